From an optimization exercise on the open Yosys and OpenROAD flow, aimed at a short achievable clock period and few clock cycles; shortcuts taken in it are not production practice.
RTL that was checked went through simulation tests only; none was proved equivalent to the original.
Order is by start time. A run may have started before the one above it ended, and the first run may already hold edits.
Some runs may be left out. An edit can pass the tests and still lose a function that they never use.
No functional check of the RTL was part of runs 1 to 7, 10, 11, 13, 16, 18, 23 to 34, 37 and 38.
The clock port is modelled as an ideal driver; clocking choices that lean on that would not hold on a real chip.
Power figures rest on the tool's default switching activity, not on a simulated workload.

--- config.mk ---
export PLATFORM = sky130hd
export DESIGN_NAME = axiToAhbBridge
export DESIGN_NICKNAME = axiToAhbBridge
export VERILOG_FILES = /design/flow/design.v
export SDC_FILE = /design/flow/constraint.sdc
export NUM_CORES = 4
export LEC_CHECK = 0
export CAP_MARGIN = 20
export CORE_MARGIN = 2
export CORE_UTILIZATION = 40
export SLEW_MARGIN = 20
--- constraint.sdc ---
create_clock -name core_clock -period 5.5 [get_ports {ACLK}]
set_input_delay 1.1000 -clock core_clock [delete_from_list [all_inputs] [get_ports {ACLK}]]
set_output_delay 1.1000 -clock core_clock [all_outputs]
set_load 0.01 [all_outputs]
--- design.v ---
`default_nettype none
package axiAhbPkg;
    localparam int AddrWidth    = 32;
    localparam int DataWidth    = 32;
    localparam int IdWidth      = 4;
    localparam int MaxBeats     = 16;
    localparam int BeatIdxWidth = 4;
    typedef enum logic [1:0]
    {
        OKAY   = 2'd0,
        SLVERR = 2'd2
    } axiResp_e;
    typedef enum logic [1:0]
    {
        IDLE   = 2'd0,
        NONSEQ = 2'd2
    } ahbTrans_e;
    typedef enum logic [2:0]
    {
        BYTE = 3'd0,
        HALF = 3'd1,
        WORD = 3'd2
    } axiSize_e;
    typedef struct packed
    {
        logic [IdWidth-1:0]      id;
        logic [AddrWidth-1:0]    addr;
        logic [BeatIdxWidth-1:0] len;
        axiSize_e                size;
    } burstReq_t;
    typedef struct packed
    {
        logic [DataWidth-1:0] data;
        logic                 err;
    } readBeat_t;
endpackage
`default_nettype wire
`timescale 1ns/1ps
`default_nettype none
import axiAhbPkg::*;
module axiToAhbBridge (
    input  wire                                 ACLK,
    input  wire                                 rst,
    input  wire                                 awValid,
    output logic                                awReady,
    input  wire [axiAhbPkg::IdWidth-1:0]        awId,
    input  wire [axiAhbPkg::AddrWidth-1:0]      awAddr,
    input  wire [axiAhbPkg::BeatIdxWidth-1:0]   awLen,
    input  wire axiAhbPkg::axiSize_e            awSize,
    input  wire                                 wValid,
    output logic                                wReady,
    input  wire [axiAhbPkg::DataWidth-1:0]      wData,
    input  wire                                 wLast,
    output logic                                bValid,
    input  wire                                 bReady,
    output logic [axiAhbPkg::IdWidth-1:0]       bId,
    output axiAhbPkg::axiResp_e                 bResp,
    input  wire                                 arValid,
    output logic                                arReady,
    input  wire [axiAhbPkg::IdWidth-1:0]        arId,
    input  wire [axiAhbPkg::AddrWidth-1:0]      arAddr,
    input  wire [axiAhbPkg::BeatIdxWidth-1:0]   arLen,
    input  wire axiAhbPkg::axiSize_e            arSize,
    output logic                                rValid,
    input  wire                                 rReady,
    output logic [axiAhbPkg::IdWidth-1:0]       rId,
    output logic [axiAhbPkg::DataWidth-1:0]     rData,
    output axiAhbPkg::axiResp_e                 rResp,
    output logic                                rLast,
    output logic [axiAhbPkg::AddrWidth-1:0]     hAddr,
    output logic                                hWrite,
    output logic [2:0]                          hSize,
    output axiAhbPkg::ahbTrans_e                hTrans,
    output logic [axiAhbPkg::DataWidth-1:0]     hWData,
    input  wire [axiAhbPkg::DataWidth-1:0]      hRData,
    input  wire                                 hReady,
    input  wire                                 hResp
);
    logic                 awFull;
    logic [IdWidth-1:0]   awIdQ;
    logic [AddrWidth-1:0] awAddrQ;
    logic [3:0]           awLenQ;
    logic [2:0]           awSizeQ;
    logic                 arFull;
    logic [IdWidth-1:0]   arIdQ;
    logic [AddrWidth-1:0] arAddrQ;
    logic [3:0]           arLenQ;
    logic [2:0]           arSizeQ;
    logic [1:0]           wCnt;
    logic [DataWidth-1:0] wBuf0;
    logic [DataWidth-1:0] wBuf1;
    logic                 wReadyQ;
    logic                 hTransQ;
    logic                 hWriteQ;
    logic [AddrWidth-1:0] hAddrQ;
    logic [2:0]           hSizeQ;
    logic                 hLastQ;     
    logic                 curAct;     
    logic [3:0]           curLeft;    
    logic [DataWidth-1:0] wdPend;     
    logic                 dpAct;
    logic                 dpWr;
    logic                 dpLast;
    logic [DataWidth-1:0] hWDataQ;
    logic                 wrBusy;
    logic [IdWidth-1:0]   wrId;
    logic                 errAcc;
    logic                 bValidQ;
    logic                 bErrQ;
    logic                 rdBusy;
    logic [IdWidth-1:0]   rdId;
    logic [2:0]           rdOut;      
    logic                 rValidQ;
    logic [DataWidth-1:0] rDataQ;
    logic                 rErrQ;
    logic                 rLastQ;
    logic [DataWidth+1:0] rBuf [4];
    logic [1:0]           rBufRd;
    logic [1:0]           rBufWr;
    logic [2:0]           rBufCnt;
    assign awReady = !awFull;
    assign arReady = !arFull;
    assign wReady  = wReadyQ;
    assign hTrans  = hTransQ ? NONSEQ : IDLE;
    assign hWrite  = hWriteQ;
    assign hAddr   = hAddrQ;
    assign hSize   = hSizeQ;
    assign hWData  = hWDataQ;
    assign bValid  = bValidQ;
    assign bId     = wrId;
    assign bResp   = bErrQ ? SLVERR : OKAY;
    assign rValid  = rValidQ;
    assign rId     = rdId;
    assign rData   = rDataQ;
    assign rResp   = rErrQ ? SLVERR : OKAY;
    assign rLast   = rLastQ;
    logic                 awAvail;
    logic [IdWidth-1:0]   awIdS;
    logic [AddrWidth-1:0] awAddrS;
    logic [3:0]           awLenS;
    logic [2:0]           awSizeS;
    logic                 arAvail;
    logic [IdWidth-1:0]   arIdS;
    logic [AddrWidth-1:0] arAddrS;
    logic [3:0]           arLenS;
    logic [2:0]           arSizeS;
    assign awAvail = awFull || awValid;
    assign awIdS   = awFull ? awIdQ   : awId;
    assign awAddrS = awFull ? awAddrQ : awAddr;
    assign awLenS  = awFull ? awLenQ  : awLen;
    assign awSizeS = awFull ? awSizeQ : awSize;
    assign arAvail = arFull || arValid;
    assign arIdS   = arFull ? arIdQ   : arId;
    assign arAddrS = arFull ? arAddrQ : arAddr;
    assign arLenS  = arFull ? arLenQ  : arLen;
    assign arSizeS = arFull ? arSizeQ : arSize;
    logic                 wIn;
    logic                 wAvail;
    logic [DataWidth-1:0] wHead;
    assign wIn    = wValid && wReadyQ;
    assign wAvail = (wCnt != 2'd0) || wIn;
    assign wHead  = (wCnt != 2'd0) ? wBuf0 : wData;
    logic canUpd;
    logic accept;
    logic contNow;
    logic startWr;
    logic startRd;
    logic presWr;
    logic presRd;
    assign canUpd  = !hTransQ || hReady;
    assign accept  = hTransQ && hReady;
    assign contNow = canUpd && curAct && (hWriteQ ? wAvail : (rdOut <= 3'd4));
    assign startWr = canUpd && !curAct && awAvail && wAvail && !wrBusy;
    assign startRd = canUpd && !curAct && !startWr && arAvail && !rdBusy;
    assign presWr  = (contNow && hWriteQ) || startWr;
    assign presRd  = (contNow && !hWriteQ) || startRd;
    logic wPop;
    logic wPush;
    assign wPop  = presWr && (wCnt != 2'd0);
    assign wPush = wIn && !(presWr && (wCnt == 2'd0));
    logic [1:0] wCntN;
    always_comb
    begin
        wCntN = wCnt;
        if (wPush && !wPop)
            wCntN = wCnt + 2'd1;
        else if (wPop && !wPush)
            wCntN = wCnt - 2'd1;
    end
    logic rdDone;
    logic wrDoneBeat;
    assign rdDone     = dpAct && !dpWr && hReady;
    assign wrDoneBeat = dpAct && dpWr && hReady;
    logic rHand;
    logic rOutFree;
    assign rHand    = rValidQ && rReady;
    assign rOutFree = !rValidQ || rReady;
    logic [11:0] addrInc;
    assign addrInc = hAddrQ[11:0] + (12'd1 << hSizeQ);
    always_ff @(posedge ACLK)
    begin
        if (rst)
        begin
            awFull  <= 1'b0;
            arFull  <= 1'b0;
            wCnt    <= 2'd0;
            wReadyQ <= 1'b1;
            hTransQ <= 1'b0;
            curAct  <= 1'b0;
            dpAct   <= 1'b0;
            wrBusy  <= 1'b0;
            bValidQ <= 1'b0;
            rdBusy  <= 1'b0;
            rdOut   <= 3'd0;
            rValidQ <= 1'b0;
            rBufRd  <= 2'd0;
            rBufWr  <= 2'd0;
            rBufCnt <= 3'd0;
        end
        else
        begin
            if (awFull)
                awFull <= !startWr;
            else
                awFull <= awValid && !startWr;
            if (arFull)
                arFull <= !startRd;
            else
                arFull <= arValid && !startRd;
            wCnt    <= wCntN;
            wReadyQ <= (wCntN != 2'd2);
            if (canUpd)
            begin
                hTransQ <= presWr || presRd;
                if (contNow)
                    curAct <= (curLeft != 4'd1);
                else if (startWr)
                    curAct <= (awLenS != 4'd0);
                else if (startRd)
                    curAct <= (arLenS != 4'd0);
            end
            if (hReady)
                dpAct <= hTransQ;
            if (startWr)
                wrBusy <= 1'b1;
            else if (bValidQ && bReady)
                wrBusy <= 1'b0;
            if (wrDoneBeat && dpLast)
                bValidQ <= 1'b1;
            else if (bReady)
                bValidQ <= 1'b0;
            if (startRd)
                rdBusy <= 1'b1;
            else if (rHand && rLastQ)
                rdBusy <= 1'b0;
            rdOut <= rdOut + {2'd0, presRd} - {2'd0, rHand};
            if (rOutFree)
                rValidQ <= (rBufCnt != 3'd0) || rdDone;
            if (rOutFree && (rBufCnt != 3'd0))
                rBufRd <= rBufRd + 2'd1;
            if (rdDone && !(rOutFree && (rBufCnt == 3'd0)))
                rBufWr <= rBufWr + 2'd1;
            rBufCnt <= rBufCnt
                     + {2'd0, rdDone && !(rOutFree && (rBufCnt == 3'd0))}
                     - {2'd0, rOutFree && (rBufCnt != 3'd0)};
        end
    end
    always_ff @(posedge ACLK)
    begin
        if (!awFull)
        begin
            awIdQ   <= awId;
            awAddrQ <= awAddr;
            awLenQ  <= awLen;
            awSizeQ <= awSize;
        end
        if (!arFull)
        begin
            arIdQ   <= arId;
            arAddrQ <= arAddr;
            arLenQ  <= arLen;
            arSizeQ <= arSize;
        end
        if (wPop)
        begin
            wBuf0 <= (wCnt == 2'd2) ? wBuf1 : wData;
            if (wPush)
                wBuf1 <= wData;
        end
        else if (wPush)
        begin
            if (wCnt == 2'd0)
                wBuf0 <= wData;
            else
                wBuf1 <= wData;
        end
        if (contNow)
        begin
            hAddrQ[11:0] <= addrInc;
            curLeft      <= curLeft - 4'd1;
            hLastQ       <= (curLeft == 4'd1);
        end
        else if (startWr)
        begin
            hAddrQ  <= awAddrS;
            hWriteQ <= 1'b1;
            hSizeQ  <= awSizeS;
            curLeft <= awLenS;
            hLastQ  <= (awLenS == 4'd0);
            wrId    <= awIdS;
        end
        else if (startRd)
        begin
            hAddrQ  <= arAddrS;
            hWriteQ <= 1'b0;
            hSizeQ  <= arSizeS;
            curLeft <= arLenS;
            hLastQ  <= (arLenS == 4'd0);
            rdId    <= arIdS;
        end
        if (presWr)
            wdPend <= wHead;
        if (hReady)
        begin
            dpWr   <= hWriteQ;
            dpLast <= hLastQ;
        end
        if (accept && hWriteQ)
            hWDataQ <= wdPend;
        if (startWr)
            errAcc <= 1'b0;
        else if (wrDoneBeat)
            errAcc <= errAcc || hResp;
        if (wrDoneBeat && dpLast)
            bErrQ <= errAcc || hResp;
        if (rdDone && !(rOutFree && (rBufCnt == 3'd0)))
            rBuf[rBufWr] <= {hRData, hResp, dpLast};
        if (rOutFree)
        begin
            if (rBufCnt != 3'd0)
                {rDataQ, rErrQ, rLastQ} <= rBuf[rBufRd];
            else
                {rDataQ, rErrQ, rLastQ} <= {hRData, hResp, dpLast};
        end
    end
endmodule
`default_nettype wire
--- run.sh ---
#!/bin/bash
# synth_recipe.tcl (not shown) runs the flow's synth.tcl, then flattens the netlist and writes it again
# the make line also repeats each setting of config.mk as NAME=value (left out here)
make -C /OpenROAD-flow-scripts/flow DESIGN_CONFIG=/design/flow/config.mk WORK_HOME=/design/flow/orfs CLKGATE_MAP_FILE= SYNTH_SCRIPT=/design/flow/synth_recipe.tcl finish
==> results of run 1 <==
[final timing paths]
path,from,endpoint,slack [ps],depth (start not counted)
worst max register to register,wCnt[0]$_SDFF_PP0_,rdOut[2]$_SDFF_PP0_,1840,13
worst max-delay path,hReady,rdOut[2]$_SDFF_PP0_,1280,12
worst min-delay path,wdPend[28]$_DFFE_PN_,hWDataQ[28]$_DFFE_PP_,420,0
worst min register to register,wdPend[28]$_DFFE_PN_,hWDataQ[28]$_DFFE_PP_,420,0
[logic make-up (layout without fill, tap and decap cells)]
| kind of cell | after synthesis | count (layout) | share of synthesized area |
|---|---|---|---|
| flops | 461 | 461 | 0.7175 |
| mux | 244 | 244 | 0.1761 |
| simple gates | 116 | 116 | 0.03335 |
| buf+inv | 71 | 401 | 0.01988 |
| compound gates | 63 | 63 | 0.02651 |
| fa+ha+maj | 23 | 23 | 0.01749 |
| xor+xnor | 18 | 18 | 0.008884 |
| other cells | 1 | 5 | 0.0002113 |
[layer usage]
layer / up-vias / wire length, um
li1: 4412 / -
met1: 4745 / 15810
met2: 252 / 17250
met3: 69 / 3047
met4: 4 / 964
met5: - / 27
[flip-flops by register name (all words and copies together), names as in the netlist, 32 cells and up, named ones only]
register and cells:
arAddrQ 32, wBuf1 32, rBuf 136, wBuf0 32
awAddrQ 32, hWDataQ 32, rDataQ 32, wdPend 32
hAddrQ 32
[report_power, final]
group	switching (mW)	internal [mW]
logic	1.68	1.73
clock network	1.32	1.82
registers	0.368	4.89
[cells in the final DEF, fill, tap and decap left out, drive strengths merged, types with 6 or more instances in the layout]
| cell type | instances |
|---|---|
| xnor2 | 12 |
| ha | 20 |
| o21ai | 11 |
| mux2 | 206 |
| and2 | 10 |
| mux4 | 34 |
| clkbuf | 68 |
| clkdlybuf4s50 | 275 |
| inv | 27 |
| xor2 | 6 |
| nand2 | 32 |
| dfxtp | 111 |
| clkinv | 19 |
| buf | 10 |
| a221o | 6 |
| edfxtp | 350 |
| nor2 | 31 |
| nor3 | 13 |
| a21oi | 14 |
| o211ai | 8 |
[per-stage QoR]
step / hold WS, ps / power [mW] / setup slack, ps / cells
2_1_floorplan: 400.3 / 7.374 / 1438 / 999
3_3_place_gp: 401.9 / 8.759 / 646.4 / 1831
3_5_place_dp: 404.5 / 8.803 / 581.9 / 1831
4_1_cts: 417.1 / 12.00 / 1215 / 1921
5_1_grt: 427.1 / 12.44 / 1014 / 1923
6_report: 418.2 / 11.80 / 1282 / 1923
[final cells by class]
class / instances / area, um2 / area share
Clock buffer: 68 / 1391 / 0.06141
Tap cell: 592 / 740.7 / 0.03269
Sequential cell: 461 / 12740 / 0.5622
Clock inverter: 22 / 145.1 / 0.006406
Inverter: 26 / 110.1 / 0.004860
Antenna cell: 2 / 5.005 / 0.0002209
Timing Repair Buffer: 285 / 2828 / 0.1248
Multi-Input combinational cell: 467 / 4698 / 0.2074
==> results.txt, run 1 <==
Worst-Skew Late Latency=570 ps; Placer Congestion=0.7919; max_slew headroom=0.3419; area leader, netlist=edfxtp_1; die width=214.6 um; initial antenna violation count=4; status=timing/DRC/antenna clean; H-tree depth=2; DP Wirelength=23220 um; CP endpoint kind=flip-flop; Worst-Margin Slew=987.1 ps; drt total wl=37100 um; Seq/Total Area, Yosys=0.7175; Async S/R FF share, synth=0; Distinct cells, synth=59; root buffer cell=clkbuf_16; Cells after Synth=997; largest net degree at the start of global routing=46; met2 Use GR=0.2566; critical path buffer and inverter count=3; Final Critical Period=4218 ps; routed vias=9482; RSZ-0062 raised after global routing=no; layout cell share with drive strength beyond 1=0.2588; Post-CTS Setup Bufs=0; num ports=280; routed length per instance=19.29 um; Clock Path Buffers=3; fin. max-slew vios=0; Clk pin slew, worst setup/hold paths=60 ps; post-cts sizing count=0; Mean Syn Cell Area=17.80 um2; Hold/Removal Path Class=flip-flop to flip-flop; area post-placement=21110 um2; YS warnings=1; Cell Pwr Density=520.9 nW/um2; Overflow after GRT=0; Synth top area share=0.5923; post-DR vias/cell=4.931; Synth top cells by count=edfxtp_1 (350), mux2_2 (205), dfxtp_1 (111), mux4_2 (34), nand2_1 (32); setup_tns=0 ps; Post-CTS Hold Buffers=0; Post-route DRC=0; post-layout util=0.5146; Worst setup SP type=input pin; Post-Syn Area=17740 um2; Die ar.=46060 um2; Worst Path Class, Setup=input pin to flip-flop; global-route met3 utilization=0.06156; Core ar.=44030 um2; initial core utilization=0.4030; Detail Route Antenna Nets=0; Layout Area Growth over Synthesis=27.68%; Final Skew=8.134 ps; most common cell in the netlist=edfxtp_1; M1 GR Usage=0.2012; CP required=5920 ps; # clock sinks=461; Worst EP arrival=4640 ps; Worst path slowest cell=clkdlybuf4s50_1; Fillers=3705; TritonCTS clock tree=built; DRT Pass-1 Iters=5; worst path cell trace=clkdlybuf4s50_1 -> nor2b_4 -> or4_4 -> clkinv_8 -> nor2_1 -> a31oi_1 -> ha_1 -> inv_1 -> ha_1 -> fa_1 -> xnor2_1 -> nor2_1; #FFs+latches synth=461; nets@finish=1473; global-route wire length before repair=57020 um; Fin. Hold Viols=0; Final Instance Area=22660 um2; Primary FF master, synth=edfxtp_1; Tot GR Track Use=0.1603; final setup fails=0; FP Rows=77; Die H=214.6 um; max cap viols=0; CP delay by family, top=simple AND/OR/NAND/NOR gates; Peak VDD IR=0.2748 mV; IO Port Bufs=275; fmax=0.2371 GHz; busiest metal layer after global routing=met2; Pleak=7.801 nW; EDFF count, synth=350; number of buffers created by CTS=49; crit-path max cell delay=670 ps; vias in the first global route=9744; top post-synthesis cells by area=edfxtp_1 (59%), mux2_2 (13%), dfxtp_1 (13%); Critical Path Fanout Max=27; Iteration-0 DRC Markers=476; Tcrit/Tclk final=0.7669
==> run 2, diff against run 1 <==
--- a/config.mk
+++ b/config.mk
@@ -7,2 +7,3 @@
 export LEC_CHECK = 0
+export ABC_CLOCK_PERIOD_IN_PS = 2000
 export CAP_MARGIN = 20
@@ -10,2 +11,3 @@
 export CORE_UTILIZATION = 40
+export SETUP_SLACK_MARGIN = 3.3
 export SLEW_MARGIN = 20
==> run 2 against run 1 <==
  * Clock power is 2% higher
  * Register-to-register slack gained 1000 ps
  * Hold slack got worse by 1.7 ps
  * Setup slack improved by 1600 ps
  * Via count grew 5.5%
  * Die area is the same
  * Clock skew increased by 3.9 ps
  * Sequential power is essentially flat
  * Critical endpoint is now rdOut[1]$_SDFF_PP0_
==> results.txt, run 2 <==
Seq/Total Area, Yosys=0.7175 (unchanged); num ports=280 (unchanged); Die H=214.6 um (unchanged); commonest cells after routing, fill and taps aside=edfxtp_1 (350), mux2_2 (174), clkdlybuf4s50_1 (152) (was edfxtp_1 (350), clkdlybuf4s50_1 (275), mux2_2 (205)); top post-synthesis cells by area=edfxtp_1 (59%), mux2_2 (13%), dfxtp_1 (13%) (unchanged); area leader, netlist=edfxtp_1 (unchanged); Tcrit/Tclk final=0.4785 (was 0.7669); Placement Setup Slack=961.5 ps (was 581.9 ps); CP delay by family, top=adder cells (was simple AND/OR/NAND/NOR gates); fmax=0.3800 GHz (was 0.2371 GHz); critical path buffer and inverter count=3 (unchanged); global-route wire length before repair=62820 um (was 57020 um); Crit. Startpoint=wValid (was hReady); P_sw=3.793 mW (was 3.364 mW); max cap viols=0 (unchanged); most common cell in the netlist=edfxtp_1 (unchanged); Worst-Skew Late Latency=570 ps (about the same); Hold/Removal Path Class=flip-flop to flip-flop (unchanged); fin. max-slew vios=0 (unchanged); Worst setup SP type=input pin (unchanged); Fillers=3575 (was 3705); crit-path max cell delay=550 ps (was 670 ps); Post-Syn Area=17740 um2 (unchanged); Peak VDD IR=0.3168 mV (was 0.2748 mV); FP Rows=77 (unchanged); EDFF count, synth=350 (unchanged); final setup fails=0 (unchanged); max_slew headroom=0.3122 (was 0.3419); worst path cell trace=buf_4 -> a21boi_4 -> or4_4 -> clkinv_8 -> nor2_4 -> a31oi_2 -> ha_1 -> inv_2 -> ha_4 -> fa_2 -> nor2b_1 (was clkdlybuf4s50_1 -> nor2b_4 -> or4_4 -> clkinv_8 -> nor2_1 -> a31oi_1 -> ha_1 -> inv_1 -> ha_1 -> fa_1 -> xnor2_1 -> nor2_1); Register-to-Register Setup Slack=2870 ps (was 1840 ps); Distinct cells, synth=59 (unchanged); Synth top cells by count=edfxtp_1 (350), mux2_2 (205), dfxtp_1 (111), mux4_2 (34), nand2_1 (32) (unchanged); max reg flops=136 (unchanged); Worst-Margin Slew=1032 ps (was 987.1 ps); layout cell share with drive strength beyond 1=0.4362 (was 0.2588); # clock sinks=461 (unchanged); Pleak=8.656 nW (was 7.801 nW); RSZ-0062 raised after global routing=yes (was no); die width=214.6 um (unchanged); Worst path slowest cell=or4_4 (was clkdlybuf4s50_1); routed vias=9999 (was 9482); Cells after Synth=997 (unchanged); Final Critical Period=2632 ps (was 4218 ps); Core ar.=44030 um2 (unchanged); worst reg2reg path depth=12 (was 13); Overflow after GRT=0 (unchanged); Primary FF master, synth=edfxtp_1 (unchanged); RR Startpoint=wCnt[0]$_SDFF_PP0_ (unchanged); Tot GR Track Use=0.1797 (was 0.1603); Final Skew=12.08 ps (was 8.134 ps); setup_tns=0 ps (unchanged); Iteration-0 DRC Markers=567 (was 476); number of buffers created by CTS=49 (unchanged); initial antenna violation count=2 (was 4); Async S/R FF share, synth=0 (unchanged); post-DR vias/cell=4.967 (was 4.931); Clock Path Buffers=3 (unchanged); P_int=9.034 mW (was 8.438 mW); IO Port Bufs=275 (unchanged); root buffer cell=clkbuf_16 (unchanged); initial core utilization=0.4030 (unchanged); Detail Route Antenna Nets=0 (unchanged); switching share of total power=0.2957 (was 0.2851); TritonCTS clock tree=built (unchanged); worst setup margin=2868 ps (was 1282 ps); largest net degree at the start of global routing=38 (was 46); YS warnings=1 (unchanged); Clk pin slew, worst setup/hold paths=50 ps (was 60 ps); Mean Syn Cell Area=17.80 um2 (unchanged); Crit path depth=11 (was 12); DRT Pass-1 Iters=5 (unchanged); H-tree depth=2 (unchanged); CP endpoint=rdOut[1]$_SDFF_PP0_ (was rdOut[2]$_SDFF_PP0_); sequential fraction of design power=0.407 (was 0.445); routed length per instance=21.08 um (was 19.29 um); Layout Area Growth over Synthesis=34.63% (was 27.68%); Critical Path Fanout Max=3 (was 27); nets@finish=1563 (was 1473); Clk network pwr share=0.249 (was 0.265); Worst EP arrival=3050 ps (was 4640 ps); DP Wirelength=23440 um (was 23220 um); most common cell after layout, fill and taps aside=edfxtp_1 (unchanged); CP endpoint kind=flip-flop (unchanged); Post-route DRC=0 (unchanged); Placer Congestion=0.7771 (was 0.7919); Die ar.=46060 um2 (unchanged); Fin. Hold Viols=0 (unchanged); Synth top area share=0.5923 (unchanged); vias in the first global route=10497 (was 9744); Worst Path Class, Setup=input pin to flip-flop (unchanged); drt total wl=42440 um (was 37100 um); Cell Pwr Density=536.9 nW/um2 (was 520.9 nW/um2); worst reg2reg endpoint=rdOut[1]$_SDFF_PP0_ (was rdOut[2]$_SDFF_PP0_); #FFs+latches synth=461 (unchanged); combinational share of power=0.344 (was 0.289); CP required=5920 ps (about the same); status=timing/DRC/antenna clean (unchanged)
-- run 2: cell counts after synthesis --
Identical to the previous run, type by type.
-- run 2: per-layer routing --
metal / wire length [um] / vias to the layer above / GRT usage
met5: 0 / - / 0
met4: 1040 / 0 / 0.05926
met3: 2502 / 62 / 0.04496
met2: 20520 / 274 / 0.2943
met1: 18380 / 5063 / 0.2348
li1: - / 4600 / -
-- run 2: worst min-delay path by stage --
stage,depth (start not counted),end,start
floorplan,0,dpLast$_DFFE_PP_,hLastQ$_DFFE_PP_
global placement,0,hWDataQ[4]$_DFFE_PP_,wdPend[4]$_DFFE_PN_
detailed placement,0,hWDataQ[16]$_DFFE_PP_,wdPend[16]$_DFFE_PN_
CTS,0,hWDataQ[21]$_DFFE_PP_,wdPend[21]$_DFFE_PN_
global route,0,hWDataQ[17]$_DFFE_PP_,wdPend[17]$_DFFE_PN_
finish,0,hWDataQ[23]$_DFFE_PP_,wdPend[23]$_DFFE_PN_
-- run 2: power by group through the flow --
stage / Clock, mW / Sequential, mW / Combinational [mW]
2_1_floorplan: 0 / 5.35 / 2.11
3_3_place_gp: 0 / 5.32 / 3.52
3_5_place_dp: 0 / 5.34 / 3.55
4_1_cts: 3.28 / 5.23 / 3.95
5_1_grt: 3.42 / 5.32 / 4.75
6_report: 3.19 / 5.23 / 4.41
-- run 2: worst reg2reg max path: stages, from the launching register on --
cell      delay [ps]
dfxtp_2          340
inv_2             60
ha_4             160
a21boi_4         140
or4_4            550
clkinv_8          80
nor2_4            30
a31oi_2          130
ha_1             250
inv_2             70
ha_4             130
fa_2             420
nor2b_1          130
-- run 2: repair_timing --
action,in CTS,in global routing
resized for setup,592,64
endpoints found under the setup margin,523,251
hold buffers,0,0
pin swaps,27,36
setup buffers,52,20
cloned,11,8
-- run 2: area by class of cell --
| cell class | instances | area [um2] | area share |
|---|---|---|---|
| Antenna cell | 2 | 5.005 | 0.0002095 |
| Inverter | 26 | 117.6 | 0.004923 |
| Timing Repair inverter | 1 | 8.758 | 0.0003666 |
| Clock buffer | 71 | 1433 | 0.05997 |
| Sequential cell | 461 | 12760 | 0.5341 |
| Clock inverter | 19 | 140.1 | 0.005866 |
| Timing Repair Buffer | 368 | 3430 | 0.1436 |
| Tap cell | 592 | 740.7 | 0.03101 |
| Multi-Input combinational cell | 473 | 5255 | 0.2200 |
-- run 2: kinds of logic (layout without fill, tap and decap cells) --
kind of cell	after synthesis	after routing	synth area share
and+or+nand+nor	116	122	0.03335
buffers and inverters	71	485	0.01988
DFF	461	461	0.7175
adders and majority gates	23	23	0.01749
muxes	244	244	0.1761
xor gates and xnor gates	18	18	0.008884
other	1	5	0.0002113
AOI/OAI and AO/OA	63	63	0.02651
-- run 2: stage by stage --
step                      total power, mW    util  hold slack [ps]  area (um2)  instances
final                               12.83  0.5426            416.5       23890       2013
after global routing                13.48  0.5425            422.8       23890       2012
after CTS                           12.46  0.5290            414.9       23290       1982
after detailed placement            8.889  0.4839            404.5       21300       1829
after global placement              8.838  0.4839            401.5       21300       1829
after floorplan                     7.462       -            400.3       18010        999
==> run 3, diff against run 2 <==
--- a/config.mk
+++ b/config.mk
@@ -7,3 +7,3 @@
 export LEC_CHECK = 0
-export ABC_CLOCK_PERIOD_IN_PS = 2000
+export ABC_CLOCK_PERIOD_IN_PS = 1000
 export CAP_MARGIN = 20
@@ -11,3 +11,4 @@
 export CORE_UTILIZATION = 40
-export SETUP_SLACK_MARGIN = 3.3
+export SETUP_SLACK_MARGIN = 3.8
 export SLEW_MARGIN = 20
+export TNS_END_PERCENT = 100
==> run 3 against run 2 <==
  * Via count grew 5.0%
  * Power up 6.6%
  * Flip-flop and latch count unchanged
  * Cell area is 7.0% higher
  * Global-route usage is 1.3 points higher
  * Area after synthesis stayed put
  * Clock power grew 9.7%
  * Clock skew decreased by 4.2 ps
  * Critical endpoint unchanged
  * Largest cell class unchanged
  * Largest power group unchanged
==> results.txt, run 3 <==
Final Instance Area=25570 um2 (was 23890 um2); H-tree depth=2 (unchanged); Core ar.=44030 um2 (unchanged); Worst-Skew Late Latency=570 ps (about the same); Async S/R FF share, synth=0 (unchanged); nets@finish=1641 (was 1563); num ports=280 (unchanged); FP Rows=77 (unchanged); fin. max-slew vios=0 (unchanged); CP required=5940 ps (was 5920 ps); crit-path max cell delay=580 ps (was 550 ps); Layout Area Growth over Synthesis=44.09% (was 34.63%); Detail Route Antenna Nets=0 (unchanged); Post-Syn Area=17740 um2 (unchanged); drt total wl=45530 um (was 42440 um); max cap viols=0 (unchanged); Synth top cells by count=edfxtp_1 (350), mux2_2 (205), dfxtp_1 (111), mux4_2 (34), nand2_1 (32) (unchanged); Worst Path Class, Setup=input pin to flip-flop (unchanged); Overflow after GRT=0 (unchanged); Worst setup SP type=input pin (unchanged); EDFF count, synth=350 (unchanged); P_sw=4.043 mW (was 3.793 mW); #FFs+latches synth=461 (unchanged); max_slew headroom=0.6039 (was 0.3122); P_int=9.636 mW (was 9.034 mW); hold path depth=0 (unchanged); commonest cells after routing, fill and taps aside=edfxtp_1 (350), mux2_2 (170), clkdlybuf4s50_1 (152) (was edfxtp_1 (350), mux2_2 (174), clkdlybuf4s50_1 (152)); Synth top area share=0.5923 (unchanged); routed vias=10494 (was 9999); Distinct cells, synth=59 (unchanged); DP Cell Count=1829 (unchanged); Overall Power=13.68 mW (was 12.83 mW); Iteration-0 DRC Markers=486 (was 567); most common cell after layout, fill and taps aside=edfxtp_1 (unchanged); setup_tns=0 ps (unchanged); IO Port Bufs=275 (unchanged); initial antenna violation count=2 (unchanged); Worst path slowest cell=or4_4 (unchanged); DP Wirelength=23150 um (was 23440 um); Final Critical Period=2630 ps (was 2632 ps); # clock sinks=461 (unchanged); fmax=0.3803 GHz (was 0.3800 GHz); RR Startpoint=wCnt[1]$_SDFF_PP0_ (was wCnt[0]$_SDFF_PP0_); root buffer cell=clkbuf_16 (unchanged); TritonCTS clock tree=built (unchanged); Mean Syn Cell Area=17.80 um2 (unchanged); Die ar.=46060 um2 (unchanged); Pleak=9.375 nW (was 8.656 nW); largest net degree at the start of global routing=42 (was 38); CP endpoint kind=flip-flop (unchanged); Hold EP=hWDataQ[10]$_DFFE_PP_ (was hWDataQ[23]$_DFFE_PP_); switching share of total power=0.2956 (was 0.2957); Non-Filler Instances=2091 (was 2013); vias in the first global route=10915 (was 10497); max reg flops=136 (unchanged); post-DR vias/cell=5.019 (was 4.967); Crit. Startpoint=awValid (was wValid); number of buffers created by CTS=49 (unchanged); die width=214.6 um (unchanged); Die H=214.6 um (unchanged); Placer Congestion=0.7983 (was 0.7771); Clk network pwr share=0.255 (was 0.249); area leader, netlist=edfxtp_1 (unchanged); Final Skew=7.835 ps (was 12.08 ps); Post-route DRC=0 (unchanged); layout cell share with drive strength beyond 1=0.4706 (was 0.4362); RSZ-0062 raised after global routing=yes (unchanged); sequential fraction of design power=0.381 (was 0.407); area post-placement=21330 um2 (was 21300 um2); worst reg2reg endpoint=rdOut[1]$_SDFF_PP0_ (unchanged); Seq/Total Area, Yosys=0.7175 (unchanged); CP delay by family, top=adder cells (unchanged); initial core utilization=0.4030 (unchanged); Worst-Margin Slew=594.1 ps (was 1032 ps); critical path buffer and inverter count=3 (unchanged); most common cell in the netlist=edfxtp_1 (unchanged); Register-to-Register Setup Slack=2960 ps (was 2870 ps); Cells after Synth=997 (unchanged); YS warnings=1 (unchanged); Clock Path Buffers=3 (unchanged); combinational share of power=0.363 (was 0.344); Peak VDD IR=0.3080 mV (was 0.3168 mV); Primary FF master, synth=edfxtp_1 (unchanged); Clk pin slew, worst setup/hold paths=60 ps (was 50 ps); Fillers=3397 (was 3575); Tot GR Track Use=0.1925 (was 0.1797); final setup fails=0 (unchanged); top post-synthesis cells by area=edfxtp_1 (59%), mux2_2 (13%), dfxtp_1 (13%) (unchanged); HP Start=wdPend[10]$_DFFE_PN_ (was wdPend[23]$_DFFE_PN_); Critical Path Fanout Max=2 (was 3); global-route wire length before repair=67270 um (was 62820 um); worst reg2reg path depth=12 (unchanged); DRT Pass-1 Iters=5 (unchanged); Fin. Hold Viols=0 (unchanged); Tcrit/Tclk final=0.4781 (was 0.4785); worst path cell trace=buf_8 -> o21bai_4 -> or4_4 -> clkinv_8 -> nor2_4 -> a31oi_1 -> ha_1 -> inv_2 -> ha_4 -> fa_2 -> nor2b_1 (was buf_4 -> a21boi_4 -> or4_4 -> clkinv_8 -> nor2_4 -> a31oi_2 -> ha_1 -> inv_2 -> ha_4 -> fa_2 -> nor2b_1); Worst EP arrival=3070 ps (was 3050 ps); Cell Pwr Density=535.0 nW/um2 (was 536.9 nW/um2); routed length per instance=21.77 um (was 21.08 um); Hold/Removal Path Class=flip-flop to flip-flop (unchanged); status=timing/DRC/antenna clean (unchanged)
[run 3: kinds of logic after synthesis]
kind of cell | Yosys count | synth area share
mux | 244 | 0.1761
flops | 461 | 0.7175
buf+inv | 71 | 0.01988
other cells | 1 | 0.0002113
xor+xnor | 18 | 0.008884
fa+ha+maj | 23 | 0.01749
simple gates | 116 | 0.03335
compound gates | 63 | 0.02651
[run 3: how the worst max path moves through the flow]
stage | end | slack (ps) | depth (start not counted)
after floorplan | rdOut[1]$_SDFF_PP0_ | 2360 | 11
after global placement | rdOut[2]$_SDFF_PP0_ | 1000 | 12
after detailed placement | rdOut[2]$_SDFF_PP0_ | 940 | 12
after CTS | rdOut[1]$_SDFF_PP0_ | 2850 | 12
after global routing | rdOut[1]$_SDFF_PP0_ | 2840 | 11
final | rdOut[1]$_SDFF_PP0_ | 2870 | 11
[run 3: through the flow]
| stage | hold WS (ps) | utilization | setup WS, ps |
|---|---|---|---|
| final | 413.0 | 0.5807 | 2870 |
| after global routing | 419.2 | 0.5807 | 2841 |
| after CTS | 415.5 | 0.5638 | 2854 |
| after detailed placement | 404.5 | 0.4845 | 942.7 |
| after global placement | 400.9 | 0.4845 | 1002 |
| after floorplan | 400.3 | - | 2357 |
[run 3: cell type report]
| type | instances | area [um2] | share of cell area |
|---|---|---|---|
| timing repair buffer | 435 | 4712 | 0.1843 |
| timing repair inverter | 2 | 32.53 | 0.001272 |
| tap | 592 | 740.7 | 0.02897 |
| sequential | 461 | 12770 | 0.4994 |
| inverter | 26 | 125.1 | 0.004894 |
| antenna | 1 | 2.502 | 0.00009787 |
| multi-input combinational | 483 | 5480 | 0.2143 |
| clock buffer | 67 | 1368 | 0.05349 |
| clock inverter | 24 | 339.1 | 0.01326 |
[run 3: metal layers]
metal,GRT usage,wire (um)
met1,0.2417,18760
met2,0.3266,22910
met3,0.05333,3004
met4,0.05486,841
met5,0,11
[run 3: timing repair]
| action | 4_1_cts | 5_1_grt |
|---|---|---|
| endpoints found under the setup margin | 629 | 501 |
| pin swaps | 35 | 28 |
| gates resized for setup | 664 | 74 |
| gates cloned | 36 | 5 |
| setup buffers | 95 | 34 |
| hold buffers | 0 | 0 |
[run 3: power by group through the flow]
stage	logic (mW)	clock network (mW)	registers, mW
2_1_floorplan	2.14	0	5.36
3_3_place_gp	3.51	0	5.32
3_5_place_dp	3.54	0	5.34
4_1_cts	4.53	3.58	5.22
5_1_grt	5.32	3.71	5.30
6_report	4.97	3.50	5.21
==> run 4, diff against run 3 <==
--- a/design.v
+++ b/design.v
@@ -78,3 +78,3 @@
 );
-    logic                 awFull;
+    logic                 awReadyQ;   
     logic [IdWidth-1:0]   awIdQ;
@@ -83,3 +83,3 @@
     logic [2:0]           awSizeQ;
-    logic                 arFull;
+    logic                 arReadyQ;
     logic [IdWidth-1:0]   arIdQ;
@@ -88,5 +88,5 @@
     logic [2:0]           arSizeQ;
-    logic [1:0]           wCnt;
-    logic [DataWidth-1:0] wBuf0;
-    logic [DataWidth-1:0] wBuf1;
+    logic [DataWidth-1:0] wBuf [2];
+    logic [1:0]           wWr;
+    logic [1:0]           wRd;
     logic                 wReadyQ;
@@ -104,3 +104,3 @@
     logic [DataWidth-1:0] hWDataQ;
-    logic                 wrBusy;
+    logic                 wrBusy;     
     logic [IdWidth-1:0]   wrId;
@@ -109,5 +109,4 @@
     logic                 bErrQ;
-    logic                 rdBusy;
+    logic                 rdBusy;     
     logic [IdWidth-1:0]   rdId;
-    logic [2:0]           rdOut;      
     logic                 rValidQ;
@@ -117,7 +116,6 @@
     logic [DataWidth+1:0] rBuf [4];
-    logic [1:0]           rBufRd;
-    logic [1:0]           rBufWr;
-    logic [2:0]           rBufCnt;
-    assign awReady = !awFull;
-    assign arReady = !arFull;
+    logic [2:0]           rWr;
+    logic [2:0]           rRd;
+    assign awReady = awReadyQ;
+    assign arReady = arReadyQ;
     assign wReady  = wReadyQ;
@@ -146,13 +144,14 @@
     logic [2:0]           arSizeS;
-    assign awAvail = awFull || awValid;
-    assign awIdS   = awFull ? awIdQ   : awId;
-    assign awAddrS = awFull ? awAddrQ : awAddr;
-    assign awLenS  = awFull ? awLenQ  : awLen;
-    assign awSizeS = awFull ? awSizeQ : awSize;
-    assign arAvail = arFull || arValid;
-    assign arIdS   = arFull ? arIdQ   : arId;
-    assign arAddrS = arFull ? arAddrQ : arAddr;
-    assign arLenS  = arFull ? arLenQ  : arLen;
-    assign arSizeS = arFull ? arSizeQ : arSize;
+    assign awAvail = !awReadyQ || awValid;
+    assign awIdS   = awReadyQ ? awId   : awIdQ;
+    assign awAddrS = awReadyQ ? awAddr : awAddrQ;
+    assign awLenS  = awReadyQ ? awLen  : awLenQ;
+    assign awSizeS = awReadyQ ? awSize : awSizeQ;
+    assign arAvail = !arReadyQ || arValid;
+    assign arIdS   = arReadyQ ? arId   : arIdQ;
+    assign arAddrS = arReadyQ ? arAddr : arAddrQ;
+    assign arLenS  = arReadyQ ? arLen  : arLenQ;
+    assign arSizeS = arReadyQ ? arSize : arSizeQ;
     logic                 wIn;
+    logic                 wEmpty;
     logic                 wAvail;
@@ -160,6 +159,14 @@
     assign wIn    = wValid && wReadyQ;
-    assign wAvail = (wCnt != 2'd0) || wIn;
-    assign wHead  = (wCnt != 2'd0) ? wBuf0 : wData;
+    assign wEmpty = (wWr == wRd);
+    assign wAvail = !wEmpty || wIn;
+    assign wHead  = wEmpty ? wData : wBuf[wRd[0]];
+    logic [2:0] rCnt;
+    logic [2:0] rdOut;
+    logic       credOK;
+    assign rCnt   = rWr - rRd;
+    assign rdOut  = rCnt + {2'd0, hTransQ && !hWriteQ} + {2'd0, dpAct && !dpWr}
+                  + {2'd0, rValidQ};
+    assign credOK = (rdOut <= 3'd4);
     logic canUpd;
-    logic accept;
+    logic wrSel;
     logic contNow;
@@ -168,23 +175,8 @@
     logic presWr;
-    logic presRd;
     assign canUpd  = !hTransQ || hReady;
-    assign accept  = hTransQ && hReady;
-    assign contNow = canUpd && curAct && (hWriteQ ? wAvail : (rdOut <= 3'd4));
-    assign startWr = canUpd && !curAct && awAvail && wAvail && !wrBusy;
-    assign startRd = canUpd && !curAct && !startWr && arAvail && !rdBusy;
+    assign wrSel   = awAvail && !wrBusy;
+    assign contNow = canUpd && curAct && (hWriteQ ? wAvail : credOK);
+    assign startWr = canUpd && !curAct && wrSel && wAvail;
+    assign startRd = canUpd && !curAct && !wrSel && arAvail && !rdBusy;
     assign presWr  = (contNow && hWriteQ) || startWr;
-    assign presRd  = (contNow && !hWriteQ) || startRd;
-    logic wPop;
-    logic wPush;
-    assign wPop  = presWr && (wCnt != 2'd0);
-    assign wPush = wIn && !(presWr && (wCnt == 2'd0));
-    logic [1:0] wCntN;
-    always_comb
-    begin
-        wCntN = wCnt;
-        if (wPush && !wPop)
-            wCntN = wCnt + 2'd1;
-        else if (wPop && !wPush)
-            wCntN = wCnt - 2'd1;
-    end
     logic rdDone;
@@ -193,8 +185,14 @@
     assign wrDoneBeat = dpAct && dpWr && hReady;
-    logic rHand;
     logic rOutFree;
-    assign rHand    = rValidQ && rReady;
+    logic rEmpty;
+    logic rPop;
+    logic rPush;
     assign rOutFree = !rValidQ || rReady;
+    assign rEmpty   = (rWr == rRd);
+    assign rPop     = rOutFree && !rEmpty;
+    assign rPush    = rdDone && !(rOutFree && rEmpty);
     logic [11:0] addrInc;
     assign addrInc = hAddrQ[11:0] + (12'd1 << hSizeQ);
+    logic [1:0] wCntN;
+    assign wCntN = (wWr + {1'b0, wIn}) - (wRd + {1'b0, presWr});
     always_ff @(posedge ACLK)
@@ -203,17 +201,16 @@
         begin
-            awFull  <= 1'b0;
-            arFull  <= 1'b0;
-            wCnt    <= 2'd0;
-            wReadyQ <= 1'b1;
-            hTransQ <= 1'b0;
-            curAct  <= 1'b0;
-            dpAct   <= 1'b0;
-            wrBusy  <= 1'b0;
-            bValidQ <= 1'b0;
-            rdBusy  <= 1'b0;
-            rdOut   <= 3'd0;
-            rValidQ <= 1'b0;
-            rBufRd  <= 2'd0;
-            rBufWr  <= 2'd0;
-            rBufCnt <= 3'd0;
+            awReadyQ <= 1'b1;
+            arReadyQ <= 1'b1;
+            wWr      <= 2'd0;
+            wRd      <= 2'd0;
+            wReadyQ  <= 1'b1;
+            hTransQ  <= 1'b0;
+            curAct   <= 1'b0;
+            dpAct    <= 1'b0;
+            wrBusy   <= 1'b0;
+            bValidQ  <= 1'b0;
+            rdBusy   <= 1'b0;
+            rValidQ  <= 1'b0;
+            rWr      <= 3'd0;
+            rRd      <= 3'd0;
         end
@@ -221,11 +218,8 @@
         begin
-            if (awFull)
-                awFull <= !startWr;
-            else
-                awFull <= awValid && !startWr;
-            if (arFull)
-                arFull <= !startRd;
-            else
-                arFull <= arValid && !startRd;
-            wCnt    <= wCntN;
+            awReadyQ <= awReadyQ ? (!awValid || startWr) : startWr;
+            arReadyQ <= arReadyQ ? (!arValid || startRd) : startRd;
+            if (wIn)
+                wWr <= wWr + 2'd1;
+            if (presWr)
+                wRd <= wRd + 2'd1;
             wReadyQ <= (wCntN != 2'd2);
@@ -233,9 +227,8 @@
             begin
-                hTransQ <= presWr || presRd;
-                if (contNow)
-                    curAct <= (curLeft != 4'd1);
-                else if (startWr)
-                    curAct <= (awLenS != 4'd0);
-                else if (startRd)
-                    curAct <= (arLenS != 4'd0);
+                hTransQ <= contNow || startWr || startRd;
+                if (curAct)
+                    curAct <= !(contNow && (curLeft == 4'd1));
+                else
+                    curAct <= wrSel ? (startWr && (awLenS != 4'd0))
+                                    : (startRd && (arLenS != 4'd0));
             end
@@ -253,14 +246,10 @@
                 rdBusy <= 1'b1;
-            else if (rHand && rLastQ)
+            else if (rValidQ && rReady && rLastQ)
                 rdBusy <= 1'b0;
-            rdOut <= rdOut + {2'd0, presRd} - {2'd0, rHand};
             if (rOutFree)
-                rValidQ <= (rBufCnt != 3'd0) || rdDone;
-            if (rOutFree && (rBufCnt != 3'd0))
-                rBufRd <= rBufRd + 2'd1;
-            if (rdDone && !(rOutFree && (rBufCnt == 3'd0)))
-                rBufWr <= rBufWr + 2'd1;
-            rBufCnt <= rBufCnt
-                     + {2'd0, rdDone && !(rOutFree && (rBufCnt == 3'd0))}
-                     - {2'd0, rOutFree && (rBufCnt != 3'd0)};
+                rValidQ <= !rEmpty || rdDone;
+            if (rPop)
+                rRd <= rRd + 3'd1;
+            if (rPush)
+                rWr <= rWr + 3'd1;
         end
@@ -269,3 +258,3 @@
     begin
-        if (!awFull)
+        if (awReadyQ)
         begin
@@ -276,3 +265,3 @@
         end
-        if (!arFull)
+        if (arReadyQ)
         begin
@@ -283,48 +272,43 @@
         end
-        if (wPop)
+        if (wIn)
+            wBuf[wWr[0]] <= wData;
+        if (canUpd)
         begin
-            wBuf0 <= (wCnt == 2'd2) ? wBuf1 : wData;
-            if (wPush)
-                wBuf1 <= wData;
-        end
-        else if (wPush)
-        begin
-            if (wCnt == 2'd0)
-                wBuf0 <= wData;
+            wdPend <= wHead;
+            if (curAct)
+            begin
+                if (contNow)
+                begin
+                    hAddrQ[11:0] <= addrInc;
+                    curLeft      <= curLeft - 4'd1;
+                    hLastQ       <= (curLeft == 4'd1);
+                end
+            end
+            else if (wrSel)
+            begin
+                hAddrQ  <= awAddrS;
+                hWriteQ <= 1'b1;
+                hSizeQ  <= awSizeS;
+                curLeft <= awLenS;
+                hLastQ  <= (awLenS == 4'd0);
+            end
             else
-                wBuf1 <= wData;
-        end
-        if (contNow)
-        begin
-            hAddrQ[11:0] <= addrInc;
-            curLeft      <= curLeft - 4'd1;
-            hLastQ       <= (curLeft == 4'd1);
-        end
-        else if (startWr)
-        begin
-            hAddrQ  <= awAddrS;
-            hWriteQ <= 1'b1;
-            hSizeQ  <= awSizeS;
-            curLeft <= awLenS;
-            hLastQ  <= (awLenS == 4'd0);
-            wrId    <= awIdS;
-        end
-        else if (startRd)
-        begin
-            hAddrQ  <= arAddrS;
-            hWriteQ <= 1'b0;
-            hSizeQ  <= arSizeS;
-            curLeft <= arLenS;
-            hLastQ  <= (arLenS == 4'd0);
-            rdId    <= arIdS;
+            begin
+                hAddrQ  <= arAddrS;
+                hWriteQ <= 1'b0;
+                hSizeQ  <= arSizeS;
+                curLeft <= arLenS;
+                hLastQ  <= (arLenS == 4'd0);
+            end
         end
-        if (presWr)
-            wdPend <= wHead;
+        if (startWr)
+            wrId <= awIdS;
+        if (startRd)
+            rdId <= arIdS;
         if (hReady)
         begin
-            dpWr   <= hWriteQ;
-            dpLast <= hLastQ;
-        end
-        if (accept && hWriteQ)
+            dpWr    <= hWriteQ;
+            dpLast  <= hLastQ;
             hWDataQ <= wdPend;
+        end
         if (startWr)
@@ -335,10 +319,10 @@
             bErrQ <= errAcc || hResp;
-        if (rdDone && !(rOutFree && (rBufCnt == 3'd0)))
-            rBuf[rBufWr] <= {hRData, hResp, dpLast};
+        if (rPush)
+            rBuf[rWr[1:0]] <= {hRData, hResp, dpLast};
         if (rOutFree)
         begin
-            if (rBufCnt != 3'd0)
-                {rDataQ, rErrQ, rLastQ} <= rBuf[rBufRd];
-            else
+            if (rEmpty)
                 {rDataQ, rErrQ, rLastQ} <= {hRData, hResp, dpLast};
+            else
+                {rDataQ, rErrQ, rLastQ} <= rBuf[rRd[1:0]];
         end
--- a/config.mk
+++ b/config.mk
@@ -7,3 +7,3 @@
 export LEC_CHECK = 0
-export ABC_CLOCK_PERIOD_IN_PS = 1000
+export ABC_CLOCK_PERIOD_IN_PS = 2000
 export CAP_MARGIN = 20
@@ -11,4 +11,3 @@
 export CORE_UTILIZATION = 40
-export SETUP_SLACK_MARGIN = 3.8
+export SETUP_SLACK_MARGIN = 3.3
 export SLEW_MARGIN = 20
-export TNS_END_PERCENT = 100
==> run 4 against run 3 <==
  * Still clean
  * Sequential share of layout area up 3.6 points
  * Sequential power shrank 4.6%
  * Clock power decreased by 5%
  * Utilization decreased by 4.2 points
  * Fmax shrank 13%
  * Combinational power decreased by 27%
  * Critical path type is now flip-flop to flip-flop
  * Highest routed layer unchanged
==> results.txt, run 4 <==
largest net degree at the start of global routing=55 (was 42); Placement Setup Slack=1832 ps (was 942.7 ps); global-route wire length before repair=62240 um (was 67270 um); Overflow after GRT=0 (unchanged); H-tree depth=2 (unchanged); max reg flops=136 (unchanged); root buffer cell=clkbuf_16 (unchanged); vias in the first global route=10630 (was 10915); YS warnings=1 (unchanged); Worst EP arrival=3350 ps (was 3070 ps); num ports=280 (unchanged); DR top layer=met5 (unchanged); Seq/Total Area, Yosys=0.7129 (was 0.7175); drt total wl=41900 um (was 45530 um); Async S/R FF share, synth=0 (unchanged); Tot GR Track Use=0.1760 (was 0.1925); Layout Area Growth over Synthesis=33.35% (was 44.09%); Die ar.=46280 um2 (was 46060 um2); Met3 Wirelength=3545 um (was 3004 um); DP Wirelength=22920 um (was 23150 um); area of the multi-input gates=5052 um2 (was 5480 um2); largest family of logic cells by synthesized area=multiplexers (unchanged); most common cell in the netlist=edfxtp_1 (unchanged); Worst Path Class, Setup=flip-flop to flip-flop (was input pin to flip-flop); max_slew headroom=0.2956 (was 0.6039); Synth top cells by count=edfxtp_1 (350), mux2_2 (140), dfxtp_1 (110), nor2_1 (60), mux2i_1 (51) (was edfxtp_1 (350), mux2_2 (205), dfxtp_1 (111), mux4_2 (34), nand2_1 (32)); Adder-Cell Fraction of Synth Area=0.01810 (was 0.01749); nets@finish=1603 (was 1641); layout cell share with drive strength beyond 1=0.3788 (was 0.4706); top post-synthesis cells by area=edfxtp_1 (59%), dfxtp_1 (12%), mux2_2 (8.8%) (was edfxtp_1 (59%), mux2_2 (13%), dfxtp_1 (13%)); Peak VDD IR=0.3482 mV (was 0.3080 mV); most common cell after layout, fill and taps aside=edfxtp_1 (unchanged); Final Skew=13.44 ps (was 7.835 ps); Post-route DRC=0 (unchanged); number of buffers created by CTS=49 (unchanged); post-DR vias/cell=4.924 (was 5.019); Cells after Synth=1025 (was 997); post-synthesis xor/xnor area fraction=0.01298 (was 0.008885); Hold/Removal Path Class=flip-flop to flip-flop (unchanged); CP endpoint kind=flip-flop (unchanged); Fillers=3709 (was 3397); routed length per instance=20.40 um (was 21.77 um); setup_tns=0 ps (unchanged); Cell Pwr Density=501.7 nW/um2 (was 535.0 nW/um2); initial core utilization=0.4041 (was 0.4030); Distinct cells, synth=69 (was 59); # clock sinks=460 (was 461); Die H=215.1 um (was 214.6 um); Clock Path Buffers=3 (unchanged); IO Port Bufs=275 (unchanged); TritonCTS clock tree=built (unchanged); max cap viols=0 (unchanged); Worst-Skew Late Latency=590 ps (was 570 ps); Compound-Gate Fraction of Synth Area=0.03024 (was 0.02651); DRT Pass-1 Iters=6 (was 5); Detail Route Antenna Nets=0 (unchanged); EDFF count, synth=350 (unchanged); Placer Congestion=0.7288 (was 0.7983); FP Rows=77 (unchanged); simple-gate share of the synthesized area=0.04112 (was 0.03335); Post-CTS Hold Buffers=0 (unchanged); die width=215.1 um (was 214.6 um); Primary FF master, synth=edfxtp_1 (unchanged); wl on met1=17620 um (was 18760 um); status=timing/DRC/antenna clean (unchanged); RSZ-0062 raised after global routing=yes (unchanged); #FFs+latches synth=460 (was 461); Final Critical Period=3011 ps (was 2630 ps); Clk pin slew, worst setup/hold paths=60 ps (about the same); fmax=0.3322 GHz (was 0.3803 GHz); DP Cell Count=1855 (was 1829); Core ar.=44120 um2 (was 44030 um2); WL met2=19750 um (was 22910 um); commonest cells after routing, fill and taps aside=edfxtp_1 (350), clkdlybuf4s50_1 (154), mux2_2 (140) (was edfxtp_1 (350), mux2_2 (170), clkdlybuf4s50_1 (152)); Mean Syn Cell Area=17.40 um2 (was 17.80 um2); Synth top area share=0.5894 (was 0.5923); Tcrit/Tclk final=0.5474 (was 0.4781); Sequential Area=12740 um2 (was 12770 um2); Post-Syn Area=17830 um2 (was 17740 um2); routed vias=10113 (was 10494); Pleak=8.746 nW (was 9.375 nW); Worst-Margin Slew=1057 ps (was 594.1 ps); CP required=5840 ps (was 5940 ps); area leader, netlist=edfxtp_1 (unchanged); Non-Filler Instances=2054 (was 2091); final setup fails=0 (unchanged); worst setup margin=2489 ps (was 2870 ps); initial antenna violation count=8 (was 2); Iteration-0 DRC Markers=514 (was 486); post-layout util=0.5389 (was 0.5807); Critical Path Fanout Max=17 (was 2); worst hold slack=417.0 ps (was 413.0 ps); Fin. Hold Viols=0 (unchanged); post-synthesis mux area share=0.1631 (was 0.1761); Worst setup SP type=flip-flop (was input pin); fin. max-slew vios=0 (unchanged)
run 4: cell count changes after synthesis, moves of 7 or more:
cell | previous run | this run
nor2_1 | 31 | 60
mux2i_1 | 4 | 51
a21oi_1 | 13 | 44
mux2_2 | 205 | 140
buf_2 | 7 | 18
nand2_1 | 32 | 14
clkbuf_1 | 15 | 8
o211ai_1 | 8 | 0
run 4: final cells by class:
cell class,count,area share
diodes,2,0.0002105
inverters,19,0.003262
flip-flops and latches,460,0.5356
multi-input cells,504,0.2125
repair buffers,385,0.1488
clock inverters,31,0.01237
well taps,592,0.03115
clock buffers,61,0.05609
run 4: report_power, final:
group          switching [mW]  leakage (nW)  internal, mW
clock network            1.35         0.793          1.96
registers               0.293          4.26          4.68
logic                    1.82          3.69          1.84
total                    3.46          8.75          8.47
run 4: critical path, cell delays in order, from the launching register on:
cell     delay (ps)
dfxtp_4         360
inv_4            40
ha_4            250
inv_2            30
fa_1            530
ha_2            170
inv_2            40
fa_2            330
xnor3_1         220
xnor2_2         180
o31ai_4         330
a21oi_4         100
buf_12          170
run 4: what timing repair did:
item                                    CTS  global route
pin swaps                                29            19
cloned                                    8             5
gates resized for setup                 548            37
setup buffers                            44            47
endpoints found under the setup margin  395           341
run 4: stage by stage:
step	instance area, um2	total power, mW
2_1_floorplan	17940	6.981
3_3_place_gp	21190	8.203
3_5_place_dp	21190	8.260
4_1_cts	23150	11.87
5_1_grt	23770	12.56
6_report	23780	11.93
run 4: cell families after synthesis:
| family | Yosys count |
|---|---|
| xor gates and xnor gates | 21 |
| other | 1 |
| buffers and inverters | 68 |
| and+or+nand+nor | 140 |
| muxes | 230 |
| DFF | 460 |
| adders and majority gates | 24 |
| AOI/OAI and AO/OA | 81 |
run 4: per-layer routing:
layer  vias to the layer above  track usage
met5                         -            0
met4                        10      0.04874
met3                        73      0.06893
met2                       271       0.2846
met1                      5037       0.2200
li1                       4722            -
run 4: path summary, 6_finish.rpt:
| check | start | end | slack, ps | depth (start not counted) |
|---|---|---|---|---|
| worst min register to register | wdPend[25]$_DFFE_PN_ | hWDataQ[25]$_DFFE_PP_ | 420 | 0 |
| worst max-delay path | rWr[0]$_SDFFE_PP0P_ | hAddrQ[1]$_DFFE_PP_ | 2490 | 12 |
| worst min-delay path | wdPend[25]$_DFFE_PN_ | hWDataQ[25]$_DFFE_PP_ | 420 | 0 |
| worst max register to register | rWr[0]$_SDFFE_PP0P_ | hAddrQ[1]$_DFFE_PP_ | 2490 | 12 |
==> run 5, diff against run 4 <==
--- a/design.v
+++ b/design.v
@@ -126,10 +126,10 @@
     assign hWData  = hWDataQ;
-    assign bValid  = bValidQ;
+    assign bValid  = bValidQ || (wrDoneBeat && dpLast);
     assign bId     = wrId;
-    assign bResp   = bErrQ ? SLVERR : OKAY;
-    assign rValid  = rValidQ;
+    assign bResp   = (bValidQ ? bErrQ : (errAcc || hResp)) ? SLVERR : OKAY;
+    assign rValid  = rValidQ || rdDone;
     assign rId     = rdId;
-    assign rData   = rDataQ;
-    assign rResp   = rErrQ ? SLVERR : OKAY;
-    assign rLast   = rLastQ;
+    assign rData   = rValidQ ? rDataQ : hRData;
+    assign rResp   = (rValidQ ? rErrQ : hResp) ? SLVERR : OKAY;
+    assign rLast   = rValidQ ? rLastQ : dpLast;
     logic                 awAvail;
@@ -185,3 +185,2 @@
     assign wrDoneBeat = dpAct && dpWr && hReady;
-    logic rOutFree;
     logic rEmpty;
@@ -189,6 +188,7 @@
     logic rPush;
-    assign rOutFree = !rValidQ || rReady;
-    assign rEmpty   = (rWr == rRd);
-    assign rPop     = rOutFree && !rEmpty;
-    assign rPush    = rdDone && !(rOutFree && rEmpty);
+    logic rLoad;
+    assign rEmpty = (rWr == rRd);
+    assign rPop   = rValidQ && rReady && !rEmpty;
+    assign rPush  = rdDone && rValidQ && !(rReady && rEmpty);
+    assign rLoad  = rValidQ ? rReady : !rReady;
     logic [11:0] addrInc;
@@ -238,14 +238,13 @@
                 wrBusy <= 1'b1;
-            else if (bValidQ && bReady)
+            else if (bValid && bReady)
                 wrBusy <= 1'b0;
-            if (wrDoneBeat && dpLast)
-                bValidQ <= 1'b1;
-            else if (bReady)
-                bValidQ <= 1'b0;
+            bValidQ <= bValid && !bReady;
             if (startRd)
                 rdBusy <= 1'b1;
-            else if (rValidQ && rReady && rLastQ)
+            else if (rValid && rReady && rLast)
                 rdBusy <= 1'b0;
-            if (rOutFree)
-                rValidQ <= !rEmpty || rdDone;
+            if (rValidQ)
+                rValidQ <= !rReady || !rEmpty || rdDone;
+            else
+                rValidQ <= rdDone && !rReady;
             if (rPop)
@@ -317,3 +316,3 @@
             errAcc <= errAcc || hResp;
-        if (wrDoneBeat && dpLast)
+        if (!bValidQ)
             bErrQ <= errAcc || hResp;
@@ -321,3 +320,3 @@
             rBuf[rWr[1:0]] <= {hRData, hResp, dpLast};
-        if (rOutFree)
+        if (rLoad)
         begin
==> run 5 against run 4 <==
  * Synthesized cell count increased by 4.2%
  * Clock skew grew 3.5 ps
  * Non-clock buffer count grew 12
  * First-iteration DRC count grew 7.4%
  * Register-to-register slack about the same
  * Global-route usage grew 0.27 points
  * Combinational power is 12% lower
  * Still clean
  * Critical path depth is 2 higher
  * Sequential power fell by 3%
  * Area after synthesis grew 2.8%
  * Routed wire length increased by 2.7%
  * Flip-flop and latch count did not move
==> results.txt, run 5 <==
Clock Path Buffers=3 (unchanged); area leader, netlist=edfxtp_1 (unchanged); Clk pin slew, worst setup/hold paths=60 ps (about the same); CP required=5790 ps (was 5840 ps); Primary FF master, synth=edfxtp_1 (unchanged); top post-synthesis cells by area=edfxtp_1 (57%), dfxtp_1 (12%), mux2_2 (8.9%) (was edfxtp_1 (59%), dfxtp_1 (12%), mux2_2 (8.8%)); global-route wire length before repair=64080 um (was 62240 um); Die H=218.0 um (was 215.1 um); initial antenna violation count=5 (was 8); commonest cells after routing, fill and taps aside=edfxtp_1 (349), clkdlybuf4s50_1 (121), dfxtp_1 (101) (was edfxtp_1 (350), clkdlybuf4s50_1 (154), mux2_2 (140)); layout cell share with drive strength beyond 1=0.4183 (was 0.3788); EDFF count, synth=349 (was 350); Final Critical Period=3016 ps (was 3011 ps); Cells after Synth=1068 (was 1025); Worst EP arrival=3310 ps (was 3350 ps); Iteration-0 DRC Markers=552 (was 514); Tcrit/Tclk final=0.5484 (was 0.5474); most common cell after layout, fill and taps aside=edfxtp_1 (unchanged); RSZ-0062 raised after global routing=yes (unchanged); largest family of logic cells by synthesized area=multiplexers (unchanged); Sequential Area=12730 um2 (was 12740 um2); post-synthesis xor/xnor area fraction=0.01202 (was 0.01298); Detail Route Antenna Nets=0 (unchanged); max reg flops=136 (unchanged); Pleak=9.374 nW (was 8.746 nW); routed length per instance=20.38 um (was 20.40 um); max cap viols=0 (unchanged); Compound-Gate Fraction of Synth Area=0.02964 (was 0.03024); DP Wirelength=23700 um (was 22920 um); FP Rows=78 (was 77); Fillers=3732 (was 3709); Mean Syn Cell Area=17.16 um2 (was 17.40 um2); #FFs+latches synth=460 (unchanged); Peak VDD IR=0.2759 mV (was 0.3482 mV); Final Skew=16.92 ps (was 13.44 ps); combinational share of power=0.286 (was 0.306); TritonCTS clock tree=built (unchanged); status=timing/DRC/antenna clean (unchanged); Clk network pwr share=0.286 (was 0.277); Hold/Removal Path Class=flip-flop to flip-flop (unchanged); Placer Congestion=0.7354 (was 0.7288); post-synthesis mux area share=0.1856 (was 0.1631); Tot GR Track Use=0.1787 (was 0.1760); fmax=0.3315 GHz (was 0.3322 GHz); worst hold slack=418.6 ps (was 417.0 ps); number of buffers created by CTS=49 (unchanged); Post-CTS Hold Buffers=0 (unchanged); Worst-Skew Late Latency=580 ps (was 590 ps); setup_tns=0 ps (unchanged); area post-placement=21950 um2 (was 21190 um2); DRT Pass-1 Iters=4 (was 6); # diodes=0 (was 2); P_int=8.099 mW (was 8.471 mW); Overflow after GRT=0 (unchanged); largest net degree at the start of global routing=65 (was 55); DP Cell Count=1906 (was 1855); root buffer cell=clkbuf_16 (unchanged); drt total wl=43030 um (was 41900 um); area of the multi-input gates=5807 um2 (was 5052 um2); Cell Pwr Density=456.7 nW/um2 (was 501.7 nW/um2); YS warnings=1 (unchanged); Adder-Cell Fraction of Synth Area=0.01830 (was 0.01810); Die ar.=47530 um2 (was 46280 um2); final setup fails=0 (unchanged); Core ar.=45280 um2 (was 44120 um2); fin. max-slew vios=0 (unchanged); # clock sinks=460 (unchanged); Critical Path Fanout Max=5 (was 17); most common cell in the netlist=edfxtp_1 (unchanged); Post-Syn Area=18320 um2 (was 17830 um2); Worst Path Class, Setup=flip-flop to flip-flop (unchanged); vias in the first global route=10862 (was 10630); num ports=280 (unchanged); Fin. Hold Viols=0 (unchanged); routed vias=10452 (was 10113); Seq/Total Area, Yosys=0.6933 (was 0.7129); initial core utilization=0.4046 (was 0.4041); CP endpoint kind=flip-flop (unchanged); Non-Filler Instances=2111 (was 2054); Synth top area share=0.5720 (was 0.5894); P_sw=3.191 mW (was 3.458 mW); Worst setup SP type=flip-flop (unchanged); Post-route DRC=0 (unchanged); max_slew headroom=0.3034 (was 0.2956); Layout Area Growth over Synthesis=34.92% (was 33.35%); sequential fraction of design power=0.428 (was 0.417); Final Instance Area=24720 um2 (was 23780 um2); nets@finish=1658 (was 1603); simple-gate share of the synthesized area=0.04049 (was 0.04112); die width=218.0 um (was 215.1 um); H-tree depth=2 (unchanged); switching share of total power=0.2827 (was 0.2899); Async S/R FF share, synth=0 (unchanged); IO Port Bufs=275 (unchanged); Worst-Margin Slew=1045 ps (was 1057 ps); Distinct cells, synth=74 (was 69); post-DR vias/cell=4.951 (was 4.924); Synth top cells by count=edfxtp_1 (349), mux2_2 (145), dfxtp_1 (111), nor2_1 (62), mux2i_1 (51) (was edfxtp_1 (350), mux2_2 (140), dfxtp_1 (110), nor2_1 (60), mux2i_1 (51))
run 5: what timing repair did:
item / in CTS / in global routing
gates resized for setup: 678 / 108
endpoints found under the setup margin: 418 / 265
hold endpoints to repair: 0 / 0
setup buffers: 77 / 22
gates cloned: 14 / 1
pin swaps: 36 / 22
run 5: power groups by stage:
stage	clock, mW	sequential, mW	combinational, mW
2_1_floorplan	0	4.96	1.59
3_3_place_gp	0	4.97	2.63
3_5_place_dp	0	4.99	2.66
4_1_cts	3.33	4.87	2.98
5_1_grt	3.45	4.90	3.51
6_report	3.23	4.84	3.23
run 5: logic make-up (layout without fill, tap and decap cells):
| family | Yosys count | in the layout |
|---|---|---|
| XOR/XNOR | 21 | 21 |
| AO/OA/AOI/OAI | 83 | 83 |
| flip-flops | 460 | 460 |
| other | 1 | 3 |
| multiplexers | 264 | 264 |
| AND/OR/NAND/NOR | 144 | 149 |
| buffers and inverters | 70 | 506 |
| adder cells (fa/ha/maj) | 25 | 25 |
run 5: per-layer routing:
metal | up-vias | global-route usage | wire (um) | share of wire
met1 | 5232 | 0.2113 | 17080 | 0.40
met5 | - | 0 | 48 | 0.0011
met3 | 60 | 0.06039 | 3233 | 0.075
met4 | 8 | 0.04422 | 757 | 0.018
li1 | 4895 | - | - | -
met2 | 257 | 0.3119 | 21920 | 0.51
run 5: final timing paths:
kind | startpoint | endpoint | slack, ps | depth (start not counted)
setup / recovery | rWr[0]$_SDFFE_PP0P_ | hAddrQ[6]$_DFFE_PP_ | 2480 | 14
hold / removal | wdPend[23]$_DFFE_PN_ | hWDataQ[23]$_DFFE_PP_ | 420 | 0
hold reg to reg | wdPend[23]$_DFFE_PN_ | hWDataQ[23]$_DFFE_PP_ | 420 | 0
setup reg to reg | rWr[0]$_SDFFE_PP0P_ | hAddrQ[6]$_DFFE_PP_ | 2480 | 14
run 5: layout make-up:
type                       instances  share of cell area
clock inverter                    20            0.006985
sequential                       460              0.5149
clock buffer                      69             0.05639
timing repair inverter             1           0.0003037
tap                              600             0.03037
timing repair buffer             397              0.1529
multi-input combinational        545              0.2349
inverter                          19            0.003290
run 5: stage by stage:
stage | util | power, mW | setup slack, ps
finish | 0.5459 | 11.29 | 2484
floorplan | - | 6.553 | 2199
global route | 0.5459 | 11.86 | 2382
detailed placement | 0.4847 | 7.647 | 1750
CTS | 0.5348 | 11.18 | 2463
global placement | 0.4847 | 7.600 | 1795
run 5: worst max-delay path: stages, from the launching register on:
cell     delay, ps
dfxtp_2        330
inv_2           50
ha_4           260
inv_2           30
fa_1           470
ha_2           170
inv_2           40
fa_2           350
xnor3_1        220
xnor2_2        170
o31ai_2         70
buf_4          150
a21oi_4        150
buf_6          150
buf_12         130
==> run 6, diff against run 5 <==
--- a/design.v
+++ b/design.v
@@ -89,5 +89,7 @@
     logic [DataWidth-1:0] wBuf [2];
-    logic [1:0]           wWr;
-    logic [1:0]           wRd;
-    logic                 wReadyQ;
+    logic                 wWr;
+    logic                 wRd;
+    logic                 wEmpty;
+    logic                 wReadyQ;    
+    logic                 bAct;
     logic                 hTransQ;
@@ -97,3 +99,2 @@
     logic                 hLastQ;     
-    logic                 curAct;     
     logic [3:0]           curLeft;    
@@ -116,4 +117,5 @@
     logic [DataWidth+1:0] rBuf [4];
-    logic [2:0]           rWr;
-    logic [2:0]           rRd;
+    logic [1:0]           rWr;
+    logic [1:0]           rRd;
+    logic [4:0]           rCnt;       
     assign awReady = awReadyQ;
@@ -126,10 +128,10 @@
     assign hWData  = hWDataQ;
-    assign bValid  = bValidQ || (wrDoneBeat && dpLast);
+    assign bValid  = bValidQ;
     assign bId     = wrId;
-    assign bResp   = (bValidQ ? bErrQ : (errAcc || hResp)) ? SLVERR : OKAY;
-    assign rValid  = rValidQ || rdDone;
+    assign bResp   = bErrQ ? SLVERR : OKAY;
+    assign rValid  = rValidQ;
     assign rId     = rdId;
-    assign rData   = rValidQ ? rDataQ : hRData;
-    assign rResp   = (rValidQ ? rErrQ : hResp) ? SLVERR : OKAY;
-    assign rLast   = rValidQ ? rLastQ : dpLast;
+    assign rData   = rDataQ;
+    assign rResp   = rErrQ ? SLVERR : OKAY;
+    assign rLast   = rLastQ;
     logic                 awAvail;
@@ -155,3 +157,2 @@
     logic                 wIn;
-    logic                 wEmpty;
     logic                 wAvail;
@@ -159,24 +160,28 @@
     assign wIn    = wValid && wReadyQ;
-    assign wEmpty = (wWr == wRd);
     assign wAvail = !wEmpty || wIn;
-    assign wHead  = wEmpty ? wData : wBuf[wRd[0]];
-    logic [2:0] rCnt;
-    logic [2:0] rdOut;
-    logic       credOK;
-    assign rCnt   = rWr - rRd;
-    assign rdOut  = rCnt + {2'd0, hTransQ && !hWriteQ} + {2'd0, dpAct && !dpWr}
-                  + {2'd0, rValidQ};
-    assign credOK = (rdOut <= 3'd4);
+    assign wHead  = wEmpty ? wData : wBuf[wRd];
+    logic credOK;
+    assign credOK = rCnt[0] || rCnt[1];
     logic canUpd;
+    logic endB;
     logic wrSel;
-    logic contNow;
     logic startWr;
     logic startRd;
+    logic pres;
     logic presWr;
     assign canUpd  = !hTransQ || hReady;
+    assign endB    = hTransQ && hLastQ;
     assign wrSel   = awAvail && !wrBusy;
-    assign contNow = canUpd && curAct && (hWriteQ ? wAvail : credOK);
-    assign startWr = canUpd && !curAct && wrSel && wAvail;
-    assign startRd = canUpd && !curAct && !wrSel && arAvail && !rdBusy;
-    assign presWr  = (contNow && hWriteQ) || startWr;
+    assign startWr = canUpd && !bAct && wrSel;
+    assign startRd = canUpd && !bAct && !wrSel && arAvail && !rdBusy;
+    always_comb
+    begin
+        if (bAct)
+            pres = !endB && (hWriteQ ? wAvail : credOK);
+        else if (wrSel)
+            pres = awAvail && wAvail;
+        else
+            pres = arAvail && !rdBusy;
+    end
+    assign presWr = canUpd && pres && (bAct ? hWriteQ : wrSel);
     logic rdDone;
@@ -185,2 +190,3 @@
     assign wrDoneBeat = dpAct && dpWr && hReady;
+    logic rOutFree;
     logic rEmpty;
@@ -188,11 +194,8 @@
     logic rPush;
-    logic rLoad;
-    assign rEmpty = (rWr == rRd);
-    assign rPop   = rValidQ && rReady && !rEmpty;
-    assign rPush  = rdDone && rValidQ && !(rReady && rEmpty);
-    assign rLoad  = rValidQ ? rReady : !rReady;
+    assign rOutFree = !rValidQ || rReady;
+    assign rEmpty   = rCnt[0];
+    assign rPop     = rOutFree && !rEmpty;
+    assign rPush    = rdDone && !(rOutFree && rEmpty);
     logic [11:0] addrInc;
     assign addrInc = hAddrQ[11:0] + (12'd1 << hSizeQ);
-    logic [1:0] wCntN;
-    assign wCntN = (wWr + {1'b0, wIn}) - (wRd + {1'b0, presWr});
     always_ff @(posedge ACLK)
@@ -203,7 +206,8 @@
             arReadyQ <= 1'b1;
-            wWr      <= 2'd0;
-            wRd      <= 2'd0;
+            wWr      <= 1'b0;
+            wRd      <= 1'b0;
+            wEmpty   <= 1'b1;
             wReadyQ  <= 1'b1;
+            bAct     <= 1'b0;
             hTransQ  <= 1'b0;
-            curAct   <= 1'b0;
             dpAct    <= 1'b0;
@@ -213,4 +217,5 @@
             rValidQ  <= 1'b0;
-            rWr      <= 3'd0;
-            rRd      <= 3'd0;
+            rWr      <= 2'd0;
+            rRd      <= 2'd0;
+            rCnt     <= 5'b00001;
         end
@@ -221,14 +226,22 @@
             if (wIn)
-                wWr <= wWr + 2'd1;
+                wWr <= !wWr;
             if (presWr)
-                wRd <= wRd + 2'd1;
-            wReadyQ <= (wCntN != 2'd2);
+                wRd <= !wRd;
+            if (wIn && !presWr)
+            begin
+                wEmpty  <= 1'b0;
+                wReadyQ <= wEmpty;
+            end
+            else if (presWr && !wIn)
+            begin
+                wEmpty  <= wReadyQ;
+                wReadyQ <= 1'b1;
+            end
             if (canUpd)
             begin
-                hTransQ <= contNow || startWr || startRd;
-                if (curAct)
-                    curAct <= !(contNow && (curLeft == 4'd1));
+                hTransQ <= pres;
+                if (bAct)
+                    bAct <= !endB;
                 else
-                    curAct <= wrSel ? (startWr && (awLenS != 4'd0))
-                                    : (startRd && (arLenS != 4'd0));
+                    bAct <= startWr || startRd;
             end
@@ -238,17 +251,22 @@
                 wrBusy <= 1'b1;
-            else if (bValid && bReady)
+            else if (bValidQ && bReady)
                 wrBusy <= 1'b0;
-            bValidQ <= bValid && !bReady;
+            if (wrDoneBeat && dpLast)
+                bValidQ <= 1'b1;
+            else if (bReady)
+                bValidQ <= 1'b0;
             if (startRd)
                 rdBusy <= 1'b1;
-            else if (rValid && rReady && rLast)
+            else if (rValidQ && rReady && rLastQ)
                 rdBusy <= 1'b0;
-            if (rValidQ)
-                rValidQ <= !rReady || !rEmpty || rdDone;
-            else
-                rValidQ <= rdDone && !rReady;
+            if (rOutFree)
+                rValidQ <= !rEmpty || rdDone;
             if (rPop)
-                rRd <= rRd + 3'd1;
+                rRd <= rRd + 2'd1;
             if (rPush)
-                rWr <= rWr + 3'd1;
+                rWr <= rWr + 2'd1;
+            if (rPush && !rPop)
+                rCnt <= {rCnt[3:0], 1'b0};
+            else if (rPop && !rPush)
+                rCnt <= {1'b0, rCnt[4:1]};
         end
@@ -272,3 +290,3 @@
         if (wIn)
-            wBuf[wWr[0]] <= wData;
+            wBuf[wWr] <= wData;
         if (canUpd)
@@ -276,5 +294,5 @@
             wdPend <= wHead;
-            if (curAct)
+            if (bAct)
             begin
-                if (contNow)
+                if (hTransQ)
                 begin
@@ -316,7 +334,7 @@
             errAcc <= errAcc || hResp;
-        if (!bValidQ)
+        if (wrDoneBeat && dpLast)
             bErrQ <= errAcc || hResp;
         if (rPush)
-            rBuf[rWr[1:0]] <= {hRData, hResp, dpLast};
-        if (rLoad)
+            rBuf[rWr] <= {hRData, hResp, dpLast};
+        if (rOutFree)
         begin
@@ -325,3 +343,3 @@
             else
-                {rDataQ, rErrQ, rLastQ} <= rBuf[rRd[1:0]];
+                {rDataQ, rErrQ, rLastQ} <= rBuf[rRd];
         end
==> run 6 against run 5 <==
  * First-iteration DRC count is 4.3% higher
  * Utilization is 0.64 points lower
  * Clock power is 2% lower
  * Cell area is 5.6% lower
  * Area after synthesis is 3.8% lower
  * Flip-flop and latch count is 2 higher
  * Clock skew is 3.2 ps lower
  * Sequential share of layout area is 3.3 points higher
  * Sequential power is 9.9% lower
  * Fmax is 27% higher
  * Critical endpoint is now hSize[1]
==> results.txt, run 6 <==
status=timing/DRC/antenna clean (unchanged); H-tree depth=2 (unchanged); area of the multi-input gates=4841 um2 (was 5807 um2); IO Port Bufs=275 (unchanged); largest net degree at the start of global routing=69 (was 65); max cap viols=0 (unchanged); Peak VDD IR=0.2632 mV (was 0.2759 mV); Clk pin slew, worst setup/hold paths=60 ps (about the same); Critical Path Fanout Max=2 (was 5); Iteration-0 DRC Markers=576 (was 552); Layout Area Growth over Synthesis=32.45% (was 34.92%); commonest cells after routing, fill and taps aside=edfxtp_1 (350), clkdlybuf4s50_1 (153), mux2_2 (140) (was edfxtp_1 (349), clkdlybuf4s50_1 (121), dfxtp_1 (101)); post-DR vias/cell=4.957 (was 4.951); fin. max-slew vios=0 (unchanged); Core ar.=43270 um2 (was 45280 um2); Post-CTS Hold Buffers=0 (unchanged); Final Skew=13.73 ps (was 16.92 ps); top post-synthesis cells by area=edfxtp_1 (60%), dfxtp_1 (13%), mux2_2 (9.1%) (was edfxtp_1 (57%), dfxtp_1 (12%), mux2_2 (8.9%)); drt total wl=42460 um (was 43030 um); Clock Path Buffers=3 (unchanged); global-route wire length before repair=63250 um (was 64080 um); fmax=0.4205 GHz (was 0.3315 GHz); layout cell share with drive strength beyond 1=0.3547 (was 0.4183); Seq/Total Area, Yosys=0.7236 (was 0.6933); worst hold slack=416.4 ps (was 418.6 ps); Pleak=8.641 nW (was 9.374 nW); vias in the first global route=10301 (was 10862); final setup fails=0 (unchanged); Detail Route Antenna Nets=0 (unchanged); setup_tns=0 ps (unchanged); Final Critical Period=2378 ps (was 3016 ps); Die ar.=45750 um2 (was 47530 um2); most common cell after layout, fill and taps aside=edfxtp_1 (unchanged); Post-Syn Area=17620 um2 (was 18320 um2); nets@finish=1587 (was 1658); max reg flops=136 (unchanged); Overall Power=9.202 mW (was 11.29 mW); most common cell in the netlist=edfxtp_1 (unchanged); number of buffers created by CTS=51 (was 49); Placer Congestion=0.7663 (was 0.7354); FP Rows=76 (was 78); # clock sinks=462 (was 460); Fin. Hold Viols=0 (unchanged); Sequential Area=12780 um2 (was 12730 um2); #FFs+latches synth=462 (was 460); EDFF count, synth=350 (was 349); root buffer cell=clkbuf_16 (unchanged); Tot GR Track Use=0.1812 (was 0.1787); CP required=4400 ps (was 5790 ps); max_slew headroom=0.3369 (was 0.3034); Post-route DRC=0 (unchanged); Async S/R FF share, synth=0 (unchanged); Cells after Synth=1032 (was 1068); area leader, netlist=edfxtp_1 (unchanged); area post-placement=21030 um2 (was 21950 um2); DRT Pass-1 Iters=7 (was 4); Worst-Margin Slew=993.0 ps (was 1045 ps); initial antenna violation count=5 (unchanged); Primary FF master, synth=edfxtp_1 (unchanged); Overflow after GRT=0 (unchanged); routed vias=10113 (was 10452); Cell Pwr Density=394.2 nW/um2 (was 456.7 nW/um2); YS warnings=1 (unchanged); Worst Path Class, Setup=flip-flop to output pin (was flip-flop to flip-flop); Worst-Skew Late Latency=570 ps (was 580 ps); Final Instance Area=23340 um2 (was 24720 um2); initial core utilization=0.4073 (was 0.4046); RSZ-0062 raised after global routing=yes (unchanged); Distinct cells, synth=55 (was 74); post-layout util=0.5395 (was 0.5459); die width=213.9 um (was 218.0 um); DP Wirelength=23560 um (was 23700 um); Fillers=3606 (was 3732); Mean Syn Cell Area=17.08 um2 (was 17.16 um2); Synth top cells by count=edfxtp_1 (350), mux2_2 (142), dfxtp_1 (112), mux2i_1 (57), nand2_1 (51) (was edfxtp_1 (349), mux2_2 (145), dfxtp_1 (111), nor2_1 (62), mux2i_1 (51)); Tcrit/Tclk final=0.4323 (was 0.5484); num ports=280 (unchanged); Synth top area share=0.5964 (was 0.5720); routed length per instance=20.81 um (was 20.38 um); Die H=213.9 um (was 218.0 um); Worst setup SP type=flip-flop (unchanged); CP endpoint kind=output pin (was flip-flop); TritonCTS clock tree=built (unchanged); Worst EP arrival=1280 ps (was 3310 ps); Hold/Removal Path Class=flip-flop to flip-flop (unchanged)
## run 6: cell types whose count changed in the layout (fill, tap and decap cells not counted), sizes merged, moves of 6 or more
cell	delta
clkbuf	-8
mux2i	+6
clkinv	+10
mux2	-37
a21oi	-19
nand2	+35
ha	-6
clkdlybuf4s50	+32
xnor2	-6
nor2	-20
o21ai	+36
buf	-59
## run 6: path summary, 6_finish.rpt
path	from	to	slack, ps	cells after the start
hold reg to reg	wdPend[19]$_DFFE_PN_	hWDataQ[19]$_DFFE_PP_	420	0
hold / removal	wdPend[19]$_DFFE_PN_	hWDataQ[19]$_DFFE_PP_	420	0
setup reg to reg	hSizeQ[1]$_DFFE_PP_	hAddrQ[10]$_DFFE_PP_	3140	10
setup / recovery	hSizeQ[1]$_DFFE_PP_	hSize[1]	3120	2
## run 6: cells by family (layout without fill, tap and decap cells)
| family | count (synthesis) | after routing | share of synthesized area |
|---|---|---|---|
| flip-flops | 462 | 462 | 0.7236 |
| adder cells (fa/ha/maj) | 17 | 17 | 0.01250 |
| other | 1 | 6 | 0.0002128 |
| XOR/XNOR | 13 | 13 | 0.006461 |
| multiplexers | 233 | 233 | 0.1689 |
| buffers and inverters | 70 | 481 | 0.02045 |
| AO/OA/AOI/OAI | 96 | 96 | 0.03131 |
| AND/OR/NAND/NOR | 140 | 147 | 0.03656 |
## run 6: cell type report
cell class                      instances  area share
Sequential cell                       462      0.5475
Clock buffer                           68     0.06009
Antenna cell                            3   0.0003216
Tap cell                              585     0.03136
Multi-Input combinational cell        509      0.2074
Inverter                               17    0.003270
Timing Repair inverter                  2   0.0006433
Clock inverter                         27    0.006486
Timing Repair Buffer                  367      0.1430
## run 6: worst max-delay path, stage by stage (launching register included)
cell      delay, ps
edfxtp_1        430
buf_4           170
buf_6           110
## run 6: what timing repair did
item                       in CTS  in global routing
setup endpoints to repair     401                126
cloned                         15                  2
pin swaps                      19                 19
setup buffers                  46                 28
resized for setup             527                 51
## run 6: per-layer routing
metal	up-vias	GRT usage	share of wire
li1	4709	-	-
met1	5044	0.2314	0.42
met2	285	0.2885	0.48
met3	71	0.06191	0.079
met4	4	0.06270	0.023
met5	-	0	0.00059
## run 6: report_power, final
part           switching [mW]  internal [mW]  leakage [nW]  total, mW
Clock                    1.33           1.83         0.760       3.16
Sequential              0.143           4.21          4.28       4.36
Combinational           0.834          0.855          3.60       1.69
## run 6: stage by stage
| stage | worst slack (ps) | cells |
|---|---|---|
| floorplan | 2932 | 1034 |
| global placement | 1979 | 1850 |
| detailed placement | 1989 | 1851 |
| CTS | 2997 | 2007 |
| global route | 3015 | 2039 |
| finish | 3122 | 2040 |
==> run 7, diff against run 6 <==
--- a/design.v
+++ b/design.v
@@ -199,3 +199,51 @@
     logic [11:0] addrInc;
-    assign addrInc = hAddrQ[11:0] + (12'd1 << hSizeQ);
+    always_comb
+    begin
+        logic [11:0] m;
+        logic [11:0] q;
+        logic [11:0] c;
+        logic        p;
+        for (int i = 0; i < 12; i++)
+        begin
+            m[i] = (i >= int'(hSizeQ));
+            q[i] = hAddrQ[i] || !m[i];
+        end
+        p = 1'b1;
+        for (int i = 0; i < 12; i++)
+        begin
+            c[i] = m[i] && p;
+            p    = p && q[i];
+        end
+        addrInc = hAddrQ[11:0] ^ c;
+    end
+    logic [11:0] hAddrLoN;
+    logic [19:0] hAddrHiN;
+    logic [2:0]  hSizeN;
+    logic        hWriteN;
+    always_comb
+    begin
+        if (bAct)
+        begin
+            hAddrLoN = hTransQ ? addrInc : hAddrQ[11:0];
+            hAddrHiN = hAddrQ[31:12];
+            hSizeN   = hSizeQ;
+            hWriteN  = hWriteQ;
+        end
+        else if (wrSel)
+        begin
+            hAddrLoN = awAddrS[11:0];
+            hAddrHiN = awAddrS[31:12];
+            hSizeN   = awSizeS;
+            hWriteN  = 1'b1;
+        end
+        else
+        begin
+            hAddrLoN = arAddrS[11:0];
+            hAddrHiN = arAddrS[31:12];
+            hSizeN   = arSizeS;
+            hWriteN  = 1'b0;
+        end
+    end
+    logic [DataWidth+1:0] rNext;
+    assign rNext = rEmpty ? {hRData, hResp, dpLast} : rBuf[rRd];
     always_ff @(posedge ACLK)
@@ -298,5 +346,4 @@
                 begin
-                    hAddrQ[11:0] <= addrInc;
-                    curLeft      <= curLeft - 4'd1;
-                    hLastQ       <= (curLeft == 4'd1);
+                    curLeft <= curLeft - 4'd1;
+                    hLastQ  <= (curLeft == 4'd1);
                 end
@@ -305,5 +352,2 @@
             begin
-                hAddrQ  <= awAddrS;
-                hWriteQ <= 1'b1;
-                hSizeQ  <= awSizeS;
                 curLeft <= awLenS;
@@ -313,5 +357,2 @@
             begin
-                hAddrQ  <= arAddrS;
-                hWriteQ <= 1'b0;
-                hSizeQ  <= arSizeS;
                 curLeft <= arLenS;
@@ -320,12 +361,14 @@
         end
-        if (startWr)
-            wrId <= awIdS;
-        if (startRd)
-            rdId <= arIdS;
+        hAddrQ[11:0]  <= (hAddrLoN & {12{canUpd}}) | (hAddrQ[11:0] & {12{!canUpd}});
+        hAddrQ[31:12] <= (hAddrHiN & {20{canUpd}}) | (hAddrQ[31:12] & {20{!canUpd}});
+        hSizeQ        <= (hSizeN & {3{canUpd}}) | (hSizeQ & {3{!canUpd}});
+        hWriteQ       <= (hWriteN && canUpd) || (hWriteQ && !canUpd);
+        wrId          <= (awIdS & {IdWidth{startWr}}) | (wrId & {IdWidth{!startWr}});
+        rdId          <= (arIdS & {IdWidth{startRd}}) | (rdId & {IdWidth{!startRd}});
         if (hReady)
         begin
-            dpWr    <= hWriteQ;
-            dpLast  <= hLastQ;
-            hWDataQ <= wdPend;
+            dpWr   <= hWriteQ;
+            dpLast <= hLastQ;
         end
+        hWDataQ <= (wdPend & {DataWidth{hReady}}) | (hWDataQ & {DataWidth{!hReady}});
         if (startWr)
@@ -334,13 +377,8 @@
             errAcc <= errAcc || hResp;
-        if (wrDoneBeat && dpLast)
-            bErrQ <= errAcc || hResp;
+        bErrQ <= ((errAcc || hResp) && wrDoneBeat && dpLast)
+              || (bErrQ && !(wrDoneBeat && dpLast));
         if (rPush)
             rBuf[rWr] <= {hRData, hResp, dpLast};
-        if (rOutFree)
-        begin
-            if (rEmpty)
-                {rDataQ, rErrQ, rLastQ} <= {hRData, hResp, dpLast};
-            else
-                {rDataQ, rErrQ, rLastQ} <= rBuf[rRd];
-        end
+        {rDataQ, rErrQ, rLastQ} <= (rNext & {(DataWidth+2){rOutFree}})
+                                 | ({rDataQ, rErrQ, rLastQ} & {(DataWidth+2){!rOutFree}});
     end
==> run 7 against run 6 <==
  * Combinational power is 25% higher
  * Still clean on timing, DRC and antenna
  * Register-to-register slack better by 90 ps
  * Critical path type unchanged
  * Critical endpoint unchanged
  * Sequential share of layout area is 0.69 points higher
  * Non-clock buffer count is 2 lower
  * Via count is 4.1% lower
  * Cell count is 1.4% lower
  * Die area is 1.5% lower
  * Clock power hardly changed
  * Clock skew is 6.4 ps higher
  * First-iteration DRC count is 12% lower
==> results.txt, run 7 <==
root buffer cell=clkbuf_16 (unchanged); CP delay by family, top=flip-flops (unchanged); area post-placement=20830 um2 (was 21030 um2); P_int=7.340 mW (was 6.896 mW); fmax=0.4383 GHz (was 0.4205 GHz); setup_tns=0 ps (unchanged); YS warnings=1 (unchanged); most common cell in the netlist=edfxtp_1 (unchanged); die width=212.3 um (was 213.9 um); status=timing/DRC/antenna clean (unchanged); CP required=4400 ps (about the same); Synth top area share=0.6040 (was 0.5964); final setup fails=0 (unchanged); critical path buffer and inverter count=1 (was 2); worst hold slack=415.7 ps (was 416.4 ps); TritonCTS clock tree=built (unchanged); nets@finish=1556 (was 1587); Worst-Skew Late Latency=570 ps (about the same); P_sw=2.583 mW (was 2.306 mW); Clock Path Buffers=3 (unchanged); Mean Syn Cell Area=17.11 um2 (was 17.08 um2); EDFF count, synth=349 (was 350); number of buffers created by CTS=49 (was 51); Worst Path Class, Setup=flip-flop to output pin (unchanged); Post-Syn Area=17350 um2 (was 17620 um2); DP Wirelength=22210 um (was 23560 um); initial core utilization=0.4037 (was 0.4073); Overflow after GRT=0 (unchanged); fin. max-slew vios=0 (unchanged); H-tree depth=2 (unchanged); num ports=280 (unchanged); routed length per instance=19.61 um (was 20.81 um); # clock sinks=462 (unchanged); crit-path max cell delay=440 ps (was 430 ps); top post-synthesis cells by area=edfxtp_1 (60%), dfxtp_1 (13%), mux2_2 (9.3%) (was edfxtp_1 (60%), dfxtp_1 (13%), mux2_2 (9.1%)); CP endpoint kind=output pin (unchanged); Clk pin slew, worst setup/hold paths=60 ps (about the same); Worst path slowest cell=edfxtp_1 (unchanged); Worst setup SP type=flip-flop (unchanged); combinational share of power=0.213 (was 0.184); Async S/R FF share, synth=0 (unchanged); Die H=212.3 um (was 213.9 um); Worst-Margin Slew=1042 ps (was 993.0 ps); Layout Area Growth over Synthesis=32.77% (was 32.45%); IO Port Bufs=275 (unchanged); Clk network pwr share=0.321 (was 0.343); FP Rows=76 (unchanged); vias in the first global route=9783 (was 10301); initial antenna violation count=3 (was 5); sequential fraction of design power=0.466 (was 0.473); Primary FF master, synth=edfxtp_1 (unchanged); Die ar.=45060 um2 (was 45750 um2); Final Skew=20.11 ps (was 13.73 ps); Detail Route Antenna Nets=0 (unchanged); RSZ-0062 raised after global routing=yes (unchanged); Non-Filler Instances=2011 (was 2040); Hold/Removal Path Class=flip-flop to flip-flop (unchanged); Cells after Synth=1014 (was 1032); largest net degree at the start of global routing=68 (was 69); post-DR vias/cell=4.820 (was 4.957); Fin. Hold Viols=0 (unchanged); Pleak=8.419 nW (was 8.641 nW); worst path cell trace=buf_2 (was buf_4 -> buf_6); Critical Path Fanout Max=2 (unchanged); Final Critical Period=2281 ps (was 2378 ps); Post-route DRC=0 (unchanged); Distinct cells, synth=49 (was 55); max cap viols=0 (unchanged); #FFs+latches synth=462 (unchanged); DP Cell Count=1832 (was 1851); DRT Pass-1 Iters=4 (was 7); Worst EP arrival=1180 ps (was 1280 ps); global-route wire length before repair=58230 um (was 63250 um); drt total wl=39440 um (was 42460 um); area leader, netlist=edfxtp_1 (unchanged); Core ar.=42980 um2 (was 43270 um2); Synth top cells by count=edfxtp_1 (349), mux2_2 (143), dfxtp_1 (113), nor2_1 (54), nand2_1 (48) (was edfxtp_1 (350), mux2_2 (142), dfxtp_1 (112), mux2i_1 (57), nand2_1 (51)); switching share of total power=0.2603 (was 0.2506); Cell Pwr Density=430.8 nW/um2 (was 394.2 nW/um2); Peak VDD IR=0.3080 mV (was 0.2632 mV); max_slew headroom=0.3053 (was 0.3369); commonest cells after routing, fill and taps aside=edfxtp_1 (349), clkdlybuf4s50_1 (152), mux2_2 (142) (was edfxtp_1 (350), clkdlybuf4s50_1 (153), mux2_2 (140)); Tcrit/Tclk final=0.4148 (was 0.4323); most common cell after layout, fill and taps aside=edfxtp_1 (unchanged); Final Instance Area=23040 um2 (was 23340 um2); routed vias=9694 (was 10113); Tot GR Track Use=0.1723 (was 0.1812); Seq/Total Area, Yosys=0.7344 (was 0.7236); Overall Power=9.923 mW (was 9.202 mW); layout cell share with drive strength beyond 1=0.3652 (was 0.3547); Placer Congestion=0.7574 (was 0.7663); Iteration-0 DRC Markers=505 (was 576)
run 7: cell count changes in the layout (fill, tap and decap cells not counted), moves of 5 or more:
cell	change
mux4_1	-11
mux2i_1	-8
o32ai_1	+6
buf_6	-7
buf_4	-5
buf_12	+8
nor2_1	+9
mux4_2	+11
buf_2	+7
run 7: worst paths after layout:
check,start,to,slack [ps],cells past startpoint
worst max register to register,flip-flop,flip-flop,3230,12
worst max-delay path,flip-flop,hSize[1],3220,1
worst min-delay path,wdPend[2]$_DFFE_PN_,flip-flop,420,0
worst min register to register,wdPend[2]$_DFFE_PN_,flip-flop,420,0
run 7: timing repair:
| item | in CTS | in global routing |
|---|---|---|
| resized for setup | 534 | 21 |
| pin swaps | 16 | 6 |
| hold buffers | 0 | 0 |
| gates cloned | 11 | 0 |
| setup buffers | 55 | 19 |
| endpoints found under the setup margin | 388 | 155 |
run 7: power by group through the flow:
stage / clock (mW) / sequential (mW) / combinational [mW]
CTS: 3.29 / 4.62 / 2.06
floorplan: 0 / 4.77 / 1.02
global route: 3.44 / 4.67 / 2.30
global placement: 0 / 4.72 / 1.94
finish: 3.19 / 4.62 / 2.12
detailed placement: 0 / 4.74 / 1.95
run 7: kinds of logic after synthesis:
family	after synthesis	share of synthesized area
multiplexers	224	0.1642
other	1	0.0002161
XOR/XNOR	13	0.006562
buffers and inverters	70	0.01832
AO/OA/AOI/OAI	89	0.03022
flip-flops	462	0.7344
AND/OR/NAND/NOR	142	0.03671
adder cells (fa/ha/maj)	13	0.009375
run 7: stage by stage:
step	utilization	setup WS (ps)
2_1_floorplan	-	2736
3_3_place_gp	0.4847	1808
3_5_place_dp	0.4847	1802
4_1_cts	0.5308	3054
5_1_grt	0.5359	3104
6_report	0.5360	3219
run 7: metal layers:
metal  up-vias  track usage  share of wire
li1       4592            -              -
met1      4815       0.2236           0.43
met2       219       0.2839           0.49
met3        64      0.04609          0.055
met4         4      0.05233          0.022
met5         -            0        0.00035
run 7: area by class of cell:
cell class	instances	area, um2
repair inverters	1	7.507
multi-input cells	489	4601
inverters	15	60.06
repair buffers	365	3292
fillers	3632	19950
clock buffers	63	1351
clock inverters	29	217.7
flip-flops and latches	462	12770
diodes	2	5.005
well taps	585	732.0
==> run 8, diff against run 7 <==
--- a/design.v
+++ b/design.v
@@ -198,2 +198,5 @@
     assign rPush    = rdDone && !(rOutFree && rEmpty);
+    logic [11:0] sizeMask;    
+    logic [11:0] onesBelow;   
+    logic [11:0] carryIn;
     logic [11:0] addrInc;
@@ -201,49 +204,13 @@
     begin
-        logic [11:0] m;
-        logic [11:0] q;
-        logic [11:0] c;
-        logic        p;
         for (int i = 0; i < 12; i++)
         begin
-            m[i] = (i >= int'(hSizeQ));
-            q[i] = hAddrQ[i] || !m[i];
+            sizeMask[i]  = (i >= int'(hSizeQ));
+            onesBelow[i] = hAddrQ[i] || !sizeMask[i];
         end
-        p = 1'b1;
+        carryIn[0] = sizeMask[0];
+        for (int i = 1; i < 12; i++)
+            carryIn[i] = sizeMask[i] && (&(onesBelow | ~((12'd1 << i) - 12'd1)));
         for (int i = 0; i < 12; i++)
-        begin
-            c[i] = m[i] && p;
-            p    = p && q[i];
-        end
-        addrInc = hAddrQ[11:0] ^ c;
-    end
-    logic [11:0] hAddrLoN;
-    logic [19:0] hAddrHiN;
-    logic [2:0]  hSizeN;
-    logic        hWriteN;
-    always_comb
-    begin
-        if (bAct)
-        begin
-            hAddrLoN = hTransQ ? addrInc : hAddrQ[11:0];
-            hAddrHiN = hAddrQ[31:12];
-            hSizeN   = hSizeQ;
-            hWriteN  = hWriteQ;
-        end
-        else if (wrSel)
-        begin
-            hAddrLoN = awAddrS[11:0];
-            hAddrHiN = awAddrS[31:12];
-            hSizeN   = awSizeS;
-            hWriteN  = 1'b1;
-        end
-        else
-        begin
-            hAddrLoN = arAddrS[11:0];
-            hAddrHiN = arAddrS[31:12];
-            hSizeN   = arSizeS;
-            hWriteN  = 1'b0;
-        end
+            addrInc[i] = carryIn[i] ? !hAddrQ[i] : hAddrQ[i];
     end
-    logic [DataWidth+1:0] rNext;
-    assign rNext = rEmpty ? {hRData, hResp, dpLast} : rBuf[rRd];
     always_ff @(posedge ACLK)
@@ -346,4 +313,5 @@
                 begin
-                    curLeft <= curLeft - 4'd1;
-                    hLastQ  <= (curLeft == 4'd1);
+                    hAddrQ[11:0] <= addrInc;
+                    curLeft      <= curLeft - 4'd1;
+                    hLastQ       <= (curLeft == 4'd1);
                 end
@@ -352,2 +320,5 @@
             begin
+                hAddrQ  <= awAddrS;
+                hWriteQ <= 1'b1;
+                hSizeQ  <= awSizeS;
                 curLeft <= awLenS;
@@ -357,2 +328,5 @@
             begin
+                hAddrQ  <= arAddrS;
+                hWriteQ <= 1'b0;
+                hSizeQ  <= arSizeS;
                 curLeft <= arLenS;
@@ -361,14 +335,12 @@
         end
-        hAddrQ[11:0]  <= (hAddrLoN & {12{canUpd}}) | (hAddrQ[11:0] & {12{!canUpd}});
-        hAddrQ[31:12] <= (hAddrHiN & {20{canUpd}}) | (hAddrQ[31:12] & {20{!canUpd}});
-        hSizeQ        <= (hSizeN & {3{canUpd}}) | (hSizeQ & {3{!canUpd}});
-        hWriteQ       <= (hWriteN && canUpd) || (hWriteQ && !canUpd);
-        wrId          <= (awIdS & {IdWidth{startWr}}) | (wrId & {IdWidth{!startWr}});
-        rdId          <= (arIdS & {IdWidth{startRd}}) | (rdId & {IdWidth{!startRd}});
+        if (startWr)
+            wrId <= awIdS;
+        if (startRd)
+            rdId <= arIdS;
         if (hReady)
         begin
-            dpWr   <= hWriteQ;
-            dpLast <= hLastQ;
+            dpWr    <= hWriteQ;
+            dpLast  <= hLastQ;
+            hWDataQ <= wdPend;
         end
-        hWDataQ <= (wdPend & {DataWidth{hReady}}) | (hWDataQ & {DataWidth{!hReady}});
         if (startWr)
@@ -377,8 +349,13 @@
             errAcc <= errAcc || hResp;
-        bErrQ <= ((errAcc || hResp) && wrDoneBeat && dpLast)
-              || (bErrQ && !(wrDoneBeat && dpLast));
+        if (wrDoneBeat && dpLast)
+            bErrQ <= errAcc || hResp;
         if (rPush)
             rBuf[rWr] <= {hRData, hResp, dpLast};
-        {rDataQ, rErrQ, rLastQ} <= (rNext & {(DataWidth+2){rOutFree}})
-                                 | ({rDataQ, rErrQ, rLastQ} & {(DataWidth+2){!rOutFree}});
+        if (rOutFree)
+        begin
+            if (rEmpty)
+                {rDataQ, rErrQ, rLastQ} <= {hRData, hResp, dpLast};
+            else
+                {rDataQ, rErrQ, rLastQ} <= rBuf[rRd];
+        end
     end
--- a/config.mk
+++ b/config.mk
@@ -11,2 +11,4 @@
 export CORE_UTILIZATION = 40
+export CTS_CLUSTER_DIAMETER = 150
+export CTS_CLUSTER_SIZE = 30
 export SETUP_SLACK_MARGIN = 3.3
==> run 8 against run 7 <==
  * Critical path depth is the same
  * Area after synthesis grew 0.53%
  * Hold slack got worse by 7.2 ps
  * Non-clock buffer count decreased by 26
  * Via count is 3.7% lower
  * Fmax is 0.72% higher
  * Synthesized cell count fell by 0.99%
==> results.txt, run 8 <==
status=timing/DRC/antenna clean (unchanged); Clk pin slew, worst setup/hold paths=110 ps (was 60 ps); max_slew headroom=0.3319 (was 0.3053); Hold EP=hWDataQ[27]$_DFFE_PP_; crit-path max cell delay=460 ps (was 440 ps); # clock sinks=462 (unchanged); Synth top area share=0.6026 (was 0.6040); final setup fails=0 (unchanged); YS warnings=1 (unchanged); initial antenna violation count=3 (unchanged); Seq/Total Area, Yosys=0.7311 (was 0.7344); num ports=280 (unchanged); Clock Path Buffers=3 (unchanged); routed vias=9336 (was 9694); Worst-Margin Slew=1002 ps (was 1042 ps); max reg flops=136; CP delay by family, top=flip-flops (unchanged); Distinct cells, synth=56 (was 49); RSZ-0062 raised after global routing=yes (unchanged); post-DR vias/cell=4.875 (was 4.820); worst setup margin=3235 ps (was 3219 ps); DRT Pass-1 Iters=4 (unchanged); worst path cell trace=buf_6 (was buf_2); initial core utilization=0.4049 (was 0.4037); most common cell after layout, fill and taps aside=edfxtp_1 (unchanged); top post-synthesis cells by area=edfxtp_1 (60%), dfxtp_1 (13%), mux2_2 (9.2%) (was edfxtp_1 (60%), dfxtp_1 (13%), mux2_2 (9.3%)); Mean Syn Cell Area=17.37 um2 (was 17.11 um2); RR Startpoint=awReadyQ$_SDFF_PP1_; layout cell share with drive strength beyond 1=0.3281 (was 0.3652); Layout Area Growth over Synthesis=24.02% (was 32.77%); H-tree depth=1 (was 2); Overflow after GRT=0 (unchanged); IO Port Bufs=275 (unchanged); Pleak=7.670 nW (was 8.419 nW); largest net degree at the start of global routing=70 (was 68); Worst path slowest cell=edfxtp_1 (unchanged); Async S/R FF share, synth=0 (unchanged); #FFs+latches synth=462 (unchanged); root buffer cell=clkbuf_16 (unchanged); Worst EP arrival=1170 ps (was 1180 ps); EDFF count, synth=350 (was 349); Peak VDD IR=0.2509 mV (was 0.3080 mV); sequential fraction of design power=0.593 (was 0.466); Die H=212.8 um (was 212.3 um); hold path depth=0 (unchanged); Register-to-Register Setup Slack=3410 ps (was 3230 ps); vias in the first global route=9605 (was 9783); die width=212.8 um (was 212.3 um); Post-CTS Hold Buffers=0 (unchanged); Cell Pwr Density=339.2 nW/um2 (was 430.8 nW/um2); FP Rows=76 (unchanged); Core ar.=43080 um2 (was 42980 um2); fin. max-slew vios=0 (unchanged); Primary FF master, synth=edfxtp_1 (unchanged); max cap viols=0 (unchanged); nets@finish=1485 (was 1556); fmax=0.4415 GHz (was 0.4383 GHz); combinational share of power=0.174 (was 0.213); setup_tns=0 ps (unchanged); Critical Path Fanout Max=2 (unchanged); area post-placement=20810 um2 (was 20830 um2); HP Start=wdPend[27]$_DFFE_PN_ (was wdPend[2]$_DFFE_PN_); Iteration-0 DRC Markers=518 (was 505); Placer Congestion=0.7174 (was 0.7574); P_int=5.517 mW (was 7.340 mW); Post-route DRC=0 (unchanged); Post-Syn Area=17440 um2 (was 17350 um2); worst reg2reg endpoint=rdId[2]$_DFFE_PP_; Worst setup SP type=flip-flop (unchanged); switching share of total power=0.2482 (was 0.2603); routed length per instance=19.34 um (was 19.61 um); CP endpoint kind=output pin (unchanged); P_sw=1.821 mW (was 2.583 mW); Crit. Startpoint=hAddrQ[4]$_DFFE_PP_; Fin. Hold Viols=0 (unchanged); TritonCTS clock tree=built (unchanged); commonest cells after routing, fill and taps aside=edfxtp_1 (350), clkdlybuf4s50_1 (155), mux2_2 (143) (was edfxtp_1 (349), clkdlybuf4s50_1 (152), mux2_2 (142)); CP required=4400 ps (about the same); global-route wire length before repair=55990 um (was 58230 um); Tcrit/Tclk final=0.4118 (was 0.4148); Final Instance Area=21630 um2 (was 23040 um2); Detail Route Antenna Nets=0 (unchanged); Cells after Synth=1004 (was 1014); worst reg2reg path depth=6 (was 12); Final Skew=31.77 ps (was 20.11 ps); Hold/Removal Path Class=flip-flop to flip-flop (unchanged); area leader, netlist=edfxtp_1 (unchanged); Placement Setup Slack=1968 ps (was 1802 ps); Die ar.=45290 um2 (was 45060 um2); Clk network pwr share=0.233 (was 0.321); Worst Path Class, Setup=flip-flop to output pin (unchanged); most common cell in the netlist=edfxtp_1 (unchanged); critical path buffer and inverter count=1 (unchanged); Synth top cells by count=edfxtp_1 (350), mux2_2 (143), dfxtp_1 (112), mux2i_1 (63), nand2_1 (49) (was edfxtp_1 (349), mux2_2 (143), dfxtp_1 (113), nor2_1 (54), nand2_1 (48)); DP Wirelength=22450 um (was 22210 um); Worst-Skew Late Latency=560 ps (was 570 ps); number of buffers created by CTS=19 (was 49); Tot GR Track Use=0.1626 (was 0.1723); drt total wl=37040 um (was 39440 um); Final Critical Period=2265 ps (was 2281 ps)
## run 8: kinds of logic after synthesis
family | Yosys count | share of synthesized area
mux | 240 | 0.1724
buf+inv | 68 | 0.02073
compound gates | 97 | 0.03235
flops | 462 | 0.7311
simple gates | 121 | 0.03393
fa+ha+maj | 8 | 0.005739
xor+xnor | 7 | 0.003515
other cells | 1 | 0.0002150
## run 8: power by group through the flow
stage	combinational (mW)	sequential [mW]	clock, mW
6_report	1.28	4.35	1.71
5_1_grt	1.41	4.39	1.90
4_1_cts	1.27	4.35	1.79
3_5_place_dp	1.26	4.46	0
3_3_place_gp	1.24	4.45	0
2_1_floorplan	0.682	4.44	0
## run 8: layer usage
layer | part of all wire | GRT usage
met2 | 0.48 | 0.2705
met1 | 0.42 | 0.2081
met5 | 0.00068 | 0
met3 | 0.078 | 0.05118
met4 | 0.019 | 0.03810
## run 8: layout make-up
| cell class | count | area, um2 |
|---|---|---|
| antenna | 1 | 2.502 |
| clock buffer | 31 | 520.5 |
| clock inverter | 2 | 28.78 |
| fill | 3663 | 21450 |
| inverter | 12 | 53.80 |
| multi-input combinational | 483 | 4548 |
| sequential | 462 | 12780 |
| tap | 585 | 732.0 |
| timing repair buffer | 339 | 2965 |
## run 8: how the worst max path moves through the flow
stage                                end  slack, ps  cells after the start
floorplan           wReadyQ$_SDFFE_PP1P_       2960                      6
CTS                             hSize[1]       3080                      1
finish                          hAddr[4]       3230                      1
global route                       rLast       3180                      1
global placement    hAddrQ[26]$_DFFE_PP_       1940                      5
detailed placement  hAddrQ[28]$_DFFE_PP_       1970                      5
## run 8: timing repair
item / in CTS / in global routing
setup buffers: 47 / 7
cloned: 8 / 0
endpoints found under the setup margin: 355 / 151
pin swaps: 8 / 3
gates resized for setup: 509 / 22
## run 8: stage by stage
stage                     cells  hold WS, ps    util  power, mW
after CTS                  1907        411.6  0.4992      7.410
after floorplan            1006        400.3       -      5.120
after global placement     1819        400.3  0.4830      5.697
after detailed placement   1819        404.5  0.4830      5.721
after global routing       1914        409.8  0.5021      7.700
final                      1915        408.5  0.5021      7.338
Testbench counts for the RTL of run 8, summed over its fixed seeds: cycles 21,232.
==> run 9, diff against run 8 <==
--- a/config.mk
+++ b/config.mk
@@ -11,4 +11,2 @@
 export CORE_UTILIZATION = 40
-export CTS_CLUSTER_DIAMETER = 150
-export CTS_CLUSTER_SIZE = 30
 export SETUP_SLACK_MARGIN = 3.3
==> run 9 against run 8 <==
  * Non-clock buffer count down 16
  * Count of clock-buffer cells in the layout is 43 higher
  * Area after synthesis did not move
  * Synthesized cell count unchanged
  * Critical endpoint unchanged
  * Critical path depth did not move
  * Largest cell class unchanged
  * Clock power is 87% higher
  * First-iteration DRC count decreased by 13%
==> results.txt, run 9 <==
IO Port Bufs=275 (unchanged); nets@finish=1499 (was 1485); Iteration-0 DRC Markers=450 (was 518); most common cell after layout, fill and taps aside=edfxtp_1 (unchanged); fin. max-slew vios=0 (unchanged); area leader, netlist=edfxtp_1 (unchanged); Synth top area share=0.6026 (unchanged); # clock sinks=462 (unchanged); Worst-Skew Late Latency=590 ps (was 560 ps); Sequential Area=12780 um2 (unchanged); commonest cells after routing, fill and taps aside=edfxtp_1 (350), clkdlybuf4s50_1 (155), mux2_2 (143) (unchanged); Cells after Synth=1004 (unchanged); Hold/Removal Path Class=flip-flop to flip-flop (unchanged); TritonCTS clock tree=built (unchanged); worst path cell trace=buf_6 (unchanged); DP Cell Count=1819 (unchanged); max_slew headroom=0.3429 (was 0.3319); Distinct cells, synth=56 (unchanged); number of buffers created by CTS=49 (was 19); most common cell in the netlist=edfxtp_1 (unchanged); Non-Filler Instances=1958 (was 1915); Crit. Startpoint=hAddrQ[4]$_DFFE_PP_ (unchanged); Die ar.=45290 um2 (unchanged); setup_tns=0 ps (unchanged); Post-route DRC=0 (unchanged); critical path buffer and inverter count=1 (unchanged); max reg flops=136 (unchanged); fmax=0.4382 GHz (was 0.4415 GHz); YS warnings=1 (unchanged); Tot GR Track Use=0.1659 (was 0.1626); initial core utilization=0.4049 (unchanged); post-DR vias/cell=4.865 (was 4.875); Post-Syn Area=17440 um2 (unchanged); Primary FF master, synth=edfxtp_1 (unchanged); Overflow after GRT=0 (unchanged); Final Critical Period=2282 ps (was 2265 ps); HP Start=wdPend[3]$_DFFE_PN_ (was wdPend[27]$_DFFE_PN_); Clock Path Buffers=3 (unchanged); Fillers=3627 (was 3663); global-route wire length before repair=56660 um (was 55990 um); Seq/Total Area, Yosys=0.7311 (unchanged); area of the multi-input gates=4534 um2 (was 4548 um2); initial antenna violation count=3 (unchanged); DP Wirelength=22450 um (unchanged); Worst-Margin Slew=985.7 ps (was 1002 ps); Pleak=8.056 nW (was 7.670 nW); DRT Pass-1 Iters=4 (unchanged); Worst EP arrival=1180 ps (was 1170 ps); top post-synthesis cells by area=edfxtp_1 (60%), dfxtp_1 (13%), mux2_2 (9.2%) (unchanged); worst hold slack=416.9 ps (was 408.5 ps); final setup fails=0 (unchanged); Cell Pwr Density=393.5 nW/um2 (was 339.2 nW/um2); Async S/R FF share, synth=0 (unchanged); num ports=280 (unchanged); Clk pin slew, worst setup/hold paths=60 ps (was 110 ps); Mean Syn Cell Area=17.37 um2 (unchanged); H-tree depth=2 (was 1); Critical Path Fanout Max=2 (unchanged); #FFs+latches synth=462 (unchanged); die width=212.8 um (unchanged); status=timing/DRC/antenna clean (unchanged); Tcrit/Tclk final=0.4149 (was 0.4118); CP required=4400 ps (about the same); CP endpoint kind=output pin (unchanged); Core ar.=43080 um2 (unchanged); CP delay by family, top=flip-flops (unchanged); vias in the first global route=9876 (was 9605); routed length per instance=18.98 um (was 19.34 um); drt total wl=37160 um (was 37040 um); max cap viols=0 (unchanged); Layout Area Growth over Synthesis=28.30% (was 24.02%); Synth top cells by count=edfxtp_1 (350), mux2_2 (143), dfxtp_1 (112), mux2i_1 (63), nand2_1 (49) (unchanged); Worst Path Class, Setup=flip-flop to output pin (unchanged); Peak VDD IR=0.2622 mV (was 0.2509 mV); Fin. Hold Viols=0 (unchanged); root buffer cell=clkbuf_16 (unchanged); routed vias=9525 (was 9336); layout cell share with drive strength beyond 1=0.3389 (was 0.3281); Worst setup SP type=flip-flop (unchanged); EDFF count, synth=350 (unchanged); crit-path max cell delay=440 ps (was 460 ps); Detail Route Antenna Nets=0 (unchanged); RSZ-0062 raised after global routing=yes (unchanged); largest net degree at the start of global routing=70 (unchanged); RR Startpoint=awReadyQ$_SDFF_PP1_ (unchanged); Final Skew=26.69 ps (was 31.77 ps); Worst path slowest cell=edfxtp_1 (unchanged); FP Rows=76 (unchanged); Die H=212.8 um (unchanged); Placer Congestion=0.7174 (unchanged)
==> run 9: cell types whose count changed in the layout (fill, tap and decap cells not counted), sizes merged <==
cell          change
dlygate4sd2       -1
dlymetal6s2s      +1
bufinv            +3
clkinv           +12
clkbuf           +44
buf              -17
clkinvlp          +1
==> run 9: power breakdown <==
part	switching, mW	total, mW	internal [mW]
clock	1.32	3.19	1.87
sequential	0.163	4.36	4.20
combinational	0.616	1.26	0.641
total	2.10	8.81	6.71
==> run 9: cells by family after synthesis <==
| logic type | Yosys count | share of synthesized area |
|---|---|---|
| buffers and inverters | 68 | 0.02073 |
| adder cells (fa/ha/maj) | 8 | 0.005739 |
| flip-flops | 462 | 0.7311 |
| AND/OR/NAND/NOR | 121 | 0.03393 |
| XOR/XNOR | 7 | 0.003515 |
| other | 1 | 0.0002150 |
| AO/OA/AOI/OAI | 97 | 0.03235 |
| multiplexers | 240 | 0.1724 |
==> run 9: area by class of cell <==
cell class	count	share of cell area
inverters	12	0.002404
clock inverters	18	0.008890
repair buffers	323	0.1209
multi-input cells	483	0.2026
diodes	1	0.0001118
clock buffers	74	0.06128
flip-flops and latches	462	0.5711
well taps	585	0.03271
==> run 9: stage by stage <==
stage	worst slack (ps)	utilization	power (mW)	area (um2)
floorplan	2960	-	5.120	17590
global placement	1939	0.4830	5.697	20810
detailed placement	1968	0.4830	5.721	20810
CTS	3073	0.5172	8.927	22280
global route	3173	0.5194	9.226	22380
finish	3218	0.5195	8.807	22380
==> run 9: per-layer routing <==
layer  track usage  vias up  part of all wire
li1              -     4506                 -
met1        0.2087     4707              0.42
met2        0.2649      253              0.47
met3       0.06192       55             0.085
met4       0.05546        4             0.022
met5             0        -           0.00067
==> run 9: path summary, 6_finish.rpt <==
| path | cells past startpoint | slack (ps) | end |
|---|---|---|---|
| min | 0 | 420 | hWDataQ[3]$_DFFE_PP_ |
| max | 1 | 3220 | hAddr[4] |
| min reg2reg | 0 | 420 | hWDataQ[3]$_DFFE_PP_ |
| max reg2reg | 6 | 3410 | rdId[3]$_DFFE_PP_ |
==> run 9: what timing repair did <==
action | 4_1_cts | 5_1_grt
pin swaps | 7 | 2
cloned | 8 | 0
endpoints found under the setup margin | 353 | 247
setup buffers | 33 | 5
gates resized for setup | 511 | 19
hold buffers | 0 | 0
==> run 10, diff against run 9 <==
--- a/design.v
+++ b/design.v
@@ -120,2 +120,12 @@
     logic [4:0]           rCnt;       
+    logic                 hWriteO;
+    logic [AddrWidth-1:0] hAddrO;
+    logic [2:0]           hSizeO;
+    logic [DataWidth-1:0] hWDataO;
+    logic [IdWidth-1:0]   wrIdO;
+    logic                 bErrO;
+    logic [IdWidth-1:0]   rdIdO;
+    logic [DataWidth-1:0] rDataO;
+    logic                 rErrO;
+    logic                 rLastO;
     assign awReady = awReadyQ;
@@ -124,14 +134,14 @@
     assign hTrans  = hTransQ ? NONSEQ : IDLE;
-    assign hWrite  = hWriteQ;
-    assign hAddr   = hAddrQ;
-    assign hSize   = hSizeQ;
-    assign hWData  = hWDataQ;
+    assign hWrite  = hWriteO;
+    assign hAddr   = hAddrO;
+    assign hSize   = hSizeO;
+    assign hWData  = hWDataO;
     assign bValid  = bValidQ;
-    assign bId     = wrId;
-    assign bResp   = bErrQ ? SLVERR : OKAY;
+    assign bId     = wrIdO;
+    assign bResp   = bErrO ? SLVERR : OKAY;
     assign rValid  = rValidQ;
-    assign rId     = rdId;
-    assign rData   = rDataQ;
-    assign rResp   = rErrQ ? SLVERR : OKAY;
-    assign rLast   = rLastQ;
+    assign rId     = rdIdO;
+    assign rData   = rDataO;
+    assign rResp   = rErrO ? SLVERR : OKAY;
+    assign rLast   = rLastO;
     logic                 awAvail;
@@ -215,2 +225,28 @@
     end
+    logic [AddrWidth-1:0] hAddrN;
+    logic [2:0]           hSizeN;
+    logic                 hWriteN;
+    always_comb
+    begin
+        if (bAct)
+        begin
+            hAddrN  = hTransQ ? {hAddrQ[31:12], addrInc} : hAddrQ;
+            hSizeN  = hSizeQ;
+            hWriteN = hWriteQ;
+        end
+        else if (wrSel)
+        begin
+            hAddrN  = awAddrS;
+            hSizeN  = awSizeS;
+            hWriteN = 1'b1;
+        end
+        else
+        begin
+            hAddrN  = arAddrS;
+            hSizeN  = arSizeS;
+            hWriteN = 1'b0;
+        end
+    end
+    logic [DataWidth+1:0] rNext;
+    assign rNext = rEmpty ? {hRData, hResp, dpLast} : rBuf[rRd];
     always_ff @(posedge ACLK)
@@ -309,2 +345,5 @@
             wdPend <= wHead;
+            hAddrQ  <= hAddrN;
+            hWriteQ <= hWriteN;
+            hSizeQ  <= hSizeN;
             if (bAct)
@@ -313,5 +352,4 @@
                 begin
-                    hAddrQ[11:0] <= addrInc;
-                    curLeft      <= curLeft - 4'd1;
-                    hLastQ       <= (curLeft == 4'd1);
+                    curLeft <= curLeft - 4'd1;
+                    hLastQ  <= (curLeft == 4'd1);
                 end
@@ -320,5 +358,2 @@
             begin
-                hAddrQ  <= awAddrS;
-                hWriteQ <= 1'b1;
-                hSizeQ  <= awSizeS;
                 curLeft <= awLenS;
@@ -328,5 +363,2 @@
             begin
-                hAddrQ  <= arAddrS;
-                hWriteQ <= 1'b0;
-                hSizeQ  <= arSizeS;
                 curLeft <= arLenS;
@@ -354,8 +386,11 @@
         if (rOutFree)
-        begin
-            if (rEmpty)
-                {rDataQ, rErrQ, rLastQ} <= {hRData, hResp, dpLast};
-            else
-                {rDataQ, rErrQ, rLastQ} <= rBuf[rRd];
-        end
+            {rDataQ, rErrQ, rLastQ} <= rNext;
+        hAddrO  <= canUpd ? hAddrN : hAddrQ;
+        hSizeO  <= canUpd ? hSizeN : hSizeQ;
+        hWriteO <= canUpd ? hWriteN : hWriteQ;
+        hWDataO <= hReady ? wdPend : hWDataQ;
+        wrIdO   <= startWr ? awIdS : wrId;
+        rdIdO   <= startRd ? arIdS : rdId;
+        bErrO   <= (wrDoneBeat && dpLast) ? (errAcc || hResp) : bErrQ;
+        {rDataO, rErrO, rLastO} <= rOutFree ? rNext : {rDataQ, rErrQ, rLastQ};
     end
--- a/config.mk
+++ b/config.mk
@@ -10,4 +10,5 @@
 export CORE_MARGIN = 2
-export CORE_UTILIZATION = 40
-export SETUP_SLACK_MARGIN = 3.3
+export CORE_UTILIZATION = 62
+export PLACE_DENSITY = 0.7
+export SETUP_SLACK_MARGIN = 3.5
 export SLEW_MARGIN = 20
==> run 10 against run 9 <==
  * Global-route usage is 9.3 points higher
  * First-iteration DRC count grew 71%
  * Clock power grew 2%
  * Utilization up 29 points
  * Cell area rose by 6.9%
  * Fmax is 1.8% higher
  * Critical path depth stayed put
  * Setup slack improved by 40 ps
  * Flip-flop and latch count up 34
  * Count of clock-buffer cells in the layout decreased by 1
==> results.txt, run 10 <==
hold path depth=0 (unchanged); Placer Congestion=0.7575 (was 0.7174); Seq/Total Area, Yosys=0.7197 (was 0.7311); Final Critical Period=2242 ps (was 2282 ps); routed vias=10890 (was 9525); Layout Area Growth over Synthesis=28.17% (was 28.30%); commonest cells after routing, fill and taps aside=edfxtp_1 (350), clkdlybuf4s50_1 (142), mux2_2 (119), dfxtp_1 (119), buf_2 (86) (was edfxtp_1 (350), clkdlybuf4s50_1 (155), mux2_2 (143)); root buffer cell=clkbuf_16 (unchanged); Post-route DRC=0 (unchanged); RSZ-0062 raised after global routing=yes (unchanged); top post-synthesis cells by area=edfxtp_1 (56%), dfxtp_1 (16%), mux2_2 (7.8%) (was edfxtp_1 (60%), dfxtp_1 (13%), mux2_2 (9.2%)); max cap viols=0 (unchanged); combinational share of power=0.156 (was 0.143); die width=177.5 um (was 212.8 um); Hold EP=hWDataO[9]$_DFFE_PP_ (was hWDataQ[3]$_DFFE_PP_); DRT Pass-1 Iters=6 (was 4); Register-to-Register Setup Slack=3570 ps (was 3410 ps); largest net degree at the start of global routing=71 (was 70); routed length per instance=21.89 um (was 18.98 um); initial core utilization=0.6298 (was 0.4049); CP endpoint kind=output pin (unchanged); vias in the first global route=11000 (was 9876); worst reg2reg endpoint=wReadyQ$_SDFFE_PP1P_ (was rdId[3]$_DFFE_PP_); most common cell after layout, fill and taps aside=edfxtp_1 (unchanged); FP Rows=63 (was 76); DP Wirelength=23120 um (was 22450 um); Worst path slowest cell=edfxtp_1 (unchanged); Hold/Removal Path Class=flip-flop to flip-flop (unchanged); Die ar.=31510 um2 (was 45290 um2); TritonCTS clock tree=built (unchanged); Clk network pwr share=0.345 (was 0.362); Post-Syn Area=18670 um2 (was 17440 um2); worst path cell trace=buf_6 (unchanged); status=timing/DRC/antenna clean (unchanged); Worst EP arrival=1140 ps (was 1180 ps); max_slew headroom=0.2742 (was 0.3429); Placement Setup Slack=1862 ps (was 1968 ps); post-layout util=0.8072 (was 0.5195); Detail Route Antenna Nets=0 (unchanged); YS warnings=1 (unchanged); initial antenna violation count=6 (was 3); final setup fails=0 (unchanged); critical path buffer and inverter count=1 (unchanged); max reg flops=136 (unchanged); HP Start=wdPend[9]$_DFFE_PN_ (was wdPend[3]$_DFFE_PN_); most common cell in the netlist=edfxtp_1 (unchanged); Crit path depth=1 (unchanged); Worst-Margin Slew=1089 ps (was 985.7 ps); CP delay by family, top=flip-flops (unchanged); EDFF count, synth=350 (unchanged); # clock sinks=496 (was 462); P_int=7.184 mW (was 6.710 mW); global-route wire length before repair=61660 um (was 56660 um); Core ar.=29640 um2 (was 43080 um2); sequential fraction of design power=0.499 (was 0.495); #FFs+latches synth=496 (was 462); Tot GR Track Use=0.2586 (was 0.1659); setup_tns=0 ps (unchanged); Pleak=8.990 nW (was 8.056 nW); number of buffers created by CTS=49 (unchanged); Cells after Synth=1134 (was 1004); Fin. Hold Viols=0 (unchanged); switching share of total power=0.2385 (was 0.2380); worst reg2reg path depth=8 (was 6); Clk pin slew, worst setup/hold paths=60 ps (about the same); Worst-Skew Late Latency=560 ps (was 590 ps); Peak VDD IR=0.3509 mV (was 0.2622 mV); Primary FF master, synth=edfxtp_1 (unchanged); Post-CTS Hold Buffers=0 (unchanged); IO Port Bufs=275 (unchanged); CP required=4400 ps (about the same); Fillers=1640 (was 3627); Worst Path Class, Setup=flip-flop to output pin (unchanged); Worst setup SP type=flip-flop (unchanged); Final Skew=22.01 ps (was 26.69 ps); Die H=177.5 um (was 212.8 um); Synth top area share=0.5631 (was 0.6026); Iteration-0 DRC Markers=768 (was 450); Tcrit/Tclk final=0.4076 (was 0.4149); Synth top cells by count=edfxtp_1 (350), dfxtp_1 (146), mux2_2 (129), o21ai_0 (59), nor2_1 (50) (was edfxtp_1 (350), mux2_2 (143), dfxtp_1 (112), mux2i_1 (63), nand2_1 (49)); area leader, netlist=edfxtp_1 (unchanged); Mean Syn Cell Area=16.46 um2 (was 17.37 um2); Critical Path Fanout Max=3 (was 2); RR Startpoint=bAct$_SDFFE_PP0N_ (was awReadyQ$_SDFF_PP1_); H-tree depth=2 (unchanged); num ports=280 (unchanged); layout cell share with drive strength beyond 1=0.3426 (was 0.3389); fin. max-slew vios=0 (unchanged); worst setup margin=3258 ps (was 3218 ps); drt total wl=41550 um (was 37160 um); Overflow after GRT=0 (unchanged); Distinct cells, synth=54 (was 56); Async S/R FF share, synth=0 (unchanged); Clock Path Buffers=3 (unchanged); P_sw=2.250 mW (was 2.096 mW); Cell Pwr Density=394.3 nW/um2 (was 393.5 nW/um2); post-DR vias/cell=5.738 (was 4.865); crit-path max cell delay=450 ps (was 440 ps); nets@finish=1633 (was 1499); fmax=0.4461 GHz (was 0.4382 GHz)
==> run 10: worst max-delay path by stage <==
| stage | endpoint | start |
|---|---|---|
| final | hAddr[0] | hAddrQ[0]$_DFFE_PP_ |
| after global routing | hAddr[0] | hAddrQ[0]$_DFFE_PP_ |
| after CTS | hAddr[0] | hAddrQ[0]$_DFFE_PP_ |
| after detailed placement | wReadyQ$_SDFFE_PP1P_ | awValid |
| after global placement | wReadyQ$_SDFFE_PP1P_ | awValid |
| after floorplan | wReadyQ$_SDFFE_PP1P_ | awValid |
==> run 10: layer usage <==
metal	part of all wire	wire, um	track usage
met1	0.40	16480	0.3298
met2	0.49	20380	0.4252
met3	0.089	3681	0.08398
met4	0.024	1001	0.07753
met5	0.00031	13	0
==> run 10: cell type report <==
class	instances	area [um2]	share of cell area
Antenna cell	5	12.51	0.0005230
Clock inverter	16	177.7	0.007426
Sequential cell	496	13490	0.5638
Inverter	14	58.81	0.002458
Timing Repair inverter	1	7.507	0.0003138
Clock buffer	73	1396	0.05837
Timing Repair Buffer	339	3162	0.1322
Tap cell	390	488.0	0.02040
Multi-Input combinational cell	564	5132	0.2145
==> run 10: cell families after synthesis <==
logic type / share of synthesized area
DFF: 0.7197
muxes: 0.1652
and+or+nand+nor: 0.04779
AOI/OAI and AO/OA: 0.03613
buffers and inverters: 0.02232
adders and majority gates: 0.005363
xor gates and xnor gates: 0.003285
other: 0.0002009
==> run 10: repair_timing <==
| action | CTS | global route |
|---|---|---|
| setup endpoints to repair | 505 | 260 |
| gates resized for setup | 553 | 61 |
| setup buffers | 33 | 14 |
| pin swaps | 11 | 14 |
| gates cloned | 15 | 1 |
==> run 10: power by group through the flow <==
stage / clock, mW / combinational [mW] / sequential, mW
2_1_floorplan: 0 / 0.772 / 4.75
3_3_place_gp: 0 / 1.33 / 4.78
3_5_place_dp: 0 / 1.37 / 4.80
4_1_cts: 3.31 / 1.40 / 4.70
5_1_grt: 3.46 / 1.58 / 4.75
6_report: 3.25 / 1.48 / 4.71
==> run 10: per-stage QoR <==
stage	hold slack, ps	instances	instance area (um2)	power [mW]
3_3_place_gp	400.7	1741	21800	6.110
4_1_cts	419.8	1878	23580	9.418
6_report	418.1	1898	23920	9.434
2_1_floorplan	400.3	1136	18900	5.519
3_5_place_dp	405.2	1741	21810	6.166
5_1_grt	422.8	1894	23910	9.781
==> run 11, diff against run 10 <==
--- a/config.mk
+++ b/config.mk
@@ -10,5 +10,4 @@
 export CORE_MARGIN = 2
-export CORE_UTILIZATION = 62
-export PLACE_DENSITY = 0.7
-export SETUP_SLACK_MARGIN = 3.5
+export CORE_UTILIZATION = 55
+export SETUP_SLACK_MARGIN = 3.3
 export SLEW_MARGIN = 20
==> run 11 against run 10 <==
  * Non-clock buffer count increased by 5
  * Critical path type unchanged
  * Global-route usage decreased by 3.3 points
  * Largest power group unchanged
  * Largest cell class unchanged
  * Register-to-register slack got worse by 210 ps
  * Critical endpoint is now hSize[0]
  * Highest routed layer unchanged
==> results.txt, run 11 <==
Worst-Margin Slew=1089 ps (about the same); Peak VDD IR=0.2590 mV (was 0.3509 mV); Primary FF master, synth=edfxtp_1 (unchanged); Hold/Removal Path Class=flip-flop to flip-flop (unchanged); Synth top area share=0.5631 (unchanged); top post-synthesis cells by area=edfxtp_1 (56%), dfxtp_1 (16%), mux2_2 (7.8%) (unchanged); max_slew headroom=0.2739 (was 0.2742); Tot GR Track Use=0.2257 (was 0.2586); TritonCTS clock tree=built (unchanged); nets@finish=1639 (was 1633); Worst setup SP type=flip-flop (unchanged); H-tree depth=2 (unchanged); Clk pin slew, worst setup/hold paths=60 ps (about the same); Clk network pwr share=0.352 (was 0.345); Clock Path Buffers=3 (unchanged); drt total wl=39900 um (was 41550 um); Layout Area Growth over Synthesis=27.81% (was 28.17%); YS warnings=1 (unchanged); P_sw=2.225 mW (was 2.250 mW); initial antenna violation count=6 (unchanged); fmax=0.4344 GHz (was 0.4461 GHz); P_int=7.169 mW (was 7.184 mW); Cells after Synth=1134 (unchanged); routed length per instance=20.33 um (was 21.89 um); root buffer cell=clkbuf_16 (unchanged); number of buffers created by CTS=50 (was 49); DP Wirelength=22270 um (was 23120 um); Final Skew=14.38 ps (was 22.01 ps); EDFF count, synth=350 (unchanged); initial core utilization=0.5580 (was 0.6298); IO Port Bufs=275 (unchanged); final setup fails=0 (unchanged); Tcrit/Tclk final=0.4186 (was 0.4076); Distinct cells, synth=54 (unchanged); setup_tns=0 ps (unchanged); fin. max-slew vios=0 (unchanged); # clock sinks=496 (unchanged); max reg flops=136 (unchanged); switching share of total power=0.2368 (was 0.2385); max cap viols=0 (unchanged); Mean Syn Cell Area=16.46 um2 (unchanged); commonest cells after routing, fill and taps aside=edfxtp_1 (350), clkdlybuf4s50_1 (153), dfxtp_1 (134) (was edfxtp_1 (350), clkdlybuf4s50_1 (142), mux2_2 (119), dfxtp_1 (119), buf_2 (86)); combinational share of power=0.149 (was 0.156); vias in the first global route=10728 (was 11000); CP required=4400 ps (about the same); Post-CTS Hold Buffers=0 (unchanged); Worst-Skew Late Latency=550 ps (was 560 ps); worst hold slack=417.2 ps (was 418.1 ps); die width=188.2 um (was 177.5 um); Core ar.=33450 um2 (was 29640 um2); Detail Route Antenna Nets=0 (unchanged); crit-path max cell delay=400 ps (was 450 ps); CP delay by family, top=flip-flops (unchanged); RSZ-0062 raised after global routing=yes (unchanged); status=timing/DRC/antenna clean (unchanged); routed vias=10594 (was 10890); Post-Syn Area=18670 um2 (unchanged); Fillers=2224 (was 1640); Die H=188.2 um (was 177.5 um); Pleak=8.829 nW (was 8.990 nW); CP endpoint kind=output pin (unchanged); sequential fraction of design power=0.499 (about the same); Worst EP arrival=1200 ps (was 1140 ps); layout cell share with drive strength beyond 1=0.3300 (was 0.3426); Post-route DRC=0 (unchanged); Overflow after GRT=0 (unchanged); Critical Path Fanout Max=2 (was 3); Placer Congestion=0.7537 (was 0.7575); Fin. Hold Viols=0 (unchanged); #FFs+latches synth=496 (unchanged); DRT Pass-1 Iters=7 (was 6); area leader, netlist=edfxtp_1 (unchanged); post-DR vias/cell=5.397 (was 5.738); Synth top cells by count=edfxtp_1 (350), dfxtp_1 (146), mux2_2 (129), o21ai_0 (59), nor2_1 (50) (unchanged); FP Rows=67 (was 63); Iteration-0 DRC Markers=610 (was 768); Final Critical Period=2302 ps (was 2242 ps); Cell Pwr Density=393.8 nW/um2 (was 394.3 nW/um2); Async S/R FF share, synth=0 (unchanged); most common cell after layout, fill and taps aside=edfxtp_1 (unchanged); Die ar.=35430 um2 (was 31510 um2); Worst path slowest cell=edfxtp_1 (unchanged); Worst Path Class, Setup=flip-flop to output pin (unchanged); num ports=280 (unchanged); Seq/Total Area, Yosys=0.7197 (unchanged); most common cell in the netlist=edfxtp_1 (unchanged); largest net degree at the start of global routing=68 (was 71); critical path buffer and inverter count=1 (unchanged); worst path cell trace=clkdlybuf4s15_1 (was buf_6); global-route wire length before repair=61470 um (was 61660 um)
run 11: cell families (layout without fill, tap and decap cells):
family                   after synthesis  count (layout)  synth area share
flip-flops                           496             496            0.7197
multiplexers                         233             233            0.1652
AND/OR/NAND/NOR                      189             196           0.04779
AO/OA/AOI/OAI                        116             116           0.03613
buffers and inverters                 84             453           0.02232
adder cells (fa/ha/maj)                8               8          0.005363
XOR/XNOR                               7               7          0.003285
other                                  1               6         0.0002009
run 11: area by class of cell:
class                      count  area, um2  share of cell area
antenna                        3      7.507           0.0003147
clock buffer                  76       1503             0.06299
tap                          448      560.5             0.02350
timing repair inverter         2      12.51           0.0005245
sequential                   496      13470              0.5645
timing repair buffer         344       3059              0.1282
clock inverter                17      127.6            0.005350
multi-input combinational    563       5055              0.2119
inverter                      14      65.06            0.002727
run 11: routing by layer:
metal,routed length (um),share of wire,global-route usage
met1,16500,0.41,0.2939
met2,19680,0.49,0.3761
met3,2785,0.070,0.05942
met4,893,0.022,0.06541
met5,46,0.0012,0
run 11: path summary, 6_finish.rpt:
path                   startpoint  slack, ps                     to  cells after the start
max reg2reg   awReadyQ$_SDFF_PP1_       3360      rdId[2]$_DFFE_PP_                      7
max           hSizeO[0]$_DFFE_PP_       3200               hSize[0]                      1
min          wdPend[29]$_DFFE_PN_        420  hWDataO[29]$_DFFE_PP_                      0
min reg2reg  wdPend[29]$_DFFE_PN_        420  hWDataO[29]$_DFFE_PP_                      0
run 11: stage by stage:
step	power [mW]	util	setup slack (ps)	cell area (um2)	std cells
6_report	9.394	0.7132	3198	23860	1963
4_1_cts	9.443	0.7118	3141	23810	1949
3_3_place_gp	6.101	0.6520	2188	21810	1799
2_1_floorplan	5.500	-	3011	18810	1136
5_1_grt	9.781	0.7131	3170	23850	1962
3_5_place_dp	6.134	0.6520	2164	21810	1799
run 11: power groups by stage:
stage | registers (mW) | logic, mW | clock network [mW]
after floorplan | 4.74 | 0.756 | 0
after global placement | 4.79 | 1.31 | 0
after detailed placement | 4.80 | 1.34 | 0
after CTS | 4.70 | 1.37 | 3.37
after global routing | 4.73 | 1.52 | 3.53
final | 4.69 | 1.40 | 3.31
run 11: timing repair:
item / CTS / global route
setup buffers: 46 / 11
endpoints found under the setup margin: 430 / 126
cloned: 11 / 0
resized for setup: 471 / 52
pin swaps: 7 / 2
==> run 12, diff against run 11 <==
==> design.v: back to that of run 8 <==
==> flow/run.sh (new file) <==
#!/bin/bash
# The standard layout, with repair allowed to resize cells across footprints.
set -euo pipefail
cd "$(dirname "$0")/.."
bash standard.sh MATCH_CELL_FOOTPRINT=0 finish > flow_make.log 2>&1
==> standard.sh (new file) <==
#!/bin/bash
# synth_recipe.tcl (not shown) runs the flow's synth.tcl, then flattens the netlist and writes it again
# the make line also repeats each setting of config.mk as NAME=value (left out here)
make -C /OpenROAD-flow-scripts/flow DESIGN_CONFIG=/design/flow/config.mk WORK_HOME=/design/flow/orfs CLKGATE_MAP_FILE= SYNTH_SCRIPT=/design/flow/synth_recipe.tcl "${@:-finish}"
removed: run.sh
==> run 12 against run 11 <==
  * Via count decreased by 9.6%
  * Synthesized cell count decreased by 11%
  * Still clean on timing, DRC and antenna
  * Area after synthesis decreased by 6.6%
  * Clock skew increased by 2.9 ps
  * Routed wire length decreased by 8.9%
  * Largest power group unchanged
  * Die area decreased by 6.4%
  * Critical path depth unchanged
  * Setup slack improved by 67 ps
==> results.txt, run 12 <==
status=timing/DRC/antenna clean (unchanged); CP endpoint=hAddr[8] (was hSize[0]); worst path cell trace=buf_6 (was clkdlybuf4s15_1); post-layout util=0.7090 (was 0.7132); Crit. Startpoint=hAddrQ[8]$_DFFE_PP_ (was hSizeO[0]$_DFFE_PP_); final setup fails=0 (unchanged); largest net degree at the start of global routing=69 (was 68); Worst Path Class, Setup=flip-flop to output pin (unchanged); Register-to-Register Setup Slack=3450 ps (was 3360 ps); Synth top cells by count=edfxtp_1 (350), mux2_2 (143), dfxtp_1 (112), mux2i_1 (63), nand2_1 (49) (was edfxtp_1 (350), dfxtp_1 (146), mux2_2 (129), o21ai_0 (59), nor2_1 (50)); Worst-Margin Slew=1084 ps (was 1089 ps); crit-path max cell delay=450 ps (was 400 ps); max_slew headroom=0.2775 (was 0.2739); RR Startpoint=rCnt[0]$_SDFFE_PP1P_ (was awReadyQ$_SDFF_PP1_); fin. max-slew vios=0 (unchanged); Peak VDD IR=0.3028 mV (was 0.2590 mV); initial core utilization=0.5556 (was 0.5580); most common cell in the netlist=edfxtp_1 (unchanged); setup_tns=0 ps (unchanged); initial antenna violation count=6 (unchanged); Worst EP arrival=1140 ps (was 1200 ps); Final Instance Area=22260 um2 (was 23860 um2); YS warnings=1 (unchanged); Die ar.=33150 um2 (was 35430 um2); worst reg2reg path depth=7 (unchanged); Overflow after GRT=0 (unchanged); routed vias=9582 (was 10594); die width=182.1 um (was 188.2 um); area post-placement=20560 um2 (was 21810 um2); Post-route DRC=0 (unchanged); global-route wire length before repair=55580 um (was 61470 um); Post-Syn Area=17440 um2 (was 18670 um2); Seq/Total Area, Yosys=0.7311 (was 0.7197); nets@finish=1505 (was 1639); IO Port Bufs=275 (unchanged); vias in the first global route=9795 (was 10728); top post-synthesis cells by area=edfxtp_1 (60%), dfxtp_1 (13%), mux2_2 (9.2%) (was edfxtp_1 (56%), dfxtp_1 (16%), mux2_2 (7.8%)); Crit path depth=1 (unchanged); Layout Area Growth over Synthesis=27.62% (was 27.81%); CP endpoint kind=output pin (unchanged); Worst-Skew Late Latency=540 ps (was 550 ps); Primary FF master, synth=edfxtp_1 (unchanged); TritonCTS clock tree=built (unchanged); Clock Path Buffers=3 (unchanged); Detail Route Antenna Nets=0 (unchanged); Critical Path Fanout Max=4 (was 2); Worst path slowest cell=edfxtp_1 (unchanged); Tot GR Track Use=0.2184 (was 0.2257); CP delay by family, top=flip-flops (unchanged); area leader, netlist=edfxtp_1 (unchanged); Async S/R FF share, synth=0 (unchanged); layout cell share with drive strength beyond 1=0.3222 (was 0.3300); Distinct cells, synth=56 (was 54); fmax=0.4473 GHz (was 0.4344 GHz); routed length per instance=20.45 um (was 20.33 um); DRT Pass-1 Iters=5 (was 7); Final Skew=17.32 ps (was 14.38 ps); Mean Syn Cell Area=17.37 um2 (was 16.46 um2); DP Wirelength=20990 um (was 22270 um); Tcrit/Tclk final=0.4065 (was 0.4186); max cap viols=0 (unchanged); Placer Congestion=0.7409 (was 0.7537); Die H=182.1 um (was 188.2 um); Iteration-0 DRC Markers=722 (was 610); Clk pin slew, worst setup/hold paths=60 ps (about the same); #FFs+latches synth=462 (was 496); RSZ-0062 raised after global routing=yes (unchanged); max reg flops=136 (unchanged); post-DR vias/cell=5.389 (was 5.397); H-tree depth=2 (unchanged); Worst setup SP type=flip-flop (unchanged); FP Rows=65 (was 67); Fillers=2100 (was 2224); Pleak=8.255 nW (was 8.829 nW); num ports=280 (unchanged); EDFF count, synth=350 (unchanged); most common cell after layout, fill and taps aside=edfxtp_1 (unchanged); drt total wl=36370 um (was 39900 um); Sequential Area=12770 um2 (was 13470 um2); Hold/Removal Path Class=flip-flop to flip-flop (unchanged); Final Critical Period=2236 ps (was 2302 ps); worst reg2reg endpoint=rCnt[1]$_SDFFE_PP0P_ (was rdId[2]$_DFFE_PP_); CP required=4400 ps (about the same); Synth top area share=0.6026 (was 0.5631); Post-CTS Hold Buffers=0 (unchanged); root buffer cell=clkbuf_16 (unchanged); critical path buffer and inverter count=1 (unchanged); Fin. Hold Viols=0 (unchanged); # clock sinks=462 (was 496); number of buffers created by CTS=47 (was 50); area of the multi-input gates=4528 um2 (was 5055 um2); Overall Power=8.592 mW (was 9.394 mW); commonest cells after routing, fill and taps aside=edfxtp_1 (350), clkdlybuf4s50_1 (154), mux2_2 (143) (was edfxtp_1 (350), clkdlybuf4s50_1 (153), dfxtp_1 (134)); Cells after Synth=1004 (was 1134); Cell Pwr Density=386.0 nW/um2 (was 393.8 nW/um2); Core ar.=31390 um2 (was 33450 um2)
## run 12: cell count changes after synthesis, sizes merged, moves of 3 or more
cell    change
nand2       +4
or3        -13
clkbuf     -22
mux2       -16
a311oi      +3
o211ai     -12
buf         +8
mux2i      +23
dfxtp      -34
o21ai      -14
nor2       -24
nand2b      +3
nor3       -40
## run 12: cell type report
class	instances	share of cell area
flip-flops and latches	462	0.5739
multi-input cells	483	0.2034
repair buffers	330	0.1332
clock buffers	71	0.05970
well taps	402	0.02260
clock inverters	16	0.004384
inverters	12	0.002417
repair inverters	1	0.0003373
diodes	1	0.0001124
## run 12: cell families after synthesis
| logic type | count (synthesis) | synth area share |
|---|---|---|
| flops | 462 | 0.7311 |
| buf+inv | 68 | 0.02073 |
| xor+xnor | 7 | 0.003515 |
| other cells | 1 | 0.0002150 |
| mux | 240 | 0.1724 |
| fa+ha+maj | 8 | 0.005739 |
| simple gates | 121 | 0.03393 |
| compound gates | 97 | 0.03235 |
## run 12: how the worst min path moves through the flow
stage / end / slack, ps / depth (start not counted) / from
2_1_floorplan: hWDataQ[0]$_DFFE_PP_ / 400 / 0 / wdPend[0]$_DFFE_PN_
3_3_place_gp: hWDataQ[25]$_DFFE_PP_ / 400 / 0 / wdPend[25]$_DFFE_PN_
3_5_place_dp: hWDataQ[26]$_DFFE_PP_ / 400 / 0 / wdPend[26]$_DFFE_PN_
4_1_cts: hWDataQ[26]$_DFFE_PP_ / 410 / 0 / wdPend[26]$_DFFE_PN_
5_1_grt: hWDataQ[26]$_DFFE_PP_ / 420 / 0 / wdPend[26]$_DFFE_PN_
6_report: hWDataQ[25]$_DFFE_PP_ / 410 / 0 / wdPend[25]$_DFFE_PN_
## run 12: through the flow
step	cells	hold WS, ps	setup slack (ps)
finish	1778	412.5	3264
global route	1777	418.4	3211
CTS	1767	412.3	3027
detailed placement	1634	404.5	2066
global placement	1634	401.1	2085
floorplan	1006	400.3	2960
## run 12: routing by layer
metal,global-route usage,share of wire,up-vias
li1,-,-,4515
met1,0.2734,0.41,4698
met2,0.3600,0.48,297
met3,0.07583,0.085,64
met4,0.06935,0.028,8
met5,0,0.0015,-
## run 12: what timing repair did
action                     4_1_cts  5_1_grt
setup buffers                   35        8
pin swaps                        9        2
setup endpoints to repair      362      259
cloned                          11        2
resized for setup              216       65
## run 12: power by group
part	switching (mW)	internal [mW]
clock	1.24	1.71
sequential	0.172	4.20
combinational	0.618	0.660
total	2.03	6.57
Testbench counts for the RTL of run 12, summed over its fixed seeds: cycles 21,232.
==> run 13, diff against run 12 <==
--- a/design.v
+++ b/design.v
@@ -79,2 +79,3 @@
     logic                 awReadyQ;   
+    logic                 awFullQ;    
     logic [IdWidth-1:0]   awIdQ;
@@ -84,2 +85,3 @@
     logic                 arReadyQ;
+    logic                 arFullQ;
     logic [IdWidth-1:0]   arIdQ;
@@ -95,5 +97,8 @@
     logic                 hTransQ;
-    logic                 hWriteQ;
-    logic [AddrWidth-1:0] hAddrQ;
-    logic [2:0]           hSizeQ;
+    logic                 hWriteI;
+    logic [AddrWidth-1:0] hAddrI;
+    logic [2:0]           hSizeI;
+    logic                 hWriteO;
+    logic [AddrWidth-1:0] hAddrO;
+    logic [2:0]           hSizeO;
     logic                 hLastQ;     
@@ -104,3 +109,4 @@
     logic                 dpLast;
-    logic [DataWidth-1:0] hWDataQ;
+    logic [DataWidth-1:0] hWDataS;    
+    logic [DataWidth-1:0] hWDataO;
     logic                 wrBusy;     
@@ -113,5 +119,8 @@
     logic                 rValidQ;
-    logic [DataWidth-1:0] rDataQ;
-    logic                 rErrQ;
-    logic                 rLastQ;
+    logic [DataWidth-1:0] rDataI;
+    logic                 rErrI;
+    logic                 rLastI;
+    logic [DataWidth-1:0] rDataO;
+    logic                 rErrO;
+    logic                 rLastO;
     logic [DataWidth+1:0] rBuf [4];
@@ -124,6 +133,6 @@
     assign hTrans  = hTransQ ? NONSEQ : IDLE;
-    assign hWrite  = hWriteQ;
-    assign hAddr   = hAddrQ;
-    assign hSize   = hSizeQ;
-    assign hWData  = hWDataQ;
+    assign hWrite  = hWriteO;
+    assign hAddr   = hAddrO;
+    assign hSize   = hSizeO;
+    assign hWData  = hWDataO;
     assign bValid  = bValidQ;
@@ -133,5 +142,5 @@
     assign rId     = rdId;
-    assign rData   = rDataQ;
-    assign rResp   = rErrQ ? SLVERR : OKAY;
-    assign rLast   = rLastQ;
+    assign rData   = rDataO;
+    assign rResp   = rErrO ? SLVERR : OKAY;
+    assign rLast   = rLastO;
     logic                 awAvail;
@@ -146,12 +155,12 @@
     logic [2:0]           arSizeS;
-    assign awAvail = !awReadyQ || awValid;
-    assign awIdS   = awReadyQ ? awId   : awIdQ;
-    assign awAddrS = awReadyQ ? awAddr : awAddrQ;
-    assign awLenS  = awReadyQ ? awLen  : awLenQ;
-    assign awSizeS = awReadyQ ? awSize : awSizeQ;
-    assign arAvail = !arReadyQ || arValid;
-    assign arIdS   = arReadyQ ? arId   : arIdQ;
-    assign arAddrS = arReadyQ ? arAddr : arAddrQ;
-    assign arLenS  = arReadyQ ? arLen  : arLenQ;
-    assign arSizeS = arReadyQ ? arSize : arSizeQ;
+    assign awAvail = awFullQ || awValid;
+    assign awIdS   = awFullQ ? awIdQ   : awId;
+    assign awAddrS = awFullQ ? awAddrQ : awAddr;
+    assign awLenS  = awFullQ ? awLenQ  : awLen;
+    assign awSizeS = awFullQ ? awSizeQ : awSize;
+    assign arAvail = arFullQ || arValid;
+    assign arIdS   = arFullQ ? arIdQ   : arId;
+    assign arAddrS = arFullQ ? arAddrQ : arAddr;
+    assign arLenS  = arFullQ ? arLenQ  : arLen;
+    assign arSizeS = arFullQ ? arSizeQ : arSize;
     logic                 wIn;
@@ -179,3 +188,3 @@
         if (bAct)
-            pres = !endB && (hWriteQ ? wAvail : credOK);
+            pres = !endB && (hWriteI ? wAvail : credOK);
         else if (wrSel)
@@ -185,3 +194,3 @@
     end
-    assign presWr = canUpd && pres && (bAct ? hWriteQ : wrSel);
+    assign presWr = canUpd && pres && (bAct ? hWriteI : wrSel);
     logic rdDone;
@@ -206,4 +215,4 @@
         begin
-            sizeMask[i]  = (i >= int'(hSizeQ));
-            onesBelow[i] = hAddrQ[i] || !sizeMask[i];
+            sizeMask[i]  = (i >= int'(hSizeI));
+            onesBelow[i] = hAddrI[i] || !sizeMask[i];
         end
@@ -213,4 +222,32 @@
         for (int i = 0; i < 12; i++)
-            addrInc[i] = carryIn[i] ? !hAddrQ[i] : hAddrQ[i];
+            addrInc[i] = carryIn[i] ? !hAddrI[i] : hAddrI[i];
     end
+    logic [AddrWidth-1:0] hAddrN;
+    logic [2:0]           hSizeN;
+    logic                 hWriteN;
+    always_comb
+    begin
+        if (bAct)
+        begin
+            hAddrN  = hTransQ ? {hAddrI[31:12], addrInc} : hAddrI;
+            hSizeN  = hSizeI;
+            hWriteN = hWriteI;
+        end
+        else if (wrSel)
+        begin
+            hAddrN  = awAddrS;
+            hSizeN  = awSizeS;
+            hWriteN = 1'b1;
+        end
+        else
+        begin
+            hAddrN  = arAddrS;
+            hSizeN  = arSizeS;
+            hWriteN = 1'b0;
+        end
+    end
+    logic [DataWidth+1:0] rNext;
+    logic                 rLoadNew;
+    assign rNext    = rEmpty ? {hRData, hResp, dpLast} : rBuf[rRd];
+    assign rLoadNew = rOutFree && (!rEmpty || rdDone);
     always_ff @(posedge ACLK)
@@ -221,2 +258,4 @@
             arReadyQ <= 1'b1;
+            awFullQ  <= 1'b0;
+            arFullQ  <= 1'b0;
             wWr      <= 1'b0;
@@ -238,4 +277,6 @@
         begin
-            awReadyQ <= awReadyQ ? (!awValid || startWr) : startWr;
-            arReadyQ <= arReadyQ ? (!arValid || startRd) : startRd;
+            awReadyQ <= awFullQ ? startWr : (!awValid || startWr);
+            arReadyQ <= arFullQ ? startRd : (!arValid || startRd);
+            awFullQ  <= awFullQ ? !startWr : (awValid && !startWr);
+            arFullQ  <= arFullQ ? !startRd : (arValid && !startRd);
             if (wIn)
@@ -274,3 +315,3 @@
                 rdBusy <= 1'b1;
-            else if (rValidQ && rReady && rLastQ)
+            else if (rValidQ && rReady && rLastI)
                 rdBusy <= 1'b0;
@@ -290,3 +331,3 @@
     begin
-        if (awReadyQ)
+        if (!awFullQ)
         begin
@@ -297,3 +338,3 @@
         end
-        if (arReadyQ)
+        if (!arFullQ)
         begin
@@ -313,3 +354,3 @@
                 begin
-                    hAddrQ[11:0] <= addrInc;
+                    hAddrI[11:0] <= addrInc;
                     curLeft      <= curLeft - 4'd1;
@@ -320,5 +361,5 @@
             begin
-                hAddrQ  <= awAddrS;
-                hWriteQ <= 1'b1;
-                hSizeQ  <= awSizeS;
+                hAddrI  <= awAddrS;
+                hWriteI <= 1'b1;
+                hSizeI  <= awSizeS;
                 curLeft <= awLenS;
@@ -328,5 +369,5 @@
             begin
-                hAddrQ  <= arAddrS;
-                hWriteQ <= 1'b0;
-                hSizeQ  <= arSizeS;
+                hAddrI  <= arAddrS;
+                hWriteI <= 1'b0;
+                hSizeI  <= arSizeS;
                 curLeft <= arLenS;
@@ -341,5 +382,4 @@
         begin
-            dpWr    <= hWriteQ;
+            dpWr    <= hWriteI;
             dpLast  <= hLastQ;
-            hWDataQ <= wdPend;
         end
@@ -353,9 +393,11 @@
             rBuf[rWr] <= {hRData, hResp, dpLast};
-        if (rOutFree)
-        begin
-            if (rEmpty)
-                {rDataQ, rErrQ, rLastQ} <= {hRData, hResp, dpLast};
-            else
-                {rDataQ, rErrQ, rLastQ} <= rBuf[rRd];
-        end
+        if (rLoadNew)
+            {rDataI, rErrI, rLastI} <= rNext;
+        if (hReady && hTransQ && hWriteI)
+            hWDataS <= wdPend;
+        hAddrO  <= canUpd ? hAddrN : hAddrI;
+        hSizeO  <= canUpd ? hSizeN : hSizeI;
+        hWriteO <= canUpd ? hWriteN : hWriteI;
+        hWDataO <= hReady ? wdPend : hWDataS;
+        {rDataO, rErrO, rLastO} <= rOutFree ? rNext : {rDataI, rErrI, rLastI};
     end
==> run.sh (new file) <==
#!/bin/bash
# synth_recipe.tcl (not shown) runs the flow's synth.tcl, then flattens the netlist and writes it again
# the make line also repeats each setting of config.mk as NAME=value (left out here)
make -C /OpenROAD-flow-scripts/flow DESIGN_CONFIG=/design/flow/config.mk WORK_HOME=/design/flow/orfs CLKGATE_MAP_FILE= SYNTH_SCRIPT=/design/flow/synth_recipe.tcl finish
removed: flow/run.sh
removed: standard.sh
==> run 13 against run 12 <==
  * Sequential share of layout area is 0.97 points lower
  * Routed wire length is 27% higher
  * Area after synthesis is 20% higher
  * Via count is 28% higher
  * First-iteration DRC count is 18% lower
  * Critical endpoint is now hWrite
  * Cell area is 18% higher
  * Cell count is 29% higher
  * Non-clock buffer count is 1 higher
  * Critical path depth stayed put
  * Utilization is 0.98 points lower
  * Fmax is 1.9% lower
==> results.txt, run 13 <==
status=timing/DRC/antenna clean (unchanged); Synth top cells by count=edfxtp_1 (350), dfxtp_1 (212), nor2_1 (172), mux2_2 (154) (was edfxtp_1 (350), mux2_2 (143), dfxtp_1 (112), mux2i_1 (63), nand2_1 (49)); Post-route DRC=0 (unchanged); Hold/Removal Path Class=flip-flop to flip-flop (unchanged); Worst EP arrival=1180 ps (was 1140 ps); num ports=280 (unchanged); Crit. Startpoint=hWriteI$_DFFE_PP_ (was hAddrQ[8]$_DFFE_PP_); Iteration-0 DRC Markers=594 (was 722); IO Port Bufs=275 (unchanged); Detail Route Antenna Nets=0 (unchanged); Peak VDD IR=0.2642 mV (was 0.3028 mV); Post-Syn Area=20870 um2 (was 17440 um2); Die ar.=39520 um2 (was 33150 um2); Adder-Cell Fraction of Synth Area=0.005996 (was 0.005739); Worst-Margin Slew=1109 ps (was 1084 ps); layout cell share with drive strength beyond 1=0.2834 (was 0.3222); YS warnings=1 (unchanged); vias in the first global route=12568 (was 9795); Clock Path Buffers=3 (unchanged); Distinct cells, synth=56 (unchanged); Seq/Total Area, Yosys=0.7070 (was 0.7311); Final Instance Area=26210 um2 (was 22260 um2); DRT Pass-1 Iters=5 (unchanged); global-route wire length before repair=70230 um (was 55580 um); fmax=0.4390 GHz (was 0.4473 GHz); setup_tns=0 ps (unchanged); top post-synthesis cells by area=edfxtp_1 (50%), dfxtp_1 (20%), mux2_2 (8.3%) (was edfxtp_1 (60%), dfxtp_1 (13%), mux2_2 (9.2%)); simple-gate share of the synthesized area=0.05918 (was 0.03393); root buffer cell=clkbuf_16 (unchanged); Cells after Synth=1413 (was 1004); CP endpoint=hWrite (was hAddr[8]); Clk pin slew, worst setup/hold paths=70 ps (was 60 ps); max reg flops=136 (unchanged); Fillers=2681 (was 2100); initial core utilization=0.5567 (was 0.5556); number of buffers created by CTS=55 (was 47); Tot GR Track Use=0.2361 (was 0.2184); largest family of logic cells by synthesized area=multiplexers (unchanged); Worst-Skew Late Latency=600 ps (was 540 ps); DP Wirelength=26740 um (was 20990 um); commonest cells after routing, fill and taps aside=edfxtp_1 (350), dfxtp_1 (194), nor2_1 (168) (was edfxtp_1 (350), clkdlybuf4s50_1 (154), mux2_2 (143)); Synth top area share=0.5036 (was 0.6026); post-DR vias/cell=5.357 (was 5.389); # clock sinks=562 (was 462); Overall Power=11.07 mW (was 8.592 mW); initial antenna violation count=6 (unchanged); nets@finish=1901 (was 1505); Overflow after GRT=0 (unchanged); most common cell in the netlist=edfxtp_1 (unchanged); fin. max-slew vios=0 (unchanged); Final Skew=15.17 ps (was 17.32 ps); Compound-Gate Fraction of Synth Area=0.04473 (was 0.03235); Fin. Hold Viols=0 (unchanged); worst reg2reg endpoint=wReadyQ$_SDFFE_PP1P_ (was rCnt[1]$_SDFFE_PP0P_); largest net degree at the start of global routing=69 (unchanged); Mean Syn Cell Area=14.77 um2 (was 17.37 um2); Critical Path Fanout Max=2 (was 4); routed vias=12267 (was 9582); Async S/R FF share, synth=0 (unchanged); Crit path depth=1 (unchanged); most common cell after layout, fill and taps aside=edfxtp_1 (unchanged); Final Critical Period=2278 ps (was 2236 ps); Die H=198.8 um (was 182.1 um); Post-CTS Hold Buffers=0 (unchanged); Pleak=9.710 nW (was 8.255 nW); EDFF count, synth=350 (unchanged); max cap viols=0 (unchanged); CP endpoint kind=output pin (unchanged); routed length per instance=20.20 um (was 20.45 um); area leader, netlist=edfxtp_1 (unchanged); Register-to-Register Setup Slack=3340 ps (was 3450 ps); FP Rows=71 (was 65); final setup fails=0 (unchanged); #FFs+latches synth=562 (was 462); RSZ-0062 raised after global routing=yes (unchanged); crit-path max cell delay=420 ps (was 450 ps); area post-placement=24160 um2 (was 20560 um2); Cell Pwr Density=422.2 nW/um2 (was 386.0 nW/um2); post-synthesis mux area share=0.1524 (was 0.1724); drt total wl=46260 um (was 36370 um); Placer Congestion=0.8122 (was 0.7409); RR Startpoint=hWriteI$_DFFE_PP_ (was rCnt[0]$_SDFFE_PP1P_); max_slew headroom=0.2588 (was 0.2775); Layout Area Growth over Synthesis=25.61% (was 27.62%); Primary FF master, synth=edfxtp_1 (unchanged); post-synthesis xor/xnor area fraction=0.005876 (was 0.003515); Worst path slowest cell=edfxtp_1 (unchanged); critical path buffer and inverter count=1 (unchanged); worst reg2reg path depth=9 (was 7); H-tree depth=2 (unchanged); TritonCTS clock tree=built (unchanged); worst hold slack=445.9 ps (was 412.5 ps); Worst setup SP type=flip-flop (unchanged); Tcrit/Tclk final=0.4142 (was 0.4065); Worst Path Class, Setup=flip-flop to output pin (unchanged); worst path cell trace=buf_6 (unchanged); CP required=4400 ps (about the same); die width=198.8 um (was 182.1 um); CP delay by family, top=flip-flops (unchanged); Core ar.=37490 um2 (was 31390 um2)
[run 13: cell types whose count changed after synthesis, moves of 7 or more]
cell	change
buf_1	+7
inv_1	+31
nor2_1	+147
dfxtp_1	+100
xnor2_1	+8
a21oi_1	+42
mux2_2	+11
buf_6	-7
clkbuf_1	+24
nand2b_1	-7
[run 13: per-stage QoR]
stage / std cells / setup slack [ps] / utilization
final: 2290 / 3222 / 0.6993
after global placement: 2137 / 2002 / 0.6445
after floorplan: 1415 / 2705 / -
after global routing: 2290 / 3186 / 0.6993
after CTS: 2285 / 3195 / 0.6966
after detailed placement: 2137 / 1971 / 0.6445
[run 13: per-layer routing]
metal / part of all wire / track usage
met5: 0.00050 / 0
met4: 0.031 / 0.09453
met3: 0.062 / 0.05646
met2: 0.50 / 0.4043
met1: 0.41 / 0.2891
[run 13: worst min path at each step]
stage / endpoint / start / slack, ps / cells past startpoint
after floorplan: hWDataS[0]$_DFFE_PP_ / wdPend[0]$_DFFE_PN_ / 420 / 0
after global placement: hWDataS[21]$_DFFE_PP_ / wdPend[21]$_DFFE_PN_ / 420 / 0
after detailed placement: hWDataS[21]$_DFFE_PP_ / wdPend[21]$_DFFE_PN_ / 430 / 0
after CTS: hWDataS[12]$_DFFE_PP_ / wdPend[12]$_DFFE_PN_ / 440 / 0
after global routing: hWDataS[12]$_DFFE_PP_ / wdPend[12]$_DFFE_PN_ / 450 / 0
final: hWDataS[7]$_DFFE_PP_ / wdPend[7]$_DFFE_PN_ / 450 / 0
[run 13: timing repair]
item	4_1_cts	5_1_grt
gates cloned	12	0
setup endpoints to repair	550	81
setup buffers	35	1
pin swaps	13	1
gates resized for setup	544	22
[run 13: logic make-up after synthesis]
kind of cell             count (synthesis)
AND/OR/NAND/NOR                        289
multiplexers                           256
XOR/XNOR                                14
other                                    1
buffers and inverters                  122
AO/OA/AOI/OAI                          159
adder cells (fa/ha/maj)                 10
flip-flops                             562
[run 13: power by group]
group	switching, mW	internal (mW)	leakage, nW
clock	1.52	2.03	0.821
sequential	0.275	5.19	5.05
combinational	1.10	0.953	3.83
[run 13: cell type report]
type | count | area (um2) | share of cell area
Clock buffer | 85 | 1559 | 0.05947
Timing Repair inverter | 1 | 5.005 | 0.0001909
Inverter | 44 | 185.2 | 0.007064
Clock inverter | 16 | 128.9 | 0.004916
Antenna cell | 4 | 10.01 | 0.0003818
Multi-Input combinational cell | 736 | 5894 | 0.2249
Tap cell | 511 | 639.4 | 0.02439
Sequential cell | 562 | 14790 | 0.5642
Timing Repair Buffer | 331 | 3003 | 0.1146
==> run 14, diff against run 13 <==
==> design.v: back to that of run 8 <==
==> run 14 against run 13 <==
  * Still clean
  * Synthesized cell count decreased by 29%
  * Count of clock-buffer cells in the layout decreased by 21
  * Via count decreased by 21%
  * Combinational power decreased by about 40%
  * Sequential power decreased by about 20%
  * Area after synthesis decreased by 16%
  * Critical endpoint is now awReady
  * Highest routed layer unchanged
==> results.txt, run 14 <==
status=timing/DRC/antenna clean (unchanged); number of buffers created by CTS=45 (was 55); Distinct cells, synth=56 (unchanged); routed length per instance=20.27 um (was 20.20 um); RR Startpoint=awReadyQ$_SDFF_PP1_ (was hWriteI$_DFFE_PP_); initial core utilization=0.5556 (was 0.5567); area post-placement=20560 um2 (was 24160 um2); Iteration-0 DRC Markers=654 (was 594); Layout Area Growth over Synthesis=28.39% (was 25.61%); TritonCTS clock tree=built (unchanged); EDFF count, synth=350 (unchanged); drt total wl=36310 um (was 46260 um); largest net degree at the start of global routing=47 (was 69); CP endpoint kind=output pin (unchanged); Synth top cells by count=edfxtp_1 (350), mux2_2 (143), dfxtp_1 (112), mux2i_1 (63), nand2_1 (49) (was edfxtp_1 (350), dfxtp_1 (212), nor2_1 (172), mux2_2 (154)); Worst-Skew Late Latency=530 ps (was 600 ps); most common cell in the netlist=edfxtp_1 (unchanged); setup_tns=0 ps (unchanged); Detail Route Antenna Nets=0 (unchanged); Register-to-Register Setup Slack=3340 ps (about the same); #FFs+latches synth=462 (was 562); Placer Congestion=0.7386 (was 0.8122); Mean Syn Cell Area=17.37 um2 (was 14.77 um2); Seq/Total Area, Yosys=0.7311 (was 0.7070); Overflow after GRT=0 (unchanged); DP Cell Count=1634 (was 2137); Clk pin slew, worst setup/hold paths=60 ps (was 70 ps); # clock sinks=462 (was 562); Worst Path Class, Setup=flip-flop to output pin (unchanged); Final Critical Period=2225 ps (was 2278 ps); area of the multi-input gates=4521 um2 (was 5894 um2); max reg flops=136 (unchanged); YS warnings=1 (unchanged); hold path depth=0 (unchanged); Cells after Synth=1004 (was 1413); Overall Power=8.610 mW (was 11.07 mW); DP Wirelength=21150 um (was 26740 um); root buffer cell=clkbuf_16 (unchanged); layout cell share with drive strength beyond 1=0.3509 (was 0.2834); Pleak=8.165 nW (was 9.710 nW); Clock Path Buffers=3 (unchanged); die width=182.1 um (was 198.8 um); routed vias=9637 (was 12267); FP Rows=65 (was 71); Sequential Area=12780 um2 (was 14790 um2); worst reg2reg path depth=3 (was 9); Post-route DRC=0 (unchanged); Tcrit/Tclk final=0.4045 (was 0.4142); Final Skew=15.66 ps (was 15.17 ps); nets@finish=1520 (was 1901); H-tree depth=2 (unchanged); Post-Syn Area=17440 um2 (was 20870 um2); most common cell after layout, fill and taps aside=edfxtp_1 (unchanged); Non-Filler Instances=1791 (was 2290); HP Start=wdPend[17]$_DFFE_PN_ (was wdPend[7]$_DFFE_PN_); fin. max-slew vios=0 (unchanged); vias in the first global route=9694 (was 12568); Synth top area share=0.6026 (was 0.5036); fmax=0.4495 GHz (was 0.4390 GHz); worst reg2reg endpoint=wrId[3]$_DFFE_PP_ (was wReadyQ$_SDFFE_PP1P_); Primary FF master, synth=edfxtp_1 (unchanged); top post-synthesis cells by area=edfxtp_1 (60%), dfxtp_1 (13%), mux2_2 (9.2%) (was edfxtp_1 (50%), dfxtp_1 (20%), mux2_2 (8.3%)); IO Port Bufs=275 (unchanged); Critical Path Fanout Max=3 (was 2); num ports=280 (unchanged); post-layout util=0.7134 (was 0.6993); Hold EP=hWDataQ[17]$_DFFE_PP_ (was hWDataS[7]$_DFFE_PP_); area leader, netlist=edfxtp_1 (unchanged); Placement Setup Slack=2096 ps (was 1971 ps); Fin. Hold Viols=0 (unchanged); Core ar.=31390 um2 (was 37490 um2); Tot GR Track Use=0.2158 (was 0.2361); Fillers=2094 (was 2681); worst hold slack=416.2 ps (was 445.9 ps); worst setup margin=3275 ps (was 3222 ps); final setup fails=0 (unchanged); Peak VDD IR=0.3154 mV (was 0.2642 mV); Die ar.=33150 um2 (was 39520 um2); CP required=4400 ps (about the same); max cap viols=0 (unchanged); Cell Pwr Density=384.5 nW/um2 (was 422.2 nW/um2); Async S/R FF share, synth=0 (unchanged); Worst-Margin Slew=1146 ps (was 1109 ps); Post-CTS Hold Buffers=0 (unchanged); post-DR vias/cell=5.381 (was 5.357); commonest cells after routing, fill and taps aside=edfxtp_1 (350), clkdlybuf4s50_1 (154), mux2_2 (143) (was edfxtp_1 (350), dfxtp_1 (194), nor2_1 (168)); global-route wire length before repair=54840 um (was 70230 um); Worst EP arrival=1120 ps (was 1180 ps); Worst setup SP type=flip-flop (unchanged); max_slew headroom=0.2357 (was 0.2588); Final Instance Area=22390 um2 (was 26210 um2); RSZ-0062 raised after global routing=yes (unchanged); DRT Pass-1 Iters=5 (unchanged); Die H=182.1 um (was 198.8 um); Hold/Removal Path Class=flip-flop to flip-flop (unchanged); initial antenna violation count=4 (was 6)
-- run 14: cell count changes in the layout (fill, tap and decap cells not counted), sizes merged, moves of 11 or more --
| cell | change |
|---|---|
| a21oi | -41 |
| buf | +16 |
| clkbuf | -17 |
| dfxtp | -100 |
| inv | -31 |
| mux2 | -11 |
| nor2 | -145 |
-- run 14: area by class of cell --
| class | count | share of cell area |
|---|---|---|
| flip-flops and latches | 462 | 0.5709 |
| multi-input cells | 483 | 0.2019 |
| repair buffers | 347 | 0.1368 |
| clock buffers | 64 | 0.05760 |
| well taps | 402 | 0.02246 |
| clock inverters | 19 | 0.007375 |
| inverters | 12 | 0.002514 |
| repair inverters | 1 | 0.0003352 |
| diodes | 1 | 0.0001117 |
-- run 14: what timing repair did --
| item | in CTS | in global routing |
|---|---|---|
| setup buffers | 53 | 10 |
| endpoints found under the setup margin | 411 | 141 |
| gates resized for setup | 498 | 26 |
| pin swaps | 8 | 3 |
| gates cloned | 7 | 3 |
-- run 14: worst max-delay path by stage --
stage | startpoint | endpoint | slack, ps | cells after the start
floorplan | hReady | wReadyQ$_SDFFE_PP1P_ | 2960 | 6
global placement | awValid | hSizeQ[2]$_DFFE_PP_ | 2120 | 5
detailed placement | awValid | hAddrQ[17]$_DFFE_PP_ | 2100 | 5
CTS | hReady | wdPend[14]$_DFFE_PN_ | 3040 | 3
global route | hWriteQ$_DFFE_PP_ | hWrite | 3240 | 1
finish | awReadyQ$_SDFF_PP1_ | awReady | 3280 | 2
-- run 14: report_power, final --
group	switching, mW	leakage (nW)	internal [mW]
registers	0.189	4.28	4.19
logic	0.587	3.17	0.637
clock network	1.23	0.718	1.77
-- run 14: logic make-up (layout without fill, tap and decap cells) --
| family | Yosys count | count (layout) | share of synthesized area |
|---|---|---|---|
| AOI/OAI and AO/OA | 97 | 97 | 0.03235 |
| xor gates and xnor gates | 7 | 7 | 0.003515 |
| adders and majority gates | 8 | 8 | 0.005739 |
| buffers and inverters | 68 | 443 | 0.02073 |
| DFF | 462 | 462 | 0.7311 |
| muxes | 240 | 240 | 0.1724 |
| other | 1 | 4 | 0.0002150 |
| and+or+nand+nor | 121 | 128 | 0.03393 |
-- run 14: layer usage --
metal  global-route usage  vias to the layer above  wire [um]
met5                    0                        -         39
met3              0.07344                       55       3075
met2               0.3602                      283      17870
met4              0.05032                        6        712
li1                     -                     4544          -
met1               0.2751                     4749      14620
-- run 14: worst max-delay path: stages, from the launching register on --
cell and delay [ps]:
dfxtp_4 360, buf_12 120, buf_6 110
Testbench counts for the RTL of run 14, summed over its fixed seeds: cycles 21,232.
==> run 15, diff against run 14 <==
--- a/config.mk
+++ b/config.mk
@@ -11,3 +11,3 @@
 export CORE_UTILIZATION = 55
-export SETUP_SLACK_MARGIN = 3.3
+export SETUP_SLACK_MARGIN = 3.45
 export SLEW_MARGIN = 20
==> run 15 against run 14 <==
  * Cell count grew 1.3%
  * Highest routed layer unchanged
  * Power grew 0.93%
  * Sequential power is essentially flat
  * Critical path type unchanged
  * Setup slack lost 15 ps
  * Count of clock-buffer cells in the layout grew 1
  * Cell area grew 1.8%
  * Synthesized cell count is the same
  * Clock power shrank 2%
==> results.txt, run 15 <==
status=timing/DRC/antenna clean (unchanged); Fin. Hold Viols=0 (unchanged); YS warnings=1 (unchanged); #FFs+latches synth=462 (unchanged); Placer Congestion=0.7430 (was 0.7386); routed length per instance=20.88 um (was 20.27 um); most common cell in the netlist=edfxtp_1 (unchanged); worst hold slack=401.2 ps (was 416.2 ps); H-tree depth=2 (unchanged); Final Critical Period=2240 ps (was 2225 ps); Worst-Skew Late Latency=540 ps (was 530 ps); DRT Pass-1 Iters=5 (unchanged); Cell Pwr Density=381.2 nW/um2 (was 384.5 nW/um2); Tcrit/Tclk final=0.4072 (was 0.4045); Die H=182.1 um (unchanged); WL met2=18740 um (was 17870 um); Die ar.=33150 um2 (unchanged); CP required=4400 ps (about the same); # clock sinks=462 (unchanged); die width=182.1 um (unchanged); Overall Power=8.690 mW (was 8.610 mW); number of buffers created by CTS=47 (was 45); drt total wl=37870 um (was 36310 um); nets@finish=1539 (was 1520); Final Instance Area=22800 um2 (was 22390 um2); max_slew headroom=0.3662 (was 0.2357); Met3 Wirelength=3056 um (was 3075 um); Worst-Margin Slew=950.7 ps (was 1146 ps); Mean Syn Cell Area=17.37 um2 (unchanged); largest net degree at the start of global routing=69 (was 47); RSZ-0062 raised after global routing=yes (unchanged); Worst setup SP type=flip-flop (unchanged); Post-Syn Area=17440 um2 (unchanged); P_int=6.602 mW (was 6.603 mW); Worst path slowest cell=dfxtp_4 (unchanged); crit-path max cell delay=350 ps (was 360 ps); setup_tns=0 ps (unchanged); post-DR vias/cell=5.356 (was 5.381); Synth top area share=0.6026 (unchanged); most common cell after layout, fill and taps aside=edfxtp_1 (unchanged); Hold/Removal Path Class=flip-flop to flip-flop (unchanged); top post-synthesis cells by area=edfxtp_1 (60%), dfxtp_1 (13%), mux2_2 (9.2%) (unchanged); Final Skew=13.94 ps (was 15.66 ps); largest family of logic cells by synthesized area=multiplexers (unchanged); Cells after Synth=1004 (unchanged); P_sw=2.088 mW (was 2.007 mW); post-synthesis xor/xnor area fraction=0.003515 (unchanged); FP Rows=65 (unchanged); Overflow after GRT=0 (unchanged); sequential fraction of design power=0.501 (was 0.509); commonest cells after routing, fill and taps aside=edfxtp_1 (350), clkdlybuf4s50_1 (153), mux2_2 (120) (was edfxtp_1 (350), clkdlybuf4s50_1 (154), mux2_2 (143)); Core ar.=31390 um2 (unchanged); post-synthesis mux area share=0.1724 (unchanged); Async S/R FF share, synth=0 (unchanged); Pleak=8.455 nW (was 8.165 nW); routed vias=9716 (was 9637); max cap viols=0 (unchanged); Clock Path Buffers=3 (unchanged); DP Wirelength=20880 um (was 21150 um); vias in the first global route=10086 (was 9694); IO Port Bufs=275 (unchanged); layout cell share with drive strength beyond 1=0.3603 (was 0.3509); wl on met1=15200 um (was 14620 um); fmax=0.4465 GHz (was 0.4495 GHz); Primary FF master, synth=edfxtp_1 (unchanged); area post-placement=20670 um2 (was 20560 um2); initial core utilization=0.5556 (unchanged); simple-gate share of the synthesized area=0.03393 (unchanged); final setup fails=0 (unchanged); Critical Path Fanout Max=7 (was 3); Worst Path Class, Setup=flip-flop to output pin (unchanged); Fillers=2087 (was 2094); fin. max-slew vios=0 (unchanged); Synth top cells by count=edfxtp_1 (350), mux2_2 (143), dfxtp_1 (112), mux2i_1 (63), nand2_1 (49) (unchanged); Clk pin slew, worst setup/hold paths=70 ps (was 60 ps); EDFF count, synth=350 (unchanged); switching share of total power=0.2403 (was 0.2331); worst path cell trace=buf_12 -> clkbuf_2 (was buf_12 -> buf_6); Post-route DRC=0 (unchanged); Peak VDD IR=0.3040 mV (was 0.3154 mV); Distinct cells, synth=56 (unchanged); Worst EP arrival=1140 ps (was 1120 ps); num ports=280 (unchanged); root buffer cell=clkbuf_16 (unchanged); Seq/Total Area, Yosys=0.7311 (unchanged); Post-CTS Hold Buffers=0 (unchanged); Layout Area Growth over Synthesis=30.72% (was 28.39%); max reg flops=136 (unchanged); Compound-Gate Fraction of Synth Area=0.03235 (unchanged); combinational share of power=0.161 (was 0.142); DR top layer=met5 (unchanged); post-layout util=0.7263 (was 0.7134); TritonCTS clock tree=built (unchanged); Iteration-0 DRC Markers=621 (was 654); Detail Route Antenna Nets=0 (unchanged); CP endpoint kind=output pin (unchanged); Tot GR Track Use=0.2289 (was 0.2158); global-route wire length before repair=57710 um (was 54840 um); Adder-Cell Fraction of Synth Area=0.005739 (unchanged); area leader, netlist=edfxtp_1 (unchanged); initial antenna violation count=7 (was 4); Clk network pwr share=0.337 (was 0.349)
[run 15: cell counts after synthesis]
Identical to the previous run, type by type.
[run 15: kinds of logic (layout without fill, tap and decap cells)]
| group | count (synthesis) | after routing |
|---|---|---|
| compound gates | 97 | 97 |
| xor+xnor | 7 | 7 |
| fa+ha+maj | 8 | 8 |
| buf+inv | 68 | 460 |
| flops | 462 | 462 |
| mux | 240 | 240 |
| other cells | 1 | 8 |
| simple gates | 121 | 130 |
[run 15: metal layers]
layer | GRT usage | up-vias
met4 | 0.05935 | 4
met1 | 0.2872 | 4765
met2 | 0.3867 | 281
li1 | - | 4602
met3 | 0.07484 | 64
met5 | 0 | -
[run 15: cell type report]
class	instances	area [um2]	area share
multi-input combinational	485	4674	0.2050
inverter	12	56.30	0.002470
timing repair buffer	362	3357	0.1472
tap	402	503.0	0.02206
clock buffer	65	1274	0.05587
antenna	5	12.51	0.0005488
sequential	462	12780	0.5606
clock inverter	20	132.6	0.005817
timing repair inverter	1	7.507	0.0003293
[run 15: path summary, 6_finish.rpt]
check | startpoint | endpoint | slack, ps | depth (start not counted)
setup / recovery | awReadyQ$_SDFF_PP1_ | awReady | 3260 | 2
hold / removal | wdPend[3]$_DFFE_PN_ | hWDataQ[3]$_DFFE_PP_ | 400 | 0
setup reg to reg | rCnt[0]$_SDFFE_PP1P_ | rCnt[1]$_SDFFE_PP0P_ | 3530 | 7
hold reg to reg | wdPend[3]$_DFFE_PN_ | hWDataQ[3]$_DFFE_PP_ | 400 | 0
[run 15: power by group through the flow]
stage / sequential (mW) / clock, mW / combinational, mW
6_report: 4.36 / 2.93 / 1.40
5_1_grt: 4.39 / 3.12 / 1.52
4_1_cts: 4.36 / 2.99 / 1.35
3_5_place_dp: 4.46 / 0 / 1.28
3_3_place_gp: 4.44 / 0 / 1.26
2_1_floorplan: 4.44 / 0 / 0.716
[run 15: repair_timing]
item,CTS,global route
setup endpoints to repair,436,203
pin swaps,11,6
endpoints found under the hold margin,0,0
gates cloned,18,1
resized for setup,532,32
setup buffers,55,14
[run 15: metrics by stage]
stage,cells,setup slack [ps]
floorplan,1006,2960
global placement,1635,1953
detailed placement,1635,1970
CTS,1793,2996
global route,1813,3221
finish,1814,3260
[run 15: critical path: cells and delay by family (launching register included)]
| kind | cells | cell delay [ps] |
|---|---|---|
| DFF | 1 | 350 |
| buffers and inverters | 2 | 250 |
==> run 16, diff against run 15 <==
--- a/design.v
+++ b/design.v
@@ -79,2 +79,3 @@
     logic                 awReadyQ;   
+    logic                 awFullQ;    
     logic [IdWidth-1:0]   awIdQ;
@@ -84,2 +85,3 @@
     logic                 arReadyQ;
+    logic                 arFullQ;
     logic [IdWidth-1:0]   arIdQ;
@@ -93,7 +95,12 @@
     logic                 wReadyQ;    
+    logic                 wFullQ;     
     logic                 bAct;
     logic                 hTransQ;
-    logic                 hWriteQ;
-    logic [AddrWidth-1:0] hAddrQ;
-    logic [2:0]           hSizeQ;
+    logic                 hTransO;    
+    logic                 hWriteI;
+    logic [AddrWidth-1:0] hAddrI;
+    logic [2:0]           hSizeI;
+    logic                 hWriteO;
+    logic [AddrWidth-1:0] hAddrO;
+    logic [2:0]           hSizeO;
     logic                 hLastQ;     
@@ -104,5 +111,7 @@
     logic                 dpLast;
-    logic [DataWidth-1:0] hWDataQ;
+    logic [DataWidth-1:0] hWDataS;    
+    logic [DataWidth-1:0] hWDataO;
     logic                 wrBusy;     
     logic [IdWidth-1:0]   wrId;
+    logic [IdWidth-1:0]   wrIdO;
     logic                 errAcc;
@@ -110,8 +119,13 @@
     logic                 bErrQ;
+    logic                 bErrO;
     logic                 rdBusy;     
     logic [IdWidth-1:0]   rdId;
+    logic [IdWidth-1:0]   rdIdO;
     logic                 rValidQ;
-    logic [DataWidth-1:0] rDataQ;
-    logic                 rErrQ;
-    logic                 rLastQ;
+    logic [DataWidth-1:0] rDataI;
+    logic                 rErrI;
+    logic                 rLastI;
+    logic [DataWidth-1:0] rDataO;
+    logic                 rErrO;
+    logic                 rLastO;
     logic [DataWidth+1:0] rBuf [4];
@@ -123,15 +137,15 @@
     assign wReady  = wReadyQ;
-    assign hTrans  = hTransQ ? NONSEQ : IDLE;
-    assign hWrite  = hWriteQ;
-    assign hAddr   = hAddrQ;
-    assign hSize   = hSizeQ;
-    assign hWData  = hWDataQ;
+    assign hTrans  = hTransO ? NONSEQ : IDLE;
+    assign hWrite  = hWriteO;
+    assign hAddr   = hAddrO;
+    assign hSize   = hSizeO;
+    assign hWData  = hWDataO;
     assign bValid  = bValidQ;
-    assign bId     = wrId;
-    assign bResp   = bErrQ ? SLVERR : OKAY;
+    assign bId     = wrIdO;
+    assign bResp   = bErrO ? SLVERR : OKAY;
     assign rValid  = rValidQ;
-    assign rId     = rdId;
-    assign rData   = rDataQ;
-    assign rResp   = rErrQ ? SLVERR : OKAY;
-    assign rLast   = rLastQ;
+    assign rId     = rdIdO;
+    assign rData   = rDataO;
+    assign rResp   = rErrO ? SLVERR : OKAY;
+    assign rLast   = rLastO;
     logic                 awAvail;
@@ -146,12 +160,12 @@
     logic [2:0]           arSizeS;
-    assign awAvail = !awReadyQ || awValid;
-    assign awIdS   = awReadyQ ? awId   : awIdQ;
-    assign awAddrS = awReadyQ ? awAddr : awAddrQ;
-    assign awLenS  = awReadyQ ? awLen  : awLenQ;
-    assign awSizeS = awReadyQ ? awSize : awSizeQ;
-    assign arAvail = !arReadyQ || arValid;
-    assign arIdS   = arReadyQ ? arId   : arIdQ;
-    assign arAddrS = arReadyQ ? arAddr : arAddrQ;
-    assign arLenS  = arReadyQ ? arLen  : arLenQ;
-    assign arSizeS = arReadyQ ? arSize : arSizeQ;
+    assign awAvail = awFullQ || awValid;
+    assign awIdS   = awFullQ ? awIdQ   : awId;
+    assign awAddrS = awFullQ ? awAddrQ : awAddr;
+    assign awLenS  = awFullQ ? awLenQ  : awLen;
+    assign awSizeS = awFullQ ? awSizeQ : awSize;
+    assign arAvail = arFullQ || arValid;
+    assign arIdS   = arFullQ ? arIdQ   : arId;
+    assign arAddrS = arFullQ ? arAddrQ : arAddr;
+    assign arLenS  = arFullQ ? arLenQ  : arLen;
+    assign arSizeS = arFullQ ? arSizeQ : arSize;
     logic                 wIn;
@@ -159,3 +173,3 @@
     logic [DataWidth-1:0] wHead;
-    assign wIn    = wValid && wReadyQ;
+    assign wIn    = wValid && !wFullQ;
     assign wAvail = !wEmpty || wIn;
@@ -179,3 +193,3 @@
         if (bAct)
-            pres = !endB && (hWriteQ ? wAvail : credOK);
+            pres = !endB && (hWriteI ? wAvail : credOK);
         else if (wrSel)
@@ -185,3 +199,3 @@
     end
-    assign presWr = canUpd && pres && (bAct ? hWriteQ : wrSel);
+    assign presWr = canUpd && pres && (bAct ? hWriteI : wrSel);
     logic rdDone;
@@ -206,4 +220,4 @@
         begin
-            sizeMask[i]  = (i >= int'(hSizeQ));
-            onesBelow[i] = hAddrQ[i] || !sizeMask[i];
+            sizeMask[i]  = (i >= int'(hSizeI));
+            onesBelow[i] = hAddrI[i] || !sizeMask[i];
         end
@@ -213,4 +227,32 @@
         for (int i = 0; i < 12; i++)
-            addrInc[i] = carryIn[i] ? !hAddrQ[i] : hAddrQ[i];
+            addrInc[i] = carryIn[i] ? !hAddrI[i] : hAddrI[i];
     end
+    logic [AddrWidth-1:0] hAddrN;
+    logic [2:0]           hSizeN;
+    logic                 hWriteN;
+    always_comb
+    begin
+        if (bAct)
+        begin
+            hAddrN  = hTransQ ? {hAddrI[31:12], addrInc} : hAddrI;
+            hSizeN  = hSizeI;
+            hWriteN = hWriteI;
+        end
+        else if (wrSel)
+        begin
+            hAddrN  = awAddrS;
+            hSizeN  = awSizeS;
+            hWriteN = 1'b1;
+        end
+        else
+        begin
+            hAddrN  = arAddrS;
+            hSizeN  = arSizeS;
+            hWriteN = 1'b0;
+        end
+    end
+    logic [DataWidth+1:0] rNext;
+    logic                 rLoadNew;
+    assign rNext    = rEmpty ? {hRData, hResp, dpLast} : rBuf[rRd];
+    assign rLoadNew = rOutFree && (!rEmpty || rdDone);
     always_ff @(posedge ACLK)
@@ -221,2 +263,4 @@
             arReadyQ <= 1'b1;
+            awFullQ  <= 1'b0;
+            arFullQ  <= 1'b0;
             wWr      <= 1'b0;
@@ -225,2 +269,3 @@
             wReadyQ  <= 1'b1;
+            wFullQ   <= 1'b0;
             bAct     <= 1'b0;
@@ -238,4 +283,6 @@
         begin
-            awReadyQ <= awReadyQ ? (!awValid || startWr) : startWr;
-            arReadyQ <= arReadyQ ? (!arValid || startRd) : startRd;
+            awReadyQ <= awFullQ ? startWr : (!awValid || startWr);
+            arReadyQ <= arFullQ ? startRd : (!arValid || startRd);
+            awFullQ  <= awFullQ ? !startWr : (awValid && !startWr);
+            arFullQ  <= arFullQ ? !startRd : (arValid && !startRd);
             if (wIn)
@@ -248,2 +295,3 @@
                 wReadyQ <= wEmpty;
+                wFullQ  <= !wEmpty;
             end
@@ -251,4 +299,5 @@
             begin
-                wEmpty  <= wReadyQ;
+                wEmpty  <= !wFullQ;
                 wReadyQ <= 1'b1;
+                wFullQ  <= 1'b0;
             end
@@ -274,3 +323,3 @@
                 rdBusy <= 1'b1;
-            else if (rValidQ && rReady && rLastQ)
+            else if (rValidQ && rReady && rLastI)
                 rdBusy <= 1'b0;
@@ -290,3 +339,3 @@
     begin
-        if (awReadyQ)
+        if (!awFullQ)
         begin
@@ -297,3 +346,3 @@
         end
-        if (arReadyQ)
+        if (!arFullQ)
         begin
@@ -313,3 +362,3 @@
                 begin
-                    hAddrQ[11:0] <= addrInc;
+                    hAddrI[11:0] <= addrInc;
                     curLeft      <= curLeft - 4'd1;
@@ -320,5 +369,3 @@
             begin
-                hAddrQ  <= awAddrS;
-                hWriteQ <= 1'b1;
-                hSizeQ  <= awSizeS;
+                hAddrI  <= awAddrS;
                 curLeft <= awLenS;
@@ -328,5 +375,3 @@
             begin
-                hAddrQ  <= arAddrS;
-                hWriteQ <= 1'b0;
-                hSizeQ  <= arSizeS;
+                hAddrI  <= arAddrS;
                 curLeft <= arLenS;
@@ -335,11 +380,18 @@
         end
-        if (startWr)
-            wrId <= awIdS;
-        if (startRd)
-            rdId <= arIdS;
+        if (!bAct && wrSel)
+        begin
+            hWriteI <= 1'b1;
+            hSizeI  <= awSizeS;
+            wrId    <= awIdS;
+        end
+        else if (!bAct && arAvail && !rdBusy)
+        begin
+            hWriteI <= 1'b0;
+            hSizeI  <= arSizeS;
+            rdId    <= arIdS;
+        end
         if (hReady)
         begin
-            dpWr    <= hWriteQ;
+            dpWr    <= hWriteI;
             dpLast  <= hLastQ;
-            hWDataQ <= wdPend;
         end
@@ -349,13 +401,19 @@
             errAcc <= errAcc || hResp;
-        if (wrDoneBeat && dpLast)
+        if (wrDoneBeat && dpLast && !bValidQ)
             bErrQ <= errAcc || hResp;
+        bErrO <= (wrDoneBeat && dpLast) ? (errAcc || hResp) : bErrQ;
+        wrIdO <= startWr ? awIdS : wrId;
+        rdIdO <= startRd ? arIdS : rdId;
+        hTransO <= canUpd ? (pres && !rst) : hTransQ;
         if (rPush)
             rBuf[rWr] <= {hRData, hResp, dpLast};
-        if (rOutFree)
-        begin
-            if (rEmpty)
-                {rDataQ, rErrQ, rLastQ} <= {hRData, hResp, dpLast};
-            else
-                {rDataQ, rErrQ, rLastQ} <= rBuf[rRd];
-        end
+        if (rLoadNew)
+            {rDataI, rErrI, rLastI} <= rNext;
+        if (hReady && hTransQ && hWriteI)
+            hWDataS <= wdPend;
+        hAddrO  <= canUpd ? hAddrN : hAddrI;
+        hSizeO  <= canUpd ? hSizeN : hSizeI;
+        hWriteO <= canUpd ? hWriteN : hWriteI;
+        hWDataO <= hReady ? wdPend : hWDataS;
+        {rDataO, rErrO, rLastO} <= rOutFree ? rNext : {rDataI, rErrI, rLastI};
     end
--- a/config.mk
+++ b/config.mk
@@ -11,3 +11,3 @@
 export CORE_UTILIZATION = 55
-export SETUP_SLACK_MARGIN = 3.45
+export SETUP_SLACK_MARGIN = 3.3
 export SLEW_MARGIN = 20
==> run 16 against run 15 <==
  * Still clean on timing, DRC and antenna
  * First-iteration DRC count increased by 24%
  * Clock skew increased by 13 ps
  * Utilization decreased by 3.1 points
  * Hold slack improved by 35 ps
  * Non-clock buffer count decreased by 30
  * Cell count increased by 26%
  * Via count increased by 27%
  * Global-route usage decreased by 0.28 points
  * Combinational power increased by 31%
  * Critical path type is now input pin to flip-flop
  * Largest cell class unchanged
==> results.txt, run 16 <==
hold path depth=0 (unchanged); max_slew headroom=0.3191 (was 0.3662); Core ar.=38650 um2 (was 31390 um2); # clock sinks=577 (was 462); final setup fails=0 (unchanged); fin. max-slew vios=0 (unchanged); worst reg2reg endpoint=rDataO[6]$_DFF_P_ (was rCnt[1]$_SDFFE_PP0P_); IO Port Bufs=275 (unchanged); Async S/R FF share, synth=0 (unchanged); YS warnings=1 (unchanged); Worst-Skew Late Latency=600 ps (was 540 ps); TritonCTS clock tree=built (unchanged); vias in the first global route=12576 (was 10086); Primary FF master, synth=edfxtp_1 (unchanged); root buffer cell=clkbuf_16 (unchanged); top post-synthesis cells by area=edfxtp_1 (49%), dfxtp_1 (21%), mux2_2 (8.4%) (was edfxtp_1 (60%), dfxtp_1 (13%), mux2_2 (9.2%)); Post-route DRC=0 (unchanged); Worst setup SP type=input pin (was flip-flop); commonest cells after routing, fill and taps aside=edfxtp_1 (349), dfxtp_1 (207), mux2_2 (159) (was edfxtp_1 (350), clkdlybuf4s50_1 (153), mux2_2 (120)); Non-Filler Instances=2279 (was 1814); Tcrit/Tclk final=0.3973 (was 0.4072); Iteration-0 DRC Markers=771 (was 621); Detail Route Antenna Nets=0 (unchanged); crit-path max cell delay=320 ps (was 350 ps); drt total wl=46720 um (was 37870 um); Peak VDD IR=0.2712 mV (was 0.3040 mV); Synth top cells by count=edfxtp_1 (349), dfxtp_1 (228), mux2_2 (161), mux2i_1 (77), nor2_1 (68) (was edfxtp_1 (350), mux2_2 (143), dfxtp_1 (112), mux2i_1 (63), nand2_1 (49)); most common cell after layout, fill and taps aside=edfxtp_1 (unchanged); DRT Pass-1 Iters=5 (unchanged); Placement Setup Slack=1610 ps (was 1970 ps); Worst-Margin Slew=1021 ps (was 950.7 ps); routed vias=12362 (was 9716); worst reg2reg path depth=3 (was 7); layout cell share with drive strength beyond 1=0.3191 (was 0.3603); Hold/Removal Path Class=flip-flop to flip-flop (unchanged); fmax=0.4577 GHz (was 0.4465 GHz); H-tree depth=2 (unchanged); DP Wirelength=26920 um (was 20880 um); post-DR vias/cell=5.424 (was 5.356); initial core utilization=0.5581 (was 0.5556); Cells after Synth=1385 (was 1004); worst path cell trace=clkdlybuf4s15_1 -> o21bai_4 -> buf_4 -> mux2_4 -> a221o_1 (was buf_12 -> clkbuf_2); EDFF count, synth=349 (was 350); nets@finish=1880 (was 1539); Distinct cells, synth=62 (was 56); Mean Syn Cell Area=15.57 um2 (was 17.37 um2); Cell Pwr Density=412.9 nW/um2 (was 381.2 nW/um2); largest net degree at the start of global routing=68 (was 69); routed length per instance=20.50 um (was 20.88 um); setup_tns=0 ps (unchanged); global-route wire length before repair=70900 um (was 57710 um); Final Skew=26.90 ps (was 13.94 ps); HP Start=wdPend[17]$_DFFE_PN_ (was wdPend[3]$_DFFE_PN_); Critical Path Fanout Max=7 (unchanged); Synth top area share=0.4859 (was 0.6026); max cap viols=0 (unchanged); Tot GR Track Use=0.2261 (was 0.2289); number of buffers created by CTS=56 (was 47); Final Critical Period=2185 ps (was 2240 ps); Worst path slowest cell=o21bai_4 (was dfxtp_4); Register-to-Register Setup Slack=3390 ps (was 3530 ps); FP Rows=72 (was 65); DP Cell Count=2112 (was 1635); Seq/Total Area, Yosys=0.6975 (was 0.7311); num ports=280 (unchanged); Hold EP=hWDataS[17]$_DFFE_PP_ (was hWDataQ[3]$_DFFE_PP_); Worst Path Class, Setup=input pin to flip-flop (was flip-flop to output pin); Die H=202.0 um (was 182.1 um); met2 Use GR=0.3779 (was 0.3867); M1 GR Usage=0.2976 (was 0.2872); RSZ-0062 raised after global routing=yes (unchanged); CP required=5840 ps (was 4400 ps); CP endpoint kind=flip-flop (was output pin); Layout Area Growth over Synthesis=24.51% (was 30.72%); Fin. Hold Viols=0 (unchanged); global-route met3 utilization=0.04434 (was 0.07484); Clock Path Buffers=3 (unchanged); area leader, netlist=edfxtp_1 (unchanged); worst setup margin=3315 ps (was 3260 ps); max reg flops=136 (unchanged); Overflow after GRT=0 (unchanged); Placer Congestion=0.7497 (was 0.7430); #FFs+latches synth=577 (was 462); Die ar.=40820 um2 (was 33150 um2); Post-Syn Area=21570 um2 (was 17440 um2); most common cell in the netlist=edfxtp_1 (unchanged); status=timing/DRC/antenna clean (unchanged); Clk pin slew, worst setup/hold paths=60 ps (was 70 ps); die width=202.0 um (was 182.1 um); busiest metal layer after global routing=met2 (unchanged); Fillers=2705 (was 2087); Worst EP arrival=2520 ps (was 1140 ps); initial antenna violation count=3 (was 7); Pleak=10.07 nW (was 8.455 nW)
run 16: changes by cell type after synthesis, sizes merged, moves of 19 or more:
| cell | change |
|---|---|
| dfxtp | +116 |
| inv | +33 |
| mux2 | +48 |
| nor2 | +42 |
| clkbuf | +19 |
| a21oi | +26 |
run 16: final cells by class:
type | instances | area, um2 | area share
tap | 518 | 648.1 | 0.02413
sequential | 577 | 15080 | 0.5615
timing repair buffer | 332 | 2824 | 0.1051
clock inverter | 23 | 172.7 | 0.006429
antenna | 3 | 7.507 | 0.0002795
timing repair inverter | 1 | 5.005 | 0.0001863
inverter | 45 | 180.2 | 0.006709
multi-input combinational | 697 | 6282 | 0.2339
clock buffer | 83 | 1657 | 0.06168
run 16: through the flow:
step                power (mW)  hold slack (ps)  cell area, um2  utilization
global placement         7.397            423.4           24790       0.6415
global route             11.54            447.6           26860       0.6949
floorplan                6.642            420.4           21830            -
detailed placement       7.445            432.2           24790       0.6415
finish                   11.09            436.2           26860       0.6949
CTS                      11.15            442.5           26630       0.6891
run 16: how the worst max path moves through the flow:
stage / slack [ps] / cells past startpoint / from / endpoint
floorplan: 2940 / 4 / rReady / rDataI[0]$_DFFE_PP_
global placement: 1630 / 7 / hReady / hAddrO[31]$_DFF_P_
finish: 3320 / 5 / awValid / hAddrI[7]$_DFFE_PP_
global route: 3280 / 7 / hReady / rdIdO[2]$_DFF_P_
detailed placement: 1610 / 7 / hReady / hAddrO[19]$_DFF_P_
CTS: 3200 / 4 / wValid / wBuf[1][4]$_DFFE_PP_
run 16: cell families (layout without fill, tap and decap cells):
family          count (synthesis)  after routing  share of synthesized area
other cells                     1              6                  0.0001739
flops                         577            577                     0.6975
fa+ha+maj                      10             10                   0.005801
simple gates                  192            203                    0.04043
compound gates                167            168                    0.04768
mux                           302            302                     0.1769
buf+inv                       125            484                    0.02709
xor+xnor                       11             11                   0.004467
run 16: repair_timing:
action / in CTS / in global routing
pin swaps: 10 / 5
setup buffers: 34 / 8
gates resized for setup: 523 / 25
endpoints found under the setup margin: 542 / 196
gates cloned: 11 / 5
hold endpoints to repair: 0 / 0
hold buffers: 0 / 0
run 16: routing by layer:
| layer | up-vias | part of all wire |
|---|---|---|
| li1 | 5826 | - |
| met1 | 6173 | 0.42 |
| met2 | 301 | 0.50 |
| met3 | 62 | 0.056 |
| met4 | 0 | 0.021 |
| met5 | - | 0 |
run 16: report_power, final:
group / total, mW / internal, mW / leakage [nW] / switching, mW
sequential: 5.48 / 5.22 / 5.17 / 0.258
clock: 3.77 / 2.18 / 0.916 / 1.59
combinational: 1.84 / 0.876 / 3.98 / 0.968
total: 11.1 / 8.27 / 10.1 / 2.81
run 16: worst max-delay path, delay by kind of cell:
kind                   cells  cell delay, ps
buffers and inverters      2             480
AO/OA/AOI/OAI              2             630
multiplexers               1             310
==> run 17, diff against run 16 <==
==> design.v: back to that of run 8 <==
--- a/config.mk
+++ b/config.mk
@@ -10,3 +10,4 @@
 export CORE_MARGIN = 2
-export CORE_UTILIZATION = 55
+export CORE_UTILIZATION = 60
+export PLACE_DENSITY = 0.75
 export SETUP_SLACK_MARGIN = 3.3
==> run 17 against run 16 <==
  * Highest routed layer is now met5
  * Still clean on timing, DRC and antenna
  * Largest cell class unchanged
  * Via count is 21% lower
  * Global-route usage is 1.8 points higher
  * Power is 22% lower
==> results.txt, run 17 <==
area leader, netlist=edfxtp_1 (unchanged); most common cell after layout, fill and taps aside=edfxtp_1 (unchanged); Worst setup SP type=flip-flop (was input pin); Non-Filler Instances=1762 (was 2279); RR Startpoint=awReadyQ$_SDFF_PP1_; worst path cell trace=buf_6 (was clkdlybuf4s15_1 -> o21bai_4 -> buf_4 -> mux2_4 -> a221o_1); Overall Power=8.641 mW (was 11.09 mW); commonest cells after routing, fill and taps aside=edfxtp_1 (350), clkdlybuf4s50_1 (154), mux2_2 (143) (was edfxtp_1 (349), dfxtp_1 (207), mux2_2 (159)); DP Cell Count=1618 (was 2112); critical path buffer and inverter count=1 (was 2); #FFs+latches synth=462 (was 577); layout cell share with drive strength beyond 1=0.3411 (was 0.3191); Cells after Synth=1004 (was 1385); initial antenna violation count=4 (was 3); Iteration-0 DRC Markers=729 (was 771); Worst EP arrival=1140 ps (was 2520 ps); worst reg2reg path depth=7 (was 3); H-tree depth=2 (unchanged); Worst Path Class, Setup=flip-flop to output pin (was input pin to flip-flop); largest family of logic cells by synthesized area=multiplexers (unchanged); die width=174.5 um (was 202.0 um); Clk pin slew, worst setup/hold paths=60 ps (about the same); Compound-Gate Fraction of Synth Area=0.03235 (was 0.04768); TritonCTS clock tree=built (unchanged); Die ar.=30450 um2 (was 40820 um2); Worst-Margin Slew=1114 ps (was 1021 ps); FP Rows=62 (was 72); routed vias=9750 (was 12362); post-synthesis mux area share=0.1724 (was 0.1769); Async S/R FF share, synth=0 (unchanged); Clk network pwr share=0.342 (was 0.340); Synth top cells by count=edfxtp_1 (350), mux2_2 (143), dfxtp_1 (112), mux2i_1 (63), nand2_1 (49) (was edfxtp_1 (349), dfxtp_1 (228), mux2_2 (161), mux2i_1 (77), nor2_1 (68)); Register-to-Register Setup Slack=3360 ps (was 3390 ps); number of buffers created by CTS=46 (was 56); Final Skew=20.28 ps (was 26.90 ps); Die H=174.5 um (was 202.0 um); nets@finish=1507 (was 1880); YS warnings=1 (unchanged); Mean Syn Cell Area=17.37 um2 (was 15.57 um2); CP delay by family, top=flip-flops (was compound AO/OA/AOI/OAI gates); post-layout util=0.7755 (was 0.6949); Tot GR Track Use=0.2445 (was 0.2261); status=timing/DRC/antenna clean (unchanged); Fillers=1688 (was 2705); Hold/Removal Path Class=flip-flop to flip-flop (unchanged); Worst path slowest cell=edfxtp_1 (was o21bai_4); Synth top area share=0.6026 (was 0.4859); fmax=0.4457 GHz (was 0.4577 GHz); Pleak=8.107 nW (was 10.07 nW); Hold EP=hWDataQ[3]$_DFFE_PP_ (was hWDataS[17]$_DFFE_PP_); Critical Path Fanout Max=2 (was 7); Clock Path Buffers=3 (unchanged); Core ar.=28630 um2 (was 38650 um2); Post-CTS Hold Buffers=0 (unchanged); setup_tns=0 ps (unchanged); combinational share of power=0.153 (was 0.166); root buffer cell=clkbuf_16 (unchanged); RSZ-0062 raised after global routing=yes (unchanged); CP endpoint kind=output pin (was flip-flop); EDFF count, synth=350 (was 349); max reg flops=136 (unchanged); Cell Pwr Density=389.3 nW/um2 (was 412.9 nW/um2); vias in the first global route=10266 (was 12576); Final Critical Period=2244 ps (was 2185 ps); post-DR vias/cell=5.533 (was 5.424); initial core utilization=0.6093 (was 0.5581); Worst-Skew Late Latency=550 ps (was 600 ps); final setup fails=0 (unchanged); switching share of total power=0.2377 (was 0.2538); Seq/Total Area, Yosys=0.7311 (was 0.6975); routed length per instance=20.94 um (was 20.50 um); most common cell in the netlist=edfxtp_1 (unchanged); top post-synthesis cells by area=edfxtp_1 (60%), dfxtp_1 (13%), mux2_2 (9.2%) (was edfxtp_1 (49%), dfxtp_1 (21%), mux2_2 (8.4%)); largest net degree at the start of global routing=69 (was 68); max cap viols=0 (unchanged); num ports=280 (unchanged); Post-route DRC=0 (unchanged); simple-gate share of the synthesized area=0.03393 (was 0.04043); Tcrit/Tclk final=0.4080 (was 0.3973); Overflow after GRT=0 (unchanged); worst reg2reg endpoint=rdId[3]$_DFFE_PP_ (was rDataO[6]$_DFF_P_); crit-path max cell delay=440 ps (was 320 ps); Distinct cells, synth=56 (was 62); # clock sinks=462 (was 577); Fin. Hold Viols=0 (unchanged); post-synthesis xor/xnor area fraction=0.003515 (was 0.004467); sequential fraction of design power=0.505 (was 0.494); DRT Pass-1 Iters=5 (unchanged); Peak VDD IR=0.3183 mV (was 0.2712 mV); DP Wirelength=21440 um (was 26920 um); Primary FF master, synth=edfxtp_1 (unchanged); HP Start=wdPend[3]$_DFFE_PN_ (was wdPend[17]$_DFFE_PN_); global-route wire length before repair=57080 um (was 70900 um); Adder-Cell Fraction of Synth Area=0.005739 (was 0.005801); Final Instance Area=22200 um2 (was 26860 um2); fin. max-slew vios=0 (unchanged); Layout Area Growth over Synthesis=27.27% (was 24.51%); Placer Congestion=0.7389 (was 0.7497); drt total wl=36890 um (was 46720 um); hold path depth=0 (unchanged); P_sw=2.054 mW (was 2.815 mW); IO Port Bufs=275 (unchanged); Detail Route Antenna Nets=0 (unchanged); area post-placement=20550 um2 (was 24790 um2); CP required=4400 ps (was 5840 ps); Post-Syn Area=17440 um2 (was 21570 um2); max_slew headroom=0.2570 (was 0.3191); P_int=6.587 mW (was 8.275 mW)
run 17: area by class of cell:
type                            instances  area [um2]  share of cell area
Sequential cell                       462       12780              0.5757
Multi-Input combinational cell        482        4529              0.2040
Timing Repair Buffer                  334        2900              0.1307
Clock buffer                           66        1319             0.05941
Tap cell                              384       480.5             0.02164
Clock inverter                         18       120.1            0.005411
Inverter                               12       53.80            0.002424
Timing Repair inverter                  1       7.507           0.0003382
Antenna cell                            3       7.507           0.0003382
run 17: power by group through the flow:
stage	Sequential, mW	Combinational, mW	Clock, mW
after global routing	4.40	1.42	3.15
after CTS	4.36	1.28	3.01
after global placement	4.44	1.23	0
after detailed placement	4.46	1.25	0
after floorplan	4.44	0.682	0
final	4.36	1.32	2.96
run 17: per-stage QoR:
stage,hold slack [ps],worst slack [ps]
4_1_cts,418.3,3112
6_report,418.6,3256
3_5_place_dp,404.5,2076
5_1_grt,424.0,3231
3_3_place_gp,401.4,2076
2_1_floorplan,400.3,2960
run 17: worst max-delay path by stage:
stage                         from                   end  depth (start not counted)
2_1_floorplan               hReady  wReadyQ$_SDFFE_PP1P_                          6
3_3_place_gp               awValid  hAddrQ[17]$_DFFE_PP_                          5
3_5_place_dp               awValid  hAddrQ[14]$_DFFE_PP_                          5
4_1_cts        arReadyQ$_SDFF_PP1_               arReady                          2
5_1_grt        hSizeQ[1]$_DFFE_PP_              hSize[1]                          1
6_report       hSizeQ[1]$_DFFE_PP_              hSize[1]                          1
run 17: cell families after synthesis:
group | count (synthesis)
compound gates | 97
xor+xnor | 7
fa+ha+maj | 8
buf+inv | 68
flops | 462
mux | 240
other cells | 1
simple gates | 121
run 17: routing by layer:
layer | wire [um] | part of all wire | track usage | vias up
met2 | 18470 | 0.50 | 0.4201 | 318
met5 | 26 | 0.00070 | 0 | -
met4 | 833 | 0.023 | 0.06806 | 4
met1 | 14450 | 0.39 | 0.2969 | 4848
li1 | - | - | - | 4511
met3 | 3105 | 0.084 | 0.08202 | 69
run 17: timing repair:
item,CTS,global route
resized for setup,510,26
pin swaps,7,1
cloned,11,0
hold endpoints to repair,0,0
setup buffers,38,8
endpoints found under the setup margin,383,133
Testbench counts for the RTL of run 17, summed over its fixed seeds: cycles 21,232.
==> run 18, diff against run 17 <==
==> design.v: back to that of run 16 <==
==> flow/run.sh (new file) <==
#!/bin/bash
# The standard layout, with repair allowed to resize cells across footprints.
set -euo pipefail
cd "$(dirname "$0")/.."
bash standard.sh MATCH_CELL_FOOTPRINT=0 finish > flow_make.log 2>&1
==> standard.sh (new file) <==
#!/bin/bash
# synth_recipe.tcl (not shown) runs the flow's synth.tcl, then flattens the netlist and writes it again
# the make line also repeats each setting of config.mk as NAME=value (left out here)
make -C /OpenROAD-flow-scripts/flow DESIGN_CONFIG=/design/flow/config.mk WORK_HOME=/design/flow/orfs CLKGATE_MAP_FILE= SYNTH_SCRIPT=/design/flow/synth_recipe.tcl "${@:-finish}"
--- a/config.mk
+++ b/config.mk
@@ -10,4 +10,3 @@
 export CORE_MARGIN = 2
-export CORE_UTILIZATION = 60
-export PLACE_DENSITY = 0.75
+export CORE_UTILIZATION = 55
 export SETUP_SLACK_MARGIN = 3.3
removed: run.sh
==> run 18 against run 17 <==
  * Still clean
  * Register-to-register slack better by 30 ps
  * Clock skew up 0.98 ps
  * Clock power increased by about 30%
  * Combinational power rose by 36%
  * Highest routed layer is now met4
==> results.txt, run 18 <==
status=timing/DRC/antenna clean (unchanged); Core ar.=38650 um2 (was 28630 um2); CP required=5730 ps (was 4400 ps); final setup fails=0 (unchanged); Worst setup SP type=input pin (was flip-flop); Final Instance Area=26820 um2 (was 22200 um2); worst path cell trace=buf_2 -> nand3b_1 -> a21oi_4 -> and2_4 (was buf_6); max reg flops=136 (unchanged); Clk pin slew, worst setup/hold paths=60 ps (about the same); setup_tns=0 ps (unchanged); max cap viols=0 (unchanged); crit-path max cell delay=560 ps (was 440 ps); routed vias=12140 (was 9750); Mean Syn Cell Area=15.57 um2 (was 17.37 um2); die width=202.0 um (was 174.5 um); Final Skew=21.27 ps (was 20.28 ps); Worst-Margin Slew=966.9 ps (was 1114 ps); Fin. Hold Viols=0 (unchanged); area leader, netlist=edfxtp_1 (unchanged); Clock Path Buffers=3 (unchanged); Register-to-Register Setup Slack=3390 ps (was 3360 ps); #FFs+latches synth=577 (was 462); initial antenna violation count=3 (was 4); EDFF count, synth=349 (was 350); Pleak=10.18 nW (was 8.107 nW); drt total wl=45540 um (was 36890 um); max_slew headroom=0.3549 (was 0.2570); Placer Congestion=0.7732 (was 0.7389); Die ar.=40820 um2 (was 30450 um2); Post-Syn Area=21570 um2 (was 17440 um2); Synth top cells by count=edfxtp_1 (349), dfxtp_1 (228), mux2_2 (161), mux2i_1 (77), nor2_1 (68) (was edfxtp_1 (350), mux2_2 (143), dfxtp_1 (112), mux2i_1 (63), nand2_1 (49)); Cell Pwr Density=416.4 nW/um2 (was 389.3 nW/um2); Final Critical Period=2251 ps (was 2244 ps); Critical Path Fanout Max=34 (was 2); nets@finish=1859 (was 1507); routed length per instance=20.17 um (was 20.94 um); Worst EP arrival=2480 ps (was 1140 ps); # clock sinks=577 (was 462); Seq/Total Area, Yosys=0.6975 (was 0.7311); Detail Route Antenna Nets=0 (unchanged); Post-route DRC=0 (unchanged); H-tree depth=2 (unchanged); Hold/Removal Path Class=flip-flop to flip-flop (unchanged); Cells after Synth=1385 (was 1004); Worst-Skew Late Latency=600 ps (was 550 ps); Primary FF master, synth=edfxtp_1 (unchanged); post-DR vias/cell=5.376 (was 5.533); fin. max-slew vios=0 (unchanged); DP Wirelength=27260 um (was 21440 um); vias in the first global route=12113 (was 10266); TritonCTS clock tree=built (unchanged); Tot GR Track Use=0.2226 (was 0.2445); fmax=0.4442 GHz (was 0.4457 GHz); most common cell after layout, fill and taps aside=edfxtp_1 (unchanged); Distinct cells, synth=62 (was 56); post-layout util=0.6940 (was 0.7755); FP Rows=72 (was 62); IO Port Bufs=275 (unchanged); Worst path slowest cell=and2_4 (was edfxtp_1); num ports=280 (unchanged); CP delay by family, top=simple AND/OR/NAND/NOR gates (was flip-flops); Iteration-0 DRC Markers=664 (was 729); Synth top area share=0.4859 (was 0.6026); Peak VDD IR=0.2945 mV (was 0.3183 mV); Overflow after GRT=0 (unchanged); DRT Pass-1 Iters=5 (unchanged); layout cell share with drive strength beyond 1=0.2999 (was 0.3411); Tcrit/Tclk final=0.4093 (was 0.4080); Worst Path Class, Setup=input pin to flip-flop (was flip-flop to output pin); area post-placement=24800 um2 (was 20550 um2); Async S/R FF share, synth=0 (unchanged); initial core utilization=0.5581 (was 0.6093); YS warnings=1 (unchanged); global-route wire length before repair=69540 um (was 57080 um); RSZ-0062 raised after global routing=yes (unchanged); top post-synthesis cells by area=edfxtp_1 (49%), dfxtp_1 (21%), mux2_2 (8.4%) (was edfxtp_1 (60%), dfxtp_1 (13%), mux2_2 (9.2%)); root buffer cell=clkbuf_16 (unchanged); most common cell in the netlist=edfxtp_1 (unchanged); Layout Area Growth over Synthesis=24.35% (was 27.27%); commonest cells after routing, fill and taps aside=edfxtp_1 (349), dfxtp_1 (203), mux2_2 (159) (was edfxtp_1 (350), clkdlybuf4s50_1 (154), mux2_2 (143)); number of buffers created by CTS=56 (was 46); critical path buffer and inverter count=1 (unchanged); largest net degree at the start of global routing=69 (unchanged); CP endpoint kind=flip-flop (was output pin); Die H=202.0 um (was 174.5 um)
-- run 18: cell types whose count changed after synthesis, moves of 12 or more --
cell      delta
dfxtp_1    +116
nor2_1      +43
inv_1       +32
mux2_4      +30
a21oi_1     +26
clkbuf_1    +19
mux2_2      +18
mux2i_1     +14
nand2_1     +12
-- run 18: worst reg2reg max path, delay by kind of cell (launching register included) --
family          cells  cell delay, ps
mux                 2             710
flops               1             410
compound gates      1             310
buf+inv             1             440
-- run 18: kinds of logic after synthesis --
logic type      after synthesis  share of synthesized area
simple gates                192                    0.04043
buf+inv                     125                    0.02709
other cells                   1                  0.0001739
fa+ha+maj                    10                   0.005801
mux                         302                     0.1769
xor+xnor                     11                   0.004467
compound gates              167                    0.04768
flops                       577                     0.6975
-- run 18: worst paths after layout --
kind	to	cells past startpoint	start
max	rBuf[2][7]$_DFFE_PP_	4	hReady
min	hWDataS[12]$_DFFE_PP_	0	wdPend[12]$_DFFE_PN_
max reg2reg	hAddrI[7]$_DFFE_PP_	4	awFullQ$_SDFF_PP0_
min reg2reg	hWDataS[12]$_DFFE_PP_	0	wdPend[12]$_DFFE_PN_
-- run 18: final cells by class --
type	instances	area, um2
flip-flops and latches	577	15090
fillers	2742	11830
multi-input cells	691	6220
repair buffers	318	2804
clock buffers	80	1645
well taps	518	648.1
clock inverters	26	231.5
inverters	45	177.7
diodes	3	7.507
-- run 18: report_power, final --
group | internal [mW] | total [mW] | switching [mW] | leakage, nW
Clock | 2.26 | 3.84 | 1.58 | 0.933
Sequential | 5.23 | 5.54 | 0.311 | 5.18
Combinational | 0.887 | 1.79 | 0.905 | 4.08
Total | 8.38 | 11.2 | 2.79 | 10.2
-- run 18: per-stage QoR --
| stage | total power, mW | hold WS [ps] | setup slack, ps | instances |
|---|---|---|---|---|
| after global placement | 7.398 | 423.9 | 2004 | 2113 |
| after CTS | 11.24 | 443.3 | 3197 | 2246 |
| final | 11.17 | 445.4 | 3249 | 2258 |
| after detailed placement | 7.451 | 431.0 | 1955 | 2113 |
| after global routing | 11.64 | 454.8 | 3161 | 2257 |
| after floorplan | 6.642 | 420.4 | 2941 | 1387 |
-- run 18: repair_timing --
action,4_1_cts,5_1_grt
hold buffers,0,0
pin swaps,7,5
setup buffers,23,7
gates resized for setup,233,88
endpoints found under the hold margin,0,0
gates cloned,4,2
endpoints found under the setup margin,520,276
-- run 18: routing by layer --
metal / global-route usage / part of all wire / routed length [um] / vias up
met5: 0 / 0 / 0 / -
met1: 0.2915 / 0.42 / 19080 / 6013
met3: 0.05111 / 0.062 / 2806 / 50
li1: - / - / - / 5762
met2: 0.3775 / 0.50 / 23000 / 315
met4: 0.05541 / 0.014 / 652 / 0
==> run 19, diff against run 18 <==
--- a/design.v
+++ b/design.v
@@ -188,4 +188,4 @@
     assign wrSel   = awAvail && !wrBusy;
-    assign startWr = canUpd && !bAct && wrSel;
-    assign startRd = canUpd && !bAct && !wrSel && arAvail && !rdBusy;
+    assign startWr = !bAct && wrSel;
+    assign startRd = !bAct && !wrSel && arAvail && !rdBusy;
     always_comb
@@ -380,14 +380,11 @@
         end
-        if (!bAct && wrSel)
+        if (!bAct)
         begin
-            hWriteI <= 1'b1;
-            hSizeI  <= awSizeS;
-            wrId    <= awIdS;
-        end
-        else if (!bAct && arAvail && !rdBusy)
-        begin
-            hWriteI <= 1'b0;
-            hSizeI  <= arSizeS;
-            rdId    <= arIdS;
+            hWriteI <= wrSel;
+            hSizeI  <= wrSel ? awSizeS : arSizeS;
         end
+        if (!wrBusy)
+            wrId <= awIdS;
+        if (!rdBusy)
+            rdId <= arIdS;
         if (hReady)
==> run.sh (new file) <==
#!/bin/bash
# synth_recipe.tcl (not shown) runs the flow's synth.tcl, then flattens the netlist and writes it again
# the make line also repeats each setting of config.mk as NAME=value (left out here)
make -C /OpenROAD-flow-scripts/flow DESIGN_CONFIG=/design/flow/config.mk WORK_HOME=/design/flow/orfs CLKGATE_MAP_FILE= SYNTH_SCRIPT=/design/flow/synth_recipe.tcl finish
removed: flow/run.sh
removed: standard.sh
==> run 19 against run 18 <==
  * Flip-flop and latch count stayed put
  * Combinational power is 2% lower
  * Routed wire length is 1.0% lower
  * Hold slack worse by 1.8 ps
  * Still clean
  * Non-clock buffer count is 19 lower
  * Sequential share of layout area is 0.95 points higher
  * Cell area is 1.8% lower
  * Count of clock-buffer cells in the layout is 10 higher
  * Register-to-register slack hardly changed
  * Sequential power hardly changed
  * Clock power hardly changed
==> results.txt, run 19 <==
Overflow after GRT=0 (unchanged); Critical Path Fanout Max=1 (was 34); Die H=201.3 um (was 202.0 um); drt total wl=45070 um (was 45540 um); Worst-Margin Slew=1058 ps (was 966.9 ps); Distinct cells, synth=65 (was 62); initial antenna violation count=4 (was 3); top post-synthesis cells by area=edfxtp_1 (49%), dfxtp_1 (22%), mux2_2 (10%) (was edfxtp_1 (49%), dfxtp_1 (21%), mux2_2 (8.4%)); #FFs+latches synth=577 (unchanged); DP Wirelength=26380 um (was 27260 um); Async S/R FF share, synth=0 (unchanged); num ports=280 (unchanged); max cap viols=0 (unchanged); Die ar.=40520 um2 (was 40820 um2); DP Cell Count=2109 (was 2113); critical path buffer and inverter count=1 (unchanged); post-DR vias/cell=5.383 (was 5.376); Worst EP arrival=1070 ps (was 2480 ps); final setup fails=0 (unchanged); YS warnings=1 (unchanged); Worst Path Class, Setup=flip-flop to output pin (was input pin to flip-flop); Synth top cells by count=edfxtp_1 (346), dfxtp_1 (231), mux2_2 (191), mux2i_1 (76), nand2_1 (70) (was edfxtp_1 (349), dfxtp_1 (228), mux2_2 (161), mux2i_1 (77), nor2_1 (68)); Clock Path Buffers=3 (unchanged); Iteration-0 DRC Markers=681 (was 664); crit-path max cell delay=350 ps (was 560 ps); routed vias=12057 (was 12140); max reg flops=136 (unchanged); largest net degree at the start of global routing=68 (was 69); worst path cell trace=buf_6 (was buf_2 -> nand3b_1 -> a21oi_4 -> and2_4); Tot GR Track Use=0.2239 (was 0.2226); most common cell in the netlist=edfxtp_1 (unchanged); worst reg2reg path depth=5 (was 4); setup_tns=0 ps (unchanged); Post-CTS Hold Buffers=0 (unchanged); root buffer cell=clkbuf_16 (unchanged); Post-Syn Area=21410 um2 (was 21570 um2); H-tree depth=2 (unchanged); max_slew headroom=0.2943 (was 0.3549); number of buffers created by CTS=57 (was 56); Clk pin slew, worst setup/hold paths=60 ps (about the same); Worst setup SP type=flip-flop (was input pin); Cell Pwr Density=423.4 nW/um2 (was 416.4 nW/um2); die width=201.3 um (was 202.0 um); CP delay by family, top=flip-flops (was simple AND/OR/NAND/NOR gates); Final Skew=17.02 ps (was 21.27 ps); fin. max-slew vios=0 (unchanged); Placer Congestion=0.7667 (was 0.7732); Final Critical Period=2169 ps (was 2251 ps); Seq/Total Area, Yosys=0.7013 (was 0.6975); Layout Area Growth over Synthesis=23.06% (was 24.35%); vias in the first global route=12413 (was 12113); nets@finish=1840 (was 1859); Core ar.=38560 um2 (was 38650 um2); Post-route DRC=0 (unchanged); CP required=4400 ps (was 5730 ps); Peak VDD IR=0.2935 mV (was 0.2945 mV); RSZ-0062 raised after global routing=yes (unchanged); Non-Filler Instances=2240 (was 2258); EDFF count, synth=346 (was 349); Tcrit/Tclk final=0.3944 (was 0.4093); hold path depth=0 (unchanged); Detail Route Antenna Nets=0 (unchanged); routed length per instance=20.12 um (was 20.17 um); Fin. Hold Viols=0 (unchanged); CP endpoint kind=output pin (was flip-flop); Cells after Synth=1386 (was 1385); initial core utilization=0.5553 (was 0.5581); # clock sinks=577 (unchanged); FP Rows=72 (unchanged); Worst path slowest cell=dfxtp_4 (was and2_4); global-route wire length before repair=70100 um (was 69540 um); Worst-Skew Late Latency=600 ps (about the same); Synth top area share=0.4853 (was 0.4859); status=timing/DRC/antenna clean (unchanged); layout cell share with drive strength beyond 1=0.3126 (was 0.2999); most common cell after layout, fill and taps aside=edfxtp_1 (unchanged); DRT Pass-1 Iters=5 (unchanged); IO Port Bufs=275 (unchanged); TritonCTS clock tree=built (unchanged); Crit path depth=1 (was 4); commonest cells after routing, fill and taps aside=edfxtp_1 (346), dfxtp_1 (200), mux2_2 (185) (was edfxtp_1 (349), dfxtp_1 (203), mux2_2 (159)); Primary FF master, synth=edfxtp_1 (unchanged); worst hold slack=443.6 ps (was 445.4 ps); Pleak=9.637 nW (was 10.18 nW); area leader, netlist=edfxtp_1 (unchanged); Fillers=2858 (was 2742); fmax=0.4610 GHz (was 0.4442 GHz); Mean Syn Cell Area=15.45 um2 (was 15.57 um2); Hold/Removal Path Class=flip-flop to flip-flop (unchanged)
run 19: cell types whose count changed in the layout (fill, tap and decap cells not counted), sizes merged, moves of 7 or more:
| cell | delta |
|---|---|
| clkinv | -10 |
| o21ai | +7 |
| buf | +68 |
| clkbuf | -54 |
| a21oi | -12 |
| dlymetal6s2s | -23 |
| nand2 | +9 |
run 19: final timing paths:
| path | to | from | slack [ps] |
|---|---|---|---|
| min | hWDataS[9]$_DFFE_PP_ | wdPend[9]$_DFFE_PN_ | 440 |
| min reg2reg | hWDataS[9]$_DFFE_PP_ | wdPend[9]$_DFFE_PN_ | 440 |
| max reg2reg | hAddrI[10]$_DFFE_PP_ | hSizeI[2]$_DFF_P_ | 3400 |
| max | rResp[1] | rErrO$_DFF_P_ | 3330 |
run 19: timing repair:
action | in CTS | in global routing
endpoints found under the setup margin | 395 | 216
resized for setup | 528 | 21
cloned | 7 | 0
setup buffers | 10 | 3
pin swaps | 10 | 4
endpoints found under the hold margin | 0 | 0
run 19: logic make-up after synthesis:
logic type / after synthesis / synth area share
flip-flops: 577 / 0.7013
multiplexers: 301 / 0.1718
AND/OR/NAND/NOR: 198 / 0.04260
AO/OA/AOI/OAI: 159 / 0.04699
buffers and inverters: 129 / 0.02682
XOR/XNOR: 11 / 0.004500
adder cells (fa/ha/maj): 10 / 0.005844
other: 1 / 0.0001752
run 19: final cells by class:
type | instances | area, um2 | area share
inverters | 46 | 196.4 | 0.007456
well taps | 518 | 648.1 | 0.02460
flip-flops and latches | 577 | 15070 | 0.5720
multi-input cells | 688 | 6097 | 0.2314
clock buffers | 90 | 1745 | 0.06625
diodes | 4 | 10.01 | 0.0003799
clock inverters | 17 | 137.6 | 0.005224
repair inverters | 1 | 5.005 | 0.0001900
repair buffers | 299 | 2436 | 0.09246
run 19: metal layers:
layer  track usage  share of wire  vias to the layer above
met5             0              0                        -
met4       0.06880          0.023                        0
li1              -              -                     5718
met2        0.3800           0.49                      319
met3       0.05021          0.062                       63
met1        0.2889           0.42                     5957
run 19: per-stage QoR:
step | setup slack [ps] | power [mW] | area [um2] | utilization
4_1_cts | 3205 | 11.25 | 26260 | 0.6810
2_1_floorplan | 2917 | 6.700 | 21650 | -
6_report | 3331 | 11.16 | 26350 | 0.6833
3_5_place_dp | 1840 | 7.521 | 24670 | 0.6399
5_1_grt | 3286 | 11.64 | 26340 | 0.6831
3_3_place_gp | 1867 | 7.461 | 24670 | 0.6399
run 19: power breakdown:
part	switching [mW]	internal, mW	total, mW
clock network	1.58	2.27	3.85
logic	0.911	0.838	1.75
registers	0.323	5.24	5.56
total	2.81	8.34	11.2
Testbench counts for the RTL of run 19, summed over its fixed seeds: cycles 21,232.
==> run 20, diff against run 19 <==
--- a/config.mk
+++ b/config.mk
@@ -11,3 +11,3 @@
 export CORE_UTILIZATION = 55
-export SETUP_SLACK_MARGIN = 3.3
+export SETUP_SLACK_MARGIN = 3.45
 export SLEW_MARGIN = 20
==> run 20 against run 19 <==
  * Still clean
  * Fmax down 0.45%
  * Utilization increased by 3.0 points
  * Sequential share of layout area decreased by 2.1 points
  * Critical path depth did not move
  * First-iteration DRC count shrank 6.2%
  * Power grew 2.1%
  * Area after synthesis is the same
  * Hold slack about the same
  * Highest routed layer unchanged
==> results.txt, run 20 <==
HP Start=wdPend[11]$_DFFE_PN_ (was wdPend[9]$_DFFE_PN_); max reg flops=136 (unchanged); Post-route DRC=0 (unchanged); routed length per instance=20.18 um (was 20.12 um); CP delay by family, top=flip-flops (unchanged); Final Skew=9.825 ps (was 17.02 ps); final setup fails=0 (unchanged); Tot GR Track Use=0.2251 (was 0.2239); Critical Path Fanout Max=2 (was 1); Distinct cells, synth=65 (unchanged); post-DR vias/cell=5.404 (was 5.383); RSZ-0062 raised after global routing=yes (unchanged); Seq/Total Area, Yosys=0.7013 (unchanged); Die ar.=40520 um2 (unchanged); busiest metal layer after global routing=met2 (unchanged); largest net degree at the start of global routing=68 (unchanged); Worst Path Class, Setup=flip-flop to output pin (unchanged); hold path depth=0 (unchanged); status=timing/DRC/antenna clean (unchanged); CP endpoint kind=output pin (unchanged); layout cell share with drive strength beyond 1=0.3734 (was 0.3126); Primary FF master, synth=edfxtp_1 (unchanged); worst path cell trace=buf_6 (unchanged); fmax=0.4589 GHz (was 0.4610 GHz); H-tree depth=2 (unchanged); Cell Pwr Density=414.4 nW/um2 (was 423.4 nW/um2); # clock sinks=577 (unchanged); Core ar.=38560 um2 (unchanged); Clk pin slew, worst setup/hold paths=60 ps (about the same); TritonCTS clock tree=built (unchanged); Peak VDD IR=0.2793 mV (was 0.2935 mV); Overflow after GRT=0 (unchanged); Final Critical Period=2179 ps (was 2169 ps); CP required=4400 ps (about the same); worst reg2reg endpoint=hAddrI[10]$_DFFE_PP_ (unchanged); max cap viols=0 (unchanged); fin. max-slew vios=0 (unchanged); Tcrit/Tclk final=0.3962 (was 0.3944); Iteration-0 DRC Markers=639 (was 681); top post-synthesis cells by area=edfxtp_1 (49%), dfxtp_1 (22%), mux2_2 (10%) (unchanged); Detail Route Antenna Nets=0 (unchanged); global-route met3 utilization=0.04697 (was 0.05021); initial core utilization=0.5553 (unchanged); Fin. Hold Viols=0 (unchanged); IO Port Bufs=275 (unchanged); area leader, netlist=edfxtp_1 (unchanged); Overall Power=11.39 mW (was 11.16 mW); Worst-Skew Late Latency=600 ps (about the same); Sequential Area=15160 um2 (was 15070 um2); Die H=201.3 um (unchanged); Placer Congestion=0.7889 (was 0.7667); met2 Use GR=0.3739 (was 0.3800); DRT Pass-1 Iters=5 (unchanged); num ports=280 (unchanged); global-route wire length before repair=70020 um (was 70100 um); area of the multi-input gates=6266 um2 (was 6097 um2); Worst EP arrival=1080 ps (was 1070 ps); Worst path slowest cell=dfxtp_4 (unchanged); critical path buffer and inverter count=1 (unchanged); Register-to-Register Setup Slack=3500 ps (was 3400 ps); commonest cells after routing, fill and taps aside=edfxtp_1 (346), mux2_2 (173), clkdlybuf4s50_1 (153) (was edfxtp_1 (346), dfxtp_1 (200), mux2_2 (185)); Async S/R FF share, synth=0 (unchanged); drt total wl=45980 um (was 45070 um); most common cell in the netlist=edfxtp_1 (unchanged); number of buffers created by CTS=56 (was 57); RR Startpoint=hAddrI[2]$_DFFE_PP_ (was hSizeI[2]$_DFF_P_); setup_tns=0 ps (unchanged); Mean Syn Cell Area=15.45 um2 (unchanged); EDFF count, synth=346 (unchanged); die width=201.3 um (unchanged); DP Wirelength=26420 um (was 26380 um); Layout Area Growth over Synthesis=28.40% (was 23.06%); #FFs+latches synth=577 (unchanged); routed vias=12311 (was 12057); crit-path max cell delay=360 ps (was 350 ps); nets@finish=1877 (was 1840); Hold EP=hWDataS[11]$_DFFE_PP_ (was hWDataS[9]$_DFFE_PP_); M1 GR Usage=0.2950 (was 0.2889); FP Rows=72 (unchanged); root buffer cell=clkbuf_16 (unchanged); Post-Syn Area=21410 um2 (unchanged); Worst setup SP type=flip-flop (unchanged); YS warnings=1 (unchanged); most common cell after layout, fill and taps aside=edfxtp_1 (unchanged); worst reg2reg path depth=4 (was 5); Clock Path Buffers=3 (unchanged); Synth top cells by count=edfxtp_1 (346), dfxtp_1 (231), mux2_2 (191), mux2i_1 (76), nand2_1 (70) (unchanged); vias in the first global route=12244 (was 12413); Hold/Removal Path Class=flip-flop to flip-flop (unchanged); Worst-Margin Slew=1042 ps (was 1058 ps); Fillers=2658 (was 2858); Cells after Synth=1386 (unchanged); initial antenna violation count=6 (was 4); max_slew headroom=0.3050 (was 0.2943); Synth top area share=0.4853 (unchanged); Post-CTS Hold Buffers=0 (unchanged); Pleak=10.07 nW (was 9.637 nW)
run 20: through the flow:
| step | util | setup WS (ps) | area [um2] | hold WS [ps] | cells |
|---|---|---|---|---|---|
| floorplan | - | 2917 | 21790 | 420.4 | 1388 |
| global placement | 0.6417 | 1756 | 24740 | 424.2 | 2107 |
| detailed placement | 0.6417 | 1779 | 24740 | 431.0 | 2107 |
| CTS | 0.6996 | 3284 | 26970 | 445.0 | 2253 |
| global route | 0.7128 | 3289 | 27490 | 454.1 | 2276 |
| finish | 0.7130 | 3321 | 27490 | 443.2 | 2278 |
run 20: cell families (layout without fill, tap and decap cells):
family,count (synthesis),in the layout,share of synthesized area
simple gates,198,206,0.04260
xor+xnor,11,11,0.004500
flops,577,577,0.7013
other cells,1,9,0.0001752
compound gates,159,160,0.04699
fa+ha+maj,10,10,0.005844
mux,301,301,0.1718
buf+inv,129,486,0.02682
run 20: report_power, final:
part / switching [mW] / internal [mW] / total [mW] / leakage [nW]
logic: 1.00 / 1.10 / 2.10 / 4.01
clock network: 1.56 / 2.13 / 3.69 / 0.874
registers: 0.332 / 5.26 / 5.60 / 5.18
run 20: routing by layer:
layer	wire, um	vias up
met5	0	-
met4	1356	0
met3	2949	80
met2	22640	338
met1	19040	6083
li1	-	5810
run 20: worst max-delay path by stage:
stage                                    start  cells after the start                   to  slack (ps)
after global placement                  rReady                      4  rDataI[7]$_DFFE_PP_        1760
final                     rValidQ$_SDFFE_PP0N_                      1               rValid        3320
after CTS                 rValidQ$_SDFFE_PP0N_                      1               rValid        3280
after global routing      rValidQ$_SDFFE_PP0N_                      1               rValid        3290
after detailed placement                rReady                      4  rDataI[7]$_DFFE_PP_        1780
after floorplan                         rReady                      4  rDataI[0]$_DFFE_PP_        2920
run 20: final cells by class:
class | instances | share of cell area
well taps | 518 | 0.02358
clock inverters | 16 | 0.005098
inverters | 46 | 0.007146
repair buffers | 334 | 0.1245
flip-flops and latches | 577 | 0.5515
repair inverters | 1 | 0.0001821
diodes | 6 | 0.0005462
multi-input cells | 691 | 0.2279
clock buffers | 89 | 0.05953
run 20: repair_timing:
item	in CTS	in global routing
endpoints found under the hold margin	0	0
endpoints found under the setup margin	544	227
pin swaps	13	13
cloned	11	1
resized for setup	667	83
setup buffers	30	18
==> run 21, diff against run 20 <==
--- a/config.mk
+++ b/config.mk
@@ -11,3 +11,5 @@
 export CORE_UTILIZATION = 55
-export SETUP_SLACK_MARGIN = 3.45
+export CTS_CLUSTER_DIAMETER = 50
+export CTS_CLUSTER_SIZE = 20
+export SETUP_SLACK_MARGIN = 3.3
 export SLEW_MARGIN = 20
==> run 21 against run 20 <==
  * Cell area down 5.4%
  * Largest power group unchanged
  * Non-clock buffer count down 32
  * Highest routed layer unchanged
  * Still clean on timing, DRC and antenna
  * Global-route usage down 0.16 points
==> results.txt, run 21 <==
worst path cell trace=buf_6 (unchanged); Worst EP arrival=1070 ps (was 1080 ps); Distinct cells, synth=65 (unchanged); Cell Pwr Density=410.7 nW/um2 (was 414.4 nW/um2); setup_tns=0 ps (unchanged); post-layout util=0.6744 (was 0.7130); Hold EP=hWDataS[17]$_DFFE_PP_ (was hWDataS[11]$_DFFE_PP_); Register-to-Register Setup Slack=3380 ps (was 3500 ps); hold path depth=0 (unchanged); Worst path slowest cell=dfxtp_4 (unchanged); Critical Path Fanout Max=1 (was 2); crit-path max cell delay=370 ps (was 360 ps); DP Wirelength=26380 um (was 26420 um); sequential fraction of design power=0.520 (was 0.491); Core ar.=38560 um2 (unchanged); num ports=280 (unchanged); Post-CTS Hold Buffers=0 (unchanged); status=timing/DRC/antenna clean (unchanged); root buffer cell=clkbuf_16 (unchanged); combinational share of power=0.164 (was 0.185); IO Port Bufs=275 (unchanged); global-route wire length before repair=69830 um (was 70020 um); max_slew headroom=0.2923 (was 0.3050); Detail Route Antenna Nets=0 (unchanged); routed vias=11983 (was 12311); DP Cell Count=2109 (was 2107); area leader, netlist=edfxtp_1 (unchanged); most common cell in the netlist=edfxtp_1 (unchanged); commonest cells after routing, fill and taps aside=edfxtp_1 (346), dfxtp_1 (196), mux2_2 (185) (was edfxtp_1 (346), mux2_2 (173), clkdlybuf4s50_1 (153)); fin. max-slew vios=0 (unchanged); #FFs+latches synth=577 (unchanged); critical path buffer and inverter count=1 (unchanged); vias in the first global route=12276 (was 12244); Final Skew=26.39 ps (was 9.825 ps); drt total wl=45070 um (was 45980 um); Post-Syn Area=21410 um2 (unchanged); Clk pin slew, worst setup/hold paths=80 ps (was 60 ps); Pleak=9.466 nW (was 10.07 nW); Primary FF master, synth=edfxtp_1 (unchanged); CP required=4400 ps (about the same); fmax=0.4608 GHz (was 0.4589 GHz); max cap viols=0 (unchanged); Synth top cells by count=edfxtp_1 (346), dfxtp_1 (231), mux2_2 (191), mux2i_1 (76), nand2_1 (70) (unchanged); CP endpoint kind=output pin (unchanged); HP Start=wdPend[17]$_DFFE_PN_ (was wdPend[11]$_DFFE_PN_); nets@finish=1832 (was 1877); Die H=201.3 um (unchanged); Worst-Margin Slew=1061 ps (was 1042 ps); RR Startpoint=hAddrI[2]$_DFFE_PP_ (unchanged); DRT Pass-1 Iters=5 (unchanged); CP delay by family, top=flip-flops (unchanged); Final Instance Area=26000 um2 (was 27490 um2); max reg flops=136 (unchanged); Clk network pwr share=0.316 (was 0.324); post-DR vias/cell=5.395 (was 5.404); switching share of total power=0.2692 (was 0.2544); EDFF count, synth=346 (unchanged); layout cell share with drive strength beyond 1=0.3184 (was 0.3734); Worst-Skew Late Latency=590 ps (was 600 ps); RSZ-0062 raised after global routing=yes (unchanged); Worst setup SP type=flip-flop (unchanged); # clock sinks=577 (unchanged); Peak VDD IR=0.2974 mV (was 0.2793 mV); Fillers=2900 (was 2658); Hold/Removal Path Class=flip-flop to flip-flop (unchanged); worst reg2reg endpoint=hAddrI[9]$_DFFE_PP_ (was hAddrI[10]$_DFFE_PP_); FP Rows=72 (unchanged); Post-route DRC=0 (unchanged); initial antenna violation count=5 (was 6); Non-Filler Instances=2221 (was 2278); Layout Area Growth over Synthesis=21.46% (was 28.40%); number of buffers created by CTS=45 (was 56); Iteration-0 DRC Markers=779 (was 639); Final Critical Period=2170 ps (was 2179 ps); Tot GR Track Use=0.2235 (was 0.2251); Clock Path Buffers=3 (unchanged); area post-placement=24670 um2 (was 24740 um2); Seq/Total Area, Yosys=0.7013 (unchanged); H-tree depth=2 (unchanged); top post-synthesis cells by area=edfxtp_1 (49%), dfxtp_1 (22%), mux2_2 (10%) (unchanged); Worst Path Class, Setup=flip-flop to output pin (unchanged); Die ar.=40520 um2 (unchanged); Cells after Synth=1386 (unchanged); Synth top area share=0.4853 (unchanged); die width=201.3 um (unchanged); Mean Syn Cell Area=15.45 um2 (unchanged); Placer Congestion=0.7667 (was 0.7889); Fin. Hold Viols=0 (unchanged); P_sw=2.875 mW (was 2.898 mW); TritonCTS clock tree=built (unchanged); Async S/R FF share, synth=0 (unchanged); Overflow after GRT=0 (unchanged); P_int=7.804 mW (was 8.494 mW); routed length per instance=20.29 um (was 20.18 um); YS warnings=1 (unchanged); initial core utilization=0.5553 (unchanged); Tcrit/Tclk final=0.3945 (was 0.3962); largest net degree at the start of global routing=68 (unchanged); worst reg2reg path depth=7 (was 4); most common cell after layout, fill and taps aside=edfxtp_1 (unchanged); Overall Power=10.68 mW (was 11.39 mW); final setup fails=0 (unchanged)
-- run 21: worst reg2reg max path, cell delays in order, from the launching register on --
cell      delay (ps)
edfxtp_1         560
a211oi_4         430
nor3_4           140
and3_1           210
ha_1             210
xor2_1           150
nand2_1           70
o21ai_0           90
-- run 21: cell type report --
| cell class | count | area (um2) | share of cell area |
|---|---|---|---|
| tap | 518 | 648.1 | 0.02492 |
| antenna | 4 | 10.01 | 0.0003849 |
| multi-input combinational | 689 | 6108 | 0.2349 |
| inverter | 46 | 196.4 | 0.007554 |
| clock inverter | 31 | 341.6 | 0.01314 |
| timing repair buffer | 302 | 2420 | 0.09306 |
| timing repair inverter | 1 | 5.005 | 0.0001925 |
| sequential | 577 | 15080 | 0.5798 |
| clock buffer | 53 | 1199 | 0.04610 |
-- run 21: routing by layer --
layer / track usage / vias to the layer above / wire [um]
met5: 0 / - / 0
met2: 0.3739 / 278 / 21960
met3: 0.04616 / 64 / 2550
met4: 0.07353 / 0 / 1074
li1: - / 5707 / -
met1: 0.2939 / 5934 / 19480
-- run 21: timing repair --
item	CTS	global route
setup buffers	12	4
pin swaps	10	2
gates resized for setup	530	18
cloned	8	0
endpoints found under the setup margin	403	212
-- run 21: logic make-up after synthesis --
kind of cell,count (synthesis),share of synthesized area
DFF,577,0.7013
adders and majority gates,10,0.005844
xor gates and xnor gates,11,0.004500
other,1,0.0001752
buffers and inverters,129,0.02682
muxes,301,0.1718
AOI/OAI and AO/OA,159,0.04699
and+or+nand+nor,198,0.04260
-- run 21: through the flow --
stage	setup slack, ps	hold slack (ps)
after floorplan	2917	420.4
after global routing	3284	456.9
after CTS	3194	447.7
after global placement	1867	423.6
final	3330	443.7
after detailed placement	1840	429.6
-- run 21: power by group through the flow --
stage / clock network [mW] / logic [mW] / registers [mW]
detailed placement: 0 / 1.88 / 5.64
finish: 3.38 / 1.75 / 5.56
CTS: 3.46 / 1.75 / 5.55
global placement: 0 / 1.85 / 5.62
floorplan: 0 / 1.14 / 5.56
global route: 3.62 / 1.91 / 5.63
-- run 21: how the worst max path moves through the flow --
stage / endpoint / slack, ps / startpoint / depth (start not counted)
after floorplan: rDataI[0]$_DFFE_PP_ / 2920 / rReady / 4
after global placement: rLastI$_DFFE_PP_ / 1870 / rReady / 4
after detailed placement: rDataI[4]$_DFFE_PP_ / 1840 / rReady / 4
after CTS: wBuf[1][14]$_DFFE_PP_ / 3190 / wValid / 4
after global routing: hAddrI[9]$_DFFE_PP_ / 3280 / hAddrI[2]$_DFFE_PP_ / 7
final: rResp[1] / 3330 / rErrO$_DFF_P_ / 1
==> run 22, diff against run 21 <==
--- a/config.mk
+++ b/config.mk
@@ -7,8 +7,8 @@
 export LEC_CHECK = 0
-export ABC_CLOCK_PERIOD_IN_PS = 2000
+export ABC_CLOCK_PERIOD_IN_PS = 1500
 export CAP_MARGIN = 20
 export CORE_MARGIN = 2
-export CORE_UTILIZATION = 55
-export CTS_CLUSTER_DIAMETER = 50
-export CTS_CLUSTER_SIZE = 20
+export CORE_UTILIZATION = 60
+export GPL_ROUTABILITY_DRIVEN = 0
+export GPL_TIMING_DRIVEN = 1
 export SETUP_SLACK_MARGIN = 3.3
==> run 22 against run 21 <==
  * Utilization grew 7.1 points
  * Hold slack better by 0.86 ps
  * Clock power up 14%
  * Routed wire length down 1.2%
  * Via count grew 2.0%
  * Critical endpoint is now wReadyQ$_SDFFE_PP1P_
  * Still clean on timing, DRC and antenna
  * Register-to-register slack about the same
  * Clock skew shrank 14 ps
  * Flip-flop and latch count stayed put
  * Area after synthesis stayed put
==> results.txt, run 22 <==
Final Skew=12.66 ps (was 26.39 ps); Cell Pwr Density=424.6 nW/um2 (was 410.7 nW/um2); H-tree depth=2 (unchanged); EDFF count, synth=346 (unchanged); num ports=280 (unchanged); TritonCTS clock tree=built (unchanged); Overall Power=11.18 mW (was 10.68 mW); Cells after Synth=1386 (unchanged); Distinct cells, synth=65 (unchanged); Seq/Total Area, Yosys=0.7013 (unchanged); top post-synthesis cells by area=edfxtp_1 (49%), dfxtp_1 (22%), mux2_2 (10%) (unchanged); Worst-Skew Late Latency=600 ps (was 590 ps); number of buffers created by CTS=56 (was 45); largest net degree at the start of global routing=68 (unchanged); most common cell in the netlist=edfxtp_1 (unchanged); Layout Area Growth over Synthesis=23.00% (was 21.46%); routed length per instance=20.36 um (was 20.29 um); Synth top area share=0.4853 (unchanged); Worst path slowest cell=dlygate4sd2_1 (was dfxtp_4); Post-route DRC=0 (unchanged); Peak VDD IR=0.3413 mV (was 0.2974 mV); FP Rows=69 (was 72); vias in the first global route=12202 (was 12276); Clock Path Buffers=3 (unchanged); worst path cell trace=dlygate4sd2_1 -> o21ba_4 -> mux2i_4 -> and4bb_2 -> inv_2 -> ha_4 -> nor2_1 -> nand2_1 -> a21o_1 (was buf_6); routed vias=12224 (was 11983); max_slew headroom=0.2892 (was 0.2923); Core ar.=35310 um2 (was 38560 um2); critical path buffer and inverter count=2 (was 1); Fin. Hold Viols=0 (unchanged); #FFs+latches synth=577 (unchanged); fin. max-slew vios=0 (unchanged); Worst Path Class, Setup=input pin to flip-flop (was flip-flop to output pin); Die ar.=37210 um2 (was 40520 um2); worst hold slack=444.6 ps (was 443.7 ps); Overflow after GRT=0 (unchanged); Clk pin slew, worst setup/hold paths=60 ps (was 80 ps); Primary FF master, synth=edfxtp_1 (unchanged); final setup fails=0 (unchanged); fmax=0.4613 GHz (was 0.4608 GHz); root buffer cell=clkbuf_16 (unchanged); Final Critical Period=2168 ps (was 2170 ps); Pleak=9.684 nW (was 9.466 nW); Async S/R FF share, synth=0 (unchanged); CP delay by family, top=simple AND/OR/NAND/NOR gates (was flip-flops); Detail Route Antenna Nets=0 (unchanged); initial core utilization=0.6063 (was 0.5553); nets@finish=1847 (was 1832); max reg flops=136 (unchanged); die width=192.9 um (was 201.3 um); CP endpoint kind=flip-flop (was output pin); initial antenna violation count=4 (was 5); DP Wirelength=25780 um (was 26380 um); status=timing/DRC/antenna clean (unchanged); Synth top cells by count=edfxtp_1 (346), dfxtp_1 (231), mux2_2 (191), mux2i_1 (76), nand2_1 (70) (unchanged); Hold/Removal Path Class=flip-flop to flip-flop (unchanged); Mean Syn Cell Area=15.45 um2 (unchanged); area leader, netlist=edfxtp_1 (unchanged); DRT Pass-1 Iters=5 (unchanged); Worst-Margin Slew=1066 ps (was 1061 ps); drt total wl=44550 um (was 45070 um); IO Port Bufs=275 (unchanged); commonest cells after routing, fill and taps aside=edfxtp_1 (346), dfxtp_1 (202), mux2_2 (185) (was edfxtp_1 (346), dfxtp_1 (196), mux2_2 (185)); Tcrit/Tclk final=0.3942 (was 0.3945); Critical Path Fanout Max=5 (was 1); most common cell after layout, fill and taps aside=edfxtp_1 (unchanged); Tot GR Track Use=0.2378 (was 0.2235); global-route wire length before repair=67060 um (was 69830 um); # clock sinks=577 (unchanged); Worst EP arrival=2660 ps (was 1070 ps); setup_tns=0 ps (unchanged); RSZ-0062 raised after global routing=yes (unchanged); crit-path max cell delay=280 ps (was 370 ps); Post-Syn Area=21410 um2 (unchanged); YS warnings=1 (unchanged); Worst setup SP type=input pin (was flip-flop); Iteration-0 DRC Markers=747 (was 779); post-DR vias/cell=5.587 (was 5.395); layout cell share with drive strength beyond 1=0.3173 (was 0.3184); Register-to-Register Setup Slack=3390 ps (was 3380 ps); Die H=192.9 um (was 201.3 um); CP required=5990 ps (was 4400 ps); max cap viols=0 (unchanged)
## run 22: worst reg2reg max path, stage by stage (launching register included)
cell and delay, ps:
dfxtp_1 480, buf_8 290, nor4b_1 340, a21oi_2 70, and4bb_2 250, inv_2 60
ha_4 200, nor2_1 80, nand2_1 80, a21o_1 150
## run 22: area by class of cell
| cell class | count | area, um2 |
|---|---|---|
| Inverter | 46 | 191.4 |
| Timing Repair inverter | 1 | 5.005 |
| Clock buffer | 84 | 1700 |
| Antenna cell | 3 | 7.507 |
| Timing Repair Buffer | 306 | 2470 |
| Tap cell | 461 | 576.8 |
| Multi-Input combinational cell | 689 | 6121 |
| Clock inverter | 21 | 187.7 |
| Fill cell | 2288 | 8977 |
| Sequential cell | 577 | 15070 |
## run 22: cells by family after synthesis
group	Yosys count	share of synthesized area
AND/OR/NAND/NOR	198	0.04260
multiplexers	301	0.1718
adder cells (fa/ha/maj)	10	0.005844
other	1	0.0001752
XOR/XNOR	11	0.004500
flip-flops	577	0.7013
buffers and inverters	129	0.02682
AO/OA/AOI/OAI	159	0.04699
## run 22: path summary, 6_finish.rpt
check / end / start / cells past startpoint
max: wReadyQ$_SDFFE_PP1P_ / awValid / 9
min: hWDataS[1]$_DFFE_PP_ / wdPend[1]$_DFFE_PN_ / 0
max reg2reg: wReadyQ$_SDFFE_PP1P_ / bAct$_SDFFE_PP0N_ / 9
min reg2reg: hWDataS[1]$_DFFE_PP_ / wdPend[1]$_DFFE_PN_ / 0
## run 22: what timing repair did
action                                  CTS  global route
endpoints found under the setup margin  434           202
pin swaps                                 6             4
gates resized for setup                 523            18
setup buffers                             9            13
cloned                                    8             0
hold buffers                              0             0
## run 22: per-layer routing
metal  share of wire  vias to the layer above  GRT usage  wire, um
li1                -                     5742          -         -
met1            0.41                     6088     0.3060     18460
met2            0.50                      336     0.4038     22400
met3           0.062                       58    0.05092      2782
met4           0.020                        0    0.07867       907
met5               0                        -          0         0
## run 22: through the flow
step / cell area [um2] / setup WS (ps) / instances / util
floorplan: 21650 / 2917 / 1388 / -
global placement: 24590 / 2040 / 2050 / 0.6963
detailed placement: 24590 / 2042 / 2050 / 0.6963
CTS: 26160 / 3181 / 2172 / 0.7407
global route: 26330 / 3244 / 2187 / 0.7457
finish: 26330 / 3332 / 2188 / 0.7458
## run 22: power breakdown
group	total (mW)	internal, mW	switching (mW)
sequential	5.57	5.24	0.332
clock	3.85	2.27	1.58
combinational	1.76	0.848	0.910
==> run 23, diff against run 22 <==
--- a/design.v
+++ b/design.v
@@ -177,3 +177,3 @@
     logic credOK;
-    assign credOK = rCnt[0] || rCnt[1];
+    assign credOK = rCnt[0];
     logic canUpd;
@@ -404,4 +404,3 @@
         hTransO <= canUpd ? (pres && !rst) : hTransQ;
-        if (rPush)
-            rBuf[rWr] <= {hRData, hResp, dpLast};
+        rBuf[rWr] <= {hRData, hResp, dpLast};
         if (rLoadNew)
--- a/config.mk
+++ b/config.mk
@@ -7,8 +7,6 @@
 export LEC_CHECK = 0
-export ABC_CLOCK_PERIOD_IN_PS = 1500
+export ABC_CLOCK_PERIOD_IN_PS = 2000
 export CAP_MARGIN = 20
 export CORE_MARGIN = 2
-export CORE_UTILIZATION = 60
-export GPL_ROUTABILITY_DRIVEN = 0
-export GPL_TIMING_DRIVEN = 1
+export CORE_UTILIZATION = 55
 export SETUP_SLACK_MARGIN = 3.3
==> run 23 against run 22 <==
  * Combinational power about the same
  * Routed wire length up 1.7%
  * Flip-flop and latch count unchanged
  * Power up 2.6%
  * Critical path depth down 8
  * Global-route usage down 1.9 points
  * Critical endpoint is now rValid
  * Largest power group unchanged
==> results.txt, run 23 <==
Seq/Total Area, Yosys=0.6980 (was 0.7013); H-tree depth=2 (unchanged); CP endpoint=rValid (was wReadyQ$_SDFFE_PP1P_); Die H=201.8 um (was 192.9 um); Worst-Skew Late Latency=610 ps (was 600 ps); Primary FF master, synth=edfxtp_1 (unchanged); Overflow after GRT=0 (unchanged); Worst-Margin Slew=655.8 ps (was 1066 ps); Worst path slowest cell=dfxtp_4 (was dlygate4sd2_1); fmax=0.4579 GHz (was 0.4613 GHz); IO Port Bufs=275 (unchanged); Final Instance Area=26820 um2 (was 26330 um2); Layout Area Growth over Synthesis=24.66% (was 23.00%); drt total wl=45310 um (was 44550 um); CP delay by family, top=flip-flops (was simple AND/OR/NAND/NOR gates); Final Critical Period=2184 ps (was 2168 ps); area post-placement=24660 um2 (was 24590 um2); RR Startpoint=hAddrI[2]$_DFFE_PP_ (was bAct$_SDFFE_PP0N_); worst reg2reg endpoint=hAddrI[9]$_DFFE_PP_ (was wReadyQ$_SDFFE_PP1P_); fin. max-slew vios=0 (unchanged); routed vias=12197 (was 12224); layout cell share with drive strength beyond 1=0.3224 (was 0.3173); CP endpoint kind=output pin (was flip-flop); YS warnings=1 (unchanged); critical path buffer and inverter count=1 (was 2); Synth top cells by count=edfxtp_1 (346), dfxtp_1 (231), mux2_2 (150), nand2_1 (134), nor2_1 (122) (was edfxtp_1 (346), dfxtp_1 (231), mux2_2 (191), mux2i_1 (76), nand2_1 (70)); top post-synthesis cells by area=edfxtp_1 (48%), dfxtp_1 (21%), mux2_2 (7.9%) (was edfxtp_1 (49%), dfxtp_1 (22%), mux2_2 (10%)); #FFs+latches synth=577 (unchanged); worst reg2reg path depth=9 (unchanged); Worst setup SP type=flip-flop (was input pin); commonest cells after routing, fill and taps aside=edfxtp_1 (346), dfxtp_1 (185), clkdlybuf4s50_1 (155) (was edfxtp_1 (346), dfxtp_1 (202), mux2_2 (185)); num ports=280 (unchanged); Tcrit/Tclk final=0.3971 (was 0.3942); Non-Filler Instances=2315 (was 2188); setup_tns=0 ps (unchanged); Hold/Removal Path Class=flip-flop to flip-flop (unchanged); Mean Syn Cell Area=14.89 um2 (was 15.45 um2); routed length per instance=19.57 um (was 20.36 um); Final Skew=11.40 ps (was 12.66 ps); global-route wire length before repair=68300 um (was 67060 um); Post-route DRC=0 (unchanged); RSZ-0062 raised after global routing=yes (unchanged); max cap viols=0 (unchanged); Synth top area share=0.4830 (was 0.4853); Fin. Hold Viols=0 (unchanged); Iteration-0 DRC Markers=601 (was 747); Critical Path Fanout Max=2 (was 5); DP Wirelength=26640 um (was 25780 um); largest net degree at the start of global routing=68 (unchanged); crit-path max cell delay=360 ps (was 280 ps); status=timing/DRC/antenna clean (unchanged); Core ar.=38650 um2 (was 35310 um2); nets@finish=1919 (was 1847); Peak VDD IR=0.2756 mV (was 0.3413 mV); DP Cell Count=2174 (was 2050); Tot GR Track Use=0.2190 (was 0.2378); # clock sinks=577 (unchanged); post-DR vias/cell=5.269 (was 5.587); area leader, netlist=edfxtp_1 (unchanged); Placer Congestion=0.7693; Cells after Synth=1445 (was 1386); Crit path depth=1 (was 9); Clk pin slew, worst setup/hold paths=70 ps (was 60 ps); final setup fails=0 (unchanged); root buffer cell=clkbuf_16 (unchanged); Crit. Startpoint=rValidQ$_SDFFE_PP0N_ (was awValid); die width=201.8 um (was 192.9 um); Post-Syn Area=21510 um2 (was 21410 um2); vias in the first global route=12006 (was 12202); Post-CTS Hold Buffers=0 (unchanged); Register-to-Register Setup Slack=3420 ps (was 3390 ps); EDFF count, synth=346 (unchanged); initial core utilization=0.5566 (was 0.6063); initial antenna violation count=2 (was 4); Distinct cells, synth=61 (was 65); Overall Power=11.47 mW (was 11.18 mW); CP required=4400 ps (was 5990 ps); Cell Pwr Density=427.7 nW/um2 (was 424.6 nW/um2); Die ar.=40710 um2 (was 37210 um2); Pleak=10.13 nW (was 9.684 nW); Worst EP arrival=1080 ps (was 2660 ps); Async S/R FF share, synth=0 (unchanged); max reg flops=136 (unchanged); most common cell in the netlist=edfxtp_1 (unchanged); worst path cell trace=buf_6 (was dlygate4sd2_1 -> o21ba_4 -> mux2i_4 -> and4bb_2 -> inv_2 -> ha_4 -> nor2_1 -> nand2_1 -> a21o_1); max_slew headroom=0.5612 (was 0.2892); most common cell after layout, fill and taps aside=edfxtp_1 (unchanged); FP Rows=72 (was 69); number of buffers created by CTS=56 (unchanged); DRT Pass-1 Iters=5 (unchanged); Worst Path Class, Setup=flip-flop to output pin (was input pin to flip-flop); Detail Route Antenna Nets=0 (unchanged); Clock Path Buffers=3 (unchanged); TritonCTS clock tree=built (unchanged)
run 23: changes by cell type after synthesis, moves of 5 or more:
cell,previous run,this run
o22ai_1,2,7
a21oi_1,41,23
buf_4,7,12
nor2_1,64,122
buf_2,20,29
mux2i_1,76,62
clkbuf_1,46,31
mux2_4,0,24
nor2_2,0,30
mux2_2,191,150
nand2_1,70,134
nand4_1,8,1
inv_1,44,24
run 23: worst min-delay path by stage:
stage                               startpoint                    end  slack, ps  cells after the start
after CTS                 wdPend[23]$_DFFE_PN_  hWDataS[23]$_DFFE_PP_        440                      0
after global placement    hAddrI[20]$_DFFE_PP_     hAddrO[20]$_DFF_P_        420                      2
after global routing       wdPend[1]$_DFFE_PN_   hWDataS[1]$_DFFE_PP_        450                      0
after detailed placement  wdPend[22]$_DFFE_PN_  hWDataS[22]$_DFFE_PP_        430                      0
final                     wdPend[18]$_DFFE_PN_  hWDataS[18]$_DFFE_PP_        440                      0
after floorplan           hAddrI[29]$_DFFE_PP_     hAddrO[29]$_DFF_P_        420                      2
run 23: area by class of cell:
type	count	area, um2
Timing Repair inverter	2	13.76
Inverter	25	127.6
Antenna cell	1	2.502
Fill cell	2714	11830
Clock inverter	30	414.1
Multi-Input combinational cell	766	6126
Timing Repair Buffer	321	2775
Tap cell	518	648.1
Sequential cell	577	15090
Clock buffer	75	1617
run 23: per-layer routing:
metal | track usage | vias to the layer above | wire [um]
met5 | 0 | - | 16
met4 | 0.07012 | 2 | 916
met3 | 0.04418 | 65 | 2333
met2 | 0.3651 | 259 | 22500
met1 | 0.2908 | 6016 | 19540
li1 | - | 5855 | -
run 23: cell families after synthesis:
logic type	after synthesis	share of synthesized area
other	1	0.0001743
adders and majority gates	10	0.005816
DFF	577	0.6980
buffers and inverters	108	0.02524
muxes	270	0.1599
AOI/OAI and AO/OA	128	0.03647
xor gates and xnor gates	16	0.006514
and+or+nand+nor	335	0.06794
run 23: repair_timing:
item                                    in CTS  in global routing
endpoints found under the setup margin     406                147
cloned                                       4                  4
gates resized for setup                    557                 33
pin swaps                                    3                  1
hold endpoints to repair                     0                  0
setup buffers                                5                 21
run 23: per-stage QoR:
stage	utilization	setup WS [ps]	hold WS (ps)
detailed placement	0.6382	1885	427.8
global placement	0.6382	1910	420.5
floorplan	-	3066	415.2
global route	0.6939	3255	451.0
CTS	0.6845	3181	442.2
finish	0.6939	3316	438.1
run 23: power breakdown:
part / switching (mW) / internal (mW) / total, mW
Combinational: 0.905 / 0.882 / 1.79
Sequential: 0.313 / 5.24 / 5.55
Clock: 1.60 / 2.53 / 4.13
Total: 2.82 / 8.65 / 11.5
==> run 24, diff against run 23 <==
--- a/design.v
+++ b/design.v
@@ -200,2 +200,4 @@
     assign presWr = canUpd && pres && (bAct ? hWriteI : wrSel);
+    logic popEn;
+    assign popEn = bAct ? (canUpd && !endB && hWriteI) : wrSel;
     logic rdDone;
@@ -291,13 +293,16 @@
                 wRd <= !wRd;
-            if (wIn && !presWr)
+            if (wEmpty)
             begin
-                wEmpty  <= 1'b0;
-                wReadyQ <= wEmpty;
-                wFullQ  <= !wEmpty;
+                wEmpty <= !(wIn && !popEn);
             end
-            else if (presWr && !wIn)
+            else if (wFullQ)
             begin
-                wEmpty  <= !wFullQ;
-                wReadyQ <= 1'b1;
-                wFullQ  <= 1'b0;
+                wFullQ  <= !popEn;
+                wReadyQ <= popEn;
+            end
+            else
+            begin
+                wEmpty  <= !wIn && popEn;
+                wFullQ  <= wIn && !popEn;
+                wReadyQ <= !(wIn && !popEn);
             end
@@ -331,5 +336,5 @@
                 rWr <= rWr + 2'd1;
-            if (rPush && !rPop)
+            if (rdDone && !rOutFree)
                 rCnt <= {rCnt[3:0], 1'b0};
-            else if (rPop && !rPush)
+            else if (!rEmpty && rOutFree && !rdDone)
                 rCnt <= {1'b0, rCnt[4:1]};
==> run 24 against run 23 <==
  * Critical path depth did not move
  * Global-route usage up 0.77 points
  * Sequential power shrank 3%
  * Clock power is 9.4% lower
  * Utilization down 1.2 points
  * Combinational power shrank 16%
  * Non-clock buffer count decreased by 6
  * Cell area is 2.3% lower
  * Routed wire length hardly changed
  * Still clean on timing, DRC and antenna
  * Cell count fell by 0.22%
  * Hold slack improved by 1.7 ps
==> results.txt, run 24 <==
Seq/Total Area, Yosys=0.7058 (was 0.6980); RR Startpoint=arFullQ$_SDFF_PP0_ (was hAddrI[2]$_DFFE_PP_); largest net degree at the start of global routing=67 (was 68); fin. max-slew vios=0 (unchanged); worst path cell trace=buf_6 (unchanged); root buffer cell=clkbuf_16 (unchanged); Post-Syn Area=21270 um2 (was 21510 um2); busiest metal layer after global routing=met2 (unchanged); initial antenna violation count=5 (was 2); vias in the first global route=12536 (was 12006); max cap viols=0 (unchanged); area leader, netlist=edfxtp_1 (unchanged); Register-to-Register Setup Slack=3420 ps (about the same); Fillers=2810 (was 2714); M1 GR Usage=0.3081 (was 0.2908); Crit. Startpoint=hWDataO[0]$_DFF_P_ (was rValidQ$_SDFFE_PP0N_); Mean Syn Cell Area=14.72 um2 (was 14.89 um2); setup_tns=0 ps (unchanged); # clock sinks=577 (unchanged); Worst setup SP type=flip-flop (unchanged); max_slew headroom=0.2748 (was 0.5612); worst setup margin=3328 ps (was 3316 ps); post-synthesis mux area share=0.1563 (was 0.1599); Pleak=9.741 nW (was 10.13 nW); fmax=0.4605 GHz (was 0.4579 GHz); most common cell after layout, fill and taps aside=edfxtp_1 (unchanged); Worst-Margin Slew=1088 ps (was 655.8 ps); Compound-Gate Fraction of Synth Area=0.04282 (was 0.03647); FP Rows=72 (unchanged); worst reg2reg path depth=4 (was 9); critical path buffer and inverter count=1 (unchanged); simple-gate share of the synthesized area=0.05770 (was 0.06793); max reg flops=136 (unchanged); largest family of logic cells by synthesized area=multiplexers (unchanged); Synth top cells by count=edfxtp_1 (346), dfxtp_1 (231), nor2_1 (162), mux2_2 (157), mux2i_1 (79) (was edfxtp_1 (346), dfxtp_1 (231), mux2_2 (150), nand2_1 (134), nor2_1 (122)); H-tree depth=2 (unchanged); met2 Use GR=0.3615 (was 0.3651); layout cell share with drive strength beyond 1=0.2767 (was 0.3224); Distinct cells, synth=54 (was 61); crit-path max cell delay=360 ps (about the same); status=timing/DRC/antenna clean (unchanged); global-route met3 utilization=0.05357 (was 0.04418); Worst path slowest cell=dfxtp_2 (was dfxtp_4); #FFs+latches synth=577 (unchanged); Tcrit/Tclk final=0.3949 (was 0.3971); Clock Path Buffers=3 (unchanged); Layout Area Growth over Synthesis=23.10% (was 24.66%); initial core utilization=0.5543 (was 0.5566); Worst Path Class, Setup=flip-flop to output pin (unchanged); CP delay by family, top=flip-flops (unchanged); Peak VDD IR=0.2872 mV (was 0.2756 mV); TritonCTS clock tree=built (unchanged); Synth top area share=0.4884 (was 0.4830); Primary FF master, synth=edfxtp_1 (unchanged); Overflow after GRT=0 (unchanged); Tot GR Track Use=0.2267 (was 0.2190); Fin. Hold Viols=0 (unchanged); CP endpoint=hWData[0] (was rValid); Core ar.=38380 um2 (was 38650 um2); Post-route DRC=0 (unchanged); Die ar.=40270 um2 (was 40710 um2); Hold/Removal Path Class=flip-flop to flip-flop (unchanged); final setup fails=0 (unchanged); die width=200.7 um (was 201.8 um); RSZ-0062 raised after global routing=no (was yes); area of the multi-input gates=5871 um2 (was 6126 um2); routed vias=12343 (was 12197); drt total wl=45320 um (was 45310 um); Final Skew=23.00 ps (was 11.40 ps); Cells after Synth=1445 (unchanged); CP endpoint kind=output pin (unchanged); Async S/R FF share, synth=0 (unchanged); post-synthesis xor/xnor area fraction=0.006999 (was 0.006514); CP required=4400 ps (about the same); EDFF count, synth=346 (unchanged); nets@finish=1909 (was 1919); Iteration-0 DRC Markers=591 (was 601); routed length per instance=19.62 um (was 19.57 um); Clk pin slew, worst setup/hold paths=60 ps (was 70 ps); Worst-Skew Late Latency=610 ps (about the same); Worst EP arrival=1070 ps (was 1080 ps); global-route wire length before repair=70640 um (was 68300 um); most common cell in the netlist=edfxtp_1 (unchanged); Critical Path Fanout Max=1 (was 2); worst reg2reg endpoint=hAddrI[0]$_DFFE_PP_ (was hAddrI[9]$_DFFE_PP_); DRT Pass-1 Iters=4 (was 5); commonest cells after routing, fill and taps aside=edfxtp_1 (346), dfxtp_1 (196), nor2_1 (159) (was edfxtp_1 (346), dfxtp_1 (185), clkdlybuf4s50_1 (155)); Post-CTS Hold Buffers=0 (unchanged); number of buffers created by CTS=57 (was 56); top post-synthesis cells by area=edfxtp_1 (49%), dfxtp_1 (22%), mux2_2 (8.3%) (was edfxtp_1 (48%), dfxtp_1 (21%), mux2_2 (7.9%)); DP Wirelength=27360 um (was 26640 um); YS warnings=1 (unchanged); Adder-Cell Fraction of Synth Area=0.004705 (was 0.005816); Sequential Area=15070 um2 (was 15090 um2); num ports=280 (unchanged); Die H=200.7 um (was 201.8 um); Placement Setup Slack=1973 ps (was 1885 ps); IO Port Bufs=275 (unchanged); Placer Congestion=0.7804 (was 0.7693); post-DR vias/cell=5.343 (was 5.269); Detail Route Antenna Nets=0 (unchanged); Final Critical Period=2172 ps (was 2184 ps); Cell Pwr Density=405.6 nW/um2 (was 427.7 nW/um2); Crit path depth=1 (unchanged)
run 24: changes by cell type after synthesis, moves of 7 or more:
cell,delta
inv_1,+19
mux2_4,-24
mux2_2,+7
clkbuf_1,+11
nand2_1,-65
nor2_2,-30
buf_2,-7
a21oi_1,+21
nor2_1,+40
mux2i_1,+17
run 24: final cells by class:
| type | count | share of cell area |
|---|---|---|
| multi-input combinational | 744 | 0.2242 |
| antenna | 3 | 0.0002867 |
| sequential | 577 | 0.5754 |
| clock buffer | 86 | 0.06178 |
| inverter | 46 | 0.006785 |
| tap | 518 | 0.02475 |
| clock inverter | 21 | 0.006976 |
| timing repair buffer | 315 | 0.09981 |
run 24: layer usage:
layer,wire [um],part of all wire
met3,2700,0.060
met4,1093,0.024
met2,21450,0.47
met5,24,0.00053
met1,20050,0.44
run 24: what timing repair did:
item | 4_1_cts | 5_1_grt
setup buffers | 10 | 11
endpoints found under the hold margin | 0 | 0
pin swaps | 4 | 3
gates cloned | 2 | 0
endpoints found under the setup margin | 361 | 120
resized for setup | 530 | 34
run 24: worst min path at each step:
stage / start / to / slack [ps] / cells past startpoint
global route: wdPend[1]$_DFFE_PN_ / hWDataS[1]$_DFFE_PP_ / 450 / 0
global placement: wdPend[4]$_DFFE_PN_ / hWDataS[4]$_DFFE_PP_ / 420 / 0
floorplan: hLastQ$_DFFE_PP_ / dpLast$_DFFE_PP_ / 420 / 0
detailed placement: wdPend[16]$_DFFE_PN_ / hWDataS[16]$_DFFE_PP_ / 430 / 0
CTS: wdPend[1]$_DFFE_PN_ / hWDataS[1]$_DFFE_PP_ / 440 / 0
finish: wdPend[23]$_DFFE_PN_ / hWDataS[23]$_DFFE_PP_ / 440 / 0
run 24: through the flow:
| stage | hold WS [ps] | cells | utilization | instance area [um2] | total power [mW] |
|---|---|---|---|---|---|
| CTS | 442.8 | 2295 | 0.6774 | 25990 | 10.67 |
| finish | 439.8 | 2310 | 0.6823 | 26190 | 10.62 |
| floorplan | 418.1 | 1447 | - | 21380 | 6.310 |
| global placement | 424.1 | 2176 | 0.6388 | 24510 | 6.968 |
| global route | 448.9 | 2310 | 0.6823 | 26190 | 11.10 |
| detailed placement | 432.4 | 2176 | 0.6388 | 24510 | 7.019 |
run 24: logic make-up after synthesis:
family                   count (synthesis)
other                                    1
AO/OA/AOI/OAI                          155
AND/OR/NAND/NOR                        289
adder cells (fa/ha/maj)                  8
flip-flops                             577
buffers and inverters                  128
multiplexers                           270
XOR/XNOR                                17
run 24: power breakdown:
part	switching (mW)	total [mW]	internal, mW	leakage, nW
sequential	0.252	5.39	5.14	5.23
combinational	0.775	1.50	0.721	3.64
clock	1.57	3.74	2.17	0.877
total	2.60	10.6	8.03	9.74
==> run 25, diff against run 24 <==
--- a/config.mk
+++ b/config.mk
@@ -10,3 +10,3 @@
 export CORE_MARGIN = 2
-export CORE_UTILIZATION = 55
+export CORE_UTILIZATION = 45
 export SETUP_SLACK_MARGIN = 3.3
==> run 25 against run 24 <==
  * Setup slack lost 15 ps
  * Non-clock buffer count fell by 8
  * Cell count is 3.7% higher
  * Critical path depth did not move
  * Flip-flop and latch count stayed put
==> results.txt, run 25 <==
status=timing/DRC/antenna clean (unchanged); # clock sinks=577 (unchanged); Placement Setup Slack=2174 ps (was 1973 ps); most common cell after layout, fill and taps aside=edfxtp_1 (unchanged); Cell Pwr Density=408.8 nW/um2 (was 405.6 nW/um2); CP endpoint kind=output pin (unchanged); worst setup margin=3313 ps (was 3328 ps); Synth top area share=0.4884 (unchanged); HP Start=wdPend[2]$_DFFE_PN_ (was wdPend[23]$_DFFE_PN_); critical path buffer and inverter count=1 (unchanged); Placer Congestion=0.7978 (was 0.7804); fin. max-slew vios=0 (unchanged); DP Wirelength=28200 um (was 27360 um); die width=221.4 um (was 200.7 um); Cells after Synth=1445 (unchanged); Clk network pwr share=0.365 (was 0.352); top post-synthesis cells by area=edfxtp_1 (49%), dfxtp_1 (22%), mux2_2 (8.3%) (unchanged); Tcrit/Tclk final=0.3976 (was 0.3949); Hold/Removal Path Class=flip-flop to flip-flop (unchanged); RR Startpoint=hSizeI[0]$_DFF_P_ (was arFullQ$_SDFF_PP0_); drt total wl=46610 um (was 45320 um); vias in the first global route=12368 (was 12536); Mean Syn Cell Area=14.72 um2 (unchanged); hold path depth=0 (unchanged); YS warnings=1 (unchanged); #FFs+latches synth=577 (unchanged); DRT Pass-1 Iters=18 (was 4); final setup fails=0 (unchanged); most common cell in the netlist=edfxtp_1 (unchanged); Worst EP arrival=1090 ps (was 1070 ps); number of buffers created by CTS=59 (was 57); commonest cells after routing, fill and taps aside=edfxtp_1 (346), dfxtp_1 (169), nor2_1 (160) (was edfxtp_1 (346), dfxtp_1 (196), nor2_1 (159)); TritonCTS clock tree=built (unchanged); max cap viols=0 (unchanged); P_int=8.261 mW (was 8.026 mW); max reg flops=136 (unchanged); Iteration-0 DRC Markers=641 (was 591); Final Critical Period=2187 ps (was 2172 ps); Peak VDD IR=0.2533 mV (was 0.2872 mV); worst path cell trace=buf_6 (unchanged); initial antenna violation count=7 (was 5); fmax=0.4573 GHz (was 0.4605 GHz); Worst Path Class, Setup=flip-flop to output pin (unchanged); Worst path slowest cell=dfxtp_4 (was dfxtp_2); Post-route DRC=0 (unchanged); Fillers=3850 (was 2810); Worst-Skew Late Latency=610 ps (about the same); H-tree depth=2 (unchanged); Overall Power=10.90 mW (was 10.62 mW); Pleak=9.862 nW (was 9.741 nW); Final Skew=15.96 ps (was 23.00 ps); Primary FF master, synth=edfxtp_1 (unchanged); global-route wire length before repair=70860 um (was 70640 um); Critical Path Fanout Max=4 (was 1); crit-path max cell delay=350 ps (was 360 ps); nets@finish=1905 (was 1909); root buffer cell=clkbuf_16 (unchanged); Hold EP=hWDataS[2]$_DFFE_PP_ (was hWDataS[23]$_DFFE_PP_); CP delay by family, top=flip-flops (unchanged); Clk pin slew, worst setup/hold paths=60 ps (about the same); EDFF count, synth=346 (unchanged); RSZ-0062 raised after global routing=yes (was no); worst reg2reg endpoint=hAddrI[8]$_DFFE_PP_ (was hAddrI[0]$_DFFE_PP_); Distinct cells, synth=54 (unchanged); sequential fraction of design power=0.498 (was 0.508); Synth top cells by count=edfxtp_1 (346), dfxtp_1 (231), nor2_1 (162), mux2_2 (157), mux2i_1 (79) (unchanged); post-DR vias/cell=5.118 (was 5.343); Post-Syn Area=21270 um2 (unchanged); Worst-Margin Slew=1084 ps (was 1088 ps); Core ar.=46650 um2 (was 38380 um2); setup_tns=0 ps (unchanged); combinational share of power=0.137 (was 0.141); routed vias=12263 (was 12343); Layout Area Growth over Synthesis=25.35% (was 23.10%); Register-to-Register Setup Slack=3380 ps (was 3420 ps); area leader, netlist=edfxtp_1 (unchanged); Detail Route Antenna Nets=0 (unchanged); FP Rows=79 (was 72); Clock Path Buffers=3 (unchanged); max_slew headroom=0.2773 (was 0.2748); routed length per instance=19.45 um (was 19.62 um); switching share of total power=0.2423 (was 0.2444); CP required=4400 ps (about the same); Die ar.=49030 um2 (was 40270 um2); Async S/R FF share, synth=0 (unchanged); Tot GR Track Use=0.1864 (was 0.2267); num ports=280 (unchanged); Fin. Hold Viols=0 (unchanged); Overflow after GRT=0 (unchanged); Die H=221.4 um (was 200.7 um); layout cell share with drive strength beyond 1=0.2919 (was 0.2767); initial core utilization=0.4560 (was 0.5543); worst reg2reg path depth=8 (was 4); largest net degree at the start of global routing=69 (was 67); Seq/Total Area, Yosys=0.7058 (unchanged); Worst setup SP type=flip-flop (unchanged); IO Port Bufs=275 (unchanged); P_sw=2.641 mW (was 2.596 mW)
## run 25: cell count changes in the layout (fill, tap and decap cells not counted), sizes merged
cell | previous run | this run
buf | 158 | 148
bufinv | 3 | 4
clkbuf | 87 | 91
clkdlybuf4s50 | 154 | 153
clkinv | 15 | 17
clkinvlp | 2 | 1
diode | 3 | 1
dlygate4sd2 | 0 | 1
dlymetal6s2s | 2 | 3
nand2b | 5 | 7
nor2b | 4 | 5
o21bai | 2 | 1
## run 25: worst register-to-register path: stages (launching register included)
cell and delay, ps:
dfxtp_4 390, nor3_1 60, ha_1 240, or3_4 430, nor2_4 160, and2_1 160
ha_2 280, nand2_1 60, o21ai_0 70
## run 25: power by group through the flow
| stage | combinational [mW] | clock (mW) | sequential (mW) |
|---|---|---|---|
| after floorplan | 0.881 | 0 | 5.43 |
| after global placement | 1.50 | 0 | 5.49 |
| after detailed placement | 1.52 | 0 | 5.51 |
| after CTS | 1.46 | 4.10 | 5.44 |
| after global routing | 1.64 | 4.26 | 5.49 |
| final | 1.50 | 3.98 | 5.43 |
## run 25: through the flow
| stage | instance area [um2] | hold WS, ps | cells | utilization |
|---|---|---|---|---|
| 2_1_floorplan | 21380 | 418.1 | 1447 | - |
| 3_3_place_gp | 24590 | 424.1 | 2258 | 0.5270 |
| 3_5_place_dp | 24590 | 433.7 | 2258 | 0.5271 |
| 4_1_cts | 26430 | 439.7 | 2377 | 0.5665 |
| 5_1_grt | 26660 | 443.1 | 2395 | 0.5715 |
| 6_report | 26670 | 441.9 | 2396 | 0.5716 |
## run 25: cell families (layout without fill, tap and decap cells)
kind of cell | after synthesis | count (layout) | share of synthesized area
flops | 577 | 577 | 0.7058
simple gates | 289 | 293 | 0.05770
mux | 270 | 270 | 0.1563
compound gates | 155 | 155 | 0.04282
buf+inv | 128 | 465 | 0.02553
xor+xnor | 17 | 17 | 0.007000
fa+ha+maj | 8 | 8 | 0.004706
other cells | 1 | 4 | 0.0001763
## run 25: layout make-up
type / count / area [um2] / share of cell area
sequential: 577 / 15110 / 0.5667
multi-input combinational: 746 / 5893 / 0.2210
timing repair buffer: 307 / 2760 / 0.1035
clock buffer: 89 / 1740 / 0.06527
tap: 607 / 759.5 / 0.02848
clock inverter: 23 / 220.2 / 0.008258
inverter: 46 / 177.7 / 0.006663
antenna: 1 / 2.502 / 0.00009384
## run 25: repair_timing
item                       in CTS  in global routing
hold buffers                    0                  0
setup endpoints to repair     330                126
cloned                          1                  3
pin swaps                       2                  2
gates resized for setup       595                 33
setup buffers                   6                 15
## run 25: worst max-delay path by stage
stage                         startpoint  cells after the start             endpoint
floorplan                         hReady                      3  rDataI[0]$_DFFE_PP_
global placement                  hReady                      7   hAddrO[17]$_DFF_P_
detailed placement                hReady                      7   hAddrO[22]$_DFF_P_
CTS                 rValidQ$_SDFFE_PP0N_                      1               rValid
global route        rValidQ$_SDFFE_PP0N_                      1               rValid
finish              rValidQ$_SDFFE_PP0N_                      1               rValid
## run 25: metal layers
metal / vias up / GRT usage / routed length (um)
li1: 5865 / - / -
met1: 6034 / 0.2420 / 20160
met2: 281 / 0.3051 / 22220
met3: 75 / 0.05364 / 3216
met4: 8 / 0.05514 / 955
met5: - / 0 / 56
==> run 26, diff against run 25 <==
--- a/config.mk
+++ b/config.mk
@@ -10,3 +10,3 @@
 export CORE_MARGIN = 2
-export CORE_UTILIZATION = 45
+export CORE_UTILIZATION = 65
 export SETUP_SLACK_MARGIN = 3.3
==> run 26 against run 25 <==
  * Non-clock buffer count fell by 4
  * Via count increased by 1.7%
  * Clock skew increased by 3.1 ps
  * Count of clock-buffer cells in the layout shrank 1
  * First-iteration DRC count grew 32%
  * Register-to-register slack hardly changed
  * Utilization rose by 23 points
  * Critical endpoint unchanged
  * Critical path depth is the same
  * Highest routed layer unchanged
  * Power shrank 4.5%
==> results.txt, run 26 <==
root buffer cell=clkbuf_16 (unchanged); Mean Syn Cell Area=14.72 um2 (unchanged); Critical Path Fanout Max=2 (was 4); H-tree depth=2 (unchanged); fin. max-slew vios=0 (unchanged); Post-Syn Area=21270 um2 (unchanged); max cap viols=0 (unchanged); FP Rows=66 (was 79); DRT Pass-1 Iters=5 (was 18); Tcrit/Tclk final=0.3942 (was 0.3976); #FFs+latches synth=577 (unchanged); Tot GR Track Use=0.2576 (was 0.1864); nets@finish=1895 (was 1905); Final Critical Period=2168 ps (was 2187 ps); DP Wirelength=26650 um (was 28200 um); Overflow after GRT=0 (unchanged); area of the multi-input gates=5887 um2 (was 5893 um2); Final Skew=19.04 ps (was 15.96 ps); Fin. Hold Viols=0 (unchanged); Post-CTS Hold Buffers=0 (unchanged); Cells after Synth=1445 (unchanged); layout cell share with drive strength beyond 1=0.2690 (was 0.2919); TritonCTS clock tree=built (unchanged); initial core utilization=0.6572 (was 0.4560); Worst path slowest cell=dfxtp_4 (unchanged); Synth top cells by count=edfxtp_1 (346), dfxtp_1 (231), nor2_1 (162), mux2_2 (157), mux2i_1 (79) (unchanged); Seq/Total Area, Yosys=0.7058 (unchanged); Fillers=1931 (was 3850); largest net degree at the start of global routing=69 (unchanged); Hold/Removal Path Class=flip-flop to flip-flop (unchanged); Layout Area Growth over Synthesis=21.36% (was 25.35%); Peak VDD IR=0.3421 mV (was 0.2533 mV); Iteration-0 DRC Markers=847 (was 641); EDFF count, synth=346 (unchanged); status=timing/DRC/antenna clean (unchanged); Worst setup SP type=flip-flop (unchanged); number of buffers created by CTS=54 (was 59); DP Cell Count=2093 (was 2258); Worst-Margin Slew=1083 ps (was 1084 ps); Worst Path Class, Setup=flip-flop to output pin (unchanged); Detail Route Antenna Nets=0 (unchanged); routed vias=12466 (was 12263); Core ar.=32370 um2 (was 46650 um2); Worst-Skew Late Latency=590 ps (was 610 ps); routed length per instance=20.06 um (was 19.45 um); Die H=184.9 um (was 221.4 um); setup_tns=0 ps (unchanged); Worst EP arrival=1070 ps (was 1090 ps); # clock sinks=577 (unchanged); drt total wl=44510 um (was 46610 um); Cell Pwr Density=403.3 nW/um2 (was 408.8 nW/um2); fmax=0.4613 GHz (was 0.4573 GHz); Overall Power=10.41 mW (was 10.90 mW); worst path cell trace=buf_2 (was buf_6); initial antenna violation count=5 (was 7); global-route wire length before repair=67190 um (was 70860 um); CP endpoint kind=output pin (unchanged); die width=184.9 um (was 221.4 um); Clk pin slew, worst setup/hold paths=60 ps (about the same); crit-path max cell delay=350 ps (about the same); most common cell after layout, fill and taps aside=edfxtp_1 (unchanged); vias in the first global route=12209 (was 12368); Placer Congestion=0.8285 (was 0.7978); Async S/R FF share, synth=0 (unchanged); area leader, netlist=edfxtp_1 (unchanged); Synth top area share=0.4884 (unchanged); Non-Filler Instances=2219 (was 2396); commonest cells after routing, fill and taps aside=edfxtp_1 (346), dfxtp_1 (204), nor2_1 (159) (was edfxtp_1 (346), dfxtp_1 (169), nor2_1 (160)); Sequential Area=15070 um2 (was 15110 um2); CP required=4400 ps (about the same); IO Port Bufs=275 (unchanged); max_slew headroom=0.2783 (was 0.2773); Primary FF master, synth=edfxtp_1 (unchanged); final setup fails=0 (unchanged); Post-route DRC=0 (unchanged); max reg flops=136 (unchanged); YS warnings=1 (unchanged); num ports=280 (unchanged); post-DR vias/cell=5.618 (was 5.118); critical path buffer and inverter count=1 (unchanged); top post-synthesis cells by area=edfxtp_1 (49%), dfxtp_1 (22%), mux2_2 (8.3%) (unchanged); Die ar.=34190 um2 (was 49030 um2); CP delay by family, top=flip-flops (unchanged); Pleak=9.588 nW (was 9.862 nW); Distinct cells, synth=54 (unchanged); most common cell in the netlist=edfxtp_1 (unchanged); RSZ-0062 raised after global routing=no (was yes); Clock Path Buffers=3 (unchanged)
run 26: cell count changes in the layout (fill, tap and decap cells not counted), sizes merged, moves of 2 or more:
cell           delta
buf               -2
diode             +3
clkbuf            -3
dlymetal6s2s      -3
clkdlybuf4s50     +2
clkinv            -6
bufinv            -3
run 26: metal layers:
metal | GRT usage | up-vias | part of all wire
li1 | - | 5854 | -
met1 | 0.3447 | 6141 | 0.41
met2 | 0.4292 | 390 | 0.50
met3 | 0.05210 | 77 | 0.067
met4 | 0.08063 | 4 | 0.026
met5 | 0 | - | 0.00047
run 26: path summary, 6_finish.rpt:
check / endpoint / start / cells past startpoint / slack [ps]
min reg2reg: hWDataS[23]$_DFFE_PP_ / wdPend[23]$_DFFE_PN_ / 0 / 440
max: rValid / rValidQ$_SDFFE_PP0N_ / 1 / 3330
min: hWDataS[23]$_DFFE_PP_ / wdPend[23]$_DFFE_PN_ / 0 / 440
max reg2reg: hAddrI[8]$_DFFE_PP_ / hSizeI[2]$_DFF_P_ / 8 / 3390
run 26: per-stage QoR:
| stage | worst slack, ps | hold WS (ps) | cell area, um2 | utilization |
|---|---|---|---|---|
| 5_1_grt | 3303 | 452.9 | 25810 | 0.7973 |
| 4_1_cts | 3301 | 438.1 | 25720 | 0.7945 |
| 3_3_place_gp | 2075 | 424.4 | 24380 | 0.7532 |
| 2_1_floorplan | 2931 | 418.1 | 21380 | - |
| 3_5_place_dp | 2014 | 427.9 | 24380 | 0.7532 |
| 6_report | 3332 | 438.4 | 25820 | 0.7975 |
run 26: cells by family after synthesis:
family,Yosys count,synth area share
AOI/OAI and AO/OA,155,0.04282
other,1,0.0001763
adders and majority gates,8,0.004706
buffers and inverters,128,0.02553
muxes,270,0.1563
xor gates and xnor gates,17,0.007000
and+or+nand+nor,289,0.05770
DFF,577,0.7058
run 26: final cells by class:
| class | count | share of cell area |
|---|---|---|
| diodes | 4 | 0.0003877 |
| clock buffers | 88 | 0.06194 |
| clock inverters | 14 | 0.004265 |
| inverters | 46 | 0.006785 |
| multi-input cells | 745 | 0.2280 |
| flip-flops and latches | 577 | 0.5836 |
| well taps | 442 | 0.02142 |
| repair buffers | 303 | 0.09359 |
run 26: where the power goes:
group          total, mW  internal, mW  switching, mW
clock               3.57          2.03           1.54
sequential          5.40          5.14          0.266
combinational       1.44         0.681          0.758
total               10.4          7.85           2.56
run 26: what timing repair did:
item                       in CTS  in global routing
resized for setup             515                 11
setup endpoints to repair     389                 36
setup buffers                   8                  9
pin swaps                       4                  0
gates cloned                    3                  0
==> run 27, diff against run 26 <==
==> flow/run.sh (new file) <==
#!/bin/bash
# The standard layout, except that after clock tree synthesis the clock port
# drives the tree's first-level buffers directly (see post_cts.tcl).
set -euo pipefail
cd "$(dirname "$0")/.."
export POST_CTS_TCL="$PWD/flow/post_cts.tcl"
bash standard.sh finish > flow_make.log 2>&1
==> flow/post_cts.tcl (new file) <==
set block [ord::get_db_block]
set clkNet [$block findNet ACLK]
set rootInst ""
set nIn 0
foreach it [$clkNet getITerms] {
  if {[$it isInputSignal]} { set rootInst [$it getInst]; incr nIn }
}
if {$nIn != 1} {
  puts "post_cts: the clock port feeds $nIn cell pins; tree left as it is"
  return
}
set rootOutNet ""
foreach it [$rootInst getITerms] {
  if {[$it isOutputSignal]} { set rootOutNet [$it getNet] }
}
set loads {}
foreach it [$rootOutNet getITerms] {
  if {[$it isInputSignal]} { lappend loads $it }
}
if {[llength $loads] > 4 || [llength [$rootOutNet getBTerms]] > 0} {
  puts "post_cts: root [$rootInst getName] drives [llength $loads] pins; tree left as it is"
  return
}
puts "post_cts: removing root buffer [$rootInst getName]; the clock port now drives [llength $loads] buffers"
foreach it $loads {
  $it disconnect
  $it connect $clkNet
}
foreach it [$rootInst getITerms] {
  if {[$it getNet] ne "NULL"} { $it disconnect }
}
odb::dbInst_destroy $rootInst
odb::dbNet_destroy $rootOutNet
estimate_parasitics -placement
report_clock_skew
==> standard.sh (new file) <==
#!/bin/bash
# synth_recipe.tcl (not shown) runs the flow's synth.tcl, then flattens the netlist and writes it again
# the make line also repeats each setting of config.mk as NAME=value (left out here)
make -C /OpenROAD-flow-scripts/flow DESIGN_CONFIG=/design/flow/config.mk WORK_HOME=/design/flow/orfs CLKGATE_MAP_FILE= SYNTH_SCRIPT=/design/flow/synth_recipe.tcl "${@:-finish}"
--- a/config.mk
+++ b/config.mk
@@ -10,3 +10,3 @@
 export CORE_MARGIN = 2
-export CORE_UTILIZATION = 65
+export CORE_UTILIZATION = 55
 export SETUP_SLACK_MARGIN = 3.3
removed: run.sh
==> run 27 against run 26 <==
  * Critical path type is now input pin to flip-flop
  * Area after synthesis did not move
  * Non-clock buffer count grew 21
  * Routed wire length up 3.7%
  * Fmax decreased by 3.7%
  * Synthesized cell count did not move
  * Count of clock-buffer cells in the layout is 3 lower
  * Power is 1.4% higher
  * Register-to-register slack about the same
  * Cell area is 2.0% higher
==> results.txt, run 27 <==
largest net degree at the start of global routing=67 (was 69); Critical Path Fanout Max=29 (was 2); global-route wire length before repair=70520 um (was 67190 um); max cap viols=0 (unchanged); Fillers=2809 (was 1931); CP delay by family, top=buffers and inverters (was flip-flops); Worst-Skew Late Latency=420 ps (was 590 ps); fmax=0.4444 GHz (was 0.4613 GHz); Post-route DRC=0 (unchanged); Placer Congestion=0.7804 (was 0.8285); initial core utilization=0.5543 (was 0.6572); Synth top area share=0.4884 (unchanged); Worst Path Class, Setup=input pin to flip-flop (was flip-flop to output pin); sequential fraction of design power=0.510 (was 0.519); Die ar.=40270 um2 (was 34190 um2); Cell Pwr Density=401.2 nW/um2 (was 403.3 nW/um2); nets@finish=1918 (was 1895); Worst setup SP type=input pin (was flip-flop); P_int=7.999 mW (was 7.852 mW); post-layout util=0.6859 (was 0.7975); initial antenna violation count=6 (was 5); Fin. Hold Viols=0 (unchanged); area leader, netlist=edfxtp_1 (unchanged); P_sw=2.561 mW (was 2.559 mW); RSZ-0062 raised after global routing=yes (was no); combinational share of power=0.143 (was 0.138); max_slew headroom=0.2735 (was 0.2783); Detail Route Antenna Nets=0 (unchanged); # clock sinks=577 (unchanged); Final Skew=27.06 ps (was 19.04 ps); Tcrit/Tclk final=0.4092 (was 0.3942); TritonCTS clock tree=built (unchanged); Overall Power=10.56 mW (was 10.41 mW); area post-placement=24510 um2 (was 24380 um2); #FFs+latches synth=577 (unchanged); YS warnings=1 (unchanged); layout cell share with drive strength beyond 1=0.2809 (was 0.2690); DRT Pass-1 Iters=5 (unchanged); Post-Syn Area=21270 um2 (unchanged); Core ar.=38380 um2 (was 32370 um2); die width=200.7 um (was 184.9 um); Synth top cells by count=edfxtp_1 (346), dfxtp_1 (231), nor2_1 (162), mux2_2 (157), mux2i_1 (79) (unchanged); Worst path slowest cell=mux2_2 (was dfxtp_4); drt total wl=46140 um (was 44510 um); max reg flops=136 (unchanged); Pleak=9.817 nW (was 9.588 nW); Placement Setup Slack=1973 ps (was 2014 ps); crit-path max cell delay=360 ps (was 350 ps); num ports=280 (unchanged); status=timing/DRC/antenna clean (unchanged); Clk network pwr share=0.347 (was 0.343); final setup fails=0 (unchanged); Clk pin slew, worst setup/hold paths=60 ps (about the same); critical path buffer and inverter count=4 (was 1); DP Wirelength=27360 um (was 26650 um); Mean Syn Cell Area=14.72 um2 (unchanged); switching share of total power=0.2425 (was 0.2458); Non-Filler Instances=2320 (was 2219); FP Rows=72 (was 66); worst hold slack=440.9 ps (was 438.4 ps); Primary FF master, synth=edfxtp_1 (unchanged); post-DR vias/cell=5.341 (was 5.618); worst path cell trace=buf_2 -> nor2b_1 -> inv_2 -> nand2_4 -> clkinv_8 -> buf_8 -> mux2_2 (was buf_2); Worst EP arrival=2530 ps (was 1070 ps); top post-synthesis cells by area=edfxtp_1 (49%), dfxtp_1 (22%), mux2_2 (8.3%) (unchanged); routed length per instance=19.89 um (was 20.06 um); most common cell after layout, fill and taps aside=edfxtp_1 (unchanged); area of the multi-input gates=5908 um2 (was 5887 um2); CP required=5780 ps (was 4400 ps); setup_tns=0 ps (unchanged); EDFF count, synth=346 (unchanged); Peak VDD IR=0.2879 mV (was 0.3421 mV); worst setup margin=3250 ps (was 3332 ps); Final Instance Area=26320 um2 (was 25820 um2); Distinct cells, synth=54 (unchanged); Sequential Area=15060 um2 (was 15070 um2); Die H=200.7 um (was 184.9 um); Seq/Total Area, Yosys=0.7058 (unchanged); Overflow after GRT=0 (unchanged); fin. max-slew vios=0 (unchanged); IO Port Bufs=275 (unchanged); DP Cell Count=2176 (was 2093); vias in the first global route=12514 (was 12209); Final Critical Period=2250 ps (was 2168 ps); most common cell in the netlist=edfxtp_1 (unchanged); Iteration-0 DRC Markers=639 (was 847); Tot GR Track Use=0.2252 (was 0.2576); CP endpoint kind=flip-flop (was output pin); Layout Area Growth over Synthesis=23.73% (was 21.36%); Worst-Margin Slew=1090 ps (was 1083 ps); Hold/Removal Path Class=flip-flop to flip-flop (unchanged); Async S/R FF share, synth=0 (unchanged); routed vias=12391 (was 12466); Cells after Synth=1445 (unchanged); commonest cells after routing, fill and taps aside=edfxtp_1 (346), dfxtp_1 (201), nor2_1 (158) (was edfxtp_1 (346), dfxtp_1 (204), nor2_1 (159))
==> run 27: cell counts after synthesis <==
No cell type changed its count.
==> run 27: cell families after synthesis <==
| kind of cell | after synthesis | share of synthesized area |
|---|---|---|
| muxes | 270 | 0.1563 |
| and+or+nand+nor | 289 | 0.05770 |
| DFF | 577 | 0.7058 |
| buffers and inverters | 128 | 0.02553 |
| adders and majority gates | 8 | 0.004706 |
| xor gates and xnor gates | 17 | 0.007000 |
| AOI/OAI and AO/OA | 155 | 0.04282 |
| other | 1 | 0.0001763 |
==> run 27: cell type report <==
type | instances | area share
sequential | 577 | 0.5722
antenna | 4 | 0.0003803
clock buffer | 85 | 0.06051
multi-input combinational | 745 | 0.2245
tap | 518 | 0.02462
timing repair buffer | 324 | 0.1038
inverter | 46 | 0.007035
clock inverter | 21 | 0.006940
==> run 27: final timing paths <==
path | slack (ps) | cells after the start | start | end
worst max-delay path | 3250 | 7 | hReady | hAddrO[19]$_DFF_P_
worst min-delay path | 440 | 0 | wdPend[23]$_DFFE_PN_ | hWDataS[23]$_DFFE_PP_
worst max register to register | 3400 | 4 | awFullQ$_SDFF_PP0_ | hAddrI[3]$_DFFE_PP_
worst min register to register | 440 | 0 | wdPend[23]$_DFFE_PN_ | hWDataS[23]$_DFFE_PP_
==> run 27: routing by layer <==
| metal | track usage | routed length (um) |
|---|---|---|
| met1 | 0.3081 | 20180 |
| met2 | 0.3614 | 22100 |
| met3 | 0.04968 | 2808 |
| met4 | 0.07434 | 1041 |
| met5 | 0 | 11 |
==> run 27: power groups by stage <==
stage	clock, mW	combinational [mW]	sequential (mW)
floorplan	0	0.881	5.43
global placement	0	1.51	5.45
detailed placement	0	1.54	5.48
global route	3.93	1.66	5.44
finish	3.66	1.51	5.39
==> run 28, diff against run 27 <==
--- a/flow/post_cts.tcl
+++ b/flow/post_cts.tcl
@@ -33,3 +33,12 @@
 odb::dbNet_destroy $rootOutNet
+
+# Repair timing again for the shorter clock paths, as the cts step does after
+# clock tree synthesis, and legalize the placement.
 estimate_parasitics -placement
 report_clock_skew
+repair_timing_helper
+detailed_placement
+check_placement -verbose
+estimate_parasitics -placement
+report_clock_skew
+report_worst_slack -max
==> run 28 against run 27 <==
  * Fmax up 4.3%
  * Critical path depth down 3
  * Register-to-register slack about the same
  * Power about the same
  * Count of clock-buffer cells in the layout unchanged
  * Critical path type unchanged
  * Critical endpoint is now hAddrI[3]$_DFFE_PP_
==> results.txt, run 28 <==
RR Startpoint=awFullQ$_SDFF_PP0_ (unchanged); Worst EP arrival=2300 ps (was 2530 ps); largest family of logic cells by synthesized area=multiplexers (unchanged); Synth top cells by count=edfxtp_1 (346), dfxtp_1 (231), nor2_1 (162), mux2_2 (157), mux2i_1 (79) (unchanged); Final Skew=23.21 ps (was 27.06 ps); routed vias=12427 (was 12391); global-route wire length before repair=71680 um (was 70520 um); sequential fraction of design power=0.510 (about the same); switching share of total power=0.2431 (was 0.2425); TritonCTS clock tree=built (unchanged); worst path cell trace=clkdlybuf4s50_1 -> mux2_2 -> o21ai_0 -> o21ai_0 (was buf_2 -> nor2b_1 -> inv_2 -> nand2_4 -> clkinv_8 -> buf_8 -> mux2_2); FP Rows=72 (unchanged); Worst setup SP type=input pin (unchanged); status=timing/DRC/antenna clean (unchanged); IO Port Bufs=275 (unchanged); num ports=280 (unchanged); Adder-Cell Fraction of Synth Area=0.004705 (unchanged); critical path buffer and inverter count=1 (was 4); Final Critical Period=2157 ps (was 2250 ps); Peak VDD IR=0.2881 mV (was 0.2879 mV); Overflow after GRT=0 (unchanged); Critical Path Fanout Max=2 (was 29); Layout Area Growth over Synthesis=23.60% (was 23.73%); DP Cell Count=2176 (unchanged); post-DR vias/cell=5.356 (was 5.341); EDFF count, synth=346 (unchanged); # clock sinks=577 (unchanged); max_slew headroom=0.2784 (was 0.2735); Placer Congestion=0.7804 (unchanged); #FFs+latches synth=577 (unchanged); Die H=200.7 um (unchanged); Worst-Margin Slew=1082 ps (was 1090 ps); HP Start=wdPend[23]$_DFFE_PN_ (unchanged); DRT Pass-1 Iters=5 (unchanged); Detail Route Antenna Nets=0 (unchanged); top post-synthesis cells by area=edfxtp_1 (49%), dfxtp_1 (22%), mux2_2 (8.3%) (unchanged); Clk network pwr share=0.347 (about the same); fmax=0.4636 GHz (was 0.4444 GHz); largest net degree at the start of global routing=67 (unchanged); Tcrit/Tclk final=0.3922 (was 0.4092); Worst Path Class, Setup=input pin to flip-flop (unchanged); simple-gate share of the synthesized area=0.05770 (unchanged); Cell Pwr Density=401.7 nW/um2 (was 401.2 nW/um2); vias in the first global route=12590 (was 12514); most common cell after layout, fill and taps aside=edfxtp_1 (unchanged); Worst path slowest cell=clkdlybuf4s50_1 (was mux2_2); Cells after Synth=1445 (unchanged); layout cell share with drive strength beyond 1=0.2820 (was 0.2809); Register-to-Register Setup Slack=3410 ps (was 3400 ps); drt total wl=46180 um (was 46140 um); Post-Syn Area=21270 um2 (unchanged); Synth top area share=0.4884 (unchanged); Primary FF master, synth=edfxtp_1 (unchanged); Fillers=2811 (was 2809); Hold/Removal Path Class=flip-flop to flip-flop (unchanged); setup_tns=0 ps (unchanged); RSZ-0062 raised after global routing=yes (unchanged); YS warnings=1 (unchanged); Iteration-0 DRC Markers=603 (was 639); Compound-Gate Fraction of Synth Area=0.04282 (unchanged); routed length per instance=19.90 um (was 19.89 um); P_sw=2.568 mW (was 2.561 mW); Post-route DRC=0 (unchanged); CP delay by family, top=compound AO/OA/AOI/OAI gates (was buffers and inverters); DP Wirelength=27360 um (unchanged); initial core utilization=0.5543 (unchanged); Seq/Total Area, Yosys=0.7058 (unchanged); Mean Syn Cell Area=14.72 um2 (unchanged); crit-path max cell delay=400 ps (was 360 ps); hold path depth=0 (unchanged); max reg flops=136 (unchanged); max cap viols=0 (unchanged); post-synthesis xor/xnor area fraction=0.006999 (unchanged); worst reg2reg endpoint=hAddrI[3]$_DFFE_PP_ (unchanged); area leader, netlist=edfxtp_1 (unchanged); Crit. Startpoint=awAddr[3] (was hReady); Async S/R FF share, synth=0 (unchanged); final setup fails=0 (unchanged); Top cell by count, worst path=o21ai_0; CP endpoint kind=flip-flop (unchanged); Tot GR Track Use=0.2299 (was 0.2252); post-synthesis mux area share=0.1563 (unchanged); Pleak=9.780 nW (was 9.817 nW); Die ar.=40270 um2 (unchanged); most common cell in the netlist=edfxtp_1 (unchanged); die width=200.7 um (unchanged); combinational share of power=0.143 (about the same); Core ar.=38380 um2 (unchanged); Fin. Hold Viols=0 (unchanged); worst reg2reg path depth=4 (unchanged); Clk pin slew, worst setup/hold paths=60 ps (about the same); CP required=5640 ps (was 5780 ps); fin. max-slew vios=0 (unchanged); Distinct cells, synth=54 (unchanged); Hold EP=hWDataS[23]$_DFFE_PP_ (unchanged); Worst-Skew Late Latency=420 ps (about the same); initial antenna violation count=7 (was 6); Non-Filler Instances=2320 (unchanged); commonest cells after routing, fill and taps aside=edfxtp_1 (346), dfxtp_1 (201), nor2_1 (158) (unchanged); nets@finish=1918 (unchanged); P_int=7.994 mW (was 7.999 mW)
run 28: cell count changes in the layout (fill, tap and decap cells not counted), sizes merged:
cell,before,now
clkbuf,89,86
dlygate4sd2,0,3
dlymetal6s2s,4,1
and3,5,6
buf,164,163
bufbuf,0,1
inv,46,47
nand2b,5,6
run 28: routing by layer:
metal  routed length (um)  global-route usage  part of all wire  vias to the layer above
li1                     -                   -                 -                     5891
met1                20360              0.3166              0.44                     6118
met2                21860              0.3681              0.47                      335
met3                 2843             0.05114             0.062                       79
met4                 1089             0.07222             0.024                        4
met5                   26                   0           0.00056                        -
run 28: metrics by stage:
step / util / hold slack, ps / power, mW / worst slack, ps / cell area, um2
floorplan: - / 418.1 / 6.310 / 2931 / 21380
global placement: 0.6388 / 424.1 / 6.968 / 2027 / 24510
detailed placement: 0.6388 / 432.4 / 7.019 / 1973 / 24510
global route: 0.6851 / 448.9 / 11.03 / 3285 / 26290
finish: 0.6852 / 440.2 / 10.56 / 3343 / 26290
run 28: worst max path at each step:
stage / cells past startpoint / slack (ps) / endpoint
6_report: 4 / 3340 / hAddrI[3]$_DFFE_PP_
5_1_grt: 4 / 3290 / hAddrI[0]$_DFFE_PP_
3_5_place_dp: 7 / 1970 / hAddrO[10]$_DFF_P_
3_3_place_gp: 7 / 2030 / hAddrO[10]$_DFF_P_
2_1_floorplan: 3 / 2930 / rDataI[0]$_DFFE_PP_
run 28: layout make-up:
cell class | instances | area (um2) | area share
Tap cell | 518 | 648.1 | 0.02465
Inverter | 46 | 185.2 | 0.007043
Timing Repair inverter | 1 | 8.758 | 0.0003331
Antenna cell | 4 | 10.01 | 0.0003807
Clock inverter | 21 | 182.7 | 0.006947
Timing Repair Buffer | 321 | 2674 | 0.1017
Multi-Input combinational cell | 747 | 5931 | 0.2256
Sequential cell | 577 | 15060 | 0.5728
Clock buffer | 85 | 1593 | 0.06058
run 28: kinds of logic (layout without fill, tap and decap cells):
family | count (synthesis) | after routing
muxes | 270 | 270
buffers and inverters | 128 | 474
adders and majority gates | 8 | 8
AOI/OAI and AO/OA | 155 | 157
xor gates and xnor gates | 17 | 17
other | 1 | 7
and+or+nand+nor | 289 | 292
DFF | 577 | 577
run 28: power groups by stage:
stage | combinational [mW] | clock, mW | sequential [mW]
detailed placement | 1.54 | 0 | 5.48
floorplan | 0.881 | 0 | 5.43
global route | 1.66 | 3.93 | 5.44
finish | 1.51 | 3.66 | 5.39
global placement | 1.51 | 0 | 5.45
==> run 29, diff against run 28 <==
==> flow/run.sh (replaced) <==
#!/bin/bash
# The standard layout, except that after clock tree synthesis the clock port
# drives the tree's first-level buffers directly (see post_cts.tcl), and that
# repair may resize cells across footprints.
set -euo pipefail
cd "$(dirname "$0")/.."
export POST_CTS_TCL="$PWD/flow/post_cts.tcl"
bash standard.sh MATCH_CELL_FOOTPRINT=0 finish > flow_make.log 2>&1
==> run 29 against run 28 <==
  * Fmax down 1.2%
  * Cell count down 0.17%
  * Clock skew down 0.76 ps
  * Largest power group unchanged
==> results.txt, run 29 <==
Primary FF master, synth=edfxtp_1 (unchanged); die width=200.7 um (unchanged); Worst path slowest cell=a21oi_1 (was clkdlybuf4s50_1); Synth top cells by count=edfxtp_1 (346), dfxtp_1 (231), nor2_1 (162), mux2_2 (157), mux2i_1 (79) (unchanged); initial antenna violation count=7 (unchanged); Final Critical Period=2182 ps (was 2157 ps); YS warnings=1 (unchanged); Post-Syn Area=21270 um2 (unchanged); drt total wl=45280 um (was 46180 um); post-synthesis mux area share=0.1563 (unchanged); Layout Area Growth over Synthesis=25.12% (was 23.60%); Detail Route Antenna Nets=0 (unchanged); Worst setup SP type=input pin (unchanged); Iteration-0 DRC Markers=574 (was 603); post-DR vias/cell=5.310 (was 5.356); switching share of total power=0.2415 (was 0.2431); final setup fails=0 (unchanged); most common cell in the netlist=edfxtp_1 (unchanged); Compound-Gate Fraction of Synth Area=0.04282 (unchanged); post-layout util=0.6936 (was 0.6852); Critical Path Fanout Max=5 (was 2); CP required=5820 ps (was 5640 ps); area leader, netlist=edfxtp_1 (unchanged); combinational share of power=0.142 (was 0.143); setup_tns=0 ps (unchanged); status=timing/DRC/antenna clean (unchanged); Synth top area share=0.4884 (unchanged); max reg flops=136 (unchanged); worst path cell trace=clkbuf_2 -> o21bai_4 -> buf_12 -> buf_4 -> nor2_1 -> a21oi_1 -> o22ai_1 -> nor3_1 (was clkdlybuf4s50_1 -> mux2_2 -> o21ai_0 -> o21ai_0); Cell Pwr Density=399.3 nW/um2 (was 401.7 nW/um2); FP Rows=72 (unchanged); Die ar.=40270 um2 (unchanged); largest net degree at the start of global routing=69 (was 67); vias in the first global route=12487 (was 12590); Adder-Cell Fraction of Synth Area=0.004705 (unchanged); layout cell share with drive strength beyond 1=0.2568 (was 0.2820); #FFs+latches synth=577 (unchanged); crit-path max cell delay=320 ps (was 400 ps); Worst Path Class, Setup=input pin to flip-flop (unchanged); # clock sinks=577 (unchanged); Final Skew=22.45 ps (was 23.21 ps); Pleak=10.19 nW (was 9.780 nW); sequential fraction of design power=0.509 (was 0.510); initial core utilization=0.5543 (unchanged); Core ar.=38380 um2 (unchanged); EDFF count, synth=346 (unchanged); fmax=0.4582 GHz (was 0.4636 GHz); P_sw=2.566 mW (was 2.568 mW); IO Port Bufs=275 (unchanged); simple-gate share of the synthesized area=0.05770 (unchanged); TritonCTS clock tree=built (unchanged); max cap viols=0 (unchanged); Fin. Hold Viols=0 (unchanged); area of the multi-input gates=5932 um2 (was 5931 um2); Worst EP arrival=2500 ps (was 2300 ps); Worst-Margin Slew=1072 ps (was 1082 ps); largest family of logic cells by synthesized area=multiplexers (unchanged); commonest cells after routing, fill and taps aside=edfxtp_1 (346), dfxtp_1 (206), nor2_1 (158) (was edfxtp_1 (346), dfxtp_1 (201), nor2_1 (158)); most common cell after layout, fill and taps aside=edfxtp_1 (unchanged); CP endpoint kind=flip-flop (unchanged); Clk pin slew, worst setup/hold paths=60 ps (about the same); nets@finish=1915 (was 1918); max_slew headroom=0.2852 (was 0.2784); global-route wire length before repair=70570 um (was 71680 um); fin. max-slew vios=0 (unchanged); CP delay by family, top=compound AO/OA/AOI/OAI gates (unchanged); Tot GR Track Use=0.2252 (was 0.2299); Clk network pwr share=0.349 (was 0.347); Die H=200.7 um (unchanged); Post-route DRC=0 (unchanged); Worst-Skew Late Latency=410 ps (was 420 ps); DP Wirelength=27400 um (was 27360 um); Seq/Total Area, Yosys=0.7058 (unchanged); RSZ-0062 raised after global routing=yes (unchanged); Sequential Area=15060 um2 (about the same); critical path buffer and inverter count=3 (was 1); Hold/Removal Path Class=flip-flop to flip-flop (unchanged); Overflow after GRT=0 (unchanged); routed vias=12298 (was 12427); Distinct cells, synth=54 (unchanged); top post-synthesis cells by area=edfxtp_1 (49%), dfxtp_1 (22%), mux2_2 (8.3%) (unchanged); Mean Syn Cell Area=14.72 um2 (unchanged); Placer Congestion=0.8067 (was 0.7804); Async S/R FF share, synth=0 (unchanged); P_int=8.061 mW (was 7.994 mW); Tcrit/Tclk final=0.3968 (was 0.3922); Peak VDD IR=0.3109 mV (was 0.2881 mV); post-synthesis xor/xnor area fraction=0.006999 (unchanged); num ports=280 (unchanged); DRT Pass-1 Iters=5 (unchanged); Cells after Synth=1445 (unchanged); Fillers=2791 (was 2811); routed length per instance=19.55 um (was 19.90 um)
==> run 29: cell count changes in the layout (fill, tap and decap cells not counted), sizes merged, moves of 2 or more <==
cell	before	now
clkbuf	86	136
dlygate4sd2	3	0
clkinvlp	2	0
buf	163	68
clkinv	16	22
dlymetal6s2s	1	44
==> run 29: power groups by stage <==
| stage | sequential, mW | clock (mW) | combinational (mW) |
|---|---|---|---|
| after floorplan | 5.43 | 0 | 0.879 |
| after global placement | 5.48 | 0 | 1.49 |
| after detailed placement | 5.50 | 0 | 1.52 |
| after global routing | 5.47 | 3.95 | 1.65 |
| final | 5.41 | 3.71 | 1.51 |
==> run 29: final cells by class <==
class / instances / area share
Timing Repair Buffer: 320 / 0.1121
Inverter: 46 / 0.006769
Tap cell: 518 / 0.02435
Antenna cell: 3 / 0.0002820
Sequential cell: 577 / 0.5658
Clock buffer: 80 / 0.05909
Multi-Input combinational cell: 746 / 0.2229
Clock inverter: 26 / 0.008743
==> run 29: through the flow <==
step | total power, mW | setup WS (ps) | cell area (um2) | hold slack [ps] | cells
final | 10.63 | 3318 | 26620 | 442.6 | 2316
after floorplan | 6.309 | 2956 | 21370 | 418.1 | 1447
after global routing | 11.07 | 3248 | 26610 | 446.7 | 2314
after detailed placement | 7.019 | 1953 | 24500 | 430.0 | 2174
after global placement | 6.970 | 2012 | 24500 | 423.6 | 2174
==> run 29: per-layer routing <==
metal  track usage  up-vias  wire length [um]
met5             0        -                51
met4       0.07222        8              1178
met3       0.05000       78              2708
met2        0.3725      287             21670
met1        0.2986     6042             19670
li1              -     5883                 -
==> run 29: path summary, 6_finish.rpt <==
| check | start | to | slack [ps] | cells past startpoint |
|---|---|---|---|---|
| worst max register to register | arFullQ$_SDFF_PP0_ | hAddrI[0]$_DFFE_PP_ | 3390 | 4 |
| worst min-delay path | wdPend[1]$_DFFE_PN_ | hWDataS[1]$_DFFE_PP_ | 440 | 0 |
| worst min register to register | wdPend[1]$_DFFE_PN_ | hWDataS[1]$_DFFE_PP_ | 440 | 0 |
| worst max-delay path | awValid | hAddrO[10]$_DFF_P_ | 3320 | 8 |
==> run 29: logic make-up after synthesis <==
group / count (synthesis)
AOI/OAI and AO/OA: 155
xor gates and xnor gates: 17
adders and majority gates: 8
buffers and inverters: 128
DFF: 577
muxes: 270
other: 1
and+or+nand+nor: 289
==> run 30, diff against run 29 <==
--- a/flow/post_cts.tcl
+++ b/flow/post_cts.tcl
@@ -40,2 +40,5 @@
 detailed_placement
+estimate_parasitics -placement
+repair_timing_helper
+detailed_placement
 check_placement -verbose
==> run 30 against run 29 <==
  * Still clean on timing, DRC and antenna
  * Cell count barely moved
  * Power barely moved
  * Clock skew fell by 3.3 ps
  * Global-route usage barely moved
  * Area after synthesis did not move
==> results.txt, run 30 <==
status=timing/DRC/antenna clean (unchanged); crit-path max cell delay=300 ps (was 320 ps); vias in the first global route=12477 (was 12487); Placer Congestion=0.8067 (unchanged); Overflow after GRT=0 (unchanged); nets@finish=1916 (was 1915); Detail Route Antenna Nets=0 (unchanged); Peak VDD IR=0.3124 mV (was 0.3109 mV); routed length per instance=19.60 um (was 19.55 um); Register-to-Register Setup Slack=3360 ps (was 3390 ps); setup_tns=0 ps (unchanged); #FFs+latches synth=577 (unchanged); most common cell in the netlist=edfxtp_1 (unchanged); Final Instance Area=26630 um2 (was 26620 um2); Synth top cells by count=edfxtp_1 (346), dfxtp_1 (231), nor2_1 (162), mux2_2 (157), mux2i_1 (79) (unchanged); num ports=280 (unchanged); # clock sinks=577 (unchanged); TritonCTS clock tree=built (unchanged); most common cell after layout, fill and taps aside=edfxtp_1 (unchanged); Worst EP arrival=2460 ps (was 2500 ps); Primary FF master, synth=edfxtp_1 (unchanged); commonest cells after routing, fill and taps aside=edfxtp_1 (346), dfxtp_1 (206), nor2_1 (158) (unchanged); EDFF count, synth=346 (unchanged); Die ar.=40270 um2 (unchanged); DRT Pass-1 Iters=4 (was 5); Async S/R FF share, synth=0 (unchanged); Worst-Margin Slew=1079 ps (was 1072 ps); Clk pin slew, worst setup/hold paths=60 ps (about the same); Overall Power=10.63 mW (about the same); Mean Syn Cell Area=14.72 um2 (unchanged); Worst path slowest cell=mux2_2 (was a21oi_1); Worst-Skew Late Latency=410 ps (about the same); Post-Syn Area=21270 um2 (unchanged); Final Critical Period=2173 ps (was 2182 ps); initial antenna violation count=7 (unchanged); Synth top area share=0.4884 (unchanged); max cap viols=0 (unchanged); CP required=5790 ps (was 5820 ps); top post-synthesis cells by area=edfxtp_1 (49%), dfxtp_1 (22%), mux2_2 (8.3%) (unchanged); YS warnings=1 (unchanged); Iteration-0 DRC Markers=561 (was 574); Hold/Removal Path Class=flip-flop to flip-flop (unchanged); Critical Path Fanout Max=28 (was 5); max_slew headroom=0.2810 (was 0.2852); fmax=0.4601 GHz (was 0.4582 GHz); drt total wl=45410 um (was 45280 um); fin. max-slew vios=0 (unchanged); global-route wire length before repair=70520 um (was 70570 um); post-layout util=0.6938 (was 0.6936); area leader, netlist=edfxtp_1 (unchanged); worst setup margin=3327 ps (was 3318 ps); Core ar.=38380 um2 (unchanged); Seq/Total Area, Yosys=0.7058 (unchanged); Worst Path Class, Setup=input pin to flip-flop (unchanged); Tot GR Track Use=0.2251 (was 0.2252); Distinct cells, synth=54 (unchanged); post-DR vias/cell=5.313 (was 5.310); largest net degree at the start of global routing=69 (unchanged); max reg flops=136 (unchanged); routed vias=12310 (was 12298); Placement Setup Slack=1953 ps (unchanged); Die H=200.7 um (unchanged); Cell Pwr Density=399.2 nW/um2 (was 399.3 nW/um2); IO Port Bufs=275 (unchanged); layout cell share with drive strength beyond 1=0.2572 (was 0.2568); worst path cell trace=clkbuf_2 -> o21bai_4 -> buf_12 -> buf_4 -> a21oi_1 -> mux2_2 (was clkbuf_2 -> o21bai_4 -> buf_12 -> buf_4 -> nor2_1 -> a21oi_1 -> o22ai_1 -> nor3_1); Cells after Synth=1445 (unchanged); initial core utilization=0.5543 (unchanged); worst hold slack=442.1 ps (was 442.6 ps); Post-route DRC=0 (unchanged); FP Rows=72 (unchanged); final setup fails=0 (unchanged); DP Wirelength=27400 um (unchanged); Non-Filler Instances=2317 (was 2316); Pleak=10.19 nW (about the same); Worst setup SP type=input pin (unchanged); Fin. Hold Viols=0 (unchanged); Tcrit/Tclk final=0.3951 (was 0.3968); Layout Area Growth over Synthesis=25.16% (was 25.12%); die width=200.7 um (unchanged); RSZ-0062 raised after global routing=yes (unchanged); area post-placement=24500 um2 (unchanged); DP Cell Count=2174 (unchanged); Final Skew=19.19 ps (was 22.45 ps); CP endpoint kind=flip-flop (unchanged)
## run 30: cell types whose count changed in the layout (fill, tap and decap cells not counted)
cell | previous run | this run
buf_12 | 5 | 6
buf_8 | 2 | 1
buf_6 | 10 | 9
buf_4 | 37 | 39
## run 30: final timing paths
check                       startpoint               endpoint  cells after the start
setup / recovery               awValid     hAddrO[15]$_DFF_P_                      6
hold reg to reg   wdPend[19]$_DFFE_PN_  hWDataS[19]$_DFFE_PP_                      0
setup reg to reg    arFullQ$_SDFF_PP0_    hAddrI[0]$_DFFE_PP_                      4
hold / removal    wdPend[19]$_DFFE_PN_  hWDataS[19]$_DFFE_PP_                      0
## run 30: cell families after synthesis
group | Yosys count | synth area share
muxes | 270 | 0.1563
adders and majority gates | 8 | 0.004706
other | 1 | 0.0001763
xor gates and xnor gates | 17 | 0.007000
buffers and inverters | 128 | 0.02553
DFF | 577 | 0.7058
AOI/OAI and AO/OA | 155 | 0.04282
and+or+nand+nor | 289 | 0.05770
## run 30: report_power, final
part           internal, mW  switching (mW)  total, mW
sequential             5.14           0.270       5.41
combinational         0.753           0.761       1.51
clock                  2.17            1.54       3.71
total                  8.06            2.57       10.6
## run 30: routing by layer
layer	vias up	routed length [um]	global-route usage	share of wire
met5	-	52	0	0.0011
met4	8	1149	0.07090	0.025
met3	77	2897	0.05000	0.064
met2	307	21630	0.3725	0.48
met1	6024	19680	0.2989	0.43
li1	5894	-	-	-
## run 30: critical path: cells and delay by family
family	cells	cell delay [ps]
mux	1	300
compound gates	2	420
buf+inv	3	630
## run 30: cell type report
class | count | area, um2
tap | 518 | 648.1
multi-input combinational | 746 | 5932
inverter | 46 | 180.2
sequential | 577 | 15060
fill | 2790 | 11750
clock buffer | 80 | 1573
clock inverter | 26 | 232.7
timing repair buffer | 321 | 2992
antenna | 3 | 7.507
==> run 31, diff against run 30 <==
--- a/design.v
+++ b/design.v
@@ -231,2 +231,8 @@
     end
+    logic                 selAwQ;
+    logic                 selAwIn;
+    logic                 selAr;
+    logic [AddrWidth-1:0] startAddr;
+    logic [2:0]           startSize;
+    logic                 advance;
     logic [AddrWidth-1:0] hAddrN;
@@ -234,23 +240,13 @@
     logic                 hWriteN;
-    always_comb
-    begin
-        if (bAct)
-        begin
-            hAddrN  = hTransQ ? {hAddrI[31:12], addrInc} : hAddrI;
-            hSizeN  = hSizeI;
-            hWriteN = hWriteI;
-        end
-        else if (wrSel)
-        begin
-            hAddrN  = awAddrS;
-            hSizeN  = awSizeS;
-            hWriteN = 1'b1;
-        end
-        else
-        begin
-            hAddrN  = arAddrS;
-            hSizeN  = arSizeS;
-            hWriteN = 1'b0;
-        end
-    end
+    assign selAwQ    = awFullQ && !wrBusy;
+    assign selAwIn   = !awFullQ && !wrBusy && awValid;
+    assign selAr     = !selAwQ && !selAwIn;
+    assign startAddr = ({AddrWidth{selAwQ}} & awAddrQ) | ({AddrWidth{selAwIn}} & awAddr)
+                     | ({AddrWidth{selAr}} & arAddrS);
+    assign startSize = ({3{selAwQ}} & awSizeQ) | ({3{selAwIn}} & awSize)
+                     | ({3{selAr}} & arSizeS);
+    assign advance   = hTransQ && hReady;
+    assign hAddrN    = bAct ? {hAddrI[31:12], advance ? addrInc : hAddrI[11:0]} : startAddr;
+    assign hSizeN    = bAct ? hSizeI : startSize;
+    assign hWriteN   = bAct ? hWriteI : wrSel;
     logic [DataWidth+1:0] rNext;
@@ -374,3 +370,3 @@
             begin
-                hAddrI  <= awAddrS;
+                hAddrI  <= startAddr;
                 curLeft <= awLenS;
@@ -380,3 +376,3 @@
             begin
-                hAddrI  <= arAddrS;
+                hAddrI  <= startAddr;
                 curLeft <= arLenS;
@@ -385,6 +381,6 @@
         end
-        if (!bAct)
+        if (canUpd && !bAct)
         begin
             hWriteI <= wrSel;
-            hSizeI  <= wrSel ? awSizeS : arSizeS;
+            hSizeI  <= startSize;
         end
@@ -414,5 +410,5 @@
             hWDataS <= wdPend;
-        hAddrO  <= canUpd ? hAddrN : hAddrI;
-        hSizeO  <= canUpd ? hSizeN : hSizeI;
-        hWriteO <= canUpd ? hWriteN : hWriteI;
+        hAddrO  <= hAddrN;
+        hSizeO  <= hSizeN;
+        hWriteO <= hWriteN;
         hWDataO <= hReady ? wdPend : hWDataS;
--- a/flow/post_cts.tcl
+++ b/flow/post_cts.tcl
@@ -40,5 +40,2 @@
 detailed_placement
-estimate_parasitics -placement
-repair_timing_helper
-detailed_placement
 check_placement -verbose
==> run 31 against run 30 <==
  * Still clean on timing, DRC and antenna
  * Via count grew 2.8%
  * Clock skew rose by 7.3 ps
  * Hold slack got worse by 11 ps
  * Count of clock-buffer cells in the layout is 11 higher
  * Die area up 2.0%
  * Register-to-register slack better by 20 ps
  * Synthesized cell count is 0.28% higher
  * Non-clock buffer count up 1
  * Sequential power rose by 3%
  * Cell area grew 1.5%
  * Fmax down 1.7%
  * Cell count decreased by 0.13%
  * Critical endpoint is now hAddrI[5]$_DFFE_PP_
  * Largest cell class unchanged
==> results.txt, run 31 <==
status=timing/DRC/antenna clean (unchanged); drt total wl=47670 um (was 45410 um); DP Wirelength=27370 um (was 27400 um); most common cell in the netlist=edfxtp_1 (unchanged); largest net degree at the start of global routing=70 (was 69); Overflow after GRT=0 (unchanged); Placer Congestion=0.8005 (was 0.8067); Die ar.=41080 um2 (was 40270 um2); Fin. Hold Viols=0 (unchanged); Final Critical Period=2211 ps (was 2173 ps); Iteration-0 DRC Markers=727 (was 561); post-DR vias/cell=5.471 (was 5.313); Synth top area share=0.5324 (was 0.4884); Worst Path Class, Setup=input pin to flip-flop (unchanged); HP Start=hAddrI[15]$_DFFE_PP_ (was wdPend[19]$_DFFE_PN_); fin. max-slew vios=0 (unchanged); area of the multi-input gates=5946 um2 (was 5932 um2); EDFF count, synth=385 (was 346); IO Port Bufs=275 (unchanged); post-synthesis xor/xnor area fraction=0.01049 (was 0.006999); RR Startpoint=awFullQ$_SDFF_PP0_ (was arFullQ$_SDFF_PP0_); TritonCTS clock tree=built (unchanged); commonest cells after routing, fill and taps aside=edfxtp_1 (385), dfxtp_1 (162), clkdlybuf4s50_1 (153) (was edfxtp_1 (346), dfxtp_1 (206), nor2_1 (158)); Critical Path Fanout Max=2 (was 28); Die H=202.7 um (was 200.7 um); max_slew headroom=0.2705 (was 0.2810); Adder-Cell Fraction of Synth Area=0.004610 (was 0.004705); Compound-Gate Fraction of Synth Area=0.05993 (was 0.04282); Cells after Synth=1449 (was 1445); Post-route DRC=0 (unchanged); Final Skew=26.53 ps (was 19.19 ps); worst reg2reg path depth=6 (was 4); Pleak=10.31 nW (was 10.19 nW); Placement Setup Slack=2093 ps (was 1953 ps); Worst setup SP type=input pin (unchanged); Detail Route Antenna Nets=0 (unchanged); Hold/Removal Path Class=flip-flop to flip-flop (unchanged); num ports=280 (unchanged); die width=202.7 um (was 200.7 um); Worst-Margin Slew=1094 ps (was 1079 ps); FP Rows=72 (unchanged); Post-Syn Area=21710 um2 (was 21270 um2); max cap viols=0 (unchanged); # clock sinks=577 (unchanged); final setup fails=0 (unchanged); Primary FF master, synth=edfxtp_1 (unchanged); top post-synthesis cells by area=edfxtp_1 (53%), dfxtp_1 (18%), mux2_2 (5.7%) (was edfxtp_1 (49%), dfxtp_1 (22%), mux2_2 (8.3%)); Tcrit/Tclk final=0.4019 (was 0.3951); Distinct cells, synth=59 (was 54); Worst EP arrival=2350 ps (was 2460 ps); Clk pin slew, worst setup/hold paths=60 ps (about the same); Register-to-Register Setup Slack=3380 ps (was 3360 ps); simple-gate share of the synthesized area=0.06437 (was 0.05770); post-layout util=0.6963 (was 0.6938); layout cell share with drive strength beyond 1=0.2646 (was 0.2572); global-route wire length before repair=73110 um (was 70520 um); Fillers=2758 (was 2790); Hold EP=hAddrO[15]$_DFF_P_ (was hWDataS[19]$_DFFE_PP_); YS warnings=1 (unchanged); max reg flops=136 (unchanged); setup_tns=0 ps (unchanged); routed length per instance=20.60 um (was 19.60 um); Cell Pwr Density=401.7 nW/um2 (was 399.2 nW/um2); Tot GR Track Use=0.2311 (was 0.2251); #FFs+latches synth=577 (unchanged); Mean Syn Cell Area=14.99 um2 (was 14.72 um2); Seq/Total Area, Yosys=0.7095 (was 0.7058); Synth top cells by count=edfxtp_1 (385), dfxtp_1 (192), nand2_1 (122), mux2_2 (110), nor2_1 (110) (was edfxtp_1 (346), dfxtp_1 (231), nor2_1 (162), mux2_2 (157), mux2i_1 (79)); Worst-Skew Late Latency=420 ps (was 410 ps); DRT Pass-1 Iters=5 (was 4); vias in the first global route=12792 (was 12477); fmax=0.4524 GHz (was 0.4601 GHz); nets@finish=1915 (was 1916); initial core utilization=0.5592 (was 0.5543); post-synthesis mux area share=0.1248 (was 0.1563); RSZ-0062 raised after global routing=yes (unchanged); worst setup margin=3290 ps (was 3327 ps); routed vias=12659 (was 12310); largest family of logic cells by synthesized area=multiplexers (unchanged); hold path depth=2 (was 0); Sequential Area=15450 um2 (was 15060 um2); CP endpoint kind=flip-flop (unchanged); Peak VDD IR=0.2736 mV (was 0.3124 mV); worst reg2reg endpoint=hAddrI[5]$_DFFE_PP_ (was hAddrI[0]$_DFFE_PP_); Core ar.=38830 um2 (was 38380 um2); area leader, netlist=edfxtp_1 (unchanged); most common cell after layout, fill and taps aside=edfxtp_1 (unchanged); Layout Area Growth over Synthesis=24.51% (was 25.16%); CP required=5640 ps (was 5790 ps); initial antenna violation count=2 (was 7); Async S/R FF share, synth=0 (unchanged)
-- run 31: through the flow --
step	std cells	hold WS, ps	instance area (um2)	total power [mW]
6_report	2314	431.0	27040	10.86
5_1_grt	2314	446.6	27040	11.32
3_5_place_dp	2169	422.1	24830	7.291
3_3_place_gp	2169	420.4	24830	7.237
2_1_floorplan	1451	411.9	21780	6.501
-- run 31: layer usage --
layer / global-route usage / share of wire / up-vias
met3: 0.05072 / 0.060 / 69
li1: - / - / 5956
met2: 0.3875 / 0.49 / 346
met4: 0.06100 / 0.022 / 2
met5: 0 / 0.00027 / -
met1: 0.3076 / 0.43 / 6286
-- run 31: where the power goes --
group          internal (mW)  total [mW]  switching (mW)
Combinational          0.790        1.65           0.860
Clock                   2.11        3.64            1.53
Sequential              5.25        5.57           0.316
Total                   8.15        10.9            2.71
-- run 31: worst max-delay path by stage --
| stage | endpoint | slack, ps | start |
|---|---|---|---|
| after global placement | hAddrI[6]$_DFFE_PP_ | 2090 | awValid |
| final | hAddrI[5]$_DFFE_PP_ | 3290 | arAddr[5] |
| after detailed placement | hAddrI[6]$_DFFE_PP_ | 2090 | awValid |
| after global routing | hAddrI[9]$_DFFE_PP_ | 3270 | hSizeI[2]$_DFFE_PP_ |
| after floorplan | rDataI[0]$_DFFE_PP_ | 3070 | rReady |
-- run 31: cells by family (layout without fill, tap and decap cells) --
logic type      Yosys count  count (layout)
xor+xnor                 26              26
buf+inv                 114             454
mux                     205             205
compound gates          205             205
other cells               1               4
simple gates            313             317
flops                   577             577
fa+ha+maj                 8               8
-- run 31: area by class of cell --
type	count	share of cell area
diodes	1	0.00009256
inverters	24	0.003749
flip-flops and latches	577	0.5716
multi-input cells	764	0.2199
clock inverters	15	0.003980
repair inverters	2	0.0005554
repair buffers	322	0.1134
well taps	518	0.02397
clock buffers	91	0.06266
-- run 31: worst max-delay path: stages --
cell and delay [ps]:
clkdlybuf4s50_1 410, mux2_2 270, a221oi_1 500, a21oi_1 80
==> run 32, diff against run 31 <==
==> run.sh (new file) <==
#!/bin/bash
# synth_recipe.tcl (not shown) runs the flow's synth.tcl, then flattens the netlist and writes it again
# the make line also repeats each setting of config.mk as NAME=value (left out here)
make -C /OpenROAD-flow-scripts/flow DESIGN_CONFIG=/design/flow/config.mk WORK_HOME=/design/flow/orfs CLKGATE_MAP_FILE= SYNTH_SCRIPT=/design/flow/synth_recipe.tcl finish
removed: flow/run.sh
removed: flow/post_cts.tcl
removed: standard.sh
==> run 32 against run 31 <==
  * Clock power increased by 4%
  * Largest cell class unchanged
  * Critical endpoint is now rData[8]
  * Cell area down 1.7%
  * Fmax increased by 2.0%
  * Synthesized cell count did not move
  * Die area stayed put
==> results.txt, run 32 <==
status=timing/DRC/antenna clean (unchanged); Worst setup SP type=flip-flop (was input pin); critical path buffer and inverter count=1 (unchanged); DP Wirelength=26880 um (was 27370 um); #FFs+latches synth=577 (unchanged); Iteration-0 DRC Markers=826 (was 727); nets@finish=1909 (was 1915); Clock Path Buffers=3; area leader, netlist=edfxtp_1 (unchanged); post-DR vias/cell=5.430 (was 5.471); Post-route DRC=0 (unchanged); Final Instance Area=26580 um2 (was 27040 um2); Worst path slowest cell=dfxtp_1 (was a221oi_1); final setup fails=0 (unchanged); Seq/Total Area, Yosys=0.7095 (unchanged); Worst Path Class, Setup=flip-flop to output pin (was input pin to flip-flop); worst reg2reg endpoint=hAddrI[3]$_DFFE_PP_ (was hAddrI[5]$_DFFE_PP_); CP delay by family, top=flip-flops (was compound AO/OA/AOI/OAI gates); RSZ-0062 raised after global routing=yes (unchanged); Die H=202.7 um (unchanged); Core ar.=38830 um2 (unchanged); HP Start=hAddrI[28]$_DFFE_PP_ (was hAddrI[15]$_DFFE_PP_); root buffer cell=clkbuf_16; combinational share of power=0.144 (was 0.152); die width=202.7 um (unchanged); Peak VDD IR=0.3790 mV (was 0.2736 mV); Post-Syn Area=21710 um2 (unchanged); Final Skew=15.06 ps (was 26.53 ps); P_sw=2.702 mW (was 2.710 mW); hold path depth=2 (unchanged); CP endpoint kind=output pin (was flip-flop); sequential fraction of design power=0.510 (was 0.513); global-route wire length before repair=70760 um (was 73110 um); post-synthesis mux area share=0.1248 (unchanged); Compound-Gate Fraction of Synth Area=0.05993 (unchanged); initial core utilization=0.5592 (unchanged); Primary FF master, synth=edfxtp_1 (unchanged); FP Rows=72 (unchanged); vias in the first global route=12565 (was 12792); Clk pin slew, worst setup/hold paths=70 ps (was 60 ps); Clk network pwr share=0.346 (was 0.335); DRT Pass-1 Iters=5 (unchanged); IO Port Bufs=275 (unchanged); Tot GR Track Use=0.2235 (was 0.2311); Fin. Hold Viols=0 (unchanged); fmax=0.4615 GHz (was 0.4524 GHz); crit-path max cell delay=340 ps (was 500 ps); layout cell share with drive strength beyond 1=0.2811 (was 0.2646); commonest cells after routing, fill and taps aside=edfxtp_1 (385), dfxtp_1 (165), clkdlybuf4s50_1 (155) (was edfxtp_1 (385), dfxtp_1 (162), clkdlybuf4s50_1 (153)); Critical Path Fanout Max=1 (was 2); Placer Congestion=0.8097 (was 0.8005); top post-synthesis cells by area=edfxtp_1 (53%), dfxtp_1 (18%), mux2_2 (5.7%) (unchanged); TritonCTS clock tree=built (unchanged); most common cell in the netlist=edfxtp_1 (unchanged); post-synthesis xor/xnor area fraction=0.01049 (unchanged); max reg flops=136 (unchanged); Final Critical Period=2167 ps (was 2211 ps); switching share of total power=0.2479 (was 0.2495); CP required=4400 ps (was 5640 ps); initial antenna violation count=3 (was 2); Mean Syn Cell Area=14.99 um2 (unchanged); RR Startpoint=arFullQ$_SDFF_PP0_ (was awFullQ$_SDFF_PP0_); worst reg2reg path depth=4 (was 6); max cap viols=0 (unchanged); Pleak=9.856 nW (was 10.31 nW); Distinct cells, synth=59 (unchanged); area post-placement=24850 um2 (was 24830 um2); Hold EP=hAddrO[28]$_DFF_P_ (was hAddrO[15]$_DFF_P_); Register-to-Register Setup Slack=3400 ps (was 3380 ps); most common cell after layout, fill and taps aside=edfxtp_1 (unchanged); setup_tns=0 ps (unchanged); number of buffers created by CTS=55; Post-CTS Hold Buffers=0; Synth top area share=0.5324 (unchanged); Detail Route Antenna Nets=0 (unchanged); Die ar.=41080 um2 (unchanged); Non-Filler Instances=2307 (was 2314); DP Cell Count=2171 (was 2169); Fillers=2771 (was 2758); # clock sinks=577 (unchanged); H-tree depth=2; Worst-Skew Late Latency=590 ps (was 420 ps); P_int=8.196 mW (was 8.151 mW); max_slew headroom=0.2656 (was 0.2705); Cell Pwr Density=410.0 nW/um2 (was 401.7 nW/um2); drt total wl=46210 um (was 47670 um); Worst-Margin Slew=1102 ps (was 1094 ps); largest family of logic cells by synthesized area=multiplexers (unchanged); YS warnings=1 (unchanged); Layout Area Growth over Synthesis=22.40% (was 24.51%); Async S/R FF share, synth=0 (unchanged); Overflow after GRT=0 (unchanged); num ports=280 (unchanged); Worst EP arrival=1070 ps (was 2350 ps); Adder-Cell Fraction of Synth Area=0.004610 (unchanged); Cells after Synth=1449 (unchanged); Tcrit/Tclk final=0.3940 (was 0.4019); largest net degree at the start of global routing=70 (unchanged); routed length per instance=20.03 um (was 20.60 um); routed vias=12528 (was 12659); fin. max-slew vios=0 (unchanged); simple-gate share of the synthesized area=0.06437 (unchanged); Synth top cells by count=edfxtp_1 (385), dfxtp_1 (192), nand2_1 (122), mux2_2 (110), nor2_1 (110) (unchanged); Hold/Removal Path Class=flip-flop to flip-flop (unchanged); EDFF count, synth=385 (unchanged); worst path cell trace=buf_2 (was clkdlybuf4s50_1 -> mux2_2 -> a221oi_1 -> a21oi_1)
-- run 32: changes by cell type in the layout (fill, tap and decap cells not counted), sizes merged --
cell           delta
buf              +80
clkbuf           -53
dlymetal6s2s     -41
bufinv            +4
clkdlybuf4s50     +2
diode             +2
and3              -1
clkdlybuf4s15     +1
clkinv            -1
inv               +1
nand2b            -1
-- run 32: per-stage QoR --
step	setup slack (ps)	hold WS, ps	power, mW	utilization
floorplan	3092	411.9	6.501	-
global placement	1880	419.9	7.238	0.6399
detailed placement	1837	423.1	7.287	0.6399
CTS	3303	436.8	10.97	0.6810
global route	3245	449.8	11.35	0.6844
finish	3333	429.4	10.90	0.6845
-- run 32: cell families (layout without fill, tap and decap cells) --
| kind of cell | count (synthesis) | count (layout) |
|---|---|---|
| mux | 205 | 205 |
| buf+inv | 114 | 447 |
| compound gates | 205 | 205 |
| fa+ha+maj | 8 | 8 |
| simple gates | 313 | 315 |
| xor+xnor | 26 | 26 |
| flops | 577 | 577 |
| other cells | 1 | 6 |
-- run 32: power by group through the flow --
stage / registers [mW] / clock network (mW) / logic [mW]
6_report: 5.56 / 3.77 / 1.57
4_1_cts: 5.56 / 3.85 / 1.55
2_1_floorplan: 5.57 / 0 / 0.929
3_3_place_gp: 5.65 / 0 / 1.59
3_5_place_dp: 5.67 / 0 / 1.62
5_1_grt: 5.62 / 4.01 / 1.72
-- run 32: how the worst max path moves through the flow --
| stage | startpoint | endpoint | slack (ps) | depth (start not counted) |
|---|---|---|---|---|
| 2_1_floorplan | rReady | rDataI[0]$_DFFE_PP_ | 3090 | 4 |
| 3_3_place_gp | hReady | rDataI[6]$_DFFE_PP_ | 1880 | 5 |
| 3_5_place_dp | hReady | rDataI[6]$_DFFE_PP_ | 1840 | 5 |
| 4_1_cts | rDataO[8]$_DFF_P_ | rData[8] | 3300 | 1 |
| 5_1_grt | arFullQ$_SDFF_PP0_ | hAddrI[3]$_DFFE_PP_ | 3240 | 4 |
| 6_report | rDataO[8]$_DFF_P_ | rData[8] | 3330 | 1 |
-- run 32: metal layers --
metal,vias up,GRT usage,part of all wire
li1,5938,-,-
met1,6188,0.2952,0.42
met2,341,0.3715,0.49
met3,61,0.04526,0.061
met4,0,0.07742,0.024
met5,-,0,0
-- run 32: area by class of cell --
| cell class | instances | area, um2 | area share |
|---|---|---|---|
| clock inverters | 19 | 196.4 | 0.007391 |
| multi-input cells | 762 | 5883 | 0.2214 |
| inverters | 24 | 97.59 | 0.003672 |
| flip-flops and latches | 577 | 15450 | 0.5813 |
| clock buffers | 83 | 1623 | 0.06106 |
| well taps | 518 | 648.1 | 0.02439 |
| diodes | 3 | 7.507 | 0.0002825 |
| repair buffers | 319 | 2659 | 0.1000 |
| repair inverters | 2 | 15.01 | 0.0005649 |
-- run 32: worst min-delay path, delay by kind of cell, from the launching register on --
family        cells  cell delay, ps
simple gates      2              90
flops             1             320
-- run 32: repair_timing --
action                                  4_1_cts  5_1_grt
cloned                                        4        1
endpoints found under the setup margin      364       79
hold endpoints to repair                      0        0
setup buffers                                21        5
pin swaps                                     8        0
resized for setup                           516       19
==> run 33, diff against run 32 <==
--- a/design.v
+++ b/design.v
@@ -231,8 +231,2 @@
     end
-    logic                 selAwQ;
-    logic                 selAwIn;
-    logic                 selAr;
-    logic [AddrWidth-1:0] startAddr;
-    logic [2:0]           startSize;
-    logic                 advance;
     logic [AddrWidth-1:0] hAddrN;
@@ -240,13 +234,23 @@
     logic                 hWriteN;
-    assign selAwQ    = awFullQ && !wrBusy;
-    assign selAwIn   = !awFullQ && !wrBusy && awValid;
-    assign selAr     = !selAwQ && !selAwIn;
-    assign startAddr = ({AddrWidth{selAwQ}} & awAddrQ) | ({AddrWidth{selAwIn}} & awAddr)
-                     | ({AddrWidth{selAr}} & arAddrS);
-    assign startSize = ({3{selAwQ}} & awSizeQ) | ({3{selAwIn}} & awSize)
-                     | ({3{selAr}} & arSizeS);
-    assign advance   = hTransQ && hReady;
-    assign hAddrN    = bAct ? {hAddrI[31:12], advance ? addrInc : hAddrI[11:0]} : startAddr;
-    assign hSizeN    = bAct ? hSizeI : startSize;
-    assign hWriteN   = bAct ? hWriteI : wrSel;
+    always_comb
+    begin
+        if (bAct)
+        begin
+            hAddrN  = hTransQ ? {hAddrI[31:12], addrInc} : hAddrI;
+            hSizeN  = hSizeI;
+            hWriteN = hWriteI;
+        end
+        else if (wrSel)
+        begin
+            hAddrN  = awAddrS;
+            hSizeN  = awSizeS;
+            hWriteN = 1'b1;
+        end
+        else
+        begin
+            hAddrN  = arAddrS;
+            hSizeN  = arSizeS;
+            hWriteN = 1'b0;
+        end
+    end
     logic [DataWidth+1:0] rNext;
@@ -370,3 +374,3 @@
             begin
-                hAddrI  <= startAddr;
+                hAddrI  <= awAddrS;
                 curLeft <= awLenS;
@@ -376,3 +380,3 @@
             begin
-                hAddrI  <= startAddr;
+                hAddrI  <= arAddrS;
                 curLeft <= arLenS;
@@ -381,6 +385,6 @@
         end
-        if (canUpd && !bAct)
+        if (!bAct)
         begin
             hWriteI <= wrSel;
-            hSizeI  <= startSize;
+            hSizeI  <= wrSel ? awSizeS : arSizeS;
         end
@@ -410,5 +414,5 @@
             hWDataS <= wdPend;
-        hAddrO  <= hAddrN;
-        hSizeO  <= hSizeN;
-        hWriteO <= hWriteN;
+        hAddrO  <= canUpd ? hAddrN : hAddrI;
+        hSizeO  <= canUpd ? hSizeN : hSizeI;
+        hWriteO <= canUpd ? hWriteN : hWriteI;
         hWDataO <= hReady ? wdPend : hWDataS;
==> flow/run.sh (new file) <==
#!/bin/bash
# The standard layout, except that
#  - the port buffers are buf_4 cells (buffer_ports' default here is a delay
#    buffer, clkdlybuf4s50_1), and
#  - after clock tree synthesis the clock port drives the tree's first-level
#    buffers directly and timing is repaired again (see post_cts.tcl).
set -euo pipefail
cd "$(dirname "$0")/.."
export POST_CTS_TCL="$PWD/flow/post_cts.tcl"
export BUFFER_PORTS_ARGS="-buffer_cell sky130_fd_sc_hd__buf_4"
bash standard.sh finish > flow_make.log 2>&1
==> flow/post_cts.tcl (new file) <==
set block [ord::get_db_block]
set clkNet [$block findNet ACLK]
set rootInst ""
set nIn 0
foreach it [$clkNet getITerms] {
  if {[$it isInputSignal]} { set rootInst [$it getInst]; incr nIn }
}
if {$nIn != 1} {
  puts "post_cts: the clock port feeds $nIn cell pins; tree left as it is"
  return
}
set rootOutNet ""
foreach it [$rootInst getITerms] {
  if {[$it isOutputSignal]} { set rootOutNet [$it getNet] }
}
set loads {}
foreach it [$rootOutNet getITerms] {
  if {[$it isInputSignal]} { lappend loads $it }
}
if {[llength $loads] > 4 || [llength [$rootOutNet getBTerms]] > 0} {
  puts "post_cts: root [$rootInst getName] drives [llength $loads] pins; tree left as it is"
  return
}
puts "post_cts: removing root buffer [$rootInst getName]; the clock port now drives [llength $loads] buffers"
foreach it $loads {
  $it disconnect
  $it connect $clkNet
}
foreach it [$rootInst getITerms] {
  if {[$it getNet] ne "NULL"} { $it disconnect }
}
odb::dbInst_destroy $rootInst
odb::dbNet_destroy $rootOutNet

# Repair timing again for the shorter clock paths, as the cts step does after
# clock tree synthesis, and legalize the placement.
estimate_parasitics -placement
report_clock_skew
repair_timing_helper
detailed_placement
check_placement -verbose
estimate_parasitics -placement
report_clock_skew
report_worst_slack -max
==> standard.sh (new file) <==
#!/bin/bash
# synth_recipe.tcl (not shown) runs the flow's synth.tcl, then flattens the netlist and writes it again
# the make line also repeats each setting of config.mk as NAME=value (left out here)
make -C /OpenROAD-flow-scripts/flow DESIGN_CONFIG=/design/flow/config.mk WORK_HOME=/design/flow/orfs CLKGATE_MAP_FILE= SYNTH_SCRIPT=/design/flow/synth_recipe.tcl "${@:-finish}"
removed: run.sh
==> run 33 against run 32 <==
  * Largest cell class unchanged
  * Cell count down 0.22%
  * Still clean
  * Cell area down 1.9%
  * Flip-flop and latch count unchanged
==> results.txt, run 33 <==
Worst path slowest cell=nor4_4 (was dfxtp_1); Cells after Synth=1445 (was 1449); setup_tns=0 ps (unchanged); max reg flops=136 (unchanged); fin. max-slew vios=0 (unchanged); critical path buffer and inverter count=1 (unchanged); max_slew headroom=0.2588 (was 0.2656); fmax=0.4637 GHz (was 0.4615 GHz); nets@finish=1903 (was 1909); Placer Congestion=0.7919 (was 0.8097); # clock sinks=577 (unchanged); Synth top area share=0.4884 (was 0.5324); CP delay by family, top=simple AND/OR/NAND/NOR gates (was flip-flops); initial antenna violation count=2 (was 3); initial core utilization=0.5543 (was 0.5592); TritonCTS clock tree=built (unchanged); Worst setup SP type=input pin (was flip-flop); drt total wl=45440 um (was 46210 um); Clk pin slew, worst setup/hold paths=70 ps (about the same); num ports=280 (unchanged); Worst-Skew Late Latency=410 ps (was 590 ps); DRT Pass-1 Iters=5 (unchanged); Primary FF master, synth=edfxtp_1 (unchanged); Fin. Hold Viols=0 (unchanged); Post-route DRC=0 (unchanged); routed length per instance=19.74 um (was 20.03 um); status=timing/DRC/antenna clean (unchanged); Post-Syn Area=21270 um2 (was 21710 um2); RSZ-0062 raised after global routing=yes (unchanged); Die ar.=40270 um2 (was 41080 um2); vias in the first global route=11948 (was 12565); layout cell share with drive strength beyond 1=0.3597 (was 0.2811); Critical Path Fanout Max=12 (was 1); FP Rows=72 (unchanged); area leader, netlist=edfxtp_1 (unchanged); global-route wire length before repair=68420 um (was 70760 um); Cell Pwr Density=406.4 nW/um2 (was 410.0 nW/um2); Hold/Removal Path Class=flip-flop to flip-flop (unchanged); Worst EP arrival=2460 ps (was 1070 ps); Distinct cells, synth=54 (was 59); Synth top cells by count=edfxtp_1 (346), dfxtp_1 (231), nor2_1 (162), mux2_2 (157), mux2i_1 (79) (was edfxtp_1 (385), dfxtp_1 (192), nand2_1 (122), mux2_2 (110), nor2_1 (110)); Core ar.=38380 um2 (was 38830 um2); die width=200.7 um (was 202.7 um); Tot GR Track Use=0.2204 (was 0.2235); area post-placement=23820 um2 (was 24850 um2); Detail Route Antenna Nets=0 (unchanged); YS warnings=1 (unchanged); most common cell after layout, fill and taps aside=edfxtp_1 (unchanged); Mean Syn Cell Area=14.72 um2 (was 14.99 um2); Async S/R FF share, synth=0 (unchanged); Worst Path Class, Setup=input pin to flip-flop (was flip-flop to output pin); Iteration-0 DRC Markers=570 (was 826); #FFs+latches synth=577 (unchanged); Pleak=9.980 nW (was 9.856 nW); most common cell in the netlist=edfxtp_1 (unchanged); Worst-Margin Slew=1112 ps (was 1102 ps); EDFF count, synth=346 (was 385); CP endpoint kind=flip-flop (was output pin); DP Wirelength=27020 um (was 26880 um); Layout Area Growth over Synthesis=22.59% (was 22.40%); Overflow after GRT=0 (unchanged); CP required=5800 ps (was 4400 ps); Final Critical Period=2157 ps (was 2167 ps); Final Skew=17.27 ps (was 15.06 ps); commonest cells after routing, fill and taps aside=edfxtp_1 (346), buf_4 (296), dfxtp_1 (201) (was edfxtp_1 (385), dfxtp_1 (165), clkdlybuf4s50_1 (155)); worst path cell trace=buf_4 -> o21ba_4 -> nor4_4 -> mux2_2 (was buf_2); Die H=200.7 um (was 202.7 um); Peak VDD IR=0.2763 mV (was 0.3790 mV); post-DR vias/cell=5.284 (was 5.430); Seq/Total Area, Yosys=0.7058 (was 0.7095); crit-path max cell delay=490 ps (was 340 ps); Final Instance Area=26080 um2 (was 26580 um2); final setup fails=0 (unchanged); routed vias=12164 (was 12528); IO Port Bufs=275 (unchanged); Tcrit/Tclk final=0.3921 (was 0.3940); largest net degree at the start of global routing=69 (was 70); top post-synthesis cells by area=edfxtp_1 (49%), dfxtp_1 (22%), mux2_2 (8.3%) (was edfxtp_1 (53%), dfxtp_1 (18%), mux2_2 (5.7%)); max cap viols=0 (unchanged)
## run 33: layer usage
metal	share of wire	track usage
met1	0.44	0.3081
met2	0.47	0.3482
met3	0.059	0.04237
met5	0	0
met4	0.029	0.07857
## run 33: stage by stage
stage	util	cells	setup WS, ps	hold slack, ps	power, mW
floorplan	-	1447	2931	418.1	6.310
global placement	0.6206	2174	1975	424.4	6.879
detailed placement	0.6206	2174	1920	431.8	6.924
global route	0.6795	2302	3265	446.7	11.03
finish	0.6795	2302	3343	436.6	10.60
## run 33: power breakdown
group | switching (mW) | total (mW) | internal, mW
clock | 1.52 | 3.68 | 2.15
sequential | 0.274 | 5.41 | 5.14
combinational | 0.759 | 1.51 | 0.748
total | 2.56 | 10.6 | 8.04
## run 33: path summary, 6_finish.rpt
path         slack, ps  depth (start not counted)                    end            startpoint
min reg2reg        440                          0  hWDataS[11]$_DFFE_PP_  wdPend[11]$_DFFE_PN_
min                440                          0  hWDataS[11]$_DFFE_PP_  wdPend[11]$_DFFE_PN_
max               3340                          4       rdIdO[0]$_DFF_P_               awValid
max reg2reg       3380                          9    hAddrI[9]$_DFFE_PP_     hSizeI[0]$_DFF_P_
## run 33: area by class of cell
cell class	count	area (um2)
antenna	2	5.005
fill	2827	12300
timing repair buffer	309	2462
inverter	46	201.4
sequential	577	15060
clock buffer	89	1697
multi-input combinational	746	5892
clock inverter	15	107.6
tap	518	648.1
## run 33: logic make-up (layout without fill, tap and decap cells)
family | count (synthesis) | in the layout | share of synthesized area
compound gates | 155 | 158 | 0.04282
xor+xnor | 17 | 17 | 0.007000
fa+ha+maj | 8 | 8 | 0.004706
buf+inv | 128 | 459 | 0.02553
flops | 577 | 577 | 0.7058
mux | 270 | 270 | 0.1563
other cells | 1 | 5 | 0.0001763
simple gates | 289 | 290 | 0.05770
==> run 34, diff against run 33 <==
--- a/design.v
+++ b/design.v
@@ -231,2 +231,8 @@
     end
+    logic                 selAwQ;
+    logic                 selAwIn;
+    logic                 selAr;
+    logic [AddrWidth-1:0] startAddr;
+    logic [2:0]           startSize;
+    logic                 advance;
     logic [AddrWidth-1:0] hAddrN;
@@ -234,23 +240,13 @@
     logic                 hWriteN;
-    always_comb
-    begin
-        if (bAct)
-        begin
-            hAddrN  = hTransQ ? {hAddrI[31:12], addrInc} : hAddrI;
-            hSizeN  = hSizeI;
-            hWriteN = hWriteI;
-        end
-        else if (wrSel)
-        begin
-            hAddrN  = awAddrS;
-            hSizeN  = awSizeS;
-            hWriteN = 1'b1;
-        end
-        else
-        begin
-            hAddrN  = arAddrS;
-            hSizeN  = arSizeS;
-            hWriteN = 1'b0;
-        end
-    end
+    assign selAwQ    = awFullQ && !wrBusy;
+    assign selAwIn   = !awFullQ && !wrBusy && awValid;
+    assign selAr     = !selAwQ && !selAwIn;
+    assign startAddr = ({AddrWidth{selAwQ}} & awAddrQ) | ({AddrWidth{selAwIn}} & awAddr)
+                     | ({AddrWidth{selAr}} & arAddrS);
+    assign startSize = ({3{selAwQ}} & awSizeQ) | ({3{selAwIn}} & awSize)
+                     | ({3{selAr}} & arSizeS);
+    assign advance   = hTransQ && hReady;
+    assign hAddrN    = bAct ? {hAddrI[31:12], advance ? addrInc : hAddrI[11:0]} : startAddr;
+    assign hSizeN    = bAct ? hSizeI : startSize;
+    assign hWriteN   = bAct ? hWriteI : wrSel;
     logic [DataWidth+1:0] rNext;
@@ -374,3 +370,3 @@
             begin
-                hAddrI  <= awAddrS;
+                hAddrI  <= startAddr;
                 curLeft <= awLenS;
@@ -380,3 +376,3 @@
             begin
-                hAddrI  <= arAddrS;
+                hAddrI  <= startAddr;
                 curLeft <= arLenS;
@@ -385,6 +381,6 @@
         end
-        if (!bAct)
+        if (canUpd && !bAct)
         begin
             hWriteI <= wrSel;
-            hSizeI  <= wrSel ? awSizeS : arSizeS;
+            hSizeI  <= startSize;
         end
@@ -414,5 +410,5 @@
             hWDataS <= wdPend;
-        hAddrO  <= canUpd ? hAddrN : hAddrI;
-        hSizeO  <= canUpd ? hSizeN : hSizeI;
-        hWriteO <= canUpd ? hWriteN : hWriteI;
+        hAddrO  <= hAddrN;
+        hSizeO  <= hSizeN;
+        hWriteO <= hWriteN;
         hWDataO <= hReady ? wdPend : hWDataS;
==> run 34 against run 33 <==
  * Still clean
  * Clock power barely moved
  * Utilization barely moved
  * Critical path depth fell by 1
  * Hold slack got worse by 4.8 ps
  * Sequential share of layout area rose by 0.75 points
  * Synthesized cell count rose by 0.28%
  * Via count rose by 3.0%
  * Critical endpoint is now wBuf[1][27]$_DFFE_PP_
==> results.txt, run 34 <==
HP Start=hAddrI[17]$_DFFE_PP_ (was wdPend[11]$_DFFE_PN_); Seq/Total Area, Yosys=0.7095 (was 0.7058); max reg flops=136 (unchanged); Primary FF master, synth=edfxtp_1 (unchanged); Synth top area share=0.5324 (was 0.4884); Layout Area Growth over Synthesis=21.45% (was 22.59%); Peak VDD IR=0.2854 mV (was 0.2763 mV); fmax=0.4569 GHz (was 0.4637 GHz); num ports=280 (unchanged); Async S/R FF share, synth=0 (unchanged); switching share of total power=0.2451 (was 0.2413); TritonCTS clock tree=built (unchanged); global-route wire length before repair=69640 um (was 68420 um); Worst setup SP type=input pin (unchanged); Register-to-Register Setup Slack=3390 ps (was 3380 ps); EDFF count, synth=385 (was 346); Hold/Removal Path Class=flip-flop to flip-flop (unchanged); Clk pin slew, worst setup/hold paths=60 ps (was 70 ps); DP Cell Count=2170 (was 2174); vias in the first global route=12506 (was 11948); Clk network pwr share=0.338 (was 0.347); Overflow after GRT=0 (unchanged); die width=202.7 um (was 200.7 um); Tcrit/Tclk final=0.3979 (was 0.3921); fin. max-slew vios=0 (unchanged); Sequential Area=15430 um2 (was 15060 um2); Fillers=2770 (was 2827); Critical Path Fanout Max=32 (was 12); initial antenna violation count=1 (was 2); RSZ-0062 raised after global routing=yes (unchanged); worst setup margin=3311 ps (was 3343 ps); Crit. Startpoint=wValid (was awValid); worst path cell trace=buf_4 -> nand2b_1 -> nor2_4 (was buf_4 -> o21ba_4 -> nor4_4 -> mux2_2); CP endpoint kind=flip-flop (unchanged); CP required=5530 ps (was 5800 ps); most common cell in the netlist=edfxtp_1 (unchanged); # clock sinks=577 (unchanged); Post-route DRC=0 (unchanged); wl on met1=19500 um (was 20120 um); Mean Syn Cell Area=14.99 um2 (was 14.72 um2); Cells after Synth=1449 (was 1445); Pleak=10.06 nW (was 9.980 nW); area leader, netlist=edfxtp_1 (unchanged); sequential fraction of design power=0.512 (was 0.511); Iteration-0 DRC Markers=758 (was 570); Post-Syn Area=21710 um2 (was 21270 um2); max_slew headroom=0.2742 (was 0.2588); RR Startpoint=wrBusy$_SDFFE_PP0P_ (was hSizeI[0]$_DFF_P_); most common cell after layout, fill and taps aside=edfxtp_1 (unchanged); DP Wirelength=26850 um (was 27020 um); drt total wl=45580 um (was 45440 um); IO Port Bufs=275 (unchanged); layout cell share with drive strength beyond 1=0.3588 (was 0.3597); commonest cells after routing, fill and taps aside=edfxtp_1 (385), buf_4 (310), dfxtp_1 (177) (was edfxtp_1 (346), buf_4 (296), dfxtp_1 (201)); largest net degree at the start of global routing=70 (was 69); post-DR vias/cell=5.424 (was 5.284); Worst-Skew Late Latency=410 ps (about the same); Overall Power=10.86 mW (was 10.60 mW); Synth top cells by count=edfxtp_1 (385), dfxtp_1 (192), nand2_1 (122), mux2_2 (110), nor2_1 (110) (was edfxtp_1 (346), dfxtp_1 (231), nor2_1 (162), mux2_2 (157), mux2i_1 (79)); DR top layer=met4 (unchanged); YS warnings=1 (unchanged); Worst EP arrival=2220 ps (was 2460 ps); final setup fails=0 (unchanged); Fin. Hold Viols=0 (unchanged); hold path depth=2 (was 0); Final Critical Period=2189 ps (was 2157 ps); worst reg2reg endpoint=hAddrI[3]$_DFFE_PP_ (was hAddrI[9]$_DFFE_PP_); setup_tns=0 ps (unchanged); critical path buffer and inverter count=1 (unchanged); Detail Route Antenna Nets=0 (unchanged); Worst-Margin Slew=1089 ps (was 1112 ps); status=timing/DRC/antenna clean (unchanged); Worst path slowest cell=nor2_4 (was nor4_4); routed length per instance=19.72 um (was 19.74 um); Non-Filler Instances=2311 (was 2302); DRT Pass-1 Iters=5 (unchanged); routed vias=12534 (was 12164); WL met2=22040 um (was 21340 um); Cell Pwr Density=411.6 nW/um2 (was 406.4 nW/um2); Die ar.=41080 um2 (was 40270 um2); Core ar.=38830 um2 (was 38380 um2); Final Skew=17.14 ps (was 17.27 ps); max cap viols=0 (unchanged); Distinct cells, synth=59 (was 54); Placer Congestion=0.7859 (was 0.7919); Die H=202.7 um (was 200.7 um); combinational share of power=0.149 (was 0.142); P_int=8.195 mW (was 8.041 mW); CP delay by family, top=simple AND/OR/NAND/NOR gates (unchanged); nets@finish=1911 (was 1903); Tot GR Track Use=0.2191 (was 0.2204); FP Rows=72 (unchanged); top post-synthesis cells by area=edfxtp_1 (53%), dfxtp_1 (18%), mux2_2 (5.7%) (was edfxtp_1 (49%), dfxtp_1 (22%), mux2_2 (8.3%)); Met3 Wirelength=2653 um (was 2680 um); #FFs+latches synth=577 (unchanged); crit-path max cell delay=810 ps (was 490 ps); Hold EP=hAddrO[17]$_DFF_P_ (was hWDataS[11]$_DFFE_PP_); worst reg2reg path depth=4 (was 9); P_sw=2.661 mW (was 2.557 mW); area of the multi-input gates=5883 um2 (was 5892 um2); Placement Setup Slack=1788 ps (was 1920 ps); Worst Path Class, Setup=input pin to flip-flop (unchanged); initial core utilization=0.5592 (was 0.5543)
-- run 34: changes by cell type after synthesis, moves of 18 or more --
cell / change
nor2_1: -52
nor2_2: +30
mux2_4: +18
nand2_1: +53
mux2_2: -47
dfxtp_1: -39
edfxtp_1: +39
a22oi_1: +48
inv_1: -19
mux2i_1: -36
-- run 34: power by group through the flow --
stage               clock [mW]  sequential (mW)  combinational (mW)
finish                    3.67             5.56                1.62
global route              3.91             5.63                1.78
detailed placement           0             5.66                1.52
global placement             0             5.64                1.50
floorplan                    0             5.57               0.929
-- run 34: cell families after synthesis --
kind of cell	after synthesis	synth area share
adder cells (fa/ha/maj)	8	0.004610
XOR/XNOR	26	0.01049
flip-flops	577	0.7095
other	1	0.0001727
AND/OR/NAND/NOR	313	0.06437
multiplexers	205	0.1248
AO/OA/AOI/OAI	205	0.05993
buffers and inverters	114	0.02622
-- run 34: layer usage --
layer  track usage  up-vias
met5             0        -
met4       0.07769        0
met3       0.04510       84
met2        0.3628      339
met1        0.2891     6186
li1              -     5925
-- run 34: worst min-delay path, delay by kind of cell, from the launching register on --
family	cells	cell delay (ps)
flip-flops	1	320
AND/OR/NAND/NOR	2	90
-- run 34: layout make-up --
class	instances	area share
timing repair inverter	2	0.0004745
tap	518	0.02458
multi-input combinational	761	0.2231
sequential	577	0.5851
clock inverter	14	0.003511
timing repair buffer	321	0.09484
antenna	1	0.00009489
inverter	24	0.003701
clock buffer	93	0.06457
-- run 34: worst max-delay path by stage --
stage               slack [ps]  depth (start not counted)                     to
floorplan                 3090                          4    rDataI[0]$_DFFE_PP_
global placement          1770                          4   rDataI[15]$_DFFE_PP_
detailed placement        1790                          4   rDataI[26]$_DFFE_PP_
global route              3200                          3  wBuf[0][13]$_DFFE_PP_
finish                    3310                          3  wBuf[1][27]$_DFFE_PP_
-- run 34: through the flow --
| stage | cell area (um2) | hold slack, ps | utilization |
|---|---|---|---|
| finish | 26370 | 431.8 | 0.6792 |
| global route | 26370 | 447.8 | 0.6792 |
| detailed placement | 24160 | 419.3 | 0.6221 |
| global placement | 24160 | 419.1 | 0.6221 |
| floorplan | 21800 | 411.9 | - |
==> run 35, diff against run 34 <==
--- a/design.v
+++ b/design.v
@@ -402,4 +402,4 @@
         bErrO <= (wrDoneBeat && dpLast) ? (errAcc || hResp) : bErrQ;
-        wrIdO <= startWr ? awIdS : wrId;
-        rdIdO <= startRd ? arIdS : rdId;
+        wrIdO <= (!wrBusy && !bAct) ? awIdS : wrId;
+        rdIdO <= (!rdBusy && !bAct) ? arIdS : rdId;
         hTransO <= canUpd ? (pres && !rst) : hTransQ;
==> run.sh (new file) <==
#!/bin/bash
# synth_recipe.tcl (not shown) runs the flow's synth.tcl, then flattens the netlist and writes it again
# the make line also repeats each setting of config.mk as NAME=value (left out here)
make -C /OpenROAD-flow-scripts/flow DESIGN_CONFIG=/design/flow/config.mk WORK_HOME=/design/flow/orfs CLKGATE_MAP_FILE= SYNTH_SCRIPT=/design/flow/synth_recipe.tcl finish
removed: flow/run.sh
removed: flow/post_cts.tcl
removed: standard.sh
==> run 35 against run 34 <==
  * Count of clock-buffer cells in the layout fell by 5
  * Register-to-register slack better by 60 ps
  * Power is 1.5% lower
  * Via count is 0.22% higher
  * Critical endpoint is now hAddr[13]
  * Cell count rose by 0.22%
  * Utilization is essentially flat
  * Clock skew is 13 ps higher
  * Still clean on timing, DRC and antenna
  * Global-route usage is 1.5 points higher
  * First-iteration DRC count rose by 6.9%
==> results.txt, run 35 <==
num ports=280 (unchanged); die width=201.8 um (was 202.7 um); TritonCTS clock tree=built (unchanged); worst reg2reg endpoint=hAddrO[18]$_DFF_P_ (was hAddrI[3]$_DFFE_PP_); Non-Filler Instances=2316 (was 2311); initial core utilization=0.5567 (was 0.5592); Synth top cells by count=edfxtp_1 (385), dfxtp_1 (192), nor2_1 (151), nand2_1 (123), mux2_2 (121) (was edfxtp_1 (385), dfxtp_1 (192), nand2_1 (122), mux2_2 (110), nor2_1 (110)); Seq/Total Area, Yosys=0.7160 (was 0.7095); DRT Pass-1 Iters=7 (was 5); RSZ-0062 raised after global routing=yes (unchanged); max reg flops=136 (unchanged); routed vias=12561 (was 12534); DP Cell Count=2182 (was 2170); Tot GR Track Use=0.2336 (was 0.2191); nets@finish=1915 (was 1911); Iteration-0 DRC Markers=810 (was 758); Mean Syn Cell Area=14.75 um2 (was 14.99 um2); FP Rows=72 (unchanged); Worst Path Class, Setup=flip-flop to output pin (was input pin to flip-flop); Post-CTS Hold Buffers=0; EDFF count, synth=385 (unchanged); commonest cells after routing, fill and taps aside=edfxtp_1 (385), dfxtp_1 (162), clkdlybuf4s50_1 (156) (was edfxtp_1 (385), buf_4 (310), dfxtp_1 (177)); drt total wl=47190 um (was 45580 um); #FFs+latches synth=577 (unchanged); Worst path slowest cell=dfxtp_2 (was nor2_4); post-layout util=0.6797 (was 0.6792); Clk pin slew, worst setup/hold paths=60 ps (about the same); Register-to-Register Setup Slack=3450 ps (was 3390 ps); area leader, netlist=edfxtp_1 (unchanged); Placer Congestion=0.7739 (was 0.7859); switching share of total power=0.2522 (was 0.2451); Final Critical Period=2166 ps (was 2189 ps); P_int=7.993 mW (was 8.195 mW); P_sw=2.696 mW (was 2.661 mW); most common cell after layout, fill and taps aside=edfxtp_1 (unchanged); DP Wirelength=28160 um (was 26850 um); Crit path depth=1 (was 3); Pleak=9.652 nW (was 10.06 nW); Critical Path Fanout Max=1 (was 32); sequential fraction of design power=0.517 (was 0.512); root buffer cell=clkbuf_16; layout cell share with drive strength beyond 1=0.2585 (was 0.3588); Clock Path Buffers=3; crit-path max cell delay=340 ps (was 810 ps); Distinct cells, synth=62 (was 59); Overflow after GRT=0 (unchanged); Cells after Synth=1459 (was 1449); Primary FF master, synth=edfxtp_1 (unchanged); max cap viols=0 (unchanged); global-route wire length before repair=73400 um (was 69640 um); Core ar.=38650 um2 (was 38830 um2); worst path cell trace=buf_2 (was buf_4 -> nand2b_1 -> nor2_4); Post-route DRC=0 (unchanged); area post-placement=24700 um2 (was 24160 um2); Final Skew=30.17 ps (was 17.14 ps); Final Instance Area=26270 um2 (was 26370 um2); # clock sinks=577 (unchanged); Async S/R FF share, synth=0 (unchanged); worst hold slack=438.7 ps (was 431.8 ps); Hold/Removal Path Class=flip-flop to flip-flop (unchanged); Worst setup SP type=flip-flop (was input pin); Detail Route Antenna Nets=0 (unchanged); Post-Syn Area=21510 um2 (was 21710 um2); top post-synthesis cells by area=edfxtp_1 (54%), dfxtp_1 (18%), mux2_2 (6.3%) (was edfxtp_1 (53%), dfxtp_1 (18%), mux2_2 (5.7%)); most common cell in the netlist=edfxtp_1 (unchanged); Cell Pwr Density=406.9 nW/um2 (was 411.6 nW/um2); final setup fails=0 (unchanged); CP endpoint=hAddr[13] (was wBuf[1][27]$_DFFE_PP_); setup_tns=0 ps (unchanged); Die H=201.8 um (was 202.7 um); RR Startpoint=awFullQ$_SDFF_PP0_ (was wrBusy$_SDFFE_PP0P_); IO Port Bufs=275 (unchanged); CP required=4400 ps (was 5530 ps); YS warnings=1 (unchanged); initial antenna violation count=10 (was 1); Die ar.=40720 um2 (was 41080 um2); vias in the first global route=12981 (was 12506); critical path buffer and inverter count=1 (unchanged); status=timing/DRC/antenna clean (unchanged); worst reg2reg path depth=7 (was 4); Worst-Skew Late Latency=600 ps (was 410 ps); CP delay by family, top=flip-flops (was simple AND/OR/NAND/NOR gates); Fin. Hold Viols=0 (unchanged); Tcrit/Tclk final=0.3938 (was 0.3979); Worst-Margin Slew=1022 ps (was 1089 ps); H-tree depth=2; largest net degree at the start of global routing=50 (was 70); CP endpoint kind=output pin (was flip-flop); Worst EP arrival=1070 ps (was 2220 ps); fin. max-slew vios=0 (unchanged); Crit. Startpoint=hAddrO[13]$_DFF_P_ (was wValid); combinational share of power=0.147 (was 0.149); Clk network pwr share=0.335 (was 0.338); max_slew headroom=0.3188 (was 0.2742); Layout Area Growth over Synthesis=22.09% (was 21.45%); routed length per instance=20.37 um (was 19.72 um); number of buffers created by CTS=55; Peak VDD IR=0.2777 mV (was 0.2854 mV); fmax=0.4617 GHz (was 0.4569 GHz); post-DR vias/cell=5.424 (about the same); Synth top area share=0.5374 (was 0.5324)
run 35: final cells by class:
class | instances | area, um2
timing repair buffer | 313 | 2546
clock buffer | 88 | 1653
tap | 518 | 648.1
clock inverter | 13 | 60.06
fill | 2857 | 12380
timing repair inverter | 2 | 15.01
antenna | 7 | 17.52
multi-input combinational | 771 | 5761
inverter | 27 | 112.6
sequential | 577 | 15450
run 35: per-layer routing:
layer,up-vias,share of wire,GRT usage
li1,5956,-,-
met1,6183,0.42,0.3129
met2,359,0.48,0.3749
met3,57,0.078,0.06466
met4,6,0.016,0.07064
met5,-,0.00093,0
run 35: worst min-delay path, stage by stage (launching register included):
cell      delay [ps]
edfxtp_1         320
nand2_1           50
nand2_1           40
run 35: stage by stage:
step / setup slack, ps / power, mW
2_1_floorplan: 3076 / 6.476
3_3_place_gp: 1837 / 7.225
3_5_place_dp: 1807 / 7.271
4_1_cts: 3301 / 10.77
5_1_grt: 3228 / 11.16
6_report: 3334 / 10.69
run 35: worst min path at each step:
stage	cells after the start	slack (ps)	to	startpoint
2_1_floorplan	2	410	hAddrO[12]$_DFF_P_	hAddrI[12]$_DFFE_PP_
3_3_place_gp	0	420	hWDataS[19]$_DFFE_PP_	wdPend[19]$_DFFE_PN_
3_5_place_dp	0	430	hWDataS[10]$_DFFE_PP_	wdPend[10]$_DFFE_PN_
4_1_cts	0	440	hWDataS[4]$_DFFE_PP_	wdPend[4]$_DFFE_PN_
5_1_grt	0	440	hWDataS[4]$_DFFE_PP_	wdPend[4]$_DFFE_PN_
6_report	2	440	hAddrO[13]$_DFF_P_	hAddrI[13]$_DFFE_PP_
run 35: logic make-up (layout without fill, tap and decap cells):
family,after synthesis,in the layout,share of synthesized area
xor gates and xnor gates,26,26,0.01058
muxes,193,193,0.1166
AOI/OAI and AO/OA,212,212,0.06514
buffers and inverters,116,443,0.02437
adders and majority gates,8,8,0.004653
and+or+nand+nor,326,329,0.06246
DFF,577,577,0.7160
other,1,10,0.0001743
run 35: power groups by stage:
stage | clock, mW | combinational, mW | sequential [mW]
detailed placement | 0 | 1.64 | 5.63
floorplan | 0 | 0.915 | 5.56
finish | 3.58 | 1.57 | 5.53
CTS | 3.67 | 1.57 | 5.53
global route | 3.83 | 1.74 | 5.59
global placement | 0 | 1.61 | 5.61
run 35: what timing repair did:
action | 4_1_cts | 5_1_grt
setup endpoints to repair | 458 | 48
gates cloned | 4 | 1
resized for setup | 523 | 19
setup buffers | 19 | 2
pin swaps | 4 | 2
Testbench counts for the RTL of run 35, summed over its fixed seeds: cycles 21,232.
==> run 36, diff against run 35 <==
==> flow/run.sh (new file) <==
#!/bin/bash
# The standard layout, except that
#  - the port buffers are buf_4 cells (buffer_ports' default here is a delay
#    buffer, clkdlybuf4s50_1), and
#  - after clock tree synthesis the clock port drives the tree's first-level
#    buffers directly and timing is repaired again (see post_cts.tcl).
set -euo pipefail
cd "$(dirname "$0")/.."
export POST_CTS_TCL="$PWD/flow/post_cts.tcl"
export BUFFER_PORTS_ARGS="-buffer_cell sky130_fd_sc_hd__buf_4"
bash standard.sh finish > flow_make.log 2>&1
==> flow/post_cts.tcl (new file) <==
set block [ord::get_db_block]
set clkNet [$block findNet ACLK]
set rootInst ""
set nIn 0
foreach it [$clkNet getITerms] {
  if {[$it isInputSignal]} { set rootInst [$it getInst]; incr nIn }
}
if {$nIn != 1} {
  puts "post_cts: the clock port feeds $nIn cell pins; tree left as it is"
  return
}
set rootOutNet ""
foreach it [$rootInst getITerms] {
  if {[$it isOutputSignal]} { set rootOutNet [$it getNet] }
}
set loads {}
foreach it [$rootOutNet getITerms] {
  if {[$it isInputSignal]} { lappend loads $it }
}
if {[llength $loads] > 4 || [llength [$rootOutNet getBTerms]] > 0} {
  puts "post_cts: root [$rootInst getName] drives [llength $loads] pins; tree left as it is"
  return
}
puts "post_cts: removing root buffer [$rootInst getName]; the clock port now drives [llength $loads] buffers"
foreach it $loads {
  $it disconnect
  $it connect $clkNet
}
foreach it [$rootInst getITerms] {
  if {[$it getNet] ne "NULL"} { $it disconnect }
}
odb::dbInst_destroy $rootInst
odb::dbNet_destroy $rootOutNet

# Repair timing again for the shorter clock paths, as the cts step does after
# clock tree synthesis, and legalize the placement.
estimate_parasitics -placement
report_clock_skew
repair_timing_helper
detailed_placement
check_placement -verbose
estimate_parasitics -placement
report_clock_skew
report_worst_slack -max
==> standard.sh (new file) <==
#!/bin/bash
# synth_recipe.tcl (not shown) runs the flow's synth.tcl, then flattens the netlist and writes it again
# the make line also repeats each setting of config.mk as NAME=value (left out here)
make -C /OpenROAD-flow-scripts/flow DESIGN_CONFIG=/design/flow/config.mk WORK_HOME=/design/flow/orfs CLKGATE_MAP_FILE= SYNTH_SCRIPT=/design/flow/synth_recipe.tcl "${@:-finish}"
removed: run.sh
==> run 36 against run 35 <==
  * Critical path depth up 5
  * Setup slack improved by 54 ps
  * Cell count decreased by 0.22%
  * Sequential share of layout area rose by 0.12 points
  * Clock skew shrank 7.0 ps
  * Clock power is 4% higher
  * Cell area fell by 0.36%
  * Non-clock buffer count fell by 1
  * Global-route usage fell by 0.51 points
  * Largest cell class unchanged
  * Largest power group unchanged
  * Highest routed layer unchanged
==> results.txt, run 36 <==
YS warnings=1 (unchanged); busiest metal layer after global routing=met2 (unchanged); vias in the first global route=12705 (was 12981); Overall Power=10.87 mW (was 10.69 mW); commonest cells after routing, fill and taps aside=edfxtp_1 (385), buf_4 (303), dfxtp_1 (178) (was edfxtp_1 (385), dfxtp_1 (162), clkdlybuf4s50_1 (156)); Tot GR Track Use=0.2284 (was 0.2336); Worst-Skew Late Latency=410 ps (was 600 ps); Clk network pwr share=0.341 (was 0.335); Peak VDD IR=0.2873 mV (was 0.2777 mV); RSZ-0062 raised after global routing=no (was yes); status=timing/DRC/antenna clean (unchanged); routed length per instance=20.26 um (was 20.37 um); Detail Route Antenna Nets=0 (unchanged); Core ar.=38650 um2 (unchanged); Final Critical Period=2112 ps (was 2166 ps); Async S/R FF share, synth=0 (unchanged); initial core utilization=0.5567 (unchanged); post-DR vias/cell=5.414 (was 5.424); TritonCTS clock tree=built (unchanged); global-route wire length before repair=72080 um (was 73400 um); EDFF count, synth=385 (unchanged); Worst EP arrival=2240 ps (was 1070 ps); Synth top cells by count=edfxtp_1 (385), dfxtp_1 (192), nor2_1 (151), nand2_1 (123), mux2_2 (121) (unchanged); DRT Pass-1 Iters=5 (was 7); num ports=280 (unchanged); Overflow after GRT=0 (unchanged); Seq/Total Area, Yosys=0.7160 (unchanged); layout cell share with drive strength beyond 1=0.3330 (was 0.2585); max_slew headroom=0.3073 (was 0.3188); Placer Congestion=0.7817 (was 0.7739); Distinct cells, synth=62 (unchanged); most common cell in the netlist=edfxtp_1 (unchanged); Final Skew=23.14 ps (was 30.17 ps); Worst setup SP type=input pin (was flip-flop); Synth top area share=0.5374 (unchanged); Primary FF master, synth=edfxtp_1 (unchanged); FP Rows=72 (unchanged); global-route met3 utilization=0.06224 (was 0.06466); Worst Path Class, Setup=input pin to flip-flop (was flip-flop to output pin); IO Port Bufs=275 (unchanged); drt total wl=46830 um (was 47190 um); post-layout util=0.6773 (was 0.6797); Pleak=9.917 nW (was 9.652 nW); switching share of total power=0.2465 (was 0.2522); max cap viols=0 (unchanged); setup_tns=0 ps (unchanged); fmax=0.4735 GHz (was 0.4617 GHz); P_int=8.188 mW (was 7.993 mW); CP endpoint kind=flip-flop (was output pin); die width=201.8 um (unchanged); area leader, netlist=edfxtp_1 (unchanged); Layout Area Growth over Synthesis=21.66% (was 22.09%); Register-to-Register Setup Slack=3440 ps (was 3450 ps); most common cell after layout, fill and taps aside=edfxtp_1 (unchanged); sequential fraction of design power=0.510 (was 0.517); Critical Path Fanout Max=9 (was 1); top post-synthesis cells by area=edfxtp_1 (54%), dfxtp_1 (18%), mux2_2 (6.3%) (unchanged); Die ar.=40720 um2 (unchanged); Mean Syn Cell Area=14.75 um2 (unchanged); Post-route DRC=0 (unchanged); M1 GR Usage=0.3076 (was 0.3129); nets@finish=1913 (was 1915); #FFs+latches synth=577 (unchanged); Hold/Removal Path Class=flip-flop to flip-flop (unchanged); Fillers=2782 (was 2857); CP required=5630 ps (was 4400 ps); # clock sinks=577 (unchanged); initial antenna violation count=6 (was 10); DP Wirelength=27770 um (was 28160 um); Tcrit/Tclk final=0.3840 (was 0.3938); routed vias=12512 (was 12561); Clk pin slew, worst setup/hold paths=60 ps (about the same); combinational share of power=0.149 (was 0.147); met2 Use GR=0.3683 (was 0.3749); Post-Syn Area=21510 um2 (unchanged); max reg flops=136 (unchanged); Iteration-0 DRC Markers=844 (was 810); Cell Pwr Density=415.2 nW/um2 (was 406.9 nW/um2); Die H=201.8 um (unchanged); fin. max-slew vios=0 (unchanged); Worst-Margin Slew=1039 ps (was 1022 ps); final setup fails=0 (unchanged); P_sw=2.678 mW (was 2.696 mW); largest net degree at the start of global routing=70 (was 50); Cells after Synth=1459 (unchanged); Fin. Hold Viols=0 (unchanged)
run 36: cell counts after synthesis:
Identical to the previous run, type by type.
run 36: metrics by stage:
| step | setup WS (ps) | std cells | hold slack (ps) | cell area [um2] |
|---|---|---|---|---|
| floorplan | 3076 | 1461 | 411.9 | 21580 |
| global placement | 1899 | 2178 | 421.9 | 23990 |
| detailed placement | 1876 | 2178 | 425.9 | 23990 |
| global route | 3300 | 2311 | 460.0 | 26170 |
| finish | 3388 | 2311 | 437.1 | 26170 |
run 36: layer usage:
| layer | vias to the layer above | wire, um |
|---|---|---|
| li1 | 5942 | - |
| met2 | 355 | 22440 |
| met4 | 6 | 865 |
| met1 | 6140 | 20040 |
| met5 | - | 44 |
| met3 | 69 | 3438 |
run 36: cell type report:
class                           instances  area (um2)  share of cell area
Multi-Input combinational cell        769        5725              0.2187
Clock buffer                           80        1593             0.06085
Clock inverter                         23       214.0            0.008174
Inverter                               27       108.9            0.004159
Tap cell                              518       648.1             0.02476
Antenna cell                            3       7.507           0.0002868
Sequential cell                       577       15430              0.5896
Timing Repair Buffer                  312        2430             0.09283
Timing Repair inverter                  2       15.01           0.0005736
run 36: final timing paths:
kind / from / endpoint / depth (start not counted)
max: awValid / hAddrI[3]$_DFFE_PP_ / 6
min: hAddrI[30]$_DFFE_PP_ / hAddrO[30]$_DFF_P_ / 2
max reg2reg: wrBusy$_SDFFE_PP0P_ / hAddrI[1]$_DFFE_PP_ / 4
min reg2reg: hAddrI[30]$_DFFE_PP_ / hAddrO[30]$_DFF_P_ / 2
run 36: logic make-up (layout without fill, tap and decap cells):
| logic type | count (synthesis) | in the layout | synth area share |
|---|---|---|---|
| compound gates | 212 | 212 | 0.06514 |
| xor+xnor | 26 | 26 | 0.01058 |
| fa+ha+maj | 8 | 8 | 0.004653 |
| buf+inv | 116 | 444 | 0.02437 |
| flops | 577 | 577 | 0.7160 |
| mux | 193 | 193 | 0.1166 |
| other cells | 1 | 6 | 0.0001743 |
| simple gates | 326 | 327 | 0.06246 |
run 36: power by group through the flow:
stage | clock network [mW] | logic (mW) | registers [mW]
6_report | 3.71 | 1.62 | 5.54
2_1_floorplan | 0 | 0.915 | 5.56
3_3_place_gp | 0 | 1.49 | 5.64
5_1_grt | 3.95 | 1.78 | 5.60
3_5_place_dp | 0 | 1.52 | 5.66
run 36: critical path: stages:
cell and delay, ps:
buf_4 180, nor2b_4 170, buf_4 170, a22o_1 210, a221oi_1 330, a21oi_1 80
==> run 37, diff against run 36 <==
--- a/design.v
+++ b/design.v
@@ -100,3 +100,3 @@
     logic                 hWriteI;
-    logic [AddrWidth-1:0] hAddrI;
+    logic [11:0]          hAddrI;     
     logic [2:0]           hSizeI;
@@ -111,3 +111,2 @@
     logic                 dpLast;
-    logic [DataWidth-1:0] hWDataS;    
     logic [DataWidth-1:0] hWDataO;
@@ -124,5 +123,2 @@
     logic                 rValidQ;
-    logic [DataWidth-1:0] rDataI;
-    logic                 rErrI;
-    logic                 rLastI;
     logic [DataWidth-1:0] rDataO;
@@ -248,3 +244,3 @@
     assign advance   = hTransQ && hReady;
-    assign hAddrN    = bAct ? {hAddrI[31:12], advance ? addrInc : hAddrI[11:0]} : startAddr;
+    assign hAddrN    = {startAddr[31:12], bAct ? (advance ? addrInc : hAddrI) : startAddr[11:0]};
     assign hSizeN    = bAct ? hSizeI : startSize;
@@ -252,5 +248,3 @@
     logic [DataWidth+1:0] rNext;
-    logic                 rLoadNew;
     assign rNext    = rEmpty ? {hRData, hResp, dpLast} : rBuf[rRd];
-    assign rLoadNew = rOutFree && (!rEmpty || rdDone);
     always_ff @(posedge ACLK)
@@ -324,3 +318,3 @@
                 rdBusy <= 1'b1;
-            else if (rValidQ && rReady && rLastI)
+            else if (rValidQ && rReady && rLastO)
                 rdBusy <= 1'b0;
@@ -354,3 +348,3 @@
         end
-        if (wIn)
+        if (!wFullQ)
             wBuf[wWr] <= wData;
@@ -370,3 +364,3 @@
             begin
-                hAddrI  <= startAddr;
+                hAddrI  <= startAddr[11:0];
                 curLeft <= awLenS;
@@ -376,3 +370,3 @@
             begin
-                hAddrI  <= startAddr;
+                hAddrI  <= startAddr[11:0];
                 curLeft <= arLenS;
@@ -406,11 +400,11 @@
         rBuf[rWr] <= {hRData, hResp, dpLast};
-        if (rLoadNew)
-            {rDataI, rErrI, rLastI} <= rNext;
-        if (hReady && hTransQ && hWriteI)
-            hWDataS <= wdPend;
-        hAddrO  <= hAddrN;
+        if (rOutFree)
+            {rDataO, rErrO, rLastO} <= rNext;
+        if (hReady)
+            hWDataO <= wdPend;
+        hAddrO[11:0] <= hAddrN[11:0];
+        if (!bAct)
+            hAddrO[31:12] <= hAddrN[31:12];
         hSizeO  <= hSizeN;
         hWriteO <= hWriteN;
-        hWDataO <= hReady ? wdPend : hWDataS;
-        {rDataO, rErrO, rLastO} <= rOutFree ? rNext : {rDataI, rErrI, rLastI};
     end
==> run 37 against run 36 <==
  * Still clean on timing, DRC and antenna
  * Synthesized cell count fell by 21%
  * Count of clock-buffer cells in the layout fell by 21
  * Hold slack got worse by 19 ps
  * Cell count fell by 17%
  * Largest cell class unchanged
  * Highest routed layer is now met4
  * Global-route usage fell by 1.2 points
==> results.txt, run 37 <==
IO Port Bufs=275 (unchanged); Fin. Hold Viols=0 (unchanged); initial core utilization=0.5576 (was 0.5567); final setup fails=0 (unchanged); YS warnings=1 (unchanged); most common cell after layout, fill and taps aside=edfxtp_1 (unchanged); drt total wl=39000 um (was 46830 um); Seq/Total Area, Yosys=0.7318 (was 0.7160); commonest cells after routing, fill and taps aside=edfxtp_1 (385), buf_4 (243), dfxtp_1 (99) (was edfxtp_1 (385), buf_4 (303), dfxtp_1 (178)); Tot GR Track Use=0.2162 (was 0.2284); Final Skew=17.78 ps (was 23.14 ps); Met3 Wirelength=3127 um (was 3438 um); global-route wire length before repair=59770 um (was 72080 um); # clock sinks=491 (was 577); CP endpoint kind=flip-flop (unchanged); Fillers=2349 (was 2782); Non-Filler Instances=1912 (was 2311); RSZ-0062 raised after global routing=yes (was no); Placement Setup Slack=2206 ps (was 1876 ps); Cell Pwr Density=394.7 nW/um2 (was 415.2 nW/um2); Final Instance Area=23190 um2 (was 26170 um2); num ports=280 (unchanged); Synth top cells by count=edfxtp_1 (385), dfxtp_1 (106), mux2_2 (98), o21ai_0 (76), nand2_1 (55) (was edfxtp_1 (385), dfxtp_1 (192), nor2_1 (151), nand2_1 (123), mux2_2 (121)); P_sw=2.165 mW (was 2.678 mW); Final Critical Period=2162 ps (was 2112 ps); worst setup margin=3338 ps (was 3388 ps); layout cell share with drive strength beyond 1=0.3766 (was 0.3330); area leader, netlist=edfxtp_1 (unchanged); nets@finish=1591 (was 1913); TritonCTS clock tree=built (unchanged); area post-placement=21220 um2 (was 23990 um2); post-DR vias/cell=5.583 (was 5.414); Worst Path Class, Setup=input pin to flip-flop (unchanged); FP Rows=67 (was 72); max_slew headroom=0.2778 (was 0.3073); post-layout util=0.6916 (was 0.6773); Hold EP=hWDataO[19]$_DFFE_PP_ (was hAddrO[30]$_DFF_P_); Hold/Removal Path Class=flip-flop to flip-flop (unchanged); Cells after Synth=1146 (was 1459); RR Startpoint=hSizeI[0]$_DFFE_PP_ (was wrBusy$_SDFFE_PP0P_); DR top layer=met4 (was met5); Iteration-0 DRC Markers=598 (was 844); Placer Congestion=0.7630 (was 0.7817); area of the multi-input gates=4815 um2 (was 5725 um2); routed length per instance=20.40 um (was 20.26 um); Overall Power=9.153 mW (was 10.87 mW); sequential fraction of design power=0.511 (was 0.510); EDFF count, synth=385 (unchanged); most common cell in the netlist=edfxtp_1 (unchanged); worst reg2reg endpoint=hAddrI[9]$_DFFE_PP_ (was hAddrI[1]$_DFFE_PP_); top post-synthesis cells by area=edfxtp_1 (62%), dfxtp_1 (11%), mux2_2 (5.9%) (was edfxtp_1 (54%), dfxtp_1 (18%), mux2_2 (6.3%)); Critical Path Fanout Max=8 (was 9); Detail Route Antenna Nets=0 (unchanged); WL met2=18280 um (was 22440 um); worst hold slack=418.2 ps (was 437.1 ps); hold path depth=0 (was 2); fin. max-slew vios=0 (unchanged); max cap viols=0 (unchanged); #FFs+latches synth=491 (was 577); fmax=0.4625 GHz (was 0.4735 GHz); status=timing/DRC/antenna clean (unchanged); wl on met1=16840 um (was 20040 um); Clk pin slew, worst setup/hold paths=60 ps (about the same); Post-Syn Area=18700 um2 (was 21510 um2); max reg flops=136 (unchanged); DP Cell Count=1807 (was 2178); Overflow after GRT=0 (unchanged); Layout Area Growth over Synthesis=24.03% (was 21.66%); vias in the first global route=10806 (was 12705); DP Wirelength=22900 um (was 27770 um); HP Start=wdPend[19]$_DFFE_PN_ (was hAddrI[30]$_DFFE_PP_); Synth top area share=0.6183 (was 0.5374); Worst-Margin Slew=1083 ps (was 1039 ps); Primary FF master, synth=edfxtp_1 (unchanged); Worst-Skew Late Latency=390 ps (was 410 ps); Post-route DRC=0 (unchanged); Worst setup SP type=input pin (unchanged); Clk network pwr share=0.354 (was 0.341); Tcrit/Tclk final=0.3932 (was 0.3840); Mean Syn Cell Area=16.32 um2 (was 14.75 um2); Peak VDD IR=0.3114 mV (was 0.2873 mV); Async S/R FF share, synth=0 (unchanged); DRT Pass-1 Iters=5 (unchanged); Sequential Area=13690 um2 (was 15430 um2); Register-to-Register Setup Slack=3410 ps (was 3440 ps); routed vias=10675 (was 12512); switching share of total power=0.2366 (was 0.2465); Die H=188.4 um (was 201.8 um); initial antenna violation count=1 (was 6); Die ar.=35490 um2 (was 40720 um2); die width=188.4 um (was 201.8 um); largest net degree at the start of global routing=69 (was 70); combinational share of power=0.136 (was 0.149); Worst EP arrival=2430 ps (was 2240 ps); setup_tns=0 ps (unchanged); Pleak=8.562 nW (was 9.917 nW); Core ar.=33530 um2 (was 38650 um2); CP required=5770 ps (was 5630 ps); P_int=6.987 mW (was 8.188 mW); Distinct cells, synth=56 (was 62); worst reg2reg path depth=7 (was 4)
==> run 37: changes by cell type after synthesis, moves of 8 or more <==
cell     change
o31ai_1      +8
buf_2        -8
a21oi_1      -9
or4_1        +8
dfxtp_1     -86
nand2_1     -68
nor2_1     -123
mux2_2      -23
xor2_1      -10
a31oi_1     +11
==> run 37: logic make-up (layout without fill, tap and decap cells) <==
group	after synthesis	after routing	synth area share
and+or+nand+nor	148	151	0.03915
xor gates and xnor gates	14	14	0.006557
DFF	491	491	0.7318
muxes	170	170	0.1203
buffers and inverters	97	408	0.02188
adders and majority gates	8	8	0.005354
AOI/OAI and AO/OA	217	218	0.07475
other	1	4	0.0002006
==> run 37: final cells by class <==
cell class                 instances  area share
antenna                            1   0.0001079
tap                              448     0.02417
timing repair buffer             293      0.1039
clock buffer                      59     0.05767
sequential                       491      0.5905
inverter                          24    0.004964
timing repair inverter             1   0.0002158
clock inverter                    31     0.01090
multi-input combinational        564      0.2076
==> run 37: layer usage <==
layer	track usage	vias to the layer above
met2	0.3500	327
met4	0.05439	0
met1	0.2938	5273
met5	0	-
li1	-	5018
met3	0.05830	57
==> run 37: worst max-delay path: stages <==
cell and delay (ps):
buf_4 170, o21bai_4 90, inv_2 120, a21boi_0 170
nor4b_2 290, buf_4 160, mux2_2 330
==> run 37: worst max-delay path by stage <==
stage	start	end	depth (start not counted)
after detailed placement	hReady	flip-flop	5
after floorplan	hReady	flip-flop	5
after global routing	hSizeI[0]$_DFFE_PP_	hAddrI[9]$_DFFE_PP_	7
final	awValid	wRd$_SDFFE_PP0P_	7
after global placement	hReady	flip-flop	5
==> run 37: power by group through the flow <==
stage	clock network (mW)	registers [mW]	logic (mW)
after global placement	0	4.73	1.14
final	3.24	4.67	1.24
after floorplan	0	4.74	0.653
after detailed placement	0	4.75	1.16
after global routing	3.44	4.71	1.36
==> run 38, diff against run 37 <==
--- a/design.v
+++ b/design.v
@@ -100,4 +100,2 @@
     logic                 hWriteI;
-    logic [11:0]          hAddrI;     
-    logic [2:0]           hSizeI;
     logic                 hWriteO;
@@ -111,2 +109,3 @@
     logic                 dpLast;
+    logic [DataWidth-1:0] hWDataS;    
     logic [DataWidth-1:0] hWDataO;
@@ -123,2 +122,5 @@
     logic                 rValidQ;
+    logic [DataWidth-1:0] rDataI;
+    logic                 rErrI;
+    logic                 rLastI;
     logic [DataWidth-1:0] rDataO;
@@ -218,4 +220,4 @@
         begin
-            sizeMask[i]  = (i >= int'(hSizeI));
-            onesBelow[i] = hAddrI[i] || !sizeMask[i];
+            sizeMask[i]  = (i >= int'(hSizeO));
+            onesBelow[i] = hAddrO[i] || !sizeMask[i];
         end
@@ -225,3 +227,3 @@
         for (int i = 0; i < 12; i++)
-            addrInc[i] = carryIn[i] ? !hAddrI[i] : hAddrI[i];
+            addrInc[i] = carryIn[i] ? !hAddrO[i] : hAddrO[i];
     end
@@ -244,7 +246,9 @@
     assign advance   = hTransQ && hReady;
-    assign hAddrN    = {startAddr[31:12], bAct ? (advance ? addrInc : hAddrI) : startAddr[11:0]};
-    assign hSizeN    = bAct ? hSizeI : startSize;
+    assign hAddrN    = bAct ? {hAddrO[31:12], advance ? addrInc : hAddrO[11:0]} : startAddr;
+    assign hSizeN    = bAct ? hSizeO : startSize;
     assign hWriteN   = bAct ? hWriteI : wrSel;
     logic [DataWidth+1:0] rNext;
+    logic                 rLoadNew;
     assign rNext    = rEmpty ? {hRData, hResp, dpLast} : rBuf[rRd];
+    assign rLoadNew = rOutFree && (!rEmpty || rdDone);
     always_ff @(posedge ACLK)
@@ -318,3 +322,3 @@
                 rdBusy <= 1'b1;
-            else if (rValidQ && rReady && rLastO)
+            else if (rValidQ && rReady && rLastI)
                 rdBusy <= 1'b0;
@@ -348,3 +352,3 @@
         end
-        if (!wFullQ)
+        if (wIn)
             wBuf[wWr] <= wData;
@@ -357,3 +361,2 @@
                 begin
-                    hAddrI[11:0] <= addrInc;
                     curLeft      <= curLeft - 4'd1;
@@ -364,3 +367,2 @@
             begin
-                hAddrI  <= startAddr[11:0];
                 curLeft <= awLenS;
@@ -370,3 +372,2 @@
             begin
-                hAddrI  <= startAddr[11:0];
                 curLeft <= arLenS;
@@ -378,3 +379,2 @@
             hWriteI <= wrSel;
-            hSizeI  <= startSize;
         end
@@ -400,11 +400,11 @@
         rBuf[rWr] <= {hRData, hResp, dpLast};
-        if (rOutFree)
-            {rDataO, rErrO, rLastO} <= rNext;
-        if (hReady)
-            hWDataO <= wdPend;
-        hAddrO[11:0] <= hAddrN[11:0];
-        if (!bAct)
-            hAddrO[31:12] <= hAddrN[31:12];
+        if (rLoadNew)
+            {rDataI, rErrI, rLastI} <= rNext;
+        if (hReady && hTransQ && hWriteI)
+            hWDataS <= wdPend;
+        hAddrO  <= hAddrN;
         hSizeO  <= hSizeN;
         hWriteO <= hWriteN;
+        hWDataO <= hReady ? wdPend : hWDataS;
+        {rDataO, rErrO, rLastO} <= rOutFree ? rNext : {rDataI, rErrI, rLastI};
     end
==> run 38 against run 37 <==
  * Still clean
  * Via count up 5.5%
  * Die area is 7.0% higher
  * Clock skew is 4.1 ps lower
  * Synthesized cell count grew 8.7%
  * Cell area increased by 6.0%
  * Flip-flop and latch count rose by 51
  * Utilization is 0.38 points lower
  * Setup slack better by 40 ps
  * Combinational power about the same
  * Non-clock buffer count is 13 higher
  * Routed wire length up 6.3%
  * Critical endpoint is now hAddrO[8]$_DFFE_PP_
  * Largest cell class unchanged
==> results.txt, run 38 <==
status=timing/DRC/antenna clean (unchanged); combinational share of power=0.125 (was 0.136); Synth top area share=0.5771 (was 0.6183); max cap viols=0 (unchanged); YS warnings=1 (unchanged); Pleak=9.229 nW (was 8.562 nW); CP endpoint kind=flip-flop (unchanged); IO Port Bufs=275 (unchanged); P_sw=2.221 mW (was 2.165 mW); fin. max-slew vios=0 (unchanged); Iteration-0 DRC Markers=667 (was 598); commonest cells after routing, fill and taps aside=edfxtp_1 (385), buf_4 (267), dfxtp_1 (143) (was edfxtp_1 (385), buf_4 (243), dfxtp_1 (99)); Fillers=2501 (was 2349); num ports=280 (unchanged); Tot GR Track Use=0.2166 (was 0.2162); max reg flops=136 (unchanged); Final Critical Period=2122 ps (was 2162 ps); Core ar.=35740 um2 (was 33530 um2); DRT Pass-1 Iters=5 (unchanged); WL met2=20850 um (was 18280 um); Primary FF master, synth=edfxtp_1 (unchanged); Critical Path Fanout Max=44 (was 8); area of the multi-input gates=4995 um2 (was 4815 um2); setup_tns=0 ps (unchanged); top post-synthesis cells by area=edfxtp_1 (58%), dfxtp_1 (16%), mux2_2 (7.2%) (was edfxtp_1 (62%), dfxtp_1 (11%), mux2_2 (5.9%)); Worst-Skew Late Latency=400 ps (was 390 ps); fmax=0.4713 GHz (was 0.4625 GHz); Synth top cells by count=edfxtp_1 (385), dfxtp_1 (157), mux2_2 (128), nor2_1 (124), nand2_1 (56) (was edfxtp_1 (385), dfxtp_1 (106), mux2_2 (98), o21ai_0 (76), nand2_1 (55)); post-DR vias/cell=5.518 (was 5.583); Die H=194.8 um (was 188.4 um); Peak VDD IR=0.2919 mV (was 0.3114 mV); CP required=5590 ps (was 5770 ps); Clk pin slew, worst setup/hold paths=60 ps (about the same); final setup fails=0 (unchanged); TritonCTS clock tree=built (unchanged); area leader, netlist=edfxtp_1 (unchanged); initial core utilization=0.5605 (was 0.5576); most common cell in the netlist=edfxtp_1 (unchanged); Worst-Margin Slew=1052 ps (was 1083 ps); routed vias=11263 (was 10675); Worst setup SP type=input pin (unchanged); RSZ-0062 raised after global routing=yes (unchanged); EDFF count, synth=385 (unchanged); Async S/R FF share, synth=0 (unchanged); Final Skew=13.71 ps (was 17.78 ps); Tcrit/Tclk final=0.3858 (was 0.3932); Placer Congestion=0.7676 (was 0.7630); sequential fraction of design power=0.516 (was 0.511); vias in the first global route=11662 (was 10806); Seq/Total Area, Yosys=0.7340 (was 0.7318); max_slew headroom=0.2988 (was 0.2778); wl on met1=16900 um (was 16840 um); Post-route DRC=0 (unchanged); layout cell share with drive strength beyond 1=0.3667 (was 0.3766); #FFs+latches synth=542 (was 491); DP Wirelength=24690 um (was 22900 um); nets@finish=1701 (was 1591); Cell Pwr Density=396.5 nW/um2 (was 394.7 nW/um2); Layout Area Growth over Synthesis=22.73% (was 24.03%); initial antenna violation count=2 (was 1); Hold/Removal Path Class=flip-flop to flip-flop (unchanged); Overflow after GRT=0 (unchanged); Post-Syn Area=20030 um2 (was 18700 um2); Mean Syn Cell Area=16.08 um2 (was 16.32 um2); die width=194.8 um (was 188.4 um); global-route wire length before repair=63710 um (was 59770 um); Sequential Area=14720 um2 (was 13690 um2); Worst Path Class, Setup=input pin to flip-flop (unchanged); Met3 Wirelength=2838 um (was 3127 um); Distinct cells, synth=55 (was 56); most common cell after layout, fill and taps aside=edfxtp_1 (unchanged); Worst EP arrival=2210 ps (was 2430 ps); switching share of total power=0.2279 (was 0.2366); Placement Setup Slack=2037 ps (was 2206 ps); FP Rows=69 (was 67); routed length per instance=20.31 um (was 20.40 um); Fin. Hold Viols=0 (unchanged); Cells after Synth=1246 (was 1146); drt total wl=41450 um (was 39000 um); P_int=7.527 mW (was 6.987 mW); worst setup margin=3378 ps (was 3338 ps); Die ar.=37960 um2 (was 35490 um2); largest net degree at the start of global routing=47 (was 69); DR top layer=met5 (was met4); Clk network pwr share=0.359 (was 0.354); Detail Route Antenna Nets=0 (unchanged); # clock sinks=542 (was 491)
==> run 38: changes by cell type after synthesis, sizes merged, moves of 11 or more <==
cell,previous run,this run
a22o,11,0
a22oi,47,9
a2bb2oi,1,24
a31oi,14,3
buf,23,43
clkbuf,50,32
dfxtp,106,157
mux2,98,128
nor2,28,129
o21ai,76,49
o22ai,1,29
==> run 38: cells by family after synthesis <==
logic type,after synthesis,synth area share
and+or+nand+nor,224,0.04722
other,1,0.0001872
adders and majority gates,6,0.003748
muxes,206,0.1329
AOI/OAI and AO/OA,170,0.05646
DFF,542,0.7340
xor gates and xnor gates,6,0.002623
buffers and inverters,91,0.02280
==> run 38: critical path, stage by stage <==
cell and delay [ps]:
buf_16 220, nand3_1 110, o31a_1 350, buf_4 180, o21ai_0 220
==> run 38: final timing paths <==
kind | start | slack, ps | cells after the start | to
worst max-delay path | hReady | 3380 | 5 | hAddrO[8]$_DFFE_PP_
worst min-delay path | wdPend[17]$_DFFE_PN_ | 440 | 0 | hWDataS[17]$_DFFE_PP_
worst max register to register | rCnt[0]$_SDFFE_PP1P_ | 3460 | 5 | wRd$_SDFFE_PP0P_
worst min register to register | wdPend[17]$_DFFE_PN_ | 440 | 0 | hWDataS[17]$_DFFE_PP_
==> run 38: layer usage <==
metal  vias up  GRT usage
met4         2    0.05485
met5         -          0
met2       269     0.3755
li1       5289          -
met3        59    0.06594
met1      5644     0.2660
==> run 38: per-stage QoR <==
| stage | area (um2) | util | power, mW | hold slack (ps) | cells |
|---|---|---|---|---|---|
| finish | 24580 | 0.6878 | 9.748 | 443.8 | 2041 |
| global route | 24580 | 0.6878 | 10.13 | 460.1 | 2041 |
| detailed placement | 22480 | 0.6291 | 6.247 | 429.4 | 1920 |
| global placement | 22460 | 0.6283 | 6.204 | 422.5 | 1919 |
| floorplan | 20120 | - | 5.701 | 420.4 | 1248 |
==> run 38: power groups by stage <==
stage | clock (mW) | combinational [mW] | sequential [mW]
after global routing | 3.72 | 1.33 | 5.08
final | 3.50 | 1.22 | 5.03
after global placement | 0 | 1.08 | 5.12
after floorplan | 0 | 0.610 | 5.09
after detailed placement | 0 | 1.12 | 5.13
==> run 38: area by class of cell <==
cell class | instances | share of cell area
inverters | 16 | 0.003054
well taps | 461 | 0.02346
clock buffers | 79 | 0.06285
repair buffers | 306 | 0.1017
clock inverters | 20 | 0.006769
diodes | 1 | 0.0001018
multi-input cells | 616 | 0.2032
flip-flops and latches | 542 | 0.5989

==> what the ideal ports hide <==
Ports are ideal in the flow. The routed layouts listed here were re-timed in OpenROAD. Step 1 assumes that a clkbuf_16 drives the clock port and a buf_2 every other input. Step 2 adds t to the input delays and takes it off the output delays; t is the mean of the earliest and latest rising clock arrival at the registers after step 1. Input paths then give back, and output paths get back, about the clock's delay inside the block. a / b / c = no drivers / after step 1 / after step 2; a / b = the first two.
run | shift t [ns] | setup WS [ns] | hold WS [ns] | clock arrival spread, ns
run 1 | 0.613 | 1.282 / 1.303 / 0.690 | 0.418 / 0.418 / 0.418 | 0.015 / 0.014
run 2 | 0.623 | 2.868 / 2.822 / 2.200 | 0.417 / 0.417 / 0.417 | 0.012 / 0.013
run 3 | 0.625 | 2.870 / 2.831 / 2.206 | 0.413 / 0.413 / 0.413 | 0.009 / 0.010
run 4 | 0.629 | 2.489 / 2.489 / 2.396 | 0.417 / 0.417 / 0.417 | 0.016 / 0.015
run 5 | 0.622 | 2.484 / 2.484 / 2.339 | 0.419 / 0.419 / 0.419 | 0.020 / 0.020
run 6 | 0.619 | 3.122 / 3.069 / 2.754 | 0.416 / 0.416 / 0.416 | 0.015 / 0.015
run 7 | 0.613 | 3.219 / 3.166 / 2.710 | 0.416 / 0.416 / 0.416 | 0.022 / 0.021
run 8 | 0.595 | 3.235 / 3.185 / 2.747 | 0.408 / 0.408 / 0.408 | 0.039 / 0.039
run 9 | 0.627 | 3.218 / 3.168 / 2.743 | 0.417 / 0.417 / 0.417 | 0.028 / 0.027
run 10 | 0.594 | 3.258 / 3.208 / 2.904 | 0.418 / 0.418 / 0.418 | 0.026 / 0.026
run 11 | 0.595 | 3.198 / 3.145 / 2.798 | 0.417 / 0.417 / 0.417 | 0.016 / 0.015
run 12 | 0.580 | 3.264 / 3.216 / 2.709 | 0.413 / 0.413 / 0.413 | 0.018 / 0.018
run 13 | 0.649 | 3.222 / 3.167 / 2.630 | 0.446 / 0.446 / 0.446 | 0.015 / 0.016
run 14 | 0.583 | 3.275 / 3.221 / 2.731 | 0.416 / 0.416 / 0.416 | 0.021 / 0.021
run 15 | 0.584 | 3.260 / 3.211 / 2.782 | 0.401 / 0.401 / 0.401 | 0.017 / 0.016
run 16 | 0.640 | 3.315 / 3.261 / 2.621 | 0.436 / 0.436 / 0.436 | 0.027 / 0.028
run 17 | 0.591 | 3.256 / 3.205 / 2.724 | 0.419 / 0.419 / 0.419 | 0.022 / 0.021
run 18 | 0.649 | 3.249 / 3.210 / 2.561 | 0.445 / 0.445 / 0.445 | 0.022 / 0.022
run 19 | 0.643 | 3.331 / 3.277 / 2.733 | 0.444 / 0.444 / 0.444 | 0.019 / 0.019
run 20 | 0.652 | 3.321 / 3.266 / 2.785 | 0.443 / 0.443 / 0.443 | 0.010 / 0.010
run 21 | 0.632 | 3.330 / 3.275 / 2.722 | 0.444 / 0.444 / 0.444 | 0.027 / 0.026
run 22 | 0.647 | 3.332 / 3.279 / 2.690 | 0.445 / 0.445 / 0.445 | 0.016 / 0.016
run 23 | 0.655 | 3.316 / 3.261 / 2.651 | 0.438 / 0.438 / 0.438 | 0.016 / 0.016
run 24 | 0.651 | 3.328 / 3.272 / 2.723 | 0.440 / 0.440 / 0.440 | 0.025 / 0.025
run 25 | 0.658 | 3.313 / 3.257 / 2.688 | 0.442 / 0.442 / 0.442 | 0.020 / 0.020
run 26 | 0.628 | 3.332 / 3.279 / 2.722 | 0.438 / 0.438 / 0.438 | 0.020 / 0.020
run 27 | 0.524 | 3.250 / 3.300 / 2.777 | 0.441 / 0.441 / 0.441 | 0.029 / 0.029
run 28 | 0.521 | 3.343 / 3.405 / 2.895 | 0.440 / 0.440 / 0.440 | 0.026 / 0.026
run 29 | 0.516 | 3.318 / 3.367 / 2.851 | 0.443 / 0.443 / 0.443 | 0.022 / 0.022
run 30 | 0.516 | 3.327 / 3.355 / 2.854 | 0.442 / 0.442 / 0.442 | 0.020 / 0.019
run 31 | 0.524 | 3.290 / 3.371 / 2.852 | 0.431 / 0.431 / 0.431 | 0.030 / 0.029
run 32 | 0.643 | 3.333 / 3.276 / 2.717 | 0.429 / 0.429 / 0.429 | 0.018 / 0.017
run 33 | 0.518 | 3.343 / 3.383 / 2.866 | 0.437 / 0.437 / 0.437 | 0.021 / 0.021
run 34 | 0.518 | 3.311 / 3.360 / 2.842 | 0.432 / 0.432 / 0.432 | 0.017 / 0.018
run 35 | 0.644 | 3.334 / 3.278 / 2.667 | 0.439 / 0.439 / 0.439 | 0.032 / 0.032
run 36 | 0.510 | 3.388 / 3.403 / 2.929 | 0.437 / 0.437 / 0.437 | 0.024 / 0.025
run 37 | 0.479 | 3.338 / 3.329 / 2.927 | 0.418 / 0.418 / 0.418 | 0.020 / 0.020
run 38 | 0.504 | 3.378 / 3.283 / 2.893 | 0.444 / 0.444 / 0.444 | 0.015 / 0.015
After both steps setup and hold are still met in every run listed. For run 16, which loses most, drivers alone change the setup slack by -0.054 ns; drivers and shift together by -0.694 ns.
